Context: an optimization exercise on an open-source flow, tuned for small area, a short achievable clock period and few clock cycles. The choices shown serve that exercise and are no tape-out recipe.
RTL that was checked went through simulation tests only; none was proved equivalent to the original.
Runs are listed by start time; runs that overlapped did not see each other's results, and the first one shown may already differ from the original design.
Not every run is shown, and edits may drop behaviour that the tests do not exercise.
No functional check of the RTL was part of runs 2, 7 to 9, 13 and 18.
Power and IR drop assume default switching activity.

==> flow/design.v <==
package yuv_rgb_pkg;
   localparam int ADDR_W = 18;  
   localparam int DATA_W = 16;  
   localparam int PIX_W  = 8;
   localparam int ACC_W  = 32;
   localparam logic signed [ACC_W-1:0] Y_OFFSET = 32'sd16;
   localparam logic signed [ACC_W-1:0] C_OFFSET = 32'sd128;
   localparam logic signed [ACC_W-1:0] COEF_Y  = 32'sd76284;
   localparam logic signed [ACC_W-1:0] COEF_RV = 32'sd104595;
   localparam logic signed [ACC_W-1:0] COEF_GU = 32'sd25624;
   localparam logic signed [ACC_W-1:0] COEF_GV = 32'sd53281;
   localparam logic signed [ACC_W-1:0] COEF_BU = 32'sd132251;
   typedef enum logic [3:0] {
      IDLE,
      RD_Y,
      RD_U,
      RD_V,
      MAC_Y,
      MAC_BU,
      MAC_GU,
      MAC_RV,
      MAC_GV,
      CLIP,
      WR_0,
      WR_1,
      WR_2
   } csc_state_t;
   typedef enum logic [2:0] {
      MAC_NONE,
      MAC_LOAD_Y,
      MAC_ADD_BU,
      MAC_SUB_GU,
      MAC_ADD_RV,
      MAC_SUB_GV
   } mac_op_t;
   typedef enum logic [1:0] {SEL_Y, SEL_U, SEL_V, SEL_RGB} addr_sel_t;
endpackage
`timescale 1ns/10ps
import yuv_rgb_pkg::*;
module csc_sequencer (
   input  logic                   CLOCK,
   input  logic                   Resetn,
   input  logic                   start,
   input  logic                   last_pair,
   output logic                   done,
   output yuv_rgb_pkg::addr_sel_t addr_sel,
   output yuv_rgb_pkg::mac_op_t   mac_op,
   output logic                   cap_y,
   output logic                   cap_u,
   output logic                   cap_v,
   output logic                   clip_load,
   output logic [1:0]             wr_slot,
   output logic                   write_active,
   output logic                   pair_step,
   output logic                   frame_clear
);
   yuv_rgb_pkg::csc_state_t state;
   yuv_rgb_pkg::csc_state_t next_state;
   always_ff @(posedge CLOCK or negedge Resetn) begin
      if (!Resetn) begin
         state <= IDLE;
         done <= 1'b0;
      end else begin
         state <= next_state;
         done <= (state == WR_2) && last_pair;  
      end
   end
   always_comb begin
      next_state = state;
      case (state)
         IDLE:    if (start && !done) next_state = RD_Y;  
         RD_Y:    next_state = RD_U;
         RD_U:    next_state = RD_V;
         RD_V:    next_state = MAC_Y;
         MAC_Y:   next_state = MAC_BU;
         MAC_BU:  next_state = MAC_GU;
         MAC_GU:  next_state = MAC_RV;
         MAC_RV:  next_state = MAC_GV;
         MAC_GV:  next_state = CLIP;
         CLIP:    next_state = WR_0;
         WR_0:    next_state = WR_1;
         WR_1:    next_state = WR_2;
         WR_2:    next_state = last_pair ? IDLE : RD_Y;
         default: next_state = IDLE;
      endcase
   end
   always_comb begin
      case (state)
         RD_U:             addr_sel = SEL_U;
         RD_V:             addr_sel = SEL_V;
         WR_0, WR_1, WR_2: addr_sel = SEL_RGB;
         default:          addr_sel = SEL_Y;
      endcase
   end
   always_comb begin
      case (state)
         MAC_Y:   mac_op = MAC_LOAD_Y;
         MAC_BU:  mac_op = MAC_ADD_BU;
         MAC_GU:  mac_op = MAC_SUB_GU;
         MAC_RV:  mac_op = MAC_ADD_RV;
         MAC_GV:  mac_op = MAC_SUB_GV;
         default: mac_op = MAC_NONE;
      endcase
   end
   assign cap_y = (state == RD_V);
   assign cap_u = (state == MAC_Y);
   assign cap_v = (state == MAC_BU);
   assign clip_load = (state == CLIP);
   assign wr_slot = (state == WR_1) ? 2'd1 : (state == WR_2) ? 2'd2 : 2'd0;
   assign write_active = (state == WR_0) || (state == WR_1) || (state == WR_2);
   assign pair_step = (state == WR_2);
   assign frame_clear = (state == IDLE) && start && !done;
endmodule
`timescale 1ns/10ps
import yuv_rgb_pkg::*;
module pair_address_counter #(
   parameter int PIXEL_PAIRS = 38400,
   parameter int U_BASE      = 38400,
   parameter int V_BASE      = 57600,
   parameter int RGB_BASE    = 146944
) (
   input  logic                           CLOCK,
   input  logic                           Resetn,
   input  logic                           frame_clear,
   input  logic                           pair_step,
   input  yuv_rgb_pkg::addr_sel_t         addr_sel,
   input  logic [1:0]                     wr_slot,
   output logic [yuv_rgb_pkg::ADDR_W-1:0] sram_address,
   output logic                           pair_odd,
   output logic                           last_pair
);
   logic [ADDR_W-1:0] pair_idx;  
   logic [ADDR_W-1:0] rgb_ptr;   
   logic [ADDR_W-1:0] chroma_idx;
   always_ff @(posedge CLOCK or negedge Resetn) begin
      if (!Resetn) begin
         pair_idx <= '0;
         rgb_ptr <= ADDR_W'(RGB_BASE);
      end else if (frame_clear) begin
         pair_idx <= '0;
         rgb_ptr <= ADDR_W'(RGB_BASE);
      end else if (pair_step) begin
         pair_idx <= last_pair ? '0 : pair_idx + 1'b1;
         rgb_ptr <= rgb_ptr + ADDR_W'(3);  
      end
   end
   assign last_pair = (pair_idx == ADDR_W'(PIXEL_PAIRS - 1));
   assign pair_odd = pair_idx[0];
   assign chroma_idx = {1'b0, pair_idx[ADDR_W-1:1]};  
   always_comb begin
      case (addr_sel)
         SEL_U:   sram_address = ADDR_W'(U_BASE) + chroma_idx;
         SEL_V:   sram_address = ADDR_W'(V_BASE) + chroma_idx;
         SEL_RGB: sram_address = rgb_ptr + ADDR_W'(wr_slot);
         default: sram_address = pair_idx;
      endcase
   end
endmodule
`timescale 1ns/10ps
import yuv_rgb_pkg::*;
module csc_mac_unit (
   input  logic                                  CLOCK,
   input  logic                                  Resetn,
   input  logic [yuv_rgb_pkg::DATA_W-1:0]        sram_read_data,
   input  logic                                  cap_y,
   input  logic                                  cap_u,
   input  logic                                  cap_v,
   input  logic                                  pair_odd,
   input  yuv_rgb_pkg::mac_op_t                  mac_op,
   output logic signed [yuv_rgb_pkg::ACC_W-1:0]  acc_r_even,
   output logic signed [yuv_rgb_pkg::ACC_W-1:0]  acc_r_odd,
   output logic signed [yuv_rgb_pkg::ACC_W-1:0]  acc_g_even,
   output logic signed [yuv_rgb_pkg::ACC_W-1:0]  acc_g_odd,
   output logic signed [yuv_rgb_pkg::ACC_W-1:0]  acc_b_even,
   output logic signed [yuv_rgb_pkg::ACC_W-1:0]  acc_b_odd
);
   logic [DATA_W-1:0] y_word;  
   logic [PIX_W-1:0] u_byte, v_byte;
   logic signed [ACC_W-1:0] coef;
   logic signed [ACC_W-1:0] op_even, op_odd;
   logic signed [ACC_W-1:0] prod_even, prod_odd;
   logic signed [ACC_W-1:0] u_term, v_term;
   always_ff @(posedge CLOCK) begin
      if (cap_y) y_word <= sram_read_data;
      if (cap_u) u_byte <= pair_odd ? sram_read_data[7:0] : sram_read_data[15:8];
      if (cap_v) v_byte <= pair_odd ? sram_read_data[7:0] : sram_read_data[15:8];
   end
   assign u_term = $signed({{(ACC_W-PIX_W){1'b0}}, u_byte}) - C_OFFSET;
   assign v_term = $signed({{(ACC_W-PIX_W){1'b0}}, v_byte}) - C_OFFSET;
   always_comb begin
      coef = '0;
      op_even = '0;
      op_odd = '0;
      case (mac_op)
         MAC_LOAD_Y: begin
            coef = COEF_Y;
            op_even = $signed({{(ACC_W-PIX_W){1'b0}}, y_word[15:8]}) - Y_OFFSET;
            op_odd = $signed({{(ACC_W-PIX_W){1'b0}}, y_word[7:0]}) - Y_OFFSET;
         end
         MAC_ADD_BU, MAC_SUB_GU: begin
            coef = (mac_op == MAC_ADD_BU) ? COEF_BU : COEF_GU;
            op_even = u_term;
            op_odd = u_term;
         end
         MAC_ADD_RV, MAC_SUB_GV: begin
            coef = (mac_op == MAC_ADD_RV) ? COEF_RV : COEF_GV;
            op_even = v_term;
            op_odd = v_term;
         end
         default: ;
      endcase
   end
   assign prod_even = coef * op_even;
   assign prod_odd = coef * op_odd;
   always_ff @(posedge CLOCK) begin
      case (mac_op)
         MAC_LOAD_Y: begin  
            acc_r_even <= prod_even;
            acc_g_even <= prod_even;
            acc_b_even <= prod_even;
            acc_r_odd <= prod_odd;
            acc_g_odd <= prod_odd;
            acc_b_odd <= prod_odd;
         end
         MAC_ADD_BU: begin
            acc_b_even <= acc_b_even + prod_even;
            acc_b_odd <= acc_b_odd + prod_odd;
         end
         MAC_SUB_GU, MAC_SUB_GV: begin
            acc_g_even <= acc_g_even - prod_even;
            acc_g_odd <= acc_g_odd - prod_odd;
         end
         MAC_ADD_RV: begin
            acc_r_even <= acc_r_even + prod_even;
            acc_r_odd <= acc_r_odd + prod_odd;
         end
         default: ;
      endcase
   end
endmodule
`timescale 1ns/10ps
import yuv_rgb_pkg::*;
module rgb_clip_pack (
   input  logic                                 CLOCK,
   input  logic                                 Resetn,
   input  logic                                 clip_load,
   input  logic [1:0]                           wr_slot,
   input  logic signed [yuv_rgb_pkg::ACC_W-1:0] acc_r_even,
   input  logic signed [yuv_rgb_pkg::ACC_W-1:0] acc_r_odd,
   input  logic signed [yuv_rgb_pkg::ACC_W-1:0] acc_g_even,
   input  logic signed [yuv_rgb_pkg::ACC_W-1:0] acc_g_odd,
   input  logic signed [yuv_rgb_pkg::ACC_W-1:0] acc_b_even,
   input  logic signed [yuv_rgb_pkg::ACC_W-1:0] acc_b_odd,
   output logic [yuv_rgb_pkg::DATA_W-1:0]       sram_write_data
);
   logic [PIX_W-1:0] r_even, r_odd, g_even, g_odd, b_even, b_odd;
   function automatic logic [PIX_W-1:0] clip8(input logic signed [ACC_W-1:0] acc);
      if (acc[ACC_W-1]) clip8 = '0;
      else if (|acc[ACC_W-2:24]) clip8 = '1;
      else clip8 = acc[23:16];
   endfunction
   always_ff @(posedge CLOCK or negedge Resetn) begin
      if (!Resetn) begin
         {r_even, r_odd, g_even, g_odd, b_even, b_odd} <= '0;
      end else if (clip_load) begin
         r_even <= clip8(acc_r_even);
         r_odd <= clip8(acc_r_odd);
         g_even <= clip8(acc_g_even);
         g_odd <= clip8(acc_g_odd);
         b_even <= clip8(acc_b_even);
         b_odd <= clip8(acc_b_odd);
      end
   end
   always_comb begin
      case (wr_slot)
         2'd0:    sram_write_data = {r_even, g_even};
         2'd1:    sram_write_data = {b_even, r_odd};
         default: sram_write_data = {g_odd, b_odd};  
      endcase
   end
endmodule
`timescale 1ns/10ps
import yuv_rgb_pkg::*;
module yuv_rgb_top #(
   parameter int PIXEL_PAIRS = 38400,  
   parameter int U_BASE      = 38400,
   parameter int V_BASE      = 57600,
   parameter int RGB_BASE    = 146944
) (
   input  logic                             CLOCK,
   input  logic                             Resetn,
   input  logic                             start,
   output logic                             done,
   output logic [yuv_rgb_pkg::ADDR_W-1:0]   sram_address,
   output logic [yuv_rgb_pkg::DATA_W-1:0]   sram_write_data,
   input  logic [yuv_rgb_pkg::DATA_W-1:0]   sram_read_data,
   output logic                             sram_we_n
);
   yuv_rgb_pkg::addr_sel_t addr_sel;
   yuv_rgb_pkg::mac_op_t mac_op;
   logic cap_y, cap_u, cap_v;
   logic clip_load;
   logic [1:0] wr_slot;
   logic write_active;
   logic pair_step, frame_clear;
   logic last_pair, pair_odd;
   logic signed [ACC_W-1:0] acc_r_even, acc_r_odd;
   logic signed [ACC_W-1:0] acc_g_even, acc_g_odd;
   logic signed [ACC_W-1:0] acc_b_even, acc_b_odd;
   assign sram_we_n = ~write_active;  
   csc_sequencer u_seq (
      .CLOCK(CLOCK), .Resetn(Resetn), .start(start), .last_pair(last_pair),
      .done(done), .addr_sel(addr_sel), .mac_op(mac_op),
      .cap_y(cap_y), .cap_u(cap_u), .cap_v(cap_v),
      .clip_load(clip_load), .wr_slot(wr_slot), .write_active(write_active),
      .pair_step(pair_step), .frame_clear(frame_clear)
   );
   pair_address_counter #(
      .PIXEL_PAIRS(PIXEL_PAIRS), .U_BASE(U_BASE), .V_BASE(V_BASE), .RGB_BASE(RGB_BASE)
   ) u_cnt (
      .CLOCK(CLOCK), .Resetn(Resetn), .frame_clear(frame_clear), .pair_step(pair_step),
      .addr_sel(addr_sel), .wr_slot(wr_slot),
      .sram_address(sram_address), .pair_odd(pair_odd), .last_pair(last_pair)
   );
   csc_mac_unit u_mac (
      .CLOCK(CLOCK), .Resetn(Resetn), .sram_read_data(sram_read_data),
      .cap_y(cap_y), .cap_u(cap_u), .cap_v(cap_v), .pair_odd(pair_odd), .mac_op(mac_op),
      .acc_r_even(acc_r_even), .acc_r_odd(acc_r_odd),
      .acc_g_even(acc_g_even), .acc_g_odd(acc_g_odd),
      .acc_b_even(acc_b_even), .acc_b_odd(acc_b_odd)
   );
   rgb_clip_pack u_pack (
      .CLOCK(CLOCK), .Resetn(Resetn), .clip_load(clip_load), .wr_slot(wr_slot),
      .acc_r_even(acc_r_even), .acc_r_odd(acc_r_odd),
      .acc_g_even(acc_g_even), .acc_g_odd(acc_g_odd),
      .acc_b_even(acc_b_even), .acc_b_odd(acc_b_odd),
      .sram_write_data(sram_write_data)
   );
endmodule
==> flow/run.sh <==
#!/bin/bash
# synth_recipe.tcl (not shown) runs the flow's synth.tcl, then flattens the netlist and writes it again
# the make line also repeats each setting of config.mk as NAME=value (left out here)
make -C /OpenROAD-flow-scripts/flow DESIGN_CONFIG=/design/flow/config.mk WORK_HOME=/design/flow/orfs CLKGATE_MAP_FILE= SYNTH_SCRIPT=/design/flow/synth_recipe.tcl finish
==> flow/config.mk <==
export PLATFORM = sky130hd
export DESIGN_NAME = yuv_rgb_top
export DESIGN_NICKNAME = yuv_rgb_top
export VERILOG_FILES = /design/flow/design.v
export SDC_FILE = /design/flow/constraint.sdc
export NUM_CORES = 4
export LEC_CHECK = 0
export CAP_MARGIN = 20
export CORE_MARGIN = 2
export CORE_UTILIZATION = 40
export SLEW_MARGIN = 20
==> flow/constraint.sdc <==
create_clock -name core_clock -period 13.0 [get_ports {CLOCK}]
set_input_delay 2.6000 -clock core_clock [delete_from_list [all_inputs] [get_ports {CLOCK}]]
set_output_delay 2.6000 -clock core_clock [all_outputs]
set_load 0.01 [all_outputs]
==> key figures, run 1 <==
Status
  – Outcome: no timing/DRC/antenna violations

Job
  – Max cap viols: 0

Logic synthesis
  – Seq/Total Area, Yosys: 21.0%
  – Post-synthesis mux area share: 0.798%
  – XOR/XNOR share of the synthesized area: 6.53%
  – #FFs+latches synth: 313
  – Post-synth EDFFs: 224
  – Post-Syn Area: 42700 um^2
  – Synth Flop Type: edfxtp_1
  – Synthesized instance count: 4675
  – Largest family of logic cells by synthesized area: adder cells
  – Fraction of registers with async set/reset: 28.4%
  – Yosys warning count: 4
  – Post-synthesis simple-gate area fraction: about an eighth
  – Avg Synthesized Cell Area: ~9.1 um^2
  – Synth cell types: around 100
  – Post-synthesis adder-cell area fraction: 37.7%
  – Compound-Gate Fraction of Synth Area: 13.3%

Placed design
  – Final HPWL DP: 97000 um
  – Port bufs: 54
  – Gpl congestion: just over 0.9
  – Placed cell area: ~45000 um^2

Critical path
  – CP dominant cell by count: fa_1
  – CP max stage cell: nor2_1
  – Worst setup SP type: flip-flop
  – Critical path class: reg -> reg
  – R2r setup slk: 670 ps
  – Critical Path End Type: flip-flop
  – WP data arrival: 12620 ps
  – Maximum fanout along the worst path: 19
  – Reg-to-Reg Start: u_seq.state[1]
  – Max incr delay on CP: 800 ps
  – Critical path origin: u_seq.state[1]
  – CP required: 13290 ps

Timing
  – Worst-Margin Slew: 1100 ps
  – Final slew viol count: 0
  – Final min period: 12330 ps
  – Setup TNS: 0 ps
  – Final hold vios: 0
  – F_max: ~81 MHz
  – # setup viols final: 0
  – Final period util: 94.9%
  – RSZ-0062 raised after global routing: false
  – Worst slew margin: 26.8%
  – Final Skew: 24.7 ps

Floorplan
  – Die footprint: 109000 um^2
  – Die Span Y: 331 um
  – Core Area: 106000 um^2
  – Starting Density: about two fifths
  – Die W: 331 um
  – Rows: 119
  – Ports: 55

Drt
  – Drt pass-1 iters: 6
  – Iter 0 DRT Violations: between 2000 and 2500
  – Wirelength per Cell: 19.3 um
  – Number of remaining DRC errors: 0
  – Drt total wl: 118000 um
  – Via Count: 32400
  – Vias/cell: approximately 5.3
  – Post-route antenna net violation count: 0

Global route
  – Vias in the first global route: 32600
  – Initial antenna violation count: 1
  – Overflow after GRT: 0
  – Largest net degree at the start of global routing: between 90 and 100
  – First-pass GRT wire length: 188000 um
  – GRT Total Usage: 22.1%

CTS
  – Clock-pin slew on the worst setup and hold paths: 60 ps
  – Worst skew pair latency: 590 ps
  – Postcts setup bufs: 0
  – Clock Sinks: 313
  – Bufs on Longest Clock Path: 3
  – Htree depth: 2
  – CTS tree: built
  – Cts bufs inserted: 40
  – CTS root buf: clkbuf_16
  – Post-CTS sizing: 0
  – Hold_buf cts: 0

Min path
  – Hold/Removal Path Class: reg -> reg
  – Hold Crit Start: u_pack.b_even[3]

Layout
  – Final instance area: 46200 um^2
  – Area Growth Syn to Fin: 8.41%
  – Layout Nets: 5710
  – N_diodes: 0
  – Share of layout cells above drive strength 1: 4.21%
[sequential cells by signal, summed over array words and instances (netlist names)]
name and cells:
u_pack.r_odd 8, u_mac.y_word 16, u_pack.b_odd 8, u_seq.done 1, u_mac.u_byte 8, u_mac.acc_g_even 32, u_cnt.rgb_ptr 18, u_mac.acc_r_even 32
u_cnt.pair_idx 18, u_pack.g_odd 8, u_mac.acc_b_even 32, u_pack.r_even 8, u_seq.state 4, u_pack.g_even 8, u_mac.v_byte 8, u_pack.b_even 8
u_mac.acc_g_odd 32, u_mac.acc_b_odd 32, u_mac.acc_r_odd 32
[cell type report]
type                    count  area (um^2)
clock buffers              57         1140
well taps                1391         1740
multi-input cells        3420        30200
clock inverters            17          250
fillers                 10300        59300
flip-flops and latches    313         8960
inverters                 827         3110
repair buffers             98          868
[cell usage in the layout (no fill, tap or decap), types with 9 or more instances in the layout]
cell,n
o21ai_1,12
and3_1,41
ha_1,514
and2_1,21
nand2b_1,44
nand4_1,19
buf_4,45
a21oi_1,210
edfxtp_1,224
nor2b_1,26
clkdlybuf4s50_1,53
o21ai_0,258
a221o_1,9
nor2_1,387
a211oi_1,20
o211ai_1,11
o31ai_1,65
a22oi_1,9
nor4_1,11
xnor2_1,213
clkbuf_16,42
o21bai_1,38
a21o_1,81
xor2_1,101
inv_1,822
nand3_1,63
or3_1,27
a31oi_1,21
mux2i_1,25
nor3_1,55
or2_2,23
o21a_1,49
dfrtp_1,83
nand2_1,417
clkbuf_1,12
fa_1,477
[per-stage QoR]
step | util, % | instances | worst slack [ps] | hold slack [ps]
final | 43.8 | 6123 | 668 | 475
after global routing | 43.8 | 6123 | 25.6 | 496
after CTS | 43.8 | 6123 | 653 | 478
after detailed placement | 42.5 | 6049 | 705 | 465
after global placement | 42.5 | 6049 | 813 | 460
after floorplan | - | 4681 | 970 | 448
[kinds of logic after synthesis]
logic type	Yosys count
mux	33
buf+inv	948
compound gates	888
xor+xnor	317
fa+ha+maj	1001
simple gates	1173
flops	313
other cells	2
[Yosys cell counts (25+ instances only)]
cell      count  area [um^2]
and3_1       41          257
xor2_1      102          893
o21bai_1     38          285
nor2b_1      27          169
xnor2_1     214         1870
o31ai_1      65          488
nand3_1      64          320
a21o_1       81          608
nor2_1      393         1480
nor3_1       55          275
a21oi_1     210         1050
clkbuf_1    103          387
fa_1        477         9550
or3_1        27          169
nand2b_1     44          275
nand2_1     420         1580
inv_1       823         3090
edfxtp_1    224         6730
mux2i_1      25          250
dfrtp_1      83         2080
ha_1        514         6430
o21ai_0     258         1290
o21a_1       49          368
[final timing paths]
check	to	cells past startpoint
setup / recovery	u_mac.acc_g_odd[31]	43
hold / removal	u_pack.b_even[3]	2
setup reg to reg	u_mac.acc_g_odd[31]	43
hold reg to reg	u_pack.b_even[3]	2
max in group asynchronous	u_pack.r_even[6]	2
min in group asynchronous	u_cnt.rgb_ptr[7]	1
[per-layer routing]
| metal | GRT usage, % | share of wire [%] |
|---|---|---|
| met5 | 0 | 0.011 |
| met4 | 4.37 | 1.8 |
| met3 | 2.53 | 5.5 |
| met2 | 34.8 | 44 |
| met1 | 32.7 | 48 |
[worst max-delay path: cells and delay by family, from the launching register on]
kind	cells	cell delay, ps
compound gates	15	3120
xor+xnor	2	490
fa+ha+maj	11	4480
buf+inv	5	380
flops	1	730
mux	1	230
simple gates	9	2600
Testbench counts, summed over its fixed seeds: cycles 1,382,406.
Power of run 1 is left out: the tool's default activity adds up to more than one toggle a clock period on the data nets, which glitch-free logic cannot reach.
==> run 2: changes to the inputs <==
==> flow/design.v (replaced) <==
package yuv_rgb_pkg;
   localparam int ADDR_W = 18;  
   localparam int DATA_W = 16;  
endpackage
`timescale 1ns/10ps
`timescale 1ns/10ps
`timescale 1ns/10ps
module csc_mac_unit (
   input  logic [1:0]  op,
   input  logic [7:0]  x1,
   input  logic [7:0]  x2,
   input  logic        g,
   output logic [26:0] t
);
   logic [26:0] pp0;
   logic [26:0] pp1;
   logic [26:0] pp2;
   logic [26:0] pp3;
   logic [7:0] q0;
   logic [7:0] q1;
   logic [7:0] q2;
   logic [7:0] q3;
   logic [7:0] q4;
   logic s0, c0;
   logic s1, c1;
   logic s2, c2;
   logic s3, c3;
   logic s4, c4;
   logic s5, c5;
   logic s6, c6;
   logic s7, c7;
   logic s8, c8;
   logic s9, c9;
   logic s10, c10;
   logic s11, c11;
   logic s12, c12;
   logic s13, c13;
   logic s14, c14;
   logic s15, c15;
   logic s16, c16;
   logic s17, c17;
   logic s18, c18;
   logic s19, c19;
   logic s20, c20;
   logic s21, c21;
   logic s22, c22;
   logic s23, c23;
   logic s24, c24;
   logic s25, c25;
   logic s26, c26;
   logic s27, c27;
   logic s28, c28;
   logic s29, c29;
   logic s30, c30;
   logic s31, c31;
   logic s32, c32;
   logic s33, c33;
   logic s34, c34;
   logic s35, c35;
   logic s36, c36;
   logic s37, c37;
   logic s38, c38;
   logic s39, c39;
   logic s40, c40;
   logic s41, c41;
   logic s42, c42;
   logic s43, c43;
   logic s44, c44;
   logic s45, c45;
   logic s46, c46;
   logic s47, c47;
   logic s48, c48;
   logic s49, c49;
   logic s50, c50;
   logic s51, c51;
   logic s52, c52;
   logic s53, c53;
   logic s54, c54;
   logic s55, c55;
   logic s56, c56;
   logic s57, c57;
   logic s58, c58;
   logic s59, c59;
   logic s60, c60;
   logic s61, c61;
   logic s62, c62;
   logic s63, c63;
   logic s64, c64;
   logic s65, c65;
   logic s66, c66;
   logic s67, c67;
   logic s68, c68;
   logic s69, c69;
   logic s70, c70;
   logic s71, c71;
   logic s72, c72;
   logic s73, c73;
   logic s74, c74;
   logic s75, c75;
   logic s76, c76;
   logic s77, c77;
   logic s78, c78;
   logic s79, c79;
   logic s80, c80;
   logic s81, c81;
   always_comb begin
      case ({op, x1[1:0]})
         4'd0: pp0 = 27'd0;
         4'd1: pp0 = 27'd76284;
         4'd2: pp0 = 27'd152568;
         4'd3: pp0 = 27'd228852;
         4'd4: pp0 = 27'd119609024;
         4'd5: pp0 = 27'd119713619;
         4'd6: pp0 = 27'd119818214;
         4'd7: pp0 = 27'd119922809;
         4'd8: pp0 = 27'd118875201;
         4'd9: pp0 = 27'd118849577;
         4'd10: pp0 = 27'd118823953;
         4'd11: pp0 = 27'd118798329;
         4'd12: pp0 = 27'd116069056;
         4'd13: pp0 = 27'd116201307;
         4'd14: pp0 = 27'd116333558;
         4'd15: pp0 = 27'd116465809;
         default: pp0 = '0;
      endcase
   end
   always_comb begin
      case ({op, x1[3:2]})
         4'd0: pp1 = 27'd0;
         4'd1: pp1 = 27'd305136;
         4'd2: pp1 = 27'd610272;
         4'd3: pp1 = 27'd915408;
         4'd4: pp1 = 27'd0;
         4'd5: pp1 = 27'd418380;
         4'd6: pp1 = 27'd836760;
         4'd7: pp1 = 27'd1255140;
         4'd8: pp1 = 27'd307488;
         4'd9: pp1 = 27'd204992;
         4'd10: pp1 = 27'd102496;
         4'd11: pp1 = 27'd0;
         4'd12: pp1 = 27'd0;
         4'd13: pp1 = 27'd529004;
         4'd14: pp1 = 27'd1058008;
         4'd15: pp1 = 27'd1587012;
         default: pp1 = '0;
      endcase
   end
   always_comb begin
      case ({op, x1[5:4]})
         4'd0: pp2 = 27'd0;
         4'd1: pp2 = 27'd1220544;
         4'd2: pp2 = 27'd2441088;
         4'd3: pp2 = 27'd3661632;
         4'd4: pp2 = 27'd0;
         4'd5: pp2 = 27'd1673520;
         4'd6: pp2 = 27'd3347040;
         4'd7: pp2 = 27'd5020560;
         4'd8: pp2 = 27'd1229952;
         4'd9: pp2 = 27'd819968;
         4'd10: pp2 = 27'd409984;
         4'd11: pp2 = 27'd0;
         4'd12: pp2 = 27'd0;
         4'd13: pp2 = 27'd2116016;
         4'd14: pp2 = 27'd4232032;
         4'd15: pp2 = 27'd6348048;
         default: pp2 = '0;
      endcase
   end
   always_comb begin
      case ({op, x1[7:6]})
         4'd0: pp3 = 27'd0;
         4'd1: pp3 = 27'd4882176;
         4'd2: pp3 = 27'd9764352;
         4'd3: pp3 = 27'd14646528;
         4'd4: pp3 = 27'd0;
         4'd5: pp3 = 27'd6694080;
         4'd6: pp3 = 27'd13388160;
         4'd7: pp3 = 27'd20082240;
         4'd8: pp3 = 27'd4919808;
         4'd9: pp3 = 27'd3279872;
         4'd10: pp3 = 27'd1639936;
         4'd11: pp3 = 27'd0;
         4'd12: pp3 = 27'd0;
         4'd13: pp3 = 27'd8464064;
         4'd14: pp3 = 27'd16928128;
         4'd15: pp3 = 27'd25392192;
         default: pp3 = '0;
      endcase
   end
   assign q0 = {8{g}} & ~x2;
   assign q1 = {8{g}} & x2;
   assign q2 = {8{g}} & ~x2;
   assign q3 = {8{g}} & ~x2;
   assign q4 = {8{g}} & ~x2;
   assign s0 = pp0[16] ^ pp1[16];
   assign c0 = pp0[16] & pp1[16];
   assign s1 = pp0[17] ^ pp1[17] ^ pp2[17];
   assign c1 = (pp0[17] & pp1[17]) | (pp0[17] & pp2[17]) | (pp1[17] & pp2[17]);
   assign s2 = pp0[18] ^ pp1[18] ^ pp2[18];
   assign c2 = (pp0[18] & pp1[18]) | (pp0[18] & pp2[18]) | (pp1[18] & pp2[18]);
   assign s3 = pp0[19] ^ pp1[19] ^ pp2[19];
   assign c3 = (pp0[19] & pp1[19]) | (pp0[19] & pp2[19]) | (pp1[19] & pp2[19]);
   assign s4 = pp0[20] ^ pp1[20];
   assign c4 = pp0[20] & pp1[20];
   assign s5 = pp0[5] ^ pp1[5];
   assign c5 = pp0[5] & pp1[5];
   assign s6 = pp0[6] ^ pp1[6] ^ pp2[6];
   assign c6 = (pp0[6] & pp1[6]) | (pp0[6] & pp2[6]) | (pp1[6] & pp2[6]);
   assign s7 = pp3[6] ^ q3[1];
   assign c7 = pp3[6] & q3[1];
   assign s8 = pp0[7] ^ pp1[7] ^ pp2[7];
   assign c8 = (pp0[7] & pp1[7]) | (pp0[7] & pp2[7]) | (pp1[7] & pp2[7]);
   assign s9 = pp3[7] ^ q3[2] ^ q4[7];
   assign c9 = (pp3[7] & q3[2]) | (pp3[7] & q4[7]) | (q3[2] & q4[7]);
   assign s10 = pp0[8] ^ pp1[8] ^ pp2[8];
   assign c10 = (pp0[8] & pp1[8]) | (pp0[8] & pp2[8]) | (pp1[8] & pp2[8]);
   assign s11 = pp3[8] ^ q3[3];
   assign c11 = pp3[8] & q3[3];
   assign s12 = pp0[9] ^ pp1[9] ^ pp2[9];
   assign c12 = (pp0[9] & pp1[9]) | (pp0[9] & pp2[9]) | (pp1[9] & pp2[9]);
   assign s13 = pp3[9] ^ q3[4];
   assign c13 = pp3[9] & q3[4];
   assign s14 = pp0[10] ^ pp1[10] ^ pp2[10];
   assign c14 = (pp0[10] & pp1[10]) | (pp0[10] & pp2[10]) | (pp1[10] & pp2[10]);
   assign s15 = pp3[10] ^ q3[5];
   assign c15 = pp3[10] & q3[5];
   assign s16 = pp0[11] ^ pp1[11] ^ pp2[11];
   assign c16 = (pp0[11] & pp1[11]) | (pp0[11] & pp2[11]) | (pp1[11] & pp2[11]);
   assign s17 = pp3[11] ^ q3[6];
   assign c17 = pp3[11] & q3[6];
   assign s18 = pp0[12] ^ pp1[12] ^ pp2[12];
   assign c18 = (pp0[12] & pp1[12]) | (pp0[12] & pp2[12]) | (pp1[12] & pp2[12]);
   assign s19 = pp3[12] ^ q2[0] ^ q3[7];
   assign c19 = (pp3[12] & q2[0]) | (pp3[12] & q3[7]) | (q2[0] & q3[7]);
   assign s20 = pp0[13] ^ pp1[13] ^ pp2[13];
   assign c20 = (pp0[13] & pp1[13]) | (pp0[13] & pp2[13]) | (pp1[13] & pp2[13]);
   assign s21 = pp3[13] ^ q2[1];
   assign c21 = pp3[13] & q2[1];
   assign s22 = pp0[14] ^ pp1[14] ^ pp2[14];
   assign c22 = (pp0[14] & pp1[14]) | (pp0[14] & pp2[14]) | (pp1[14] & pp2[14]);
   assign s23 = pp3[14] ^ q1[0] ^ q2[2];
   assign c23 = (pp3[14] & q1[0]) | (pp3[14] & q2[2]) | (q1[0] & q2[2]);
   assign s24 = pp0[15] ^ pp1[15] ^ pp2[15];
   assign c24 = (pp0[15] & pp1[15]) | (pp0[15] & pp2[15]) | (pp1[15] & pp2[15]);
   assign s25 = pp3[15] ^ q1[1] ^ q2[3];
   assign c25 = (pp3[15] & q1[1]) | (pp3[15] & q2[3]) | (q1[1] & q2[3]);
   assign s26 = pp2[16] ^ pp3[16] ^ q0[0];
   assign c26 = (pp2[16] & pp3[16]) | (pp2[16] & q0[0]) | (pp3[16] & q0[0]);
   assign s27 = q1[2] ^ q2[4] ^ s0;
   assign c27 = (q1[2] & q2[4]) | (q1[2] & s0) | (q2[4] & s0);
   assign s28 = pp3[17] ^ q0[1] ^ q1[3];
   assign c28 = (pp3[17] & q0[1]) | (pp3[17] & q1[3]) | (q0[1] & q1[3]);
   assign s29 = q2[5] ^ c0 ^ s1;
   assign c29 = (q2[5] & c0) | (q2[5] & s1) | (c0 & s1);
   assign s30 = pp3[18] ^ q0[2] ^ q1[4];
   assign c30 = (pp3[18] & q0[2]) | (pp3[18] & q1[4]) | (q0[2] & q1[4]);
   assign s31 = q2[6] ^ c1 ^ s2;
   assign c31 = (q2[6] & c1) | (q2[6] & s2) | (c1 & s2);
   assign s32 = pp3[19] ^ q0[3] ^ q1[5];
   assign c32 = (pp3[19] & q0[3]) | (pp3[19] & q1[5]) | (q0[3] & q1[5]);
   assign s33 = q2[7] ^ c2 ^ s3;
   assign c33 = (q2[7] & c2) | (q2[7] & s3) | (c2 & s3);
   assign s34 = pp2[20] ^ pp3[20] ^ q0[4];
   assign c34 = (pp2[20] & pp3[20]) | (pp2[20] & q0[4]) | (pp3[20] & q0[4]);
   assign s35 = q1[6] ^ c3 ^ s4;
   assign c35 = (q1[6] & c3) | (q1[6] & s4) | (c3 & s4);
   assign s36 = pp0[21] ^ pp2[21] ^ pp3[21];
   assign c36 = (pp0[21] & pp2[21]) | (pp0[21] & pp3[21]) | (pp2[21] & pp3[21]);
   assign s37 = q0[5] ^ q1[7] ^ c4;
   assign c37 = (q0[5] & q1[7]) | (q0[5] & c4) | (q1[7] & c4);
   assign s38 = pp0[22] ^ pp2[22] ^ pp3[22];
   assign c38 = (pp0[22] & pp2[22]) | (pp0[22] & pp3[22]) | (pp2[22] & pp3[22]);
   assign s39 = pp0[4] ^ pp1[4];
   assign c39 = pp0[4] & pp1[4];
   assign s40 = pp2[5] ^ q3[0] ^ q4[5];
   assign c40 = (pp2[5] & q3[0]) | (pp2[5] & q4[5]) | (q3[0] & q4[5]);
   assign s41 = q4[6] ^ c5 ^ s6;
   assign c41 = (q4[6] & c5) | (q4[6] & s6) | (c5 & s6);
   assign s42 = c6 ^ c7 ^ s8;
   assign c42 = (c6 & c7) | (c6 & s8) | (c7 & s8);
   assign s43 = c8 ^ c9 ^ s10;
   assign c43 = (c8 & c9) | (c8 & s10) | (c9 & s10);
   assign s44 = c10 ^ c11 ^ s12;
   assign c44 = (c10 & c11) | (c10 & s12) | (c11 & s12);
   assign s45 = c12 ^ c13 ^ s14;
   assign c45 = (c12 & c13) | (c12 & s14) | (c13 & s14);
   assign s46 = c14 ^ c15 ^ s16;
   assign c46 = (c14 & c15) | (c14 & s16) | (c15 & s16);
   assign s47 = c16 ^ c17 ^ s18;
   assign c47 = (c16 & c17) | (c16 & s18) | (c17 & s18);
   assign s48 = c18 ^ c19 ^ s20;
   assign c48 = (c18 & c19) | (c18 & s20) | (c19 & s20);
   assign s49 = c20 ^ c21 ^ s22;
   assign c49 = (c20 & c21) | (c20 & s22) | (c21 & s22);
   assign s50 = c22 ^ c23 ^ s24;
   assign c50 = (c22 & c23) | (c22 & s24) | (c23 & s24);
   assign s51 = c24 ^ c25 ^ s26;
   assign c51 = (c24 & c25) | (c24 & s26) | (c25 & s26);
   assign s52 = c26 ^ c27 ^ s28;
   assign c52 = (c26 & c27) | (c26 & s28) | (c27 & s28);
   assign s53 = c28 ^ c29 ^ s30;
   assign c53 = (c28 & c29) | (c28 & s30) | (c29 & s30);
   assign s54 = c30 ^ c31 ^ s32;
   assign c54 = (c30 & c31) | (c30 & s32) | (c31 & s32);
   assign s55 = c32 ^ c33 ^ s34;
   assign c55 = (c32 & c33) | (c32 & s34) | (c33 & s34);
   assign s56 = c34 ^ c35 ^ s36;
   assign c56 = (c34 & c35) | (c34 & s36) | (c35 & s36);
   assign s57 = q0[6] ^ c36 ^ c37;
   assign c57 = (q0[6] & c36) | (q0[6] & c37) | (c36 & c37);
   assign s58 = pp0[23] ^ pp3[23] ^ q0[7];
   assign c58 = (pp0[23] & pp3[23]) | (pp0[23] & q0[7]) | (pp3[23] & q0[7]);
   assign s59 = pp0[2] ^ pp1[2];
   assign c59 = pp0[2] & pp1[2];
   assign s60 = pp0[3] ^ pp1[3] ^ q4[3];
   assign c60 = (pp0[3] & pp1[3]) | (pp0[3] & q4[3]) | (pp1[3] & q4[3]);
   assign s61 = pp2[4] ^ q4[4] ^ s39;
   assign c61 = (pp2[4] & q4[4]) | (pp2[4] & s39) | (q4[4] & s39);
   assign s62 = s5 ^ c39 ^ s40;
   assign c62 = (s5 & c39) | (s5 & s40) | (c39 & s40);
   assign s63 = s7 ^ c40 ^ s41;
   assign c63 = (s7 & c40) | (s7 & s41) | (c40 & s41);
   assign s64 = s9 ^ c41 ^ s42;
   assign c64 = (s9 & c41) | (s9 & s42) | (c41 & s42);
   assign s65 = s11 ^ c42 ^ s43;
   assign c65 = (s11 & c42) | (s11 & s43) | (c42 & s43);
   assign s66 = s13 ^ c43 ^ s44;
   assign c66 = (s13 & c43) | (s13 & s44) | (c43 & s44);
   assign s67 = s15 ^ c44 ^ s45;
   assign c67 = (s15 & c44) | (s15 & s45) | (c44 & s45);
   assign s68 = s17 ^ c45 ^ s46;
   assign c68 = (s17 & c45) | (s17 & s46) | (c45 & s46);
   assign s69 = s19 ^ c46 ^ s47;
   assign c69 = (s19 & c46) | (s19 & s47) | (c46 & s47);
   assign s70 = s21 ^ c47 ^ s48;
   assign c70 = (s21 & c47) | (s21 & s48) | (c47 & s48);
   assign s71 = s23 ^ c48 ^ s49;
   assign c71 = (s23 & c48) | (s23 & s49) | (c48 & s49);
   assign s72 = s25 ^ c49 ^ s50;
   assign c72 = (s25 & c49) | (s25 & s50) | (c49 & s50);
   assign s73 = s27 ^ c50 ^ s51;
   assign c73 = (s27 & c50) | (s27 & s51) | (c50 & s51);
   assign s74 = s29 ^ c51 ^ s52;
   assign c74 = (s29 & c51) | (s29 & s52) | (c51 & s52);
   assign s75 = s31 ^ c52 ^ s53;
   assign c75 = (s31 & c52) | (s31 & s53) | (c52 & s53);
   assign s76 = s33 ^ c53 ^ s54;
   assign c76 = (s33 & c53) | (s33 & s54) | (c53 & s54);
   assign s77 = s35 ^ c54 ^ s55;
   assign c77 = (s35 & c54) | (s35 & s55) | (c54 & s55);
   assign s78 = s37 ^ c55 ^ s56;
   assign c78 = (s37 & c55) | (s37 & s56) | (c55 & s56);
   assign s79 = s38 ^ c56 ^ s57;
   assign c79 = (s38 & c56) | (s38 & s57) | (c56 & s57);
   assign s80 = c38 ^ c57 ^ s58;
   assign c80 = (c38 & c57) | (c38 & s58) | (c57 & s58);
   assign s81 = pp0[24] ^ pp3[24] ^ c58;
   assign c81 = (pp0[24] & pp3[24]) | (pp0[24] & c58) | (pp3[24] & c58);
   wire [26:0] ra = {pp0[26], pp0[25], c80, c79, c78, c77, c76, c75, c74, c73, c72, c71, c70, c69, c68, c67, c66, c65, c64, c63, c62, c61, c60, c59, q4[2], pp0[1], pp0[0]};
   wire [26:0] rb = {1'b0, c81, s81, s80, s79, s78, s77, s76, s75, s74, s73, s72, s71, s70, s69, s68, s67, s66, s65, s64, s63, s62, s61, s60, s59, q4[1], q4[0]};
   assign t = ra + rb;
endmodule
`timescale 1ns/10ps
module rgb_clip_pack (
   input  logic [22:0] yb,
   input  logic [26:0] t,
   output logic [7:0]  c
);
   logic [26:0] n;
   assign n = {2'b00, yb, 2'b00} + t;
   assign c = n[26] ? 8'd0 : (n[25] || n[24]) ? 8'd255 : n[23:16];
endmodule
`timescale 1ns/10ps
module yuv_rgb_top #(
   parameter int PIXEL_PAIRS = 38400,  
   parameter int U_BASE      = 38400,
   parameter int V_BASE      = 57600,
   parameter int RGB_BASE    = 146944
) (
   input  logic        CLOCK,
   input  logic        Resetn,
   input  logic        start,
   output logic        done,
   output logic [17:0] sram_address,
   output logic [15:0] sram_write_data,
   input  logic [15:0] sram_read_data,
   output logic        sram_we_n
);
   localparam logic [16:0] WP_FIRST = 17'(RGB_BASE - 131072);
   localparam logic [16:0] WP_LAST  = 17'(RGB_BASE + 3 * PIXEL_PAIRS - 1 - 131072);
   logic        busy;      
   logic        pro;       
   logic [4:0]  q;         
   logic        w;         
   logic [15:0] yp;        
   logic [16:0] wp;        
   wire accept  = !busy && start;
   wire wr_next = busy && !pro && (q[4] || q[0] || q[2]) && !done;
   wire rd_y    = w && (q[1] || q[3]);
   wire [14:0] cidx = yp[15:1];  
   always_ff @(posedge CLOCK or negedge Resetn) begin
      if (!Resetn) begin
         busy <= 1'b0;
         sram_we_n <= 1'b1;
         done <= 1'b0;
      end else begin
         busy <= busy ? !done : start;
         sram_we_n <= !wr_next;
         done <= wr_next && (wp == WP_LAST);
      end
   end
   always_ff @(posedge CLOCK) begin
      if (accept) begin
         q <= 5'b10000;    
         w <= 1'b1;
         pro <= 1'b1;
         yp <= 16'd1;
         wp <= WP_FIRST;
         sram_address <= '0;
      end else begin
         q <= {q[3:0], q[4]};
         if (q[4]) w <= !w;
         if (w && q[3]) pro <= 1'b0;
         if (rd_y) yp <= yp + 16'd1;
         if (wr_next) wp <= wp + 17'd1;
         if (q[1])
            sram_address <= w ? {2'b00, yp} : 18'(U_BASE) + 18'(cidx);
         else if (q[3])
            sram_address <= w ? {2'b00, yp} : 18'(V_BASE) + 18'(cidx);
         else
            sram_address <= {1'b1, wp};
      end
   end
   logic [15:0] yw, uw, vw;    
   logic [7:0]  x1;            
   logic [1:0]  op;            
   logic        g;             
   logic [26:0] t, tq;         
   logic [22:0] yb_e, yb_o;    
   logic [7:0]  l_e, l_o;      
   logic [7:0]  h1, h2, h3;    
   always_ff @(posedge CLOCK) begin
      if ((!w && q[1]) || (w && q[4])) yw <= sram_read_data;
      if (!w && q[4]) uw <= sram_read_data;
      if (w && q[1]) vw <= sram_read_data;
      case (1'b1)
         q[0]: x1 <= yw[7:0];
         q[1]: x1 <= w ? sram_read_data[15:8] : vw[7:0];
         q[2], q[3]: x1 <= w ? uw[15:8] : uw[7:0];
         default: x1 <= w ? sram_read_data[15:8] : yw[15:8];
      endcase
      op <= q[1] ? 2'd1 : q[2] ? 2'd2 : q[3] ? 2'd3 : 2'd0;
      g <= q[2];
      tq <= t;
      if (q[0]) yb_e <= t[24:2];
      if (q[1]) yb_o <= t[24:2];
      if (q[3]) begin
         h1 <= l_e;
         h2 <= l_o;
      end
      if (q[0]) h1 <= l_o;
      if (q[4]) h3 <= l_o;
      if (q[4]) sram_write_data <= {h1, l_e};
      if (q[0]) sram_write_data <= {l_e, h2};
      if (q[2]) sram_write_data <= {h3, h1};
   end
   csc_mac_unit u_unit (
      .op(op), .x1(x1), .x2(w ? vw[15:8] : vw[7:0]), .g(g), .t(t)
   );
   rgb_clip_pack u_lane_e (.yb(yb_e), .t(tq), .c(l_e));
   rgb_clip_pack u_lane_o (.yb(yb_o), .t(tq), .c(l_o));
endmodule
==> run 2 against run 1 <==
Net effect:
- clock skew down 7.0 ps
- maximum frequency up 91%
- register-to-register slack better by 5900 ps
- final cell count down 68%
- global-route usage down 4.1 points
- flip-flop and latch count down 82
==> key figures, run 2 <==
Status
  – Outcome: no timing/DRC/antenna violations (unchanged)

Logic synthesis
  – Seq/Total Area, Yosys: 40.7% (was 21.0%)
  – Largest cells by area after synthesis: edfxtp_1 27%, dfxtp_1 13%, ha_1 10% (was fa_1 22%, edfxtp_1 16%, ha_1 15%)
  – Synthesized instance count: 1453 (was 4675)
  – Yosys warning count: 2 (was 4)
  – Dominant cell type by area after synthesis: edfxtp_1 (was fa_1)
  – Fraction of registers with async set/reset: 1.30% (was 28.4%)
  – Synth Flop Type: edfxtp_1 (unchanged)
  – Fraction of post-synthesis cell area in the top cell type by area: 27.4% (was 22.4%)
  – #FFs+latches synth: 231 (was 313)
  – Post-synth top cells: 137 x inv_1, 134 x edfxtp_1, 128 x nor2_1 (was 823 x inv_1, 514 x ha_1, 477 x fa_1)
  – Synth cell types: 73 (was 101)
  – Avg Synthesized Cell Area: 10.1 um^2 (was 9.13 um^2)
  – Post-synth EDFFs: 134 (was 224)
  – Dominant cell by count in the synthesized netlist: inv_1 (unchanged)
  – Post-Syn Area: 14700 um^2 (was 42700 um^2)

Timing
  – RSZ-0062 raised after global routing: false (unchanged)
  – Final min period: 6460 ps (was 12330 ps)
  – F_max: 155 MHz (was 81.1 MHz)
  – Worst slew margin: 30.2% (was 26.8%)
  – Final Skew: 17.6 ps (was 24.7 ps)
  – Final hold vios: 0 (unchanged)
  – # setup viols final: 0 (unchanged)
  – Worst-Margin Slew: 1050 ps (was 1100 ps)
  – Setup TNS: 0 ps (unchanged)
  – Final setup margin: 6540 ps (was 668 ps)
  – Final slew viol count: 0 (unchanged)
  – Final period util: 49.7% (was 94.9%)

Critical path
  – Worst setup SP type: flip-flop (unchanged)
  – CP Cell Sequence: buf_4, clkinv_1, nand2_1, nand2_1, mux2_2, fa_1, inv_1, fa_1, fa_1, inv_1, ha_1, a21o_1, a21oi_1, or3b_1, a31oi_4, o211ai_2, a311o_1, or4_1, nand3_1
  – Critical path class: reg -> reg (unchanged)
  – Maximum fanout along the worst path: 74 (was 19)
  – WP data arrival: 6930 ps (was 12620 ps)
  – CP max stage cell: clkinv_1 (was nor2_1)
  – R2r setup slk: 6540 ps (was 670 ps)
  – Max incr delay on CP: 790 ps (was 800 ps)
  – CP dominant cell by count: fa_1 (unchanged)
  – CP required: 13470 ps (was 13290 ps)
  – Critical Path End Type: flip-flop (unchanged)

Layout
  – Flip-flop count of the largest register after layout: 25
  – Most common cell after layout, fill and taps aside: inv_1 (unchanged)
  – Layout Nets: 1696 (was 5710)
  – N_diodes: 0 (unchanged)
  – Top reg by flops: tq
  – Share of layout cells above drive strength 1: 5.25% (was 4.21%)
  – Commonest cells after routing, fill and taps aside: 137 x inv_1, 134 x edfxtp_1, 127 x nor2_1, 120 x ha_1, 114 x nand2_1 (was 822 x inv_1, 514 x ha_1, 477 x fa_1, 417 x nand2_1, 387 x nor2_1)
  – Finished Layout Cells: 1973 (was 6123)
  – Area Growth Syn to Fin: 11.9% (was 8.41%)
  – Largest regs: tq (25), yb_e (23), yb_o (23)

CTS
  – Hold_buf cts: 0 (unchanged)
  – Postcts setup bufs: 0 (unchanged)
  – CTS root buf: clkbuf_16 (unchanged)
  – Post-CTS sizing: 0 (unchanged)
  – Htree depth: 1 (was 2)
  – Cts bufs inserted: 25 (was 40)
  – CTS tree: built (unchanged)
  – Bufs on Longest Clock Path: 3 (unchanged)
  – Clock Sinks: 231 (was 313)
  – Worst skew pair latency: 530 ps (was 590 ps)
  – Clock-pin slew on the worst setup and hold paths: 60 ps (about the same)

Drt
  – Number of remaining DRC errors: 0 (unchanged)
  – Wirelength per Cell: 17.2 um (was 19.3 um)
  – Via Count: 10400 (was 32400)
  – Drt pass-1 iters: 7 (was 6)
  – Post-route antenna net violation count: 0 (unchanged)
  – Iter 0 DRT Violations: 551 (was 2429)
  – Drt total wl: 33800 um (was 118000 um)
  – Vias/cell: 5.28 (was 5.29)

Global route
  – Met2 Usage GRT: 29.7% (was 34.8%)
  – GRT met3 Usage: 2.37% (was 2.53%)
  – Vias in the first global route: 10400 (was 32600)
  – GRT Total Usage: 18.0% (was 22.1%)
  – Initial antenna violation count: 0 (was 1)
  – Met1 Resource Use GR: 24.3% (was 32.7%)
  – First-pass GRT wire length: 55200 um (was 188000 um)
  – Most used routing layer: met2 (unchanged)
  – Largest net degree at the start of global routing: 83 (was 97)
  – Overflow after GRT: 0 (unchanged)

Placed design
  – Final HPWL DP: 25800 um (was 97000 um)
  – Gpl congestion: 0.939 (was 0.936)
  – Port bufs: 54 (unchanged)
  – Placed insts: 1927 (was 6049)
  – Pre-CTS WS: 6630 ps (was 705 ps)

Floorplan
  – Die Span Y: 196 um (was 331 um)
  – Ports: 55 (unchanged)
  – Rows: 70 (was 119)
  – Die footprint: 38300 um^2 (was 109000 um^2)
  – Starting Density: 40.3% (was 40.4%)
  – Core Area: 36400 um^2 (was 106000 um^2)
  – Die W: 196 um (was 331 um)

Job
  – Max cap viols: 0 (unchanged)

Min path
  – Hold/Removal Path Class: reg -> reg (unchanged)
[run 2: cell count changes in the layout (fill, tap and decap cells not counted), sizes merged, moves of 131 or more]
cell / before / now
fa: 477 / 71
nor2: 393 / 128
inv: 825 / 139
o21ai: 271 / 100
a21oi: 213 / 82
xnor2: 214 / 38
ha: 514 / 120
nand2: 420 / 114
[run 2: area by class of cell]
cell class / count / area [um^2]
Inverter: 139 / 522
Tap cell: 468 / 586
Timing Repair Buffer: 62 / 601
Clock buffer: 38 / 727
Clock inverter: 8 / 53.8
Multi-Input combinational cell: 1027 / 7970
Fill cell: 3512 / 20000
Sequential cell: 231 / 5990
[run 2: worst max-delay path, delay by kind of cell, from the launching register on]
kind | cells | cell delay (ps)
AOI/OAI and AO/OA | 5 | 1170
adders and majority gates | 4 | 1830
buffers and inverters | 4 | 1430
DFF | 1 | 320
muxes | 1 | 300
and+or+nand+nor | 5 | 1290
[run 2: stage by stage]
step / utilization, % / hold WS, ps / cell area (um^2)
after floorplan: - / 357 / 14700
final: 45.1 / 444 / 16400
after global placement: 43.0 / 430 / 15700
after CTS: 45.1 / 450 / 16400
after detailed placement: 43.0 / 435 / 15700
after global routing: 45.1 / 466 / 16400
[run 2: path summary, 6_finish.rpt]
path | start | end | cells after the start
hold reg to reg | yw[6] | x1[6] | 2
max in group asynchronous | Resetn | sram_we_n | 1
setup / recovery | op[0] | tq[25] | 19
hold / removal | yw[6] | x1[6] | 2
setup reg to reg | op[0] | tq[25] | 19
min in group asynchronous | Resetn | busy | 1
[run 2: cells by family (layout without fill, tap and decap cells)]
family	count (synthesis)	count (layout)	share of synthesized area, %
AND/OR/NAND/NOR	384	384	12.1
AO/OA/AOI/OAI	343	343	15.1
flip-flops	231	231	40.7
buffers and inverters	195	247	5.14
adder cells (fa/ha/maj)	191	191	19.9
XOR/XNOR	67	67	4.04
multiplexers	42	42	3.09
[run 2: layer usage]
| layer | part of all wire [%] | wire length, um |
|---|---|---|
| met1 | 46 | 15700 |
| met4 | 3.7 | 1240 |
| met5 | 0 | 0 |
| met2 | 46 | 15600 |
| met3 | 3.8 | 1290 |
Power of run 2 is left out for the same reason.
==> run 3: changes to the inputs <==
==> flow/design.v (replaced) <==
package yuv_rgb_pkg;
   localparam int ADDR_W = 18;  
   localparam int DATA_W = 16;  
endpackage
`timescale 1ns/10ps
`timescale 1ns/10ps
`timescale 1ns/10ps
module csc_mac_unit (
   input  logic        is_y,
   input  logic        is_r,
   input  logic        is_g,
   input  logic        is_b,
   input  logic [7:0]  x1,
   input  logic [7:0]  x2,
   output logic [26:0] s,
   output logic [26:0] c
);
   logic [26:0] pp0;
   logic [26:0] t0y;
   logic [26:0] t0r;
   logic [26:0] t0g;
   logic [26:0] t0b;
   logic [26:0] pp1;
   logic [26:0] t1y;
   logic [26:0] t1r;
   logic [26:0] t1g;
   logic [26:0] t1b;
   logic [26:0] pp2;
   logic [26:0] t2y;
   logic [26:0] t2r;
   logic [26:0] t2g;
   logic [26:0] t2b;
   logic [7:0] q0;
   logic [7:0] q1;
   logic [7:0] q2;
   logic [7:0] q3;
   logic [7:0] q4;
   logic s0, c0;
   logic s1, c1;
   logic s2, c2;
   logic s3, c3;
   logic s4, c4;
   logic s5, c5;
   logic s6, c6;
   logic s7, c7;
   logic s8, c8;
   logic s9, c9;
   logic s10, c10;
   logic s11, c11;
   logic s12, c12;
   logic s13, c13;
   logic s14, c14;
   logic s15, c15;
   logic s16, c16;
   logic s17, c17;
   logic s18, c18;
   logic s19, c19;
   logic s20, c20;
   logic s21, c21;
   logic s22, c22;
   logic s23, c23;
   logic s24, c24;
   logic s25, c25;
   logic s26, c26;
   logic s27, c27;
   logic s28, c28;
   logic s29, c29;
   logic s30, c30;
   logic s31, c31;
   logic s32, c32;
   logic s33, c33;
   logic s34, c34;
   logic s35, c35;
   logic s36, c36;
   logic s37, c37;
   logic s38, c38;
   logic s39, c39;
   logic s40, c40;
   logic s41, c41;
   logic s42, c42;
   logic s43, c43;
   logic s44, c44;
   logic s45, c45;
   logic s46, c46;
   logic s47, c47;
   logic s48, c48;
   logic s49, c49;
   logic s50, c50;
   logic s51, c51;
   logic s52, c52;
   logic s53, c53;
   logic s54, c54;
   logic s55, c55;
   logic s56, c56;
   logic s57, c57;
   logic s58, c58;
   logic s59, c59;
   logic s60, c60;
   logic s61, c61;
   logic s62, c62;
   logic s63, c63;
   assign t0y = ({27{x1[2:0] == 3'd1}} & 27'd76284) |
      ({27{x1[2:0] == 3'd2}} & 27'd152568) |
      ({27{x1[2:0] == 3'd3}} & 27'd228852) |
      ({27{x1[2:0] == 3'd4}} & 27'd305136) |
      ({27{x1[2:0] == 3'd5}} & 27'd381420) |
      ({27{x1[2:0] == 3'd6}} & 27'd457704) |
      ({27{x1[2:0] == 3'd7}} & 27'd533988);
   assign t0r = ({27{x1[2:0] == 3'd0}} & 27'd119609024) |
      ({27{x1[2:0] == 3'd1}} & 27'd119713619) |
      ({27{x1[2:0] == 3'd2}} & 27'd119818214) |
      ({27{x1[2:0] == 3'd3}} & 27'd119922809) |
      ({27{x1[2:0] == 3'd4}} & 27'd120027404) |
      ({27{x1[2:0] == 3'd5}} & 27'd120131999) |
      ({27{x1[2:0] == 3'd6}} & 27'd120236594) |
      ({27{x1[2:0] == 3'd7}} & 27'd120341189);
   assign t0g = ({27{x1[2:0] == 3'd0}} & 27'd118977697) |
      ({27{x1[2:0] == 3'd1}} & 27'd118952073) |
      ({27{x1[2:0] == 3'd2}} & 27'd118926449) |
      ({27{x1[2:0] == 3'd3}} & 27'd118900825) |
      ({27{x1[2:0] == 3'd4}} & 27'd118875201) |
      ({27{x1[2:0] == 3'd5}} & 27'd118849577) |
      ({27{x1[2:0] == 3'd6}} & 27'd118823953) |
      ({27{x1[2:0] == 3'd7}} & 27'd118798329);
   assign t0b = ({27{x1[2:0] == 3'd0}} & 27'd116069056) |
      ({27{x1[2:0] == 3'd1}} & 27'd116201307) |
      ({27{x1[2:0] == 3'd2}} & 27'd116333558) |
      ({27{x1[2:0] == 3'd3}} & 27'd116465809) |
      ({27{x1[2:0] == 3'd4}} & 27'd116598060) |
      ({27{x1[2:0] == 3'd5}} & 27'd116730311) |
      ({27{x1[2:0] == 3'd6}} & 27'd116862562) |
      ({27{x1[2:0] == 3'd7}} & 27'd116994813);
   assign pp0 = ({27{is_y}} & t0y) | ({27{is_r}} & t0r) | ({27{is_g}} & t0g) | ({27{is_b}} & t0b);
   assign t1y = ({27{x1[5:3] == 3'd1}} & 27'd610272) |
      ({27{x1[5:3] == 3'd2}} & 27'd1220544) |
      ({27{x1[5:3] == 3'd3}} & 27'd1830816) |
      ({27{x1[5:3] == 3'd4}} & 27'd2441088) |
      ({27{x1[5:3] == 3'd5}} & 27'd3051360) |
      ({27{x1[5:3] == 3'd6}} & 27'd3661632) |
      ({27{x1[5:3] == 3'd7}} & 27'd4271904);
   assign t1r = ({27{x1[5:3] == 3'd1}} & 27'd836760) |
      ({27{x1[5:3] == 3'd2}} & 27'd1673520) |
      ({27{x1[5:3] == 3'd3}} & 27'd2510280) |
      ({27{x1[5:3] == 3'd4}} & 27'd3347040) |
      ({27{x1[5:3] == 3'd5}} & 27'd4183800) |
      ({27{x1[5:3] == 3'd6}} & 27'd5020560) |
      ({27{x1[5:3] == 3'd7}} & 27'd5857320);
   assign t1g = ({27{x1[5:3] == 3'd0}} & 27'd1434944) |
      ({27{x1[5:3] == 3'd1}} & 27'd1229952) |
      ({27{x1[5:3] == 3'd2}} & 27'd1024960) |
      ({27{x1[5:3] == 3'd3}} & 27'd819968) |
      ({27{x1[5:3] == 3'd4}} & 27'd614976) |
      ({27{x1[5:3] == 3'd5}} & 27'd409984) |
      ({27{x1[5:3] == 3'd6}} & 27'd204992);
   assign t1b = ({27{x1[5:3] == 3'd1}} & 27'd1058008) |
      ({27{x1[5:3] == 3'd2}} & 27'd2116016) |
      ({27{x1[5:3] == 3'd3}} & 27'd3174024) |
      ({27{x1[5:3] == 3'd4}} & 27'd4232032) |
      ({27{x1[5:3] == 3'd5}} & 27'd5290040) |
      ({27{x1[5:3] == 3'd6}} & 27'd6348048) |
      ({27{x1[5:3] == 3'd7}} & 27'd7406056);
   assign pp1 = ({27{is_y}} & t1y) | ({27{is_r}} & t1r) | ({27{is_g}} & t1g) | ({27{is_b}} & t1b);
   assign t2y = ({27{x1[7:6] == 2'd1}} & 27'd4882176) |
      ({27{x1[7:6] == 2'd2}} & 27'd9764352) |
      ({27{x1[7:6] == 2'd3}} & 27'd14646528);
   assign t2r = ({27{x1[7:6] == 2'd1}} & 27'd6694080) |
      ({27{x1[7:6] == 2'd2}} & 27'd13388160) |
      ({27{x1[7:6] == 2'd3}} & 27'd20082240);
   assign t2g = ({27{x1[7:6] == 2'd0}} & 27'd4919808) |
      ({27{x1[7:6] == 2'd1}} & 27'd3279872) |
      ({27{x1[7:6] == 2'd2}} & 27'd1639936);
   assign t2b = ({27{x1[7:6] == 2'd1}} & 27'd8464064) |
      ({27{x1[7:6] == 2'd2}} & 27'd16928128) |
      ({27{x1[7:6] == 2'd3}} & 27'd25392192);
   assign pp2 = ({27{is_y}} & t2y) | ({27{is_r}} & t2r) | ({27{is_g}} & t2g) | ({27{is_b}} & t2b);
   assign q0 = {8{is_g}} & ~x2;
   assign q1 = {8{is_g}} & x2;
   assign q2 = {8{is_g}} & ~x2;
   assign q3 = {8{is_g}} & ~x2;
   assign q4 = {8{is_g}} & ~x2;
   assign s0 = pp0[6] ^ pp1[6];
   assign c0 = pp0[6] & pp1[6];
   assign s1 = pp0[7] ^ pp1[7] ^ pp2[7];
   assign c1 = (pp0[7] & pp1[7]) | (pp0[7] & pp2[7]) | (pp1[7] & pp2[7]);
   assign s2 = pp0[8] ^ pp1[8];
   assign c2 = pp0[8] & pp1[8];
   assign s3 = pp0[9] ^ pp1[9];
   assign c3 = pp0[9] & pp1[9];
   assign s4 = pp0[10] ^ pp1[10];
   assign c4 = pp0[10] & pp1[10];
   assign s5 = pp0[11] ^ pp1[11];
   assign c5 = pp0[11] & pp1[11];
   assign s6 = pp0[12] ^ pp1[12] ^ pp2[12];
   assign c6 = (pp0[12] & pp1[12]) | (pp0[12] & pp2[12]) | (pp1[12] & pp2[12]);
   assign s7 = pp0[13] ^ pp1[13];
   assign c7 = pp0[13] & pp1[13];
   assign s8 = pp0[14] ^ pp1[14] ^ pp2[14];
   assign c8 = (pp0[14] & pp1[14]) | (pp0[14] & pp2[14]) | (pp1[14] & pp2[14]);
   assign s9 = pp0[15] ^ pp1[15] ^ pp2[15];
   assign c9 = (pp0[15] & pp1[15]) | (pp0[15] & pp2[15]) | (pp1[15] & pp2[15]);
   assign s10 = pp0[16] ^ pp1[16] ^ pp2[16];
   assign c10 = (pp0[16] & pp1[16]) | (pp0[16] & pp2[16]) | (pp1[16] & pp2[16]);
   assign s11 = q0[0] ^ q1[2];
   assign c11 = q0[0] & q1[2];
   assign s12 = pp0[17] ^ pp1[17] ^ pp2[17];
   assign c12 = (pp0[17] & pp1[17]) | (pp0[17] & pp2[17]) | (pp1[17] & pp2[17]);
   assign s13 = q0[1] ^ q1[3] ^ q2[5];
   assign c13 = (q0[1] & q1[3]) | (q0[1] & q2[5]) | (q1[3] & q2[5]);
   assign s14 = pp0[18] ^ pp1[18] ^ pp2[18];
   assign c14 = (pp0[18] & pp1[18]) | (pp0[18] & pp2[18]) | (pp1[18] & pp2[18]);
   assign s15 = q0[2] ^ q1[4] ^ q2[6];
   assign c15 = (q0[2] & q1[4]) | (q0[2] & q2[6]) | (q1[4] & q2[6]);
   assign s16 = pp0[19] ^ pp1[19] ^ pp2[19];
   assign c16 = (pp0[19] & pp1[19]) | (pp0[19] & pp2[19]) | (pp1[19] & pp2[19]);
   assign s17 = q0[3] ^ q1[5] ^ q2[7];
   assign c17 = (q0[3] & q1[5]) | (q0[3] & q2[7]) | (q1[5] & q2[7]);
   assign s18 = pp0[20] ^ pp1[20] ^ pp2[20];
   assign c18 = (pp0[20] & pp1[20]) | (pp0[20] & pp2[20]) | (pp1[20] & pp2[20]);
   assign s19 = q0[4] ^ q1[6];
   assign c19 = q0[4] & q1[6];
   assign s20 = pp0[21] ^ pp1[21] ^ pp2[21];
   assign c20 = (pp0[21] & pp1[21]) | (pp0[21] & pp2[21]) | (pp1[21] & pp2[21]);
   assign s21 = q0[5] ^ q1[7];
   assign c21 = q0[5] & q1[7];
   assign s22 = pp0[22] ^ pp1[22] ^ pp2[22];
   assign c22 = (pp0[22] & pp1[22]) | (pp0[22] & pp2[22]) | (pp1[22] & pp2[22]);
   assign s23 = pp0[5] ^ pp1[5];
   assign c23 = pp0[5] & pp1[5];
   assign s24 = pp2[6] ^ q3[1] ^ q4[6];
   assign c24 = (pp2[6] & q3[1]) | (pp2[6] & q4[6]) | (q3[1] & q4[6]);
   assign s25 = q3[2] ^ q4[7] ^ c0;
   assign c25 = (q3[2] & q4[7]) | (q3[2] & c0) | (q4[7] & c0);
   assign s26 = pp2[8] ^ q3[3] ^ c1;
   assign c26 = (pp2[8] & q3[3]) | (pp2[8] & c1) | (q3[3] & c1);
   assign s27 = pp2[9] ^ q3[4] ^ c2;
   assign c27 = (pp2[9] & q3[4]) | (pp2[9] & c2) | (q3[4] & c2);
   assign s28 = pp2[10] ^ q3[5] ^ c3;
   assign c28 = (pp2[10] & q3[5]) | (pp2[10] & c3) | (q3[5] & c3);
   assign s29 = pp2[11] ^ q3[6] ^ c4;
   assign c29 = (pp2[11] & q3[6]) | (pp2[11] & c4) | (q3[6] & c4);
   assign s30 = q2[0] ^ q3[7] ^ c5;
   assign c30 = (q2[0] & q3[7]) | (q2[0] & c5) | (q3[7] & c5);
   assign s31 = pp2[13] ^ q2[1] ^ c6;
   assign c31 = (pp2[13] & q2[1]) | (pp2[13] & c6) | (q2[1] & c6);
   assign s32 = q1[0] ^ q2[2] ^ c7;
   assign c32 = (q1[0] & q2[2]) | (q1[0] & c7) | (q2[2] & c7);
   assign s33 = q1[1] ^ q2[3] ^ c8;
   assign c33 = (q1[1] & q2[3]) | (q1[1] & c8) | (q2[3] & c8);
   assign s34 = q2[4] ^ c9 ^ s10;
   assign c34 = (q2[4] & c9) | (q2[4] & s10) | (c9 & s10);
   assign s35 = c10 ^ c11 ^ s12;
   assign c35 = (c10 & c11) | (c10 & s12) | (c11 & s12);
   assign s36 = c12 ^ c13 ^ s14;
   assign c36 = (c12 & c13) | (c12 & s14) | (c13 & s14);
   assign s37 = c14 ^ c15 ^ s16;
   assign c37 = (c14 & c15) | (c14 & s16) | (c15 & s16);
   assign s38 = c16 ^ c17 ^ s18;
   assign c38 = (c16 & c17) | (c16 & s18) | (c17 & s18);
   assign s39 = c18 ^ c19 ^ s20;
   assign c39 = (c18 & c19) | (c18 & s20) | (c19 & s20);
   assign s40 = q0[6] ^ c20 ^ c21;
   assign c40 = (q0[6] & c20) | (q0[6] & c21) | (c20 & c21);
   assign s41 = pp0[23] ^ pp2[23] ^ q0[7];
   assign c41 = (pp0[23] & pp2[23]) | (pp0[23] & q0[7]) | (pp2[23] & q0[7]);
   assign s42 = pp0[3] ^ pp1[3];
   assign c42 = pp0[3] & pp1[3];
   assign s43 = pp0[4] ^ pp1[4] ^ q4[4];
   assign c43 = (pp0[4] & pp1[4]) | (pp0[4] & q4[4]) | (pp1[4] & q4[4]);
   assign s44 = q3[0] ^ q4[5] ^ s23;
   assign c44 = (q3[0] & q4[5]) | (q3[0] & s23) | (q4[5] & s23);
   assign s45 = s0 ^ c23 ^ s24;
   assign c45 = (s0 & c23) | (s0 & s24) | (c23 & s24);
   assign s46 = s1 ^ c24 ^ s25;
   assign c46 = (s1 & c24) | (s1 & s25) | (c24 & s25);
   assign s47 = s2 ^ c25 ^ s26;
   assign c47 = (s2 & c25) | (s2 & s26) | (c25 & s26);
   assign s48 = s3 ^ c26 ^ s27;
   assign c48 = (s3 & c26) | (s3 & s27) | (c26 & s27);
   assign s49 = s4 ^ c27 ^ s28;
   assign c49 = (s4 & c27) | (s4 & s28) | (c27 & s28);
   assign s50 = s5 ^ c28 ^ s29;
   assign c50 = (s5 & c28) | (s5 & s29) | (c28 & s29);
   assign s51 = s6 ^ c29 ^ s30;
   assign c51 = (s6 & c29) | (s6 & s30) | (c29 & s30);
   assign s52 = s7 ^ c30 ^ s31;
   assign c52 = (s7 & c30) | (s7 & s31) | (c30 & s31);
   assign s53 = s8 ^ c31 ^ s32;
   assign c53 = (s8 & c31) | (s8 & s32) | (c31 & s32);
   assign s54 = s9 ^ c32 ^ s33;
   assign c54 = (s9 & c32) | (s9 & s33) | (c32 & s33);
   assign s55 = s11 ^ c33 ^ s34;
   assign c55 = (s11 & c33) | (s11 & s34) | (c33 & s34);
   assign s56 = s13 ^ c34 ^ s35;
   assign c56 = (s13 & c34) | (s13 & s35) | (c34 & s35);
   assign s57 = s15 ^ c35 ^ s36;
   assign c57 = (s15 & c35) | (s15 & s36) | (c35 & s36);
   assign s58 = s17 ^ c36 ^ s37;
   assign c58 = (s17 & c36) | (s17 & s37) | (c36 & s37);
   assign s59 = s19 ^ c37 ^ s38;
   assign c59 = (s19 & c37) | (s19 & s38) | (c37 & s38);
   assign s60 = s21 ^ c38 ^ s39;
   assign c60 = (s21 & c38) | (s21 & s39) | (c38 & s39);
   assign s61 = s22 ^ c39 ^ s40;
   assign c61 = (s22 & c39) | (s22 & s40) | (c39 & s40);
   assign s62 = c22 ^ c40 ^ s41;
   assign c62 = (c22 & c40) | (c22 & s41) | (c40 & s41);
   assign s63 = pp0[24] ^ pp2[24] ^ c41;
   assign c63 = (pp0[24] & pp2[24]) | (pp0[24] & c41) | (pp2[24] & c41);
   assign s = {pp0[26], pp0[25], c62, c61, c60, c59, c58, c57, c56, c55, c54, c53, c52, c51, c50, c49, c48, c47, c46, c45, c44, c43, c42, q4[3], pp0[2], pp0[1], pp0[0]};
   assign c = {1'b0, c63, s63, s62, s61, s60, s59, s58, s57, s56, s55, s54, s53, s52, s51, s50, s49, s48, s47, s46, s45, s44, s43, s42, q4[2], q4[1], q4[0]};
endmodule
`timescale 1ns/10ps
module rgb_clip_pack (
   input  logic [22:0] yb,
   input  logic [26:0] s,
   input  logic [26:0] c,
   output logic [26:0] n,
   output logic [7:0]  ch
);
   logic [26:0] a, x, y;
   assign a = {2'b00, yb, 2'b00};
   assign x = a ^ s ^ c;
   assign y = {(a[25:0] & s[25:0]) | (a[25:0] & c[25:0]) | (s[25:0] & c[25:0]), 1'b0};
   assign n = x + y;
   assign ch = n[26] ? 8'd0 : (n[25] || n[24]) ? 8'd255 : n[23:16];
endmodule
`timescale 1ns/10ps
module yuv_rgb_top #(
   parameter int PIXEL_PAIRS = 38400,  
   parameter int U_BASE      = 38400,
   parameter int V_BASE      = 57600,
   parameter int RGB_BASE    = 146944
) (
   input  logic        CLOCK,
   input  logic        Resetn,
   input  logic        start,
   output logic        done,
   output logic [17:0] sram_address,
   output logic [15:0] sram_write_data,
   input  logic [15:0] sram_read_data,
   output logic        sram_we_n
);
   localparam logic [16:0] WP_FIRST = 17'(RGB_BASE - 131072);
   localparam logic [16:0] WP_LAST  = 17'(RGB_BASE + 3 * PIXEL_PAIRS - 1 - 131072);
   logic        busy;      
   logic        pro;       
   logic [4:0]  q;         
   logic        w;         
   logic [15:0] yp;        
   logic [16:0] wp;        
   wire accept  = !busy && start;
   wire wr_next = busy && !pro && (q[4] || q[0] || q[2]) && !done;
   wire rd_y    = w && (q[1] || q[3]);
   wire [14:0] cidx = yp[15:1];  
   always_ff @(posedge CLOCK or negedge Resetn) begin
      if (!Resetn) begin
         busy <= 1'b0;
         sram_we_n <= 1'b1;
         done <= 1'b0;
      end else begin
         busy <= busy ? !done : start;
         sram_we_n <= !wr_next;
         done <= wr_next && (wp == WP_LAST);
      end
   end
   always_ff @(posedge CLOCK) begin
      if (accept) begin
         q <= 5'b10000;    
         w <= 1'b1;
         pro <= 1'b1;
         yp <= 16'd1;
         wp <= WP_FIRST;
         sram_address <= '0;
      end else begin
         q <= {q[3:0], q[4]};
         if (q[4]) w <= !w;
         if (w && q[3]) pro <= 1'b0;
         if (rd_y) yp <= yp + 16'd1;
         if (wr_next) wp <= wp + 17'd1;
         if (q[1])
            sram_address <= w ? {2'b00, yp} : 18'(U_BASE) + 18'(cidx);
         else if (q[3])
            sram_address <= w ? {2'b00, yp} : 18'(V_BASE) + 18'(cidx);
         else
            sram_address <= {1'b1, wp};
      end
   end
   logic [15:0] yw, uw, vw;    
   logic [7:0]  x1;            
   logic [26:0] s, c, sq, cq;  
   logic [22:0] yb_e, yb_o;    
   logic [26:0] n_e, n_o;      
   logic [7:0]  l_e, l_o;      
   logic [7:0]  h1, h2, h3;    
   always_ff @(posedge CLOCK) begin
      if ((!w && q[1]) || (w && q[4])) yw <= sram_read_data;
      if (!w && q[4]) uw <= sram_read_data;
      if (w && q[1]) vw <= sram_read_data;
      case (1'b1)
         q[0]: x1 <= yw[7:0];
         q[1]: x1 <= w ? sram_read_data[15:8] : vw[7:0];
         q[2], q[3]: x1 <= w ? uw[15:8] : uw[7:0];
         default: x1 <= w ? sram_read_data[15:8] : yw[15:8];
      endcase
      sq <= s;
      cq <= c;
      if (q[1]) yb_e <= n_e[24:2];
      if (q[2]) yb_o <= n_o[24:2];
      if (q[3]) begin
         h1 <= l_e;
         h2 <= l_o;
      end
      if (q[0]) h1 <= l_o;
      if (q[4]) h3 <= l_o;
      if (q[4]) sram_write_data <= {h1, l_e};
      if (q[0]) sram_write_data <= {l_e, h2};
      if (q[2]) sram_write_data <= {h3, h1};
   end
   csc_mac_unit u_unit (
      .is_y(q[0] || q[1]), .is_r(q[2]), .is_g(q[3]), .is_b(q[4]),
      .x1(x1), .x2(w ? vw[15:8] : vw[7:0]), .s(s), .c(c)
   );
   rgb_clip_pack u_lane_e (.yb(q[1] ? 23'd0 : yb_e), .s(sq), .c(cq), .n(n_e), .ch(l_e));
   rgb_clip_pack u_lane_o (.yb(q[2] ? 23'd0 : yb_o), .s(sq), .c(cq), .n(n_o), .ch(l_o));
endmodule
==> run 3 against run 2 <==
Net effect:
- still clean on timing, DRC and antenna
- area after synthesis rose by 13%
- count of clock-buffer cells in the layout fell by 1
- largest cell class unchanged
- first-iteration DRC count is 93% higher
==> key figures, run 3 <==
Drt
  – Number of remaining DRC errors: 0 (unchanged)
  – Iter 0 DRT Violations: 1064 (was 551)
  – Wirelength per Cell: 18.6 um (was 17.2 um)
  – Drt pass-1 iters: 6 (was 7)
  – Vias/cell: 5.47 (was 5.28)
  – Via Count: 12800 (was 10400)
  – Post-route antenna net violation count: 0 (unchanged)
  – Drt total wl: 43400 um (was 33800 um)

Layout
  – Area Growth Syn to Fin: 12.0% (was 11.9%)
  – Largest regs: cq (26), sq (26) (was tq (25), yb_e (23), yb_o (23))
  – Share of layout cells above drive strength 1: 5.11% (was 5.25%)
  – Post-layout util: 45.5% (was 45.1%)
  – Most common cell after layout, fill and taps aside: nand2_1 (was inv_1)
  – Commonest cells after routing, fill and taps aside: 215 x nand2_1, 207 x inv_1, 134 x edfxtp_1, 127 x a21oi_1, 114 x dfxtp_1 (was 137 x inv_1, 134 x edfxtp_1, 127 x nor2_1, 120 x ha_1, 114 x nand2_1)
  – Finished Layout Cells: 2331 (was 1973)
  – Layout Nets: 1970 (was 1696)
  – Fillers: 3885 (was 3512)
  – N_diodes: 0 (unchanged)

CTS
  – Hold_buf cts: 0 (unchanged)
  – Worst skew pair latency: 560 ps (was 530 ps)
  – Postcts setup bufs: 0 (unchanged)
  – Bufs on Longest Clock Path: 3 (unchanged)
  – Clock-pin slew on the worst setup and hold paths: 60 ps (about the same)
  – Cts bufs inserted: 29 (was 25)
  – Clock Sinks: 255 (was 231)
  – Htree depth: 1 (unchanged)
  – CTS root buf: clkbuf_16 (unchanged)
  – CTS tree: built (unchanged)
  – Post-CTS sizing: 0 (unchanged)

Global route
  – Initial antenna violation count: 0 (unchanged)
  – Overflow after GRT: 0 (unchanged)
  – First-pass GRT wire length: 69600 um (was 55200 um)
  – Largest net degree at the start of global routing: 67 (was 83)
  – GRT Total Usage: 20.0% (was 18.0%)
  – Vias in the first global route: 12700 (was 10400)

Critical path
  – CP delay by family, top: compound AO/OA/AOI/OAI gates (was adder cells)
  – Maximum fanout along the worst path: 23 (was 74)
  – Number of buffers and inverters on the critical path: 3 (was 4)
  – Critical path class: reg -> reg (unchanged)
  – Critical Path End Type: flip-flop (unchanged)
  – FF-to-FF End: h1[3] (was tq[25])
  – Max incr delay on CP: 850 ps (was 790 ps)
  – CP Cell Sequence: inv_1, buf_4, nand2_1, fa_1, inv_1, fa_1, a211oi_1, o211ai_1, a32oi_1, a21boi_1, or3_1, a22oi_1, nor4b_1, o32ai_1 (was buf_4, clkinv_1, nand2_1, nand2_1, mux2_2, fa_1, inv_1, fa_1, fa_1, inv_1, ha_1, a21o_1, a21oi_1, or3b_1, a31oi_4, o211ai_2, a311o_1, or4_1, nand3_1)
  – Worst setup SP type: flip-flop (unchanged)
  – Reg-to-Reg Start: q[1] (was op[0])
  – R2r worst-path depth: 14 (was 19)
  – R2r setup slk: 7660 ps (was 6540 ps)
  – CP max stage cell: nor4b_1 (was clkinv_1)
  – CP required: 13260 ps (was 13470 ps)
  – WP data arrival: 5600 ps (was 6930 ps)

Status
  – Outcome: no timing/DRC/antenna violations (unchanged)

Min path
  – WHS Path Cells: 2 (unchanged)
  – Hold Crit Start: yw[0] (was yw[6])
  – Hold Crit Endpoint: x1[0] (was x1[6])
  – Hold/Removal Path Class: reg -> reg (unchanged)

Floorplan
  – Rows: 74 (was 70)
  – Die W: 208 um (was 196 um)
  – Die Span Y: 208 um (was 196 um)
  – Core Area: 40800 um^2 (was 36400 um^2)
  – Starting Density: 40.6% (was 40.3%)
  – Die footprint: 43100 um^2 (was 38300 um^2)
  – Ports: 55 (unchanged)

Timing
  – Setup TNS: 0 ps (unchanged)
  – Final setup margin: 7660 ps (was 6540 ps)
  – # setup viols final: 0 (unchanged)
  – Final hold vios: 0 (unchanged)
  – Worst-Margin Slew: 1150 ps (was 1050 ps)
  – Final min period: 5340 ps (was 6460 ps)
  – Worst slew margin: 22.8% (was 30.2%)
  – Final Skew: 15.7 ps (was 17.6 ps)
  – Final slew viol count: 0 (unchanged)
  – Final period util: 41.1% (was 49.7%)
  – F_max: 187 MHz (was 155 MHz)
  – RSZ-0062 raised after global routing: false (unchanged)

Logic synthesis
  – Dominant cell by count in the synthesized netlist: nand2_1 (was inv_1)
  – Fraction of registers with async set/reset: 1.18% (was 1.30%)
  – Avg Synthesized Cell Area: 9.40 um^2 (was 10.1 um^2)
  – Post-synth EDFFs: 134 (unchanged)
  – Dominant cell type by area after synthesis: edfxtp_1 (unchanged)
  – Largest cells by area after synthesis: edfxtp_1 24%, dfxtp_1 14%, fa_1 12% (was edfxtp_1 27%, dfxtp_1 13%, ha_1 10%)
  – Synth cell types: 73 (unchanged)
  – #FFs+latches synth: 255 (was 231)
  – Yosys warning count: 1 (was 2)
  – Synthesized instance count: 1762 (was 1453)
  – Post-Syn Area: 16600 um^2 (was 14700 um^2)
  – Fraction of post-synthesis cell area in the top cell type by area: 24.3% (was 27.4%)
  – Seq/Total Area, Yosys: 39.0% (was 40.7%)
  – Post-synth top cells: 215 x nand2_1, 207 x inv_1, 134 x edfxtp_1 (was 137 x inv_1, 134 x edfxtp_1, 128 x nor2_1)
  – Synth Flop Type: edfxtp_1 (unchanged)

Placed design
  – Pre-CTS WS: 7760 ps (was 6630 ps)
  – Placed insts: 2278 (was 1927)
  – Port bufs: 54 (unchanged)
  – Final HPWL DP: 32400 um (was 25800 um)
  – Gpl congestion: 0.990 (was 0.939)

Job
  – Max cap viols: 0 (unchanged)
[run 3: cell types whose count changed after synthesis, moves of 17 or more]
cell and delta:
fa_1 +30, nand3_1 +17, dfxtp_1 +24, ha_1 -47
nand2_1 +101, a21oi_1 +45, mux2i_1 -19, inv_1 +70
clkbuf_1 +29
[run 3: kinds of logic (layout without fill, tap and decap cells)]
logic type / after synthesis / count (layout) / synth area share, %
simple gates: 504 / 504 / 14.0
buf+inv: 301 / 338 / 6.89
mux: 22 / 22 / 1.93
compound gates: 443 / 443 / 17.1
flops: 255 / 255 / 39.0
fa+ha+maj: 174 / 174 / 17.7
xor+xnor: 63 / 63 / 3.33
[run 3: worst register-to-register path: stages (launching register included)]
cell and delay, ps:
dfxtp_2 320, inv_1 220, buf_4 390, nand2_1 130, fa_1 490, inv_1 70, fa_1 470, a211oi_1 350
o211ai_1 210, a32oi_1 330, a21boi_1 120, or3_1 320, a22oi_1 570, nor4b_1 850, o32ai_1 220
[run 3: layout make-up]
| class | count | area (um^2) | area share [%] |
|---|---|---|---|
| sequential | 255 | 6470 | 34.8 |
| timing repair buffer | 73 | 683 | 3.68 |
| inverter | 212 | 796 | 4.29 |
| clock inverter | 16 | 141 | 0.762 |
| clock buffer | 37 | 832 | 4.48 |
| multi-input combinational | 1206 | 8970 | 48.4 |
| tap | 532 | 666 | 3.59 |
[run 3: worst max path at each step]
stage               start  endpoint  slack (ps)  depth (start not counted)
global route         q[1]     h1[3]        7400                         14
floorplan            q[2]     h1[6]        8140                         17
detailed placement   q[1]     h1[3]        7760                         14
finish               q[1]     h1[3]        7660                         14
CTS                  q[1]     h1[3]        7750                         14
global placement     q[1]     h1[3]        8040                         14
[run 3: per-stage QoR]
step	hold slack, ps	area, um^2
final	444	18600
after global routing	477	18600
after CTS	448	18600
after detailed placement	432	17600
after global placement	430	17600
after floorplan	422	16600
[run 3: routing by layer]
| layer | up-vias | part of all wire, % | global-route usage, % |
|---|---|---|---|
| li1 | 6127 | - | - |
| met1 | 6094 | 46 | 28.5 |
| met2 | 454 | 45 | 32.1 |
| met3 | 82 | 6.2 | 2.56 |
| met4 | 0 | 2.7 | 5.27 |
| met5 | - | 0 | 0 |
Testbench counts for the RTL of run 3, summed over its fixed seeds: cycles 576,033.
Power of run 3 is left out for the same reason.
==> run 4: changes to the inputs <==
==> flow/flow/run.sh (new file) <==
#!/bin/bash
# The standard layout, with timing repair aiming at 8 ns of setup slack
# (the clock period is unchanged). The make output goes to standard.log.
bash standard.sh SETUP_SLACK_MARGIN=8 finish > standard.log 2>&1
==> flow/standard.sh (new file) <==
#!/bin/bash
# synth_recipe.tcl (not shown) runs the flow's synth.tcl, then flattens the netlist and writes it again
# the make line also repeats each setting of config.mk as NAME=value (left out here)
make -C /OpenROAD-flow-scripts/flow DESIGN_CONFIG=/design/flow/config.mk WORK_HOME=/design/flow/orfs CLKGATE_MAP_FILE= SYNTH_SCRIPT=/design/flow/synth_recipe.tcl "${@:-finish}"
removed: flow/run.sh
==> run 4 against run 3 <==
Net effect:
- clock skew down 2.8 ps
- critical path depth is the same
- global-route usage hardly changed
- maximum frequency grew 12%
- critical endpoint unchanged
- area after synthesis unchanged
- die area did not move
- synthesized cell count unchanged
- final cell count barely moved
- worst setup slack better by 560 ps
- still clean
- sequential share of layout area decreased by 0.077 points
- via count is 0.41% higher
- cell area is 0.22% higher
==> key figures, run 4 <==
Critical path
  – Critical path class: reg -> reg (unchanged)
  – CP delay by family, top: compound AO/OA/AOI/OAI gates (unchanged)
  – CP required: 13280 ps (was 13260 ps)
  – R2r worst-path depth: 14 (unchanged)
  – CP max stage cell: nor4b_2 (was nor4b_1)
  – WP data arrival: 5060 ps (was 5600 ps)
  – Number of buffers and inverters on the critical path: 3 (unchanged)
  – Critical path depth in cells: 14 (unchanged)
  – FF-to-FF End: h1[3] (unchanged)
  – Critical path origin: q[1] (unchanged)
  – Maximum fanout along the worst path: 23 (unchanged)
  – R2r setup slk: 8220 ps (was 7660 ps)
  – Max incr delay on CP: 530 ps (was 850 ps)
  – Reg-to-Reg Start: q[1] (unchanged)
  – CP Cell Sequence: inv_1, buf_4, nand2_1, fa_1, inv_1, fa_1, a211oi_1, o211ai_1, a32oi_1, a21boi_1, or3_1, a22oi_2, nor4b_2, o32ai_1 (was inv_1, buf_4, nand2_1, fa_1, inv_1, fa_1, a211oi_1, o211ai_1, a32oi_1, a21boi_1, or3_1, a22oi_1, nor4b_1, o32ai_1)
  – End of the critical path: h1[3] (unchanged)
  – Worst setup SP type: flip-flop (unchanged)
  – Critical Path End Type: flip-flop (unchanged)

Logic synthesis
  – Yosys warning count: 1 (unchanged)
  – Post-Syn Area: 16600 um^2 (unchanged)
  – Fraction of registers with async set/reset: 1.18% (unchanged)
  – Largest cells by area after synthesis: edfxtp_1 24%, dfxtp_1 14%, fa_1 12% (unchanged)
  – Compound-Gate Fraction of Synth Area: 17.1% (unchanged)
  – #FFs+latches synth: 255 (unchanged)
  – Post-synthesis adder-cell area fraction: 17.7% (unchanged)
  – Synthesized instance count: 1762 (unchanged)
  – Post-synth EDFFs: 134 (unchanged)
  – Fraction of post-synthesis cell area in the top cell type by area: 24.3% (unchanged)
  – Synth cell types: 73 (unchanged)
  – Post-synthesis simple-gate area fraction: 14.0% (unchanged)
  – Post-synthesis mux area share: 1.93% (unchanged)
  – Largest family of logic cells by synthesized area: adder cells (unchanged)
  – Dominant cell by count in the synthesized netlist: nand2_1 (unchanged)
  – Seq/Total Area, Yosys: 39.0% (unchanged)
  – Synth Flop Type: edfxtp_1 (unchanged)
  – Dominant cell type by area after synthesis: edfxtp_1 (unchanged)
  – Avg Synthesized Cell Area: 9.40 um^2 (unchanged)
  – Post-synth top cells: 215 x nand2_1, 207 x inv_1, 134 x edfxtp_1 (unchanged)
  – XOR/XNOR share of the synthesized area: 3.33% (unchanged)

Timing
  – Setup TNS: 0 ps (unchanged)
  – F_max: 209 MHz (was 187 MHz)
  – Worst-Margin Slew: 836 ps (was 1150 ps)
  – Final slew viol count: 0 (unchanged)
  – # setup viols final: 0 (unchanged)
  – Final Skew: 12.9 ps (was 15.7 ps)
  – Worst slew margin: 44.2% (was 22.8%)
  – Final period util: 36.8% (was 41.1%)
  – RSZ-0062 raised after global routing: true (was false)
  – Final hold vios: 0 (unchanged)
  – Final min period: 4780 ps (was 5340 ps)

Placed design
  – Gpl congestion: 0.990 (unchanged)
  – Port bufs: 54 (unchanged)
  – Final HPWL DP: 32400 um (unchanged)

Floorplan
  – Ports: 55 (unchanged)
  – Die Span Y: 208 um (unchanged)
  – Die footprint: 43100 um^2 (unchanged)
  – Die W: 208 um (unchanged)
  – Starting Density: 40.6% (unchanged)
  – Core Area: 40800 um^2 (unchanged)
  – Rows: 74 (unchanged)

Drt
  – Post-route antenna net violation count: 0 (unchanged)
  – Drt pass-1 iters: 8 (was 6)
  – Wirelength per Cell: 18.6 um (about the same)
  – Number of remaining DRC errors: 0 (unchanged)
  – Vias/cell: 5.49 (was 5.47)
  – Iter 0 DRT Violations: 1109 (was 1064)
  – Drt total wl: 43300 um (was 43400 um)
  – Via Count: 12800 (about the same)

Min path
  – Hold/Removal Path Class: reg -> reg (unchanged)
  – Hold Crit Start: yw[0] (unchanged)

Global route
  – Initial antenna violation count: 0 (unchanged)
  – Vias in the first global route: 12700 (about the same)
  – First-pass GRT wire length: 69600 um (about the same)
  – Largest net degree at the start of global routing: 67 (unchanged)
  – Overflow after GRT: 0 (unchanged)
  – GRT Total Usage: 20.0% (about the same)

Job
  – Max cap viols: 0 (unchanged)

CTS
  – Worst skew pair latency: 560 ps (about the same)
  – Bufs on Longest Clock Path: 3 (unchanged)
  – CTS root buf: clkbuf_16 (unchanged)
  – Clock-pin slew on the worst setup and hold paths: 60 ps (about the same)
  – CTS tree: built (unchanged)
  – Hold_buf cts: 0 (unchanged)
  – Htree depth: 1 (unchanged)
  – Cts bufs inserted: 29 (unchanged)
  – Clock Sinks: 255 (unchanged)

Layout
  – Largest regs: cq (26), sq (26) (unchanged)
  – Commonest cells after routing, fill and taps aside: 215 x nand2_1, 206 x inv_1, 134 x edfxtp_1, 127 x a21oi_1, 114 x dfxtp_1 (was 215 x nand2_1, 207 x inv_1, 134 x edfxtp_1, 127 x a21oi_1, 114 x dfxtp_1)
  – Area Growth Syn to Fin: 12.2% (was 12.0%)
  – Share of layout cells above drive strength 1: 5.39% (was 5.11%)
  – N_diodes: 0 (unchanged)
  – Most common cell after layout, fill and taps aside: nand2_1 (unchanged)
  – Layout Nets: 1971 (was 1970)

Status
  – Outcome: no timing/DRC/antenna violations (unchanged)
-- run 4: cell families (layout without fill, tap and decap cells) --
kind of cell | count (synthesis) | count (layout)
flip-flops | 255 | 255
XOR/XNOR | 63 | 63
multiplexers | 22 | 22
AO/OA/AOI/OAI | 443 | 443
AND/OR/NAND/NOR | 504 | 504
adder cells (fa/ha/maj) | 174 | 174
buffers and inverters | 301 | 339
-- run 4: through the flow --
step	cell area [um^2]	hold slack (ps)	setup slack [ps]	util, %	std cells
global route	18600	477	7960	45.6	2332
floorplan	16600	422	8140	-	1762
global placement	17600	430	8040	43.1	2278
CTS	18600	448	8050	45.5	2331
finish	18600	444	8220	45.6	2332
detailed placement	17600	432	7760	43.1	2278
-- run 4: worst min path at each step --
stage                     endpoint  cells past startpoint
after floorplan              x1[0]                      2
after global placement       x1[1]                      2
after detailed placement     x1[0]                      2
after CTS                    x1[0]                      2
after global routing         x1[6]                      2
final                        x1[0]                      2
-- run 4: timing repair --
item                       CTS  global route
pin swaps                    0             1
setup endpoints to repair    4            15
hold endpoints to repair     0             0
setup buffers                0             1
resized for setup            2             2
-- run 4: layout make-up --
type	count	area [um^2]
Timing Repair Buffer	74	703
Sequential cell	255	6470
Clock buffer	37	832
Inverter	212	800
Tap cell	532	666
Multi-Input combinational cell	1206	8990
Clock inverter	16	141
Fill cell	3882	22200
-- run 4: worst reg2reg max path, delay by kind of cell, from the launching register on --
kind | cells | cell delay, ps
AOI/OAI and AO/OA | 6 | 1570
buffers and inverters | 3 | 670
adders and majority gates | 2 | 960
DFF | 1 | 320
and+or+nand+nor | 3 | 990
-- run 4: layer usage --
layer  vias to the layer above  track usage, %  routed length (um)
met5                         -               0                   0
met4                         0            5.27                1200
met3                        87            2.56                2300
met2                       423            32.1               19600
met1                      6162            28.5               20200
li1                       6137               -                   -
Power of run 4 is left out for the same reason.
==> run 5: changes to the inputs <==
==> flow/flow/run.sh (replaced) <==
#!/bin/bash
# The standard layout, with timing repair aiming at 9 ns of setup slack
# (the clock period is unchanged). The make output goes to standard.log.
bash standard.sh SETUP_SLACK_MARGIN=9 finish > standard.log 2>&1
==> run 5 against run 4 <==
Net effect:
- highest routed layer unchanged
- die area is the same
- critical path depth rose by 2
- hold slack worse by 1.1 ps
- wire length increased by 3.0%
- clock skew is 13 ps higher
==> key figures, run 5 <==
Logic synthesis
  – Synth cell types: 73 (unchanged)
  – Post-synth top cells: 215 x nand2_1, 207 x inv_1, 134 x edfxtp_1 (unchanged)
  – Yosys warning count: 1 (unchanged)
  – Synth Flop Type: edfxtp_1 (unchanged)
  – Fraction of registers with async set/reset: 1.18% (unchanged)
  – Dominant cell by count in the synthesized netlist: nand2_1 (unchanged)
  – Fraction of post-synthesis cell area in the top cell type by area: 24.3% (unchanged)
  – Largest cells by area after synthesis: edfxtp_1 24%, dfxtp_1 14%, fa_1 12% (unchanged)
  – Post-synth EDFFs: 134 (unchanged)
  – Post-Syn Area: 16600 um^2 (unchanged)
  – Dominant cell type by area after synthesis: edfxtp_1 (unchanged)
  – Seq/Total Area, Yosys: 39.0% (unchanged)
  – #FFs+latches synth: 255 (unchanged)
  – Synthesized instance count: 1762 (unchanged)
  – Avg Synthesized Cell Area: 9.40 um^2 (unchanged)

Timing
  – Final min period: 3930 ps (was 4780 ps)
  – # setup viols final: 0 (unchanged)
  – Final Skew: 25.8 ps (was 12.9 ps)
  – Final hold slack: 443 ps (was 444 ps)
  – Worst-Margin Slew: 836 ps (about the same)
  – RSZ-0062 raised after global routing: true (unchanged)
  – Final period util: 30.2% (was 36.8%)
  – Final slew viol count: 0 (unchanged)
  – Setup TNS: 0 ps (unchanged)
  – Worst slew margin: 44.2% (about the same)
  – F_max: 255 MHz (was 209 MHz)
  – Final hold vios: 0 (unchanged)

Critical path
  – CP Cell Sequence: clkinvlp_4, buf_12, clkbuf_16, nand2_1, fa_1, inv_1, ha_1, a211oi_2, o211ai_1, a32oi_2, a21boi_2, or3_4, a22oi_2, buf_6, nor4b_4, o32ai_2 (was inv_1, buf_4, nand2_1, fa_1, inv_1, fa_1, a211oi_1, o211ai_1, a32oi_1, a21boi_1, or3_1, a22oi_2, nor4b_2, o32ai_1)
  – CP max stage cell: fa_1 (was nor4b_2)
  – Critical Path End Type: flip-flop (unchanged)
  – Worst setup SP type: flip-flop (unchanged)
  – CP required: 13300 ps (was 13280 ps)
  – Critical path class: reg -> reg (unchanged)
  – Max incr delay on CP: 480 ps (was 530 ps)
  – WP data arrival: 4230 ps (was 5060 ps)
  – Maximum fanout along the worst path: 8 (was 23)

Drt
  – Number of remaining DRC errors: 0 (unchanged)
  – Vias/cell: 5.54 (was 5.49)
  – Drt pass-1 iters: 5 (was 8)
  – Iter 0 DRT Violations: 1131 (was 1109)
  – Via Count: 13000 (was 12800)
  – Drt total wl: 44600 um (was 43300 um)
  – Wirelength per Cell: 18.9 um (was 18.6 um)
  – Post-route antenna net violation count: 0 (unchanged)

Layout
  – Final instance area: 19000 um^2 (was 18600 um^2)
  – Layout Nets: 1993 (was 1971)
  – Commonest cells after routing, fill and taps aside: 213 x nand2_1, 203 x inv_1, 134 x edfxtp_1, 122 x a21oi_1 (was 215 x nand2_1, 206 x inv_1, 134 x edfxtp_1, 127 x a21oi_1, 114 x dfxtp_1)
  – Share of layout cells above drive strength 1: 8.95% (was 5.39%)
  – Fillers: 3880 (was 3882)
  – Most common cell after layout, fill and taps aside: nand2_1 (unchanged)
  – Area Growth Syn to Fin: 14.9% (was 12.2%)
  – Largest regs: cq (26), sq (26) (unchanged)
  – Multi-input gate area: 9220 um^2 (was 8990 um^2)
  – N_diodes: 0 (unchanged)
  – Sequential cell area: 6480 um^2 (was 6470 um^2)

Placed design
  – Port bufs: 54 (unchanged)
  – Final HPWL DP: 32400 um (about the same)
  – Gpl congestion: 0.939 (was 0.990)
  – Placed cell area: 17600 um^2 (about the same)

Floorplan
  – Die Span Y: 208 um (unchanged)
  – Die footprint: 43100 um^2 (unchanged)
  – Starting Density: 40.6% (unchanged)
  – Ports: 55 (unchanged)
  – Core Area: 40800 um^2 (unchanged)
  – Die W: 208 um (unchanged)
  – Rows: 74 (unchanged)

Min path
  – Hold/Removal Path Class: reg -> reg (unchanged)

CTS
  – CTS tree: built (unchanged)
  – Htree depth: 1 (unchanged)
  – Bufs on Longest Clock Path: 3 (unchanged)
  – Cts bufs inserted: 29 (unchanged)
  – CTS root buf: clkbuf_16 (unchanged)
  – Worst skew pair latency: 560 ps (about the same)
  – Clock Sinks: 255 (unchanged)
  – Clock-pin slew on the worst setup and hold paths: 60 ps (about the same)

Global route
  – GRT Total Usage: 20.2% (was 20.0%)
  – Initial antenna violation count: 0 (unchanged)
  – Vias in the first global route: 12600 (was 12700)
  – First-pass GRT wire length: 70300 um (was 69600 um)
  – Largest net degree at the start of global routing: 60 (was 67)
  – Overflow after GRT: 0 (unchanged)

Status
  – Outcome: no timing/DRC/antenna violations (unchanged)

Job
  – Max cap viols: 0 (unchanged)
[run 5: changes by cell type in the layout (fill, tap and decap cells not counted), sizes merged, moves of 8 or more]
| cell | before | now |
|---|---|---|
| dlygate4sd2 | 0 | 35 |
| clkdlybuf4s50 | 54 | 18 |
| buf | 20 | 37 |
| clkbuf | 37 | 45 |
[run 5: worst paths after layout]
kind                       cells past startpoint  startpoint   endpoint  slack (ps)
min in group asynchronous                      1      Resetn       done        2230
min reg2reg                                    2       yw[0]      x1[0]         440
max                                           16        q[1]      h1[3]        9070
min                                            2       yw[0]      x1[0]         440
max reg2reg                                   16        q[1]      h1[3]        9070
max in group asynchronous                      1      Resetn  sram_we_n       10550
[run 5: routing by layer]
layer  GRT usage [%]  routed length [um]  vias up
li1                -                   -     6172
met1            28.9               20300     6292
met2            31.8               19900      469
met3            2.93                2870      100
met4            6.31                1500        0
met5               0                   0        -
[run 5: layout make-up]
| class | count | area share [%] |
|---|---|---|
| repair buffers | 95 | 5.09 |
| inverters | 212 | 4.26 |
| clock buffers | 43 | 4.38 |
| flip-flops and latches | 255 | 34.0 |
| well taps | 532 | 3.50 |
| multi-input cells | 1206 | 48.4 |
| repair inverters | 1 | 0.0460 |
| clock inverters | 10 | 0.302 |
[run 5: cells by family after synthesis]
| group | after synthesis | synth area share, % |
|---|---|---|
| xor gates and xnor gates | 63 | 3.33 |
| DFF | 255 | 39.0 |
| and+or+nand+nor | 504 | 14.0 |
| adders and majority gates | 174 | 17.7 |
| muxes | 22 | 1.93 |
| AOI/OAI and AO/OA | 443 | 17.1 |
| buffers and inverters | 301 | 6.89 |
[run 5: timing repair]
| item | in CTS | in global routing |
|---|---|---|
| endpoints found under the setup margin | 85 | 43 |
| resized for setup | 57 | 43 |
| setup buffers | 10 | 12 |
| pin swaps | 5 | 14 |
| cloned | 3 | 2 |
| hold buffers | 0 | 0 |
[run 5: worst max-delay path: cells and delay by family (launching register included)]
kind	cells	cell delay [ps]
compound gates	6	1160
fa+ha+maj	2	840
simple gates	3	730
buf+inv	5	620
flops	1	350
[run 5: metrics by stage]
step | utilization (%) | worst slack (ps) | cells
5_1_grt | 46.6 | 8860 | 2354
6_report | 46.6 | 9070 | 2354
2_1_floorplan | - | 9010 | 1762
3_3_place_gp | 43.1 | 8190 | 2273
4_1_cts | 45.8 | 9000 | 2339
3_5_place_dp | 43.1 | 8080 | 2273
Power of run 5 is left out for the same reason.
==> run 6: changes to the inputs <==
==> flow/flow/run.sh (replaced) <==
#!/bin/bash
# The standard layout, with timing repair aiming at 10 ns of setup slack
# (the clock period is unchanged). The make output goes to standard.log.
bash standard.sh SETUP_SLACK_MARGIN=10 finish > standard.log 2>&1
==> run 6 against run 5 <==
Net effect:
- flip-flop and latch count unchanged
- critical endpoint unchanged
- final cell count increased by 5.4%
- cell area increased by 15%
- via count increased by 7.0%
==> key figures, run 6 <==
Critical path
  – CP required: 13310 ps (was 13300 ps)
  – FF-to-FF End: h1[3] (unchanged)
  – Maximum fanout along the worst path: 6 (was 8)
  – Worst setup SP type: flip-flop (unchanged)
  – R2r worst-path depth: 16 (unchanged)
  – CP delay by family, top: compound AO/OA/AOI/OAI gates (unchanged)
  – CP max stage cell: fa_1 (unchanged)
  – Critical path class: reg -> reg (unchanged)
  – WP data arrival: 4170 ps (was 4230 ps)
  – Max incr delay on CP: 500 ps (was 480 ps)
  – CP Cell Sequence: inv_16, nand2_4, fa_1, inv_2, buf_4, buf_6, ha_4, a41o_1, a211o_1, a21oi_4, nor2_4, a211o_1, a22oi_2, buf_6, nor4b_4, o32ai_2 (was clkinvlp_4, buf_12, clkbuf_16, nand2_1, fa_1, inv_1, ha_1, a211oi_2, o211ai_1, a32oi_2, a21boi_2, or3_4, a22oi_2, buf_6, nor4b_4, o32ai_2)
  – R2r setup slk: 9140 ps (was 9070 ps)
  – Number of buffers and inverters on the critical path: 5 (unchanged)
  – Reg-to-Reg Start: q[1] (unchanged)
  – Critical Path End Type: flip-flop (unchanged)

CTS
  – Htree depth: 1 (unchanged)
  – Cts bufs inserted: 29 (unchanged)
  – CTS tree: built (unchanged)
  – Bufs on Longest Clock Path: 3 (unchanged)
  – CTS root buf: clkbuf_16 (unchanged)
  – Worst skew pair latency: 580 ps (was 560 ps)
  – Clock Sinks: 255 (unchanged)
  – Hold_buf cts: 0 (unchanged)
  – Clock-pin slew on the worst setup and hold paths: 60 ps (about the same)

Timing
  – Worst slew margin: 46.9% (was 44.2%)
  – # setup viols final: 0 (unchanged)
  – Worst-Margin Slew: 793 ps (was 836 ps)
  – Final Skew: 28.8 ps (was 25.8 ps)
  – Final period util: 29.7% (was 30.2%)
  – Final min period: 3860 ps (was 3930 ps)
  – Final hold slack: 443 ps (about the same)
  – Setup TNS: 0 ps (unchanged)
  – Final hold vios: 0 (unchanged)
  – F_max: 259 MHz (was 255 MHz)
  – RSZ-0062 raised after global routing: true (unchanged)
  – Final slew viol count: 0 (unchanged)

Min path
  – Hold/Removal Path Class: reg -> reg (unchanged)
  – Hold Crit Endpoint: x1[4] (was x1[0])
  – Hold Crit Start: yw[4] (was yw[0])
  – WHS Path Cells: 2 (unchanged)

Floorplan
  – Ports: 55 (unchanged)
  – Starting Density: 40.6% (unchanged)
  – Rows: 74 (unchanged)
  – Die W: 208 um (unchanged)
  – Die Span Y: 208 um (unchanged)
  – Core Area: 40800 um^2 (unchanged)
  – Die footprint: 43100 um^2 (unchanged)

Logic synthesis
  – Fraction of registers with async set/reset: 1.18% (unchanged)
  – Dominant cell by count in the synthesized netlist: nand2_1 (unchanged)
  – Dominant cell type by area after synthesis: edfxtp_1 (unchanged)
  – Post-synth top cells: 215 x nand2_1, 207 x inv_1, 134 x edfxtp_1 (unchanged)
  – Fraction of post-synthesis cell area in the top cell type by area: 24.3% (unchanged)
  – Synthesized instance count: 1762 (unchanged)
  – Avg Synthesized Cell Area: 9.40 um^2 (unchanged)
  – Post-Syn Area: 16600 um^2 (unchanged)
  – Post-synth EDFFs: 134 (unchanged)
  – Synth Flop Type: edfxtp_1 (unchanged)
  – Seq/Total Area, Yosys: 39.0% (unchanged)
  – Largest cells by area after synthesis: edfxtp_1 24%, dfxtp_1 14%, fa_1 12% (unchanged)
  – Yosys warning count: 1 (unchanged)
  – #FFs+latches synth: 255 (unchanged)
  – Synth cell types: 73 (unchanged)

Layout
  – Layout Nets: 2119 (was 1993)
  – N_diodes: 0 (unchanged)
  – Sequential cell area: 6500 um^2 (was 6480 um^2)
  – Largest regs: cq (26), sq (26) (unchanged)
  – Multi-input gate area: 10800 um^2 (was 9220 um^2)
  – Most common cell after layout, fill and taps aside: nand2_1 (unchanged)
  – Commonest cells after routing, fill and taps aside: 185 x nand2_1, 179 x inv_1, 134 x edfxtp_1, 104 x nor2_1, 104 x dfxtp_1 (was 213 x nand2_1, 203 x inv_1, 134 x edfxtp_1, 122 x a21oi_1)
  – Share of layout cells above drive strength 1: 30.4% (was 8.95%)
  – Area Growth Syn to Fin: 32.4% (was 14.9%)
  – Finished Layout Cells: 2480 (was 2354)
  – Fillers: 3486 (was 3880)
  – Post-layout util: 53.7% (was 46.6%)

Drt
  – Iter 0 DRT Violations: 1374 (was 1131)
  – Post-route antenna net violation count: 0 (unchanged)
  – Number of remaining DRC errors: 0 (unchanged)
  – Drt total wl: 50100 um (was 44600 um)
  – Via Count: 13900 (was 13000)
  – Wirelength per Cell: 20.2 um (was 18.9 um)
  – Drt pass-1 iters: 6 (was 5)
  – Vias/cell: 5.62 (was 5.54)

Status
  – Outcome: no timing/DRC/antenna violations (unchanged)

Global route
  – Largest net degree at the start of global routing: 40 (was 60)
  – Vias in the first global route: 13700 (was 12600)
  – GRT Total Usage: 22.5% (was 20.2%)
  – Initial antenna violation count: 0 (unchanged)
  – Overflow after GRT: 0 (unchanged)
  – First-pass GRT wire length: 77000 um (was 70300 um)

Job
  – Max cap viols: 0 (unchanged)

Placed design
  – Placed insts: 2273 (unchanged)
  – Port bufs: 54 (unchanged)
  – Final HPWL DP: 32900 um (was 32400 um)
  – Gpl congestion: 0.925 (was 0.939)
## run 6: worst min-delay path: cells and delay by family (launching register included)
kind,cells,cell delay [ps]
AND/OR/NAND/NOR,1,40
flip-flops,1,320
AO/OA/AOI/OAI,1,50
## run 6: worst max path at each step
stage,to,startpoint,slack [ps],cells past startpoint
finish,h1[3],q[1],9140,16
global route,h1[6],q[2],9050,15
CTS,h1[3],q[1],9200,14
detailed placement,h1[7],q[2],8150,12
global placement,h1[7],q[2],8270,12
floorplan,h1[6],q[2],9010,18
## run 6: logic make-up (layout without fill, tap and decap cells)
family | after synthesis | after routing | synth area share, %
adders and majority gates | 174 | 174 | 17.7
xor gates and xnor gates | 63 | 63 | 3.33
and+or+nand+nor | 504 | 504 | 14.0
muxes | 22 | 22 | 1.93
AOI/OAI and AO/OA | 443 | 443 | 17.1
buffers and inverters | 301 | 487 | 6.89
DFF | 255 | 255 | 39.0
## run 6: layout make-up
cell class                 count  share of cell area [%]
clock buffer                  40                    3.59
clock inverter                13                    1.05
timing repair buffer         218                    9.54
tap                          532                    3.03
sequential                   255                    29.6
multi-input combinational   1206                    49.0
timing repair inverter         4                   0.251
inverter                     212                    3.93
## run 6: what timing repair did
| action | 4_1_cts | 5_1_grt |
|---|---|---|
| setup buffers | 88 | 55 |
| resized for setup | 436 | 198 |
| pin swaps | 70 | 89 |
| cloned | 11 | 0 |
| setup endpoints to repair | 231 | 153 |
## run 6: per-stage QoR
stage	area, um^2	setup WS (ps)
2_1_floorplan	17100	9010
3_3_place_gp	17900	8270
3_5_place_dp	17900	8150
4_1_cts	20700	9200
5_1_grt	21900	9050
6_report	21900	9140
## run 6: per-layer routing
| layer | global-route usage, % | wire [um] |
|---|---|---|
| met5 | 0 | 0 |
| met1 | 31.5 | 22500 |
| met4 | 8.18 | 1810 |
| met3 | 3.72 | 3540 |
| met2 | 35.1 | 22300 |
Power of run 6 is left out for the same reason.
==> run 7: changes to the inputs <==
--- a/flow/design.v
+++ b/flow/design.v
@@ -12,24 +12,35 @@
    input  logic        is_b,
    input  logic [7:0]  x1,
    input  logic [7:0]  x2,
-   output logic [26:0] s,
-   output logic [26:0] c
+   output logic [25:0] s,
+   output logic [25:0] c
 );
-   logic [26:0] pp0;
-   logic [26:0] t0y;
-   logic [26:0] t0r;
-   logic [26:0] t0g;
-   logic [26:0] t0b;
-   logic [26:0] pp1;
-   logic [26:0] t1y;
-   logic [26:0] t1r;
-   logic [26:0] t1g;
-   logic [26:0] t1b;
-   logic [26:0] pp2;
-   logic [26:0] t2y;
-   logic [26:0] t2r;
-   logic [26:0] t2g;
-   logic [26:0] t2b;
+   logic [25:0] pp0;
+   logic [7:0] d0;
+   logic [25:0] k0_0;
+   logic [25:0] k0_1;
+   logic [25:0] k0_2;
+   logic [25:0] k0_3;
+   logic [25:0] k0_4;
+   logic [25:0] k0_5;
+   logic [25:0] k0_6;
+   logic [25:0] k0_7;
+   logic [25:0] pp1;
+   logic [7:0] d1;
+   logic [25:0] k1_0;
+   logic [25:0] k1_1;
+   logic [25:0] k1_2;
+   logic [25:0] k1_3;
+   logic [25:0] k1_4;
+   logic [25:0] k1_5;
+   logic [25:0] k1_6;
+   logic [25:0] k1_7;
+   logic [25:0] pp2;
+   logic [3:0] d2;
+   logic [25:0] k2_0;
+   logic [25:0] k2_1;
+   logic [25:0] k2_2;
+   logic [25:0] k2_3;
    logic [7:0] q0;
    logic [7:0] q1;
    logic [7:0] q2;
@@ -99,80 +110,32 @@
    logic s61, c61;
    logic s62, c62;
    logic s63, c63;
-   assign t0y = ({27{x1[2:0] == 3'd1}} & 27'd76284) |
-      ({27{x1[2:0] == 3'd2}} & 27'd152568) |
-      ({27{x1[2:0] == 3'd3}} & 27'd228852) |
-      ({27{x1[2:0] == 3'd4}} & 27'd305136) |
-      ({27{x1[2:0] == 3'd5}} & 27'd381420) |
-      ({27{x1[2:0] == 3'd6}} & 27'd457704) |
-      ({27{x1[2:0] == 3'd7}} & 27'd533988);
-   assign t0r = ({27{x1[2:0] == 3'd0}} & 27'd119609024) |
-      ({27{x1[2:0] == 3'd1}} & 27'd119713619) |
-      ({27{x1[2:0] == 3'd2}} & 27'd119818214) |
-      ({27{x1[2:0] == 3'd3}} & 27'd119922809) |
-      ({27{x1[2:0] == 3'd4}} & 27'd120027404) |
-      ({27{x1[2:0] == 3'd5}} & 27'd120131999) |
-      ({27{x1[2:0] == 3'd6}} & 27'd120236594) |
-      ({27{x1[2:0] == 3'd7}} & 27'd120341189);
-   assign t0g = ({27{x1[2:0] == 3'd0}} & 27'd118977697) |
-      ({27{x1[2:0] == 3'd1}} & 27'd118952073) |
-      ({27{x1[2:0] == 3'd2}} & 27'd118926449) |
-      ({27{x1[2:0] == 3'd3}} & 27'd118900825) |
-      ({27{x1[2:0] == 3'd4}} & 27'd118875201) |
-      ({27{x1[2:0] == 3'd5}} & 27'd118849577) |
-      ({27{x1[2:0] == 3'd6}} & 27'd118823953) |
-      ({27{x1[2:0] == 3'd7}} & 27'd118798329);
-   assign t0b = ({27{x1[2:0] == 3'd0}} & 27'd116069056) |
-      ({27{x1[2:0] == 3'd1}} & 27'd116201307) |
-      ({27{x1[2:0] == 3'd2}} & 27'd116333558) |
-      ({27{x1[2:0] == 3'd3}} & 27'd116465809) |
-      ({27{x1[2:0] == 3'd4}} & 27'd116598060) |
-      ({27{x1[2:0] == 3'd5}} & 27'd116730311) |
-      ({27{x1[2:0] == 3'd6}} & 27'd116862562) |
-      ({27{x1[2:0] == 3'd7}} & 27'd116994813);
-   assign pp0 = ({27{is_y}} & t0y) | ({27{is_r}} & t0r) | ({27{is_g}} & t0g) | ({27{is_b}} & t0b);
-   assign t1y = ({27{x1[5:3] == 3'd1}} & 27'd610272) |
-      ({27{x1[5:3] == 3'd2}} & 27'd1220544) |
-      ({27{x1[5:3] == 3'd3}} & 27'd1830816) |
-      ({27{x1[5:3] == 3'd4}} & 27'd2441088) |
-      ({27{x1[5:3] == 3'd5}} & 27'd3051360) |
-      ({27{x1[5:3] == 3'd6}} & 27'd3661632) |
-      ({27{x1[5:3] == 3'd7}} & 27'd4271904);
-   assign t1r = ({27{x1[5:3] == 3'd1}} & 27'd836760) |
-      ({27{x1[5:3] == 3'd2}} & 27'd1673520) |
-      ({27{x1[5:3] == 3'd3}} & 27'd2510280) |
-      ({27{x1[5:3] == 3'd4}} & 27'd3347040) |
-      ({27{x1[5:3] == 3'd5}} & 27'd4183800) |
-      ({27{x1[5:3] == 3'd6}} & 27'd5020560) |
-      ({27{x1[5:3] == 3'd7}} & 27'd5857320);
-   assign t1g = ({27{x1[5:3] == 3'd0}} & 27'd1434944) |
-      ({27{x1[5:3] == 3'd1}} & 27'd1229952) |
-      ({27{x1[5:3] == 3'd2}} & 27'd1024960) |
-      ({27{x1[5:3] == 3'd3}} & 27'd819968) |
-      ({27{x1[5:3] == 3'd4}} & 27'd614976) |
-      ({27{x1[5:3] == 3'd5}} & 27'd409984) |
-      ({27{x1[5:3] == 3'd6}} & 27'd204992);
-   assign t1b = ({27{x1[5:3] == 3'd1}} & 27'd1058008) |
-      ({27{x1[5:3] == 3'd2}} & 27'd2116016) |
-      ({27{x1[5:3] == 3'd3}} & 27'd3174024) |
-      ({27{x1[5:3] == 3'd4}} & 27'd4232032) |
-      ({27{x1[5:3] == 3'd5}} & 27'd5290040) |
-      ({27{x1[5:3] == 3'd6}} & 27'd6348048) |
-      ({27{x1[5:3] == 3'd7}} & 27'd7406056);
-   assign pp1 = ({27{is_y}} & t1y) | ({27{is_r}} & t1r) | ({27{is_g}} & t1g) | ({27{is_b}} & t1b);
-   assign t2y = ({27{x1[7:6] == 2'd1}} & 27'd4882176) |
-      ({27{x1[7:6] == 2'd2}} & 27'd9764352) |
-      ({27{x1[7:6] == 2'd3}} & 27'd14646528);
-   assign t2r = ({27{x1[7:6] == 2'd1}} & 27'd6694080) |
-      ({27{x1[7:6] == 2'd2}} & 27'd13388160) |
-      ({27{x1[7:6] == 2'd3}} & 27'd20082240);
-   assign t2g = ({27{x1[7:6] == 2'd0}} & 27'd4919808) |
-      ({27{x1[7:6] == 2'd1}} & 27'd3279872) |
-      ({27{x1[7:6] == 2'd2}} & 27'd1639936);
-   assign t2b = ({27{x1[7:6] == 2'd1}} & 27'd8464064) |
-      ({27{x1[7:6] == 2'd2}} & 27'd16928128) |
-      ({27{x1[7:6] == 2'd3}} & 27'd25392192);
-   assign pp2 = ({27{is_y}} & t2y) | ({27{is_r}} & t2r) | ({27{is_g}} & t2g) | ({27{is_b}} & t2b);
+   always_comb for (int v = 0; v < 8; v++) d0[v] = (x1[2:0] == 3'(v));
+   assign k0_0 = ({26{is_r}} & 26'd10557120) | ({26{is_g}} & 26'd9925793) | ({26{is_b}} & 26'd7017152);
+   assign k0_1 = ({26{is_y}} & 26'd76284) | ({26{is_r}} & 26'd10661715) | ({26{is_g}} & 26'd9900169) | ({26{is_b}} & 26'd7149403);
+   assign k0_2 = ({26{is_y}} & 26'd152568) | ({26{is_r}} & 26'd10766310) | ({26{is_g}} & 26'd9874545) | ({26{is_b}} & 26'd7281654);
+   assign k0_3 = ({26{is_y}} & 26'd228852) | ({26{is_r}} & 26'd10870905) | ({26{is_g}} & 26'd9848921) | ({26{is_b}} & 26'd7413905);
+   assign k0_4 = ({26{is_y}} & 26'd305136) | ({26{is_r}} & 26'd10975500) | ({26{is_g}} & 26'd9823297) | ({26{is_b}} & 26'd7546156);
+   assign k0_5 = ({26{is_y}} & 26'd381420) | ({26{is_r}} & 26'd11080095) | ({26{is_g}} & 26'd9797673) | ({26{is_b}} & 26'd7678407);
+   assign k0_6 = ({26{is_y}} & 26'd457704) | ({26{is_r}} & 26'd11184690) | ({26{is_g}} & 26'd9772049) | ({26{is_b}} & 26'd7810658);
+   assign k0_7 = ({26{is_y}} & 26'd533988) | ({26{is_r}} & 26'd11289285) | ({26{is_g}} & 26'd9746425) | ({26{is_b}} & 26'd7942909);
+   assign pp0 = ({26{d0[0]}} & k0_0) | ({26{d0[1]}} & k0_1) | ({26{d0[2]}} & k0_2) | ({26{d0[3]}} & k0_3) | ({26{d0[4]}} & k0_4) | ({26{d0[5]}} & k0_5) | ({26{d0[6]}} & k0_6) | ({26{d0[7]}} & k0_7);
+   always_comb for (int v = 0; v < 8; v++) d1[v] = (x1[5:3] == 3'(v));
+   assign k1_0 = ({26{is_g}} & 26'd1434944);
+   assign k1_1 = ({26{is_y}} & 26'd610272) | ({26{is_r}} & 26'd836760) | ({26{is_g}} & 26'd1229952) | ({26{is_b}} & 26'd1058008);
+   assign k1_2 = ({26{is_y}} & 26'd1220544) | ({26{is_r}} & 26'd1673520) | ({26{is_g}} & 26'd1024960) | ({26{is_b}} & 26'd2116016);
+   assign k1_3 = ({26{is_y}} & 26'd1830816) | ({26{is_r}} & 26'd2510280) | ({26{is_g}} & 26'd819968) | ({26{is_b}} & 26'd3174024);
+   assign k1_4 = ({26{is_y}} & 26'd2441088) | ({26{is_r}} & 26'd3347040) | ({26{is_g}} & 26'd614976) | ({26{is_b}} & 26'd4232032);
+   assign k1_5 = ({26{is_y}} & 26'd3051360) | ({26{is_r}} & 26'd4183800) | ({26{is_g}} & 26'd409984) | ({26{is_b}} & 26'd5290040);
+   assign k1_6 = ({26{is_y}} & 26'd3661632) | ({26{is_r}} & 26'd5020560) | ({26{is_g}} & 26'd204992) | ({26{is_b}} & 26'd6348048);
+   assign k1_7 = ({26{is_y}} & 26'd4271904) | ({26{is_r}} & 26'd5857320) | ({26{is_b}} & 26'd7406056);
+   assign pp1 = ({26{d1[0]}} & k1_0) | ({26{d1[1]}} & k1_1) | ({26{d1[2]}} & k1_2) | ({26{d1[3]}} & k1_3) | ({26{d1[4]}} & k1_4) | ({26{d1[5]}} & k1_5) | ({26{d1[6]}} & k1_6) | ({26{d1[7]}} & k1_7);
+   always_comb for (int v = 0; v < 4; v++) d2[v] = (x1[7:6] == 2'(v));
+   assign k2_0 = ({26{is_g}} & 26'd4919808);
+   assign k2_1 = ({26{is_y}} & 26'd4882176) | ({26{is_r}} & 26'd6694080) | ({26{is_g}} & 26'd3279872) | ({26{is_b}} & 26'd8464064);
+   assign k2_2 = ({26{is_y}} & 26'd9764352) | ({26{is_r}} & 26'd13388160) | ({26{is_g}} & 26'd1639936) | ({26{is_b}} & 26'd16928128);
+   assign k2_3 = ({26{is_y}} & 26'd14646528) | ({26{is_r}} & 26'd20082240) | ({26{is_b}} & 26'd25392192);
+   assign pp2 = ({26{d2[0]}} & k2_0) | ({26{d2[1]}} & k2_1) | ({26{d2[2]}} & k2_2) | ({26{d2[3]}} & k2_3);
    assign q0 = {8{is_g}} & ~x2;
    assign q1 = {8{is_g}} & x2;
    assign q2 = {8{is_g}} & ~x2;
@@ -304,25 +267,28 @@
    assign c61 = (s22 & c39) | (s22 & s40) | (c39 & s40);
    assign s62 = c22 ^ c40 ^ s41;
    assign c62 = (c22 & c40) | (c22 & s41) | (c40 & s41);
-   assign s63 = pp0[24] ^ pp2[24] ^ c41;
-   assign c63 = (pp0[24] & pp2[24]) | (pp0[24] & c41) | (pp2[24] & c41);
-   assign s = {pp0[26], pp0[25], c62, c61, c60, c59, c58, c57, c56, c55, c54, c53, c52, c51, c50, c49, c48, c47, c46, c45, c44, c43, c42, q4[3], pp0[2], pp0[1], pp0[0]};
-   assign c = {1'b0, c63, s63, s62, s61, s60, s59, s58, s57, s56, s55, s54, s53, s52, s51, s50, s49, s48, s47, s46, s45, s44, s43, s42, q4[2], q4[1], q4[0]};
+   assign s63 = pp2[24] ^ c41;
+   assign c63 = pp2[24] & c41;
+   assign s = {c63, c62, c61, c60, c59, c58, c57, c56, c55, c54, c53, c52, c51, c50, c49, c48, c47, c46, c45, c44, c43, c42, q4[3], pp0[2], pp0[1], pp0[0]};
+   assign c = {1'b0, s63, s62, s61, s60, s59, s58, s57, s56, s55, s54, s53, s52, s51, s50, s49, s48, s47, s46, s45, s44, s43, s42, q4[2], q4[1], q4[0]};
 endmodule
 `timescale 1ns/10ps
 module rgb_clip_pack (
    input  logic [22:0] yb,
-   input  logic [26:0] s,
-   input  logic [26:0] c,
-   output logic [26:0] n,
+   input  logic [25:0] s,
+   input  logic [25:0] c,
+   output logic [25:0] n,
    output logic [7:0]  ch
 );
-   logic [26:0] a, x, y;
-   assign a = {2'b00, yb, 2'b00};
+   logic [25:0] a, x, y;
+   logic low, high;
+   assign a = {1'b0, yb, 2'b00};
    assign x = a ^ s ^ c;
-   assign y = {(a[25:0] & s[25:0]) | (a[25:0] & c[25:0]) | (s[25:0] & c[25:0]), 1'b0};
+   assign y = {(a[24:0] & s[24:0]) | (a[24:0] & c[24:0]) | (s[24:0] & c[24:0]), 1'b0};
    assign n = x + y;
-   assign ch = n[26] ? 8'd0 : (n[25] || n[24]) ? 8'd255 : n[23:16];
+   assign low = !n[25] && !(n[24] && n[23]);    
+   assign high = n[25] && (n[24] || n[23]);     
+   assign ch = low ? 8'd0 : high ? 8'd255 : {!n[23], n[22:16]};
 endmodule
 `timescale 1ns/10ps
 module yuv_rgb_top #(
@@ -387,11 +353,11 @@
    end
    logic [15:0] yw, uw, vw;    
    logic [7:0]  x1;            
-   logic [26:0] s, c, sq, cq;  
+   logic [25:0] s, c, sq, cq;  
    logic [22:0] yb_e, yb_o;    
-   logic [26:0] n_e, n_o;      
+   logic [25:0] n_e, n_o;      
    logic [7:0]  l_e, l_o;      
-   logic [7:0]  h1, h2, h3;    
+   logic [7:0]  h1, h2;        
    always_ff @(posedge CLOCK) begin
       if ((!w && q[1]) || (w && q[4])) yw <= sram_read_data;
       if (!w && q[4]) uw <= sram_read_data;
@@ -406,15 +372,10 @@
       cq <= c;
       if (q[1]) yb_e <= n_e[24:2];
       if (q[2]) yb_o <= n_o[24:2];
-      if (q[3]) begin
-         h1 <= l_e;
-         h2 <= l_o;
-      end
-      if (q[0]) h1 <= l_o;
-      if (q[4]) h3 <= l_o;
-      if (q[4]) sram_write_data <= {h1, l_e};
-      if (q[0]) sram_write_data <= {l_e, h2};
-      if (q[2]) sram_write_data <= {h3, h1};
+      if (q[3] || q[4]) h1 <= q[3] ? l_e : l_o;    
+      if (q[3] || q[0]) h2 <= l_o;                 
+      sram_write_data[15:8] <= q[0] ? l_e : h1;    
+      sram_write_data[7:0] <= q[4] ? l_e : h2;     
    end
    csc_mac_unit u_unit (
       .is_y(q[0] || q[1]), .is_r(q[2]), .is_g(q[3]), .is_b(q[4]),
==> flow/flow/run.sh (replaced) <==
#!/bin/bash
# The standard layout, with timing repair aiming at 9 ns of setup slack
# (the clock period is unchanged). The make output goes to standard.log.
bash standard.sh SETUP_SLACK_MARGIN=9 finish > standard.log 2>&1
==> run 7 against run 6 <==
Net effect:
- global-route usage is 1.1 points lower
- utilization shrank 6.7 points
- critical path depth is 2 lower
- non-clock buffer count down 113
- via count decreased by 5.3%
- count of clock-buffer cells in the layout did not move
- maximum frequency fell by 2.4%
- area after synthesis shrank 1.4%
- register-to-register slack got worse by 90 ps
==> key figures, run 7 <==
CTS
  – Cts bufs inserted: 27 (was 29)
  – CTS root buf: clkbuf_16 (unchanged)
  – Bufs on Longest Clock Path: 3 (unchanged)
  – CTS tree: built (unchanged)
  – Htree depth: 1 (unchanged)
  – Worst skew pair latency: 560 ps (was 580 ps)
  – Clock-pin slew on the worst setup and hold paths: 60 ps (about the same)
  – Clock Sinks: 246 (was 255)

Floorplan
  – Starting Density: 40.3% (was 40.6%)
  – Rows: 74 (unchanged)
  – Die W: 206 um (was 208 um)
  – Die Span Y: 206 um (was 208 um)
  – Ports: 55 (unchanged)
  – Core Area: 40600 um^2 (was 40800 um^2)
  – Die footprint: 42500 um^2 (was 43100 um^2)

Timing
  – Final Skew: 11.4 ps (was 28.8 ps)
  – Final min period: 3950 ps (was 3860 ps)
  – Final slew viol count: 0 (unchanged)
  – Worst-Margin Slew: 835 ps (was 793 ps)
  – Final hold vios: 0 (unchanged)
  – Final hold slack: 449 ps (was 443 ps)
  – Setup TNS: 0 ps (unchanged)
  – F_max: 253 MHz (was 259 MHz)
  – Final period util: 30.4% (was 29.7%)
  – RSZ-0062 raised after global routing: true (unchanged)
  – # setup viols final: 0 (unchanged)
  – Worst slew margin: 43.8% (was 46.9%)

Logic synthesis
  – Fraction of registers with async set/reset: 1.22% (was 1.18%)
  – Seq/Total Area, Yosys: 37.0% (was 39.0%)
  – Post-Syn Area: 16300 um^2 (was 16600 um^2)
  – Synth cell types: 84 (was 73)
  – Dominant cell type by area after synthesis: edfxtp_1 (unchanged)
  – Yosys warning count: 2 (was 1)
  – #FFs+latches synth: 246 (was 255)
  – Dominant cell by count in the synthesized netlist: inv_1 (was nand2_1)
  – Post-synth EDFFs: 110 (was 134)
  – Fraction of post-synthesis cell area in the top cell type by area: 20.2% (was 24.3%)
  – Avg Synthesized Cell Area: 9.14 um^2 (was 9.40 um^2)
  – Post-synth top cells: 222 x inv_1, 194 x nand2_1, 156 x a21oi_1 (was 215 x nand2_1, 207 x inv_1, 134 x edfxtp_1)
  – Synthesized instance count: 1787 (was 1762)
  – Synth Flop Type: dfxtp_1 (was edfxtp_1)
  – Largest cells by area after synthesis: edfxtp_1 20%, dfxtp_1 16%, fa_1 12% (was edfxtp_1 24%, dfxtp_1 14%, fa_1 12%)

Critical path
  – CP Cell Sequence: clkinv_8, nand2_4, fa_1, inv_2, fa_2, a21o_1, a221oi_4, or4b_4, a211oi_4, o221ai_4, xnor2_4, o21ai_1, a21oi_2, mux2_2 (was inv_16, nand2_4, fa_1, inv_2, buf_4, buf_6, ha_4, a41o_1, a211o_1, a21oi_4, nor2_4, a211o_1, a22oi_2, buf_6, nor4b_4, o32ai_2)
  – Critical path class: reg -> reg (unchanged)
  – Worst setup SP type: flip-flop (unchanged)
  – Critical Path End Type: flip-flop (unchanged)
  – Max incr delay on CP: 540 ps (was 500 ps)
  – WP data arrival: 4250 ps (was 4170 ps)
  – CP required: 13300 ps (was 13310 ps)
  – CP max stage cell: or4b_4 (was fa_1)
  – Maximum fanout along the worst path: 8 (was 6)

Global route
  – Largest net degree at the start of global routing: 57 (was 40)
  – GRT Total Usage: 21.4% (was 22.5%)
  – Vias in the first global route: 13000 (was 13700)
  – First-pass GRT wire length: 71800 um (was 77000 um)
  – Initial antenna violation count: 0 (unchanged)
  – Overflow after GRT: 0 (unchanged)

Layout
  – Multi-input gate area: 9540 um^2 (was 10800 um^2)
  – N_diodes: 0 (unchanged)
  – Fillers: 3855 (was 3486)
  – Share of layout cells above drive strength 1: 12.1% (was 30.4%)
  – Top reg by flops: sq
  – Largest regs: sq (26), cq (25) (was cq (26), sq (26))
  – Area Growth Syn to Fin: 16.9% (was 32.4%)
  – Commonest cells after routing, fill and taps aside: 216 x inv_1, 190 x nand2_1, 144 x a21oi_1, 128 x dfxtp_1, 114 x nor2_1 (was 185 x nand2_1, 179 x inv_1, 134 x edfxtp_1, 104 x nor2_1, 104 x dfxtp_1)
  – Sequential cell area: 6050 um^2 (was 6500 um^2)
  – Flip-flop count of the largest register after layout: 26
  – Layout Nets: 2007 (was 2119)
  – Most common cell after layout, fill and taps aside: inv_1 (was nand2_1)

Placed design
  – Gpl congestion: 0.916 (was 0.925)
  – Final HPWL DP: 32000 um (was 32900 um)
  – Port bufs: 54 (unchanged)

Status
  – Outcome: no timing/DRC/antenna violations (unchanged)

Min path
  – Hold/Removal Path Class: reg -> reg (unchanged)

Job
  – Max cap viols: 0 (unchanged)

Drt
  – Wirelength per Cell: 19.1 um (was 20.2 um)
  – Post-route antenna net violation count: 0 (unchanged)
  – Drt pass-1 iters: 5 (was 6)
  – Drt total wl: 45400 um (was 50100 um)
  – Number of remaining DRC errors: 0 (unchanged)
  – Via Count: 13200 (was 13900)
  – Vias/cell: 5.56 (was 5.62)
  – Iter 0 DRT Violations: 1219 (was 1374)
run 7: changes by cell type after synthesis, sizes merged, moves of 10 or more:
cell / delta
o21ai: +13
nor2b: -12
nand2: -21
and2: -11
dfxtp: +15
mux2: +18
inv: +15
edfxtp: -24
a22o: -10
a21oi: +30
run 7: per-stage QoR:
step,instance area (um^2),setup WS (ps),cells,util [%]
floorplan,16500,9010,1787,-
global placement,17400,7930,2289,42.9
detailed placement,17400,7890,2289,42.9
CTS,18700,8980,2353,46.0
global route,19100,8930,2376,47.1
finish,19100,9050,2376,47.1
run 7: critical path: cells and delay by family (launching register included):
family                     cells  cell delay [ps]
muxes                          1              260
buffers and inverters          2              220
AOI/OAI and AO/OA              6             1180
and+or+nand+nor                2              620
DFF                            1              500
adders and majority gates      2              630
xor gates and xnor gates       1              240
run 7: repair_timing:
item                                    in CTS  in global routing
pin swaps                                    4                 20
hold buffers                                 0                  0
setup buffers                               11                 21
resized for setup                           62                 65
gates cloned                                 3                  2
endpoints found under the setup margin     101                 35
run 7: worst paths after layout:
kind,end,slack [ps],from,depth (start not counted)
max,h1[2],9050,q[2],14
min,sram_write_data[3],450,h2[3],1
max reg2reg,h1[2],9050,q[2],14
min reg2reg,sram_write_data[3],450,h2[3],1
max in group asynchronous,sram_we_n,10540,Resetn,1
min in group asynchronous,busy,2230,Resetn,1
run 7: logic make-up (layout without fill, tap and decap cells):
group	Yosys count	after routing	synth area share, %
compound gates	481	481	18.7
simple gates	458	458	12.6
buf+inv	329	384	7.65
flops	246	246	37.0
fa+ha+maj	166	166	17.3
xor+xnor	68	70	3.69
mux	39	39	3.14
run 7: cell type report:
class | count | area share [%]
Tap cell | 532 | 3.49
Inverter | 226 | 4.61
Multi-Input combinational cell | 1214 | 50.0
Timing Repair Buffer | 105 | 4.97
Clock inverter | 10 | 0.511
Timing Repair inverter | 3 | 0.151
Clock buffer | 40 | 4.61
Sequential cell | 246 | 31.7
run 7: layer usage:
metal / track usage [%] / routed length (um) / vias up
met3: 3.17 / 2940 / 85
li1: - / - / 6245
met5: 0 / 0 / -
met2: 33.8 / 20500 / 446
met1: 30.2 / 20600 / 6423
met4: 6.56 / 1370 / 0
Power of run 7 is left out for the same reason.
==> run 8: changes to the inputs <==
--- a/flow/config.mk
+++ b/flow/config.mk
@@ -7,5 +7,5 @@
 export LEC_CHECK = 0
 export CAP_MARGIN = 20
 export CORE_MARGIN = 2
-export CORE_UTILIZATION = 40
+export CORE_UTILIZATION = 65
 export SLEW_MARGIN = 20
==> run 8 against run 7 <==
Net effect:
- final cell count down 9.0%
- sequential share of layout area up 0.72 points
- hold slack worse by 4.0 ps
- non-clock buffer count down 9
- clock skew up 1.6 ps
- flip-flop and latch count unchanged
- wire length down 5.1%
- first-iteration DRC count up 30%
- global-route usage up 11 points
- critical path depth up 1
- critical endpoint unchanged
==> key figures, run 8 <==
Logic synthesis
  – Dominant cell by count in the synthesized netlist: inv_1 (unchanged)
  – Post-Syn Area: 16300 um^2 (unchanged)
  – Synth Flop Type: dfxtp_1 (unchanged)
  – Synthesized instance count: 1787 (unchanged)
  – Dominant cell type by area after synthesis: edfxtp_1 (unchanged)
  – #FFs+latches synth: 246 (unchanged)
  – Avg Synthesized Cell Area: 9.14 um^2 (unchanged)
  – Post-synth EDFFs: 110 (unchanged)
  – Fraction of registers with async set/reset: 1.22% (unchanged)
  – Seq/Total Area, Yosys: 37.0% (unchanged)
  – Post-synth top cells: 222 x inv_1, 194 x nand2_1, 156 x a21oi_1 (unchanged)
  – Fraction of post-synthesis cell area in the top cell type by area: 20.2% (unchanged)
  – Yosys warning count: 2 (unchanged)
  – Largest cells by area after synthesis: edfxtp_1 20%, dfxtp_1 16%, fa_1 12% (unchanged)
  – Synth cell types: 84 (unchanged)

Critical path
  – End of the critical path: h1[2] (unchanged)
  – CP required: 13290 ps (was 13300 ps)
  – R2r worst-path depth: 15 (was 14)
  – Critical Path End Type: flip-flop (unchanged)
  – CP dominant cell by count: a21oi_1
  – Max incr delay on CP: 580 ps (was 540 ps)
  – Maximum fanout along the worst path: 18 (was 8)
  – R2r setup slk: 8870 ps (was 9050 ps)
  – FF-to-FF End: h1[2] (unchanged)
  – WP data arrival: 4420 ps (was 4250 ps)
  – CP Cell Sequence: clkinv_8, nand2_1, fa_1, inv_1, ha_4, and3_4, a221oi_4, or4b_4, a211oi_4, o221ai_4, xnor2_4, buf_4, a21oi_1, a21oi_1, mux2_2 (was clkinv_8, nand2_4, fa_1, inv_2, fa_2, a21o_1, a221oi_4, or4b_4, a211oi_4, o221ai_4, xnor2_4, o21ai_1, a21oi_2, mux2_2)
  – CP delay by family, top: compound AO/OA/AOI/OAI gates (unchanged)
  – CP max stage cell: or4b_4 (unchanged)
  – Critical path origin: q[2] (unchanged)
  – Worst setup SP type: flip-flop (unchanged)
  – Reg-to-Reg Start: q[2] (unchanged)
  – Critical path class: reg -> reg (unchanged)
  – Number of buffers and inverters on the critical path: 3 (was 2)
  – Critical path depth in cells: 15 (was 14)

CTS
  – Clock Sinks: 246 (unchanged)
  – CTS root buf: clkbuf_16 (unchanged)
  – Hold_buf cts: 0 (unchanged)
  – Cts bufs inserted: 27 (unchanged)
  – Clock-pin slew on the worst setup and hold paths: 60 ps (about the same)
  – CTS tree: built (unchanged)
  – Worst skew pair latency: 540 ps (was 560 ps)
  – Bufs on Longest Clock Path: 3 (unchanged)
  – Htree depth: 1 (unchanged)

Status
  – Outcome: no timing/DRC/antenna violations (unchanged)

Layout
  – Top reg by flops: sq (unchanged)
  – Area Growth Syn to Fin: 14.3% (was 16.9%)
  – N_diodes: 0 (unchanged)
  – Largest regs: sq (26), cq (25) (unchanged)
  – Commonest cells after routing, fill and taps aside: 217 x inv_1, 190 x nand2_1, 148 x a21oi_1, 128 x dfxtp_1, 116 x nor2_1 (was 216 x inv_1, 190 x nand2_1, 144 x a21oi_1, 128 x dfxtp_1, 114 x nor2_1)
  – Fillers: 1795 (was 3855)
  – Most common cell after layout, fill and taps aside: inv_1 (unchanged)
  – Share of layout cells above drive strength 1: 10.8% (was 12.1%)
  – Flip-flop count of the largest register after layout: 26 (unchanged)
  – Layout Nets: 1996 (was 2007)

Global route
  – Overflow after GRT: 0 (unchanged)
  – Largest net degree at the start of global routing: 62 (was 57)
  – Initial antenna violation count: 0 (unchanged)
  – First-pass GRT wire length: 66900 um (was 71800 um)
  – GRT Total Usage: 32.0% (was 21.4%)
  – Vias in the first global route: 12900 (was 13000)

Timing
  – F_max: 242 MHz (was 253 MHz)
  – Final Skew: 13.1 ps (was 11.4 ps)
  – Final hold vios: 0 (unchanged)
  – Final min period: 4130 ps (was 3950 ps)
  – RSZ-0062 raised after global routing: true (unchanged)
  – Worst-Margin Slew: 750 ps (was 835 ps)
  – # setup viols final: 0 (unchanged)
  – Final slew viol count: 0 (unchanged)
  – Setup TNS: 0 ps (unchanged)
  – Worst slew margin: 49.6% (was 43.8%)
  – Final period util: 31.8% (was 30.4%)

Drt
  – Iter 0 DRT Violations: 1583 (was 1219)
  – Drt total wl: 43100 um (was 45400 um)
  – Via Count: 13400 (was 13200)
  – Number of remaining DRC errors: 0 (unchanged)
  – Vias/cell: 6.17 (was 5.56)
  – Wirelength per Cell: 19.9 um (was 19.1 um)
  – Drt pass-1 iters: 7 (was 5)
  – Post-route antenna net violation count: 0 (unchanged)

Floorplan
  – Die Span Y: 163 um (was 206 um)
  – Starting Density: 65.5% (was 40.3%)
  – Die W: 163 um (was 206 um)
  – Die footprint: 26400 um^2 (was 42500 um^2)
  – Core Area: 25000 um^2 (was 40600 um^2)
  – Rows: 58 (was 74)
  – Ports: 55 (unchanged)

Min path
  – Hold/Removal Path Class: reg -> reg (unchanged)

Placed design
  – Port bufs: 54 (unchanged)
  – Final HPWL DP: 29800 um (was 32000 um)
  – Gpl congestion: 0.982 (was 0.916)

Job
  – Max cap viols: 0 (unchanged)
-- run 8: how the worst min path moves through the flow --
stage                from     to  depth (start not counted)  slack [ps]
finish              yw[3]  x1[3]                          2         440
global placement    yw[2]  x1[2]                          2         430
global route        yw[7]  x1[7]                          2         480
floorplan           yw[6]  x1[6]                          2         420
detailed placement  yw[7]  x1[7]                          2         440
CTS                 yw[3]  x1[3]                          2         450
-- run 8: tightest hold or removal path: stages (launching register included) --
cell,delay (ps)
edfxtp_1,320
nand2_1,50
o21ai_0,60
-- run 8: cell type report --
cell class	instances	area (um^2)	area share, %
Multi-Input combinational cell	1213	9500	50.9
Sequential cell	246	6050	32.4
Timing Repair Buffer	96	936	5.01
Inverter	226	885	4.74
Clock buffer	38	782	4.19
Tap cell	330	413	2.21
Clock inverter	12	90.1	0.482
Timing Repair inverter	2	17.5	0.0938
-- run 8: cell families (layout without fill, tap and decap cells) --
kind of cell	Yosys count	in the layout	synth area share (%)
AOI/OAI and AO/OA	481	481	18.7
xor gates and xnor gates	68	69	3.69
adders and majority gates	166	166	17.3
buffers and inverters	329	374	7.65
DFF	246	246	37.0
muxes	39	39	3.14
and+or+nand+nor	458	458	12.6
-- run 8: stage by stage --
stage          instance area (um^2)  worst slack, ps  util [%]  std cells  hold slack [ps]
2_1_floorplan                 16500             9010         -       1787              418
3_3_place_gp                  17100             8040      68.7       2085              427
3_5_place_dp                  17100             7820      68.7       2085              439
4_1_cts                       18300             9000      73.2       2145              446
5_1_grt                       18700             8820      74.8       2163              484
6_report                      18700             8870      74.8       2163              445
-- run 8: metal layers --
layer / GRT usage, % / vias to the layer above / routed length (um)
met5: 0 / - / 0
met3: 3.82 / 136 / 3130
met2: 53.1 / 650 / 20600
met1: 43.2 / 6351 / 17700
li1: - / 6214 / -
met4: 13.1 / 0 / 1750
-- run 8: timing repair --
action / CTS / global route
pin swaps: 6 / 10
gates cloned: 2 / 1
gates resized for setup: 34 / 74
endpoints found under the setup margin: 73 / 57
setup buffers: 8 / 17
Power of run 8 is left out for the same reason.
==> run 9: changes to the inputs <==
==> flow/flow/run.sh (replaced) <==
#!/bin/bash
# The standard layout, with two changes to how it is made (the clock period
# and constraints are unchanged):
#  - timing repair aims at 9 ns of setup slack;
#  - the port buffers are buf_2 cells instead of the default delay buffers.
# The make output goes to standard.log.
bash standard.sh "BUFFER_PORTS_ARGS=-buffer_cell sky130_fd_sc_hd__buf_2" SETUP_SLACK_MARGIN=9 finish > standard.log 2>&1
--- a/flow/config.mk
+++ b/flow/config.mk
@@ -7,5 +7,5 @@
 export LEC_CHECK = 0
 export CAP_MARGIN = 20
 export CORE_MARGIN = 2
-export CORE_UTILIZATION = 65
+export CORE_UTILIZATION = 40
 export SLEW_MARGIN = 20
==> run 9 against run 8 <==
Net effect:
- still clean
- via count decreased by 1.9%
- non-clock buffer count increased by 5
- maximum frequency grew 4.3%
- hold slack improved by 7.5 ps
- utilization fell by 29 points
- cell area fell by 0.81%
- global-route usage fell by 11 points
- first-iteration DRC count decreased by 29%
- sequential share of layout area is 0.26 points higher
- critical endpoint is now h1[6]
==> key figures, run 9 <==
Drt
  – Wirelength per Cell: 18.7 um (was 19.9 um)
  – Vias/cell: 5.53 (was 6.17)
  – Via Count: 13100 (was 13400)
  – Drt pass-1 iters: 7 (unchanged)
  – Number of remaining DRC errors: 0 (unchanged)
  – Iter 0 DRT Violations: 1118 (was 1583)
  – Drt total wl: 44200 um (was 43100 um)
  – Post-route antenna net violation count: 0 (unchanged)

Logic synthesis
  – #FFs+latches synth: 246 (unchanged)
  – Dominant cell by count in the synthesized netlist: inv_1 (unchanged)
  – Post-synthesis simple-gate area fraction: 12.6% (unchanged)
  – Post-synthesis adder-cell area fraction: 17.3% (unchanged)
  – Fraction of registers with async set/reset: 1.22% (unchanged)
  – Compound-Gate Fraction of Synth Area: 18.7% (unchanged)
  – Yosys warning count: 2 (unchanged)
  – Largest cells by area after synthesis: edfxtp_1 20%, dfxtp_1 16%, fa_1 12% (unchanged)
  – Seq/Total Area, Yosys: 37.0% (unchanged)
  – Largest family of logic cells by synthesized area: compound AO/OA/AOI/OAI gates (unchanged)
  – Post-synth top cells: 222 x inv_1, 194 x nand2_1, 156 x a21oi_1 (unchanged)
  – Synth Flop Type: dfxtp_1 (unchanged)
  – Avg Synthesized Cell Area: 9.14 um^2 (unchanged)
  – Fraction of post-synthesis cell area in the top cell type by area: 20.2% (unchanged)
  – Post-Syn Area: 16300 um^2 (unchanged)
  – Post-synth EDFFs: 110 (unchanged)
  – Dominant cell type by area after synthesis: edfxtp_1 (unchanged)
  – XOR/XNOR share of the synthesized area: 3.69% (unchanged)
  – Post-synthesis mux area share: 3.14% (unchanged)
  – Synth cell types: 84 (unchanged)
  – Synthesized instance count: 1787 (unchanged)

Floorplan
  – Rows: 74 (was 58)
  – Starting Density: 40.3% (was 65.5%)
  – Die Span Y: 206 um (was 163 um)
  – Die footprint: 42500 um^2 (was 26400 um^2)
  – Core Area: 40600 um^2 (was 25000 um^2)
  – Ports: 55 (unchanged)
  – Die W: 206 um (was 163 um)

Placed design
  – Gpl congestion: 0.909 (was 0.982)
  – Final HPWL DP: 32000 um (was 29800 um)
  – Port bufs: 54 (unchanged)

Global route
  – First-pass GRT wire length: 68900 um (was 66900 um)
  – Largest net degree at the start of global routing: 57 (was 62)
  – Overflow after GRT: 0 (unchanged)
  – Initial antenna violation count: 0 (unchanged)
  – Vias in the first global route: 12700 (was 12900)
  – GRT Total Usage: 20.7% (was 32.0%)

Critical path
  – Maximum fanout along the worst path: 18 (unchanged)
  – Critical path class: reg -> reg (unchanged)
  – CP required: 13310 ps (was 13290 ps)
  – WP data arrival: 4270 ps (was 4420 ps)
  – Worst setup SP type: flip-flop (unchanged)
  – Critical Path End Type: flip-flop (unchanged)

Layout
  – Most common cell after layout, fill and taps aside: inv_1 (unchanged)
  – Largest regs: sq (26), cq (25) (unchanged)
  – Flip-flop count of the largest register after layout: 26 (unchanged)
  – Area Growth Syn to Fin: 13.3% (was 14.3%)
  – Commonest cells after routing, fill and taps aside: 219 x inv_1, 192 x nand2_1, 144 x a21oi_1, 128 x dfxtp_1, 116 x nor2_1 (was 217 x inv_1, 190 x nand2_1, 148 x a21oi_1, 128 x dfxtp_1, 116 x nor2_1)
  – Top reg by flops: sq (unchanged)
  – Layout Nets: 2000 (was 1996)
  – N_diodes: 0 (unchanged)
  – Share of layout cells above drive strength 1: 13.5% (was 10.8%)

Status
  – Outcome: no timing/DRC/antenna violations (unchanged)

CTS
  – Clock Sinks: 246 (unchanged)
  – Bufs on Longest Clock Path: 3 (unchanged)
  – CTS root buf: clkbuf_16 (unchanged)
  – Clock-pin slew on the worst setup and hold paths: 60 ps (about the same)
  – Worst skew pair latency: 560 ps (was 540 ps)
  – Cts bufs inserted: 27 (unchanged)
  – CTS tree: built (unchanged)
  – Htree depth: 1 (unchanged)

Timing
  – Worst-Margin Slew: 830 ps (was 750 ps)
  – RSZ-0062 raised after global routing: true (unchanged)
  – Final period util: 30.5% (was 31.8%)
  – Final hold vios: 0 (unchanged)
  – Final min period: 3960 ps (was 4130 ps)
  – Final slew viol count: 0 (unchanged)
  – # setup viols final: 0 (unchanged)
  – F_max: 253 MHz (was 242 MHz)
  – Worst slew margin: 44.2% (was 49.6%)
  – Setup TNS: 0 ps (unchanged)
  – Final Skew: 15.1 ps (was 13.1 ps)

Job
  – Max cap viols: 0 (unchanged)

Min path
  – Hold/Removal Path Class: reg -> reg (unchanged)
-- run 9: cell counts after synthesis --
No cell type changed its count.
-- run 9: final timing paths --
| kind | from | end | slack (ps) | depth (start not counted) |
|---|---|---|---|---|
| max | q[2] | h1[6] | 9040 | 15 |
| min | yw[6] | x1[6] | 450 | 2 |
| max reg2reg | q[2] | h1[6] | 9040 | 15 |
| min reg2reg | yw[6] | x1[6] | 450 | 2 |
| max in group asynchronous | Resetn | sram_we_n | 10980 | 1 |
| min in group asynchronous | Resetn | busy | 1820 | 1 |
-- run 9: kinds of logic (layout without fill, tap and decap cells) --
family | Yosys count | count (layout)
buffers and inverters | 329 | 378
AO/OA/AOI/OAI | 481 | 481
XOR/XNOR | 68 | 68
adder cells (fa/ha/maj) | 166 | 166
flip-flops | 246 | 246
AND/OR/NAND/NOR | 458 | 458
multiplexers | 39 | 39
-- run 9: routing by layer --
metal	global-route usage (%)	vias up	share of wire [%]
met4	8.24	0	3.9
li1	-	6237	-
met3	2.89	93	6.1
met1	29.0	6309	45
met2	32.4	462	45
met5	0	-	0
-- run 9: timing repair --
item / 4_1_cts / 5_1_grt
gates cloned: 1 / 1
setup buffers: 12 / 15
pin swaps: 9 / 13
hold buffers: 0 / 0
resized for setup: 29 / 31
setup endpoints to repair: 42 / 29
-- run 9: metrics by stage --
stage | cells | util (%) | hold WS, ps | worst slack [ps] | instance area (um^2)
floorplan | 1787 | - | 418 | 9010 | 16500
global placement | 2290 | 42.3 | 428 | 8320 | 17200
detailed placement | 2290 | 42.3 | 435 | 8170 | 17200
CTS | 2352 | 45.1 | 451 | 9000 | 18300
global route | 2368 | 45.7 | 473 | 8920 | 18500
finish | 2368 | 45.7 | 452 | 9040 | 18500
-- run 9: worst max-delay path, cell delays in order, from the launching register on --
cell and delay [ps]:
dfxtp_4 380, clkinv_8 90, nand2_1 70, fa_1 490
inv_1 70, ha_4 300, and3_4 210, a221oi_4 90
or4b_4 580, a211oi_4 340, o221ai_4 170, xnor2_4 190
buf_4 160, o21ai_0 170, a21oi_1 100, mux2_2 290
-- run 9: final cells by class --
cell class,instances,area (um^2)
Clock buffer,38,748
Clock inverter,11,95.1
Fill cell,3900,22000
Inverter,226,877
Multi-Input combinational cell,1212,9430
Sequential cell,246,6050
Tap cell,532,666
Timing Repair Buffer,101,637
Timing Repair inverter,2,17.5
Power of run 9 is left out for the same reason.
==> run 10: changes to the inputs <==
--- a/flow/design.v
+++ b/flow/design.v
@@ -314,6 +314,7 @@
    logic        w;         
    logic [15:0] yp;        
    logic [16:0] wp;        
+   logic        we;        
    wire accept  = !busy && start;
    wire wr_next = busy && !pro && (q[4] || q[0] || q[2]) && !done;
    wire rd_y    = w && (q[1] || q[3]);
@@ -321,11 +322,11 @@
    always_ff @(posedge CLOCK or negedge Resetn) begin
       if (!Resetn) begin
          busy <= 1'b0;
-         sram_we_n <= 1'b1;
+         we <= 1'b0;
          done <= 1'b0;
       end else begin
          busy <= busy ? !done : start;
-         sram_we_n <= !wr_next;
+         we <= wr_next;
          done <= wr_next && (wp == WP_LAST);
       end
    end
@@ -351,6 +352,7 @@
             sram_address <= {1'b1, wp};
       end
    end
+   assign sram_we_n = !we;
    logic [15:0] yw, uw, vw;    
    logic [7:0]  x1;            
    logic [25:0] s, c, sq, cq;  
==> flow/flow/run.sh (replaced) <==
#!/bin/bash
# The standard layout, with two changes to how it is made (the clock period
# and constraints are unchanged):
#  - timing repair aims at 9.6 ns of setup slack;
#  - the port buffers are buf_2 cells instead of the default delay buffers.
# The make output goes to standard.log.
bash standard.sh "BUFFER_PORTS_ARGS=-buffer_cell sky130_fd_sc_hd__buf_2" SETUP_SLACK_MARGIN=9.6 finish > standard.log 2>&1
==> run 10 against run 9 <==
Net effect:
- still clean
- cell area rose by 9.9%
- non-clock buffer count grew 64
- count of clock-buffer cells in the layout decreased by 4
- die area decreased by 0.10%
- area after synthesis decreased by 0.11%
- final cell count is 3.0% higher
- register-to-register slack gained 160 ps
- flip-flop and latch count unchanged
- maximum frequency is 4.1% higher
- critical path depth unchanged
- critical endpoint is now h1[4]
==> key figures, run 10 <==
Min path
  – WHS Path Cells: 2 (unchanged)
  – Hold/Removal Path Class: reg -> reg (unchanged)
  – Hold Crit Start: yw[7] (was yw[6])

Placed design
  – Final HPWL DP: 30900 um (was 32000 um)
  – Placed insts: 2289 (was 2290)
  – Gpl congestion: 0.909 (unchanged)
  – Port bufs: 54 (unchanged)

Critical path
  – R2r setup slk: 9200 ps (was 9040 ps)
  – R2r worst-path depth: 15 (unchanged)
  – Critical path origin: q[1] (was q[2])
  – Worst setup SP type: flip-flop (unchanged)
  – Reg-to-Reg Start: q[1] (was q[2])
  – Critical path class: reg -> reg (unchanged)
  – Maximum fanout along the worst path: 8 (was 18)
  – End of the critical path: h1[4] (was h1[6])
  – WP data arrival: 4120 ps (was 4270 ps)
  – Critical Path End Type: flip-flop (unchanged)
  – CP required: 13320 ps (was 13310 ps)
  – FF-to-FF End: h1[4] (was h1[6])

Logic synthesis
  – Synthesized instance count: 1785 (was 1787)
  – Synth cell types: 87 (was 84)
  – Seq/Total Area, Yosys: 37.0% (about the same)
  – Post-synth EDFFs: 110 (unchanged)
  – #FFs+latches synth: 246 (unchanged)
  – Dominant cell type by area after synthesis: edfxtp_1 (unchanged)
  – Dominant cell by count in the synthesized netlist: inv_1 (unchanged)
  – Fraction of registers with async set/reset: 1.22% (unchanged)
  – Post-synth top cells: 223 x inv_1, 193 x nand2_1, 133 x dfxtp_1 (was 222 x inv_1, 194 x nand2_1, 156 x a21oi_1)
  – Largest cells by area after synthesis: edfxtp_1 20%, dfxtp_1 16%, fa_1 12% (unchanged)
  – Post-Syn Area: 16300 um^2 (about the same)
  – Yosys warning count: 2 (unchanged)
  – Synth Flop Type: dfxtp_1 (unchanged)
  – Fraction of post-synthesis cell area in the top cell type by area: 20.2% (about the same)
  – Avg Synthesized Cell Area: 9.14 um^2 (about the same)

Floorplan
  – Core Area: 40600 um^2 (unchanged)
  – Ports: 55 (unchanged)
  – Rows: 74 (unchanged)
  – Starting Density: 40.3% (about the same)
  – Die W: 206 um (about the same)
  – Die footprint: 42400 um^2 (was 42500 um^2)
  – Die Span Y: 206 um (about the same)

Global route
  – Overflow after GRT: 0 (unchanged)
  – First-pass GRT wire length: 73100 um (was 68900 um)
  – Vias in the first global route: 13200 (was 12700)
  – Largest net degree at the start of global routing: 63 (was 57)
  – GRT Total Usage: 21.9% (was 20.7%)
  – Initial antenna violation count: 0 (unchanged)

Layout
  – Fillers: 3710 (was 3900)
  – Flip-flop count of the largest register after layout: 26 (unchanged)
  – Commonest cells after routing, fill and taps aside: 204 x inv_1, 181 x nand2_1, 118 x nor2_1, 113 x dfxtp_1, 110 x edfxtp_1 (was 219 x inv_1, 192 x nand2_1, 144 x a21oi_1, 128 x dfxtp_1, 116 x nor2_1)
  – Share of layout cells above drive strength 1: 24.2% (was 13.5%)
  – Top reg by flops: sq (unchanged)
  – Finished Layout Cells: 2439 (was 2368)
  – Layout Nets: 2070 (was 2000)
  – Largest regs: sq (26), cq (25) (unchanged)
  – N_diodes: 0 (unchanged)
  – Area Growth Syn to Fin: 24.7% (was 13.3%)
  – Most common cell after layout, fill and taps aside: inv_1 (unchanged)

Drt
  – Drt total wl: 46600 um (was 44200 um)
  – Vias/cell: 5.55 (was 5.53)
  – Iter 0 DRT Violations: 1210 (was 1118)
  – Wirelength per Cell: 19.1 um (was 18.7 um)
  – Drt pass-1 iters: 6 (was 7)
  – Via Count: 13500 (was 13100)
  – Number of remaining DRC errors: 0 (unchanged)
  – Post-route antenna net violation count: 0 (unchanged)

Status
  – Outcome: no timing/DRC/antenna violations (unchanged)

Timing
  – F_max: 263 MHz (was 253 MHz)
  – Final hold vios: 0 (unchanged)
  – Final min period: 3800 ps (was 3960 ps)
  – Final hold slack: 442 ps (was 452 ps)
  – Final Skew: 11.0 ps (was 15.1 ps)
  – Final slew viol count: 0 (unchanged)
  – RSZ-0062 raised after global routing: true (unchanged)
  – Final period util: 29.3% (was 30.5%)
  – Worst-Margin Slew: 740 ps (was 830 ps)
  – # setup viols final: 0 (unchanged)
  – Setup TNS: 0 ps (unchanged)
  – Worst slew margin: 50.6% (was 44.2%)

CTS
  – Htree depth: 1 (unchanged)
  – Bufs on Longest Clock Path: 3 (unchanged)
  – CTS root buf: clkbuf_16 (unchanged)
  – Clock-pin slew on the worst setup and hold paths: 70 ps (was 60 ps)
  – Clock Sinks: 246 (unchanged)
  – CTS tree: built (unchanged)
  – Worst skew pair latency: 560 ps (about the same)
  – Cts bufs inserted: 27 (unchanged)

Job
  – Max cap viols: 0 (unchanged)
==> run 10: cell types whose count changed in the layout (fill, tap and decap cells not counted), moves of 14 or more <==
cell / change
a21oi_1: -44
buf_2: -16
buf_4: +31
buf_6: +36
dfxtp_1: -15
dfxtp_2: +14
ha_1: -23
inv_1: -15
inv_2: +14
mux2_2: -16
o21ai_0: -18
==> run 10: metrics by stage <==
stage	setup slack, ps	utilization (%)	instance area [um^2]
after floorplan	9230	-	16600
after global placement	8040	42.4	17200
after detailed placement	8100	42.4	17200
after CTS	9290	48.4	19600
after global routing	9080	50.2	20400
final	9200	50.2	20400
==> run 10: worst min-delay path by stage <==
stage / endpoint / slack (ps)
floorplan: x1[6] / 420
global placement: x1[7] / 440
detailed placement: x1[7] / 440
CTS: x1[7] / 450
global route: sram_write_data[3] / 480
finish: x1[7] / 440
==> run 10: logic make-up after synthesis <==
group,synth area share (%)
AO/OA/AOI/OAI,17.7
flip-flops,37.0
AND/OR/NAND/NOR,14.5
buffers and inverters,7.73
XOR/XNOR,3.59
multiplexers,2.18
adder cells (fa/ha/maj),17.2
==> run 10: layout make-up <==
cell class	count	area [um^2]	area share (%)
Clock inverter	16	208	1.02
Tap cell	532	666	3.27
Timing Repair Buffer	165	1450	7.10
Timing Repair inverter	3	36.3	0.178
Inverter	228	897	4.41
Sequential cell	246	6070	29.8
Multi-Input combinational cell	1215	10200	50.4
Clock buffer	34	776	3.81
==> run 10: worst max-delay path, cell delays in order, from the launching register on <==
cell       delay, ps
dfxtp_4          420
inv_12           110
nand2_4           50
fa_1             490
inv_2             50
fa_2             360
a21o_1           230
a31oi_4          180
o311a_4          220
o211ai_1         180
a311oi_2         530
xnor2_4          140
buf_12           160
buf_12           130
a21oi_4          210
o2bb2ai_2         80
==> run 10: layer usage <==
layer,global-route usage [%],up-vias,share of wire (%)
met5,0,-,0
met4,5.64,0,3.2
met3,3.22,110,6.6
met2,35.3,527,46
met1,30.7,6567,44
li1,-,6338,-
==> run 10: timing repair <==
item / in CTS / in global routing
gates cloned: 4 / 2
pin swaps: 37 / 62
endpoints found under the setup margin: 136 / 98
hold buffers: 0 / 0
setup buffers: 67 / 27
resized for setup: 195 / 127
Testbench counts for the RTL of run 10, summed over its fixed seeds: cycles 576,033.
Power of run 10 is left out for the same reason.
==> run 11: changes to the inputs <==
==> flow/flow/run.sh (replaced) <==
#!/bin/bash
# The standard layout, with two changes to how it is made (the clock period
# and constraints are unchanged):
#  - timing repair aims at 9.3 ns of setup slack;
#  - the port buffers are buf_2 cells instead of the default delay buffers.
# The make output goes to standard.log.
bash standard.sh "BUFFER_PORTS_ARGS=-buffer_cell sky130_fd_sc_hd__buf_2" SETUP_SLACK_MARGIN=9.3 finish > standard.log 2>&1
==> run 11 against run 10 <==
Net effect:
- clock skew increased by 11 ps
- still clean on timing, DRC and antenna
- die area did not move
- critical path depth increased by 4
==> key figures, run 11 <==
Logic synthesis
  – Post-synth EDFFs: 110 (unchanged)
  – Post-Syn Area: 16300 um^2 (unchanged)
  – Dominant cell type by area after synthesis: edfxtp_1 (unchanged)
  – Largest cells by area after synthesis: edfxtp_1 20%, dfxtp_1 16%, fa_1 12% (unchanged)
  – Synth Flop Type: dfxtp_1 (unchanged)
  – Post-synth top cells: 223 x inv_1, 193 x nand2_1, 133 x dfxtp_1 (unchanged)
  – Fraction of registers with async set/reset: 1.22% (unchanged)
  – Seq/Total Area, Yosys: 37.0% (unchanged)
  – Fraction of post-synthesis cell area in the top cell type by area: 20.2% (unchanged)
  – Yosys warning count: 2 (unchanged)
  – Synthesized instance count: 1785 (unchanged)
  – Synth cell types: 87 (unchanged)
  – #FFs+latches synth: 246 (unchanged)
  – Avg Synthesized Cell Area: 9.14 um^2 (unchanged)
  – Dominant cell by count in the synthesized netlist: inv_1 (unchanged)

Drt
  – Via Count: 13500 (about the same)
  – Post-route antenna net violation count: 0 (unchanged)
  – Wirelength per Cell: 19.5 um (was 19.1 um)
  – Vias/cell: 5.57 (was 5.55)
  – Iter 0 DRT Violations: 1186 (was 1210)
  – Number of remaining DRC errors: 0 (unchanged)
  – Drt pass-1 iters: 6 (unchanged)
  – Drt total wl: 47200 um (was 46600 um)

Timing
  – Final hold slack: 442 ps (about the same)
  – Final hold vios: 0 (unchanged)
  – Final slew viol count: 0 (unchanged)
  – Final Skew: 22.3 ps (was 11.0 ps)
  – Worst-Margin Slew: 882 ps (was 740 ps)
  – Worst slew margin: 41.0% (was 50.6%)
  – Final min period: 3780 ps (was 3800 ps)
  – RSZ-0062 raised after global routing: true (unchanged)
  – # setup viols final: 0 (unchanged)
  – F_max: 264 MHz (was 263 MHz)
  – Final period util: 29.1% (was 29.3%)
  – Setup TNS: 0 ps (unchanged)

Layout
  – Largest regs: sq (26), cq (25) (unchanged)
  – Top reg by flops: sq (unchanged)
  – Flip-flop count of the largest register after layout: 26 (unchanged)
  – Layout Nets: 2051 (was 2070)
  – Area Growth Syn to Fin: 22.1% (was 24.7%)
  – Multi-input gate area: 10100 um^2 (was 10200 um^2)
  – Most common cell after layout, fill and taps aside: inv_1 (unchanged)
  – Finished Layout Cells: 2421 (was 2439)
  – Commonest cells after routing, fill and taps aside: 215 x inv_1, 187 x nand2_1, 129 x dfxtp_1, 124 x nor2_1, 110 x edfxtp_1 (was 204 x inv_1, 181 x nand2_1, 118 x nor2_1, 113 x dfxtp_1, 110 x edfxtp_1)
  – Fillers: 3691 (was 3710)
  – Share of layout cells above drive strength 1: 19.8% (was 24.2%)
  – Final instance area: 19900 um^2 (was 20400 um^2)
  – Sequential cell area: 6050 um^2 (was 6070 um^2)

Global route
  – GRT Total Usage: 21.5% (was 21.9%)
  – Largest net degree at the start of global routing: 66 (was 63)
  – First-pass GRT wire length: 71500 um (was 73100 um)
  – Overflow after GRT: 0 (unchanged)
  – Vias in the first global route: 13000 (was 13200)
  – Initial antenna violation count: 1 (was 0)

Job
  – Max cap viols: 0 (unchanged)

Floorplan
  – Die Span Y: 206 um (unchanged)
  – Die footprint: 42400 um^2 (unchanged)
  – Starting Density: 40.3% (unchanged)
  – Die W: 206 um (unchanged)
  – Ports: 55 (unchanged)
  – Core Area: 40600 um^2 (unchanged)
  – Rows: 74 (unchanged)

Placed design
  – Placed insts: 2292 (was 2289)
  – Final HPWL DP: 31700 um (was 30900 um)
  – Placed cell area: 17100 um^2 (was 17200 um^2)
  – Gpl congestion: 0.920 (was 0.909)
  – Port bufs: 54 (unchanged)

CTS
  – Clock Sinks: 246 (unchanged)
  – Clock-pin slew on the worst setup and hold paths: 60 ps (was 70 ps)
  – Hold_buf cts: 0 (unchanged)
  – CTS tree: built (unchanged)
  – Cts bufs inserted: 27 (unchanged)
  – CTS root buf: clkbuf_16 (unchanged)
  – Worst skew pair latency: 570 ps (was 560 ps)
  – Htree depth: 1 (unchanged)
  – Bufs on Longest Clock Path: 3 (unchanged)

Min path
  – Hold/Removal Path Class: reg -> reg (unchanged)

Critical path
  – CP required: 13470 ps (was 13320 ps)
  – Critical path class: reg -> reg (unchanged)
  – WP data arrival: 4260 ps (was 4120 ps)
  – Maximum fanout along the worst path: 7 (was 8)
  – Worst setup SP type: flip-flop (unchanged)
  – Critical Path End Type: flip-flop (unchanged)

Status
  – Outcome: no timing/DRC/antenna violations (unchanged)
-- run 11: cell types whose count changed in the layout (fill, tap and decap cells not counted), sizes merged --
cell	before	now
buf	165	142
bufbuf	0	2
clkinv	11	13
clkinvlp	4	6
clkbuf	34	33
diode	0	1
inv	228	227
or2	6	5
xnor2	37	38
-- run 11: final timing paths --
check	startpoint	end	slack (ps)	cells after the start
min in group asynchronous	Resetn	we	1810	1
setup / recovery	q[1]	sram_write_data[11]	9220	19
setup reg to reg	q[1]	sram_write_data[11]	9220	19
hold / removal	yw[6]	x1[6]	440	2
max in group asynchronous	Resetn	busy	11090	1
hold reg to reg	yw[6]	x1[6]	440	2
-- run 11: cell type report --
cell class / instances / area share [%]
Timing Repair inverter: 4 / 0.251
Sequential cell: 246 / 30.4
Antenna cell: 1 / 0.0126
Clock buffer: 32 / 3.69
Timing Repair Buffer: 145 / 5.98
Clock inverter: 18 / 1.14
Tap cell: 532 / 3.34
Inverter: 228 / 4.52
Multi-Input combinational cell: 1215 / 50.7
-- run 11: repair_timing --
item,4_1_cts,5_1_grt
setup buffers,36,33
resized for setup,131,98
gates cloned,5,4
pin swaps,38,37
setup endpoints to repair,77,55
-- run 11: routing by layer --
metal  vias to the layer above  wire, um  global-route usage [%]  part of all wire (%)
met5                         -         0                       0                     0
met2                       512     21700                    33.8                    46
li1                       6298         -                       -                     -
met1                      6555     20800                    29.4                    44
met4                         0      1500                    7.37                   3.2
met3                       108      3280                    4.35                   6.9
-- run 11: cells by family (layout without fill, tap and decap cells) --
family | count (synthesis) | after routing | synth area share [%]
muxes | 25 | 25 | 2.18
other | 0 | 1 | 0
xor gates and xnor gates | 67 | 68 | 3.59
and+or+nand+nor | 507 | 508 | 14.5
DFF | 246 | 246 | 37.0
adders and majority gates | 165 | 165 | 17.2
AOI/OAI and AO/OA | 449 | 449 | 17.7
buffers and inverters | 326 | 427 | 7.73
-- run 11: worst max-delay path, stage by stage, from the launching register on --
cell and delay (ps):
dfxtp_4 360, inv_8 70, buf_12 100, buf_16 120
nand2_2 50, fa_1 490, inv_2 50, ha_4 270
a21o_1 200, a31oi_4 100, o311a_4 350, o211ai_1 210
buf_4 180, a311oi_4 90, buf_6 170, xnor2_4 320
buf_4 190, o21ai_4 60, buf_12 170, o22ai_2 110
-- run 11: metrics by stage --
stage                     setup WS [ps]  util (%)
final                              9220      49.1
after global routing               9120      49.1
after CTS                          9290      47.1
after detailed placement           8310      42.1
after global placement             8300      42.1
after floorplan                    9230         -
Power of run 11 is left out for the same reason.
==> run 12: changes to the inputs <==
==> flow/flow/run.sh (replaced) <==
#!/bin/bash
# The standard layout, with two changes to how it is made (the clock period
# and constraints are unchanged):
#  - timing repair aims at 9 ns of setup slack;
#  - the port buffers are buf_2 cells instead of the default delay buffers.
# The make output goes to standard.log.
bash standard.sh "BUFFER_PORTS_ARGS=-buffer_cell sky130_fd_sc_hd__buf_2" SETUP_SLACK_MARGIN=9 finish > standard.log 2>&1
==> run 12 against run 11 <==
Net effect:
- still clean
- final cell count shrank 2.3%
- count of clock-buffer cells in the layout grew 11
- synthesized cell count is the same
- critical path type unchanged
==> key figures, run 12 <==
Logic synthesis
  – Post-Syn Area: 16300 um^2 (unchanged)
  – Compound-Gate Fraction of Synth Area: 17.7% (unchanged)
  – Synthesized instance count: 1785 (unchanged)
  – Avg Synthesized Cell Area: 9.14 um^2 (unchanged)
  – Yosys warning count: 2 (unchanged)
  – Largest cells by area after synthesis: edfxtp_1 20%, dfxtp_1 16%, fa_1 12% (unchanged)
  – Seq/Total Area, Yosys: 37.0% (unchanged)
  – Post-synth EDFFs: 110 (unchanged)
  – Dominant cell by count in the synthesized netlist: inv_1 (unchanged)
  – Fraction of registers with async set/reset: 1.22% (unchanged)
  – Largest family of logic cells by synthesized area: compound AO/OA/AOI/OAI gates (unchanged)
  – Post-synthesis simple-gate area fraction: 14.5% (unchanged)
  – Post-synthesis adder-cell area fraction: 17.2% (unchanged)
  – Synth Flop Type: dfxtp_1 (unchanged)
  – #FFs+latches synth: 246 (unchanged)
  – Post-synthesis mux area share: 2.18% (unchanged)
  – Synth cell types: 87 (unchanged)
  – Fraction of post-synthesis cell area in the top cell type by area: 20.2% (unchanged)
  – Dominant cell type by area after synthesis: edfxtp_1 (unchanged)
  – XOR/XNOR share of the synthesized area: 3.59% (unchanged)
  – Post-synth top cells: 223 x inv_1, 193 x nand2_1, 133 x dfxtp_1 (unchanged)

Timing
  – Worst slew margin: 54.7% (was 41.0%)
  – Final min period: 3950 ps (was 3780 ps)
  – Final hold vios: 0 (unchanged)
  – Setup TNS: 0 ps (unchanged)
  – Worst-Margin Slew: 679 ps (was 882 ps)
  – # setup viols final: 0 (unchanged)
  – Final Skew: 27.4 ps (was 22.3 ps)
  – RSZ-0062 raised after global routing: true (unchanged)
  – Final slew viol count: 0 (unchanged)
  – F_max: 253 MHz (was 264 MHz)
  – Final hold slack: 440 ps (was 442 ps)
  – Final period util: 30.4% (was 29.1%)

Drt
  – Via Count: 13000 (was 13500)
  – Iter 0 DRT Violations: 1007 (was 1186)
  – Number of remaining DRC errors: 0 (unchanged)
  – Post-route antenna net violation count: 0 (unchanged)
  – Wirelength per Cell: 18.4 um (was 19.5 um)
  – Vias/cell: 5.48 (was 5.57)
  – Drt pass-1 iters: 5 (was 6)
  – Drt total wl: 43500 um (was 47200 um)

Critical path
  – Critical path origin: q[1] (unchanged)
  – Maximum fanout along the worst path: 15 (was 7)
  – Reg-to-Reg Start: q[1] (unchanged)
  – Critical path class: reg -> reg (unchanged)
  – CP max stage cell: fa_1 (unchanged)
  – CP dominant cell by count: buf_12
  – WP data arrival: 4240 ps (was 4260 ps)
  – CP Cell Sequence: inv_2, buf_12, nand2_1, fa_1, inv_1, ha_2, a211o_1, a31oi_4, o311a_4, o211ai_1, buf_4, a311oi_4, buf_12, xnor2_4, o21ai_4, o2bb2ai_1 (was inv_8, buf_12, buf_16, nand2_2, fa_1, inv_2, ha_4, a21o_1, a31oi_4, o311a_4, o211ai_1, buf_4, a311oi_4, buf_6, xnor2_4, buf_4, o21ai_4, buf_12, o22ai_2)
  – Worst setup SP type: flip-flop (unchanged)
  – Max incr delay on CP: 480 ps (was 490 ps)
  – CP required: 13290 ps (was 13470 ps)
  – Critical Path End Type: flip-flop (unchanged)

Layout
  – N_diodes: 0 (was 1)
  – Area Growth Syn to Fin: 13.1% (was 22.1%)
  – Largest regs: sq (26), cq (25) (unchanged)
  – Most common cell after layout, fill and taps aside: inv_1 (unchanged)
  – Commonest cells after routing, fill and taps aside: 219 x inv_1, 193 x nand2_1, 127 x dfxtp_1, 126 x nor2_1, 113 x a21oi_1 (was 215 x inv_1, 187 x nand2_1, 129 x dfxtp_1, 124 x nor2_1, 110 x edfxtp_1)
  – Fillers: 3894 (was 3691)
  – Share of layout cells above drive strength 1: 12.6% (was 19.8%)
  – Finished Layout Cells: 2366 (was 2421)
  – Top reg by flops: sq (unchanged)
  – Flip-flop count of the largest register after layout: 26 (unchanged)
  – Layout Nets: 1996 (was 2051)

CTS
  – Clock-pin slew on the worst setup and hold paths: 70 ps (was 60 ps)
  – CTS root buf: clkbuf_16 (unchanged)
  – Clock Sinks: 246 (unchanged)
  – Cts bufs inserted: 28 (was 27)
  – Htree depth: 1 (unchanged)
  – CTS tree: built (unchanged)
  – Bufs on Longest Clock Path: 3 (unchanged)
  – Worst skew pair latency: 550 ps (was 570 ps)

Min path
  – Hold/Removal Path Class: reg -> reg (unchanged)
  – Hold Crit Start: yw[2] (was yw[6])

Floorplan
  – Die W: 206 um (unchanged)
  – Rows: 74 (unchanged)
  – Starting Density: 40.3% (unchanged)
  – Core Area: 40600 um^2 (unchanged)
  – Die footprint: 42400 um^2 (unchanged)
  – Ports: 55 (unchanged)
  – Die Span Y: 206 um (unchanged)

Global route
  – GRT Total Usage: 20.5% (was 21.5%)
  – Largest net degree at the start of global routing: 57 (was 66)
  – Vias in the first global route: 12700 (was 13000)
  – Overflow after GRT: 0 (unchanged)
  – Initial antenna violation count: 0 (was 1)
  – First-pass GRT wire length: 69100 um (was 71500 um)

Job
  – Max cap viols: 0 (unchanged)

Placed design
  – Port bufs: 54 (unchanged)
  – Final HPWL DP: 31500 um (was 31700 um)
  – Placed insts: 2291 (was 2292)
  – Gpl congestion: 0.938 (was 0.920)

Status
  – Outcome: no timing/DRC/antenna violations (unchanged)
[run 12: cell counts after synthesis]
Identical to the previous run, type by type.
[run 12: worst max-delay path: cells and delay by family (launching register included)]
kind                     cells  cell delay, ps
AO/OA/AOI/OAI                7            1560
XOR/XNOR                     1             170
adder cells (fa/ha/maj)      2             820
buffers and inverters        5             690
flip-flops                   1             320
AND/OR/NAND/NOR              1             100
[run 12: cells by family after synthesis]
family / Yosys count
adders and majority gates: 165
DFF: 246
buffers and inverters: 326
xor gates and xnor gates: 67
AOI/OAI and AO/OA: 449
and+or+nand+nor: 507
muxes: 25
[run 12: per-layer routing]
metal / vias up / GRT usage, % / share of wire [%]
li1: 6199 / - / -
met1: 6191 / 28.8 / 46
met2: 469 / 33.2 / 46
met3: 95 / 2.37 / 5.6
met4: 0 / 6.33 / 3.3
met5: - / 0 / 0
[run 12: final cells by class]
type                            count  area (um^2)  area share, %
Sequential cell                   246         6050           32.8
Timing Repair inverter              1         8.76         0.0474
Tap cell                          532          666           3.60
Multi-Input combinational cell   1214         9330           50.5
Inverter                          228          877           4.75
Timing Repair Buffer               93          633           3.43
Clock buffer                       43          840           4.55
Clock inverter                      9         63.8          0.346
[run 12: metrics by stage]
step / instance area (um^2) / utilization, % / setup slack (ps)
after floorplan: 16300 / - / 9010
after global placement: 17000 / 41.9 / 7950
after detailed placement: 17000 / 41.9 / 7830
after CTS: 18200 / 44.9 / 9020
after global routing: 18500 / 45.5 / 8930
final: 18500 / 45.5 / 9050
[run 12: worst paths after layout]
| check | endpoint | slack, ps | cells after the start |
|---|---|---|---|
| max | h1[0] | 9050 | 16 |
| min | x1[2] | 440 | 2 |
| max reg2reg | h1[0] | 9050 | 16 |
| min reg2reg | x1[2] | 440 | 2 |
| max in group asynchronous | we | 11060 | 1 |
| min in group asynchronous | busy | 1830 | 1 |
[run 12: repair_timing]
action | 4_1_cts | 5_1_grt
cloned | 2 | 1
endpoints found under the setup margin | 69 | 47
resized for setup | 44 | 28
pin swaps | 3 | 13
endpoints found under the hold margin | 0 | 0
hold buffers | 0 | 0
setup buffers | 9 | 11
Power of run 12 is left out for the same reason.
==> run 13: changes to the inputs <==
--- a/flow/design.v
+++ b/flow/design.v
@@ -281,14 +281,24 @@
    output logic [7:0]  ch
 );
    logic [25:0] a, x, y;
-   logic low, high;
+   logic [16:0] lo;
+   logic [9:0]  hi0, hi1;
+   logic [7:0]  ch0, ch1;
    assign a = {1'b0, yb, 2'b00};
    assign x = a ^ s ^ c;
    assign y = {(a[24:0] & s[24:0]) | (a[24:0] & c[24:0]) | (s[24:0] & c[24:0]), 1'b0};
    assign n = x + y;
-   assign low = !n[25] && !(n[24] && n[23]);    
-   assign high = n[25] && (n[24] || n[23]);     
-   assign ch = low ? 8'd0 : high ? 8'd255 : {!n[23], n[22:16]};
+   assign lo = {1'b0, x[15:0]} + {1'b0, y[15:0]};
+   assign hi0 = x[25:16] + y[25:16];
+   assign hi1 = x[25:16] + y[25:16] + 10'd1;
+   function automatic logic [7:0] clip(input logic [9:0] h);
+      if (!h[9] && !(h[8] && h[7])) clip = 8'd0;          
+      else if (h[9] && (h[8] || h[7])) clip = 8'd255;     
+      else clip = {!h[7], h[6:0]};
+   endfunction
+   assign ch0 = clip(hi0);
+   assign ch1 = clip(hi1);
+   assign ch = lo[16] ? ch1 : ch0;
 endmodule
 `timescale 1ns/10ps
 module yuv_rgb_top #(
@@ -372,8 +382,8 @@
       endcase
       sq <= s;
       cq <= c;
-      if (q[1]) yb_e <= n_e[24:2];
-      if (q[2]) yb_o <= n_o[24:2];
+      if (q[0] || q[1]) yb_e <= q[1] ? n_e[24:2] : 23'd0;
+      if (q[1] || q[2]) yb_o <= q[2] ? n_o[24:2] : 23'd0;
       if (q[3] || q[4]) h1 <= q[3] ? l_e : l_o;    
       if (q[3] || q[0]) h2 <= l_o;                 
       sram_write_data[15:8] <= q[0] ? l_e : h1;    
@@ -383,6 +393,6 @@
       .is_y(q[0] || q[1]), .is_r(q[2]), .is_g(q[3]), .is_b(q[4]),
       .x1(x1), .x2(w ? vw[15:8] : vw[7:0]), .s(s), .c(c)
    );
-   rgb_clip_pack u_lane_e (.yb(q[1] ? 23'd0 : yb_e), .s(sq), .c(cq), .n(n_e), .ch(l_e));
-   rgb_clip_pack u_lane_o (.yb(q[2] ? 23'd0 : yb_o), .s(sq), .c(cq), .n(n_o), .ch(l_o));
+   rgb_clip_pack u_lane_e (.yb(yb_e), .s(sq), .c(cq), .n(n_e), .ch(l_e));
+   rgb_clip_pack u_lane_o (.yb(yb_o), .s(sq), .c(cq), .n(n_o), .ch(l_o));
 endmodule
==> flow/flow/run.sh (replaced) <==
#!/bin/bash
# The standard layout, with two changes to how it is made (the clock period
# and constraints are unchanged):
#  - timing repair aims at 9.3 ns of setup slack;
#  - the port buffers are buf_2 cells instead of the default delay buffers.
# The make output goes to standard.log.
bash standard.sh "BUFFER_PORTS_ARGS=-buffer_cell sky130_fd_sc_hd__buf_2" SETUP_SLACK_MARGIN=9.3 finish > standard.log 2>&1
==> run 13 against run 12 <==
Net effect:
- first-iteration DRC count rose by 23%
- synthesized cell count shrank 3.4%
- clock skew down 1.5 ps
- maximum frequency fell by 0.62%
- cell area increased by 6.3%
- sequential share of layout area shrank 1.9 points
- hold slack worse by 4.5 ps
- area after synthesis up 1.7%
- flip-flop and latch count unchanged
- worst setup slack lost 25 ps
- final cell count shrank 0.59%
- non-clock buffer count is 49 higher
==> key figures, run 13 <==
Status
  – Outcome: no timing/DRC/antenna violations (unchanged)

Drt
  – Via Count: 13200 (was 13000)
  – Drt pass-1 iters: 6 (was 5)
  – Vias/cell: 5.63 (was 5.48)
  – Iter 0 DRT Violations: 1243 (was 1007)
  – Drt total wl: 44400 um (was 43500 um)
  – Post-route antenna net violation count: 0 (unchanged)
  – Wirelength per Cell: 18.9 um (was 18.4 um)
  – Number of remaining DRC errors: 0 (unchanged)

Layout
  – Most common cell after layout, fill and taps aside: nor2_1 (was inv_1)
  – Share of layout cells above drive strength 1: 20.8% (was 12.6%)
  – Layout Nets: 1985 (was 1996)
  – Largest regs: sq (26), cq (25) (unchanged)
  – Sequential cell area: 6060 um^2 (was 6050 um^2)
  – N_diodes: 0 (unchanged)
  – Flip-flop count of the largest register after layout: 26 (unchanged)
  – Area Growth Syn to Fin: 18.3% (was 13.1%)
  – Post-layout util: 48.0% (was 45.5%)
  – Multi-input gate area: 10500 um^2 (was 9330 um^2)
  – Commonest cells after routing, fill and taps aside: 168 x nor2_1, 133 x nand2_1, 121 x dfxtp_1, 119 x a21oi_1, 110 x edfxtp_1 (was 219 x inv_1, 193 x nand2_1, 127 x dfxtp_1, 126 x nor2_1, 113 x a21oi_1)
  – Final instance area: 19600 um^2 (was 18500 um^2)
  – Top reg by flops: sq (unchanged)
  – Fillers: 3805 (was 3894)

Logic synthesis
  – Largest cells by area after synthesis: edfxtp_1 20%, dfxtp_1 16%, fa_1 12% (unchanged)
  – Synth Flop Type: dfxtp_1 (unchanged)
  – Dominant cell type by area after synthesis: edfxtp_1 (unchanged)
  – Fraction of registers with async set/reset: 1.22% (unchanged)
  – Avg Synthesized Cell Area: 9.62 um^2 (was 9.14 um^2)
  – Post-synth top cells: 174 x nor2_1, 134 x nand2_1, 133 x dfxtp_1 (was 223 x inv_1, 193 x nand2_1, 133 x dfxtp_1)
  – Seq/Total Area, Yosys: 36.4% (was 37.0%)
  – #FFs+latches synth: 246 (unchanged)
  – Synth cell types: 111 (was 87)
  – Synthesized instance count: 1724 (was 1785)
  – Dominant cell by count in the synthesized netlist: nor2_1 (was inv_1)
  – Post-synth EDFFs: 110 (unchanged)
  – Post-Syn Area: 16600 um^2 (was 16300 um^2)
  – Yosys warning count: 3 (was 2)
  – Fraction of post-synthesis cell area in the top cell type by area: 19.9% (was 20.2%)

Job
  – Max cap viols: 0 (unchanged)

Global route
  – Initial antenna violation count: 0 (unchanged)
  – First-pass GRT wire length: 70200 um (was 69100 um)
  – Vias in the first global route: 12800 (was 12700)
  – Overflow after GRT: 0 (unchanged)
  – GRT Total Usage: 19.9% (was 20.5%)
  – Largest net degree at the start of global routing: 55 (was 57)

Critical path
  – Worst setup SP type: flip-flop (unchanged)
  – R2r worst-path depth: 16 (unchanged)
  – CP Cell Sequence: inv_2, fa_1, inv_2, ha_4, inv_2, fa_2, and2b_2, o2111ai_4, a31oi_4, xnor2_4, a211oi_2, o2bb2ai_2, nor2_2, o21ai_1, a221o_1, mux2_2 (was inv_2, buf_12, nand2_1, fa_1, inv_1, ha_2, a211o_1, a31oi_4, o311a_4, o211ai_1, buf_4, a311oi_4, buf_12, xnor2_4, o21ai_4, o2bb2ai_1)
  – Critical Path End Type: flip-flop (unchanged)
  – CP required: 13320 ps (was 13290 ps)
  – Maximum fanout along the worst path: 4 (was 15)
  – Max incr delay on CP: 470 ps (was 480 ps)
  – WP data arrival: 4300 ps (was 4240 ps)
  – CP max stage cell: fa_1 (unchanged)
  – CP dominant cell by count: inv_2 (was buf_12)
  – R2r setup slk: 9020 ps (was 9050 ps)
  – Reg-to-Reg Start: yb_o[14] (was q[1])
  – Critical path class: reg -> reg (unchanged)
  – FF-to-FF End: h1[3] (was h1[0])

Timing
  – RSZ-0062 raised after global routing: true (unchanged)
  – Final setup margin: 9020 ps (was 9050 ps)
  – Final hold vios: 0 (unchanged)
  – Worst-Margin Slew: 831 ps (was 679 ps)
  – Setup TNS: 0 ps (unchanged)
  – Final Skew: 25.9 ps (was 27.4 ps)
  – Final min period: 3980 ps (was 3950 ps)
  – Worst slew margin: 44.5% (was 54.7%)
  – Final slew viol count: 0 (unchanged)
  – # setup viols final: 0 (unchanged)
  – Final period util: 30.6% (was 30.4%)
  – F_max: 251 MHz (was 253 MHz)

Placed design
  – Pre-CTS WS: 8810 ps (was 7830 ps)
  – Final HPWL DP: 30900 um (was 31500 um)
  – Placed cell area: 17300 um^2 (was 17000 um^2)
  – Port bufs: 54 (unchanged)
  – Gpl congestion: 0.979 (was 0.938)

Floorplan
  – Ports: 55 (unchanged)
  – Die Span Y: 208 um (was 206 um)
  – Die footprint: 43100 um^2 (was 42400 um^2)
  – Rows: 74 (unchanged)
  – Die W: 208 um (was 206 um)
  – Starting Density: 40.5% (was 40.3%)
  – Core Area: 40900 um^2 (was 40600 um^2)

Min path
  – Hold Crit Start: yw[7] (was yw[2])
  – WHS Path Cells: 2 (unchanged)
  – Hold Crit Endpoint: x1[7] (was x1[2])
  – Hold/Removal Path Class: reg -> reg (unchanged)

CTS
  – Cts bufs inserted: 29 (was 28)
  – Worst skew pair latency: 570 ps (was 550 ps)
  – Clock-pin slew on the worst setup and hold paths: 60 ps (was 70 ps)
  – Bufs on Longest Clock Path: 3 (unchanged)
  – CTS tree: built (unchanged)
  – Clock Sinks: 246 (unchanged)
  – Htree depth: 1 (unchanged)
  – CTS root buf: clkbuf_16 (unchanged)
==> run 13: through the flow <==
step | cells | hold WS (ps)
final | 2352 | 435
after CTS | 2318 | 439
after global placement | 2231 | 428
after detailed placement | 2231 | 438
after global routing | 2352 | 465
after floorplan | 1724 | 418
==> run 13: cell type report <==
type	count	share of cell area [%]
clock buffer	37	4.06
clock inverter	17	0.988
inverter	117	2.30
multi-input combinational	1261	53.4
sequential	246	30.9
tap	532	3.39
timing repair buffer	142	5.02
==> run 13: worst max-delay path, delay by kind of cell, from the launching register on <==
kind / cells / cell delay [ps]
compound gates: 6 / 1350
mux: 1 / 270
buf+inv: 3 / 150
xor+xnor: 1 / 130
flops: 1 / 340
simple gates: 2 / 480
fa+ha+maj: 3 / 1000
==> run 13: how the worst max path moves through the flow <==
stage                     startpoint    end  slack, ps  cells past startpoint
after floorplan             yb_o[14]  h1[3]       9250                     17
after global placement        sq[20]  h1[3]       8860                     12
after detailed placement      sq[20]  h1[3]       8810                     12
after CTS                   yb_o[14]  h1[3]       9120                     16
after global routing        yb_e[14]  h1[0]       8910                     16
final                       yb_o[14]  h1[3]       9020                     16
==> run 13: cells by family after synthesis <==
logic type,after synthesis,synth area share (%)
simple gates,514,14.7
fa+ha+maj,169,17.4
mux,42,3.29
xor+xnor,82,4.46
flops,246,36.4
buf+inv,218,5.46
compound gates,453,18.3
==> run 13: layer usage <==
metal / share of wire, % / track usage [%] / wire [um]
met1: 45 / 27.8 / 20100
met4: 2.7 / 6.04 / 1190
met3: 5.9 / 2.41 / 2600
met5: 0 / 0 / 0
met2: 46 / 32.5 / 20400
==> run 13: what timing repair did <==
item	CTS	global route
gates cloned	1	0
resized for setup	83	86
setup buffers	32	33
pin swaps	32	59
hold buffers	0	0
setup endpoints to repair	67	65
Power of run 13 is left out for the same reason.
==> run 14: changes to the inputs <==
--- a/flow/design.v
+++ b/flow/design.v
@@ -281,24 +281,14 @@
    output logic [7:0]  ch
 );
    logic [25:0] a, x, y;
-   logic [16:0] lo;
-   logic [9:0]  hi0, hi1;
-   logic [7:0]  ch0, ch1;
+   logic low, high;
    assign a = {1'b0, yb, 2'b00};
    assign x = a ^ s ^ c;
    assign y = {(a[24:0] & s[24:0]) | (a[24:0] & c[24:0]) | (s[24:0] & c[24:0]), 1'b0};
    assign n = x + y;
-   assign lo = {1'b0, x[15:0]} + {1'b0, y[15:0]};
-   assign hi0 = x[25:16] + y[25:16];
-   assign hi1 = x[25:16] + y[25:16] + 10'd1;
-   function automatic logic [7:0] clip(input logic [9:0] h);
-      if (!h[9] && !(h[8] && h[7])) clip = 8'd0;          
-      else if (h[9] && (h[8] || h[7])) clip = 8'd255;     
-      else clip = {!h[7], h[6:0]};
-   endfunction
-   assign ch0 = clip(hi0);
-   assign ch1 = clip(hi1);
-   assign ch = lo[16] ? ch1 : ch0;
+   assign low = !n[25] && !(n[24] && n[23]);    
+   assign high = n[25] && (n[24] || n[23]);     
+   assign ch = low ? 8'd0 : high ? 8'd255 : {!n[23], n[22:16]};
 endmodule
 `timescale 1ns/10ps
 module yuv_rgb_top #(
@@ -382,8 +372,8 @@
       endcase
       sq <= s;
       cq <= c;
-      if (q[0] || q[1]) yb_e <= q[1] ? n_e[24:2] : 23'd0;
-      if (q[1] || q[2]) yb_o <= q[2] ? n_o[24:2] : 23'd0;
+      if (q[1]) yb_e <= n_e[24:2];
+      if (q[2]) yb_o <= n_o[24:2];
       if (q[3] || q[4]) h1 <= q[3] ? l_e : l_o;    
       if (q[3] || q[0]) h2 <= l_o;                 
       sram_write_data[15:8] <= q[0] ? l_e : h1;    
@@ -393,6 +383,6 @@
       .is_y(q[0] || q[1]), .is_r(q[2]), .is_g(q[3]), .is_b(q[4]),
       .x1(x1), .x2(w ? vw[15:8] : vw[7:0]), .s(s), .c(c)
    );
-   rgb_clip_pack u_lane_e (.yb(yb_e), .s(sq), .c(cq), .n(n_e), .ch(l_e));
-   rgb_clip_pack u_lane_o (.yb(yb_o), .s(sq), .c(cq), .n(n_o), .ch(l_o));
+   rgb_clip_pack u_lane_e (.yb(q[1] ? 23'd0 : yb_e), .s(sq), .c(cq), .n(n_e), .ch(l_e));
+   rgb_clip_pack u_lane_o (.yb(q[2] ? 23'd0 : yb_o), .s(sq), .c(cq), .n(n_o), .ch(l_o));
 endmodule
==> flow/flow/run.sh (replaced) <==
#!/bin/bash
# The standard layout, with two changes to how it is made (the clock period
# and constraints are unchanged):
#  - timing repair aims at 9 ns of setup slack;
#  - the port buffers are buf_2 cells instead of the default delay buffers.
# The make output goes to standard.log.
bash standard.sh "BUFFER_PORTS_ARGS=-buffer_cell sky130_fd_sc_hd__buf_2" SETUP_SLACK_MARGIN=9 finish > standard.log 2>&1
--- a/flow/config.mk
+++ b/flow/config.mk
@@ -7,5 +7,5 @@
 export LEC_CHECK = 0
 export CAP_MARGIN = 20
 export CORE_MARGIN = 2
-export CORE_UTILIZATION = 40
+export CORE_UTILIZATION = 50
 export SLEW_MARGIN = 20
==> run 14 against run 13 <==
Net effect:
- worst setup slack better by 13 ps
- cell area is 5.0% lower
- first-iteration DRC count decreased by 20%
- highest routed layer unchanged
==> key figures, run 14 <==
Drt
  – DR top layer: met4 (unchanged)
  – Iter 0 DRT Violations: 994 (was 1243)
  – Post-route antenna net violation count: 0 (unchanged)
  – Met3 wire length: 2380 um (was 2600 um)
  – Number of remaining DRC errors: 0 (unchanged)
  – Wirelength per Cell: 19.0 um (was 18.9 um)
  – Met2 WL: 19800 um (was 20400 um)
  – Vias/cell: 5.61 (was 5.63)
  – Drt pass-1 iters: 7 (was 6)
  – Via Count: 12800 (was 13200)
  – Metal-1 WL: 19400 um (was 20100 um)
  – Drt total wl: 43200 um (was 44400 um)

Floorplan
  – Die footprint: 34100 um^2 (was 43100 um^2)
  – Rows: 66 (was 74)
  – Die W: 185 um (was 208 um)
  – Die Span Y: 185 um (was 208 um)
  – Ports: 55 (unchanged)
  – Core Area: 32400 um^2 (was 40900 um^2)
  – Starting Density: 50.4% (was 40.5%)

Timing
  – F_max: 252 MHz (was 251 MHz)
  – Worst slew margin: 49.0% (was 44.5%)
  – RSZ-0062 raised after global routing: true (unchanged)
  – Final slew viol count: 0 (unchanged)
  – # setup viols final: 0 (unchanged)
  – Worst-Margin Slew: 764 ps (was 831 ps)
  – Final hold vios: 0 (unchanged)
  – Setup TNS: 0 ps (unchanged)
  – Final min period: 3960 ps (was 3980 ps)
  – Final Skew: 18.4 ps (was 25.9 ps)
  – Final period util: 30.5% (was 30.6%)

CTS
  – Bufs on Longest Clock Path: 3 (unchanged)
  – Cts bufs inserted: 28 (was 29)
  – Htree depth: 1 (unchanged)
  – Clock Sinks: 246 (unchanged)
  – Worst skew pair latency: 550 ps (was 570 ps)
  – CTS root buf: clkbuf_16 (unchanged)
  – Clock-pin slew on the worst setup and hold paths: 60 ps (about the same)
  – CTS tree: built (unchanged)

Logic synthesis
  – Synth cell types: 87 (was 111)
  – Post-synth EDFFs: 110 (unchanged)
  – Largest cells by area after synthesis: edfxtp_1 20%, dfxtp_1 16%, fa_1 12% (unchanged)
  – Dominant cell by count in the synthesized netlist: inv_1 (was nor2_1)
  – Yosys warning count: 2 (was 3)
  – Fraction of post-synthesis cell area in the top cell type by area: 20.2% (was 19.9%)
  – Synth Flop Type: dfxtp_1 (unchanged)
  – Seq/Total Area, Yosys: 37.0% (was 36.4%)
  – Avg Synthesized Cell Area: 9.14 um^2 (was 9.62 um^2)
  – Post-Syn Area: 16300 um^2 (was 16600 um^2)
  – Post-synth top cells: 223 x inv_1, 193 x nand2_1, 133 x dfxtp_1 (was 174 x nor2_1, 134 x nand2_1, 133 x dfxtp_1)
  – Dominant cell type by area after synthesis: edfxtp_1 (unchanged)
  – Fraction of registers with async set/reset: 1.22% (unchanged)
  – #FFs+latches synth: 246 (unchanged)
  – Synthesized instance count: 1785 (was 1724)

Critical path
  – Number of buffers and inverters on the critical path: 6 (was 3)
  – Critical path depth in cells: 17 (was 16)
  – CP dominant cell by count: buf_12 (was inv_2)
  – FF-to-FF End: h1[5] (was h1[3])
  – Maximum fanout along the worst path: 7 (was 4)
  – Critical Path End Type: flip-flop (unchanged)
  – Critical path class: reg -> reg (unchanged)
  – R2r worst-path depth: 17 (was 16)
  – Max incr delay on CP: 500 ps (was 470 ps)
  – Critical path origin: q[1] (was yb_o[14])
  – R2r setup slk: 9040 ps (was 9020 ps)
  – WP data arrival: 4260 ps (was 4300 ps)
  – End of the critical path: h1[5] (was h1[3])
  – CP required: 13300 ps (was 13320 ps)
  – Reg-to-Reg Start: q[1] (was yb_o[14])
  – Worst setup SP type: flip-flop (unchanged)
  – CP delay by family, top: compound AO/OA/AOI/OAI gates (unchanged)
  – CP max stage cell: a311oi_2 (was fa_1)
  – CP Cell Sequence: clkinvlp_4, buf_12, clkbuf_16, nand2_4, fa_1, inv_2, fa_2, a21o_1, a31oi_2, o311a_4, o211ai_1, a311oi_2, xnor2_4, buf_12, o21ai_4, buf_6, o2bb2ai_2 (was inv_2, fa_1, inv_2, ha_4, inv_2, fa_2, and2b_2, o2111ai_4, a31oi_4, xnor2_4, a211oi_2, o2bb2ai_2, nor2_2, o21ai_1, a221o_1, mux2_2)

Min path
  – Hold/Removal Path Class: reg -> reg (unchanged)

Placed design
  – Gpl congestion: 0.938 (was 0.979)
  – Final HPWL DP: 30600 um (was 30900 um)
  – Port bufs: 54 (unchanged)

Global route
  – First-pass GRT wire length: 67800 um (was 70200 um)
  – Initial antenna violation count: 0 (unchanged)
  – Overflow after GRT: 0 (unchanged)
  – GRT Total Usage: 25.4% (was 19.9%)
  – Largest net degree at the start of global routing: 67 (was 55)
  – Vias in the first global route: 12400 (was 12800)

Layout
  – Share of layout cells above drive strength 1: 14.0% (was 20.8%)
  – N_diodes: 0 (unchanged)
  – Largest regs: sq (26), cq (25) (unchanged)
  – Flip-flop count of the largest register after layout: 26 (unchanged)
  – Top reg by flops: sq (unchanged)
  – Commonest cells after routing, fill and taps aside: 219 x inv_1, 192 x nand2_1, 128 x dfxtp_1, 126 x nor2_1 (was 168 x nor2_1, 133 x nand2_1, 121 x dfxtp_1, 119 x a21oi_1, 110 x edfxtp_1)
  – Most common cell after layout, fill and taps aside: inv_1 (was nor2_1)
  – Fillers: 2885 (was 3805)
  – Area Growth Syn to Fin: 14.2% (was 18.3%)
  – Layout Nets: 1999 (was 1985)

Status
  – Outcome: no timing/DRC/antenna violations (unchanged)

Job
  – Max cap viols: 0 (unchanged)
[run 14: per-stage QoR]
| step | std cells | cell area (um^2) | hold slack (ps) | utilization (%) | worst slack (ps) |
|---|---|---|---|---|---|
| global route | 2279 | 18600 | 475 | 57.6 | 8910 |
| detailed placement | 2202 | 16900 | 434 | 52.2 | 7880 |
| global placement | 2202 | 16900 | 433 | 52.2 | 7980 |
| CTS | 2263 | 18300 | 449 | 56.5 | 8990 |
| finish | 2279 | 18600 | 448 | 57.6 | 9040 |
| floorplan | 1785 | 16300 | 418 | - | 9010 |
[run 14: how the worst min path moves through the flow]
stage               start  cells past startpoint    end  slack [ps]
floorplan           yw[6]                      2  x1[6]         420
global placement    yw[6]                      2  x1[6]         430
detailed placement  yw[6]                      2  x1[6]         430
CTS                 yw[6]                      2  x1[6]         450
global route        yw[6]                      2  x1[6]         470
finish              yw[6]                      2  x1[6]         450
[run 14: cells by family (layout without fill, tap and decap cells)]
family	Yosys count	in the layout	share of synthesized area, %
compound gates	449	449	17.7
xor+xnor	67	67	3.59
fa+ha+maj	165	165	17.2
buf+inv	326	378	7.73
flops	246	246	37.0
mux	25	25	2.18
simple gates	507	507	14.5
[run 14: what timing repair did]
action	CTS	global route
endpoints found under the setup margin	59	40
setup buffers	7	15
pin swaps	7	16
cloned	2	1
resized for setup	49	49
hold buffers	0	0
[run 14: metal layers]
| layer | GRT usage [%] | vias up |
|---|---|---|
| met2 | 40.1 | 423 |
| met3 | 3.06 | 89 |
| li1 | - | 6192 |
| met4 | 9.59 | 0 |
| met1 | 35.9 | 6092 |
| met5 | 0 | - |
[run 14: final cells by class]
cell class | count | area (um^2) | share of cell area [%]
timing repair buffer | 97 | 716 | 3.84
clock inverter | 14 | 155 | 0.833
sequential | 246 | 6050 | 32.5
multi-input combinational | 1213 | 9410 | 50.5
timing repair inverter | 1 | 8.76 | 0.0470
inverter | 228 | 876 | 4.70
tap | 442 | 553 | 2.97
clock buffer | 38 | 868 | 4.66
[run 14: worst register-to-register path, delay by kind of cell, from the launching register on]
| kind | cells | cell delay, ps |
|---|---|---|
| simple gates | 1 | 50 |
| flops | 1 | 340 |
| buf+inv | 6 | 790 |
| fa+ha+maj | 2 | 860 |
| xor+xnor | 1 | 120 |
| compound gates | 7 | 1570 |
Testbench counts for the RTL of run 14, summed over its fixed seeds: cycles 576,033.
Power of run 14 is left out for the same reason.
==> run 15: changes to the inputs <==
==> flow/flow/run.sh (replaced) <==
#!/bin/bash
# The standard layout, with two changes to how it is made (the clock period
# and constraints are unchanged):
#  - timing repair aims at 9 ns of setup slack;
#  - the port buffers are buf_1 cells instead of the default delay buffers.
# The make output goes to standard.log.
bash standard.sh "BUFFER_PORTS_ARGS=-buffer_cell sky130_fd_sc_hd__buf_1" SETUP_SLACK_MARGIN=9 finish > standard.log 2>&1
--- a/flow/config.mk
+++ b/flow/config.mk
@@ -7,5 +7,5 @@
 export LEC_CHECK = 0
 export CAP_MARGIN = 20
 export CORE_MARGIN = 2
-export CORE_UTILIZATION = 50
+export CORE_UTILIZATION = 40
 export SLEW_MARGIN = 20
==> run 15 against run 14 <==
Net effect:
- highest routed layer unchanged
- sequential share of layout area rose by 0.54 points
- die area rose by 24%
- synthesized cell count did not move
- global-route usage fell by 5.0 points
- critical endpoint is now cq[16]
- clock skew fell by 2.5 ps
- wire length rose by 0.16%
- register-to-register slack improved by 50 ps
- via count rose by 0.73%
- maximum frequency rose by 1.3%
- still clean on timing, DRC and antenna
- flip-flop and latch count did not move
- utilization fell by 12 points
- area after synthesis did not move
==> key figures, run 15 <==
Min path
  – Hold/Removal Path Class: reg -> reg (unchanged)

CTS
  – CTS root buf: clkbuf_16 (unchanged)
  – Clock Sinks: 246 (unchanged)
  – Bufs on Longest Clock Path: 3 (unchanged)
  – CTS tree: built (unchanged)
  – Worst skew pair latency: 550 ps (about the same)
  – Clock-pin slew on the worst setup and hold paths: 60 ps (about the same)
  – Cts bufs inserted: 27 (was 28)
  – Htree depth: 1 (unchanged)
  – Hold_buf cts: 0 (unchanged)

Drt
  – Iter 0 DRT Violations: 1048 (was 994)
  – Drt pass-1 iters: 6 (was 7)
  – Vias/cell: 5.47 (was 5.61)
  – Post-route antenna net violation count: 0 (unchanged)
  – Drt total wl: 43300 um (was 43200 um)
  – Via Count: 12900 (was 12800)
  – Number of remaining DRC errors: 0 (unchanged)
  – Wirelength per Cell: 18.4 um (was 19.0 um)

Critical path
  – Worst setup SP type: flip-flop (unchanged)
  – CP Cell Sequence: buf_6, nor2_1, inv_2, nor2_1, a21oi_1, nor2_1, o221ai_1, a21oi_1, fa_1, inv_1, fa_1, fa_1 (was clkinvlp_4, buf_12, clkbuf_16, nand2_4, fa_1, inv_2, fa_2, a21o_1, a31oi_2, o311a_4, o211ai_1, a311oi_2, xnor2_4, buf_12, o21ai_4, buf_6, o2bb2ai_2)
  – Number of buffers and inverters on the critical path: 3 (was 6)
  – CP required: 13420 ps (was 13300 ps)
  – Maximum fanout along the worst path: 63 (was 7)
  – Critical Path End Type: flip-flop (unchanged)
  – CP delay by family, top: adder cells (was compound AO/OA/AOI/OAI gates)
  – Critical path class: reg -> reg (unchanged)
  – WP data arrival: 4330 ps (was 4260 ps)
  – Max incr delay on CP: 470 ps (was 500 ps)
  – CP max stage cell: nor2_1 (was a311oi_2)

Layout
  – N_diodes: 0 (unchanged)
  – Share of layout cells above drive strength 1: 9.10% (was 14.0%)
  – Sequential cell area: 6050 um^2 (about the same)
  – Layout Nets: 1987 (was 1999)
  – Commonest cells after routing, fill and taps aside: 220 x inv_1, 193 x nand2_1, 127 x dfxtp_1, 126 x nor2_1, 113 x a21oi_1 (was 219 x inv_1, 192 x nand2_1, 128 x dfxtp_1, 126 x nor2_1)
  – Flip-flop count of the largest register after layout: 26 (unchanged)
  – Largest regs: sq (26), cq (25) (unchanged)
  – Area Growth Syn to Fin: 12.3% (was 14.2%)
  – Final instance area: 18300 um^2 (was 18600 um^2)
  – Top reg by flops: sq (unchanged)
  – Post-layout util: 45.2% (was 57.6%)
  – Fillers: 3925 (was 2885)
  – Most common cell after layout, fill and taps aside: inv_1 (unchanged)
  – Multi-input gate area: 9360 um^2 (was 9410 um^2)

Timing
  – Final min period: 3910 ps (was 3960 ps)
  – Final hold vios: 0 (unchanged)
  – Final setup margin: 9090 ps (was 9040 ps)
  – Final period util: 30.1% (was 30.5%)
  – Worst-Margin Slew: 737 ps (was 764 ps)
  – Worst slew margin: 50.7% (was 49.0%)
  – Setup TNS: 0 ps (unchanged)
  – Final slew viol count: 0 (unchanged)
  – Final Skew: 15.9 ps (was 18.4 ps)
  – # setup viols final: 0 (unchanged)
  – RSZ-0062 raised after global routing: true (unchanged)
  – F_max: 256 MHz (was 252 MHz)

Logic synthesis
  – Synthesized instance count: 1785 (unchanged)
  – Synth cell types: 87 (unchanged)
  – Post-synth EDFFs: 110 (unchanged)
  – Post-synthesis mux area share: 2.18% (unchanged)
  – Largest family of logic cells by synthesized area: compound AO/OA/AOI/OAI gates (unchanged)
  – Fraction of post-synthesis cell area in the top cell type by area: 20.2% (unchanged)
  – Post-synthesis simple-gate area fraction: 14.5% (unchanged)
  – Largest cells by area after synthesis: edfxtp_1 20%, dfxtp_1 16%, fa_1 12% (unchanged)
  – Synth Flop Type: dfxtp_1 (unchanged)
  – #FFs+latches synth: 246 (unchanged)
  – Post-Syn Area: 16300 um^2 (unchanged)
  – Dominant cell type by area after synthesis: edfxtp_1 (unchanged)
  – Post-synthesis adder-cell area fraction: 17.2% (unchanged)
  – Compound-Gate Fraction of Synth Area: 17.7% (unchanged)
  – Avg Synthesized Cell Area: 9.14 um^2 (unchanged)
  – Yosys warning count: 2 (unchanged)
  – XOR/XNOR share of the synthesized area: 3.59% (unchanged)
  – Seq/Total Area, Yosys: 37.0% (unchanged)
  – Fraction of registers with async set/reset: 1.22% (unchanged)
  – Dominant cell by count in the synthesized netlist: inv_1 (unchanged)
  – Post-synth top cells: 223 x inv_1, 193 x nand2_1, 133 x dfxtp_1 (unchanged)

Placed design
  – Pre-CTS WS: 7750 ps (was 7880 ps)
  – Port bufs: 54 (unchanged)
  – Gpl congestion: 0.912 (was 0.938)
  – Final HPWL DP: 31200 um (was 30600 um)
  – Placed cell area: 16900 um^2 (about the same)

Global route
  – GRT Total Usage: 20.4% (was 25.4%)
  – Vias in the first global route: 12600 (was 12400)
  – Largest net degree at the start of global routing: 64 (was 67)
  – Initial antenna violation count: 0 (unchanged)
  – First-pass GRT wire length: 68700 um (was 67800 um)
  – Overflow after GRT: 0 (unchanged)

Floorplan
  – Core Area: 40600 um^2 (was 32400 um^2)
  – Ports: 55 (unchanged)
  – Die W: 206 um (was 185 um)
  – Rows: 74 (was 66)
  – Die Span Y: 206 um (was 185 um)
  – Die footprint: 42400 um^2 (was 34100 um^2)
  – Starting Density: 40.3% (was 50.4%)

Job
  – Max cap viols: 0 (unchanged)

Status
  – Outcome: no timing/DRC/antenna violations (unchanged)
-- run 15: stage by stage --
stage | hold slack (ps) | std cells
after global placement | 434 | 2292
after floorplan | 418 | 1785
after CTS | 444 | 2346
after global routing | 478 | 2356
final | 444 | 2356
after detailed placement | 434 | 2292
-- run 15: cell type report --
cell class,instances,share of cell area (%)
clock inverter,6,0.253
clock buffer,44,4.45
inverter,228,4.76
tap,532,3.63
sequential,246,33.0
multi-input combinational,1214,51.0
timing repair buffer,85,2.83
timing repair inverter,1,0.0478
-- run 15: cell families after synthesis --
| logic type | after synthesis |
|---|---|
| flip-flops | 246 |
| AND/OR/NAND/NOR | 507 |
| buffers and inverters | 326 |
| AO/OA/AOI/OAI | 449 |
| adder cells (fa/ha/maj) | 165 |
| multiplexers | 25 |
| XOR/XNOR | 67 |
-- run 15: worst paths after layout --
check / startpoint / end / slack, ps / depth (start not counted)
max: q[3] / cq[16] / 9090 / 12
min: yw[1] / x1[1] / 440 / 2
max reg2reg: q[3] / cq[16] / 9090 / 12
min reg2reg: yw[1] / x1[1] / 440 / 2
max in group asynchronous: Resetn / we / 11010 / 1
min in group asynchronous: Resetn / done / 1840 / 1
-- run 15: layer usage --
| layer | part of all wire [%] | global-route usage [%] |
|---|---|---|
| met1 | 46 | 29.1 |
| met2 | 45 | 32.1 |
| met3 | 6.1 | 2.95 |
| met4 | 2.9 | 5.94 |
| met5 | 0 | 0 |
-- run 15: worst register-to-register path: stages, from the launching register on --
cell and delay, ps:
dfxtp_2 370, buf_6 260, nor2_1 520, inv_2 260
nor2_1 200, a21oi_1 60, nor2_1 240, o221ai_1 140
a21oi_1 300, fa_1 460, inv_1 90, fa_1 440
fa_1 440
-- run 15: repair_timing --
item / CTS / global route
cloned: 1 / 2
resized for setup: 41 / 36
endpoints found under the setup margin: 60 / 39
setup buffers: 3 / 8
pin swaps: 3 / 10
Power of run 15 is left out for the same reason.
==> run 16: changes to the inputs <==
==> flow/flow/run.sh (replaced) <==
#!/bin/bash
# The standard layout, with two changes to how it is made (the clock period
# and constraints are unchanged):
#  - timing repair aims at 9.1 ns of setup slack;
#  - the port buffers are buf_1 cells instead of the default delay buffers.
# The make output goes to standard.log.
bash standard.sh "BUFFER_PORTS_ARGS=-buffer_cell sky130_fd_sc_hd__buf_1" SETUP_SLACK_MARGIN=9.1 finish > standard.log 2>&1
==> run 16 against run 15 <==
Net effect:
- global-route usage increased by 0.75 points
- die area is the same
- wire length is 4.4% higher
- synthesized cell count did not move
- still clean on timing, DRC and antenna
- sequential share of layout area is 1.8 points lower
- flip-flop and latch count stayed put
- first-iteration DRC count grew 2.0%
- utilization up 2.6 points
==> key figures, run 16 <==
Status
  – Outcome: no timing/DRC/antenna violations (unchanged)

Layout
  – Most common cell after layout, fill and taps aside: inv_1 (unchanged)
  – Finished Layout Cells: 2399 (was 2356)
  – Area Growth Syn to Fin: 18.8% (was 12.3%)
  – Fillers: 3779 (was 3925)
  – Commonest cells after routing, fill and taps aside: 213 x inv_1, 186 x nand2_1, 128 x dfxtp_1, 125 x nor2_1, 110 x edfxtp_1 (was 220 x inv_1, 193 x nand2_1, 127 x dfxtp_1, 126 x nor2_1, 113 x a21oi_1)
  – N_diodes: 0 (unchanged)
  – Sequential cell area: 6050 um^2 (about the same)
  – Largest regs: sq (26), cq (25) (unchanged)
  – Flip-flop count of the largest register after layout: 26 (unchanged)
  – Top reg by flops: sq (unchanged)
  – Share of layout cells above drive strength 1: 15.2% (was 9.10%)
  – Multi-input gate area: 9850 um^2 (was 9360 um^2)
  – Layout Nets: 2031 (was 1987)

Job
  – Max cap viols: 0 (unchanged)

Placed design
  – Final HPWL DP: 31400 um (was 31200 um)
  – Port bufs: 54 (unchanged)
  – Gpl congestion: 0.912 (unchanged)
  – Pre-CTS WS: 7730 ps (was 7750 ps)
  – Placed insts: 2292 (unchanged)

Logic synthesis
  – Synth Flop Type: dfxtp_1 (unchanged)
  – Fraction of registers with async set/reset: 1.22% (unchanged)
  – #FFs+latches synth: 246 (unchanged)
  – Seq/Total Area, Yosys: 37.0% (unchanged)
  – Synth cell types: 87 (unchanged)
  – Synthesized instance count: 1785 (unchanged)
  – Post-synth top cells: 223 x inv_1, 193 x nand2_1, 133 x dfxtp_1 (unchanged)
  – Post-Syn Area: 16300 um^2 (unchanged)
  – Yosys warning count: 2 (unchanged)
  – Dominant cell by count in the synthesized netlist: inv_1 (unchanged)
  – Fraction of post-synthesis cell area in the top cell type by area: 20.2% (unchanged)
  – Avg Synthesized Cell Area: 9.14 um^2 (unchanged)
  – Largest cells by area after synthesis: edfxtp_1 20%, dfxtp_1 16%, fa_1 12% (unchanged)
  – Post-synth EDFFs: 110 (unchanged)
  – Dominant cell type by area after synthesis: edfxtp_1 (unchanged)

CTS
  – CTS root buf: clkbuf_16 (unchanged)
  – Hold_buf cts: 0 (unchanged)
  – CTS tree: built (unchanged)
  – Worst skew pair latency: 550 ps (about the same)
  – Clock Sinks: 246 (unchanged)
  – Htree depth: 1 (unchanged)
  – Bufs on Longest Clock Path: 3 (unchanged)
  – Cts bufs inserted: 26 (was 27)
  – Clock-pin slew on the worst setup and hold paths: 60 ps (about the same)

Min path
  – Hold Crit Start: yw[4] (was yw[1])
  – Hold Crit Endpoint: x1[4] (was x1[1])
  – WHS Path Cells: 2 (unchanged)
  – Hold/Removal Path Class: reg -> reg (unchanged)

Critical path
  – Critical path class: reg -> reg (unchanged)
  – CP dominant cell by count: buf_12
  – FF-to-FF End: h1[5] (was cq[16])
  – WP data arrival: 4280 ps (was 4330 ps)
  – Reg-to-Reg Start: q[1] (was q[3])
  – Critical path depth in cells: 19 (was 12)
  – Number of buffers and inverters on the critical path: 8 (was 3)
  – R2r worst-path depth: 19 (was 12)
  – Max incr delay on CP: 420 ps (was 470 ps)
  – CP required: 13290 ps (was 13420 ps)
  – CP Cell Sequence: buf_16, clkinvlp_4, buf_12, buf_16, nand2_4, fa_1, inv_2, ha_4, a21oi_4, o21bai_4, a2111oi_4, o211ai_1, buf_4, a311oi_4, xnor2_4, buf_12, o21ai_4, buf_12, o2bb2ai_1 (was buf_6, nor2_1, inv_2, nor2_1, a21oi_1, nor2_1, o221ai_1, a21oi_1, fa_1, inv_1, fa_1, fa_1)
  – CP max stage cell: fa_1 (was nor2_1)
  – Maximum fanout along the worst path: 7 (was 63)
  – Worst setup SP type: flip-flop (unchanged)
  – Critical Path End Type: flip-flop (unchanged)
  – CP delay by family, top: compound AO/OA/AOI/OAI gates (was adder cells)
  – R2r setup slk: 9020 ps (was 9090 ps)

Timing
  – Final min period: 3980 ps (was 3910 ps)
  – RSZ-0062 raised after global routing: true (unchanged)
  – # setup viols final: 0 (unchanged)
  – Worst slew margin: 50.4% (was 50.7%)
  – Final hold slack: 450 ps (was 444 ps)
  – Final period util: 30.6% (was 30.1%)
  – Final setup margin: 9020 ps (was 9090 ps)
  – Worst-Margin Slew: 744 ps (was 737 ps)
  – Setup TNS: 0 ps (unchanged)
  – Final Skew: 15.6 ps (was 15.9 ps)
  – Final hold vios: 0 (unchanged)
  – F_max: 251 MHz (was 256 MHz)
  – Final slew viol count: 0 (unchanged)

Floorplan
  – Die footprint: 42400 um^2 (unchanged)
  – Ports: 55 (unchanged)
  – Starting Density: 40.3% (unchanged)
  – Die Span Y: 206 um (unchanged)
  – Core Area: 40600 um^2 (unchanged)
  – Rows: 74 (unchanged)
  – Die W: 206 um (unchanged)

Global route
  – Largest net degree at the start of global routing: 66 (was 64)
  – GRT Total Usage: 21.1% (was 20.4%)
  – First-pass GRT wire length: 70700 um (was 68700 um)
  – Overflow after GRT: 0 (unchanged)
  – Initial antenna violation count: 0 (unchanged)
  – Vias in the first global route: 12800 (was 12600)

Drt
  – Via Count: 13100 (was 12900)
  – Wirelength per Cell: 18.8 um (was 18.4 um)
  – Post-route antenna net violation count: 0 (unchanged)
  – Iter 0 DRT Violations: 1069 (was 1048)
  – Drt total wl: 45200 um (was 43300 um)
  – Drt pass-1 iters: 6 (unchanged)
  – Vias/cell: 5.44 (was 5.47)
  – Number of remaining DRC errors: 0 (unchanged)
## run 16: changes by cell type in the layout (fill, tap and decap cells not counted), sizes merged, moves of 2 or more
cell,change
clkbuf,-5
bufinv,+2
bufbuf,+2
inv,-3
clkinvlp,+3
buf,+44
## run 16: worst max path at each step
stage,start,end,slack [ps]
floorplan,q[2],h1[0],9110
global placement,q[1],sram_write_data[6],7910
detailed placement,q[1],sram_write_data[13],7730
CTS,q[1],h1[2],9040
global route,q[1],h1[2],8900
finish,q[1],h1[5],9020
## run 16: cell families after synthesis
group | count (synthesis) | share of synthesized area (%)
mux | 25 | 2.18
buf+inv | 326 | 7.73
compound gates | 449 | 17.7
flops | 246 | 37.0
fa+ha+maj | 165 | 17.2
simple gates | 507 | 14.5
xor+xnor | 67 | 3.59
## run 16: layout make-up
class	count	share of cell area (%)
multi-input cells	1213	50.8
clock inverters	9	0.697
repair buffers	131	5.14
flip-flops and latches	246	31.2
inverters	228	4.56
repair inverters	1	0.0452
clock buffers	39	4.09
well taps	532	3.43
## run 16: stage by stage
| step | instance area, um^2 | util, % |
|---|---|---|
| final | 19400 | 47.8 |
| after global routing | 19400 | 47.8 |
| after CTS | 18600 | 45.9 |
| after detailed placement | 17000 | 41.8 |
| after global placement | 17000 | 41.8 |
| after floorplan | 16400 | - |
## run 16: worst register-to-register path: stages, from the launching register on
cell and delay (ps):
dfxtp_4 380, buf_16 120, clkinvlp_4 150, buf_12 180
buf_16 140, nand2_4 60, fa_1 420, inv_2 80
ha_4 220, a21oi_4 180, o21bai_4 90, a2111oi_4 350
o211ai_1 130, buf_4 180, a311oi_4 400, xnor2_4 120
buf_12 170, o21ai_4 170, buf_12 150, o2bb2ai_1 60
## run 16: timing repair
item,CTS,global route
setup endpoints to repair,57,46
gates resized for setup,89,113
pin swaps,21,46
setup buffers,25,29
gates cloned,5,0
## run 16: per-layer routing
layer / vias up / share of wire, % / GRT usage [%]
met5: - / 0 / 0
met4: 0 / 2.7 / 5.92
met3: 75 / 5.4 / 2.98
met2: 387 / 46 / 34.2
met1: 6338 / 46 / 29.6
li1: 6255 / - / -
Power of run 16 is left out for the same reason.
==> run 17: changes to the inputs <==
==> flow/flow/run.sh (replaced) <==
#!/bin/bash
# The standard layout, with two changes to how it is made (the clock period
# and constraints are unchanged):
#  - timing repair aims at 9 ns of setup slack;
#  - the port buffers are buf_1 cells instead of the default delay buffers.
# The make output goes to standard.log.
bash standard.sh "BUFFER_PORTS_ARGS=-buffer_cell sky130_fd_sc_hd__buf_1" SETUP_SLACK_MARGIN=9 finish > standard.log 2>&1
--- a/flow/config.mk
+++ b/flow/config.mk
@@ -5,6 +5,7 @@
 export SDC_FILE = /design/flow/constraint.sdc
 export NUM_CORES = 4
 export LEC_CHECK = 0
+export ABC_AREA = 1
 export CAP_MARGIN = 20
 export CORE_MARGIN = 2
 export CORE_UTILIZATION = 40
==> run 17 against run 16 <==
Net effect:
- flip-flop and latch count did not move
- non-clock buffer count decreased by 58
- via count up 6.2%
- die area hardly changed
- critical path type unchanged
- critical endpoint is now cq[16]
==> key figures, run 17 <==
Timing
  – Final min period: 3870 ps (was 3980 ps)
  – Worst slew margin: 43.8% (was 50.4%)
  – Worst-Margin Slew: 838 ps (was 744 ps)
  – Final hold vios: 0 (unchanged)
  – Setup TNS: 0 ps (unchanged)
  – F_max: 258 MHz (was 251 MHz)
  – Final period util: 29.8% (was 30.6%)
  – Final Skew: 22.6 ps (was 15.6 ps)
  – Final slew viol count: 0 (unchanged)
  – # setup viols final: 0 (unchanged)
  – RSZ-0062 raised after global routing: true (unchanged)

Floorplan
  – Die W: 206 um (about the same)
  – Starting Density: 40.8% (was 40.3%)
  – Die Span Y: 206 um (about the same)
  – Core Area: 40000 um^2 (was 40600 um^2)
  – Die footprint: 42400 um^2 (about the same)
  – Ports: 55 (unchanged)
  – Rows: 73 (was 74)

Min path
  – Hold/Removal Path Class: reg -> reg (unchanged)

Logic synthesis
  – Post-synthesis adder-cell area fraction: 17.3% (was 17.2%)
  – Post-synthesis mux area share: 0% (was 2.18%)
  – Post-Syn Area: 16300 um^2 (about the same)
  – Synthesized instance count: 2055 (was 1785)
  – Avg Synthesized Cell Area: 7.94 um^2 (was 9.14 um^2)
  – Dominant cell type by area after synthesis: edfxtp_1 (unchanged)
  – Largest family of logic cells by synthesized area: simple AND/OR/NAND/NOR gates (was compound AO/OA/AOI/OAI gates)
  – Post-synth EDFFs: 110 (unchanged)
  – Fraction of post-synthesis cell area in the top cell type by area: 20.2% (about the same)
  – #FFs+latches synth: 246 (unchanged)
  – Dominant cell by count in the synthesized netlist: nand2_1 (was inv_1)
  – Synth cell types: 58 (was 87)
  – Largest cells by area after synthesis: edfxtp_1 20%, dfxtp_1 16%, fa_1 12% (unchanged)
  – XOR/XNOR share of the synthesized area: 2.58% (was 3.59%)
  – Yosys warning count: 2 (unchanged)
  – Fraction of registers with async set/reset: 1.22% (unchanged)
  – Seq/Total Area, Yosys: 37.0% (about the same)
  – Post-synth top cells: 488 x nand2_1, 384 x inv_1, 189 x nor2_1 (was 223 x inv_1, 193 x nand2_1, 133 x dfxtp_1)
  – Compound-Gate Fraction of Synth Area: 10.2% (was 17.7%)
  – Post-synthesis simple-gate area fraction: 22.5% (was 14.5%)
  – Synth Flop Type: dfxtp_1 (unchanged)

CTS
  – Bufs on Longest Clock Path: 3 (unchanged)
  – CTS root buf: clkbuf_16 (unchanged)
  – CTS tree: built (unchanged)
  – Clock Sinks: 246 (unchanged)
  – Htree depth: 1 (unchanged)
  – Clock-pin slew on the worst setup and hold paths: 60 ps (about the same)
  – Worst skew pair latency: 580 ps (was 550 ps)
  – Cts bufs inserted: 29 (was 26)

Layout
  – Flip-flop count of the largest register after layout: 26 (unchanged)
  – N_diodes: 0 (unchanged)
  – Layout Nets: 2299 (was 2031)
  – Commonest cells after routing, fill and taps aside: 487 x nand2_1, 383 x inv_1, 186 x nor2_1, 130 x dfxtp_1, 110 x edfxtp_1 (was 213 x inv_1, 186 x nand2_1, 128 x dfxtp_1, 125 x nor2_1, 110 x edfxtp_1)
  – Share of layout cells above drive strength 1: 5.85% (was 15.2%)
  – Most common cell after layout, fill and taps aside: nand2_1 (was inv_1)
  – Fillers: 4036 (was 3779)
  – Area Growth Syn to Fin: 12.0% (was 18.8%)
  – Sequential cell area: 6040 um^2 (was 6050 um^2)
  – Largest regs: sq (26), cq (25) (unchanged)
  – Multi-input gate area: 8630 um^2 (was 9850 um^2)
  – Top reg by flops: sq (unchanged)

Global route
  – First-pass GRT wire length: 75600 um (was 70700 um)
  – GRT Total Usage: 23.1% (was 21.1%)
  – Largest net degree at the start of global routing: 54 (was 66)
  – Overflow after GRT: 0 (unchanged)
  – Initial antenna violation count: 0 (unchanged)
  – Vias in the first global route: 13400 (was 12800)

Critical path
  – Worst setup SP type: flip-flop (unchanged)
  – CP required: 13460 ps (was 13290 ps)
  – R2r worst-path depth: 12 (was 19)
  – Reg-to-Reg Start: q[1] (unchanged)
  – Critical path origin: q[1] (unchanged)
  – Critical path class: reg -> reg (unchanged)
  – WP data arrival: 4330 ps (was 4280 ps)
  – R2r setup slk: 9130 ps (was 9020 ps)
  – End of the critical path: cq[16] (was h1[5])
  – FF-to-FF End: cq[16] (was h1[5])
  – Critical Path End Type: flip-flop (unchanged)
  – Maximum fanout along the worst path: 41 (was 7)

Drt
  – Number of remaining DRC errors: 0 (unchanged)
  – Iter 0 DRT Violations: 1152 (was 1069)
  – Drt pass-1 iters: 6 (unchanged)
  – Vias/cell: 5.20 (was 5.44)
  – Via Count: 13900 (was 13100)
  – Wirelength per Cell: 18.1 um (was 18.8 um)
  – Drt total wl: 48200 um (was 45200 um)
  – Post-route antenna net violation count: 0 (unchanged)

Placed design
  – Final HPWL DP: 37600 um (was 31400 um)
  – Port bufs: 54 (unchanged)
  – Gpl congestion: 0.993 (was 0.912)

Status
  – Outcome: no timing/DRC/antenna violations (unchanged)

Job
  – Max cap viols: 0 (unchanged)
## run 17: worst min path at each step
| stage | to | cells after the start | slack (ps) | start |
|---|---|---|---|---|
| after CTS | sram_write_data[1] | 2 | 440 | h2[1] |
| final | sram_write_data[3] | 2 | 440 | h2[3] |
| after detailed placement | sram_write_data[1] | 2 | 430 | h2[1] |
| after global routing | sram_write_data[1] | 2 | 460 | h2[1] |
| after floorplan | x1[6] | 2 | 420 | yw[6] |
| after global placement | x1[6] | 2 | 430 | yw[6] |
## run 17: final cells by class
class / instances / area share (%)
Tap cell: 525 / 3.60
Inverter: 404 / 8.45
Clock inverter: 21 / 1.47
Multi-Input combinational cell: 1361 / 47.2
Sequential cell: 246 / 33.1
Clock buffer: 33 / 4.16
Timing Repair Buffer: 73 / 1.99
## run 17: cells by family after synthesis
kind of cell | count (synthesis)
AO/OA/AOI/OAI | 277
XOR/XNOR | 48
adder cells (fa/ha/maj) | 165
buffers and inverters | 448
flip-flops | 246
AND/OR/NAND/NOR | 871
## run 17: repair_timing
action	CTS	global route
pin swaps	0	1
setup buffers	3	2
endpoints found under the setup margin	44	50
gates resized for setup	11	20
hold buffers	0	0
## run 17: metrics by stage
| stage | instances | utilization [%] | setup slack [ps] | area, um^2 | hold slack, ps |
|---|---|---|---|---|---|
| floorplan | 2055 | - | 9120 | 16300 | 416 |
| CTS | 2661 | 45.4 | 9020 | 18200 | 443 |
| detailed placement | 2604 | 42.7 | 8530 | 17100 | 429 |
| global placement | 2604 | 42.7 | 8540 | 17100 | 426 |
| finish | 2663 | 45.7 | 9130 | 18300 | 444 |
| global route | 2663 | 45.7 | 8930 | 18300 | 464 |
## run 17: per-layer routing
| metal | track usage [%] | up-vias | wire [um] |
|---|---|---|---|
| met5 | 0.714 | - | 0 |
| met4 | 6.66 | 0 | 1310 |
| met3 | 4.87 | 90 | 4270 |
| met2 | 35.0 | 585 | 20600 |
| met1 | 33.2 | 6478 | 22000 |
| li1 | - | 6706 | - |
## run 17: worst max-delay path, cell delays in order, from the launching register on
cell	delay (ps)
dfxtp_2	330
clkbuf_8	270
nor2_4	280
inv_2	210
nor2_4	300
inv_2	140
nand2_1	150
nand2_1	80
a2111oi_1	550
fa_1	510
inv_1	70
fa_1	420
fa_1	430
Power of run 17 is not shown: the default activity estimate is doubtful for this run.
==> run 18: changes to the inputs <==
==> flow/design.v (replaced) <==
package yuv_rgb_pkg;
   localparam int ADDR_W = 18;  
   localparam int DATA_W = 16;  
endpackage
`timescale 1ns/10ps
`timescale 1ns/10ps
`timescale 1ns/10ps
module csc_mac_unit (
   input  logic        is_y,
   input  logic        is_r,
   input  logic        is_g,
   input  logic        is_b,
   input  logic [7:0]  x1,
   input  logic [7:0]  x2,
   output logic [25:0] s,
   output logic [25:0] c
);
   logic [25:0] k0;
   logic [25:0] k1;
   logic [25:0] k2;
   logic [25:0] k3;
   logic [25:0] pp0;
   logic [3:0] d0;
   logic [25:0] k0_0;
   logic [25:0] k0_1;
   logic [25:0] k0_2;
   logic [25:0] k0_3;
   logic [25:0] pp1;
   logic [3:0] d1;
   logic [25:0] pp2;
   logic [3:0] d2;
   logic [25:0] pp3;
   logic [3:0] d3;
   logic [7:0] q0;
   logic [7:0] q1;
   logic [7:0] q2;
   logic [7:0] q3;
   logic [7:0] q4;
   logic s0, c0;
   logic s1, c1;
   logic s2, c2;
   logic s3, c3;
   logic s4, c4;
   logic s5, c5;
   logic s6, c6;
   logic s7, c7;
   logic s8, c8;
   logic s9, c9;
   logic s10, c10;
   logic s11, c11;
   logic s12, c12;
   logic s13, c13;
   logic s14, c14;
   logic s15, c15;
   logic s16, c16;
   logic s17, c17;
   logic s18, c18;
   logic s19, c19;
   logic s20, c20;
   logic s21, c21;
   logic s22, c22;
   logic s23, c23;
   logic s24, c24;
   logic s25, c25;
   logic s26, c26;
   logic s27, c27;
   logic s28, c28;
   logic s29, c29;
   logic s30, c30;
   logic s31, c31;
   logic s32, c32;
   logic s33, c33;
   logic s34, c34;
   logic s35, c35;
   logic s36, c36;
   logic s37, c37;
   logic s38, c38;
   logic s39, c39;
   logic s40, c40;
   logic s41, c41;
   logic s42, c42;
   logic s43, c43;
   logic s44, c44;
   logic s45, c45;
   logic s46, c46;
   logic s47, c47;
   logic s48, c48;
   logic s49, c49;
   logic s50, c50;
   logic s51, c51;
   logic s52, c52;
   logic s53, c53;
   logic s54, c54;
   logic s55, c55;
   logic s56, c56;
   logic s57, c57;
   logic s58, c58;
   logic s59, c59;
   logic s60, c60;
   logic s61, c61;
   logic s62, c62;
   logic s63, c63;
   logic s64, c64;
   logic s65, c65;
   logic s66, c66;
   logic s67, c67;
   logic s68, c68;
   logic s69, c69;
   logic s70, c70;
   logic s71, c71;
   logic s72, c72;
   logic s73, c73;
   logic s74, c74;
   logic s75, c75;
   logic s76, c76;
   logic s77, c77;
   logic s78, c78;
   logic s79, c79;
   logic s80, c80;
   logic s81, c81;
   assign k0 = ({26{is_g}} & 26'd76872);
   assign k1 = ({26{is_y}} & 26'd76284) | ({26{is_r}} & 26'd104595) | ({26{is_g}} & 26'd51248) | ({26{is_b}} & 26'd132251);
   assign k2 = ({26{is_y}} & 26'd152568) | ({26{is_r}} & 26'd209190) | ({26{is_g}} & 26'd25624) | ({26{is_b}} & 26'd264502);
   assign k3 = ({26{is_y}} & 26'd228852) | ({26{is_r}} & 26'd313785) | ({26{is_b}} & 26'd396753);
   always_comb for (int v = 0; v < 4; v++) d0[v] = (x1[1:0] == 2'(v));
   assign k0_0 = ({26{is_r}} & 26'd10557120) | ({26{is_g}} & 26'd9823297) | ({26{is_b}} & 26'd7017152);
   assign k0_1 = ({26{is_y}} & 26'd76284) | ({26{is_r}} & 26'd10661715) | ({26{is_g}} & 26'd9797673) | ({26{is_b}} & 26'd7149403);
   assign k0_2 = ({26{is_y}} & 26'd152568) | ({26{is_r}} & 26'd10766310) | ({26{is_g}} & 26'd9772049) | ({26{is_b}} & 26'd7281654);
   assign k0_3 = ({26{is_y}} & 26'd228852) | ({26{is_r}} & 26'd10870905) | ({26{is_g}} & 26'd9746425) | ({26{is_b}} & 26'd7413905);
   assign pp0 = ({26{d0[0]}} & k0_0) | ({26{d0[1]}} & k0_1) | ({26{d0[2]}} & k0_2) | ({26{d0[3]}} & k0_3);
   always_comb for (int v = 0; v < 4; v++) d1[v] = (x1[3:2] == 2'(v));
   assign pp1 = ({26{d1[0]}} & (k0 << 2)) | ({26{d1[1]}} & (k1 << 2)) | ({26{d1[2]}} & (k2 << 2)) | ({26{d1[3]}} & (k3 << 2));
   always_comb for (int v = 0; v < 4; v++) d2[v] = (x1[5:4] == 2'(v));
   assign pp2 = ({26{d2[0]}} & (k0 << 4)) | ({26{d2[1]}} & (k1 << 4)) | ({26{d2[2]}} & (k2 << 4)) | ({26{d2[3]}} & (k3 << 4));
   always_comb for (int v = 0; v < 4; v++) d3[v] = (x1[7:6] == 2'(v));
   assign pp3 = ({26{d3[0]}} & (k0 << 6)) | ({26{d3[1]}} & (k1 << 6)) | ({26{d3[2]}} & (k2 << 6)) | ({26{d3[3]}} & (k3 << 6));
   assign q0 = {8{is_g}} & ~x2;
   assign q1 = {8{is_g}} & x2;
   assign q2 = {8{is_g}} & ~x2;
   assign q3 = {8{is_g}} & ~x2;
   assign q4 = {8{is_g}} & ~x2;
   assign s0 = pp0[16] ^ pp1[16];
   assign c0 = pp0[16] & pp1[16];
   assign s1 = pp0[17] ^ pp1[17] ^ pp2[17];
   assign c1 = (pp0[17] & pp1[17]) | (pp0[17] & pp2[17]) | (pp1[17] & pp2[17]);
   assign s2 = pp0[18] ^ pp1[18] ^ pp2[18];
   assign c2 = (pp0[18] & pp1[18]) | (pp0[18] & pp2[18]) | (pp1[18] & pp2[18]);
   assign s3 = pp0[19] ^ pp1[19] ^ pp2[19];
   assign c3 = (pp0[19] & pp1[19]) | (pp0[19] & pp2[19]) | (pp1[19] & pp2[19]);
   assign s4 = pp0[20] ^ pp1[20];
   assign c4 = pp0[20] & pp1[20];
   assign s5 = pp0[5] ^ pp1[5];
   assign c5 = pp0[5] & pp1[5];
   assign s6 = pp0[6] ^ pp1[6] ^ pp2[6];
   assign c6 = (pp0[6] & pp1[6]) | (pp0[6] & pp2[6]) | (pp1[6] & pp2[6]);
   assign s7 = pp3[6] ^ q3[1];
   assign c7 = pp3[6] & q3[1];
   assign s8 = pp0[7] ^ pp1[7] ^ pp2[7];
   assign c8 = (pp0[7] & pp1[7]) | (pp0[7] & pp2[7]) | (pp1[7] & pp2[7]);
   assign s9 = pp3[7] ^ q3[2] ^ q4[7];
   assign c9 = (pp3[7] & q3[2]) | (pp3[7] & q4[7]) | (q3[2] & q4[7]);
   assign s10 = pp0[8] ^ pp1[8] ^ pp2[8];
   assign c10 = (pp0[8] & pp1[8]) | (pp0[8] & pp2[8]) | (pp1[8] & pp2[8]);
   assign s11 = pp3[8] ^ q3[3];
   assign c11 = pp3[8] & q3[3];
   assign s12 = pp0[9] ^ pp1[9] ^ pp2[9];
   assign c12 = (pp0[9] & pp1[9]) | (pp0[9] & pp2[9]) | (pp1[9] & pp2[9]);
   assign s13 = pp3[9] ^ q3[4];
   assign c13 = pp3[9] & q3[4];
   assign s14 = pp0[10] ^ pp1[10] ^ pp2[10];
   assign c14 = (pp0[10] & pp1[10]) | (pp0[10] & pp2[10]) | (pp1[10] & pp2[10]);
   assign s15 = pp3[10] ^ q3[5];
   assign c15 = pp3[10] & q3[5];
   assign s16 = pp0[11] ^ pp1[11] ^ pp2[11];
   assign c16 = (pp0[11] & pp1[11]) | (pp0[11] & pp2[11]) | (pp1[11] & pp2[11]);
   assign s17 = pp3[11] ^ q3[6];
   assign c17 = pp3[11] & q3[6];
   assign s18 = pp0[12] ^ pp1[12] ^ pp2[12];
   assign c18 = (pp0[12] & pp1[12]) | (pp0[12] & pp2[12]) | (pp1[12] & pp2[12]);
   assign s19 = pp3[12] ^ q2[0] ^ q3[7];
   assign c19 = (pp3[12] & q2[0]) | (pp3[12] & q3[7]) | (q2[0] & q3[7]);
   assign s20 = pp0[13] ^ pp1[13] ^ pp2[13];
   assign c20 = (pp0[13] & pp1[13]) | (pp0[13] & pp2[13]) | (pp1[13] & pp2[13]);
   assign s21 = pp3[13] ^ q2[1];
   assign c21 = pp3[13] & q2[1];
   assign s22 = pp0[14] ^ pp1[14] ^ pp2[14];
   assign c22 = (pp0[14] & pp1[14]) | (pp0[14] & pp2[14]) | (pp1[14] & pp2[14]);
   assign s23 = pp3[14] ^ q1[0] ^ q2[2];
   assign c23 = (pp3[14] & q1[0]) | (pp3[14] & q2[2]) | (q1[0] & q2[2]);
   assign s24 = pp0[15] ^ pp1[15] ^ pp2[15];
   assign c24 = (pp0[15] & pp1[15]) | (pp0[15] & pp2[15]) | (pp1[15] & pp2[15]);
   assign s25 = pp3[15] ^ q1[1] ^ q2[3];
   assign c25 = (pp3[15] & q1[1]) | (pp3[15] & q2[3]) | (q1[1] & q2[3]);
   assign s26 = pp2[16] ^ pp3[16] ^ q0[0];
   assign c26 = (pp2[16] & pp3[16]) | (pp2[16] & q0[0]) | (pp3[16] & q0[0]);
   assign s27 = q1[2] ^ q2[4] ^ s0;
   assign c27 = (q1[2] & q2[4]) | (q1[2] & s0) | (q2[4] & s0);
   assign s28 = pp3[17] ^ q0[1] ^ q1[3];
   assign c28 = (pp3[17] & q0[1]) | (pp3[17] & q1[3]) | (q0[1] & q1[3]);
   assign s29 = q2[5] ^ c0 ^ s1;
   assign c29 = (q2[5] & c0) | (q2[5] & s1) | (c0 & s1);
   assign s30 = pp3[18] ^ q0[2] ^ q1[4];
   assign c30 = (pp3[18] & q0[2]) | (pp3[18] & q1[4]) | (q0[2] & q1[4]);
   assign s31 = q2[6] ^ c1 ^ s2;
   assign c31 = (q2[6] & c1) | (q2[6] & s2) | (c1 & s2);
   assign s32 = pp3[19] ^ q0[3] ^ q1[5];
   assign c32 = (pp3[19] & q0[3]) | (pp3[19] & q1[5]) | (q0[3] & q1[5]);
   assign s33 = q2[7] ^ c2 ^ s3;
   assign c33 = (q2[7] & c2) | (q2[7] & s3) | (c2 & s3);
   assign s34 = pp2[20] ^ pp3[20] ^ q0[4];
   assign c34 = (pp2[20] & pp3[20]) | (pp2[20] & q0[4]) | (pp3[20] & q0[4]);
   assign s35 = q1[6] ^ c3 ^ s4;
   assign c35 = (q1[6] & c3) | (q1[6] & s4) | (c3 & s4);
   assign s36 = pp0[21] ^ pp2[21] ^ pp3[21];
   assign c36 = (pp0[21] & pp2[21]) | (pp0[21] & pp3[21]) | (pp2[21] & pp3[21]);
   assign s37 = q0[5] ^ q1[7] ^ c4;
   assign c37 = (q0[5] & q1[7]) | (q0[5] & c4) | (q1[7] & c4);
   assign s38 = pp0[22] ^ pp2[22] ^ pp3[22];
   assign c38 = (pp0[22] & pp2[22]) | (pp0[22] & pp3[22]) | (pp2[22] & pp3[22]);
   assign s39 = pp0[4] ^ pp1[4];
   assign c39 = pp0[4] & pp1[4];
   assign s40 = pp2[5] ^ q3[0] ^ q4[5];
   assign c40 = (pp2[5] & q3[0]) | (pp2[5] & q4[5]) | (q3[0] & q4[5]);
   assign s41 = q4[6] ^ c5 ^ s6;
   assign c41 = (q4[6] & c5) | (q4[6] & s6) | (c5 & s6);
   assign s42 = c6 ^ c7 ^ s8;
   assign c42 = (c6 & c7) | (c6 & s8) | (c7 & s8);
   assign s43 = c8 ^ c9 ^ s10;
   assign c43 = (c8 & c9) | (c8 & s10) | (c9 & s10);
   assign s44 = c10 ^ c11 ^ s12;
   assign c44 = (c10 & c11) | (c10 & s12) | (c11 & s12);
   assign s45 = c12 ^ c13 ^ s14;
   assign c45 = (c12 & c13) | (c12 & s14) | (c13 & s14);
   assign s46 = c14 ^ c15 ^ s16;
   assign c46 = (c14 & c15) | (c14 & s16) | (c15 & s16);
   assign s47 = c16 ^ c17 ^ s18;
   assign c47 = (c16 & c17) | (c16 & s18) | (c17 & s18);
   assign s48 = c18 ^ c19 ^ s20;
   assign c48 = (c18 & c19) | (c18 & s20) | (c19 & s20);
   assign s49 = c20 ^ c21 ^ s22;
   assign c49 = (c20 & c21) | (c20 & s22) | (c21 & s22);
   assign s50 = c22 ^ c23 ^ s24;
   assign c50 = (c22 & c23) | (c22 & s24) | (c23 & s24);
   assign s51 = c24 ^ c25 ^ s26;
   assign c51 = (c24 & c25) | (c24 & s26) | (c25 & s26);
   assign s52 = c26 ^ c27 ^ s28;
   assign c52 = (c26 & c27) | (c26 & s28) | (c27 & s28);
   assign s53 = c28 ^ c29 ^ s30;
   assign c53 = (c28 & c29) | (c28 & s30) | (c29 & s30);
   assign s54 = c30 ^ c31 ^ s32;
   assign c54 = (c30 & c31) | (c30 & s32) | (c31 & s32);
   assign s55 = c32 ^ c33 ^ s34;
   assign c55 = (c32 & c33) | (c32 & s34) | (c33 & s34);
   assign s56 = c34 ^ c35 ^ s36;
   assign c56 = (c34 & c35) | (c34 & s36) | (c35 & s36);
   assign s57 = q0[6] ^ c36 ^ c37;
   assign c57 = (q0[6] & c36) | (q0[6] & c37) | (c36 & c37);
   assign s58 = pp0[23] ^ pp3[23] ^ q0[7];
   assign c58 = (pp0[23] & pp3[23]) | (pp0[23] & q0[7]) | (pp3[23] & q0[7]);
   assign s59 = pp0[2] ^ pp1[2];
   assign c59 = pp0[2] & pp1[2];
   assign s60 = pp0[3] ^ pp1[3] ^ q4[3];
   assign c60 = (pp0[3] & pp1[3]) | (pp0[3] & q4[3]) | (pp1[3] & q4[3]);
   assign s61 = pp2[4] ^ q4[4] ^ s39;
   assign c61 = (pp2[4] & q4[4]) | (pp2[4] & s39) | (q4[4] & s39);
   assign s62 = s5 ^ c39 ^ s40;
   assign c62 = (s5 & c39) | (s5 & s40) | (c39 & s40);
   assign s63 = s7 ^ c40 ^ s41;
   assign c63 = (s7 & c40) | (s7 & s41) | (c40 & s41);
   assign s64 = s9 ^ c41 ^ s42;
   assign c64 = (s9 & c41) | (s9 & s42) | (c41 & s42);
   assign s65 = s11 ^ c42 ^ s43;
   assign c65 = (s11 & c42) | (s11 & s43) | (c42 & s43);
   assign s66 = s13 ^ c43 ^ s44;
   assign c66 = (s13 & c43) | (s13 & s44) | (c43 & s44);
   assign s67 = s15 ^ c44 ^ s45;
   assign c67 = (s15 & c44) | (s15 & s45) | (c44 & s45);
   assign s68 = s17 ^ c45 ^ s46;
   assign c68 = (s17 & c45) | (s17 & s46) | (c45 & s46);
   assign s69 = s19 ^ c46 ^ s47;
   assign c69 = (s19 & c46) | (s19 & s47) | (c46 & s47);
   assign s70 = s21 ^ c47 ^ s48;
   assign c70 = (s21 & c47) | (s21 & s48) | (c47 & s48);
   assign s71 = s23 ^ c48 ^ s49;
   assign c71 = (s23 & c48) | (s23 & s49) | (c48 & s49);
   assign s72 = s25 ^ c49 ^ s50;
   assign c72 = (s25 & c49) | (s25 & s50) | (c49 & s50);
   assign s73 = s27 ^ c50 ^ s51;
   assign c73 = (s27 & c50) | (s27 & s51) | (c50 & s51);
   assign s74 = s29 ^ c51 ^ s52;
   assign c74 = (s29 & c51) | (s29 & s52) | (c51 & s52);
   assign s75 = s31 ^ c52 ^ s53;
   assign c75 = (s31 & c52) | (s31 & s53) | (c52 & s53);
   assign s76 = s33 ^ c53 ^ s54;
   assign c76 = (s33 & c53) | (s33 & s54) | (c53 & s54);
   assign s77 = s35 ^ c54 ^ s55;
   assign c77 = (s35 & c54) | (s35 & s55) | (c54 & s55);
   assign s78 = s37 ^ c55 ^ s56;
   assign c78 = (s37 & c55) | (s37 & s56) | (c55 & s56);
   assign s79 = s38 ^ c56 ^ s57;
   assign c79 = (s38 & c56) | (s38 & s57) | (c56 & s57);
   assign s80 = c38 ^ c57 ^ s58;
   assign c80 = (c38 & c57) | (c38 & s58) | (c57 & s58);
   assign s81 = pp3[24] ^ c58;
   assign c81 = pp3[24] & c58;
   assign s = {c81, c80, c79, c78, c77, c76, c75, c74, c73, c72, c71, c70, c69, c68, c67, c66, c65, c64, c63, c62, c61, c60, c59, q4[2], pp0[1], pp0[0]};
   assign c = {1'b0, s81, s80, s79, s78, s77, s76, s75, s74, s73, s72, s71, s70, s69, s68, s67, s66, s65, s64, s63, s62, s61, s60, s59, q4[1], q4[0]};
endmodule
`timescale 1ns/10ps
module rgb_clip_pack (
   input  logic [22:0] yb,
   input  logic [25:0] s,
   input  logic [25:0] c,
   output logic [25:0] n,
   output logic [7:0]  ch
);
   logic [25:0] a, x, y;
   logic low, high;
   assign a = {1'b0, yb, 2'b00};
   assign x = a ^ s ^ c;
   assign y = {(a[24:0] & s[24:0]) | (a[24:0] & c[24:0]) | (s[24:0] & c[24:0]), 1'b0};
   assign n = x + y;
   assign low = !n[25] && !(n[24] && n[23]);    
   assign high = n[25] && (n[24] || n[23]);     
   assign ch = low ? 8'd0 : high ? 8'd255 : {!n[23], n[22:16]};
endmodule
`timescale 1ns/10ps
module yuv_rgb_top #(
   parameter int PIXEL_PAIRS = 38400,  
   parameter int U_BASE      = 38400,
   parameter int V_BASE      = 57600,
   parameter int RGB_BASE    = 146944
) (
   input  logic        CLOCK,
   input  logic        Resetn,
   input  logic        start,
   output logic        done,
   output logic [17:0] sram_address,
   output logic [15:0] sram_write_data,
   input  logic [15:0] sram_read_data,
   output logic        sram_we_n
);
   localparam logic [16:0] WP_FIRST = 17'(RGB_BASE - 131072);
   localparam logic [16:0] WP_LAST  = 17'(RGB_BASE + 3 * PIXEL_PAIRS - 1 - 131072);
   logic        busy;      
   logic        pro;       
   logic [4:0]  q;         
   logic        w;         
   logic [15:0] yp;        
   logic [16:0] wp;        
   logic        we;        
   wire accept  = !busy && start;
   wire wr_next = busy && !pro && (q[4] || q[0] || q[2]) && !done;
   wire rd_y    = w && (q[1] || q[3]);
   wire [14:0] cidx = yp[15:1];  
   always_ff @(posedge CLOCK or negedge Resetn) begin
      if (!Resetn) begin
         busy <= 1'b0;
         we <= 1'b0;
         done <= 1'b0;
      end else begin
         busy <= busy ? !done : start;
         we <= wr_next;
         done <= wr_next && (wp == WP_LAST);
      end
   end
   always_ff @(posedge CLOCK) begin
      if (accept) begin
         q <= 5'b10000;    
         w <= 1'b1;
         pro <= 1'b1;
         yp <= 16'd1;
         wp <= WP_FIRST;
         sram_address <= '0;
      end else begin
         q <= {q[3:0], q[4]};
         if (q[4]) w <= !w;
         if (w && q[3]) pro <= 1'b0;
         if (rd_y) yp <= yp + 16'd1;
         if (wr_next) wp <= wp + 17'd1;
         if (q[1])
            sram_address <= w ? {2'b00, yp} : 18'(U_BASE) + 18'(cidx);
         else if (q[3])
            sram_address <= w ? {2'b00, yp} : 18'(V_BASE) + 18'(cidx);
         else
            sram_address <= {1'b1, wp};
      end
   end
   assign sram_we_n = !we;
   logic [15:0] yw, uw, vw;    
   logic [7:0]  x1;            
   logic [25:0] s, c, sq, cq;  
   logic [22:0] yb_e, yb_o;    
   logic [25:0] n_e, n_o;      
   logic [7:0]  l_e, l_o;      
   logic [7:0]  h1, h2;        
   always_ff @(posedge CLOCK) begin
      if ((!w && q[1]) || (w && q[4])) yw <= sram_read_data;
      if (!w && q[4]) uw <= sram_read_data;
      if (w && q[1]) vw <= sram_read_data;
      case (1'b1)
         q[0]: x1 <= yw[7:0];
         q[1]: x1 <= w ? sram_read_data[15:8] : vw[7:0];
         q[2], q[3]: x1 <= w ? uw[15:8] : uw[7:0];
         default: x1 <= w ? sram_read_data[15:8] : yw[15:8];
      endcase
      sq <= s;
      cq <= c;
      if (q[1]) yb_e <= n_e[24:2];
      if (q[2]) yb_o <= n_o[24:2];
      if (q[3] || q[4]) h1 <= q[3] ? l_e : l_o;    
      if (q[3] || q[0]) h2 <= l_o;                 
      sram_write_data[15:8] <= q[0] ? l_e : h1;    
      sram_write_data[7:0] <= q[4] ? l_e : h2;     
   end
   csc_mac_unit u_unit (
      .is_y(q[0] || q[1]), .is_r(q[2]), .is_g(q[3]), .is_b(q[4]),
      .x1(x1), .x2(w ? vw[15:8] : vw[7:0]), .s(s), .c(c)
   );
   rgb_clip_pack u_lane_e (.yb(q[1] ? 23'd0 : yb_e), .s(sq), .c(cq), .n(n_e), .ch(l_e));
   rgb_clip_pack u_lane_o (.yb(q[2] ? 23'd0 : yb_o), .s(sq), .c(cq), .n(n_o), .ch(l_o));
endmodule
==> run 18 against run 17 <==
Net effect:
- still clean
- sequential share of layout area about the same
- count of clock-buffer cells in the layout is 12 higher
- via count is 4.1% lower
- utilization decreased by 0.62 points
- critical endpoint is now cq[13]
==> key figures, run 18 <==
Drt
  – Drt pass-1 iters: 9 (was 6)
  – Iter 0 DRT Violations: 1075 (was 1152)
  – Post-route antenna net violation count: 0 (unchanged)
  – Drt total wl: 47800 um (was 48200 um)
  – Vias/cell: 5.09 (was 5.20)
  – Wirelength per Cell: 18.3 um (was 18.1 um)
  – Number of remaining DRC errors: 0 (unchanged)
  – Via Count: 13300 (was 13900)

Timing
  – Final min period: 3900 ps (was 3870 ps)
  – F_max: 256 MHz (was 258 MHz)
  – Worst-Margin Slew: 840 ps (was 838 ps)
  – Final slew viol count: 0 (unchanged)
  – # setup viols final: 0 (unchanged)
  – Final hold vios: 0 (unchanged)
  – Final Skew: 21.2 ps (was 22.6 ps)
  – Worst slew margin: 43.9% (was 43.8%)
  – Setup TNS: 0 ps (unchanged)
  – Final period util: 30.0% (was 29.8%)
  – RSZ-0062 raised after global routing: true (unchanged)

Floorplan
  – Rows: 74 (was 73)
  – Die W: 206 um (about the same)
  – Die Span Y: 206 um (about the same)
  – Starting Density: 40.3% (was 40.8%)
  – Ports: 55 (unchanged)
  – Die footprint: 42500 um^2 (was 42400 um^2)
  – Core Area: 40600 um^2 (was 40000 um^2)

Placed design
  – Port bufs: 54 (unchanged)
  – Placed cell area: 17100 um^2 (about the same)
  – Gpl congestion: 0.967 (was 0.993)
  – Final HPWL DP: 37300 um (was 37600 um)

Power
  – Sw frac: 45.7%
  – Static leakage: slightly below 9 nW
  – Tot Pwr: 4.27 mW
  – Int Pwr: 2.32 mW
  – Switching power: around 2.0 mW
  – Logic pwr share: 54.0%
  – Worst IR Drop VDD: between 0.15 and 0.2 mV
  – Sequential Power Share: roughly 28%
  – Clock Power Share: roughly 18%
  – PwrDens: about 230 nW/um^2

Global route
  – First-pass GRT wire length: 74500 um (was 75600 um)
  – Vias in the first global route: 13200 (was 13400)
  – Overflow after GRT: 0 (unchanged)
  – Initial antenna violation count: 0 (unchanged)
  – GRT Total Usage: 22.8% (was 23.1%)
  – Largest net degree at the start of global routing: 49 (was 54)

Logic synthesis
  – Avg Synthesized Cell Area: 8.21 um^2 (was 7.94 um^2)
  – Synth cell types: 64 (was 58)
  – Synth Flop Type: dfxtp_1 (unchanged)
  – Post-synthesis mux area share: 0% (unchanged)
  – Compound-Gate Fraction of Synth Area: 9.15% (was 10.2%)
  – Yosys warning count: 2 (unchanged)
  – Synthesized instance count: 1992 (was 2055)
  – Largest family of logic cells by synthesized area: simple AND/OR/NAND/NOR gates (unchanged)
  – Post-synthesis adder-cell area fraction: 19.4% (was 17.3%)
  – Post-synth top cells: 450 x nand2_1, 392 x inv_1, 159 x nor2_1 (was 488 x nand2_1, 384 x inv_1, 189 x nor2_1)
  – Fraction of registers with async set/reset: 1.22% (unchanged)
  – #FFs+latches synth: 246 (unchanged)
  – Post-synthesis simple-gate area fraction: 21.8% (was 22.5%)
  – XOR/XNOR share of the synthesized area: 2.14% (was 2.58%)
  – Fraction of post-synthesis cell area in the top cell type by area: 20.2% (about the same)
  – Seq/Total Area, Yosys: 37.0% (about the same)
  – Dominant cell by count in the synthesized netlist: nand2_1 (unchanged)
  – Post-synth EDFFs: 110 (unchanged)
  – Dominant cell type by area after synthesis: edfxtp_1 (unchanged)
  – Largest cells by area after synthesis: edfxtp_1 20%, dfxtp_1 16%, fa_1 14% (was edfxtp_1 20%, dfxtp_1 16%, fa_1 12%)
  – Post-Syn Area: 16300 um^2 (about the same)

Status
  – Outcome: no timing/DRC/antenna violations (unchanged)

CTS
  – CTS tree: built (unchanged)
  – Worst skew pair latency: 570 ps (was 580 ps)
  – Htree depth: 1 (unchanged)
  – Clock Sinks: 246 (unchanged)
  – Hold_buf cts: 0 (unchanged)
  – Bufs on Longest Clock Path: 3 (unchanged)
  – Clock-pin slew on the worst setup and hold paths: 60 ps (about the same)
  – CTS root buf: clkbuf_16 (unchanged)
  – Cts bufs inserted: 28 (was 29)

Critical path
  – CP required: 13440 ps (was 13460 ps)
  – Critical path class: reg -> reg (unchanged)
  – WP data arrival: 4340 ps (was 4330 ps)
  – Worst setup SP type: flip-flop (unchanged)
  – Critical Path End Type: flip-flop (unchanged)
  – Maximum fanout along the worst path: 19 (was 41)

Min path
  – Hold/Removal Path Class: reg -> reg (unchanged)

Job
  – Max cap viols: 0 (unchanged)

Layout
  – Final instance area: 18300 um^2 (about the same)
  – Flip-flop count of the largest register after layout: 26 (unchanged)
  – Area Growth Syn to Fin: 11.7% (was 12.0%)
  – Largest regs: sq (26), cq (25) (unchanged)
  – Most common cell after layout, fill and taps aside: nand2_1 (unchanged)
  – Share of layout cells above drive strength 1: 7.21% (was 5.85%)
  – N_diodes: 0 (unchanged)
  – Commonest cells after routing, fill and taps aside: 449 x nand2_1, 387 x inv_1, 159 x nor2_1, 130 x dfxtp_1, 118 x fa_1 (was 487 x nand2_1, 383 x inv_1, 186 x nor2_1, 130 x dfxtp_1, 110 x edfxtp_1)
  – Layout Nets: 2261 (was 2299)
  – Top reg by flops: sq (unchanged)
==> run 18: cell count changes after synthesis, moves of 8 or more <==
cell       change
buf_2         +10
fa_1          +18
inv_1          +8
inv_2          -8
nand2_1       -38
nand2_2       +12
nor2_1        -30
o2111ai_1     -11
o21ai_1       -10
==> run 18: kinds of logic after synthesis <==
group / after synthesis
and+or+nand+nor: 821
AOI/OAI and AO/OA: 254
DFF: 246
buffers and inverters: 448
xor gates and xnor gates: 40
adders and majority gates: 183
==> run 18: final timing paths <==
| path | startpoint | end | slack, ps | cells after the start |
|---|---|---|---|---|
| max | q[4] | cq[13] | 9100 | 8 |
| min reg2reg | h1[1] | sram_write_data[9] | 430 | 2 |
| min in group asynchronous | Resetn | we | 1840 | 1 |
| min | h1[1] | sram_write_data[9] | 430 | 2 |
| max in group asynchronous | Resetn | done | 11010 | 1 |
| max reg2reg | q[4] | cq[13] | 9100 | 8 |
==> run 18: worst max-delay path, cell delays in order, from the launching register on <==
cell and delay [ps]:
dfxtp_1 300, buf_4 230, inv_1 600, o21ai_0 350, a2111oi_1 740, fa_1 580
fa_1 490, inv_1 50, fa_1 430
==> run 18: what timing repair did <==
item | CTS | global route
cloned | 0 | 1
resized for setup | 10 | 18
setup buffers | 8 | 5
pin swaps | 0 | 1
setup endpoints to repair | 55 | 46
==> run 18: stage by stage <==
stage	utilization (%)	hold slack [ps]	setup slack (ps)	instances
final	45.0	435	9100	2613
after global routing	45.0	472	8960	2613
after detailed placement	42.2	434	8600	2547
after floorplan	-	418	9130	1992
after CTS	44.7	452	8960	2607
after global placement	42.2	427	8580	2547
==> run 18: power by group through the flow <==
stage                     combinational, mW  sequential (mW)  clock [mW]
after floorplan                        1.64             1.18           0
after global placement                 2.26             1.19           0
after detailed placement               2.27             1.20           0
after CTS                              2.29             1.18       0.805
after global routing                   2.60             1.20       0.834
final                                  2.31             1.18       0.785
==> run 18: routing by layer <==
metal  GRT usage (%)  vias up  wire length [um]
li1                -     6448                 -
met1            31.6     6283             21700
met2            37.4      457             21900
met3            2.93      101              2770
met4            6.68        0              1460
met5               0        -                 0
==> run 18: cell type report <==
class	count	area (um^2)
clock buffers	45	867
clock inverters	7	57.6
fillers	4065	22300
inverters	404	1540
multi-input cells	1298	8620
flip-flops and latches	246	6050
well taps	532	666
repair buffers	81	475
==> run 19: changes to the inputs <==
==> flow/design.v: back to that of run 10 <==
--- a/flow/config.mk
+++ b/flow/config.mk
@@ -9,4 +9,5 @@
 export CAP_MARGIN = 20
 export CORE_MARGIN = 2
 export CORE_UTILIZATION = 40
+export CTS_BUF_LIST = sky130_fd_sc_hd__clkbuf_4
 export SLEW_MARGIN = 20
==> run 19 against run 18 <==
Net effect:
- largest cell class unchanged
- global-route usage increased by 0.88 points
- via count increased by 6.7%
- maximum frequency decreased by 0.34%
- critical path type unchanged
- hold slack got worse by 7.4 ps
- worst setup slack got worse by 13 ps
- still clean
- utilization increased by 0.46 points
==> key figures, run 19 <==
Logic synthesis
  – Dominant cell type by area after synthesis: edfxtp_1 (unchanged)
  – #FFs+latches synth: 246 (unchanged)
  – Post-synth EDFFs: 110 (unchanged)
  – Dominant cell by count in the synthesized netlist: nand2_1 (unchanged)
  – Synth cell types: 58 (was 64)
  – Fraction of post-synthesis cell area in the top cell type by area: 20.2% (about the same)
  – Synth Flop Type: dfxtp_1 (unchanged)
  – Largest cells by area after synthesis: edfxtp_1 20%, dfxtp_1 16%, fa_1 12% (was edfxtp_1 20%, dfxtp_1 16%, fa_1 14%)
  – Fraction of registers with async set/reset: 1.22% (unchanged)
  – Post-synth top cells: 488 x nand2_1, 384 x inv_1, 189 x nor2_1 (was 450 x nand2_1, 392 x inv_1, 159 x nor2_1)
  – Seq/Total Area, Yosys: 37.0% (about the same)
  – Post-Syn Area: 16300 um^2 (about the same)
  – Yosys warning count: 2 (unchanged)
  – Avg Synthesized Cell Area: 7.94 um^2 (was 8.21 um^2)
  – Synthesized instance count: 2055 (was 1992)

Layout
  – Area Growth Syn to Fin: 11.5% (was 11.7%)
  – Commonest cells after routing, fill and taps aside: 487 x nand2_1, 383 x inv_1, 187 x nor2_1, 130 x dfxtp_1, 110 x edfxtp_1 (was 449 x nand2_1, 387 x inv_1, 159 x nor2_1, 130 x dfxtp_1, 118 x fa_1)
  – Finished Layout Cells: 2740 (was 2613)
  – Share of layout cells above drive strength 1: 8.86% (was 7.21%)
  – Fillers: 4063 (was 4065)
  – Top reg by flops: sq (unchanged)
  – Layout Nets: 2342 (was 2261)
  – Largest regs: sq (26), cq (25) (unchanged)
  – Final instance area: 18200 um^2 (was 18300 um^2)
  – Most common cell after layout, fill and taps aside: nand2_1 (unchanged)
  – Flip-flop count of the largest register after layout: 26 (unchanged)

Global route
  – First-pass GRT wire length: 77000 um (was 74500 um)
  – Overflow after GRT: 0 (unchanged)
  – Largest net degree at the start of global routing: 54 (was 49)
  – Initial antenna violation count: 2 (was 0)
  – Vias in the first global route: 13900 (was 13200)
  – GRT Total Usage: 23.7% (was 22.8%)

Timing
  – F_max: 256 MHz (about the same)
  – Final period util: 30.1% (was 30.0%)
  – Final slew viol count: 0 (unchanged)
  – Setup TNS: 0 ps (unchanged)
  – Worst slew margin: 47.5% (was 43.9%)
  – # setup viols final: 0 (unchanged)
  – RSZ-0062 raised after global routing: true (unchanged)
  – Final min period: 3910 ps (was 3900 ps)
  – Worst-Margin Slew: 782 ps (was 840 ps)
  – Final Skew: 67.9 ps (was 21.2 ps)
  – Final hold vios: 0 (unchanged)

Drt
  – Met3 wire length: 4200 um (was 2770 um)
  – Iter 0 DRT Violations: 1144 (was 1075)
  – Wirelength per Cell: 17.9 um (was 18.3 um)
  – Number of remaining DRC errors: 0 (unchanged)
  – Via Count: 14200 (was 13300)
  – Met2 WL: 21000 um (was 21900 um)
  – Metal-1 WL: 22400 um (was 21700 um)
  – Drt pass-1 iters: 6 (was 9)
  – DR top layer: met4 (unchanged)
  – Drt total wl: 49000 um (was 47800 um)
  – Post-route antenna net violation count: 0 (unchanged)
  – Vias/cell: 5.17 (was 5.09)

CTS
  – Htree depth: 3 (was 1)
  – Cts bufs inserted: 71 (was 28)
  – Clock Sinks: 246 (unchanged)
  – Worst skew pair latency: 770 ps (was 570 ps)
  – Hold_buf cts: 0 (unchanged)
  – CTS tree: built (unchanged)
  – Bufs on Longest Clock Path: 3 (unchanged)
  – CTS root buf: clkbuf_4 (was clkbuf_16)
  – Clock-pin slew on the worst setup and hold paths: 70 ps (was 60 ps)

Floorplan
  – Die W: 206 um (about the same)
  – Rows: 73 (was 74)
  – Starting Density: 40.8% (was 40.3%)
  – Core Area: 40000 um^2 (was 40600 um^2)
  – Die footprint: 42400 um^2 (was 42500 um^2)
  – Ports: 55 (unchanged)
  – Die Span Y: 206 um (about the same)

Critical path
  – CP max stage cell: fa_1 (was a2111oi_1)
  – Max incr delay on CP: 500 ps (was 740 ps)
  – CP required: 13610 ps (was 13440 ps)
  – WP data arrival: 4520 ps (was 4340 ps)
  – Maximum fanout along the worst path: 36 (was 19)
  – Number of buffers and inverters on the critical path: 5 (was 3)
  – CP delay by family, top: adder cells (unchanged)
  – CP Cell Sequence: clkbuf_8, nor2_1, buf_6, clkinvlp_4, nor2_2, inv_1, nand2_1, o21ai_0, a211oi_1, o2111ai_1, nor2_1, fa_1, inv_1, fa_1, fa_1 (was buf_4, inv_1, o21ai_0, a2111oi_1, fa_1, fa_1, inv_1, fa_1)
  – CP dominant cell by count: fa_1 (unchanged)
  – Critical path class: reg -> reg (unchanged)
  – Critical Path End Type: flip-flop (unchanged)
  – Worst setup SP type: flip-flop (unchanged)

Placed design
  – Gpl congestion: 0.993 (was 0.967)
  – Final HPWL DP: 37600 um (was 37300 um)
  – Placed cell area: 17100 um^2 (about the same)
  – Port bufs: 54 (unchanged)
  – Placed insts: 2604 (was 2547)

Min path
  – Hold/Removal Path Class: reg -> reg (unchanged)

Job
  – Max cap viols: 0 (unchanged)

Status
  – Outcome: no timing/DRC/antenna violations (unchanged)
-- run 19: area by class of cell --
class / count / area (um^2) / area share (%)
antenna: 2 / 5.00 / 0.0275
inverter: 404 / 1550 / 8.50
sequential: 246 / 6040 / 33.2
clock buffer: 109 / 818 / 4.50
clock inverter: 19 / 119 / 0.653
multi-input combinational: 1361 / 8640 / 47.5
timing repair buffer: 74 / 372 / 2.04
tap: 525 / 657 / 3.61
-- run 19: worst reg2reg max path, delay by kind of cell, from the launching register on --
family	cells	cell delay, ps
and+or+nand+nor	4	910
AOI/OAI and AO/OA	3	510
DFF	1	310
buffers and inverters	5	940
adders and majority gates	3	1140
-- run 19: cell families after synthesis --
logic type / share of synthesized area [%]
flops: 37.0
buf+inv: 10.5
compound gates: 10.2
simple gates: 22.5
xor+xnor: 2.58
fa+ha+maj: 17.3
-- run 19: repair_timing --
action | in CTS | in global routing
cloned | 0 | 0
pin swaps | 0 | 1
resized for setup | 12 | 22
endpoints found under the setup margin | 44 | 47
setup buffers | 3 | 3
-- run 19: metrics by stage --
step	hold WS (ps)	worst slack [ps]	utilization, %
floorplan	416	9120	-
global placement	426	8540	42.7
detailed placement	429	8530	42.7
CTS	425	9010	45.2
global route	464	8970	45.5
finish	427	9090	45.5
-- run 19: routing by layer --
layer	GRT usage [%]	vias to the layer above
li1	-	6844
met5	0	-
met3	5.76	100
met4	8.55	0
met1	33.4	6623
met2	35.3	609
-- run 19: worst paths after layout --
kind	cells past startpoint	start	end	slack (ps)
max	15	q[2]	cq[13]	9090
min	2	yw[3]	x1[3]	430
min reg2reg	2	yw[3]	x1[3]	430
max in group asynchronous	1	Resetn	we	11190
min in group asynchronous	1	Resetn	done	1660
max reg2reg	15	q[2]	cq[13]	9090
Testbench counts for the RTL of run 19, summed over its fixed seeds: cycles 576,033.
Power of run 19 is not shown: the default activity estimate is doubtful for this run.
==> run 20: changes to the inputs <==
--- a/flow/config.mk
+++ b/flow/config.mk
@@ -9,5 +9,5 @@
 export CAP_MARGIN = 20
 export CORE_MARGIN = 2
 export CORE_UTILIZATION = 40
-export CTS_BUF_LIST = sky130_fd_sc_hd__clkbuf_4
+export CTS_BUF_LIST = sky130_fd_sc_hd__clkbuf_8
 export SLEW_MARGIN = 20
==> run 20 against run 19 <==
Net effect:
- hold slack better by 17 ps
- global-route usage is 0.16 points lower
- die area stayed put
==> key figures, run 20 <==
Logic synthesis
  – Synth Flop Type: dfxtp_1 (unchanged)
  – Avg Synthesized Cell Area: 7.94 um^2 (unchanged)
  – Yosys warning count: 2 (unchanged)
  – Synth cell types: 58 (unchanged)
  – Dominant cell by count in the synthesized netlist: nand2_1 (unchanged)
  – Seq/Total Area, Yosys: 37.0% (unchanged)
  – Post-synth top cells: 488 x nand2_1, 384 x inv_1, 189 x nor2_1 (unchanged)
  – Fraction of post-synthesis cell area in the top cell type by area: 20.2% (unchanged)
  – Post-synth EDFFs: 110 (unchanged)
  – Dominant cell type by area after synthesis: edfxtp_1 (unchanged)
  – Synthesized instance count: 2055 (unchanged)
  – Largest cells by area after synthesis: edfxtp_1 20%, dfxtp_1 16%, fa_1 12% (unchanged)
  – Post-Syn Area: 16300 um^2 (unchanged)
  – Fraction of registers with async set/reset: 1.22% (unchanged)
  – #FFs+latches synth: 246 (unchanged)

Drt
  – Via Count: 13900 (was 14200)
  – Wirelength per Cell: 18.1 um (was 17.9 um)
  – Post-route antenna net violation count: 0 (unchanged)
  – Drt pass-1 iters: 6 (unchanged)
  – Vias/cell: 5.18 (was 5.17)
  – Drt total wl: 48800 um (was 49000 um)
  – Iter 0 DRT Violations: 1211 (was 1144)
  – Number of remaining DRC errors: 0 (unchanged)

Timing
  – # setup viols final: 0 (unchanged)
  – Final period util: 30.0% (was 30.1%)
  – F_max: 256 MHz (about the same)
  – Worst slew margin: 41.3% (was 47.5%)
  – Setup TNS: 0 ps (unchanged)
  – Worst-Margin Slew: 878 ps (was 782 ps)
  – Final slew viol count: 0 (unchanged)
  – Final Skew: 57.6 ps (was 67.9 ps)
  – RSZ-0062 raised after global routing: true (unchanged)
  – Final hold vios: 0 (unchanged)
  – Final min period: 3900 ps (was 3910 ps)

Critical path
  – CP delay by family, top: adder cells (unchanged)
  – Critical path depth in cells: 12 (was 15)
  – Critical path origin: q[1] (was q[2])
  – CP Cell Sequence: clkbuf_8, nor2_4, inv_2, nor2_4, nand2_2, nand2_1, o2111ai_1, a2111oi_1, fa_1, inv_1, fa_1, fa_1 (was clkbuf_8, nor2_1, buf_6, clkinvlp_4, nor2_2, inv_1, nand2_1, o21ai_0, a211oi_1, o2111ai_1, nor2_1, fa_1, inv_1, fa_1, fa_1)
  – Maximum fanout along the worst path: 41 (was 36)
  – End of the critical path: cq[8] (was cq[13])
  – R2r setup slk: 9100 ps (was 9090 ps)
  – Critical path class: reg -> reg (unchanged)
  – R2r worst-path depth: 12 (was 15)
  – Number of buffers and inverters on the critical path: 3 (was 5)
  – Worst setup SP type: flip-flop (unchanged)
  – CP required: 13470 ps (was 13610 ps)
  – CP max stage cell: a2111oi_1 (was fa_1)
  – WP data arrival: 4380 ps (was 4520 ps)
  – Max incr delay on CP: 720 ps (was 500 ps)
  – Reg-to-Reg Start: q[1] (was q[2])
  – FF-to-FF End: cq[8] (was cq[13])
  – CP dominant cell by count: fa_1 (unchanged)
  – Critical Path End Type: flip-flop (unchanged)

Layout
  – Flip-flop count of the largest register after layout: 26 (unchanged)
  – Share of layout cells above drive strength 1: 6.42% (was 8.86%)
  – Largest regs: sq (26), cq (25) (unchanged)
  – N_diodes: 0 (was 2)
  – Area Growth Syn to Fin: 11.3% (was 11.5%)
  – Commonest cells after routing, fill and taps aside: 487 x nand2_1, 398 x inv_1, 186 x nor2_1, 130 x dfxtp_1, 110 x edfxtp_1 (was 487 x nand2_1, 383 x inv_1, 187 x nor2_1, 130 x dfxtp_1, 110 x edfxtp_1)
  – Layout Nets: 2315 (was 2342)
  – Most common cell after layout, fill and taps aside: nand2_1 (unchanged)
  – Top reg by flops: sq (unchanged)

CTS
  – Bufs on Longest Clock Path: 3 (unchanged)
  – Htree depth: 2 (was 3)
  – Cts bufs inserted: 46 (was 71)
  – Clock Sinks: 246 (unchanged)
  – Worst skew pair latency: 650 ps (was 770 ps)
  – CTS tree: built (unchanged)
  – Clock-pin slew on the worst setup and hold paths: 60 ps (was 70 ps)
  – CTS root buf: clkbuf_8 (was clkbuf_4)

Global route
  – Initial antenna violation count: 0 (was 2)
  – GRT Total Usage: 23.5% (was 23.7%)
  – First-pass GRT wire length: 76400 um (was 77000 um)
  – Overflow after GRT: 0 (unchanged)
  – Vias in the first global route: 13600 (was 13900)
  – Largest net degree at the start of global routing: 54 (unchanged)

Floorplan
  – Die footprint: 42400 um^2 (unchanged)
  – Die Span Y: 206 um (unchanged)
  – Rows: 73 (unchanged)
  – Die W: 206 um (unchanged)
  – Starting Density: 40.8% (unchanged)
  – Core Area: 40000 um^2 (unchanged)
  – Ports: 55 (unchanged)

Placed design
  – Final HPWL DP: 37600 um (unchanged)
  – Port bufs: 54 (unchanged)
  – Gpl congestion: 0.993 (unchanged)

Min path
  – Hold Crit Start: h2[6] (was yw[3])
  – Hold/Removal Path Class: reg -> reg (unchanged)

Job
  – Max cap viols: 0 (unchanged)

Status
  – Outcome: no timing/DRC/antenna violations (unchanged)
[run 20: changes by cell type in the layout (fill, tap and decap cells not counted), moves of 2 or more]
cell	before	now
nor3_2	4	2
clkinv_1	13	4
buf_4	17	15
inv_8	0	2
diode_2	2	0
clkinvlp_4	3	1
a2111oi_2	2	0
clkinv_2	3	6
inv_1	383	398
nor3_1	27	29
clkbuf_8	1	56
clkbuf_4	109	0
a2111oi_1	2	4
[run 20: worst register-to-register path, stage by stage, from the launching register on]
cell,delay [ps]
dfxtp_2,330
clkbuf_8,290
nor2_4,220
inv_2,170
nor2_4,270
nand2_2,240
nand2_1,140
o2111ai_1,110
a2111oi_1,720
fa_1,300
inv_1,60
fa_1,490
fa_1,420
[run 20: stage by stage]
step | instance area [um^2] | util (%) | setup WS, ps | hold slack [ps] | instances
2_1_floorplan | 16300 | - | 9120 | 416 | 2055
3_3_place_gp | 17100 | 42.7 | 8540 | 426 | 2604
3_5_place_dp | 17100 | 42.7 | 8530 | 429 | 2604
4_1_cts | 18100 | 45.3 | 9000 | 447 | 2691
5_1_grt | 18200 | 45.4 | 8950 | 467 | 2691
6_report | 18200 | 45.4 | 9100 | 444 | 2691
[run 20: logic make-up (layout without fill, tap and decap cells)]
| kind of cell | count (synthesis) | count (layout) | share of synthesized area, % |
|---|---|---|---|
| xor+xnor | 48 | 48 | 2.58 |
| fa+ha+maj | 165 | 165 | 17.3 |
| flops | 246 | 246 | 37.0 |
| buf+inv | 448 | 559 | 10.5 |
| simple gates | 871 | 871 | 22.5 |
| compound gates | 277 | 277 | 10.2 |
[run 20: layout make-up]
cell class,count,area (um^2)
Fill cell,4056,21800
Timing Repair Buffer,72,352
Sequential cell,246,6040
Clock inverter,28,199
Clock buffer,55,757
Tap cell,525,657
Multi-Input combinational cell,1361,8620
Inverter,404,1540
[run 20: metal layers]
layer	vias up	share of wire (%)	track usage, %
li1	6738	-	-
met1	6524	45	33.3
met2	574	42	35.0
met3	101	9.5	6.18
met4	0	2.9	7.58
met5	-	0	0
[run 20: timing repair]
item,4_1_cts,5_1_grt
setup buffers,4,0
hold buffers,0,0
resized for setup,10,16
pin swaps,1,0
setup endpoints to repair,43,43
[run 20: how the worst min path moves through the flow]
stage	to	slack (ps)	cells past startpoint
CTS	sram_write_data[6]	450	2
global placement	x1[6]	430	2
detailed placement	sram_write_data[1]	430	2
global route	sram_write_data[14]	470	2
finish	sram_write_data[6]	440	2
floorplan	x1[6]	420	2
Power of run 20 is not shown: the default activity estimate is doubtful for this run.
==> run 21: changes to the inputs <==
==> flow/flow/run.sh (replaced) <==
#!/bin/bash
# The standard layout, with three changes to how it is made (the clock period
# and constraints are unchanged):
#  - timing repair aims at 9 ns of setup slack;
#  - the port buffers are buf_1 cells instead of the default delay buffers;
#  - clock tree synthesis (clkbuf_8 cells) adds no dummy loads.
# The make output goes to standard.log.
bash standard.sh "BUFFER_PORTS_ARGS=-buffer_cell sky130_fd_sc_hd__buf_1" \
  "CTS_ARGS=-sink_clustering_enable -repair_clock_nets -buf_list sky130_fd_sc_hd__clkbuf_8 -dont_use_dummy_load" \
  SETUP_SLACK_MARGIN=9 finish > standard.log 2>&1
==> run 21 against run 20 <==
Net effect:
- global-route usage fell by 0.15 points
- die area unchanged
- synthesized cell count unchanged
- first-iteration DRC count down 11%
- non-clock buffer count grew 1
- area after synthesis stayed put
- via count down 0.80%
- critical path depth is 3 lower
==> key figures, run 21 <==
Status
  – Outcome: no timing/DRC/antenna violations (unchanged)

CTS
  – Bufs on Longest Clock Path: 3 (unchanged)
  – Clock Sinks: 246 (unchanged)
  – CTS tree: built (unchanged)
  – Htree depth: 2 (unchanged)
  – Clock-pin slew on the worst setup and hold paths: 60 ps (about the same)
  – Cts bufs inserted: 46 (unchanged)
  – Worst skew pair latency: 640 ps (was 650 ps)
  – CTS root buf: clkbuf_8 (unchanged)

Critical path
  – WP data arrival: 4450 ps (was 4380 ps)
  – CP required: 13550 ps (was 13470 ps)
  – Critical Path End Type: flip-flop (unchanged)
  – Number of buffers and inverters on the critical path: 4 (was 3)
  – Max incr delay on CP: 490 ps (was 720 ps)
  – Maximum fanout along the worst path: 28 (was 41)
  – Worst setup SP type: input port (was flip-flop)
  – CP dominant cell by count: nand2_1 (was fa_1)
  – Critical path class: in -> reg (was reg -> reg)
  – CP Cell Sequence: buf_1, nand2_1, buf_4, inv_2, nor2_1, inv_1, a2111oi_0, a21oi_1, nand2_1 (was clkbuf_8, nor2_4, inv_2, nor2_4, nand2_2, nand2_1, o2111ai_1, a2111oi_1, fa_1, inv_1, fa_1, fa_1)
  – CP max stage cell: a2111oi_0 (was a2111oi_1)
  – CP delay by family, top: buffers and inverters (was adder cells)

Layout
  – Final instance area: 17800 um^2 (was 18200 um^2)
  – N_diodes: 0 (unchanged)
  – Multi-input gate area: 8610 um^2 (was 8620 um^2)
  – Top reg by flops: sq (unchanged)
  – Post-layout util: 44.6% (was 45.4%)
  – Most common cell after layout, fill and taps aside: nand2_1 (unchanged)
  – Flip-flop count of the largest register after layout: 26 (unchanged)
  – Commonest cells after routing, fill and taps aside: 487 x nand2_1, 383 x inv_1, 187 x nor2_1, 130 x dfxtp_1, 110 x edfxtp_1 (was 487 x nand2_1, 398 x inv_1, 186 x nor2_1, 130 x dfxtp_1, 110 x edfxtp_1)
  – Layout Nets: 2316 (was 2315)
  – Sequential cell area: 6040 um^2 (unchanged)
  – Share of layout cells above drive strength 1: 5.63% (was 6.42%)
  – Largest regs: sq (26), cq (25) (unchanged)
  – Area Growth Syn to Fin: 9.37% (was 11.3%)
  – Fillers: 4059 (was 4056)

Timing
  – Final Skew: 128 ps (was 57.6 ps)
  – Final min period: 3900 ps (about the same)
  – Worst-Margin Slew: 795 ps (was 878 ps)
  – RSZ-0062 raised after global routing: true (unchanged)
  – Setup TNS: 0 ps (unchanged)
  – F_max: 257 MHz (was 256 MHz)
  – Final hold slack: 434 ps (was 444 ps)
  – Final slew viol count: 0 (unchanged)
  – Final period util: 30.0% (about the same)
  – Final hold vios: 0 (unchanged)
  – Worst slew margin: 46.7% (was 41.3%)
  – # setup viols final: 0 (unchanged)

Logic synthesis
  – Post-synth top cells: 488 x nand2_1, 384 x inv_1, 189 x nor2_1 (unchanged)
  – Yosys warning count: 2 (unchanged)
  – Post-synth EDFFs: 110 (unchanged)
  – Synth Flop Type: dfxtp_1 (unchanged)
  – Fraction of post-synthesis cell area in the top cell type by area: 20.2% (unchanged)
  – Avg Synthesized Cell Area: 7.94 um^2 (unchanged)
  – Dominant cell type by area after synthesis: edfxtp_1 (unchanged)
  – Post-Syn Area: 16300 um^2 (unchanged)
  – #FFs+latches synth: 246 (unchanged)
  – Synthesized instance count: 2055 (unchanged)
  – Dominant cell by count in the synthesized netlist: nand2_1 (unchanged)
  – Largest cells by area after synthesis: edfxtp_1 20%, dfxtp_1 16%, fa_1 12% (unchanged)
  – Fraction of registers with async set/reset: 1.22% (unchanged)
  – Synth cell types: 58 (unchanged)
  – Seq/Total Area, Yosys: 37.0% (unchanged)

Drt
  – Via Count: 13800 (was 13900)
  – Drt pass-1 iters: 5 (was 6)
  – Wirelength per Cell: 18.2 um (was 18.1 um)
  – Drt total wl: 48400 um (was 48800 um)
  – Iter 0 DRT Violations: 1082 (was 1211)
  – Vias/cell: 5.21 (was 5.18)
  – Number of remaining DRC errors: 0 (unchanged)
  – Post-route antenna net violation count: 0 (unchanged)

Global route
  – GRT Total Usage: 23.4% (was 23.5%)
  – Largest net degree at the start of global routing: 54 (unchanged)
  – Initial antenna violation count: 0 (unchanged)
  – First-pass GRT wire length: 76000 um (was 76400 um)
  – Vias in the first global route: 13600 (about the same)
  – Overflow after GRT: 0 (unchanged)

Placed design
  – Final HPWL DP: 37600 um (unchanged)
  – Gpl congestion: 0.993 (unchanged)
  – Placed cell area: 17100 um^2 (unchanged)
  – Port bufs: 54 (unchanged)

Floorplan
  – Core Area: 40000 um^2 (unchanged)
  – Rows: 73 (unchanged)
  – Starting Density: 40.8% (unchanged)
  – Die W: 206 um (unchanged)
  – Die Span Y: 206 um (unchanged)
  – Die footprint: 42400 um^2 (unchanged)
  – Ports: 55 (unchanged)

Min path
  – Hold/Removal Path Class: reg -> reg (unchanged)

Job
  – Max cap viols: 0 (unchanged)
-- run 21: cell counts after synthesis --
No cell type changed its count.
-- run 21: worst paths after layout --
kind	startpoint	end	slack (ps)	depth (start not counted)
setup / recovery	start	sram_address[15]	9100	9
hold / removal	h2[6]	sram_write_data[6]	430	2
setup reg to reg	q[2]	cq[17]	9170	11
hold reg to reg	h2[6]	sram_write_data[6]	430	2
max in group asynchronous	Resetn	busy	10990	1
min in group asynchronous	Resetn	done	1860	1
-- run 21: tightest hold or removal path: stages (launching register included) --
cell and delay [ps]:
edfxtp_1 320, nand2_1 50, nand2_1 50
-- run 21: stage by stage --
step	std cells	setup WS, ps
final	2655	9100
after global routing	2655	8910
after CTS	2653	9000
after detailed placement	2604	8530
after global placement	2604	8540
after floorplan	2055	9120
-- run 21: timing repair --
| action | in CTS | in global routing |
|---|---|---|
| resized for setup | 10 | 13 |
| setup endpoints to repair | 42 | 49 |
| hold endpoints to repair | 0 | 0 |
| setup buffers | 3 | 2 |
| hold buffers | 0 | 0 |
| pin swaps | 0 | 1 |
-- run 21: area by class of cell --
class | count | area share (%)
Tap cell | 525 | 3.68
Sequential cell | 246 | 33.9
Timing Repair Buffer | 73 | 2.00
Inverter | 404 | 8.63
Multi-Input combinational cell | 1361 | 48.3
Clock buffer | 46 | 3.55
-- run 21: per-layer routing --
metal  track usage, %  up-vias  wire length [um]
li1                 -     6711                 -
met1             32.7     6490             22200
met2             35.3      526             20700
met3             6.23       99              4200
met4             7.22        0              1370
met5                0        -                 0
-- run 21: cells by family (layout without fill, tap and decap cells) --
group	after synthesis	after routing	share of synthesized area, %
compound gates	277	277	10.2
xor+xnor	48	48	2.58
fa+ha+maj	165	165	17.3
buf+inv	448	523	10.5
flops	246	246	37.0
simple gates	871	871	22.5
Power of run 21 is not shown: the default activity estimate is doubtful for this run.
==> run 22: changes to the inputs <==
--- a/flow/design.v
+++ b/flow/design.v
@@ -372,8 +372,8 @@
       endcase
       sq <= s;
       cq <= c;
-      if (q[1]) yb_e <= n_e[24:2];
-      if (q[2]) yb_o <= n_o[24:2];
+      if (q[0] || q[1]) yb_e <= q[1] ? n_e[24:2] : 23'd0;
+      if (q[1] || q[2]) yb_o <= q[2] ? n_o[24:2] : 23'd0;
       if (q[3] || q[4]) h1 <= q[3] ? l_e : l_o;    
       if (q[3] || q[0]) h2 <= l_o;                 
       sram_write_data[15:8] <= q[0] ? l_e : h1;    
@@ -383,6 +383,6 @@
       .is_y(q[0] || q[1]), .is_r(q[2]), .is_g(q[3]), .is_b(q[4]),
       .x1(x1), .x2(w ? vw[15:8] : vw[7:0]), .s(s), .c(c)
    );
-   rgb_clip_pack u_lane_e (.yb(q[1] ? 23'd0 : yb_e), .s(sq), .c(cq), .n(n_e), .ch(l_e));
-   rgb_clip_pack u_lane_o (.yb(q[2] ? 23'd0 : yb_o), .s(sq), .c(cq), .n(n_o), .ch(l_o));
+   rgb_clip_pack u_lane_e (.yb(yb_e), .s(sq), .c(cq), .n(n_e), .ch(l_e));
+   rgb_clip_pack u_lane_o (.yb(yb_o), .s(sq), .c(cq), .n(n_o), .ch(l_o));
 endmodule
==> flow/flow/run.sh (replaced) <==
#!/bin/bash
# The standard layout, with two changes to how it is made (the clock period
# and constraints are unchanged):
#  - timing repair aims at 9 ns of setup slack;
#  - the port buffers are buf_1 cells instead of the default delay buffers.
# The make output goes to standard.log.
bash standard.sh "BUFFER_PORTS_ARGS=-buffer_cell sky130_fd_sc_hd__buf_1" SETUP_SLACK_MARGIN=9 finish > standard.log 2>&1
==> run 22 against run 21 <==
Net effect:
- area after synthesis is 2.5% lower
- count of clock-buffer cells in the layout up 5
- still clean
- die area shrank 2.5%
- wire length up 3.7%
- worst setup slack improved by 53 ps
- highest routed layer unchanged
- non-clock buffer count increased by 2
- sequential share of layout area increased by 0.18 points
==> key figures, run 22 <==
Timing
  – Final hold slack: 448 ps (was 434 ps)
  – RSZ-0062 raised after global routing: true (unchanged)
  – F_max: 260 MHz (was 257 MHz)
  – Worst slew margin: 42.3% (was 46.7%)
  – Final min period: 3840 ps (was 3900 ps)
  – Final period util: 29.6% (was 30.0%)
  – Final Skew: 52.6 ps (was 128 ps)
  – Final hold vios: 0 (unchanged)
  – Worst-Margin Slew: 863 ps (was 795 ps)
  – Setup TNS: 0 ps (unchanged)
  – Final slew viol count: 0 (unchanged)
  – # setup viols final: 0 (unchanged)

Logic synthesis
  – #FFs+latches synth: 246 (unchanged)
  – Synthesized instance count: 1931 (was 2055)
  – Post-synth EDFFs: 110 (unchanged)
  – Fraction of post-synthesis cell area in the top cell type by area: 20.8% (was 20.2%)
  – Seq/Total Area, Yosys: 38.0% (was 37.0%)
  – Avg Synthesized Cell Area: 8.23 um^2 (was 7.94 um^2)
  – Fraction of registers with async set/reset: 1.22% (unchanged)
  – Synth cell types: 63 (was 58)
  – Largest cells by area after synthesis: edfxtp_1 21%, dfxtp_1 17%, fa_1 13% (was edfxtp_1 20%, dfxtp_1 16%, fa_1 12%)
  – Post-synth top cells: 455 x nand2_1, 254 x inv_1, 198 x nor2_1 (was 488 x nand2_1, 384 x inv_1, 189 x nor2_1)
  – Dominant cell type by area after synthesis: edfxtp_1 (unchanged)
  – Dominant cell by count in the synthesized netlist: nand2_1 (unchanged)
  – Yosys warning count: 2 (unchanged)
  – Synth Flop Type: dfxtp_1 (unchanged)
  – Post-Syn Area: 15900 um^2 (was 16300 um^2)

Global route
  – Vias in the first global route: 13700 (was 13600)
  – First-pass GRT wire length: 79100 um (was 76000 um)
  – Overflow after GRT: 0 (unchanged)
  – GRT Total Usage: 24.8% (was 23.4%)
  – Largest net degree at the start of global routing: 56 (was 54)
  – Initial antenna violation count: 0 (unchanged)

Critical path
  – CP Cell Sequence: buf_1, nand2_1, buf_4, clkinvlp_4, nor2_1, inv_1, a2111oi_0, a21oi_1, nand2_1 (was buf_1, nand2_1, buf_4, inv_2, nor2_1, inv_1, a2111oi_0, a21oi_1, nand2_1)
  – Worst setup SP type: input port (unchanged)
  – CP delay by family, top: buffers and inverters (unchanged)
  – Maximum fanout along the worst path: 32 (was 28)
  – CP dominant cell by count: nand2_1 (unchanged)
  – CP required: 13530 ps (was 13550 ps)
  – Critical path class: in -> reg (unchanged)
  – CP max stage cell: a2111oi_0 (unchanged)
  – WP data arrival: 4380 ps (was 4450 ps)
  – Number of buffers and inverters on the critical path: 4 (unchanged)
  – Critical Path End Type: flip-flop (unchanged)
  – Max incr delay on CP: 450 ps (was 490 ps)

CTS
  – Cts bufs inserted: 42 (was 46)
  – CTS root buf: clkbuf_8 (unchanged)
  – Clock Sinks: 246 (unchanged)
  – CTS tree: built (unchanged)
  – Bufs on Longest Clock Path: 3 (unchanged)
  – Clock-pin slew on the worst setup and hold paths: 60 ps (about the same)
  – Htree depth: 2 (unchanged)
  – Worst skew pair latency: 590 ps (was 640 ps)
  – Hold_buf cts: 0 (unchanged)

Layout
  – N_diodes: 0 (unchanged)
  – Final instance area: 17700 um^2 (was 17800 um^2)
  – Area Growth Syn to Fin: 11.6% (was 9.37%)
  – Fillers: 3909 (was 4059)
  – Multi-input gate area: 8720 um^2 (was 8610 um^2)
  – Commonest cells after routing, fill and taps aside: 454 x nand2_1, 264 x inv_1, 195 x nor2_1, 133 x a21oi_1, 130 x dfxtp_1 (was 487 x nand2_1, 383 x inv_1, 187 x nor2_1, 130 x dfxtp_1, 110 x edfxtp_1)
  – Flip-flop count of the largest register after layout: 26 (unchanged)
  – Most common cell after layout, fill and taps aside: nand2_1 (unchanged)
  – Top reg by flops: sq (unchanged)
  – Sequential cell area: 6040 um^2 (unchanged)
  – Post-layout util: 45.0% (was 44.6%)
  – Largest regs: sq (26), cq (25) (unchanged)
  – Share of layout cells above drive strength 1: 7.65% (was 5.63%)
  – Layout Nets: 2190 (was 2316)

Floorplan
  – Rows: 73 (unchanged)
  – Die footprint: 41400 um^2 (was 42400 um^2)
  – Starting Density: 40.3% (was 40.8%)
  – Die Span Y: 203 um (was 206 um)
  – Core Area: 39500 um^2 (was 40000 um^2)
  – Die W: 203 um (was 206 um)
  – Ports: 55 (unchanged)

Drt
  – Iter 0 DRT Violations: 1266 (was 1082)
  – Number of remaining DRC errors: 0 (unchanged)
  – Drt pass-1 iters: 6 (was 5)
  – Wirelength per Cell: 19.6 um (was 18.2 um)
  – Via Count: 13900 (was 13800)
  – Post-route antenna net violation count: 0 (unchanged)
  – Drt total wl: 50200 um (was 48400 um)
  – Vias/cell: 5.41 (was 5.21)

Job
  – Max cap viols: 0 (unchanged)

Min path
  – Hold/Removal Path Class: reg -> reg (unchanged)

Placed design
  – Port bufs: 54 (unchanged)
  – Placed cell area: 16600 um^2 (was 17100 um^2)
  – Final HPWL DP: 38700 um (was 37600 um)
  – Gpl congestion: 0.989 (was 0.993)

Status
  – Outcome: no timing/DRC/antenna violations (unchanged)
==> run 22: changes by cell type in the layout (fill, tap and decap cells not counted), sizes merged, moves of 7 or more <==
cell / change
a21oi: +29
clkinv: +7
inv: -124
nand2: -27
nand3: -7
nand4: +9
nor2: +12
o21ai: +30
xnor2: -9
xor2: -23
==> run 22: kinds of logic after synthesis <==
logic type	count (synthesis)	synth area share, %
XOR/XNOR	16	0.881
flip-flops	246	38.0
AO/OA/AOI/OAI	336	12.6
adder cells (fa/ha/maj)	165	17.7
AND/OR/NAND/NOR	856	23.2
buffers and inverters	312	7.70
==> run 22: layer usage <==
metal | wire length, um | GRT usage [%] | vias to the layer above
met5 | 0 | 0 | -
met4 | 1490 | 7.79 | 0
li1 | - | - | 6553
met3 | 4150 | 5.13 | 114
met2 | 22200 | 38.7 | 616
met1 | 22400 | 34.6 | 6596
==> run 22: cell type report <==
cell class / count / share of cell area [%]
clock buffers: 51 / 3.95
repair buffers: 75 / 2.03
multi-input cells: 1373 / 49.1
inverters: 268 / 6.00
flip-flops and latches: 246 / 34.1
clock inverters: 26 / 1.13
well taps: 525 / 3.70
==> run 22: timing repair <==
item / in CTS / in global routing
setup buffers: 11 / 0
gates cloned: 0 / 0
gates resized for setup: 18 / 17
endpoints found under the setup margin: 39 / 23
pin swaps: 4 / 2
==> run 22: final timing paths <==
path / startpoint / cells after the start / slack (ps) / endpoint
max in group asynchronous: Resetn / 1 / 11000 / done
max reg2reg: q[2] / 14 / 9170 / cq[16]
min in group asynchronous: Resetn / 1 / 1810 / we
max: start / 9 / 9160 / sram_address[15]
min reg2reg: h2[4] / 2 / 450 / sram_write_data[4]
min: h2[4] / 2 / 450 / sram_write_data[4]
==> run 22: metrics by stage <==
step / cells / setup WS (ps)
2_1_floorplan: 1931 / 9410
3_3_place_gp: 2476 / 8080
3_5_place_dp: 2476 / 8020
4_1_cts: 2564 / 8980
5_1_grt: 2564 / 8950
6_report: 2564 / 9160
==> run 22: worst reg2reg max path, cell delays in order, from the launching register on <==
cell     delay, ps
dfxtp_1        300
buf_4          280
inv_8          270
nand2_8        220
nor2_4         200
inv_2          130
nor2_4         160
inv_2          100
a21oi_1        120
o21ai_0        130
nor4_2         400
fa_1           450
inv_1           80
fa_1           430
fa_1           430
Testbench counts for the RTL of run 22, summed over its fixed seeds: cycles 576,033.
Power of run 22 is not shown: the default activity estimate is doubtful for this run.
==> run 23: changes to the inputs <==
==> flow/flow/run.sh (replaced) <==
#!/bin/bash
# The standard layout, with three changes to how it is made (the clock period
# and constraints are unchanged):
#  - timing repair aims at 9 ns of setup slack;
#  - the port buffers are buf_1 cells instead of the default delay buffers;
#  - clock tree synthesis (clkbuf_8 cells) adds no dummy loads.
# The make output goes to standard.log.
bash standard.sh "BUFFER_PORTS_ARGS=-buffer_cell sky130_fd_sc_hd__buf_1" \
  "CTS_ARGS=-sink_clustering_enable -repair_clock_nets -buf_list sky130_fd_sc_hd__clkbuf_8 -dont_use_dummy_load" \
  SETUP_SLACK_MARGIN=9 finish > standard.log 2>&1
==> run 23 against run 22 <==
Net effect:
- critical path depth stayed put
- sequential share of layout area is 0.65 points higher
- largest cell class unchanged
- synthesized cell count stayed put
- hold slack better by 3.6 ps
- highest routed layer unchanged
==> key figures, run 23 <==
Floorplan
  – Rows: 73 (unchanged)
  – Core Area: 39500 um^2 (unchanged)
  – Starting Density: 40.3% (unchanged)
  – Ports: 55 (unchanged)
  – Die W: 203 um (unchanged)
  – Die Span Y: 203 um (unchanged)
  – Die footprint: 41400 um^2 (unchanged)

Timing
  – Worst-Margin Slew: 801 ps (was 863 ps)
  – Final period util: 29.7% (was 29.6%)
  – F_max: 259 MHz (was 260 MHz)
  – Worst slew margin: 46.1% (was 42.3%)
  – Final Skew: 93.5 ps (was 52.6 ps)
  – Final slew viol count: 0 (unchanged)
  – Final hold vios: 0 (unchanged)
  – RSZ-0062 raised after global routing: true (unchanged)
  – Setup TNS: 0 ps (unchanged)
  – Final min period: 3870 ps (was 3840 ps)
  – # setup viols final: 0 (unchanged)

Critical path
  – CP required: 13530 ps (about the same)
  – R2r setup slk: 9150 ps (was 9170 ps)
  – Worst setup SP type: input port (unchanged)
  – FF-to-FF End: cq[19] (was cq[16])
  – WP data arrival: 4390 ps (was 4380 ps)
  – Maximum fanout along the worst path: 32 (unchanged)
  – Critical Path End Type: flip-flop (unchanged)
  – Critical path origin: start (unchanged)
  – R2r worst-path depth: 12 (was 14)
  – Critical path class: in -> reg (unchanged)
  – Reg-to-Reg Start: q[3] (was q[2])

Drt
  – Drt pass-1 iters: 5 (was 6)
  – Wirelength per Cell: 19.8 um (was 19.6 um)
  – Iter 0 DRT Violations: 1208 (was 1266)
  – Post-route antenna net violation count: 0 (unchanged)
  – Drt total wl: 50000 um (was 50200 um)
  – Via Count: 13700 (was 13900)
  – Vias/cell: 5.43 (was 5.41)
  – Number of remaining DRC errors: 0 (unchanged)

Layout
  – Commonest cells after routing, fill and taps aside: 454 x nand2_1, 251 x inv_1, 195 x nor2_1, 133 x a21oi_1, 130 x dfxtp_1 (was 454 x nand2_1, 264 x inv_1, 195 x nor2_1, 133 x a21oi_1, 130 x dfxtp_1)
  – Top reg by flops: sq (unchanged)
  – Most common cell after layout, fill and taps aside: nand2_1 (unchanged)
  – Flip-flop count of the largest register after layout: 26 (unchanged)
  – Fillers: 3940 (was 3909)
  – Share of layout cells above drive strength 1: 6.89% (was 7.65%)
  – Layout Nets: 2190 (unchanged)
  – Area Growth Syn to Fin: 9.52% (was 11.6%)
  – Largest regs: sq (26), cq (25) (unchanged)
  – N_diodes: 0 (unchanged)

Logic synthesis
  – #FFs+latches synth: 246 (unchanged)
  – Yosys warning count: 2 (unchanged)
  – Synth Flop Type: dfxtp_1 (unchanged)
  – Post-Syn Area: 15900 um^2 (unchanged)
  – Synth cell types: 63 (unchanged)
  – Fraction of post-synthesis cell area in the top cell type by area: 20.8% (unchanged)
  – Avg Synthesized Cell Area: 8.23 um^2 (unchanged)
  – Post-synth top cells: 455 x nand2_1, 254 x inv_1, 198 x nor2_1 (unchanged)
  – Dominant cell type by area after synthesis: edfxtp_1 (unchanged)
  – Dominant cell by count in the synthesized netlist: nand2_1 (unchanged)
  – Post-synth EDFFs: 110 (unchanged)
  – Seq/Total Area, Yosys: 38.0% (unchanged)
  – Largest cells by area after synthesis: edfxtp_1 21%, dfxtp_1 17%, fa_1 13% (unchanged)
  – Fraction of registers with async set/reset: 1.22% (unchanged)
  – Synthesized instance count: 1931 (unchanged)

Min path
  – Hold Crit Endpoint: sram_write_data[6] (was sram_write_data[4])
  – Hold Crit Start: h2[6] (was h2[4])
  – WHS Path Cells: 2 (unchanged)
  – Hold/Removal Path Class: reg -> reg (unchanged)

CTS
  – Clock-pin slew on the worst setup and hold paths: 60 ps (about the same)
  – Cts bufs inserted: 42 (unchanged)
  – Worst skew pair latency: 590 ps (about the same)
  – Hold_buf cts: 0 (unchanged)
  – Bufs on Longest Clock Path: 3 (unchanged)
  – CTS root buf: clkbuf_8 (unchanged)
  – Htree depth: 2 (unchanged)
  – CTS tree: built (unchanged)
  – Clock Sinks: 246 (unchanged)

Placed design
  – Final HPWL DP: 38700 um (unchanged)
  – Port bufs: 54 (unchanged)
  – Gpl congestion: 0.989 (unchanged)

Global route
  – Largest net degree at the start of global routing: 56 (unchanged)
  – First-pass GRT wire length: 78700 um (was 79100 um)
  – Overflow after GRT: 0 (unchanged)
  – Vias in the first global route: 13600 (was 13700)
  – Initial antenna violation count: 0 (unchanged)
  – GRT Total Usage: 24.7% (was 24.8%)

Status
  – Outcome: no timing/DRC/antenna violations (unchanged)

Job
  – Max cap viols: 0 (unchanged)
run 23: worst max path at each step:
stage | end | slack, ps | cells past startpoint
global placement | cq[17] | 8080 | 12
CTS | cq[16] | 8970 | 12
detailed placement | cq[16] | 8020 | 14
floorplan | sram_address[15] | 9410 | 7
global route | cq[16] | 8940 | 14
finish | sram_address[15] | 9130 | 9
run 23: stage by stage:
step                instances  utilization, %  setup WS, ps  cell area, um^2  hold WS (ps)
floorplan                1931               -          9410            15900           418
detailed placement       2476            42.1          8020            16600           434
global route             2529            44.1          8940            17400           479
finish                   2529            44.1          9130            17400           452
global placement         2476            42.1          8080            16600           428
CTS                      2529            44.0          8970            17400           455
run 23: final cells by class:
cell class | count | area [um^2] | share of cell area [%]
clock buffer | 42 | 578 | 3.32
inverter | 268 | 1060 | 6.09
multi-input combinational | 1373 | 8720 | 50.0
sequential | 246 | 6040 | 34.7
tap | 525 | 657 | 3.77
timing repair buffer | 75 | 360 | 2.07
run 23: cell families (layout without fill, tap and decap cells):
| family | count (synthesis) | count (layout) | share of synthesized area, % |
|---|---|---|---|
| XOR/XNOR | 16 | 16 | 0.881 |
| AND/OR/NAND/NOR | 856 | 856 | 23.2 |
| buffers and inverters | 312 | 385 | 7.70 |
| AO/OA/AOI/OAI | 336 | 336 | 12.6 |
| adder cells (fa/ha/maj) | 165 | 165 | 17.7 |
| flip-flops | 246 | 246 | 38.0 |
run 23: critical path: stages:
cell	delay, ps
buf_1	70
nand2_1	50
buf_4	340
clkinvlp_4	240
nor2_1	290
inv_1	180
a2111oi_0	450
a21oi_1	70
nand2_1	80
run 23: layer usage:
metal / vias up / track usage (%) / part of all wire, %
met5: - / 0 / 0
met4: 0 / 7.40 / 2.8
met3: 113 / 5.08 / 8.6
met2: 573 / 38.7 / 44
met1: 6526 / 34.6 / 44
li1: 6521 / - / -
run 23: timing repair:
action / CTS / global route
setup buffers: 11 / 0
endpoints found under the hold margin: 0 / 0
resized for setup: 19 / 14
pin swaps: 4 / 2
endpoints found under the setup margin: 39 / 23
Power of run 23 is not shown: the default activity estimate is doubtful for this run.
==> run 24: changes to the inputs <==
==> flow/flow/run.sh (replaced) <==
#!/bin/bash
# The standard layout, with three changes to how it is made (the clock period
# and constraints are unchanged):
#  - timing repair aims at 8.8 ns of setup slack;
#  - the port buffers are buf_1 cells instead of the default delay buffers;
#  - clock tree synthesis (clkbuf_8 cells) adds no dummy loads.
# The make output goes to standard.log.
bash standard.sh "BUFFER_PORTS_ARGS=-buffer_cell sky130_fd_sc_hd__buf_1" \
  "CTS_ARGS=-sink_clustering_enable -repair_clock_nets -buf_list sky130_fd_sc_hd__clkbuf_8 -dont_use_dummy_load" \
  SETUP_SLACK_MARGIN=8.8 finish > standard.log 2>&1
==> run 24 against run 23 <==
Net effect:
- synthesized cell count is the same
- wire length is essentially flat
- critical path depth grew 1
- critical endpoint is now cq[16]
- largest cell class unchanged
- critical path type is now reg -> reg
- highest routed layer unchanged
- cell area shrank 0.24%
==> key figures, run 24 <==
Floorplan
  – Starting Density: 40.3% (unchanged)
  – Rows: 73 (unchanged)
  – Die footprint: 41400 um^2 (unchanged)
  – Ports: 55 (unchanged)
  – Die W: 203 um (unchanged)
  – Die Span Y: 203 um (unchanged)
  – Core Area: 39500 um^2 (unchanged)

Critical path
  – CP max stage cell: nor3_1 (was a2111oi_0)
  – Critical Path End Type: flip-flop (unchanged)
  – WP data arrival: 4530 ps (was 4390 ps)
  – Critical path origin: q[3] (was start)
  – R2r worst-path depth: 10 (was 12)
  – R2r setup slk: 8900 ps (was 9150 ps)
  – Reg-to-Reg Start: q[3] (unchanged)
  – Critical path class: reg -> reg (was in -> reg)
  – Maximum fanout along the worst path: 35 (was 32)
  – Max incr delay on CP: 710 ps (was 450 ps)
  – CP Cell Sequence: buf_4, inv_8, nor3_1, inv_1, nand2_1, nor3b_1, fa_1, inv_1, fa_1, fa_1 (was buf_1, nand2_1, buf_4, clkinvlp_4, nor2_1, inv_1, a2111oi_0, a21oi_1, nand2_1)
  – FF-to-FF End: cq[16] (was cq[19])
  – CP dominant cell by count: fa_1 (was nand2_1)
  – CP required: 13430 ps (was 13530 ps)
  – Worst setup SP type: flip-flop (was input port)

CTS
  – CTS root buf: clkbuf_8 (unchanged)
  – Worst skew pair latency: 590 ps (about the same)
  – Cts bufs inserted: 42 (unchanged)
  – CTS tree: built (unchanged)
  – Clock-pin slew on the worst setup and hold paths: 60 ps (about the same)
  – Clock Sinks: 246 (unchanged)
  – Htree depth: 2 (unchanged)
  – Bufs on Longest Clock Path: 3 (unchanged)

Timing
  – Worst slew margin: 34.6% (was 46.1%)
  – RSZ-0062 raised after global routing: true (unchanged)
  – # setup viols final: 0 (unchanged)
  – Worst-Margin Slew: 980 ps (was 801 ps)
  – Final slew viol count: 0 (unchanged)
  – Final hold slack: 451 ps (was 452 ps)
  – Setup TNS: 0 ps (unchanged)
  – Final period util: 31.5% (was 29.7%)
  – Final Skew: 93.1 ps (was 93.5 ps)
  – Final hold vios: 0 (unchanged)
  – Final min period: 4100 ps (was 3870 ps)
  – F_max: 244 MHz (was 259 MHz)

Placed design
  – Port bufs: 54 (unchanged)
  – Final HPWL DP: 38700 um (unchanged)
  – Gpl congestion: 0.989 (unchanged)

Layout
  – Largest regs: sq (26), cq (25) (unchanged)
  – Sequential cell area: 6040 um^2 (about the same)
  – Most common cell after layout, fill and taps aside: nand2_1 (unchanged)
  – Flip-flop count of the largest register after layout: 26 (unchanged)
  – Share of layout cells above drive strength 1: 6.49% (was 6.89%)
  – N_diodes: 0 (unchanged)
  – Post-layout util: 44.0% (was 44.1%)
  – Multi-input gate area: 8700 um^2 (was 8720 um^2)
  – Area Growth Syn to Fin: 9.25% (was 9.52%)
  – Top reg by flops: sq (unchanged)
  – Fillers: 3944 (was 3940)
  – Layout Nets: 2190 (unchanged)
  – Commonest cells after routing, fill and taps aside: 454 x nand2_1, 253 x inv_1, 197 x nor2_1, 133 x a21oi_1, 131 x dfxtp_1 (was 454 x nand2_1, 251 x inv_1, 195 x nor2_1, 133 x a21oi_1, 130 x dfxtp_1)

Drt
  – Wirelength per Cell: 19.7 um (was 19.8 um)
  – Iter 0 DRT Violations: 1201 (was 1208)
  – Drt pass-1 iters: 10 (was 5)
  – DR top layer: met4 (unchanged)
  – Via Count: 13700 (about the same)
  – Metal-1 WL: 22500 um (was 22200 um)
  – Number of remaining DRC errors: 0 (unchanged)
  – Met3 wire length: 4120 um (was 4300 um)
  – Drt total wl: 49900 um (was 50000 um)
  – Vias/cell: 5.41 (was 5.43)
  – Met2 WL: 21900 um (was 22100 um)
  – Post-route antenna net violation count: 0 (unchanged)

Global route
  – Overflow after GRT: 0 (unchanged)
  – Vias in the first global route: 13600 (about the same)
  – Largest net degree at the start of global routing: 56 (unchanged)
  – GRT Total Usage: 24.7% (about the same)
  – Initial antenna violation count: 0 (unchanged)
  – First-pass GRT wire length: 78500 um (was 78700 um)

Min path
  – Hold/Removal Path Class: reg -> reg (unchanged)
  – Hold Crit Start: h2[6] (unchanged)
  – Hold Crit Endpoint: sram_write_data[6] (unchanged)
  – WHS Path Cells: 2 (unchanged)

Logic synthesis
  – Seq/Total Area, Yosys: 38.0% (unchanged)
  – Fraction of registers with async set/reset: 1.22% (unchanged)
  – Synthesized instance count: 1931 (unchanged)
  – Dominant cell by count in the synthesized netlist: nand2_1 (unchanged)
  – Post-synth top cells: 455 x nand2_1, 254 x inv_1, 198 x nor2_1 (unchanged)
  – Avg Synthesized Cell Area: 8.23 um^2 (unchanged)
  – Yosys warning count: 2 (unchanged)
  – Largest cells by area after synthesis: edfxtp_1 21%, dfxtp_1 17%, fa_1 13% (unchanged)
  – Synth cell types: 63 (unchanged)
  – Synth Flop Type: dfxtp_1 (unchanged)
  – Post-Syn Area: 15900 um^2 (unchanged)
  – #FFs+latches synth: 246 (unchanged)
  – Post-synth EDFFs: 110 (unchanged)
  – Dominant cell type by area after synthesis: edfxtp_1 (unchanged)
  – Fraction of post-synthesis cell area in the top cell type by area: 20.8% (unchanged)

Status
  – Outcome: no timing/DRC/antenna violations (unchanged)

Job
  – Max cap viols: 0 (unchanged)
run 24: cell count changes in the layout (fill, tap and decap cells not counted), moves of 2 or more:
| cell | delta |
|---|---|
| inv_4 | +3 |
| clkinvlp_4 | -2 |
| inv_1 | +2 |
| nor2_1 | +2 |
run 24: cell type report:
cell class                 instances  share of cell area (%)
timing repair buffer              75                    2.07
clock buffer                      42                    3.33
sequential                       246                    34.8
multi-input combinational       1373                    50.1
tap                              525                    3.78
inverter                         268                    5.96
run 24: layer usage:
layer / vias up / global-route usage, %
met2: 585 / 38.6
met5: - / 0
met4: 0 / 7.51
met3: 109 / 4.44
met1: 6448 / 34.8
li1: 6531 / -
run 24: worst max-delay path by stage:
stage,end,depth (start not counted)
after floorplan,sram_address[15],7
after global placement,cq[17],12
after detailed placement,cq[16],14
after CTS,cq[19],12
after global routing,cq[16],10
final,cq[16],10
run 24: what timing repair did:
action | in CTS | in global routing
gates resized for setup | 12 | 9
pin swaps | 2 | 2
hold buffers | 0 | 0
setup endpoints to repair | 32 | 16
setup buffers | 6 | 5
run 24: kinds of logic (layout without fill, tap and decap cells):
group | Yosys count | after routing | synth area share (%)
AO/OA/AOI/OAI | 336 | 336 | 12.6
XOR/XNOR | 16 | 16 | 0.881
adder cells (fa/ha/maj) | 165 | 165 | 17.7
buffers and inverters | 312 | 385 | 7.70
flip-flops | 246 | 246 | 38.0
AND/OR/NAND/NOR | 856 | 856 | 23.2
run 24: per-stage QoR:
stage	instance area [um^2]	worst slack (ps)	cells
after CTS	17300	8840	2524
final	17400	8900	2529
after floorplan	15900	9410	1931
after global routing	17400	8770	2529
after detailed placement	16600	8020	2476
after global placement	16600	8080	2476
run 24: critical path: cells and delay by family, from the launching register on:
family	cells	cell delay, ps
DFF	1	680
and+or+nand+nor	3	990
adders and majority gates	3	1420
buffers and inverters	4	840
Power of run 24 is not shown: the default activity estimate is doubtful for this run.
==> run 25: changes to the inputs <==
==> flow/flow/run.sh (replaced) <==
#!/bin/bash
# The standard layout, with three changes to how it is made (the clock period
# and constraints are unchanged):
#  - timing repair aims at 9.15 ns of setup slack;
#  - the port buffers are buf_1 cells instead of the default delay buffers;
#  - clock tree synthesis (clkbuf_8 cells) adds no dummy loads.
# The make output goes to standard.log.
bash standard.sh "BUFFER_PORTS_ARGS=-buffer_cell sky130_fd_sc_hd__buf_1" \
  "CTS_ARGS=-sink_clustering_enable -repair_clock_nets -buf_list sky130_fd_sc_hd__clkbuf_8 -dont_use_dummy_load" \
  SETUP_SLACK_MARGIN=9.15 finish > standard.log 2>&1
==> run 25 against run 24 <==
Net effect:
- still clean on timing, DRC and antenna
- worst setup slack better by 360 ps
- flip-flop and latch count stayed put
- via count is 0.86% higher
- sequential share of layout area is 0.15 points lower
- wire length hardly changed
- critical path depth is 3 higher
- cell area is 0.45% higher
==> key figures, run 25 <==
CTS
  – Clock Sinks: 246 (unchanged)
  – Bufs on Longest Clock Path: 3 (unchanged)
  – CTS tree: built (unchanged)
  – Clock-pin slew on the worst setup and hold paths: 60 ps (about the same)
  – Hold_buf cts: 0 (unchanged)
  – Htree depth: 2 (unchanged)
  – Worst skew pair latency: 580 ps (was 590 ps)
  – Cts bufs inserted: 42 (unchanged)
  – CTS root buf: clkbuf_8 (unchanged)

Critical path
  – R2r worst-path depth: 13 (was 10)
  – CP required: 13430 ps (about the same)
  – WP data arrival: 4170 ps (was 4530 ps)
  – FF-to-FF End: cq[21] (was cq[16])
  – Maximum fanout along the worst path: 25 (was 35)
  – Worst setup SP type: flip-flop (unchanged)
  – Critical path class: reg -> reg (unchanged)
  – Critical Path End Type: flip-flop (unchanged)
  – R2r setup slk: 9260 ps (was 8900 ps)
  – Critical path origin: q[2] (was q[3])
  – Reg-to-Reg Start: q[2] (was q[3])

Drt
  – Post-route antenna net violation count: 0 (unchanged)
  – Wirelength per Cell: 19.7 um (about the same)
  – Number of remaining DRC errors: 0 (unchanged)
  – Vias/cell: 5.45 (was 5.41)
  – Iter 0 DRT Violations: 1207 (was 1201)
  – Via Count: 13800 (was 13700)
  – Drt total wl: 49900 um (about the same)
  – Drt pass-1 iters: 6 (was 10)

Global route
  – Largest net degree at the start of global routing: 56 (unchanged)
  – GRT Total Usage: 24.7% (about the same)
  – Vias in the first global route: 13600 (about the same)
  – Overflow after GRT: 0 (unchanged)
  – Initial antenna violation count: 0 (unchanged)
  – First-pass GRT wire length: 78700 um (was 78500 um)

Layout
  – Finished Layout Cells: 2530 (was 2529)
  – Flip-flop count of the largest register after layout: 26 (unchanged)
  – Layout Nets: 2191 (was 2190)
  – N_diodes: 0 (unchanged)
  – Share of layout cells above drive strength 1: 6.93% (was 6.49%)
  – Commonest cells after routing, fill and taps aside: 454 x nand2_1, 251 x inv_1, 195 x nor2_1, 133 x a21oi_1, 130 x dfxtp_1 (was 454 x nand2_1, 253 x inv_1, 197 x nor2_1, 133 x a21oi_1, 131 x dfxtp_1)
  – Most common cell after layout, fill and taps aside: nand2_1 (unchanged)
  – Post-layout util: 44.2% (was 44.0%)
  – Top reg by flops: sq (unchanged)
  – Area Growth Syn to Fin: 9.74% (was 9.25%)
  – Largest regs: sq (26), cq (25) (unchanged)
  – Fillers: 3934 (was 3944)

Timing
  – # setup viols final: 0 (unchanged)
  – Worst slew margin: 41.8% (was 34.6%)
  – Final hold vios: 0 (unchanged)
  – Final slew viol count: 0 (unchanged)
  – RSZ-0062 raised after global routing: true (unchanged)
  – Final period util: 28.8% (was 31.5%)
  – Final Skew: 93.0 ps (was 93.1 ps)
  – Worst-Margin Slew: 870 ps (was 980 ps)
  – Setup TNS: 0 ps (unchanged)
  – Final min period: 3740 ps (was 4100 ps)
  – F_max: 268 MHz (was 244 MHz)

Floorplan
  – Ports: 55 (unchanged)
  – Die footprint: 41400 um^2 (unchanged)
  – Core Area: 39500 um^2 (unchanged)
  – Die Span Y: 203 um (unchanged)
  – Die W: 203 um (unchanged)
  – Starting Density: 40.3% (unchanged)
  – Rows: 73 (unchanged)

Logic synthesis
  – Synth cell types: 63 (unchanged)
  – Yosys warning count: 2 (unchanged)
  – Post-synth top cells: 455 x nand2_1, 254 x inv_1, 198 x nor2_1 (unchanged)
  – #FFs+latches synth: 246 (unchanged)
  – Post-Syn Area: 15900 um^2 (unchanged)
  – Dominant cell type by area after synthesis: edfxtp_1 (unchanged)
  – Avg Synthesized Cell Area: 8.23 um^2 (unchanged)
  – Seq/Total Area, Yosys: 38.0% (unchanged)
  – Synthesized instance count: 1931 (unchanged)
  – Fraction of registers with async set/reset: 1.22% (unchanged)
  – Largest cells by area after synthesis: edfxtp_1 21%, dfxtp_1 17%, fa_1 13% (unchanged)
  – Synth Flop Type: dfxtp_1 (unchanged)
  – Dominant cell by count in the synthesized netlist: nand2_1 (unchanged)
  – Fraction of post-synthesis cell area in the top cell type by area: 20.8% (unchanged)
  – Post-synth EDFFs: 110 (unchanged)

Min path
  – Hold Crit Start: h1[0] (was h2[6])
  – WHS Path Cells: 2 (unchanged)
  – Hold/Removal Path Class: reg -> reg (unchanged)
  – Hold Crit Endpoint: sram_write_data[8] (was sram_write_data[6])

Job
  – Max cap viols: 0 (unchanged)

Placed design
  – Port bufs: 54 (unchanged)
  – Placed insts: 2476 (unchanged)
  – Gpl congestion: 0.989 (unchanged)
  – Final HPWL DP: 38700 um (unchanged)

Status
  – Outcome: no timing/DRC/antenna violations (unchanged)
## run 25: metal layers
layer  vias to the layer above  part of all wire [%]  track usage (%)
met1                      6536                    44             34.9
met4                         0                   2.7             7.33
li1                       6517                     -                -
met5                         -                     0                0
met2                       640                    44             38.8
met3                        98                   8.5             4.46
## run 25: through the flow
stage	cell area [um^2]	hold slack [ps]	setup slack, ps
3_5_place_dp	16600	434	8020
6_report	17500	453	9260
5_1_grt	17500	479	9100
4_1_cts	17400	455	9160
2_1_floorplan	15900	418	9410
3_3_place_gp	16600	428	8080
## run 25: worst max path at each step
stage / cells past startpoint / slack, ps / to
after floorplan: 7 / 9410 / sram_address[15]
after global placement: 12 / 8080 / cq[17]
after detailed placement: 14 / 8020 / cq[16]
after CTS: 14 / 9160 / cq[16]
after global routing: 12 / 9100 / cq[16]
final: 13 / 9260 / cq[21]
## run 25: layout make-up
cell class	instances	area, um^2	area share (%)
Multi-Input combinational cell	1373	8730	50.0
Sequential cell	246	6040	34.6
Inverter	268	1060	6.08
Tap cell	525	657	3.76
Clock buffer	42	578	3.31
Timing Repair Buffer	76	379	2.17
## run 25: critical path: stages (launching register included)
cell,delay (ps)
dfxtp_1,300
buf_4,390
clkinv_8,250
nand2_8,270
nor2_4,80
buf_4,190
nor2_1,280
inv_1,150
nand2_1,90
nor3_1,70
fa_1,480
fa_1,490
inv_1,50
fa_1,440
## run 25: cell families after synthesis
| family | after synthesis | share of synthesized area [%] |
|---|---|---|
| compound gates | 336 | 12.6 |
| simple gates | 856 | 23.2 |
| xor+xnor | 16 | 0.881 |
| flops | 246 | 38.0 |
| buf+inv | 312 | 7.70 |
| fa+ha+maj | 165 | 17.7 |
## run 25: timing repair
action | in CTS | in global routing
endpoints found under the setup margin | 43 | 24
pin swaps | 5 | 3
setup buffers | 11 | 1
gates resized for setup | 28 | 11
hold endpoints to repair | 0 | 0
Power of run 25 is not shown: the default activity estimate is doubtful for this run.
==> run 26: changes to the inputs <==
==> flow/design.v (replaced) <==
package yuv_rgb_pkg;
   localparam int ADDR_W = 18;  
   localparam int DATA_W = 16;  
endpackage
`timescale 1ns/10ps
`timescale 1ns/10ps
`timescale 1ns/10ps
module csc_mac_unit (
   input  logic        is_y,
   input  logic        is_r,
   input  logic        is_g,
   input  logic        is_b,
   input  logic [7:0]  x1,
   input  logic [7:0]  x2,
   output logic [25:0] s,
   output logic [25:0] c
);
   logic [25:0] k0;
   logic [25:0] k1;
   logic [25:0] k2;
   logic [25:0] k3;
   logic [25:0] pp0;
   logic [3:0] d0;
   logic [25:0] k0_0;
   logic [25:0] k0_1;
   logic [25:0] k0_2;
   logic [25:0] k0_3;
   logic [25:0] pp1;
   logic [3:0] d1;
   logic [25:0] pp2;
   logic [3:0] d2;
   logic [25:0] pp3;
   logic [3:0] d3;
   logic [7:0] q0;
   logic [7:0] q1;
   logic [7:0] q2;
   logic [7:0] q3;
   logic [7:0] q4;
   logic s0, c0;
   logic s1, c1;
   logic s2, c2;
   logic s3, c3;
   logic s4, c4;
   logic s5, c5;
   logic s6, c6;
   logic s7, c7;
   logic s8, c8;
   logic s9, c9;
   logic s10, c10;
   logic s11, c11;
   logic s12, c12;
   logic s13, c13;
   logic s14, c14;
   logic s15, c15;
   logic s16, c16;
   logic s17, c17;
   logic s18, c18;
   logic s19, c19;
   logic s20, c20;
   logic s21, c21;
   logic s22, c22;
   logic s23, c23;
   logic s24, c24;
   logic s25, c25;
   logic s26, c26;
   logic s27, c27;
   logic s28, c28;
   logic s29, c29;
   logic s30, c30;
   logic s31, c31;
   logic s32, c32;
   logic s33, c33;
   logic s34, c34;
   logic s35, c35;
   logic s36, c36;
   logic s37, c37;
   logic s38, c38;
   logic s39, c39;
   logic s40, c40;
   logic s41, c41;
   logic s42, c42;
   logic s43, c43;
   logic s44, c44;
   logic s45, c45;
   logic s46, c46;
   logic s47, c47;
   logic s48, c48;
   logic s49, c49;
   logic s50, c50;
   logic s51, c51;
   logic s52, c52;
   logic s53, c53;
   logic s54, c54;
   logic s55, c55;
   logic s56, c56;
   logic s57, c57;
   logic s58, c58;
   logic s59, c59;
   logic s60, c60;
   logic s61, c61;
   logic s62, c62;
   logic s63, c63;
   logic s64, c64;
   logic s65, c65;
   logic s66, c66;
   logic s67, c67;
   logic s68, c68;
   logic s69, c69;
   logic s70, c70;
   logic s71, c71;
   logic s72, c72;
   logic s73, c73;
   logic s74, c74;
   logic s75, c75;
   logic s76, c76;
   logic s77, c77;
   logic s78, c78;
   logic s79, c79;
   logic s80, c80;
   logic s81, c81;
   assign k0 = ({26{is_g}} & 26'd76872);
   assign k1 = ({26{is_y}} & 26'd76284) | ({26{is_r}} & 26'd104595) | ({26{is_g}} & 26'd51248) | ({26{is_b}} & 26'd132251);
   assign k2 = ({26{is_y}} & 26'd152568) | ({26{is_r}} & 26'd209190) | ({26{is_g}} & 26'd25624) | ({26{is_b}} & 26'd264502);
   assign k3 = ({26{is_y}} & 26'd228852) | ({26{is_r}} & 26'd313785) | ({26{is_b}} & 26'd396753);
   always_comb for (int v = 0; v < 4; v++) d0[v] = (x1[1:0] == 2'(v));
   assign k0_0 = ({26{is_r}} & 26'd10557120) | ({26{is_g}} & 26'd9823297) | ({26{is_b}} & 26'd7017152);
   assign k0_1 = ({26{is_y}} & 26'd76284) | ({26{is_r}} & 26'd10661715) | ({26{is_g}} & 26'd9797673) | ({26{is_b}} & 26'd7149403);
   assign k0_2 = ({26{is_y}} & 26'd152568) | ({26{is_r}} & 26'd10766310) | ({26{is_g}} & 26'd9772049) | ({26{is_b}} & 26'd7281654);
   assign k0_3 = ({26{is_y}} & 26'd228852) | ({26{is_r}} & 26'd10870905) | ({26{is_g}} & 26'd9746425) | ({26{is_b}} & 26'd7413905);
   assign pp0 = ({26{d0[0]}} & k0_0) | ({26{d0[1]}} & k0_1) | ({26{d0[2]}} & k0_2) | ({26{d0[3]}} & k0_3);
   always_comb for (int v = 0; v < 4; v++) d1[v] = (x1[3:2] == 2'(v));
   assign pp1 = ({26{d1[0]}} & (k0 << 2)) | ({26{d1[1]}} & (k1 << 2)) | ({26{d1[2]}} & (k2 << 2)) | ({26{d1[3]}} & (k3 << 2));
   always_comb for (int v = 0; v < 4; v++) d2[v] = (x1[5:4] == 2'(v));
   assign pp2 = ({26{d2[0]}} & (k0 << 4)) | ({26{d2[1]}} & (k1 << 4)) | ({26{d2[2]}} & (k2 << 4)) | ({26{d2[3]}} & (k3 << 4));
   always_comb for (int v = 0; v < 4; v++) d3[v] = (x1[7:6] == 2'(v));
   assign pp3 = ({26{d3[0]}} & (k0 << 6)) | ({26{d3[1]}} & (k1 << 6)) | ({26{d3[2]}} & (k2 << 6)) | ({26{d3[3]}} & (k3 << 6));
   assign q0 = {8{is_g}} & ~x2;
   assign q1 = {8{is_g}} & x2;
   assign q2 = {8{is_g}} & ~x2;
   assign q3 = {8{is_g}} & ~x2;
   assign q4 = {8{is_g}} & ~x2;
   assign s0 = pp0[16] ^ pp1[16];
   assign c0 = pp0[16] & pp1[16];
   assign s1 = pp0[17] ^ pp1[17] ^ pp2[17];
   assign c1 = (pp0[17] & pp1[17]) | (pp0[17] & pp2[17]) | (pp1[17] & pp2[17]);
   assign s2 = pp0[18] ^ pp1[18] ^ pp2[18];
   assign c2 = (pp0[18] & pp1[18]) | (pp0[18] & pp2[18]) | (pp1[18] & pp2[18]);
   assign s3 = pp0[19] ^ pp1[19] ^ pp2[19];
   assign c3 = (pp0[19] & pp1[19]) | (pp0[19] & pp2[19]) | (pp1[19] & pp2[19]);
   assign s4 = pp0[20] ^ pp1[20];
   assign c4 = pp0[20] & pp1[20];
   assign s5 = pp0[5] ^ pp1[5];
   assign c5 = pp0[5] & pp1[5];
   assign s6 = pp0[6] ^ pp1[6] ^ pp2[6];
   assign c6 = (pp0[6] & pp1[6]) | (pp0[6] & pp2[6]) | (pp1[6] & pp2[6]);
   assign s7 = pp3[6] ^ q3[1];
   assign c7 = pp3[6] & q3[1];
   assign s8 = pp0[7] ^ pp1[7] ^ pp2[7];
   assign c8 = (pp0[7] & pp1[7]) | (pp0[7] & pp2[7]) | (pp1[7] & pp2[7]);
   assign s9 = pp3[7] ^ q3[2] ^ q4[7];
   assign c9 = (pp3[7] & q3[2]) | (pp3[7] & q4[7]) | (q3[2] & q4[7]);
   assign s10 = pp0[8] ^ pp1[8] ^ pp2[8];
   assign c10 = (pp0[8] & pp1[8]) | (pp0[8] & pp2[8]) | (pp1[8] & pp2[8]);
   assign s11 = pp3[8] ^ q3[3];
   assign c11 = pp3[8] & q3[3];
   assign s12 = pp0[9] ^ pp1[9] ^ pp2[9];
   assign c12 = (pp0[9] & pp1[9]) | (pp0[9] & pp2[9]) | (pp1[9] & pp2[9]);
   assign s13 = pp3[9] ^ q3[4];
   assign c13 = pp3[9] & q3[4];
   assign s14 = pp0[10] ^ pp1[10] ^ pp2[10];
   assign c14 = (pp0[10] & pp1[10]) | (pp0[10] & pp2[10]) | (pp1[10] & pp2[10]);
   assign s15 = pp3[10] ^ q3[5];
   assign c15 = pp3[10] & q3[5];
   assign s16 = pp0[11] ^ pp1[11] ^ pp2[11];
   assign c16 = (pp0[11] & pp1[11]) | (pp0[11] & pp2[11]) | (pp1[11] & pp2[11]);
   assign s17 = pp3[11] ^ q3[6];
   assign c17 = pp3[11] & q3[6];
   assign s18 = pp0[12] ^ pp1[12] ^ pp2[12];
   assign c18 = (pp0[12] & pp1[12]) | (pp0[12] & pp2[12]) | (pp1[12] & pp2[12]);
   assign s19 = pp3[12] ^ q2[0] ^ q3[7];
   assign c19 = (pp3[12] & q2[0]) | (pp3[12] & q3[7]) | (q2[0] & q3[7]);
   assign s20 = pp0[13] ^ pp1[13] ^ pp2[13];
   assign c20 = (pp0[13] & pp1[13]) | (pp0[13] & pp2[13]) | (pp1[13] & pp2[13]);
   assign s21 = pp3[13] ^ q2[1];
   assign c21 = pp3[13] & q2[1];
   assign s22 = pp0[14] ^ pp1[14] ^ pp2[14];
   assign c22 = (pp0[14] & pp1[14]) | (pp0[14] & pp2[14]) | (pp1[14] & pp2[14]);
   assign s23 = pp3[14] ^ q1[0] ^ q2[2];
   assign c23 = (pp3[14] & q1[0]) | (pp3[14] & q2[2]) | (q1[0] & q2[2]);
   assign s24 = pp0[15] ^ pp1[15] ^ pp2[15];
   assign c24 = (pp0[15] & pp1[15]) | (pp0[15] & pp2[15]) | (pp1[15] & pp2[15]);
   assign s25 = pp3[15] ^ q1[1] ^ q2[3];
   assign c25 = (pp3[15] & q1[1]) | (pp3[15] & q2[3]) | (q1[1] & q2[3]);
   assign s26 = pp2[16] ^ pp3[16] ^ q0[0];
   assign c26 = (pp2[16] & pp3[16]) | (pp2[16] & q0[0]) | (pp3[16] & q0[0]);
   assign s27 = q1[2] ^ q2[4] ^ s0;
   assign c27 = (q1[2] & q2[4]) | (q1[2] & s0) | (q2[4] & s0);
   assign s28 = pp3[17] ^ q0[1] ^ q1[3];
   assign c28 = (pp3[17] & q0[1]) | (pp3[17] & q1[3]) | (q0[1] & q1[3]);
   assign s29 = q2[5] ^ c0 ^ s1;
   assign c29 = (q2[5] & c0) | (q2[5] & s1) | (c0 & s1);
   assign s30 = pp3[18] ^ q0[2] ^ q1[4];
   assign c30 = (pp3[18] & q0[2]) | (pp3[18] & q1[4]) | (q0[2] & q1[4]);
   assign s31 = q2[6] ^ c1 ^ s2;
   assign c31 = (q2[6] & c1) | (q2[6] & s2) | (c1 & s2);
   assign s32 = pp3[19] ^ q0[3] ^ q1[5];
   assign c32 = (pp3[19] & q0[3]) | (pp3[19] & q1[5]) | (q0[3] & q1[5]);
   assign s33 = q2[7] ^ c2 ^ s3;
   assign c33 = (q2[7] & c2) | (q2[7] & s3) | (c2 & s3);
   assign s34 = pp2[20] ^ pp3[20] ^ q0[4];
   assign c34 = (pp2[20] & pp3[20]) | (pp2[20] & q0[4]) | (pp3[20] & q0[4]);
   assign s35 = q1[6] ^ c3 ^ s4;
   assign c35 = (q1[6] & c3) | (q1[6] & s4) | (c3 & s4);
   assign s36 = pp0[21] ^ pp2[21] ^ pp3[21];
   assign c36 = (pp0[21] & pp2[21]) | (pp0[21] & pp3[21]) | (pp2[21] & pp3[21]);
   assign s37 = q0[5] ^ q1[7] ^ c4;
   assign c37 = (q0[5] & q1[7]) | (q0[5] & c4) | (q1[7] & c4);
   assign s38 = pp0[22] ^ pp2[22] ^ pp3[22];
   assign c38 = (pp0[22] & pp2[22]) | (pp0[22] & pp3[22]) | (pp2[22] & pp3[22]);
   assign s39 = pp0[4] ^ pp1[4];
   assign c39 = pp0[4] & pp1[4];
   assign s40 = pp2[5] ^ q3[0] ^ q4[5];
   assign c40 = (pp2[5] & q3[0]) | (pp2[5] & q4[5]) | (q3[0] & q4[5]);
   assign s41 = q4[6] ^ c5 ^ s6;
   assign c41 = (q4[6] & c5) | (q4[6] & s6) | (c5 & s6);
   assign s42 = c6 ^ c7 ^ s8;
   assign c42 = (c6 & c7) | (c6 & s8) | (c7 & s8);
   assign s43 = c8 ^ c9 ^ s10;
   assign c43 = (c8 & c9) | (c8 & s10) | (c9 & s10);
   assign s44 = c10 ^ c11 ^ s12;
   assign c44 = (c10 & c11) | (c10 & s12) | (c11 & s12);
   assign s45 = c12 ^ c13 ^ s14;
   assign c45 = (c12 & c13) | (c12 & s14) | (c13 & s14);
   assign s46 = c14 ^ c15 ^ s16;
   assign c46 = (c14 & c15) | (c14 & s16) | (c15 & s16);
   assign s47 = c16 ^ c17 ^ s18;
   assign c47 = (c16 & c17) | (c16 & s18) | (c17 & s18);
   assign s48 = c18 ^ c19 ^ s20;
   assign c48 = (c18 & c19) | (c18 & s20) | (c19 & s20);
   assign s49 = c20 ^ c21 ^ s22;
   assign c49 = (c20 & c21) | (c20 & s22) | (c21 & s22);
   assign s50 = c22 ^ c23 ^ s24;
   assign c50 = (c22 & c23) | (c22 & s24) | (c23 & s24);
   assign s51 = c24 ^ c25 ^ s26;
   assign c51 = (c24 & c25) | (c24 & s26) | (c25 & s26);
   assign s52 = c26 ^ c27 ^ s28;
   assign c52 = (c26 & c27) | (c26 & s28) | (c27 & s28);
   assign s53 = c28 ^ c29 ^ s30;
   assign c53 = (c28 & c29) | (c28 & s30) | (c29 & s30);
   assign s54 = c30 ^ c31 ^ s32;
   assign c54 = (c30 & c31) | (c30 & s32) | (c31 & s32);
   assign s55 = c32 ^ c33 ^ s34;
   assign c55 = (c32 & c33) | (c32 & s34) | (c33 & s34);
   assign s56 = c34 ^ c35 ^ s36;
   assign c56 = (c34 & c35) | (c34 & s36) | (c35 & s36);
   assign s57 = q0[6] ^ c36 ^ c37;
   assign c57 = (q0[6] & c36) | (q0[6] & c37) | (c36 & c37);
   assign s58 = pp0[23] ^ pp3[23] ^ q0[7];
   assign c58 = (pp0[23] & pp3[23]) | (pp0[23] & q0[7]) | (pp3[23] & q0[7]);
   assign s59 = pp0[2] ^ pp1[2];
   assign c59 = pp0[2] & pp1[2];
   assign s60 = pp0[3] ^ pp1[3] ^ q4[3];
   assign c60 = (pp0[3] & pp1[3]) | (pp0[3] & q4[3]) | (pp1[3] & q4[3]);
   assign s61 = pp2[4] ^ q4[4] ^ s39;
   assign c61 = (pp2[4] & q4[4]) | (pp2[4] & s39) | (q4[4] & s39);
   assign s62 = s5 ^ c39 ^ s40;
   assign c62 = (s5 & c39) | (s5 & s40) | (c39 & s40);
   assign s63 = s7 ^ c40 ^ s41;
   assign c63 = (s7 & c40) | (s7 & s41) | (c40 & s41);
   assign s64 = s9 ^ c41 ^ s42;
   assign c64 = (s9 & c41) | (s9 & s42) | (c41 & s42);
   assign s65 = s11 ^ c42 ^ s43;
   assign c65 = (s11 & c42) | (s11 & s43) | (c42 & s43);
   assign s66 = s13 ^ c43 ^ s44;
   assign c66 = (s13 & c43) | (s13 & s44) | (c43 & s44);
   assign s67 = s15 ^ c44 ^ s45;
   assign c67 = (s15 & c44) | (s15 & s45) | (c44 & s45);
   assign s68 = s17 ^ c45 ^ s46;
   assign c68 = (s17 & c45) | (s17 & s46) | (c45 & s46);
   assign s69 = s19 ^ c46 ^ s47;
   assign c69 = (s19 & c46) | (s19 & s47) | (c46 & s47);
   assign s70 = s21 ^ c47 ^ s48;
   assign c70 = (s21 & c47) | (s21 & s48) | (c47 & s48);
   assign s71 = s23 ^ c48 ^ s49;
   assign c71 = (s23 & c48) | (s23 & s49) | (c48 & s49);
   assign s72 = s25 ^ c49 ^ s50;
   assign c72 = (s25 & c49) | (s25 & s50) | (c49 & s50);
   assign s73 = s27 ^ c50 ^ s51;
   assign c73 = (s27 & c50) | (s27 & s51) | (c50 & s51);
   assign s74 = s29 ^ c51 ^ s52;
   assign c74 = (s29 & c51) | (s29 & s52) | (c51 & s52);
   assign s75 = s31 ^ c52 ^ s53;
   assign c75 = (s31 & c52) | (s31 & s53) | (c52 & s53);
   assign s76 = s33 ^ c53 ^ s54;
   assign c76 = (s33 & c53) | (s33 & s54) | (c53 & s54);
   assign s77 = s35 ^ c54 ^ s55;
   assign c77 = (s35 & c54) | (s35 & s55) | (c54 & s55);
   assign s78 = s37 ^ c55 ^ s56;
   assign c78 = (s37 & c55) | (s37 & s56) | (c55 & s56);
   assign s79 = s38 ^ c56 ^ s57;
   assign c79 = (s38 & c56) | (s38 & s57) | (c56 & s57);
   assign s80 = c38 ^ c57 ^ s58;
   assign c80 = (c38 & c57) | (c38 & s58) | (c57 & s58);
   assign s81 = pp3[24] ^ c58;
   assign c81 = pp3[24] & c58;
   assign s = {c81, c80, c79, c78, c77, c76, c75, c74, c73, c72, c71, c70, c69, c68, c67, c66, c65, c64, c63, c62, c61, c60, c59, q4[2], pp0[1], pp0[0]};
   assign c = {1'b0, s81, s80, s79, s78, s77, s76, s75, s74, s73, s72, s71, s70, s69, s68, s67, s66, s65, s64, s63, s62, s61, s60, s59, q4[1], q4[0]};
endmodule
`timescale 1ns/10ps
module rgb_clip_pack (
   input  logic [22:0] yb,
   input  logic [25:0] s,
   input  logic [25:0] c,
   output logic [25:0] n,
   output logic [7:0]  ch
);
   logic [25:0] a, x, y;
   logic low, high;
   assign a = {1'b0, yb, 2'b00};
   assign x = a ^ s ^ c;
   assign y = {(a[24:0] & s[24:0]) | (a[24:0] & c[24:0]) | (s[24:0] & c[24:0]), 1'b0};
   assign n = x + y;
   assign low = !n[25] && !(n[24] && n[23]);    
   assign high = n[25] && (n[24] || n[23]);     
   assign ch = low ? 8'd0 : high ? 8'd255 : {!n[23], n[22:16]};
endmodule
`timescale 1ns/10ps
module yuv_rgb_top #(
   parameter int PIXEL_PAIRS = 38400,  
   parameter int U_BASE      = 38400,
   parameter int V_BASE      = 57600,
   parameter int RGB_BASE    = 146944
) (
   input  logic        CLOCK,
   input  logic        Resetn,
   input  logic        start,
   output logic        done,
   output logic [17:0] sram_address,
   output logic [15:0] sram_write_data,
   input  logic [15:0] sram_read_data,
   output logic        sram_we_n
);
   localparam logic [16:0] WP_FIRST = 17'(RGB_BASE - 131072);
   localparam logic [16:0] WP_LAST  = 17'(RGB_BASE + 3 * PIXEL_PAIRS - 1 - 131072);
   logic        busy;      
   logic        pro;       
   logic [4:0]  q;         
   logic        w;         
   logic [15:0] yp;        
   logic [16:0] wp;        
   logic        we;        
   wire accept  = !busy && start;
   wire wr_next = busy && !pro && (q[4] || q[0] || q[2]) && !done;
   wire rd_y    = w && (q[1] || q[3]);
   wire [14:0] cidx = yp[15:1];  
   always_ff @(posedge CLOCK or negedge Resetn) begin
      if (!Resetn) begin
         busy <= 1'b0;
         we <= 1'b0;
         done <= 1'b0;
      end else begin
         busy <= busy ? !done : start;
         we <= wr_next;
         done <= wr_next && (wp == WP_LAST);
      end
   end
   always_ff @(posedge CLOCK) begin
      if (accept) begin
         q <= 5'b10000;    
         w <= 1'b1;
         pro <= 1'b1;
         yp <= 16'd1;
         wp <= WP_FIRST;
         sram_address <= '0;
      end else begin
         q <= {q[3:0], q[4]};
         if (q[4]) w <= !w;
         if (w && q[3]) pro <= 1'b0;
         if (rd_y) yp <= yp + 16'd1;
         if (wr_next) wp <= wp + 17'd1;
         if (q[1])
            sram_address <= w ? {2'b00, yp} : 18'(U_BASE) + 18'(cidx);
         else if (q[3])
            sram_address <= w ? {2'b00, yp} : 18'(V_BASE) + 18'(cidx);
         else
            sram_address <= {1'b1, wp};
      end
   end
   assign sram_we_n = !we;
   logic [15:0] yw, uw, vw;    
   logic [7:0]  x1;            
   logic [25:0] s, c, sq, cq;  
   logic [22:0] yb_e, yb_o;    
   logic [25:0] n_e, n_o;      
   logic [7:0]  l_e, l_o;      
   logic [7:0]  h1, h2;        
   always_ff @(posedge CLOCK) begin
      if ((!w && q[1]) || (w && q[4])) yw <= sram_read_data;
      if (!w && q[4]) uw <= sram_read_data;
      if (w && q[1]) vw <= sram_read_data;
      case (1'b1)
         q[0]: x1 <= yw[7:0];
         q[1]: x1 <= w ? sram_read_data[15:8] : vw[7:0];
         q[2], q[3]: x1 <= w ? uw[15:8] : uw[7:0];
         default: x1 <= w ? sram_read_data[15:8] : yw[15:8];
      endcase
      sq <= s;
      cq <= c;
      if (q[0] || q[1]) yb_e <= q[1] ? n_e[24:2] : 23'd0;
      if (q[1] || q[2]) yb_o <= q[2] ? n_o[24:2] : 23'd0;
      if (q[3] || q[4]) h1 <= q[3] ? l_e : l_o;    
      if (q[3] || q[0]) h2 <= l_o;                 
      sram_write_data[15:8] <= q[0] ? l_e : h1;    
      sram_write_data[7:0] <= q[4] ? l_e : h2;     
   end
   csc_mac_unit u_unit (
      .is_y(q[0] || q[1]), .is_r(q[2]), .is_g(q[3]), .is_b(q[4]),
      .x1(x1), .x2(w ? vw[15:8] : vw[7:0]), .s(s), .c(c)
   );
   rgb_clip_pack u_lane_e (.yb(yb_e), .s(sq), .c(cq), .n(n_e), .ch(l_e));
   rgb_clip_pack u_lane_o (.yb(yb_o), .s(sq), .c(cq), .n(n_o), .ch(l_o));
endmodule
==> flow/flow/run.sh (replaced) <==
#!/bin/bash
# The standard layout, with three changes to how it is made (the clock period
# and constraints are unchanged):
#  - timing repair aims at 9 ns of setup slack;
#  - the port buffers are buf_1 cells instead of the default delay buffers;
#  - clock tree synthesis (clkbuf_8 cells) adds no dummy loads.
# The make output goes to standard.log.
bash standard.sh "BUFFER_PORTS_ARGS=-buffer_cell sky130_fd_sc_hd__buf_1" \
  "CTS_ARGS=-sink_clustering_enable -repair_clock_nets -buf_list sky130_fd_sc_hd__clkbuf_8 -dont_use_dummy_load" \
  SETUP_SLACK_MARGIN=9 finish > standard.log 2>&1
==> run 26 against run 25 <==
Net effect:
- critical endpoint is now cq[19]
- hold slack got worse by 12 ps
- register-to-register slack got worse by 180 ps
- wire length fell by 5.4%
- sequential share of layout area rose by 0.53 points
- global-route usage fell by 1.3 points
- synthesized cell count fell by 3.7%
- area after synthesis fell by 0.98%
- clock skew fell by 31 ps
- flip-flop and latch count did not move
- utilization rose by 0.15 points
- non-clock buffer count fell by 3
- first-iteration DRC count fell by 19%
==> key figures, run 26 <==
Critical path
  – R2r setup slk: 9080 ps (was 9260 ps)
  – CP required: 13450 ps (was 13430 ps)
  – Critical path class: reg -> reg (unchanged)
  – Critical Path End Type: flip-flop (unchanged)
  – Maximum fanout along the worst path: 7 (was 25)
  – WP data arrival: 4360 ps (was 4170 ps)
  – FF-to-FF End: cq[19] (was cq[21])
  – Reg-to-Reg Start: x1[4] (was q[2])
  – R2r worst-path depth: 10 (was 13)
  – Worst setup SP type: flip-flop (unchanged)

Logic synthesis
  – Seq/Total Area, Yosys: 38.4% (was 38.0%)
  – Dominant cell by count in the synthesized netlist: nand2_1 (unchanged)
  – Yosys warning count: 2 (unchanged)
  – Dominant cell type by area after synthesis: edfxtp_1 (unchanged)
  – Post-synthesis adder-cell area fraction: 20.2% (was 17.7%)
  – XOR/XNOR share of the synthesized area: 0.834% (was 0.881%)
  – #FFs+latches synth: 246 (unchanged)
  – Synth Flop Type: dfxtp_1 (unchanged)
  – Compound-Gate Fraction of Synth Area: 11.5% (was 12.6%)
  – Post-Syn Area: 15700 um^2 (was 15900 um^2)
  – Post-synth EDFFs: 110 (unchanged)
  – Fraction of post-synthesis cell area in the top cell type by area: 21.0% (was 20.8%)
  – Largest family of logic cells by synthesized area: simple AND/OR/NAND/NOR gates (unchanged)
  – Avg Synthesized Cell Area: 8.47 um^2 (was 8.23 um^2)
  – Synth cell types: 59 (was 63)
  – Post-synthesis mux area share: 0% (unchanged)
  – Fraction of registers with async set/reset: 1.22% (unchanged)
  – Synthesized instance count: 1860 (was 1931)
  – Largest cells by area after synthesis: edfxtp_1 21%, dfxtp_1 17%, fa_1 15% (was edfxtp_1 21%, dfxtp_1 17%, fa_1 13%)
  – Post-synth top cells: 418 x nand2_1, 247 x inv_1, 189 x nor2_1 (was 455 x nand2_1, 254 x inv_1, 198 x nor2_1)
  – Post-synthesis simple-gate area fraction: 21.6% (was 23.2%)

Layout
  – Commonest cells after routing, fill and taps aside: 417 x nand2_1, 247 x inv_1, 188 x nor2_1, 132 x dfxtp_1, 130 x a21oi_1 (was 454 x nand2_1, 251 x inv_1, 195 x nor2_1, 133 x a21oi_1, 130 x dfxtp_1)
  – Fillers: 3928 (was 3934)
  – Share of layout cells above drive strength 1: 6.62% (was 6.93%)
  – Flip-flop count of the largest register after layout: 26 (unchanged)
  – Area Growth Syn to Fin: 9.17% (was 9.74%)
  – Layout Nets: 2137 (was 2191)
  – Most common cell after layout, fill and taps aside: nand2_1 (unchanged)
  – Top reg by flops: sq (unchanged)
  – Largest regs: sq (26), cq (25) (unchanged)
  – Finished Layout Cells: 2451 (was 2530)
  – N_diodes: 0 (unchanged)

Placed design
  – Port bufs: 54 (unchanged)
  – Final HPWL DP: 37300 um (was 38700 um)
  – Gpl congestion: 0.969 (was 0.989)
  – Placed insts: 2403 (was 2476)

Drt
  – Met3 wire length: 2720 um (was 4250 um)
  – DR top layer: met4 (unchanged)
  – Vias/cell: 5.28 (was 5.45)
  – Metal-1 WL: 20800 um (was 22200 um)
  – Met2 WL: 21900 um (was 22200 um)
  – Iter 0 DRT Violations: 974 (was 1207)
  – Post-route antenna net violation count: 0 (unchanged)
  – Wirelength per Cell: 19.3 um (was 19.7 um)
  – Via Count: 12900 (was 13800)
  – Drt pass-1 iters: 6 (unchanged)
  – Number of remaining DRC errors: 0 (unchanged)
  – Drt total wl: 47200 um (was 49900 um)

Min path
  – Hold Crit Endpoint: x1[7] (was sram_write_data[8])
  – Hold Crit Start: yw[7] (was h1[0])
  – Hold/Removal Path Class: reg -> reg (unchanged)
  – WHS Path Cells: 2 (unchanged)

Floorplan
  – Die W: 202 um (was 203 um)
  – Core Area: 38700 um^2 (was 39500 um^2)
  – Rows: 72 (was 73)
  – Die footprint: 41000 um^2 (was 41400 um^2)
  – Starting Density: 40.6% (was 40.3%)
  – Ports: 55 (unchanged)
  – Die Span Y: 202 um (was 203 um)

Job
  – Max cap viols: 0 (unchanged)

CTS
  – CTS tree: built (unchanged)
  – CTS root buf: clkbuf_8 (unchanged)
  – Clock Sinks: 246 (unchanged)
  – Worst skew pair latency: 570 ps (was 580 ps)
  – Cts bufs inserted: 45 (was 42)
  – Clock-pin slew on the worst setup and hold paths: 50 ps (was 60 ps)
  – Htree depth: 2 (unchanged)
  – Hold_buf cts: 0 (unchanged)
  – Bufs on Longest Clock Path: 3 (unchanged)

Timing
  – Final Skew: 62.2 ps (was 93.0 ps)
  – # setup viols final: 0 (unchanged)
  – F_max: 255 MHz (was 268 MHz)
  – Final period util: 30.1% (was 28.8%)
  – Worst-Margin Slew: 867 ps (was 870 ps)
  – Setup TNS: 0 ps (unchanged)
  – RSZ-0062 raised after global routing: true (unchanged)
  – Final slew viol count: 0 (unchanged)
  – Final hold vios: 0 (unchanged)
  – Final min period: 3920 ps (was 3740 ps)
  – Worst slew margin: 42.1% (was 41.8%)

Global route
  – GRT Total Usage: 23.4% (was 24.7%)
  – Vias in the first global route: 13200 (was 13600)
  – Initial antenna violation count: 2 (was 0)
  – Largest net degree at the start of global routing: 45 (was 56)
  – First-pass GRT wire length: 74000 um (was 78700 um)
  – Overflow after GRT: 0 (unchanged)

Status
  – Outcome: no timing/DRC/antenna violations (unchanged)
run 26: changes by cell type in the layout (fill, tap and decap cells not counted), moves of 5 or more:
cell | previous run | this run
a221oi_1 | 7 | 12
nand4_1 | 26 | 21
fa_1 | 100 | 118
a211oi_1 | 10 | 4
nand2_2 | 9 | 21
o2111ai_1 | 8 | 2
nor2_1 | 195 | 188
o221ai_1 | 8 | 3
nand2_1 | 454 | 417
nor3_1 | 22 | 27
nand3_1 | 90 | 81
run 26: worst max-delay path by stage:
| stage | depth (start not counted) | slack, ps | from | end |
|---|---|---|---|---|
| 2_1_floorplan | 11 | 9250 | q[1] | cq[19] |
| 3_3_place_gp | 11 | 8480 | q[0] | cq[19] |
| 3_5_place_dp | 11 | 8510 | q[0] | cq[19] |
| 4_1_cts | 11 | 9050 | q[2] | cq[18] |
| 5_1_grt | 10 | 8960 | q[4] | cq[19] |
| 6_report | 10 | 9080 | x1[4] | cq[19] |
run 26: per-layer routing:
layer,vias to the layer above,track usage [%]
li1,6221,-
met1,6167,31.0
met2,453,38.8
met3,108,3.63
met4,0,8.73
met5,-,0
run 26: through the flow:
step,cell area [um^2],hold WS (ps),setup WS [ps],utilization [%]
floorplan,15700,415,9250,-
global placement,16500,424,8480,42.6
detailed placement,16500,433,8510,42.6
CTS,17200,444,9050,44.3
global route,17200,468,8960,44.4
finish,17200,441,9080,44.4
run 26: cells by family (layout without fill, tap and decap cells):
family                   after synthesis  count (layout)
AND/OR/NAND/NOR                      799             799
adder cells (fa/ha/maj)              183             183
buffers and inverters                301             374
AO/OA/AOI/OAI                        316             316
flip-flops                           246             246
XOR/XNOR                              15              15
run 26: timing repair:
action	CTS	global route
resized for setup	11	3
setup buffers	0	3
pin swaps	0	1
setup endpoints to repair	30	10
run 26: layout make-up:
type                       count  area (um^2)  share of cell area (%)
multi-input combinational   1313         8550                    49.8
sequential                   246         6040                    35.2
inverter                     256          971                    5.65
tap                          518          648                    3.77
clock buffer                  45          619                    3.60
timing repair buffer          73          353                    2.05
run 26: critical path: stages, from the launching register on:
cell and delay (ps):
dfxtp_1 510, inv_1 240, nor2_1 440, inv_1 250, nor2_1 370, nor3_2 130
fa_1 460, fa_1 420, fa_1 520, inv_1 50, fa_1 430
Testbench counts for the RTL of run 26, summed over its fixed seeds: cycles 576,033.
Power of run 26 is left out: the tool's default activity adds up to more than one toggle a clock period on the data nets, which glitch-free logic cannot reach.
==> run 27: changes to the inputs <==
==> flow/flow/run.sh (replaced) <==
#!/bin/bash
# The standard layout, with three changes to how it is made (the clock period
# and constraints are unchanged):
#  - timing repair aims at 9.15 ns of setup slack;
#  - the port buffers are buf_1 cells instead of the default delay buffers;
#  - clock tree synthesis (clkbuf_8 cells) adds no dummy loads.
# The make output goes to standard.log.
bash standard.sh "BUFFER_PORTS_ARGS=-buffer_cell sky130_fd_sc_hd__buf_1" \
  "CTS_ARGS=-sink_clustering_enable -repair_clock_nets -buf_list sky130_fd_sc_hd__clkbuf_8 -dont_use_dummy_load" \
  SETUP_SLACK_MARGIN=9.15 finish > standard.log 2>&1
==> run 27 against run 26 <==
Net effect:
- sequential share of layout area down 0.074 points
- flip-flop and latch count unchanged
- worst setup slack better by 140 ps
- first-iteration DRC count down 0.10%
- final cell count about the same
- maximum frequency up 3.8%
- synthesized cell count unchanged
- critical path type unchanged
- still clean
- wire length up 0.42%
==> key figures, run 27 <==
CTS
  – Cts bufs inserted: 45 (unchanged)
  – Clock Sinks: 246 (unchanged)
  – Bufs on Longest Clock Path: 3 (unchanged)
  – CTS tree: built (unchanged)
  – Worst skew pair latency: 570 ps (about the same)
  – Htree depth: 2 (unchanged)
  – CTS root buf: clkbuf_8 (unchanged)
  – Clock-pin slew on the worst setup and hold paths: 50 ps (about the same)

Drt
  – Vias/cell: 5.29 (was 5.28)
  – Wirelength per Cell: 19.3 um (about the same)
  – Iter 0 DRT Violations: 973 (was 974)
  – Number of remaining DRC errors: 0 (unchanged)
  – Drt pass-1 iters: 6 (unchanged)
  – Post-route antenna net violation count: 0 (unchanged)
  – Drt total wl: 47400 um (was 47200 um)
  – Via Count: 13000 (was 12900)

Global route
  – Most used routing layer: met2 (unchanged)
  – Vias in the first global route: 13300 (was 13200)
  – Met2 Usage GRT: 38.8% (about the same)
  – First-pass GRT wire length: 74100 um (was 74000 um)
  – Overflow after GRT: 0 (unchanged)
  – GRT Total Usage: 23.4% (about the same)
  – GRT met3 Usage: 3.51% (was 3.63%)
  – Initial antenna violation count: 1 (was 2)
  – Largest net degree at the start of global routing: 45 (unchanged)
  – Met1 Resource Use GR: 31.1% (was 31.0%)

Layout
  – Share of layout cells above drive strength 1: 6.98% (was 6.62%)
  – Finished Layout Cells: 2452 (was 2451)
  – Layout Nets: 2138 (was 2137)
  – Most common cell after layout, fill and taps aside: nand2_1 (unchanged)
  – Area Growth Syn to Fin: 9.40% (was 9.17%)
  – Top reg by flops: sq (unchanged)
  – Commonest cells after routing, fill and taps aside: 417 x nand2_1, 244 x inv_1, 186 x nor2_1, 132 x dfxtp_1, 130 x a21oi_1 (was 417 x nand2_1, 247 x inv_1, 188 x nor2_1, 132 x dfxtp_1, 130 x a21oi_1)
  – N_diodes: 0 (unchanged)
  – Fillers: 3929 (was 3928)
  – Post-layout util: 44.5% (was 44.4%)
  – Flip-flop count of the largest register after layout: 26 (unchanged)
  – Largest regs: sq (26), cq (25) (unchanged)
  – Final instance area: 17200 um^2 (about the same)

Logic synthesis
  – Fraction of registers with async set/reset: 1.22% (unchanged)
  – Dominant cell by count in the synthesized netlist: nand2_1 (unchanged)
  – Compound-Gate Fraction of Synth Area: 11.5% (unchanged)
  – Synth Flop Type: dfxtp_1 (unchanged)
  – Post-synthesis adder-cell area fraction: 20.2% (unchanged)
  – Post-synth top cells: 418 x nand2_1, 247 x inv_1, 189 x nor2_1 (unchanged)
  – Synth cell types: 59 (unchanged)
  – #FFs+latches synth: 246 (unchanged)
  – Yosys warning count: 2 (unchanged)
  – Seq/Total Area, Yosys: 38.4% (unchanged)
  – Dominant cell type by area after synthesis: edfxtp_1 (unchanged)
  – Avg Synthesized Cell Area: 8.47 um^2 (unchanged)
  – Fraction of post-synthesis cell area in the top cell type by area: 21.0% (unchanged)
  – Largest cells by area after synthesis: edfxtp_1 21%, dfxtp_1 17%, fa_1 15% (unchanged)
  – Largest family of logic cells by synthesized area: simple AND/OR/NAND/NOR gates (unchanged)
  – Post-synthesis mux area share: 0% (unchanged)
  – Synthesized instance count: 1860 (unchanged)
  – Post-Syn Area: 15700 um^2 (unchanged)
  – XOR/XNOR share of the synthesized area: 0.834% (unchanged)
  – Post-synthesis simple-gate area fraction: 21.6% (unchanged)
  – Post-synth EDFFs: 110 (unchanged)

Timing
  – Final hold vios: 0 (unchanged)
  – RSZ-0062 raised after global routing: true (unchanged)
  – Final min period: 3780 ps (was 3920 ps)
  – Final period util: 29.0% (was 30.1%)
  – # setup viols final: 0 (unchanged)
  – Final Skew: 58.2 ps (was 62.2 ps)
  – F_max: 265 MHz (was 255 MHz)
  – Worst slew margin: 46.5% (was 42.1%)
  – Setup TNS: 0 ps (unchanged)
  – Final slew viol count: 0 (unchanged)
  – Worst-Margin Slew: 799 ps (was 867 ps)

Critical path
  – Worst setup SP type: flip-flop (unchanged)
  – WP data arrival: 4220 ps (was 4360 ps)
  – Maximum fanout along the worst path: 7 (unchanged)
  – R2r worst-path depth: 10 (unchanged)
  – CP required: 13440 ps (was 13450 ps)
  – Critical Path End Type: flip-flop (unchanged)
  – Critical path class: reg -> reg (unchanged)

Placed design
  – Placed insts: 2403 (unchanged)
  – Port bufs: 54 (unchanged)
  – Gpl congestion: 0.969 (unchanged)
  – Final HPWL DP: 37300 um (unchanged)
  – Placed cell area: 16500 um^2 (unchanged)

Floorplan
  – Die footprint: 41000 um^2 (unchanged)
  – Starting Density: 40.6% (unchanged)
  – Die W: 202 um (unchanged)
  – Core Area: 38700 um^2 (unchanged)
  – Die Span Y: 202 um (unchanged)
  – Ports: 55 (unchanged)
  – Rows: 72 (unchanged)

Min path
  – Hold/Removal Path Class: reg -> reg (unchanged)
  – WHS Path Cells: 2 (unchanged)

Job
  – Max cap viols: 0 (unchanged)

Status
  – Outcome: no timing/DRC/antenna violations (unchanged)
## run 27: worst paths after layout
check	startpoint	endpoint	slack [ps]
max in group asynchronous	Resetn	we	11020
min in group asynchronous	Resetn	busy	1830
worst min-delay path	yw[7]	x1[7]	440
worst max register to register	x1[4]	cq[19]	9220
worst min register to register	yw[7]	x1[7]	440
worst max-delay path	x1[4]	cq[19]	9220
## run 27: cell families after synthesis
kind of cell,after synthesis
compound gates,316
flops,246
fa+ha+maj,183
buf+inv,301
xor+xnor,15
simple gates,799
## run 27: layout make-up
cell class,count,area [um^2],share of cell area [%]
timing repair buffer,73,353,2.05
inverter,256,985,5.72
sequential,246,6040,35.1
clock buffer,45,619,3.60
timing repair inverter,1,5.00,0.0291
multi-input combinational,1313,8570,49.8
tap,518,648,3.76
## run 27: metrics by stage
stage,hold slack [ps],setup slack [ps]
after floorplan,415,9250
after global placement,424,8480
after detailed placement,433,8510
after CTS,444,9130
after global routing,468,9100
final,438,9220
## run 27: repair_timing
item / in CTS / in global routing
hold buffers: 0 / 0
setup buffers: 1 / 2
gates resized for setup: 13 / 10
gates cloned: 0 / 1
setup endpoints to repair: 33 / 14
pin swaps: 1 / 0
## run 27: critical path, cell delays in order (launching register included)
cell and delay, ps:
dfxtp_1 530, inv_1 250, nor2_2 320, inv_1 200, nor2_1 360, nor3_2 130, fa_1 460, fa_1 430
fa_1 520, inv_1 50, fa_1 430
## run 27: layer usage
| layer | vias to the layer above | routed length [um] |
|---|---|---|
| met5 | - | 0 |
| met4 | 0 | 1770 |
| met3 | 105 | 2800 |
| met2 | 460 | 22100 |
| met1 | 6180 | 20700 |
| li1 | 6232 | - |
Power of run 27 is left out for the same reason.
==> run 28: changes to the inputs <==
==> flow/flow/run.sh (replaced) <==
#!/bin/bash
# The standard layout, with three changes to how it is made (the clock period
# and constraints are unchanged):
#  - timing repair aims at 9.3 ns of setup slack;
#  - the port buffers are buf_1 cells instead of the default delay buffers;
#  - clock tree synthesis (clkbuf_8 cells) adds no dummy loads.
# The make output goes to standard.log.
bash standard.sh "BUFFER_PORTS_ARGS=-buffer_cell sky130_fd_sc_hd__buf_1" \
  "CTS_ARGS=-sink_clustering_enable -repair_clock_nets -buf_list sky130_fd_sc_hd__clkbuf_8 -dont_use_dummy_load" \
  SETUP_SLACK_MARGIN=9.3 finish > standard.log 2>&1
==> run 28 against run 27 <==
Net effect:
- flip-flop and latch count unchanged
- worst setup slack improved by 110 ps
- global-route usage down 0.098 points
- utilization up 0.41 points
- sequential share of layout area decreased by 0.32 points
- cell area up 0.93%
- synthesized cell count is the same
- critical path depth down 8
- clock skew is 3.9 ps higher
- die area unchanged
- highest routed layer unchanged
==> key figures, run 28 <==
CTS
  – Htree depth: 2 (unchanged)
  – Clock Sinks: 246 (unchanged)
  – Clock-pin slew on the worst setup and hold paths: 50 ps (about the same)
  – CTS root buf: clkbuf_8 (unchanged)
  – CTS tree: built (unchanged)
  – Cts bufs inserted: 43 (was 45)
  – Bufs on Longest Clock Path: 3 (unchanged)
  – Hold_buf cts: 0 (unchanged)
  – Worst skew pair latency: 570 ps (about the same)

Logic synthesis
  – Dominant cell type by area after synthesis: edfxtp_1 (unchanged)
  – Fraction of post-synthesis cell area in the top cell type by area: 21.0% (unchanged)
  – Post-synth EDFFs: 110 (unchanged)
  – Seq/Total Area, Yosys: 38.4% (unchanged)
  – Synth Flop Type: dfxtp_1 (unchanged)
  – Avg Synthesized Cell Area: 8.47 um^2 (unchanged)
  – Synth cell types: 59 (unchanged)
  – Post-Syn Area: 15700 um^2 (unchanged)
  – Fraction of registers with async set/reset: 1.22% (unchanged)
  – Post-synth top cells: 418 x nand2_1, 247 x inv_1, 189 x nor2_1 (unchanged)
  – Dominant cell by count in the synthesized netlist: nand2_1 (unchanged)
  – #FFs+latches synth: 246 (unchanged)
  – Yosys warning count: 2 (unchanged)
  – Synthesized instance count: 1860 (unchanged)
  – Largest cells by area after synthesis: edfxtp_1 21%, dfxtp_1 17%, fa_1 15% (unchanged)

Drt
  – Wirelength per Cell: 19.0 um (was 19.3 um)
  – Via Count: 13000 (about the same)
  – Number of remaining DRC errors: 0 (unchanged)
  – Drt total wl: 46800 um (was 47400 um)
  – Post-route antenna net violation count: 0 (unchanged)
  – Drt pass-1 iters: 5 (was 6)
  – Vias/cell: 5.29 (about the same)
  – Iter 0 DRT Violations: 851 (was 973)

Global route
  – Vias in the first global route: 13300 (about the same)
  – Initial antenna violation count: 0 (was 1)
  – Largest net degree at the start of global routing: 46 (was 45)
  – First-pass GRT wire length: 74400 um (was 74100 um)
  – Overflow after GRT: 0 (unchanged)
  – GRT Total Usage: 23.3% (was 23.4%)

Layout
  – Layout Nets: 2147 (was 2138)
  – Post-layout util: 44.9% (was 44.5%)
  – Top reg by flops: sq (unchanged)
  – Sequential cell area: 6050 um^2 (was 6040 um^2)
  – N_diodes: 0 (unchanged)
  – Share of layout cells above drive strength 1: 8.65% (was 6.98%)
  – Most common cell after layout, fill and taps aside: nand2_1 (unchanged)
  – Fillers: 3926 (was 3929)
  – Commonest cells after routing, fill and taps aside: 416 x nand2_1, 241 x inv_1, 180 x nor2_1, 130 x a21oi_1, 129 x dfxtp_1 (was 417 x nand2_1, 244 x inv_1, 186 x nor2_1, 132 x dfxtp_1, 130 x a21oi_1)
  – Area Growth Syn to Fin: 10.4% (was 9.40%)
  – Flip-flop count of the largest register after layout: 26 (unchanged)
  – Largest regs: sq (26), cq (25) (unchanged)
  – Multi-input gate area: 8630 um^2 (was 8570 um^2)

Timing
  – # setup viols final: 0 (unchanged)
  – Final hold vios: 0 (unchanged)
  – Worst-Margin Slew: 794 ps (was 799 ps)
  – Setup TNS: 0 ps (unchanged)
  – Worst slew margin: 47.0% (was 46.5%)
  – Final min period: 3670 ps (was 3780 ps)
  – F_max: 273 MHz (was 265 MHz)
  – RSZ-0062 raised after global routing: true (unchanged)
  – Final slew viol count: 0 (unchanged)
  – Final period util: 28.2% (was 29.0%)
  – Final Skew: 62.2 ps (was 58.2 ps)

Floorplan
  – Core Area: 38700 um^2 (unchanged)
  – Die footprint: 41000 um^2 (unchanged)
  – Die W: 202 um (unchanged)
  – Ports: 55 (unchanged)
  – Die Span Y: 202 um (unchanged)
  – Starting Density: 40.6% (unchanged)
  – Rows: 72 (unchanged)

Min path
  – Hold/Removal Path Class: reg -> reg (unchanged)

Critical path
  – Critical Path End Type: output port (was flip-flop)
  – CP required: 10400 ps (was 13440 ps)
  – Worst setup SP type: flip-flop (unchanged)
  – Critical path class: reg -> out (was reg -> reg)
  – WP data arrival: 1070 ps (was 4220 ps)
  – Maximum fanout along the worst path: 1 (was 7)

Job
  – Max cap viols: 0 (unchanged)

Placed design
  – Final HPWL DP: 37100 um (was 37300 um)
  – Gpl congestion: 0.957 (was 0.969)
  – Port bufs: 54 (unchanged)

Status
  – Outcome: no timing/DRC/antenna violations (unchanged)
run 28: cell counts after synthesis:
No cell type changed its count.
run 28: worst max-delay path, stage by stage (launching register included):
cell	delay, ps
dfrtp_1	350
inv_1	40
buf_2	110
run 28: per-layer routing:
metal | vias up | part of all wire [%] | wire length (um) | global-route usage [%]
li1 | 6254 | - | - | -
met1 | 6239 | 45 | 21000 | 31.0
met2 | 414 | 47 | 21800 | 38.9
met3 | 101 | 5.2 | 2450 | 3.71
met4 | 0 | 3.2 | 1510 | 8.03
met5 | - | 0 | 0 | 0
run 28: layout make-up:
type,instances,share of cell area [%]
multi-input combinational,1314,49.7
tap,518,3.73
inverter,256,5.79
timing repair buffer,82,2.58
sequential,246,34.8
clock buffer,43,3.40
timing repair inverter,2,0.0576
run 28: timing repair:
| action | CTS | global route |
|---|---|---|
| gates resized for setup | 34 | 26 |
| setup buffers | 8 | 6 |
| gates cloned | 1 | 2 |
| endpoints found under the setup margin | 41 | 33 |
| pin swaps | 1 | 1 |
run 28: path summary, 6_finish.rpt:
check	to	slack, ps	cells after the start	start
min in group asynchronous	busy	1820	1	Resetn
worst max-delay path	sram_we_n	9330	2	we
max in group asynchronous	done	11020	1	Resetn
worst min register to register	sram_write_data[5]	440	2	h2[5]
worst max register to register	cq[20]	9420	14	q[0]
worst min-delay path	sram_write_data[5]	440	2	h2[5]
run 28: per-stage QoR:
| stage | worst slack (ps) | std cells | hold slack [ps] | instance area [um^2] |
|---|---|---|---|---|
| finish | 9330 | 2461 | 440 | 17400 |
| global route | 9260 | 2461 | 462 | 17400 |
| CTS | 9280 | 2453 | 442 | 17200 |
| detailed placement | 8330 | 2401 | 430 | 16500 |
| global placement | 8440 | 2401 | 427 | 16500 |
| floorplan | 9510 | 1860 | 415 | 15700 |
run 28: kinds of logic (layout without fill, tap and decap cells):
family	count (synthesis)	count (layout)	synth area share [%]
simple gates	799	800	21.6
compound gates	316	316	11.5
buf+inv	301	383	7.50
flops	246	246	38.4
fa+ha+maj	183	183	20.2
xor+xnor	15	15	0.834
Power of run 28 is left out for the same reason.
==> run 29: changes to the inputs <==
==> flow/flow/run.sh (replaced) <==
#!/bin/bash
# The standard layout, with three changes to how it is made (the clock period
# and constraints are unchanged):
#  - timing repair aims at 9.5 ns of setup slack;
#  - the port buffers are buf_1 cells instead of the default delay buffers;
#  - clock tree synthesis (clkbuf_8 cells) adds no dummy loads.
# The make output goes to standard.log.
bash standard.sh "BUFFER_PORTS_ARGS=-buffer_cell sky130_fd_sc_hd__buf_1" \
  "CTS_ARGS=-sink_clustering_enable -repair_clock_nets -buf_list sky130_fd_sc_hd__clkbuf_8 -dont_use_dummy_load" \
  SETUP_SLACK_MARGIN=9.5 finish > standard.log 2>&1
==> run 29 against run 28 <==
Net effect:
- via count hardly changed
- worst setup slack better by 1.9 ps
- hold slack hardly changed
- flip-flop and latch count stayed put
- critical path type unchanged
- largest cell class unchanged
==> key figures, run 29 <==
Global route
  – Initial antenna violation count: 0 (unchanged)
  – GRT Total Usage: 23.5% (was 23.3%)
  – Vias in the first global route: 13400 (was 13300)
  – Largest net degree at the start of global routing: 46 (unchanged)
  – Most used routing layer: met2 (unchanged)
  – First-pass GRT wire length: 74800 um (was 74400 um)
  – Met2 Usage GRT: 39.0% (was 38.9%)
  – GRT met3 Usage: 3.64% (was 3.71%)
  – Overflow after GRT: 0 (unchanged)
  – Met1 Resource Use GR: 31.3% (was 31.0%)

Critical path
  – CP required: 10400 ps (about the same)
  – Maximum fanout along the worst path: 1 (unchanged)
  – CP delay by family, top: flip-flops (unchanged)
  – Max incr delay on CP: 350 ps (about the same)
  – CP max stage cell: dfrtp_1 (unchanged)
  – Worst setup SP type: flip-flop (unchanged)
  – Critical Path End Type: output port (unchanged)
  – Number of buffers and inverters on the critical path: 2 (unchanged)
  – WP data arrival: 1070 ps (about the same)
  – CP Cell Sequence: inv_1, buf_2 (unchanged)
  – Critical path class: reg -> out (unchanged)

Layout
  – Commonest cells after routing, fill and taps aside: 416 x nand2_1, 240 x inv_1, 171 x nor2_1, 130 x a21oi_1, 116 x fa_1 (was 416 x nand2_1, 241 x inv_1, 180 x nor2_1, 130 x a21oi_1, 129 x dfxtp_1)
  – Top reg by flops: sq (unchanged)
  – Most common cell after layout, fill and taps aside: nand2_1 (unchanged)
  – Layout Nets: 2154 (was 2147)
  – Flip-flop count of the largest register after layout: 26 (unchanged)
  – N_diodes: 0 (unchanged)
  – Share of layout cells above drive strength 1: 12.0% (was 8.65%)
  – Final instance area: 17800 um^2 (was 17400 um^2)
  – Largest regs: sq (26), cq (25) (unchanged)
  – Area Growth Syn to Fin: 12.9% (was 10.4%)

Drt
  – Post-route antenna net violation count: 0 (unchanged)
  – Iter 0 DRT Violations: 900 (was 851)
  – Number of remaining DRC errors: 0 (unchanged)
  – Drt pass-1 iters: 8 (was 5)
  – Vias/cell: 5.27 (was 5.29)
  – Wirelength per Cell: 19.0 um (about the same)
  – Via Count: 13000 (about the same)
  – Drt total wl: 47000 um (was 46800 um)

CTS
  – CTS tree: built (unchanged)
  – Clock-pin slew on the worst setup and hold paths: 50 ps (about the same)
  – Cts bufs inserted: 43 (unchanged)
  – Htree depth: 2 (unchanged)
  – Worst skew pair latency: 570 ps (about the same)
  – Bufs on Longest Clock Path: 3 (unchanged)
  – CTS root buf: clkbuf_8 (unchanged)
  – Hold_buf cts: 0 (unchanged)
  – Clock Sinks: 246 (unchanged)

Floorplan
  – Rows: 72 (unchanged)
  – Die footprint: 41000 um^2 (unchanged)
  – Ports: 55 (unchanged)
  – Core Area: 38700 um^2 (unchanged)
  – Starting Density: 40.6% (unchanged)
  – Die Span Y: 202 um (unchanged)
  – Die W: 202 um (unchanged)

Timing
  – Final hold slack: 440 ps (about the same)
  – Worst slew margin: 47.0% (about the same)
  – Final setup margin: 9330 ps (about the same)
  – Final hold vios: 0 (unchanged)
  – Setup TNS: 0 ps (unchanged)
  – RSZ-0062 raised after global routing: true (unchanged)
  – Final period util: 28.2% (about the same)
  – Final Skew: 64.7 ps (was 62.2 ps)
  – # setup viols final: 0 (unchanged)
  – F_max: 273 MHz (about the same)
  – Final slew viol count: 0 (unchanged)
  – Final min period: 3670 ps (about the same)
  – Worst-Margin Slew: 794 ps (about the same)

Logic synthesis
  – Yosys warning count: 2 (unchanged)
  – #FFs+latches synth: 246 (unchanged)
  – Avg Synthesized Cell Area: 8.47 um^2 (unchanged)
  – Fraction of post-synthesis cell area in the top cell type by area: 21.0% (unchanged)
  – Synth cell types: 59 (unchanged)
  – Seq/Total Area, Yosys: 38.4% (unchanged)
  – Post-synth top cells: 418 x nand2_1, 247 x inv_1, 189 x nor2_1 (unchanged)
  – Dominant cell by count in the synthesized netlist: nand2_1 (unchanged)
  – Post-synth EDFFs: 110 (unchanged)
  – Synthesized instance count: 1860 (unchanged)
  – Largest cells by area after synthesis: edfxtp_1 21%, dfxtp_1 17%, fa_1 15% (unchanged)
  – Post-Syn Area: 15700 um^2 (unchanged)
  – Dominant cell type by area after synthesis: edfxtp_1 (unchanged)
  – Fraction of registers with async set/reset: 1.22% (unchanged)
  – Synth Flop Type: dfxtp_1 (unchanged)

Placed design
  – Final HPWL DP: 37100 um (unchanged)
  – Placed cell area: 16500 um^2 (unchanged)
  – Pre-CTS WS: 8330 ps (unchanged)
  – Gpl congestion: 0.957 (unchanged)
  – Port bufs: 54 (unchanged)

Job
  – Max cap viols: 0 (unchanged)

Min path
  – Hold/Removal Path Class: reg -> reg (unchanged)

Status
  – Outcome: no timing/DRC/antenna violations (unchanged)
-- run 29: cell counts after synthesis --
Identical to the previous run, type by type.
-- run 29: timing repair --
action                     CTS  global route
hold endpoints to repair     0             0
setup buffers               13             7
setup endpoints to repair   80            70
pin swaps                    4             5
gates cloned                 3             1
resized for setup          100            63
-- run 29: worst reg2reg max path: stages (launching register included) --
cell,delay (ps)
dfxtp_4,450
nor2_1,240
inv_1,200
nor2_4,260
nor2_1,110
inv_2,90
o21ai_1,60
a211oi_1,370
fa_1,500
fa_1,490
inv_1,50
fa_1,420
-- run 29: cell type report --
class / count / area, um^2
inverters: 256 / 1020
well taps: 518 / 648
fillers: 3893 / 21000
repair buffers: 89 / 694
flip-flops and latches: 246 / 6070
clock buffers: 43 / 592
multi-input cells: 1314 / 8730
repair inverters: 2 / 12.5
-- run 29: per-stage QoR --
step,util (%),instances
floorplan,-,1860
global placement,42.6,2401
detailed placement,42.6,2401
CTS,45.1,2460
global route,45.9,2468
finish,45.9,2468
-- run 29: logic make-up after synthesis --
group           count (synthesis)  synth area share [%]
fa+ha+maj                     183                  20.2
buf+inv                       301                  7.50
compound gates                316                  11.5
xor+xnor                       15                 0.834
simple gates                  799                  21.6
flops                         246                  38.4
-- run 29: worst paths after layout --
kind	start	end	slack [ps]	cells after the start
setup / recovery	we	sram_we_n	9330	2
max in group asynchronous	Resetn	done	11020	1
min in group asynchronous	Resetn	busy	1820	1
setup reg to reg	q[4]	cq[7]	9620	11
hold reg to reg	h2[5]	sram_write_data[5]	440	2
hold / removal	h2[5]	sram_write_data[5]	440	2
-- run 29: per-layer routing --
layer / wire length, um / up-vias
met2: 22000 / 426
met5: 0 / -
met4: 1580 / 0
li1: - / 6276
met3: 2690 / 98
met1: 20700 / 6210
Power of run 29 is not shown: the default activity estimate is doubtful for this run.

-- static timing again, ports no longer ideal --
Ports are ideal in the flow. The routed layouts listed here were re-timed in OpenROAD.
Step 1: set_driving_cell puts a clkbuf_16 on CLOCK and a buf_2 on each other input, an assumption about the parent block.
Step 2 moves the port delays by t, midway between the first and last clock arrival at a register: inputs arrive t later, outputs are due t later. That takes back most of the time a late clock gives input paths.
a / b / c = ideal / step 1 / step 2; a / b = the first two.
| run | t (ns) | setup WS [ns] | cell pins on the clock port's net |
|---|---|---|---|
| run 1 | 0.637 | 0.668 / 0.668 / 0.668 | 1 |
| run 2 | 0.577 | 6.540 / 6.540 / 6.540 | 1 |
| run 3 | 0.605 | 7.659 / 7.659 / 7.659 | 1 |
| run 4 | 0.603 | 8.221 / 8.221 / 8.221 | 1 |
| run 5 | 0.600 | 9.071 / 9.035 / 8.952 | 1 |
| run 6 | 0.616 | 9.144 / 9.144 / 9.144 | 1 |
| run 7 | 0.603 | 9.051 / 9.028 / 8.563 | 1 |
| run 8 | 0.581 | 8.869 / 8.869 / 8.626 | 1 |
| run 9 | 0.601 | 9.041 / 9.041 / 8.749 | 1 |
| run 10 | 0.611 | 9.197 / 9.197 / 9.126 | 1 |
| run 11 | 0.613 | 9.216 / 9.216 / 8.953 | 1 |
| run 12 | 0.589 | 9.047 / 9.047 / 8.898 | 1 |
| run 13 | 0.610 | 9.022 / 9.022 / 9.022 | 1 |
| run 14 | 0.592 | 9.035 / 9.035 / 8.860 | 1 |
| run 15 | 0.594 | 9.088 / 9.088 / 8.854 | 1 |
| run 16 | 0.597 | 9.017 / 9.017 / 8.852 | 1 |
| run 17 | 0.627 | 9.129 / 9.129 / 8.568 | 1 |
| run 18 | 0.607 | 9.100 / 9.100 / 8.691 | 1 |
| run 19 | 0.787 | 9.087 / 9.044 / 8.468 | 1 |
| run 20 | 0.667 | 9.095 / 9.095 / 8.607 | 1 |
| run 21 | 0.624 | 9.102 / 9.123 / 8.499 | 1 |
| run 22 | 0.621 | 9.155 / 9.169 / 8.568 | 1 |
| run 23 | 0.594 | 9.134 / 9.154 / 8.574 | 1 |
| run 24 | 0.593 | 8.899 / 8.899 / 8.397 | 1 |
| run 25 | 0.591 | 9.262 / 9.216 / 8.743 | 1 |
| run 26 | 0.587 | 9.082 / 9.082 / 8.669 | 1 |
| run 27 | 0.588 | 9.224 / 9.224 / 8.794 | 1 |
| run 28 | 0.591 | 9.330 / 9.281 / 8.873 | 1 |
| run 29 | 0.588 | 9.332 / 9.283 / 9.023 | 1 |
After both steps setup and hold are still met in every run listed. For run 19, which loses most, drivers alone change the setup slack by -0.043 ns; drivers and shift together by -0.619 ns.
